Background: an optimization exercise with open tools, aiming at small area and a short achievable clock period. Do not read the settings as production practice. RTL that was checked went through simulation tests only; none was proved equivalent to the original. Order is by start time. A run may have started before the one above it ended, and the first run may already hold edits. The series may have gaps, and a smaller design here may also do less where the tests do not look. No functional check of the RTL was part of runs 2 to 8, 10 to 12, 15, 16, 18, 19, 21, 22, 25 to 27, 31, 36 and 37.

==> flow/design.v <==
package csc_pkg;
	typedef logic [17:0] sram_addr_t;
	typedef logic [15:0] sram_word_t;
	typedef logic [7:0] pixel_t;
	localparam int IMG_WIDTH = 320;
	localparam int IMG_HEIGHT = 240;
	localparam int PAIRS_PER_ROW = 160;
	localparam int WORDS_PER_ROW = 80;      
	localparam int GROUPS = 19200;          
	localparam sram_addr_t Y_BASE = 18'd0;
	localparam sram_addr_t U_BASE = 18'd38400;
	localparam sram_addr_t V_BASE = 18'd57600;
	localparam sram_addr_t RGB_BASE = 18'd146944;
	localparam sram_addr_t RGB_LAST = 18'd262143;
endpackage
`timescale 1ns/100ps
module sram_arbiter (
	input logic CLOCK_50_I,
	input logic resetn,
	input logic cmd_we,
	input csc_pkg::sram_addr_t cmd_addr,
	input csc_pkg::sram_word_t cmd_wdata,
	output csc_pkg::sram_addr_t sram_addr,
	output csc_pkg::sram_word_t sram_wdata,
	output logic sram_we_n
);
	always_ff @(posedge CLOCK_50_I or negedge resetn) begin
		if (!resetn)
			sram_we_n <= 1'b1;
		else
			sram_we_n <= !cmd_we;
	end
	always_ff @(posedge CLOCK_50_I) begin
		sram_addr <= cmd_addr;
		sram_wdata <= cmd_wdata;
	end
endmodule
`timescale 1ns/100ps
module yuv_fetch (
	input logic CLOCK_50_I,
	input logic resetn,
	input logic start,
	output logic busy,
	output logic done,
	output logic [3:0] ph,
	output logic j_first,          
	output logic j_near_end,       
	output logic j_last,           
	output logic cmd_we,
	output csc_pkg::sram_addr_t cmd_addr
);
	logic [1:0] prime;             
	logic wr_on;
	logic done_pre;
	logic [6:0] jc;
	logic [15:0] ya;               
	logic [14:0] ca;               
	csc_pkg::sram_addr_t wa;       
	logic wr_now, last_wr;
	assign wr_now = busy && wr_on && (ph <= 4'd5);
	assign last_wr = wr_now && (wa == csc_pkg::RGB_LAST);
	assign cmd_we = wr_now;
	always_comb begin
		case (ph)
		4'd6, 4'd9: cmd_addr = csc_pkg::Y_BASE + csc_pkg::sram_addr_t'(ya);
		4'd7: cmd_addr = csc_pkg::U_BASE + csc_pkg::sram_addr_t'(ca);
		4'd8: cmd_addr = csc_pkg::V_BASE + csc_pkg::sram_addr_t'(ca);
		default: cmd_addr = wa;
		endcase
	end
	always_ff @(posedge CLOCK_50_I or negedge resetn) begin
		if (!resetn) begin
			busy <= 1'b0;
			done <= 1'b0;
			done_pre <= 1'b0;
			ph <= '0;
			prime <= '0;
			wr_on <= 1'b0;
			jc <= '0;
			j_first <= 1'b0;
			j_near_end <= 1'b0;
			j_last <= 1'b0;
			ya <= '0;
			ca <= '0;
			wa <= '0;
		end else begin
			done_pre <= last_wr;
			done <= done_pre;
			if (done_pre)
				busy <= 1'b0;
			if (!busy) begin
				if (start) begin
					busy <= 1'b1;
					ph <= 4'd6;
					prime <= 2'd3;
					wr_on <= 1'b0;
					jc <= 7'd77;
					j_first <= 1'b0;
					j_near_end <= 1'b0;
					j_last <= 1'b0;
					ya <= 16'hfffc;
					ca <= '0;
					wa <= csc_pkg::RGB_BASE;
				end
			end else begin
				ph <= (ph == 4'd9) ? 4'd0 : ph + 4'd1;
				if (ph == 4'd9) begin
					if (prime != 2'd0)
						prime <= prime - 2'd1;
					jc <= (jc == 7'd79) ? 7'd0 : jc + 7'd1;
					j_first <= (jc == 7'd79);
					j_near_end <= (jc == 7'd77);
					j_last <= (jc == 7'd78);
				end
				if (prime == 2'd0 && ph == 4'd1)
					wr_on <= 1'b1;
				if (last_wr)
					wr_on <= 1'b0;
				if (ph == 4'd6 || ph == 4'd9)
					ya <= ya + 16'd1;
				if (ph == 4'd8)
					ca <= ca + 15'd1;
				if (wr_now)
					wa <= wa + 18'd1;
			end
		end
	end
endmodule
`timescale 1ns/100ps
module chroma_interpolator (
	input logic CLOCK_50_I,
	input logic [3:0] ph,
	input logic j_first,
	input logic j_near_end,
	input logic j_last,
	input csc_pkg::sram_word_t rdata,
	output csc_pkg::pixel_t ce_u,       
	output csc_pkg::pixel_t ce_v,
	output csc_pkg::pixel_t c_odd       
);
	csc_pkg::pixel_t e [0:13];
	logic shift;
	logic pair_b;
	csc_pkg::pixel_t t0, t1, t2, t3, t4, t5;
	assign shift = (ph <= 4'd3);
	assign pair_b = ph[1];
	always_ff @(posedge CLOCK_50_I) begin
		if (shift) begin
			for (int i = 0; i < 11; i++)
				e[i] <= e[i + 1];
			e[11] <= (ph <= 4'd1) ? rdata[15:8] : e[12];
		end
		if (ph == 4'd1 || ph == 4'd2)
			e[12] <= e[13];
		if (ph <= 4'd1)
			e[13] <= rdata[7:0];
	end
	assign ce_u = e[4];
	assign ce_v = e[5];
	always_comb begin
		t0 = e[0];
		t1 = e[2];
		t2 = e[4];
		t3 = e[6];
		t4 = e[8];
		t5 = e[10];
		if (j_first && !pair_b) begin
			t0 = e[4];
			t1 = e[4];
		end
		if (j_first && pair_b)
			t0 = e[2];
		if (j_near_end && pair_b)
			t5 = e[8];
		if (j_last && !pair_b) begin
			t4 = e[6];
			t5 = e[6];
		end
		if (j_last && pair_b) begin
			t3 = e[4];
			t4 = e[4];
			t5 = e[4];
		end
	end
	logic signed [17:0] acc, p_o, p_m, p_i;
	logic signed [9:0] sh;
	assign p_o = {10'd0, t0} + {10'd0, t5};
	assign p_m = {10'd0, t1} + {10'd0, t4};
	assign p_i = {10'd0, t2} + {10'd0, t3};
	assign acc = 18'sd21 * p_o - 18'sd52 * p_m + 18'sd159 * p_i + 18'sd128;
	assign sh = acc[17:8];
	assign c_odd = sh[9] ? 8'h00 : (sh[8] ? 8'hff : sh[7:0]);
endmodule
`timescale 1ns/100ps
module csc_matrix (
	input logic CLOCK_50_I,
	input csc_pkg::pixel_t y_in,
	input csc_pkg::pixel_t u_in,
	input csc_pkg::pixel_t v_in,
	output csc_pkg::pixel_t r,
	output csc_pkg::pixel_t g,
	output csc_pkg::pixel_t b
);
	csc_pkg::pixel_t y, u, v;
	always_ff @(posedge CLOCK_50_I) begin
		y <= y_in;
		u <= u_in;
		v <= v_in;
	end
	logic signed [27:0] ys, us, vs, rs, gs, bs;
	assign ys = {20'd0, y} - 28'sd16;
	assign us = {20'd0, u} - 28'sd128;
	assign vs = {20'd0, v} - 28'sd128;
	assign rs = 28'sd76284 * ys + 28'sd104595 * vs;
	assign gs = 28'sd76284 * ys - 28'sd25624 * us - 28'sd53281 * vs;
	assign bs = 28'sd76284 * ys + 28'sd132251 * us;
	function automatic csc_pkg::pixel_t sat(input logic signed [27:0] s);
		if (s[27])
			sat = 8'h00;
		else if (s[26:24] != 3'd0)
			sat = 8'hff;
		else
			sat = s[23:16];
	endfunction
	assign r = sat(rs);
	assign g = sat(gs);
	assign b = sat(bs);
endmodule
`timescale 1ns/100ps
module rgb_store (
	input logic CLOCK_50_I,
	input logic [3:0] ph,
	input csc_pkg::pixel_t r,
	input csc_pkg::pixel_t g,
	input csc_pkg::pixel_t b,
	output csc_pkg::sram_word_t wdata
);
	csc_pkg::pixel_t r1, g1, b1;     
	csc_pkg::pixel_t r2, g2, b2;     
	always_ff @(posedge CLOCK_50_I) begin
		if (ph >= 4'd1 && ph <= 4'd4) begin
			r1 <= r;
			g1 <= g;
			b1 <= b;
			r2 <= r1;
			g2 <= g1;
			b2 <= b1;
		end
	end
	always_comb begin
		case (ph)
		4'd2: wdata = {r1, g1};
		4'd3, 4'd0: wdata = {b2, r1};
		4'd4: wdata = {g2, b2};
		4'd5: wdata = {r2, g2};
		default: wdata = {g1, b1};
		endcase
	end
endmodule
`timescale 1ns/100ps
module csc_top (
	input logic CLOCK_50_I,
	input logic resetn,
	input logic start,
	output logic busy,
	output logic done,
	output csc_pkg::sram_addr_t sram_addr,
	output csc_pkg::sram_word_t sram_wdata,
	output logic sram_we_n,
	input csc_pkg::sram_word_t sram_rdata
);
	logic [3:0] ph;
	logic j_first, j_near_end, j_last;
	logic cmd_we;
	csc_pkg::sram_addr_t cmd_addr;
	csc_pkg::sram_word_t cmd_wdata;
	csc_pkg::pixel_t ce_u, ce_v, c_odd, uo;
	csc_pkg::sram_word_t yh;         
	csc_pkg::pixel_t y_op, u_op, v_op;
	csc_pkg::pixel_t r, g, b;
	yuv_fetch seq_unit (
		.CLOCK_50_I, .resetn, .start, .busy, .done,
		.ph, .j_first, .j_near_end, .j_last,
		.cmd_we, .cmd_addr
	);
	chroma_interpolator interp_unit (
		.CLOCK_50_I, .ph, .j_first, .j_near_end, .j_last,
		.rdata(sram_rdata), .ce_u, .ce_v, .c_odd
	);
	always_ff @(posedge CLOCK_50_I) begin
		if (ph == 4'd9 || ph == 4'd2)
			yh <= sram_rdata;
		uo <= c_odd;     
	end
	always_comb begin
		if (ph[0]) begin
			y_op = yh[7:0];
			u_op = uo;
			v_op = c_odd;
		end else begin
			y_op = (ph == 4'd2) ? sram_rdata[15:8] : yh[15:8];
			u_op = ce_u;
			v_op = ce_v;
		end
	end
	csc_matrix matrix_unit (
		.CLOCK_50_I, .y_in(y_op), .u_in(u_op), .v_in(v_op),
		.r, .g, .b
	);
	rgb_store store_unit (
		.CLOCK_50_I, .ph, .r, .g, .b, .wdata(cmd_wdata)
	);
	sram_arbiter arbiter_unit (
		.CLOCK_50_I, .resetn,
		.cmd_we, .cmd_addr, .cmd_wdata,
		.sram_addr, .sram_wdata, .sram_we_n
	);
endmodule
==> flow/run.sh <==
#!/bin/bash
# synth_recipe.tcl (not shown) runs the flow's synth.tcl, then flattens the netlist and writes it again
# the make line also repeats each setting of config.mk as NAME=value (left out here)
make -C /OpenROAD-flow-scripts/flow DESIGN_CONFIG=/design/flow/config.mk WORK_HOME=/design/flow/orfs CLKGATE_MAP_FILE= SYNTH_SCRIPT=/design/flow/synth_recipe.tcl finish
==> flow/config.mk <==
export PLATFORM = sky130hd
export DESIGN_NAME = csc_top
export DESIGN_NICKNAME = csc_top
export VERILOG_FILES = /design/flow/design.v
export SDC_FILE = /design/flow/constraint.sdc
export NUM_CORES = 4
export LEC_CHECK = 0
export CAP_MARGIN = 20
export CORE_MARGIN = 2
export CORE_UTILIZATION = 50
export SLEW_MARGIN = 20
==> flow/constraint.sdc <==
create_clock -name core_clock -period 10.0 [get_ports {CLOCK_50_I}]
set_input_delay 2.0000 -clock core_clock [delete_from_list [all_inputs] [get_ports {CLOCK_50_I}]]
set_output_delay 2.0000 -clock core_clock [all_outputs]
set_load 0.01 [all_outputs]
==> results.toml, run 1 <==
[final_layout]
antenna_cells = 0
fillers = 5182
multi_input_area_sq_um = 19080
drive_above_1_share_pct = 6.469
instances_no_fill = 3741
finalInstanceArea_sq_um = 32450
syn2layout_area_growth_pct = 9.814
layout.area.seq_sq_um = 8361
layout.nets = 3747

[yosys]
syn_area_sq_um = 29550
postSynthAreaPerCell_sq_um = 10.33
synthCells = 2861
async_flop_share_pct = 22.44
synthFlopType = "edfxtp_1"
synth_commonest_cells = "552 x ha_1, 542 x inv_1, 235 x fa_1, 176 x edfxtp_1, 148 x nand2_1"
synth-seq-cells = 312
synth_top_cell_by_area = "ha_1"
synth_top_cell_area_share_pct = 23.37
netlist_top_cells_area = "ha_1 23%, edfxtp_1 18%, fa_1 16%"
yosys_warnings = 7
synth.distinct_cells = 84
synth_edf_count = 176
syn_nets = 3667
yosysMostFrequentCell = "ha_1"
seq_area_frac_synth_pct = 28.29

[floorplanning]
fp.dieW_microns = 247.1
start_util_pct = 50.36
io_pins = 56
core-area_sq_um = 58690
fp-row-count = 89
die-height_microns = 247.1
dieArea_sq_um = 61070

[place]
hpwl_microns = 58650
place_ws_ns = 0.08645
gp_congestion = 0.9002
dp.cells = 3677
dpl_cell_area_sq_um = 31200
portBuffers = 55

[timing]
slew_violations = 0
relSlewSlack_pct = 25.70
whs_ns = 0.4021
fin_ws_ns = 0.5207
post-route-period-util_pct = 94.79
tightestPinTransition_ns = 1.106
fmax_mhz = 105.5
setup_viol = 0
finalClockSkew_ns = 0.02232
finalHoldViolations = 0
fin_crit_ns = 9.479

[worst_setup_path]
cpMostUsedCell = "fa_1"
worst_path_max_delay_cell = "fa_1"
path_class = "flip-flop to flip-flop"
reg2reg_to = "matrix_unit.v[5]"
critPathCaptureType = "flip-flop"
r2r_slack_ns = 0.52
crit_arrival_ns = 9.91
cp.required_ns = 10.43
r2r_start = "seq_unit.ph[1]"
timing.critical_path.to = "matrix_unit.v[5]"
start_kind = "flip-flop"
rr_worst_depth = 36
slowest_delay_ns = 0.54
crit_path_max_fanout = 6
critPathLaunch = "seq_unit.ph[1]"

[global_routing]
antenna_found_initial = 1
grt_max_degree = 71
globalRouteTotalUtil_pct = 24.11
gr-total-overflow = 0
grt_pass1_wl_microns = 113700
grt_pass1_vias = 20960

[route]
ant_nets = 0
vias = 20470
first_iter_violations = 1180
wire_per_inst_microns = 19.11
drc = 0
first_pass_iters = 5
vias_per_cell = 5.470
wirelength_microns = 71510

[clocking]
clock_sink_count = 312
path_clk_slew_ns = 0.06
clkLatencyLatePin_ns = 0.55
numCtsBuffers = 35
postCtsHoldBufs = 0
clockBufferDepth = 3
cts.repair.resized = 0
htree_levels = 2
post-cts-setup-buffers = 0
clockRootBuffer = "clkbuf_16"
cts_tree = "done"

[run_status]
status = "complete, no violations"

[flow_run]
drv_cap = 0

[min_path]
hold_path_class = "flip-flop to flip-flop"
[stage by stage]
step / util (%) / setup TNS, ns
2_1_floorplan: - / 0
3_3_place_gp: 53.16 / 0
3_5_place_dp: 53.16 / 0
4_1_cts: 55.19 / 0
5_1_grt: 55.30 / -0.1065
6_report: 55.30 / 0
[logic make-up (layout without fill, tap and decap cells)]
group / Yosys count / after routing / synth area share [%]
compound gates: 456 / 456 / 10.17
flops: 312 / 312 / 28.29
buf+inv: 591 / 698 / 7.506
fa+ha+maj: 787 / 787 / 39.29
xor+xnor: 128 / 128 / 3.870
simple gates: 522 / 522 / 8.493
mux: 65 / 65 / 2.392
[placed cells by master (no fill, tap or decap), drive strengths merged, types with 22 or more instances in the layout]
| master | n |
|---|---|
| ha | 552 |
| inv | 549 |
| fa | 235 |
| edfxtp | 176 |
| nand2 | 148 |
| a21oi | 126 |
| nor2 | 124 |
| o21ai | 92 |
| xnor2 | 80 |
| dfrtp | 69 |
| nand3 | 67 |
| dfxtp | 66 |
| clkdlybuf4s50 | 54 |
| a22oi | 51 |
| xor2 | 47 |
| mux2 | 45 |
| clkbuf | 42 |
| nor3 | 41 |
| buf | 38 |
| o21a | 33 |
| a21o | 27 |
| and3 | 27 |
| o21bai | 22 |
[state kept, by name, indices dropped and copies added (netlist names), 2 cells and up]
name                     cells
arbiter_unit.sram_addr      18
store_unit.g1                8
matrix_unit.y                8
interp_unit.e              112
seq_unit.ya                 16
arbiter_unit.sram_wdata     16
seq_unit.jc                  7
store_unit.r1                8
seq_unit.ca                 15
store_unit.b1                8
store_unit.r2                8
store_unit.g2                8
uo                           8
seq_unit.wa                 18
yh                          16
seq_unit.prime               2
matrix_unit.u                8
seq_unit.ph                  4
matrix_unit.v                8
store_unit.b2                8
[routing by layer]
metal | GRT usage [%] | up-vias | wire length [microns]
met1 | 33.68 | 10070 | 33620
met4 | 6.095 | 2 | 1610
li1 | - | 9905 | -
met3 | 3.679 | 88 | 3233
met5 | 0 | - | 9
met2 | 39.18 | 400 | 33030
[layout make-up]
class / instances / share of cell area, %
clock buffer: 42 / 2.841
clock inverter: 22 / 0.8289
inverter: 542 / 6.269
multi-input combinational: 1958 / 58.78
sequential: 312 / 25.76
tap: 773 / 2.980
timing repair buffer: 92 / 2.537
[how the worst min path moves through the flow]
stage | slack, ns | cells past startpoint | endpoint | startpoint
after floorplan | 0.35 | 0 | seq_unit.done | seq_unit.done_pre
after global placement | 0.38 | 0 | seq_unit.done | seq_unit.done_pre
after detailed placement | 0.39 | 0 | seq_unit.done | seq_unit.done_pre
after CTS | 0.40 | 0 | seq_unit.done | seq_unit.done_pre
after global routing | 0.41 | 0 | seq_unit.done | seq_unit.done_pre
final | 0.40 | 0 | seq_unit.done | seq_unit.done_pre
[worst max-delay path: cells and delay by family (launching register included)]
family	cells	cell delay (ns)
AO/OA/AOI/OAI	5	0.99
AND/OR/NAND/NOR	7	1.01
buffers and inverters	6	0.36
XOR/XNOR	3	0.71
multiplexers	2	0.63
adder cells (fa/ha/maj)	13	5.20
flip-flops	1	0.43
Testbench counts, summed over its fixed seeds: frame cycles 1,536,224.
Power of run 1 is left out: the tool's default activity adds up to more than one toggle a clock period on the data nets, which glitch-free logic cannot reach.
==> run 2: changes to the inputs <==
--- a/flow/design.v
+++ b/flow/design.v
@@ -53,76 +53,64 @@
 	logic wr_on;
 	logic done_pre;
 	logic [6:0] jc;
-	logic [15:0] ya;               
-	logic [14:0] ca;               
+	logic [16:0] gy;               
+	logic [16:0] c_addr;
 	csc_pkg::sram_addr_t wa;       
 	logic wr_now, last_wr;
 	assign wr_now = busy && wr_on && (ph <= 4'd5);
 	assign last_wr = wr_now && (wa == csc_pkg::RGB_LAST);
 	assign cmd_we = wr_now;
+	assign c_addr = gy + ((ph == 4'd7) ? 17'(csc_pkg::U_BASE + 18'd2) : 17'(csc_pkg::V_BASE + 18'd2));
 	always_comb begin
-		case (ph)
-		4'd6, 4'd9: cmd_addr = csc_pkg::Y_BASE + csc_pkg::sram_addr_t'(ya);
-		4'd7: cmd_addr = csc_pkg::U_BASE + csc_pkg::sram_addr_t'(ca);
-		4'd8: cmd_addr = csc_pkg::V_BASE + csc_pkg::sram_addr_t'(ca);
-		default: cmd_addr = wa;
-		endcase
+		if (ph == 4'd6 || ph == 4'd9)
+			cmd_addr = {gy, ph[0]};
+		else if (ph == 4'd7 || ph == 4'd8)
+			cmd_addr = {1'b0, c_addr};
+		else
+			cmd_addr = wa;
 	end
 	always_ff @(posedge CLOCK_50_I or negedge resetn) begin
 		if (!resetn) begin
 			busy <= 1'b0;
 			done <= 1'b0;
 			done_pre <= 1'b0;
-			ph <= '0;
-			prime <= '0;
 			wr_on <= 1'b0;
-			jc <= '0;
-			j_first <= 1'b0;
-			j_near_end <= 1'b0;
-			j_last <= 1'b0;
-			ya <= '0;
-			ca <= '0;
-			wa <= '0;
 		end else begin
 			done_pre <= last_wr;
 			done <= done_pre;
 			if (done_pre)
 				busy <= 1'b0;
-			if (!busy) begin
-				if (start) begin
-					busy <= 1'b1;
-					ph <= 4'd6;
-					prime <= 2'd3;
-					wr_on <= 1'b0;
-					jc <= 7'd77;
-					j_first <= 1'b0;
-					j_near_end <= 1'b0;
-					j_last <= 1'b0;
-					ya <= 16'hfffc;
-					ca <= '0;
-					wa <= csc_pkg::RGB_BASE;
-				end
-			end else begin
-				ph <= (ph == 4'd9) ? 4'd0 : ph + 4'd1;
-				if (ph == 4'd9) begin
-					if (prime != 2'd0)
-						prime <= prime - 2'd1;
-					jc <= (jc == 7'd79) ? 7'd0 : jc + 7'd1;
-					j_first <= (jc == 7'd79);
-					j_near_end <= (jc == 7'd77);
-					j_last <= (jc == 7'd78);
-				end
-				if (prime == 2'd0 && ph == 4'd1)
-					wr_on <= 1'b1;
-				if (last_wr)
-					wr_on <= 1'b0;
-				if (ph == 4'd6 || ph == 4'd9)
-					ya <= ya + 16'd1;
-				if (ph == 4'd8)
-					ca <= ca + 15'd1;
-				if (wr_now)
-					wa <= wa + 18'd1;
+			else if (start)
+				busy <= 1'b1;
+			if (!busy || last_wr)
+				wr_on <= 1'b0;
+			else if (prime == 2'd0 && ph == 4'd1)
+				wr_on <= 1'b1;
+		end
+	end
+	always_ff @(posedge CLOCK_50_I) begin
+		if (!busy) begin
+			ph <= 4'd6;
+			prime <= 2'd3;
+			jc <= 7'd77;
+			j_first <= 1'b0;
+			j_near_end <= 1'b0;
+			j_last <= 1'b0;
+			gy <= 17'h1fffe;
+			wa <= csc_pkg::RGB_BASE;
+		end else begin
+			ph <= (ph == 4'd9) ? 4'd0 : ph + 4'd1;
+			if (ph == 4'd9) begin
+				if (prime != 2'd0)
+					prime <= prime - 2'd1;
+				jc <= (jc == 7'd79) ? 7'd0 : jc + 7'd1;
+				j_first <= (jc == 7'd79);
+				j_near_end <= (jc == 7'd77);
+				j_last <= (jc == 7'd78);
+				gy <= gy + 17'd1;
 			end
+			if (wr_now)
+				wa <= wa + 18'd1;
 		end
 	end
 endmodule
@@ -182,12 +170,17 @@
 			t5 = e[4];
 		end
 	end
-	logic signed [17:0] acc, p_o, p_m, p_i;
+	logic [8:0] p, q, m;
+	logic signed [17:0] acc, ps, nq, ms;
 	logic signed [9:0] sh;
-	assign p_o = {10'd0, t0} + {10'd0, t5};
-	assign p_m = {10'd0, t1} + {10'd0, t4};
-	assign p_i = {10'd0, t2} + {10'd0, t3};
-	assign acc = 18'sd21 * p_o - 18'sd52 * p_m + 18'sd159 * p_i + 18'sd128;
+	assign p = t0 + t5;
+	assign q = t1 + t4;
+	assign m = t2 + t3;
+	assign ps = {9'd0, p};
+	assign nq = {9'd0, ~q};
+	assign ms = {9'd0, m};
+	assign acc = (ms <<< 7) + (ms <<< 5) - ms + (ps <<< 4) + (ps <<< 2) + ps
+		+ (nq <<< 5) + (nq <<< 4) + (nq <<< 2) + 18'sd128 - 18'sd26572;
 	assign sh = acc[17:8];
 	assign c_odd = sh[9] ? 8'h00 : (sh[8] ? 8'hff : sh[7:0]);
 endmodule
@@ -207,17 +200,20 @@
 		u <= u_in;
 		v <= v_in;
 	end
-	logic signed [27:0] ys, us, vs, rs, gs, bs;
-	assign ys = {20'd0, y} - 28'sd16;
-	assign us = {20'd0, u} - 28'sd128;
-	assign vs = {20'd0, v} - 28'sd128;
-	assign rs = 28'sd76284 * ys + 28'sd104595 * vs;
-	assign gs = 28'sd76284 * ys - 28'sd25624 * us - 28'sd53281 * vs;
-	assign bs = 28'sd76284 * ys + 28'sd132251 * us;
-	function automatic csc_pkg::pixel_t sat(input logic signed [27:0] s);
-		if (s[27])
+	logic signed [26:0] ye, u1, v1, u3, v3, t, rs, gs, bs;
+	assign ye = {19'd0, y};
+	assign u1 = {{19{~u[7]}}, ~u[7], u[6:0]};
+	assign v1 = {{19{~v[7]}}, ~v[7], v[6:0]};
+	assign u3 = u1 + (u1 <<< 1);
+	assign v3 = v1 + (v1 <<< 1);
+	assign t = (ye <<< 16) + (ye <<< 13) + (ye <<< 11) + (ye <<< 9) - (ye <<< 2) - 27'sd1220544;
+	assign rs = t + (v3 <<< 15) + (v3 <<< 11) + (v1 <<< 7) + (v1 <<< 4) + v3;
+	assign gs = t - (u3 <<< 13) - (u1 <<< 10) - (u3 <<< 3) - (v3 <<< 14) - (v1 <<< 12) - (v1 <<< 5) - v1;
+	assign bs = t + (u1 <<< 17) + (u1 <<< 10) + (u1 <<< 7) + (u3 <<< 3) + u3;
+	function automatic csc_pkg::pixel_t sat(input logic signed [26:0] s);
+		if (s[26])
 			sat = 8'h00;
-		else if (s[26:24] != 3'd0)
+		else if (s[25:24] != 2'd0)
 			sat = 8'hff;
 		else
 			sat = s[23:16];
--- a/flow/config.mk
+++ b/flow/config.mk
@@ -5,7 +5,9 @@
 export SDC_FILE = /design/flow/constraint.sdc
 export NUM_CORES = 4
 export LEC_CHECK = 0
+export ABC_CLOCK_PERIOD_IN_PS = 4000
 export CAP_MARGIN = 20
 export CORE_MARGIN = 2
 export CORE_UTILIZATION = 50
+export SETUP_SLACK_MARGIN = 5
 export SLEW_MARGIN = 20
==> run 2 against run 1 <==
  * Still clean on timing, DRC and antenna
  * Synthesized cell count is 21% lower
  * Utilization increased by 5.0 points
  * Fmax grew 40%
  * Cell count down 19%
  * Register-to-register slack improved by 2.7 ns
  * Global-route usage decreased by 1.0 points
  * Synthesized area decreased by 20%
  * Critical path type unchanged
  * Critical endpoint is now matrix_unit.v[3]
==> results.toml, run 2 <==
[worst_setup_path]
path_class = "flip-flop to flip-flop"
r2r_start = "seq_unit.ph[1]"
worst_path_max_delay_cell = "fa_1"
start_kind = "flip-flop"
crit_arrival_ns = 7.23
critPathLaunch = "seq_unit.ph[1]"
critPathCaptureType = "flip-flop"
cp.required_ns = 10.46
cp.depth = 31
path_delay_family = "adder cells"
r2r_slack_ns = 3.24
crit_buf_inv = 8
crit_path_max_fanout = 7
timing.critical_path.to = "matrix_unit.v[3]"
rr_worst_depth = 31
slowest_delay_ns = 0.50
reg2reg_to = "matrix_unit.v[3]"

[route]
drc = 0
vias = 16630
first_iter_violations = 1062
vias_per_cell = 5.486
first_pass_iters = 5
dr_wl_met2_microns = 25410
m1WireLength_microns = 27100
wl_met3_microns = 2355
wire_per_inst_microns = 18.56
wirelength_microns = 56270
ant_nets = 0
highest_layer = "met4"

[yosys]
synth_edf_count = 176
synthCells = 2248
synthFlopType = "edfxtp_1"
synth-seq-cells = 298
synth_top_cell_area_share_pct = 22.26
synth_commonest_cells = "329 x inv_1, 303 x ha_1, 184 x fa_1, 176 x edfxtp_1, 128 x nand2_1"
postSynthAreaPerCell_sq_um = 10.56
netlist_top_cells_area = "edfxtp_1 22%, ha_1 16%, fa_1 16%"
synth.distinct_cells = 75
synth_top_cell_by_area = "edfxtp_1"
async_flop_share_pct = 1.678
syn_area_sq_um = 23740
syn_nets = 2754
seq_area_frac_synth_pct = 32.66
yosysMostFrequentCell = "inv_1"
yosys_warnings = 7

[flow_run]
drv_cap = 0

[place]
hpwl_microns = 42240
gp_congestion = 0.8799
portBuffers = 55

[final_layout]
syn2layout_area_growth_pct = 18.66
final_common_cell = "inv_1"
antenna_cells = 0
fillers = 3913
largest_register = "interp_unit.e"
largest_reg_flops = 112
final_cell_mix = "317 x inv_1, 275 x ha_1, 176 x fa_1, 176 x edfxtp_1, 121 x nand2_1"
layout.nets = 2904
top_regs = "interp_unit.e (112), arbiter_unit.sram_addr (18), seq_unit.wa (18)"
drive_above_1_share_pct = 16.42

[clocking]
clockRootBuffer = "clkbuf_16"
path_clk_slew_ns = 0.06
clkLatencyLatePin_ns = 0.55
postCtsHoldBufs = 0
htree_levels = 2
numCtsBuffers = 34
clockBufferDepth = 3
clock_sink_count = 298
cts_tree = "done"

[floorplanning]
core-area_sq_um = 46750
dieArea_sq_um = 49240
fp.dieW_microns = 221.9
die-height_microns = 221.9
start_util_pct = 50.78
io_pins = 56
fp-row-count = 79

[global_routing]
grt_pass1_wl_microns = 90160
grt_max_degree = 76
gr-total-overflow = 0
globalRouteTotalUtil_pct = 23.10
grt_pass1_vias = 16890
antenna_found_initial = 1

[timing]
tightestPinTransition_ns = 1.023
finalHoldViolations = 0
slew_violations = 0
fin_setup_tns_ns = 0
grt_setup_unrepaired = "true"
fmax_mhz = 147.8
finalClockSkew_ns = 0.01309
post-route-period-util_pct = 67.65
setup_viol = 0
relSlewSlack_pct = 31.78
fin_crit_ns = 6.765

[min_path]
hold_path_class = "flip-flop to flip-flop"

[run_status]
status = "complete, no violations"
## run 2: final cells by class
type | instances | area [sq um] | area share (%)
inverter | 330 | 1247 | 4.428
sequential | 298 | 7787 | 27.64
tap | 607 | 759.5 | 2.696
clock inverter | 19 | 185.2 | 0.6573
clock buffer | 43 | 945.9 | 3.358
timing repair buffer | 165 | 1444 | 5.125
multi-input combinational | 1569 | 15800 | 56.09
## run 2: per-layer routing
layer	global-route usage, %	vias to the layer above
met5	0	-
met4	6.691	0
met3	3.326	87
met2	36.80	316
met1	32.87	8194
li1	-	8030
## run 2: worst min path at each step
stage                      start             to  slack [ns]  depth (start not counted)
5_1_grt        seq_unit.done_pre  seq_unit.done        0.40                          0
3_5_place_dp   seq_unit.done_pre  seq_unit.done        0.38                          0
3_3_place_gp   seq_unit.done_pre  seq_unit.done        0.37                          0
6_report       seq_unit.done_pre  seq_unit.done        0.39                          0
4_1_cts        seq_unit.done_pre  seq_unit.done        0.39                          0
2_1_floorplan  seq_unit.done_pre  seq_unit.done        0.35                          0
## run 2: metrics by stage
step           cell area [sq um]  utilization [%]  setup slack, ns  hold slack [ns]  instances
5_1_grt                    28170            60.26            2.942           0.3972       3031
3_3_place_gp               25360            54.25            2.483           0.3693       2874
4_1_cts                    27660            59.16            3.246           0.3920       3001
2_1_floorplan              24160                -            3.506           0.3543       2248
6_report                   28170            60.26            3.235           0.3895       3031
3_5_place_dp               25360            54.25            2.283           0.3782       2874
## run 2: cells by family (layout without fill, tap and decap cells)
kind of cell | after synthesis | in the layout | synth area share, %
compound gates | 431 | 431 | 12.02
xor+xnor | 172 | 172 | 6.435
fa+ha+maj | 487 | 487 | 31.48
buf+inv | 381 | 557 | 6.034
flops | 298 | 298 | 32.66
mux | 65 | 65 | 2.941
simple gates | 414 | 414 | 8.432
## run 2: what timing repair did
action / CTS / global route
setup buffers: 65 / 30
setup endpoints to repair: 40 / 40
pin swaps: 73 / 62
resized for setup: 111 / 53
Power of run 2 is left out for the same reason.
==> run 3: changes to the inputs <==
--- a/flow/config.mk
+++ b/flow/config.mk
@@ -5,7 +5,6 @@
 export SDC_FILE = /design/flow/constraint.sdc
 export NUM_CORES = 4
 export LEC_CHECK = 0
-export ABC_CLOCK_PERIOD_IN_PS = 4000
 export CAP_MARGIN = 20
 export CORE_MARGIN = 2
 export CORE_UTILIZATION = 50
==> run 3 against run 2 <==
  * Clock skew unchanged
  * Utilization unchanged
  * Flip-flop and latch count unchanged
  * Die area unchanged
  * Sequential share of layout area unchanged
  * Non-clock buffer count unchanged
  * Cell count unchanged
  * Synthesized cell count unchanged
  * Clock-buffer cell count unchanged
  * Fmax unchanged
  * Setup slack unchanged
  * Global-route usage unchanged
==> results.toml, run 3 <==
[run_status]
status = "complete, no violations"

[final_layout]
top_regs = "interp_unit.e (112), arbiter_unit.sram_addr (18), seq_unit.wa (18)"
largest_reg_flops = 112
final_cell_mix = "317 x inv_1, 275 x ha_1, 176 x fa_1, 176 x edfxtp_1, 121 x nand2_1"
final_common_cell = "inv_1"
drive_above_1_share_pct = 16.42
fillers = 3913
largest_register = "interp_unit.e"
syn2layout_area_growth_pct = 18.66
layout.nets = 2904
antenna_cells = 0

[global_routing]
globalRouteTotalUtil_pct = 23.10
antenna_found_initial = 1
grt_pass1_wl_microns = 90160
grt_pass1_vias = 16890
gr-total-overflow = 0
grt_max_degree = 76

[worst_setup_path]
critPathCaptureType = "flip-flop"
cp.required_ns = 10.46
crit_arrival_ns = 7.23
start_kind = "flip-flop"
path_class = "flip-flop to flip-flop"
slowest_delay_ns = 0.50
worst_path_max_delay_cell = "fa_1"
r2r_slack_ns = 3.24
crit_path_max_fanout = 7

[timing]
finalHoldViolations = 0
slew_violations = 0
setup_viol = 0
fin_setup_tns_ns = 0
relSlewSlack_pct = 31.78
fmax_mhz = 147.8
grt_setup_unrepaired = "true"
tightestPinTransition_ns = 1.023
post-route-period-util_pct = 67.65
finalClockSkew_ns = 0.01309
fin_crit_ns = 6.765

[yosys]
seq_area_frac_synth_pct = 32.66
yosys_warnings = 7
synth_edf_count = 176
syn_area_sq_um = 23740
synthCells = 2248
synthFlopType = "edfxtp_1"
synth_top_cell_by_area = "edfxtp_1"
syn_nets = 2754
postSynthAreaPerCell_sq_um = 10.56
async_flop_share_pct = 1.678
synth_commonest_cells = "329 x inv_1, 303 x ha_1, 184 x fa_1, 176 x edfxtp_1, 128 x nand2_1"
yosysMostFrequentCell = "inv_1"
synth-seq-cells = 298
synth_top_cell_area_share_pct = 22.26
netlist_top_cells_area = "edfxtp_1 22%, ha_1 16%, fa_1 16%"
synth.distinct_cells = 75

[clocking]
htree_levels = 2
clock_sink_count = 298
clkLatencyLatePin_ns = 0.55
cts_tree = "done"
clockBufferDepth = 3
path_clk_slew_ns = 0.06
numCtsBuffers = 34
postCtsHoldBufs = 0
clockRootBuffer = "clkbuf_16"

[floorplanning]
core-area_sq_um = 46750
io_pins = 56
die-height_microns = 221.9
start_util_pct = 50.78
dieArea_sq_um = 49240
fp-row-count = 79
fp.dieW_microns = 221.9

[route]
wire_per_inst_microns = 18.56
ant_nets = 0
vias = 16630
wirelength_microns = 56270
first_iter_violations = 1062
drc = 0
vias_per_cell = 5.486
first_pass_iters = 5

[flow_run]
drv_cap = 0

[min_path]
hold_path_class = "flip-flop to flip-flop"

[place]
portBuffers = 55
gp_congestion = 0.8799
hpwl_microns = 42240
## run 3: logic make-up after synthesis
logic type	synth area share [%]
AOI/OAI and AO/OA	12.02
xor gates and xnor gates	6.435
adders and majority gates	31.48
buffers and inverters	6.034
DFF	32.66
muxes	2.941
and+or+nand+nor	8.432
## run 3: worst paths after layout
check	from	to	cells after the start
max	seq_unit.ph[1]	matrix_unit.v[3]	31
min	seq_unit.done_pre	seq_unit.done	0
max reg2reg	seq_unit.ph[1]	matrix_unit.v[3]	31
min reg2reg	seq_unit.done_pre	seq_unit.done	0
max in group asynchronous	resetn	arbiter_unit.sram_we_n	1
min in group asynchronous	resetn	seq_unit.wr_on	1
## run 3: what timing repair did
action                                  CTS  global route
endpoints found under the setup margin   40            40
resized for setup                       111            53
setup buffers                            65            30
hold endpoints to repair                  0             0
pin swaps                                73            62
## run 3: cell type report
class                   instances  area [sq um]  share of cell area (%)
repair buffers                165          1444                   5.125
inverters                     330          1247                   4.428
multi-input cells            1569         15800                   56.09
clock inverters                19         185.2                  0.6573
flip-flops and latches        298          7787                   27.64
clock buffers                  43         945.9                   3.358
well taps                     607         759.5                   2.696
## run 3: through the flow
stage	util (%)	hold slack (ns)	instance area [sq um]	std cells	setup WS [ns]
2_1_floorplan	-	0.3543	24160	2248	3.506
3_3_place_gp	54.25	0.3693	25360	2874	2.483
3_5_place_dp	54.25	0.3782	25360	2874	2.283
4_1_cts	59.16	0.3920	27660	3001	3.246
5_1_grt	60.26	0.3972	28170	3031	2.942
6_report	60.26	0.3895	28170	3031	3.235
## run 3: worst max-delay path: cells and delay by family (launching register included)
| kind | cells | cell delay, ns |
|---|---|---|
| flops | 1 | 0.45 |
| compound gates | 12 | 2.03 |
| buf+inv | 8 | 0.92 |
| mux | 1 | 0.18 |
| simple gates | 3 | 0.53 |
| fa+ha+maj | 6 | 2.27 |
| xor+xnor | 1 | 0.26 |
## run 3: metal layers
layer | vias up | share of wire (%) | track usage (%)
met1 | 8194 | 48 | 32.87
met3 | 87 | 4.2 | 3.326
met2 | 316 | 45 | 36.80
met5 | - | 0 | 0
met4 | 0 | 2.5 | 6.691
li1 | 8030 | - | -
Power of run 3 is left out for the same reason.
==> run 4: changes to the inputs <==
--- a/flow/design.v
+++ b/flow/design.v
@@ -84,7 +84,7 @@
 				busy <= 1'b1;
 			if (!busy || last_wr)
 				wr_on <= 1'b0;
-			else if (prime == 2'd0 && ph == 4'd1)
+			else if (prime == 2'd0 && ph == 4'd2)
 				wr_on <= 1'b1;
 		end
 	end
@@ -143,8 +143,8 @@
 		if (ph <= 4'd1)
 			e[13] <= rdata[7:0];
 	end
-	assign ce_u = e[4];
-	assign ce_v = e[5];
+	assign ce_u = e[3];
+	assign ce_v = e[4];
 	always_comb begin
 		t0 = e[0];
 		t1 = e[2];
@@ -170,15 +170,20 @@
 			t5 = e[4];
 		end
 	end
-	logic [8:0] p, q, m;
+	logic [8:0] p, q, m, p_r, q_r, m_r;
 	logic signed [17:0] acc, ps, nq, ms;
 	logic signed [9:0] sh;
 	assign p = t0 + t5;
 	assign q = t1 + t4;
 	assign m = t2 + t3;
-	assign ps = {9'd0, p};
-	assign nq = {9'd0, ~q};
-	assign ms = {9'd0, m};
+	always_ff @(posedge CLOCK_50_I) begin
+		p_r <= p;
+		q_r <= q;
+		m_r <= m;
+	end
+	assign ps = {9'd0, p_r};
+	assign nq = {9'd0, ~q_r};
+	assign ms = {9'd0, m_r};
 	assign acc = (ms <<< 7) + (ms <<< 5) - ms + (ps <<< 4) + (ps <<< 2) + ps
 		+ (nq <<< 5) + (nq <<< 4) + (nq <<< 2) + 18'sd128 - 18'sd26572;
 	assign sh = acc[17:8];
@@ -194,22 +199,23 @@
 	output csc_pkg::pixel_t g,
 	output csc_pkg::pixel_t b
 );
-	csc_pkg::pixel_t y, u, v;
+	logic signed [25:0] ye, t_in, t_r;
+	csc_pkg::pixel_t u, v;
+	assign ye = {18'd0, y_in};
+	assign t_in = (ye <<< 16) + (ye <<< 13) + (ye <<< 11) + (ye <<< 9) - (ye <<< 2) - 26'sd1220544;
 	always_ff @(posedge CLOCK_50_I) begin
-		y <= y_in;
+		t_r <= t_in;
 		u <= u_in;
 		v <= v_in;
 	end
-	logic signed [26:0] ye, u1, v1, u3, v3, t, rs, gs, bs;
-	assign ye = {19'd0, y};
+	logic signed [26:0] t, u1, v1, rs, gs, bs;
+	assign t = t_r;
 	assign u1 = {{19{~u[7]}}, ~u[7], u[6:0]};
 	assign v1 = {{19{~v[7]}}, ~v[7], v[6:0]};
-	assign u3 = u1 + (u1 <<< 1);
-	assign v3 = v1 + (v1 <<< 1);
-	assign t = (ye <<< 16) + (ye <<< 13) + (ye <<< 11) + (ye <<< 9) - (ye <<< 2) - 27'sd1220544;
-	assign rs = t + (v3 <<< 15) + (v3 <<< 11) + (v1 <<< 7) + (v1 <<< 4) + v3;
-	assign gs = t - (u3 <<< 13) - (u1 <<< 10) - (u3 <<< 3) - (v3 <<< 14) - (v1 <<< 12) - (v1 <<< 5) - v1;
-	assign bs = t + (u1 <<< 17) + (u1 <<< 10) + (u1 <<< 7) + (u3 <<< 3) + u3;
+	assign rs = t + (v1 <<< 17) - (v1 <<< 15) + (v1 <<< 13) - (v1 <<< 11) + (v1 <<< 7) + (v1 <<< 4) + (v1 <<< 2) - v1;
+	assign gs = t - (u1 <<< 15) + (u1 <<< 13) - (u1 <<< 10) - (u1 <<< 5) + (u1 <<< 3)
+		- (v1 <<< 16) + (v1 <<< 14) - (v1 <<< 12) - (v1 <<< 5) - v1;
+	assign bs = t + (u1 <<< 17) + (u1 <<< 10) + (u1 <<< 7) + (u1 <<< 5) - (u1 <<< 2) - u1;
 	function automatic csc_pkg::pixel_t sat(input logic signed [26:0] s);
 		if (s[26])
 			sat = 8'h00;
@@ -234,7 +240,7 @@
 	csc_pkg::pixel_t r1, g1, b1;     
 	csc_pkg::pixel_t r2, g2, b2;     
 	always_ff @(posedge CLOCK_50_I) begin
-		if (ph >= 4'd1 && ph <= 4'd4) begin
+		if (ph >= 4'd2 && ph <= 4'd5) begin
 			r1 <= r;
 			g1 <= g;
 			b1 <= b;
@@ -245,10 +251,10 @@
 	end
 	always_comb begin
 		case (ph)
-		4'd2: wdata = {r1, g1};
-		4'd3, 4'd0: wdata = {b2, r1};
-		4'd4: wdata = {g2, b2};
-		4'd5: wdata = {r2, g2};
+		4'd3: wdata = {r1, g1};
+		4'd4, 4'd1: wdata = {b2, r1};
+		4'd5: wdata = {g2, b2};
+		4'd0: wdata = {r2, g2};
 		default: wdata = {g1, b1};
 		endcase
 	end
@@ -289,12 +295,12 @@
 		uo <= c_odd;     
 	end
 	always_comb begin
-		if (ph[0]) begin
+		if (!ph[0]) begin
 			y_op = yh[7:0];
 			u_op = uo;
 			v_op = c_odd;
 		end else begin
-			y_op = (ph == 4'd2) ? sram_rdata[15:8] : yh[15:8];
+			y_op = yh[15:8];
 			u_op = ce_u;
 			v_op = ce_v;
 		end
==> run 4 against run 3 <==
  * Still clean
  * Flip-flop and latch count increased by 43
  * Critical path depth down 12
  * Fmax is 23% higher
  * Largest cell class unchanged
==> results.toml, run 4 <==
[worst_setup_path]
crit_path_max_fanout = 8
crit_arrival_ns = 5.93
critPathCaptureType = "flip-flop"
path_class = "flip-flop to flip-flop"
cp.required_ns = 10.44
r2r_slack_ns = 4.50
start_kind = "flip-flop"

[clocking]
clockRootBuffer = "clkbuf_16"
cts_tree = "done"
clockBufferDepth = 3
clkLatencyLatePin_ns = 0.59
path_clk_slew_ns = 0.06
htree_levels = 2
clock_sink_count = 341
numCtsBuffers = 41
postCtsHoldBufs = 0

[min_path]
hold_path_class = "flip-flop to flip-flop"

[global_routing]
grt_pass1_vias = 18470
grt_pass1_wl_microns = 99850
grt_max_degree = 88
antenna_found_initial = 1
met1_usage_pct = 30.10
grt_use_met3_pct = 3.500
globalRouteTotalUtil_pct = 23.81
grt-busiest-layer = "met2"
met2_usage_pct = 41.69
gr-total-overflow = 0

[yosys]
synth_simple_gate_area_share_pct = 7.385
synth_comb_area_leader = "adder cells"
postSynthAreaPerCell_sq_um = 10.79
synth-seq-cells = 341
seq_area_frac_synth_pct = 33.06
synthMuxAreaShare_pct = 2.886
yosys_warnings = 7
synth_top_cell_area_share_pct = 20.28
async_flop_share_pct = 1.466
synth_compound_area_share_pct = 11.20
synth_commonest_cells = "412 x inv_1, 314 x ha_1, 245 x fa_1, 182 x a21oi_1, 176 x edfxtp_1"
syn_nets = 2994
synthCells = 2416
synth.distinct_cells = 90
synth_xor_area_share_pct = 4.797
synthAdderAreaFrac_pct = 33.90
netlist_top_cells_area = "edfxtp_1 20%, fa_1 19%, ha_1 15%"
synthFlopType = "edfxtp_1"
yosysMostFrequentCell = "inv_1"
syn_area_sq_um = 26060
synth_edf_count = 176
synth_top_cell_by_area = "edfxtp_1"

[route]
wire_per_inst_microns = 18.86
vias_per_cell = 5.356
first_pass_iters = 5
ant_nets = 0
wirelength_microns = 61530
first_iter_violations = 961
drc = 0
vias = 17480

[final_layout]
largest_reg_flops = 112
drive_above_1_share_pct = 12.74
layout.nets = 3128
antenna_cells = 0
syn2layout_area_growth_pct = 15.13
final_cell_mix = "390 x inv_1, 301 x ha_1, 241 x fa_1"
final_common_cell = "inv_1"
finalInstanceArea_sq_um = 30000
instances_no_fill = 3263
top_regs = "interp_unit.e (112), matrix_unit.t_r (24)"
largest_register = "interp_unit.e"

[timing]
fin_setup_tns_ns = 0
grt_setup_unrepaired = "true"
relSlewSlack_pct = 40.67
post-route-period-util_pct = 54.99
finalHoldViolations = 0
slew_violations = 0
tightestPinTransition_ns = 0.8837
fin_crit_ns = 5.499
finalClockSkew_ns = 0.04094
fmax_mhz = 181.9
setup_viol = 0

[floorplanning]
dieArea_sq_um = 53960
fp.dieW_microns = 232.3
core-area_sq_um = 51410
fp-row-count = 83
io_pins = 56
die-height_microns = 232.3
start_util_pct = 50.69

[run_status]
status = "complete, no violations"

[place]
portBuffers = 55
dpl_cell_area_sq_um = 27620
gp_congestion = 0.9742
dp.cells = 3120
hpwl_microns = 45830

[flow_run]
drv_cap = 0
-- run 4: changes by cell type in the layout (fill, tap and decap cells not counted), sizes merged, moves of 12 or more --
cell / change
a21o: -12
xnor2: -19
clkinvlp: +16
fa: +61
dfxtp: +43
a21oi: +64
inv: +71
o21ai: +22
buf: -24
nor2: +15
nand2: -43
a22oi: -50
-- run 4: final cells by class --
class	count	area, sq um
clock inverter	23	187.7
timing repair buffer	142	1320
sequential	341	8681
tap	680	850.8
multi-input combinational	1610	16230
timing repair inverter	1	7.507
clock buffer	53	1124
fill	4351	21400
inverter	413	1603
-- run 4: repair_timing --
action | 4_1_cts | 5_1_grt
setup endpoints to repair | 40 | 33
pin swaps | 44 | 21
gates cloned | 4 | 0
gates resized for setup | 99 | 27
setup buffers | 57 | 6
-- run 4: metrics by stage --
stage	hold slack [ns]	setup slack, ns	utilization [%]
floorplan	0.3543	3.939	-
finish	0.3965	4.501	58.36
detailed placement	0.3852	3.308	53.73
global route	0.4077	4.317	58.36
global placement	0.3665	3.442	53.71
CTS	0.4048	4.519	57.97
-- run 4: worst max-delay path, stage by stage (launching register included) --
cell and delay (ns):
dfxtp_4 0.39, clkinvlp_4 0.17, buf_6 0.18, fa_1 0.50, inv_1 0.05, fa_1 0.52
fa_1 0.43, fa_1 0.49, inv_1 0.05, fa_1 0.52, inv_2 0.05, ha_4 0.22
a21o_1 0.15, a21o_1 0.17, a221oi_4 0.27, o21ai_2 0.11, a221oi_2 0.34, mux2_4 0.35
a21oi_4 0.24, o21a_1 0.16
-- run 4: final timing paths --
kind	start	endpoint	cells after the start
worst max-delay path	matrix_unit.v[1]	store_unit.g1[6]	19
worst min-delay path	seq_unit.done_pre	seq_unit.done	0
worst max register to register	matrix_unit.v[1]	store_unit.g1[6]	19
worst min register to register	seq_unit.done_pre	seq_unit.done	0
max in group asynchronous	resetn	arbiter_unit.sram_we_n	1
min in group asynchronous	resetn	seq_unit.wr_on	1
-- run 4: layer usage --
layer / routed length [microns] / vias up / share of wire (%)
met5: 0 / - / 0
met1: 26560 / 8639 / 43
li1: - / 8409 / -
met2: 30550 / 326 / 50
met4: 1923 / 0 / 3.1
met3: 2486 / 104 / 4.0
-- run 4: cell families after synthesis --
logic type,Yosys count
buffers and inverters,467
multiplexers,69
XOR/XNOR,141
AO/OA/AOI/OAI,453
flip-flops,341
adder cells (fa/ha/maj),559
AND/OR/NAND/NOR,386
Power of run 4 is left out for the same reason.
==> run 5: changes to the inputs <==
--- a/flow/design.v
+++ b/flow/design.v
@@ -57,13 +57,13 @@
 	logic [16:0] c_addr;
 	csc_pkg::sram_addr_t wa;       
 	logic wr_now, last_wr;
-	assign wr_now = busy && wr_on && (ph <= 4'd5);
+	assign wr_now = busy && wr_on && (ph != 4'd0) && (ph <= 4'd5 || ph == 4'd9);
 	assign last_wr = wr_now && (wa == csc_pkg::RGB_LAST);
 	assign cmd_we = wr_now;
 	assign c_addr = gy + ((ph == 4'd7) ? 17'(csc_pkg::U_BASE + 18'd2) : 17'(csc_pkg::V_BASE + 18'd2));
 	always_comb begin
-		if (ph == 4'd6 || ph == 4'd9)
-			cmd_addr = {gy, ph[0]};
+		if (ph == 4'd6 || ph == 4'd0)
+			cmd_addr = {gy, ph == 4'd0};
 		else if (ph == 4'd7 || ph == 4'd8)
 			cmd_addr = {1'b0, c_addr};
 		else
@@ -107,8 +107,9 @@
 				j_first <= (jc == 7'd79);
 				j_near_end <= (jc == 7'd77);
 				j_last <= (jc == 7'd78);
-				gy <= gy + 17'd1;
 			end
+			if (ph == 4'd0)
+				gy <= gy + 17'd1;
 			if (wr_now)
 				wa <= wa + 18'd1;
 		end
@@ -199,23 +200,22 @@
 	output csc_pkg::pixel_t g,
 	output csc_pkg::pixel_t b
 );
-	logic signed [25:0] ye, t_in, t_r;
-	csc_pkg::pixel_t u, v;
-	assign ye = {18'd0, y_in};
-	assign t_in = (ye <<< 16) + (ye <<< 13) + (ye <<< 11) + (ye <<< 9) - (ye <<< 2) - 26'sd1220544;
+	csc_pkg::pixel_t y, u, v;
 	always_ff @(posedge CLOCK_50_I) begin
-		t_r <= t_in;
+		y <= y_in;
 		u <= u_in;
 		v <= v_in;
 	end
-	logic signed [26:0] t, u1, v1, rs, gs, bs;
-	assign t = t_r;
+	logic signed [26:0] ye, u1, v1, u3, v3, t, rs, gs, bs;
+	assign ye = {19'd0, y};
 	assign u1 = {{19{~u[7]}}, ~u[7], u[6:0]};
 	assign v1 = {{19{~v[7]}}, ~v[7], v[6:0]};
-	assign rs = t + (v1 <<< 17) - (v1 <<< 15) + (v1 <<< 13) - (v1 <<< 11) + (v1 <<< 7) + (v1 <<< 4) + (v1 <<< 2) - v1;
-	assign gs = t - (u1 <<< 15) + (u1 <<< 13) - (u1 <<< 10) - (u1 <<< 5) + (u1 <<< 3)
-		- (v1 <<< 16) + (v1 <<< 14) - (v1 <<< 12) - (v1 <<< 5) - v1;
-	assign bs = t + (u1 <<< 17) + (u1 <<< 10) + (u1 <<< 7) + (u1 <<< 5) - (u1 <<< 2) - u1;
+	assign u3 = u1 + (u1 <<< 1);
+	assign v3 = v1 + (v1 <<< 1);
+	assign t = (ye <<< 16) + (ye <<< 13) + (ye <<< 11) + (ye <<< 9) - (ye <<< 2) - 27'sd1220544;
+	assign rs = t + (v3 <<< 15) + (v3 <<< 11) + (v1 <<< 7) + (v1 <<< 4) + v3;
+	assign gs = t - (u3 <<< 13) - (u1 <<< 10) - (u3 <<< 3) - (v3 <<< 14) - (v1 <<< 12) - (v1 <<< 5) - v1;
+	assign bs = t + (u1 <<< 17) + (u1 <<< 10) + (u1 <<< 7) + (u3 <<< 3) + u3;
 	function automatic csc_pkg::pixel_t sat(input logic signed [26:0] s);
 		if (s[26])
 			sat = 8'h00;
@@ -254,7 +254,7 @@
 		4'd3: wdata = {r1, g1};
 		4'd4, 4'd1: wdata = {b2, r1};
 		4'd5: wdata = {g2, b2};
-		4'd0: wdata = {r2, g2};
+		4'd9: wdata = {r2, g2};
 		default: wdata = {g1, b1};
 		endcase
 	end
@@ -290,7 +290,7 @@
 		.rdata(sram_rdata), .ce_u, .ce_v, .c_odd
 	);
 	always_ff @(posedge CLOCK_50_I) begin
-		if (ph == 4'd9 || ph == 4'd2)
+		if (ph == 4'd9 || ph == 4'd3)
 			yh <= sram_rdata;
 		uo <= c_odd;     
 	end
@@ -300,7 +300,7 @@
 			u_op = uo;
 			v_op = c_odd;
 		end else begin
-			y_op = yh[15:8];
+			y_op = (ph == 4'd3) ? sram_rdata[15:8] : yh[15:8];
 			u_op = ce_u;
 			v_op = ce_v;
 		end
==> run 5 against run 4 <==
  * Still clean on timing, DRC and antenna
  * Worst hold slack better by 0.0023 ns
  * Non-clock buffer count up 6
  * Routed wire length down 8.6%
  * Global-route usage down 0.53 points
  * Die area down 6.9%
  * Register-to-register slack worse by 1.1 ns
  * First-iteration DRC count down 14%
  * Highest routed layer unchanged
==> results.toml, run 5 <==
[run_status]
status = "complete, no violations"

[route]
vias_per_cell = 5.441
wirelength_microns = 56250
ant_nets = 0
wire_per_inst_microns = 18.66
first_iter_violations = 830
drc = 0
vias = 16400
first_pass_iters = 6

[final_layout]
fillers = 3968
largest_register = "interp_unit.e"
final_common_cell = "inv_1"
final_cell_mix = "278 x inv_1, 269 x ha_1, 177 x fa_1"
layout.nets = 2876
syn2layout_area_growth_pct = 18.12
antenna_cells = 0
drive_above_1_share_pct = 16.17
largest_reg_flops = 112
final_util_pct = 59.95
top_regs = "interp_unit.e (112), arbiter_unit.sram_addr (18), seq_unit.wa (18)"

[timing]
fin_crit_ns = 6.578
fin_setup_tns_ns = 0
fmax_mhz = 152.0
finalHoldViolations = 0
slew_violations = 0
whs_ns = 0.3988
finalClockSkew_ns = 0.02142
grt_setup_unrepaired = "true"
relSlewSlack_pct = 27.70
post-route-period-util_pct = 65.78
setup_viol = 0
tightestPinTransition_ns = 1.077

[worst_setup_path]
critPathLaunch = "matrix_unit.y[3]"
path_class = "flip-flop to flip-flop"
crit_arrival_ns = 6.85
critPathCaptureType = "flip-flop"
slowest_delay_ns = 0.50
worst_path_max_delay_cell = "fa_1"
r2r_start = "matrix_unit.y[3]"
r2r_slack_ns = 3.42
start_kind = "flip-flop"
cp.required_ns = 10.27
crit_path_max_fanout = 8

[yosys]
synth_commonest_cells = "303 x ha_1, 291 x inv_1, 184 x fa_1, 176 x edfxtp_1, 144 x dfxtp_1"
syn_nets = 2740
synth_edf_count = 176
synth-seq-cells = 325
postSynthAreaPerCell_sq_um = 10.85
async_flop_share_pct = 1.538
netlist_top_cells_area = "edfxtp_1 22%, ha_1 16%, fa_1 15%"
synth_top_cell_area_share_pct = 21.81
seq_area_frac_synth_pct = 34.22
yosysMostFrequentCell = "ha_1"
yosys_warnings = 7
syn_area_sq_um = 24230
synthFlopType = "edfxtp_1"
synthCells = 2234
synth.distinct_cells = 76
synth_top_cell_by_area = "edfxtp_1"

[floorplanning]
core-area_sq_um = 47750
fp-row-count = 80
io_pins = 56
start_util_pct = 50.76
die-height_microns = 224.2
dieArea_sq_um = 50250
fp.dieW_microns = 224.2

[place]
portBuffers = 55
hpwl_microns = 42850
gp_congestion = 0.8747

[global_routing]
grt_max_degree = 86
grt_pass1_wl_microns = 91820
gr-total-overflow = 0
antenna_found_initial = 0
grt_pass1_vias = 17270
globalRouteTotalUtil_pct = 23.28

[min_path]
hp-start = "seq_unit.done_pre"
hold_path_class = "flip-flop to flip-flop"

[clocking]
clock_sink_count = 325
path_clk_slew_ns = 0.06
cts_tree = "done"
htree_levels = 2
clockBufferDepth = 3
clkLatencyLatePin_ns = 0.55
clockRootBuffer = "clkbuf_16"
numCtsBuffers = 37
postCtsHoldBufs = 0

[flow_run]
drv_cap = 0
-- run 5: cell types whose count changed in the layout (fill, tap and decap cells not counted), moves of 11 or more --
cell / change
dfxtp_1: -11
ha_4: +18
nor2_1: -18
mux2i_1: +13
a21oi_1: -62
fa_1: -64
o21ai_0: -22
inv_1: -112
ha_1: -32
buf_4: +12
nand3_1: +13
a22oi_1: +29
clkinvlp_4: -14
-- run 5: cell type report --
cell class	instances	area (sq um)	share of cell area, %
clock buffers	49	1022	3.571
clock inverters	19	237.7	0.8305
inverters	292	1101	3.846
flip-flops and latches	325	8334	29.12
repair buffers	148	1287	4.498
multi-input cells	1566	15870	55.45
well taps	615	769.5	2.688
-- run 5: final timing paths --
path | end | depth (start not counted)
min reg2reg | seq_unit.done | 0
min in group asynchronous | seq_unit.done | 1
max reg2reg | store_unit.r1[5] | 31
max | store_unit.r1[5] | 31
min | seq_unit.done | 0
max in group asynchronous | arbiter_unit.sram_we_n | 1
-- run 5: repair_timing --
item                       4_1_cts  5_1_grt
resized for setup              113       57
setup buffers                   61       13
setup endpoints to repair       40       40
pin swaps                       63       35
-- run 5: cells by family (layout without fill, tap and decap cells) --
kind of cell	after synthesis	in the layout	share of synthesized area [%]
buffers and inverters	343	508	5.323
xor gates and xnor gates	175	175	6.474
muxes	78	78	3.428
DFF	325	325	34.22
and+or+nand+nor	399	399	8.204
AOI/OAI and AO/OA	427	427	11.50
adders and majority gates	487	487	30.84
-- run 5: per-layer routing --
layer	share of wire, %	track usage (%)	vias to the layer above
li1	-	-	8021
met1	44	29.72	8082
met2	50	41.44	213
met3	2.6	2.466	83
met4	3.1	7.333	0
met5	0	0	-
-- run 5: through the flow --
stage	instances	cell area [sq um]	setup WS, ns
5_1_grt	3014	28630	3.187
4_1_cts	3001	28260	3.492
6_report	3014	28630	3.422
3_5_place_dp	2872	25910	2.974
3_3_place_gp	2872	25900	3.141
2_1_floorplan	2234	24600	3.792
-- run 5: critical path: cells and delay by family, from the launching register on --
family,cells,cell delay [ns]
adders and majority gates,7,2.19
AOI/OAI and AO/OA,10,1.47
and+or+nand+nor,5,1.11
buffers and inverters,6,0.61
DFF,1,0.39
xor gates and xnor gates,2,0.33
muxes,1,0.21
Power of run 5 is left out for the same reason.
==> run 6: changes to the inputs <==
--- a/flow/design.v
+++ b/flow/design.v
@@ -56,15 +56,16 @@
 	logic [16:0] gy;               
 	logic [16:0] c_addr;
 	csc_pkg::sram_addr_t wa;       
-	logic wr_now, last_wr;
-	assign wr_now = busy && wr_on && (ph != 4'd0) && (ph <= 4'd5 || ph == 4'd9);
+	logic wr_ph, wr_now, last_wr;
+	assign wr_ph = (ph <= 4'd1) || (ph >= 4'd4 && ph <= 4'd6) || (ph == 4'd8);
+	assign wr_now = busy && wr_on && wr_ph;
 	assign last_wr = wr_now && (wa == csc_pkg::RGB_LAST);
 	assign cmd_we = wr_now;
-	assign c_addr = gy + ((ph == 4'd7) ? 17'(csc_pkg::U_BASE + 18'd2) : 17'(csc_pkg::V_BASE + 18'd2));
+	assign c_addr = gy + ((ph == 4'd2) ? 17'(csc_pkg::U_BASE + 18'd2) : 17'(csc_pkg::V_BASE + 18'd2));
 	always_comb begin
-		if (ph == 4'd6 || ph == 4'd0)
-			cmd_addr = {gy, ph == 4'd0};
-		else if (ph == 4'd7 || ph == 4'd8)
+		if (ph == 4'd7 || ph == 4'd9)
+			cmd_addr = {gy, ph[3]};
+		else if (ph == 4'd2 || ph == 4'd3)
 			cmd_addr = {1'b0, c_addr};
 		else
 			cmd_addr = wa;
@@ -84,13 +85,13 @@
 				busy <= 1'b1;
 			if (!busy || last_wr)
 				wr_on <= 1'b0;
-			else if (prime == 2'd0 && ph == 4'd2)
+			else if (prime == 2'd0 && ph == 4'd3)
 				wr_on <= 1'b1;
 		end
 	end
 	always_ff @(posedge CLOCK_50_I) begin
 		if (!busy) begin
-			ph <= 4'd6;
+			ph <= 4'd2;
 			prime <= 2'd3;
 			jc <= 7'd77;
 			j_first <= 1'b0;
@@ -107,9 +108,8 @@
 				j_first <= (jc == 7'd79);
 				j_near_end <= (jc == 7'd77);
 				j_last <= (jc == 7'd78);
-			end
-			if (ph == 4'd0)
 				gy <= gy + 17'd1;
+			end
 			if (wr_now)
 				wa <= wa + 18'd1;
 		end
@@ -127,7 +127,7 @@
 	output csc_pkg::pixel_t ce_v,
 	output csc_pkg::pixel_t c_odd       
 );
-	csc_pkg::pixel_t e [0:13];
+	csc_pkg::pixel_t e [0:15];
 	logic shift;
 	logic pair_b;
 	csc_pkg::pixel_t t0, t1, t2, t3, t4, t5;
@@ -135,14 +135,15 @@
 	assign pair_b = ph[1];
 	always_ff @(posedge CLOCK_50_I) begin
 		if (shift) begin
-			for (int i = 0; i < 11; i++)
+			for (int i = 0; i < 15; i++)
 				e[i] <= e[i + 1];
-			e[11] <= (ph <= 4'd1) ? rdata[15:8] : e[12];
+		end else if (ph == 4'd5) begin
+			e[12] <= rdata[15:8];
+			e[14] <= rdata[7:0];
+		end else if (ph == 4'd6) begin
+			e[13] <= rdata[15:8];
+			e[15] <= rdata[7:0];
 		end
-		if (ph == 4'd1 || ph == 4'd2)
-			e[12] <= e[13];
-		if (ph <= 4'd1)
-			e[13] <= rdata[7:0];
 	end
 	assign ce_u = e[3];
 	assign ce_v = e[4];
@@ -171,22 +172,25 @@
 			t5 = e[4];
 		end
 	end
-	logic [8:0] p, q, m, p_r, q_r, m_r;
-	logic signed [17:0] acc, ps, nq, ms;
-	logic signed [9:0] sh;
-	assign p = t0 + t5;
-	assign q = t1 + t4;
+	logic [8:0] m, m_r;
+	logic signed [9:0] d1, d2, d3, d1_r, d2_r, d3_r;
 	assign m = t2 + t3;
+	assign d1 = {2'b0, t2} + {2'b0, t3} - {2'b0, t1} - {2'b0, t4};
+	assign d2 = {2'b0, t0} + {2'b0, t5} - {2'b0, t1} - {2'b0, t4};
+	assign d3 = {2'b0, t0} + {2'b0, t5} - {2'b0, t2} - {2'b0, t3};
 	always_ff @(posedge CLOCK_50_I) begin
-		p_r <= p;
-		q_r <= q;
 		m_r <= m;
+		d1_r <= d1;
+		d2_r <= d2;
+		d3_r <= d3;
 	end
-	assign ps = {9'd0, p_r};
-	assign nq = {9'd0, ~q_r};
+	logic signed [17:0] acc, ms, e1, e2, e3;
+	logic signed [9:0] sh;
 	assign ms = {9'd0, m_r};
-	assign acc = (ms <<< 7) + (ms <<< 5) - ms + (ps <<< 4) + (ps <<< 2) + ps
-		+ (nq <<< 5) + (nq <<< 4) + (nq <<< 2) + 18'sd128 - 18'sd26572;
+	assign e1 = d1_r;
+	assign e2 = d2_r;
+	assign e3 = d3_r;
+	assign acc = (ms <<< 7) + (e1 <<< 5) + (e2 <<< 4) + (e2 <<< 2) + e3 + 18'sd128;
 	assign sh = acc[17:8];
 	assign c_odd = sh[9] ? 8'h00 : (sh[8] ? 8'hff : sh[7:0]);
 endmodule
@@ -200,33 +204,96 @@
 	output csc_pkg::pixel_t g,
 	output csc_pkg::pixel_t b
 );
-	csc_pkg::pixel_t y, u, v;
+	logic signed [26:0] ye, t_in, t_r;
+	csc_pkg::pixel_t u, v;
+	assign ye = {19'd0, y_in};
+	assign t_in = (ye <<< 16) + (ye <<< 13) + (ye <<< 11) + (ye <<< 9) - (ye <<< 2) - 27'sd1220544;
 	always_ff @(posedge CLOCK_50_I) begin
-		y <= y_in;
+		t_r <= t_in;
 		u <= u_in;
 		v <= v_in;
 	end
-	logic signed [26:0] ye, u1, v1, u3, v3, t, rs, gs, bs;
-	assign ye = {19'd0, y};
+	logic signed [26:0] u1, v1, un, vn;
 	assign u1 = {{19{~u[7]}}, ~u[7], u[6:0]};
 	assign v1 = {{19{~v[7]}}, ~v[7], v[6:0]};
-	assign u3 = u1 + (u1 <<< 1);
-	assign v3 = v1 + (v1 <<< 1);
-	assign t = (ye <<< 16) + (ye <<< 13) + (ye <<< 11) + (ye <<< 9) - (ye <<< 2) - 27'sd1220544;
-	assign rs = t + (v3 <<< 15) + (v3 <<< 11) + (v1 <<< 7) + (v1 <<< 4) + v3;
-	assign gs = t - (u3 <<< 13) - (u1 <<< 10) - (u3 <<< 3) - (v3 <<< 14) - (v1 <<< 12) - (v1 <<< 5) - v1;
-	assign bs = t + (u1 <<< 17) + (u1 <<< 10) + (u1 <<< 7) + (u3 <<< 3) + u3;
-	function automatic csc_pkg::pixel_t sat(input logic signed [26:0] s);
-		if (s[26])
+	assign un = ~u1;
+	assign vn = ~v1;
+	localparam int NR = 9;
+	localparam int NG = 12;
+	localparam int NB = 7;
+	logic signed [26:0] rr [NR];
+	logic signed [26:0] gr [NG];
+	logic signed [26:0] br [NB];
+	assign rr[0] = t_r;
+	assign rr[1] = v1 <<< 17;
+	assign rr[2] = vn <<< 15;
+	assign rr[3] = v1 <<< 13;
+	assign rr[4] = vn <<< 11;
+	assign rr[5] = v1 <<< 7;
+	assign rr[6] = v1 <<< 4;
+	assign rr[7] = v1 <<< 2;
+	assign rr[8] = vn + 27'sd34817;     
+	assign gr[0] = t_r;
+	assign gr[1] = un <<< 15;
+	assign gr[2] = u1 <<< 13;
+	assign gr[3] = un <<< 10;
+	assign gr[4] = un <<< 5;
+	assign gr[5] = u1 <<< 3;
+	assign gr[6] = vn <<< 16;
+	assign gr[7] = v1 <<< 14;
+	assign gr[8] = vn <<< 12;
+	assign gr[9] = vn <<< 5;
+	assign gr[10] = vn;
+	assign gr[11] = 27'sd103489;        
+	assign br[0] = t_r;
+	assign br[1] = u1 <<< 17;
+	assign br[2] = u1 <<< 10;
+	assign br[3] = u1 <<< 7;
+	assign br[4] = u1 <<< 5;
+	assign br[5] = un <<< 2;
+	assign br[6] = un + 27'sd5;         
+	logic signed [10:0] rh, gh, bh, rh_r, gh_r, bh_r;
+	logic [19:0] rl, gl, bl;
+	logic [3:0] rc_r, gc_r, bc_r;
+	always_comb begin
+		rh = '0;
+		rl = '0;
+		for (int i = 0; i < NR; i++) begin
+			rh = rh + rr[i][26:16];
+			rl = rl + {4'd0, rr[i][15:0]};
+		end
+		gh = '0;
+		gl = '0;
+		for (int i = 0; i < NG; i++) begin
+			gh = gh + gr[i][26:16];
+			gl = gl + {4'd0, gr[i][15:0]};
+		end
+		bh = '0;
+		bl = '0;
+		for (int i = 0; i < NB; i++) begin
+			bh = bh + br[i][26:16];
+			bl = bl + {4'd0, br[i][15:0]};
+		end
+	end
+	always_ff @(posedge CLOCK_50_I) begin
+		rh_r <= rh;
+		gh_r <= gh;
+		bh_r <= bh;
+		rc_r <= rl[19:16];
+		gc_r <= gl[19:16];
+		bc_r <= bl[19:16];
+	end
+	function automatic csc_pkg::pixel_t sat(input logic signed [10:0] s);
+		if (s[10])
 			sat = 8'h00;
-		else if (s[25:24] != 2'd0)
+		else if (s[9:8] != 2'd0)
 			sat = 8'hff;
 		else
-			sat = s[23:16];
+			sat = s[7:0];
 	endfunction
-	assign r = sat(rs);
-	assign g = sat(gs);
-	assign b = sat(bs);
+	assign r = sat(rh_r + {7'd0, rc_r});
+	assign g = sat(gh_r + {7'd0, gc_r});
+	assign b = sat(bh_r + {7'd0, bc_r});
 endmodule
 `timescale 1ns/100ps
 module rgb_store (
@@ -240,7 +307,7 @@
 	csc_pkg::pixel_t r1, g1, b1;     
 	csc_pkg::pixel_t r2, g2, b2;     
 	always_ff @(posedge CLOCK_50_I) begin
-		if (ph >= 4'd2 && ph <= 4'd5) begin
+		if (ph >= 4'd3 && ph <= 4'd6) begin
 			r1 <= r;
 			g1 <= g;
 			b1 <= b;
@@ -251,10 +318,10 @@
 	end
 	always_comb begin
 		case (ph)
-		4'd3: wdata = {r1, g1};
-		4'd4, 4'd1: wdata = {b2, r1};
-		4'd5: wdata = {g2, b2};
-		4'd9: wdata = {r2, g2};
+		4'd4: wdata = {r1, g1};
+		4'd5, 4'd0: wdata = {b2, r1};
+		4'd6: wdata = {g2, b2};
+		4'd8: wdata = {r2, g2};
 		default: wdata = {g1, b1};
 		endcase
 	end
@@ -290,7 +357,7 @@
 		.rdata(sram_rdata), .ce_u, .ce_v, .c_odd
 	);
 	always_ff @(posedge CLOCK_50_I) begin
-		if (ph == 4'd9 || ph == 4'd3)
+		if (ph == 4'd0 || ph == 4'd2)
 			yh <= sram_rdata;
 		uo <= c_odd;     
 	end
@@ -300,7 +367,7 @@
 			u_op = uo;
 			v_op = c_odd;
 		end else begin
-			y_op = (ph == 4'd3) ? sram_rdata[15:8] : yh[15:8];
+			y_op = yh[15:8];
 			u_op = ce_u;
 			v_op = ce_v;
 		end
==> run 6 against run 5 <==
  * Synthesized cell count grew 17%
  * Clock-buffer cell count grew 9
  * Synthesized area grew 15%
  * Worst hold slack got worse by 0.015 ns
  * Critical path type unchanged
==> results.toml, run 6 <==
[worst_setup_path]
path_cells = "inv_1 -> fa_1 -> fa_1 -> fa_1 -> inv_1 -> ha_1 -> o21ai_0 -> nand2b_1 -> o41a_1 -> a41o_1 -> nor4bb_1 -> nor3_2 -> a21oi_1 -> mux2_2"
cp.required_ns = 10.50
crit_arrival_ns = 5.26
critPathCaptureType = "flip-flop"
cp.depth = 14
r2r_slack_ns = 5.24
worst_path_max_delay_cell = "fa_1"
slowest_delay_ns = 0.55
crit_buf_inv = 2
crit_path_max_fanout = 8
cpMostUsedCell = "fa_1"
path_class = "flip-flop to flip-flop"
rr_worst_depth = 14
start_kind = "flip-flop"
path_delay_family = "adder cells"

[clocking]
clockBufferDepth = 3
cts_tree = "done"
path_clk_slew_ns = 0.06
clock_sink_count = 412
htree_levels = 2
numCtsBuffers = 44
postCtsHoldBufs = 0
clkLatencyLatePin_ns = 0.56
clockRootBuffer = "clkbuf_16"

[run_status]
status = "complete, no violations"

[timing]
tightestPinTransition_ns = 0.9640
finalHoldViolations = 0
relSlewSlack_pct = 35.66
grt_setup_unrepaired = "true"
finalClockSkew_ns = 0.01135
slew_violations = 0
fin_setup_tns_ns = 0
fin_ws_ns = 5.243
fin_crit_ns = 4.757
whs_ns = 0.3842
post-route-period-util_pct = 47.57
setup_viol = 0
fmax_mhz = 210.2

[yosys]
synthFlopType = "dfxtp_1"
synth_top_cell_by_area = "edfxtp_1"
synth-seq-cells = 412
seq_area_frac_synth_pct = 36.60
synth_top_cell_area_share_pct = 20.70
synth.distinct_cells = 65
yosysMostFrequentCell = "inv_1"
synth_edf_count = 192
synthCells = 2622
postSynthAreaPerCell_sq_um = 10.62
synth_commonest_cells = "399 x inv_1, 318 x ha_1, 227 x fa_1, 215 x dfxtp_1, 214 x nand2_1"
syn_nets = 3186
syn_area_sq_um = 27860
netlist_top_cells_area = "edfxtp_1 21%, fa_1 16%, dfxtp_1 15%"
yosys_warnings = 10
async_flop_share_pct = 1.214

[final_layout]
final_common_cell = "inv_1"
top_regs = "interp_unit.e (128), matrix_unit.t_r (25)"
multi_input_area_sq_um = 16050
largest_register = "interp_unit.e"
final_cell_mix = "391 x inv_1, 318 x ha_1, 227 x fa_1"
syn2layout_area_growth_pct = 11.69
largest_reg_flops = 128
layout.nets = 3280
drive_above_1_share_pct = 6.909
fillers = 4711
layout.area.seq_sq_um = 10240

[flow_run]
drv_cap = 0

[route]
wire_per_inst_microns = 17.08
vias_per_cell = 5.202
drc = 0
first_pass_iters = 7
wirelength_microns = 59770
ant_nets = 0
first_iter_violations = 1050
vias = 18200

[global_routing]
antenna_found_initial = 0
grt_max_degree = 93
grt_pass1_vias = 18740
globalRouteTotalUtil_pct = 21.60
gr-total-overflow = 0
grt_pass1_wl_microns = 97600

[floorplanning]
io_pins = 56
dieArea_sq_um = 57610
start_util_pct = 50.56
die-height_microns = 240.0
fp.dieW_microns = 240.0
core-area_sq_um = 55090
fp-row-count = 86

[min_path]
hold_path_class = "flip-flop to flip-flop"
holdPathStages = 0

[place]
portBuffers = 55
gp_congestion = 0.8768
place_ws_ns = 4.362
hpwl_microns = 46220
-- run 6: changes by cell type in the layout (fill, tap and decap cells not counted), sizes merged, moves of 18 or more --
cell   change
o21a      -18
dfxtp     +71
a22oi     -35
o21ai     +37
inv       +99
nand2    +118
buf       -48
mux2      -18
fa        +43
nor2      +25
-- run 6: through the flow --
stage	cells	util (%)	cell area, sq um
after detailed placement	3390	53.24	29330
after global routing	3498	56.47	31110
after CTS	3476	55.95	30830
after floorplan	2622	-	27870
after global placement	3389	53.21	29320
final	3499	56.47	31110
-- run 6: worst paths after layout --
path	start	end
max	interp_unit.d3_r[9]	matrix_unit.v[0]
min	seq_unit.done_pre	seq_unit.done
max reg2reg	interp_unit.d3_r[9]	matrix_unit.v[0]
min reg2reg	seq_unit.done_pre	seq_unit.done
max in group asynchronous	resetn	arbiter_unit.sram_we_n
min in group asynchronous	resetn	seq_unit.done
-- run 6: cell families after synthesis --
kind of cell / count (synthesis) / share of synthesized area, %
flip-flops: 412 / 36.60
AO/OA/AOI/OAI: 417 / 9.352
adder cells (fa/ha/maj): 545 / 30.60
buffers and inverters: 455 / 6.154
XOR/XNOR: 195 / 6.158
AND/OR/NAND/NOR: 544 / 9.096
multiplexers: 54 / 2.039
-- run 6: cell type report --
cell class	count	share of cell area (%)
clock buffer	58	3.937
multi-input combinational	1755	51.58
clock inverter	22	0.5590
antenna	1	0.008043
inverter	401	4.951
sequential	412	32.90
tap	748	3.008
timing repair inverter	1	0.01609
timing repair buffer	101	3.040
-- run 6: what timing repair did --
item | in CTS | in global routing
setup buffers | 5 | 20
pin swaps | 0 | 1
gates resized for setup | 19 | 27
setup endpoints to repair | 25 | 24
cloned | 1 | 0
hold endpoints to repair | 0 | 0
-- run 6: per-layer routing --
metal	GRT usage [%]	vias to the layer above	part of all wire, %
met5	0	-	0
met2	37.10	294	48
met4	6.512	0	2.6
li1	-	8969	-
met1	28.43	8852	46
met3	2.928	88	3.4
Power of run 6 is left out for the same reason.
==> run 7: changes to the inputs <==
--- a/flow/design.v
+++ b/flow/design.v
@@ -57,15 +57,15 @@
 	logic [16:0] c_addr;
 	csc_pkg::sram_addr_t wa;       
 	logic wr_ph, wr_now, last_wr;
-	assign wr_ph = (ph <= 4'd1) || (ph >= 4'd4 && ph <= 4'd6) || (ph == 4'd8);
+	assign wr_ph = (ph == 4'd1) || (ph == 4'd2) || (ph >= 4'd5 && ph <= 4'd7) || (ph == 4'd9);
 	assign wr_now = busy && wr_on && wr_ph;
 	assign last_wr = wr_now && (wa == csc_pkg::RGB_LAST);
 	assign cmd_we = wr_now;
-	assign c_addr = gy + ((ph == 4'd2) ? 17'(csc_pkg::U_BASE + 18'd2) : 17'(csc_pkg::V_BASE + 18'd2));
+	assign c_addr = gy + ((ph == 4'd3) ? 17'(csc_pkg::U_BASE + 18'd2) : 17'(csc_pkg::V_BASE + 18'd2));
 	always_comb begin
-		if (ph == 4'd7 || ph == 4'd9)
-			cmd_addr = {gy, ph[3]};
-		else if (ph == 4'd2 || ph == 4'd3)
+		if (ph == 4'd8 || ph == 4'd0)
+			cmd_addr = {gy, ph == 4'd0};
+		else if (ph == 4'd3 || ph == 4'd4)
 			cmd_addr = {1'b0, c_addr};
 		else
 			cmd_addr = wa;
@@ -85,13 +85,13 @@
 				busy <= 1'b1;
 			if (!busy || last_wr)
 				wr_on <= 1'b0;
-			else if (prime == 2'd0 && ph == 4'd3)
+			else if (prime == 2'd0 && ph == 4'd4)
 				wr_on <= 1'b1;
 		end
 	end
 	always_ff @(posedge CLOCK_50_I) begin
 		if (!busy) begin
-			ph <= 4'd2;
+			ph <= 4'd3;
 			prime <= 2'd3;
 			jc <= 7'd77;
 			j_first <= 1'b0;
@@ -108,8 +108,9 @@
 				j_first <= (jc == 7'd79);
 				j_near_end <= (jc == 7'd77);
 				j_last <= (jc == 7'd78);
-				gy <= gy + 17'd1;
 			end
+			if (ph == 4'd0)
+				gy <= gy + 17'd1;
 			if (wr_now)
 				wa <= wa + 18'd1;
 		end
@@ -137,16 +138,16 @@
 		if (shift) begin
 			for (int i = 0; i < 15; i++)
 				e[i] <= e[i + 1];
-		end else if (ph == 4'd5) begin
+		end else if (ph == 4'd6) begin
 			e[12] <= rdata[15:8];
 			e[14] <= rdata[7:0];
-		end else if (ph == 4'd6) begin
+		end else if (ph == 4'd7) begin
 			e[13] <= rdata[15:8];
 			e[15] <= rdata[7:0];
 		end
 	end
-	assign ce_u = e[3];
-	assign ce_v = e[4];
+	assign ce_u = e[2];
+	assign ce_v = e[3];
 	always_comb begin
 		t0 = e[0];
 		t1 = e[2];
@@ -185,14 +186,16 @@
 		d3_r <= d3;
 	end
 	logic signed [17:0] acc, ms, e1, e2, e3;
-	logic signed [9:0] sh;
+	logic signed [9:0] sh, sh_r;
 	assign ms = {9'd0, m_r};
 	assign e1 = d1_r;
 	assign e2 = d2_r;
 	assign e3 = d3_r;
 	assign acc = (ms <<< 7) + (e1 <<< 5) + (e2 <<< 4) + (e2 <<< 2) + e3 + 18'sd128;
 	assign sh = acc[17:8];
-	assign c_odd = sh[9] ? 8'h00 : (sh[8] ? 8'hff : sh[7:0]);
+	always_ff @(posedge CLOCK_50_I)
+		sh_r <= sh;
+	assign c_odd = sh_r[9] ? 8'h00 : (sh_r[8] ? 8'hff : sh_r[7:0]);
 endmodule
 `timescale 1ns/100ps
 module csc_matrix (
@@ -205,53 +208,53 @@
 	output csc_pkg::pixel_t b
 );
 	logic signed [26:0] ye, t_in, t_r;
-	csc_pkg::pixel_t u, v;
+	logic signed [9:0] u1_in, v1_in, u3_in, v3_in;
+	logic signed [9:0] u1_r, v1_r, u3_r, v3_r;
 	assign ye = {19'd0, y_in};
 	assign t_in = (ye <<< 16) + (ye <<< 13) + (ye <<< 11) + (ye <<< 9) - (ye <<< 2) - 27'sd1220544;
+	assign u1_in = {{3{~u_in[7]}}, u_in[6:0]};
+	assign v1_in = {{3{~v_in[7]}}, v_in[6:0]};
+	assign u3_in = u1_in + (u1_in <<< 1);
+	assign v3_in = v1_in + (v1_in <<< 1);
 	always_ff @(posedge CLOCK_50_I) begin
 		t_r <= t_in;
-		u <= u_in;
-		v <= v_in;
-	end
-	logic signed [26:0] u1, v1, un, vn;
-	assign u1 = {{19{~u[7]}}, ~u[7], u[6:0]};
-	assign v1 = {{19{~v[7]}}, ~v[7], v[6:0]};
-	assign un = ~u1;
-	assign vn = ~v1;
-	localparam int NR = 9;
-	localparam int NG = 12;
-	localparam int NB = 7;
+		u1_r <= u1_in;
+		v1_r <= v1_in;
+		u3_r <= u3_in;
+		v3_r <= v3_in;
+	end
+	logic signed [26:0] u1, v1, u3, v3;
+	assign u1 = u1_r;
+	assign v1 = v1_r;
+	assign u3 = u3_r;
+	assign v3 = v3_r;
+	localparam int NR = 6;
+	localparam int NG = 9;
+	localparam int NB = 6;
 	logic signed [26:0] rr [NR];
 	logic signed [26:0] gr [NG];
 	logic signed [26:0] br [NB];
 	assign rr[0] = t_r;
-	assign rr[1] = v1 <<< 17;
-	assign rr[2] = vn <<< 15;
-	assign rr[3] = v1 <<< 13;
-	assign rr[4] = vn <<< 11;
-	assign rr[5] = v1 <<< 7;
-	assign rr[6] = v1 <<< 4;
-	assign rr[7] = v1 <<< 2;
-	assign rr[8] = vn + 27'sd34817;     
+	assign rr[1] = v3 <<< 15;
+	assign rr[2] = v3 <<< 11;
+	assign rr[3] = v1 <<< 7;
+	assign rr[4] = v1 <<< 4;
+	assign rr[5] = v3;
 	assign gr[0] = t_r;
-	assign gr[1] = un <<< 15;
-	assign gr[2] = u1 <<< 13;
-	assign gr[3] = un <<< 10;
-	assign gr[4] = un <<< 5;
-	assign gr[5] = u1 <<< 3;
-	assign gr[6] = vn <<< 16;
-	assign gr[7] = v1 <<< 14;
-	assign gr[8] = vn <<< 12;
-	assign gr[9] = vn <<< 5;
-	assign gr[10] = vn;
-	assign gr[11] = 27'sd103489;        
+	assign gr[1] = ~u3 <<< 13;
+	assign gr[2] = ~u1 <<< 10;
+	assign gr[3] = ~u3 <<< 3;
+	assign gr[4] = ~v3 <<< 14;
+	assign gr[5] = ~v1 <<< 12;
+	assign gr[6] = ~v1 <<< 5;
+	assign gr[7] = ~v1;
+	assign gr[8] = 27'sd29737;          
 	assign br[0] = t_r;
 	assign br[1] = u1 <<< 17;
 	assign br[2] = u1 <<< 10;
 	assign br[3] = u1 <<< 7;
-	assign br[4] = u1 <<< 5;
-	assign br[5] = un <<< 2;
-	assign br[6] = un + 27'sd5;         
+	assign br[4] = u3 <<< 3;
+	assign br[5] = u3;
 	logic signed [10:0] rh, gh, bh, rh_r, gh_r, bh_r;
 	logic [19:0] rl, gl, bl;
 	logic [3:0] rc_r, gc_r, bc_r;
@@ -307,7 +310,7 @@
 	csc_pkg::pixel_t r1, g1, b1;     
 	csc_pkg::pixel_t r2, g2, b2;     
 	always_ff @(posedge CLOCK_50_I) begin
-		if (ph >= 4'd3 && ph <= 4'd6) begin
+		if (ph >= 4'd4 && ph <= 4'd7) begin
 			r1 <= r;
 			g1 <= g;
 			b1 <= b;
@@ -318,10 +321,10 @@
 	end
 	always_comb begin
 		case (ph)
-		4'd4: wdata = {r1, g1};
-		4'd5, 4'd0: wdata = {b2, r1};
-		4'd6: wdata = {g2, b2};
-		4'd8: wdata = {r2, g2};
+		4'd5: wdata = {r1, g1};
+		4'd6, 4'd1: wdata = {b2, r1};
+		4'd7: wdata = {g2, b2};
+		4'd9: wdata = {r2, g2};
 		default: wdata = {g1, b1};
 		endcase
 	end
@@ -357,12 +360,12 @@
 		.rdata(sram_rdata), .ce_u, .ce_v, .c_odd
 	);
 	always_ff @(posedge CLOCK_50_I) begin
-		if (ph == 4'd0 || ph == 4'd2)
+		if (ph == 4'd1 || ph == 4'd3)
 			yh <= sram_rdata;
 		uo <= c_odd;     
 	end
 	always_comb begin
-		if (!ph[0]) begin
+		if (ph[0]) begin
 			y_op = yh[7:0];
 			u_op = uo;
 			v_op = c_odd;
==> run 7 against run 6 <==
  * Design area decreased by 2.5%
  * Utilization decreased by 0.13 points
  * Global-route usage increased by 0.085 points
  * Synthesized cell count decreased by 2.9%
  * Flip-flop and latch count increased by 26
  * Routed wire length about the same
  * Register-to-register slack got worse by 0.04 ns
  * Cell count decreased by 3.9%
  * Worst hold slack improved by 0.019 ns
  * Setup slack got worse by 0.044 ns
  * Critical endpoint is now matrix_unit.gc_r[2]
  * Highest routed layer unchanged
==> results.toml, run 7 <==
[yosys]
syn_area_sq_um = 27200
postSynthAreaPerCell_sq_um = 10.69
synthCells = 2546
synthFlopType = "dfxtp_1"
synth_edf_count = 192
synthMuxAreaShare_pct = 2.079
async_flop_share_pct = 1.142
netlist_top_cells_area = "edfxtp_1 21%, dfxtp_1 18%, ha_1 15%"
synth_comb_area_leader = "adder cells"
yosys_warnings = 10
synth.distinct_cells = 66
synth_top_cell_by_area = "edfxtp_1"
synth_compound_area_share_pct = 9.014
seq_area_frac_synth_pct = 39.39
synthAdderAreaFrac_pct = 28.49
syn_nets = 3074
yosysMostFrequentCell = "inv_1"
synth_top_cell_area_share_pct = 21.19
synth_commonest_cells = "360 x inv_1, 325 x ha_1, 241 x dfxtp_1, 224 x nand2_1, 192 x edfxtp_1"
synth_xor_area_share_pct = 6.053
synth_simple_gate_area_share_pct = 9.300
synth-seq-cells = 438

[final_layout]
largest_register = "interp_unit.e"
top_regs = "interp_unit.e (128), matrix_unit.t_r (25)"
layout.area.seq_sq_um = 10730
multi_input_area_sq_um = 15000
fillers = 4614
largest_reg_flops = 128
final_common_cell = "inv_1"
final_cell_mix = "356 x inv_1, 325 x ha_1, 236 x dfxtp_1"
antenna_cells = 0
final_util_pct = 56.35
instances_no_fill = 3364
syn2layout_area_growth_pct = 11.46
layout.nets = 3156
drive_above_1_share_pct = 5.885

[floorplanning]
fp.dieW_microns = 237.3
start_util_pct = 50.55
dieArea_sq_um = 56290
io_pins = 56
die-height_microns = 237.3
core-area_sq_um = 53810
fp-row-count = 85

[route]
drc = 0
wirelength_microns = 59780
first_pass_iters = 5
ant_nets = 0
first_iter_violations = 849
vias_per_cell = 5.273
wire_per_inst_microns = 17.77
vias = 17740

[timing]
fin_ws_ns = 5.200
grt_setup_unrepaired = "true"
tightestPinTransition_ns = 1.082
slew_violations = 0
setup_viol = 0
finalHoldViolations = 0
fin_setup_tns_ns = 0
fin_crit_ns = 4.800
fmax_mhz = 208.3
relSlewSlack_pct = 27.86
finalClockSkew_ns = 0.01437
post-route-period-util_pct = 48.00

[global_routing]
met2_usage_pct = 36.15
antenna_found_initial = 0
grt-busiest-layer = "met2"
grt_max_degree = 88
grt_pass1_vias = 18010
grt_pass1_wl_microns = 95500
met1_usage_pct = 29.72
gr-total-overflow = 0
grt_use_met3_pct = 2.613
globalRouteTotalUtil_pct = 21.68

[place]
place_ws_ns = 4.370
gp_congestion = 0.8756
hpwl_microns = 45890
dp.cells = 3259
portBuffers = 55

[clocking]
cts_tree = "done"
path_clk_slew_ns = 0.06
clock_sink_count = 438
htree_levels = 2
clockRootBuffer = "clkbuf_16"
postCtsHoldBufs = 0
clockBufferDepth = 3
clkLatencyLatePin_ns = 0.59
numCtsBuffers = 48

[worst_setup_path]
start_kind = "flip-flop"
crit_path_max_fanout = 4
critPathCaptureType = "flip-flop"
crit_arrival_ns = 5.26
cp.required_ns = 10.46
path_class = "flip-flop to flip-flop"

[min_path]
hold_path_class = "flip-flop to flip-flop"

[flow_run]
drv_cap = 0

[run_status]
status = "complete, no violations"
## run 7: layer usage
metal | part of all wire (%) | vias to the layer above
li1 | - | 8696
met1 | 47 | 8664
met2 | 47 | 288
met3 | 3.7 | 89
met4 | 2.6 | 0
met5 | 0 | -
## run 7: final cells by class
| cell class | count | area share, % |
|---|---|---|
| Multi-Input combinational cell | 1698 | 49.47 |
| Sequential cell | 438 | 35.40 |
| Inverter | 361 | 4.506 |
| Clock buffer | 62 | 4.353 |
| Tap cell | 696 | 2.872 |
| Timing Repair Buffer | 80 | 2.513 |
| Clock inverter | 28 | 0.8624 |
| Timing Repair inverter | 1 | 0.02476 |
## run 7: path summary, 6_finish.rpt
kind | cells past startpoint | startpoint | end | slack (ns)
setup / recovery | 16 | matrix_unit.v1_r[6] | matrix_unit.gc_r[2] | 5.20
hold / removal | 0 | seq_unit.done_pre | seq_unit.done | 0.40
setup reg to reg | 16 | matrix_unit.v1_r[6] | matrix_unit.gc_r[2] | 5.20
hold reg to reg | 0 | seq_unit.done_pre | seq_unit.done | 0.40
max in group asynchronous | 1 | resetn | arbiter_unit.sram_we_n | 8.12
min in group asynchronous | 1 | resetn | seq_unit.done_pre | 1.62
## run 7: kinds of logic (layout without fill, tap and decap cells)
group	count (synthesis)	in the layout
fa+ha+maj	509	509
simple gates	548	548
buf+inv	410	532
compound gates	399	399
flops	438	438
xor+xnor	188	188
mux	54	54
## run 7: per-stage QoR
stage	instance area [sq um]	hold WS, ns
final	30320	0.4033
after global routing	30320	0.4139
after CTS	30190	0.4029
after detailed placement	28560	0.3757
after global placement	28560	0.3797
after floorplan	27260	0.3543
## run 7: critical path, stage by stage, from the launching register on
cell,delay (ns)
dfxtp_1,0.36
inv_1,0.30
fa_1,0.50
fa_1,0.51
inv_1,0.05
fa_1,0.53
inv_1,0.05
ha_1,0.31
ha_1,0.29
nand4_1,0.08
o41ai_1,0.43
a21oi_1,0.15
o311ai_0,0.34
o21ai_0,0.21
o21bai_1,0.25
a21oi_1,0.14
xor2_1,0.16
## run 7: what timing repair did
item                       4_1_cts  5_1_grt
setup buffers                    3       11
setup endpoints to repair       14       13
pin swaps                        0        0
resized for setup                7       10
cloned                           1        0
Power of run 7 is left out for the same reason.
==> run 8: changes to the inputs <==
==> flow/flow/run.sh (new file) <==
#!/bin/bash
set -u
export SETUP_SLACK_MARGIN=6.3
export BUFFER_PORTS_ARGS="-buffer_cell sky130_fd_sc_hd__buf_4"
bash standard.sh > standard_flow.log 2>&1
==> flow/standard.sh (new file) <==
#!/bin/bash
# synth_recipe.tcl (not shown) runs the flow's synth.tcl, then flattens the netlist and writes it again
# the make line also repeats each setting of config.mk as NAME=value (left out here)
make -C /OpenROAD-flow-scripts/flow DESIGN_CONFIG=/design/flow/config.mk WORK_HOME=/design/flow/orfs CLKGATE_MAP_FILE= SYNTH_SCRIPT=/design/flow/synth_recipe.tcl "${@:-finish}"
--- a/flow/config.mk
+++ b/flow/config.mk
@@ -8,5 +8,4 @@
 export CAP_MARGIN = 20
 export CORE_MARGIN = 2
 export CORE_UTILIZATION = 50
-export SETUP_SLACK_MARGIN = 5
 export SLEW_MARGIN = 20
removed: flow/run.sh
==> run 8 against run 7 <==
  * Critical path depth grew 2
  * Clock skew grew 0.0073 ns
  * First-iteration DRC count grew 11%
  * Flip-flop and latch count is the same
  * Global-route usage grew 0.85 points
  * Clock-buffer cell count shrank 2
  * Sequential share of layout area shrank 2.7 points
  * Routed wire length grew 5.1%
  * Largest cell class unchanged
  * Synthesized cell count is the same
  * Design area grew 8.7%
==> results.toml, run 8 <==
[run_status]
status = "complete, no violations"

[global_routing]
antenna_found_initial = 1
grt_pass1_vias = 18970
grt_max_degree = 75
gr-total-overflow = 0
grt_pass1_wl_microns = 99720
globalRouteTotalUtil_pct = 22.53

[worst_setup_path]
r2r_slack_ns = 5.67
rr_worst_depth = 18
path_class = "flip-flop to flip-flop"
crit_path_max_fanout = 4
worst_path_max_delay_cell = "fa_1"
path_cells = "clkinvlp_4 -> buf_6 -> fa_1 -> inv_2 -> fa_1 -> fa_1 -> fa_1 -> inv_2 -> ha_4 -> fa_2 -> a21oi_2 -> nor2_1 -> nor2_2 -> o21bai_1 -> a21oi_2 -> o21bai_1 -> a21oi_1 -> xnor2_1"
r2r_start = "matrix_unit.v1_r[7]"
critPathCaptureType = "flip-flop"
crit_arrival_ns = 4.80
reg2reg_to = "matrix_unit.gh_r[10]"
cp.required_ns = 10.48
start_kind = "flip-flop"
cpMostUsedCell = "fa_1"
slowest_delay_ns = 0.54

[min_path]
whs_endpoint = "seq_unit.done"
hold_path_class = "flip-flop to flip-flop"
hp-start = "seq_unit.done_pre"
holdPathStages = 0

[route]
first_iter_violations = 943
drc = 0
wirelength_microns = 62850
vias = 18390
vias_per_cell = 5.267
wire_per_inst_microns = 18.00
first_pass_iters = 5
ant_nets = 0

[timing]
grt_setup_unrepaired = "true"
fin_ws_ns = 5.675
finalClockSkew_ns = 0.02172
fin_setup_tns_ns = 0
slew_violations = 0
setup_viol = 0
tightestPinTransition_ns = 0.9993
post-route-period-util_pct = 43.25
fin_crit_ns = 4.325
fmax_mhz = 231.2
relSlewSlack_pct = 33.38
finalHoldViolations = 0

[clocking]
clockRootBuffer = "clkbuf_16"
numCtsBuffers = 48
path_clk_slew_ns = 0.07
postCtsHoldBufs = 0
htree_levels = 2
cts_tree = "done"
clockBufferDepth = 3
clock_sink_count = 438
clkLatencyLatePin_ns = 0.60

[yosys]
synth.distinct_cells = 66
postSynthAreaPerCell_sq_um = 10.69
netlist_top_cells_area = "edfxtp_1 21%, dfxtp_1 18%, ha_1 15%"
yosys_warnings = 10
synth_edf_count = 192
synth_top_cell_by_area = "edfxtp_1"
async_flop_share_pct = 1.142
syn_nets = 3074
synth-seq-cells = 438
synthFlopType = "dfxtp_1"
synth_commonest_cells = "360 x inv_1, 325 x ha_1, 241 x dfxtp_1, 224 x nand2_1, 192 x edfxtp_1"
synthCells = 2546
syn_area_sq_um = 27200
synth_top_cell_area_share_pct = 21.19
seq_area_frac_synth_pct = 39.39
yosysMostFrequentCell = "inv_1"

[flow_run]
drv_cap = 0

[floorplanning]
fp-row-count = 85
start_util_pct = 50.55
core-area_sq_um = 53810
dieArea_sq_um = 56290
die-height_microns = 237.3
fp.dieW_microns = 237.3
io_pins = 56

[final_layout]
largest_register = "interp_unit.e"
instances_no_fill = 3492
antenna_cells = 0
layout.nets = 3285
finalInstanceArea_sq_um = 32950
final_common_cell = "inv_1"
top_regs = "interp_unit.e (128), matrix_unit.t_r (25)"
largest_reg_flops = 128
drive_above_1_share_pct = 21.32
syn2layout_area_growth_pct = 21.12
final_cell_mix = "317 x inv_1, 277 x ha_1, 219 x nand2_1"

[place]
place_ws_ns = 4.484
hpwl_microns = 45110
dpl_cell_area_sq_um = 28630
gp_congestion = 0.8637
portBuffers = 55
dp.cells = 3259
-- run 8: cell count changes in the layout (fill, tap and decap cells not counted), sizes merged, moves of 2 or more --
cell           delta
clkbuf            -2
bufinv            +3
clkinv            +2
buf             +182
clkdlybuf4s50    -55
inv               -2
-- run 8: cell families (layout without fill, tap and decap cells) --
group	after synthesis	in the layout	share of synthesized area [%]
buf+inv	410	660	5.675
mux	54	54	2.079
xor+xnor	188	188	6.052
fa+ha+maj	509	509	28.49
simple gates	548	548	9.300
flops	438	438	39.39
compound gates	399	399	9.014
-- run 8: worst max path at each step --
stage	startpoint	endpoint	slack (ns)	cells past startpoint
after floorplan	matrix_unit.v1_r[7]	matrix_unit.gh_r[10]	5.12	18
after global placement	matrix_unit.v1_r[7]	matrix_unit.gh_r[10]	4.64	17
after detailed placement	matrix_unit.v1_r[7]	matrix_unit.gh_r[10]	4.48	17
after CTS	matrix_unit.v1_r[7]	matrix_unit.gh_r[10]	5.69	18
after global routing	matrix_unit.v1_r[7]	matrix_unit.gh_r[10]	5.51	18
final	matrix_unit.v1_r[7]	matrix_unit.gh_r[10]	5.67	18
-- run 8: through the flow --
stage / util, % / hold WS [ns]
after floorplan: - / 0.3543
after global placement: 53.20 / 0.3646
after detailed placement: 53.20 / 0.3670
after CTS: 59.66 / 0.3802
after global routing: 61.23 / 0.3918
final: 61.23 / 0.3773
-- run 8: layout make-up --
type | instances | area (sq um)
clock buffers | 60 | 1319
repair inverters | 2 | 15.01
repair buffers | 208 | 1778
multi-input cells | 1698 | 16450
fillers | 4279 | 20860
well taps | 696 | 870.8
inverters | 361 | 1393
flip-flops and latches | 438 | 10780
clock inverters | 29 | 346.6
-- run 8: critical path: cells and delay by family (launching register included) --
kind,cells,cell delay [ns]
buffers and inverters,4,0.30
DFF,1,0.37
adders and majority gates,6,2.60
AOI/OAI and AO/OA,5,0.68
and+or+nand+nor,2,0.18
xor gates and xnor gates,1,0.09
-- run 8: repair_timing --
action | CTS | global route
setup endpoints to repair | 71 | 55
pin swaps | 119 | 139
cloned | 3 | 0
hold endpoints to repair | 0 | 0
resized for setup | 224 | 132
setup buffers | 106 | 35
-- run 8: layer usage --
layer,routed length [microns],up-vias,GRT usage [%]
met5,0,-,0
met4,1857,0,7.052
met3,2693,105,3.507
met2,30050,319,37.80
met1,28250,9008,30.10
li1,-,8960,-
Power of run 8 is left out for the same reason.
==> run 9: changes to the inputs <==
--- a/flow/design.v
+++ b/flow/design.v
@@ -57,15 +57,15 @@
 	logic [16:0] c_addr;
 	csc_pkg::sram_addr_t wa;       
 	logic wr_ph, wr_now, last_wr;
-	assign wr_ph = (ph == 4'd1) || (ph == 4'd2) || (ph >= 4'd5 && ph <= 4'd7) || (ph == 4'd9);
+	assign wr_ph = (ph == 4'd0) || (ph >= 4'd5);
 	assign wr_now = busy && wr_on && wr_ph;
 	assign last_wr = wr_now && (wa == csc_pkg::RGB_LAST);
 	assign cmd_we = wr_now;
-	assign c_addr = gy + ((ph == 4'd3) ? 17'(csc_pkg::U_BASE + 18'd2) : 17'(csc_pkg::V_BASE + 18'd2));
+	assign c_addr = gy + ((ph == 4'd2) ? 17'(csc_pkg::U_BASE + 18'd2) : 17'(csc_pkg::V_BASE + 18'd2));
 	always_comb begin
-		if (ph == 4'd8 || ph == 4'd0)
-			cmd_addr = {gy, ph == 4'd0};
-		else if (ph == 4'd3 || ph == 4'd4)
+		if (ph == 4'd1 || ph == 4'd4)
+			cmd_addr = {gy, ph[0]};
+		else if (ph == 4'd2 || ph == 4'd3)
 			cmd_addr = {1'b0, c_addr};
 		else
 			cmd_addr = wa;
@@ -91,7 +91,7 @@
 	end
 	always_ff @(posedge CLOCK_50_I) begin
 		if (!busy) begin
-			ph <= 4'd3;
+			ph <= 4'd2;
 			prime <= 2'd3;
 			jc <= 7'd77;
 			j_first <= 1'b0;
@@ -109,7 +109,7 @@
 				j_near_end <= (jc == 7'd77);
 				j_last <= (jc == 7'd78);
 			end
-			if (ph == 4'd0)
+			if (ph == 4'd1)
 				gy <= gy + 17'd1;
 			if (wr_now)
 				wa <= wa + 18'd1;
@@ -132,16 +132,16 @@
 	logic shift;
 	logic pair_b;
 	csc_pkg::pixel_t t0, t1, t2, t3, t4, t5;
-	assign shift = (ph <= 4'd3);
-	assign pair_b = ph[1];
+	assign shift = (ph <= 4'd4) && (ph != 4'd2);
+	assign pair_b = (ph >= 4'd3);
 	always_ff @(posedge CLOCK_50_I) begin
 		if (shift) begin
 			for (int i = 0; i < 15; i++)
 				e[i] <= e[i + 1];
-		end else if (ph == 4'd6) begin
+		end else if (ph == 4'd5) begin
 			e[12] <= rdata[15:8];
 			e[14] <= rdata[7:0];
-		end else if (ph == 4'd7) begin
+		end else if (ph == 4'd6) begin
 			e[13] <= rdata[15:8];
 			e[15] <= rdata[7:0];
 		end
@@ -308,24 +308,19 @@
 	output csc_pkg::sram_word_t wdata
 );
 	csc_pkg::pixel_t r1, g1, b1;     
-	csc_pkg::pixel_t r2, g2, b2;     
+	csc_pkg::pixel_t g2, b2;         
 	always_ff @(posedge CLOCK_50_I) begin
-		if (ph >= 4'd4 && ph <= 4'd7) begin
-			r1 <= r;
-			g1 <= g;
-			b1 <= b;
-			r2 <= r1;
-			g2 <= g1;
-			b2 <= b1;
-		end
+		r1 <= r;
+		g1 <= g;
+		b1 <= b;
+		g2 <= g1;
+		b2 <= b1;
 	end
 	always_comb begin
 		case (ph)
-		4'd5: wdata = {r1, g1};
-		4'd6, 4'd1: wdata = {b2, r1};
-		4'd7: wdata = {g2, b2};
-		4'd9: wdata = {r2, g2};
-		default: wdata = {g1, b1};
+		4'd5, 4'd8: wdata = {r1, g1};
+		4'd6, 4'd9: wdata = {b2, r1};
+		default: wdata = {g2, b2};
 		endcase
 	end
 endmodule
@@ -360,12 +355,12 @@
 		.rdata(sram_rdata), .ce_u, .ce_v, .c_odd
 	);
 	always_ff @(posedge CLOCK_50_I) begin
-		if (ph == 4'd1 || ph == 4'd3)
+		if (ph == 4'd4 || ph == 4'd7)
 			yh <= sram_rdata;
 		uo <= c_odd;     
 	end
 	always_comb begin
-		if (ph[0]) begin
+		if (ph == 4'd3 || ph == 4'd6) begin
 			y_op = yh[7:0];
 			u_op = uo;
 			v_op = c_odd;
==> flow/run.sh (new file) <==
#!/bin/bash
# synth_recipe.tcl (not shown) runs the flow's synth.tcl, then flattens the netlist and writes it again
# the make line also repeats each setting of config.mk as NAME=value (left out here)
make -C /OpenROAD-flow-scripts/flow DESIGN_CONFIG=/design/flow/config.mk WORK_HOME=/design/flow/orfs CLKGATE_MAP_FILE= SYNTH_SCRIPT=/design/flow/synth_recipe.tcl finish
--- a/flow/config.mk
+++ b/flow/config.mk
@@ -8,4 +8,5 @@
 export CAP_MARGIN = 20
 export CORE_MARGIN = 2
 export CORE_UTILIZATION = 50
+export SETUP_SLACK_MARGIN = 5
 export SLEW_MARGIN = 20
removed: flow/flow/run.sh
removed: flow/standard.sh
==> run 9 against run 8 <==
  * Still clean on timing, DRC and antenna
  * Clock skew increased by 0.014 ns
  * Utilization shrank 4.6 points
  * Highest routed layer unchanged
  * Clock-buffer cell count did not move
  * Flip-flop and latch count decreased by 8
  * Fmax is 8.6% lower
  * Global-route usage down 0.93 points
  * Design area is 10% lower
  * Cell count shrank 5.9%
  * Via count fell by 6.2%
==> results.toml, run 9 <==
[run_status]
status = "complete, no violations"

[yosys]
synth-seq-cells = 430
synth_top_cell_area_share_pct = 21.32
synth_edf_count = 144
synthFlopType = "dfxtp_1"
yosys_warnings = 10
async_flop_share_pct = 1.163
synth_top_cell_by_area = "dfxtp_1"
synth.distinct_cells = 72
syn_area_sq_um = 26380
synth_commonest_cells = "328 x ha_1, 290 x inv_1, 281 x dfxtp_1, 239 x nand2_1, 182 x fa_1"
syn_nets = 3005
synthCells = 2476
netlist_top_cells_area = "dfxtp_1 21%, edfxtp_1 16%, ha_1 16%"
postSynthAreaPerCell_sq_um = 10.66
seq_area_frac_synth_pct = 38.19
yosysMostFrequentCell = "ha_1"

[final_layout]
final_common_cell = "ha_1"
antenna_cells = 0
top_regs = "interp_unit.e (128), matrix_unit.t_r (25)"
largest_register = "interp_unit.e"
final_cell_mix = "327 x ha_1, 287 x inv_1, 275 x dfxtp_1"
final_util_pct = 56.60
layout.nets = 3089
largest_reg_flops = 128
syn2layout_area_growth_pct = 12.28
drive_above_1_share_pct = 6.656
fillers = 4463

[worst_setup_path]
path_delay_family = "adder cells"
slowest_delay_ns = 0.56
start_kind = "flip-flop"
crit_arrival_ns = 5.27
path_class = "flip-flop to flip-flop"
r2r_slack_ns = 5.27
path_cells = "clkinvlp_4 -> fa_1 -> fa_1 -> fa_1 -> inv_1 -> fa_1 -> inv_1 -> ha_1 -> fa_1 -> a21oi_1 -> nor2_1 -> nor2_1 -> o21bai_1 -> a21oi_1 -> o21bai_1 -> a21oi_1 -> xnor2_1"
cp.required_ns = 10.53
cpMostUsedCell = "fa_1"
cp.depth = 17
worst_path_max_delay_cell = "dfxtp_4"
crit_path_max_fanout = 17
rr_worst_depth = 17
crit_buf_inv = 3
critPathCaptureType = "flip-flop"

[global_routing]
grt_pass1_vias = 17520
met2_usage_pct = 35.03
globalRouteTotalUtil_pct = 21.60
gr-total-overflow = 0
met1_usage_pct = 30.14
antenna_found_initial = 0
grt-busiest-layer = "met2"
grt_max_degree = 68
grt_pass1_wl_microns = 92050
grt_use_met3_pct = 2.856

[timing]
fin_ws_ns = 5.268
finalHoldViolations = 0
fin_crit_ns = 4.732
setup_viol = 0
tightestPinTransition_ns = 0.9894
relSlewSlack_pct = 33.97
slew_violations = 0
finalClockSkew_ns = 0.03597
grt_setup_unrepaired = "false"
post-route-period-util_pct = 47.32
fin_setup_tns_ns = 0
fmax_mhz = 211.3
whs_ns = 0.3233

[route]
ant_nets = 0
first_pass_iters = 5
drc = 0
first_iter_violations = 941
wirelength_microns = 57370
vias_per_cell = 5.246
wire_per_inst_microns = 17.45
vias = 17240

[floorplanning]
core-area_sq_um = 52340
fp.dieW_microns = 233.7
start_util_pct = 50.41
dieArea_sq_um = 54620
io_pins = 56
die-height_microns = 233.7
fp-row-count = 84

[place]
portBuffers = 55
hpwl_microns = 44060
gp_congestion = 0.8928
place_ws_ns = 4.029

[clocking]
postCtsHoldBufs = 0
clockRootBuffer = "clkbuf_16"
clockBufferDepth = 3
numCtsBuffers = 48
clkLatencyLatePin_ns = 0.60
clock_sink_count = 430
path_clk_slew_ns = 0.06
cts_tree = "done"
htree_levels = 2

[min_path]
holdPathStages = 0
hold_path_class = "flip-flop to flip-flop"

[flow_run]
drv_cap = 0
run 9: cell types whose count changed after synthesis, moves of 13 or more:
cell	previous run	this run
a21oi_1	147	134
edfxtp_1	192	144
nor2_1	123	108
nand2_1	224	239
inv_1	360	290
nand4_1	34	17
xnor2_1	122	136
mux2i_1	34	18
dfxtp_1	241	281
run 9: final cells by class:
type / instances / area [sq um] / share of cell area (%)
Multi-Input combinational cell: 1705 / 15170 / 51.21
Sequential cell: 430 / 10100 / 34.09
Clock buffer: 60 / 1266 / 4.274
Inverter: 291 / 1102 / 3.721
Tap cell: 688 / 860.8 / 2.906
Timing Repair Buffer: 82 / 787.0 / 2.657
Clock inverter: 29 / 330.3 / 1.115
Timing Repair inverter: 2 / 10.01 / 0.03379
run 9: cells by family after synthesis:
group           count (synthesis)  synth area share (%)
simple gates                  543                 9.413
fa+ha+maj                     513                 29.48
flops                         430                 38.19
compound gates                417                 9.959
buf+inv                       341                 4.889
xor+xnor                      198                 6.701
mux                            34                 1.366
run 9: metal layers:
| layer | vias to the layer above | wire, microns |
|---|---|---|
| met5 | - | 0 |
| met4 | 0 | 1601 |
| met3 | 101 | 2180 |
| met2 | 290 | 26250 |
| met1 | 8355 | 27340 |
| li1 | 8498 | - |
run 9: final timing paths:
kind / start / to
min in group asynchronous: resetn / seq_unit.busy
max reg2reg: matrix_unit.v1_r[7] / matrix_unit.gh_r[10]
max: matrix_unit.v1_r[7] / matrix_unit.gh_r[10]
min: store_unit.b1[5] / store_unit.b2[5]
max in group asynchronous: resetn / arbiter_unit.sram_we_n
min reg2reg: store_unit.b1[5] / store_unit.b2[5]
run 9: metrics by stage:
step,area (sq um),std cells
after CTS,29440,3275
after detailed placement,27680,3176
after floorplan,26410,2476
final,29620,3287
after global placement,27680,3176
after global routing,29620,3287
run 9: worst reg2reg max path: cells and delay by family, from the launching register on:
family,cells,cell delay (ns)
AOI/OAI and AO/OA,5,0.72
and+or+nand+nor,2,0.20
xor gates and xnor gates,1,0.13
DFF,1,0.56
buffers and inverters,3,0.35
adders and majority gates,6,2.69
run 9: what timing repair did:
action,in CTS,in global routing
pin swaps,3,4
cloned,2,0
resized for setup,22,19
endpoints found under the setup margin,25,18
setup buffers,8,11
Testbench counts for the RTL of run 9, summed over its fixed seeds: frame cycles 1,536,248.
Power of run 9 is left out for the same reason.
==> run 10: changes to the inputs <==
--- a/flow/design.v
+++ b/flow/design.v
@@ -57,15 +57,15 @@
 	logic [16:0] c_addr;
 	csc_pkg::sram_addr_t wa;       
 	logic wr_ph, wr_now, last_wr;
-	assign wr_ph = (ph == 4'd0) || (ph >= 4'd5);
+	assign wr_ph = (ph >= 4'd4);
 	assign wr_now = busy && wr_on && wr_ph;
 	assign last_wr = wr_now && (wa == csc_pkg::RGB_LAST);
 	assign cmd_we = wr_now;
-	assign c_addr = gy + ((ph == 4'd2) ? 17'(csc_pkg::U_BASE + 18'd2) : 17'(csc_pkg::V_BASE + 18'd2));
+	assign c_addr = gy + ((ph == 4'd1) ? 17'(csc_pkg::U_BASE + 18'd2) : 17'(csc_pkg::V_BASE + 18'd2));
 	always_comb begin
-		if (ph == 4'd1 || ph == 4'd4)
-			cmd_addr = {gy, ph[0]};
-		else if (ph == 4'd2 || ph == 4'd3)
+		if (ph == 4'd0 || ph == 4'd3)
+			cmd_addr = {gy, ph == 4'd0};
+		else if (ph == 4'd1 || ph == 4'd2)
 			cmd_addr = {1'b0, c_addr};
 		else
 			cmd_addr = wa;
@@ -85,13 +85,13 @@
 				busy <= 1'b1;
 			if (!busy || last_wr)
 				wr_on <= 1'b0;
-			else if (prime == 2'd0 && ph == 4'd4)
+			else if (prime == 2'd0 && ph == 4'd3)
 				wr_on <= 1'b1;
 		end
 	end
 	always_ff @(posedge CLOCK_50_I) begin
 		if (!busy) begin
-			ph <= 4'd2;
+			ph <= 4'd1;
 			prime <= 2'd3;
 			jc <= 7'd77;
 			j_first <= 1'b0;
@@ -109,7 +109,7 @@
 				j_near_end <= (jc == 7'd77);
 				j_last <= (jc == 7'd78);
 			end
-			if (ph == 4'd1)
+			if (ph == 4'd0)
 				gy <= gy + 17'd1;
 			if (wr_now)
 				wa <= wa + 18'd1;
@@ -138,10 +138,12 @@
 		if (shift) begin
 			for (int i = 0; i < 15; i++)
 				e[i] <= e[i + 1];
-		end else if (ph == 4'd5) begin
+		end
+		if (ph == 4'd4) begin
 			e[12] <= rdata[15:8];
 			e[14] <= rdata[7:0];
-		end else if (ph == 4'd6) begin
+		end
+		if (ph == 4'd5) begin
 			e[13] <= rdata[15:8];
 			e[15] <= rdata[7:0];
 		end
@@ -174,28 +176,27 @@
 		end
 	end
 	logic [8:0] m, m_r;
-	logic signed [9:0] d1, d2, d3, d1_r, d2_r, d3_r;
-	assign m = t2 + t3;
-	assign d1 = {2'b0, t2} + {2'b0, t3} - {2'b0, t1} - {2'b0, t4};
-	assign d2 = {2'b0, t0} + {2'b0, t5} - {2'b0, t1} - {2'b0, t4};
-	assign d3 = {2'b0, t0} + {2'b0, t5} - {2'b0, t2} - {2'b0, t3};
+	logic [9:0] d1, d2, d3, d1_r, d2_r, d3_r;
+	assign m = {1'b0, t2} + {1'b0, t3};
+	assign d1 = {2'd0, t2} + {2'd0, t3} + {2'd0, ~t1} + {2'd0, ~t4};
+	assign d2 = {2'd0, t0} + {2'd0, t5} + {2'd0, ~t1} + {2'd0, ~t4};
+	assign d3 = {2'd0, t0} + {2'd0, t5} + {2'd0, ~t2} + {2'd0, ~t3};
 	always_ff @(posedge CLOCK_50_I) begin
 		m_r <= m;
 		d1_r <= d1;
 		d2_r <= d2;
 		d3_r <= d3;
 	end
-	logic signed [17:0] acc, ms, e1, e2, e3;
-	logic signed [9:0] sh, sh_r;
-	assign ms = {9'd0, m_r};
-	assign e1 = d1_r;
-	assign e2 = d2_r;
-	assign e3 = d3_r;
-	assign acc = (ms <<< 7) + (e1 <<< 5) + (e2 <<< 4) + (e2 <<< 2) + e3 + 18'sd128;
-	assign sh = acc[17:8];
+	logic [16:0] acc;
+	logic [8:0] q8, q8_r;
+	logic signed [9:0] sh;
+	assign acc = {1'b0, m_r, 7'd0} + {2'd0, d1_r, 5'd0} + {3'd0, d2_r, 4'd0} + {5'd0, d2_r, 2'd0}
+		+ {7'd0, d3_r} + 17'd234;
+	assign q8 = acc[16:8];
 	always_ff @(posedge CLOCK_50_I)
-		sh_r <= sh;
-	assign c_odd = sh_r[9] ? 8'h00 : (sh_r[8] ? 8'hff : sh_r[7:0]);
+		q8_r <= q8;
+	assign sh = {1'b0, q8_r} - 10'sd106;
+	assign c_odd = sh[9] ? 8'h00 : (sh[8] ? 8'hff : sh[7:0]);
 endmodule
 `timescale 1ns/100ps
 module csc_matrix (
@@ -207,72 +208,76 @@
 	output csc_pkg::pixel_t g,
 	output csc_pkg::pixel_t b
 );
-	logic signed [26:0] ye, t_in, t_r;
-	logic signed [9:0] u1_in, v1_in, u3_in, v3_in;
-	logic signed [9:0] u1_r, v1_r, u3_r, v3_r;
-	assign ye = {19'd0, y_in};
-	assign t_in = (ye <<< 16) + (ye <<< 13) + (ye <<< 11) + (ye <<< 9) - (ye <<< 2) - 27'sd1220544;
-	assign u1_in = {{3{~u_in[7]}}, u_in[6:0]};
-	assign v1_in = {{3{~v_in[7]}}, v_in[6:0]};
-	assign u3_in = u1_in + (u1_in <<< 1);
-	assign v3_in = v1_in + (v1_in <<< 1);
+	logic [24:0] ye, t_in, t_r;
+	logic [9:0] u3_in, v3_in, u3, v3;
+	csc_pkg::pixel_t u, v;
+	assign ye = {17'd0, y_in};
+	assign t_in = (ye << 16) + (ye << 13) + (ye << 11) + (ye << 9) - (ye << 2);
+	assign u3_in = {2'd0, u_in} + {1'd0, u_in, 1'd0};
+	assign v3_in = {2'd0, v_in} + {1'd0, v_in, 1'd0};
 	always_ff @(posedge CLOCK_50_I) begin
 		t_r <= t_in;
-		u1_r <= u1_in;
-		v1_r <= v1_in;
-		u3_r <= u3_in;
-		v3_r <= v3_in;
-	end
-	logic signed [26:0] u1, v1, u3, v3;
-	assign u1 = u1_r;
-	assign v1 = v1_r;
-	assign u3 = u3_r;
-	assign v3 = v3_r;
+		u <= u_in;
+		v <= v_in;
+		u3 <= u3_in;
+		v3 <= v3_in;
+	end
 	localparam int NR = 6;
-	localparam int NG = 9;
+	localparam int NG = 8;
 	localparam int NB = 6;
-	logic signed [26:0] rr [NR];
-	logic signed [26:0] gr [NG];
-	logic signed [26:0] br [NB];
-	assign rr[0] = t_r;
-	assign rr[1] = v3 <<< 15;
-	assign rr[2] = v3 <<< 11;
-	assign rr[3] = v1 <<< 7;
-	assign rr[4] = v1 <<< 4;
-	assign rr[5] = v3;
-	assign gr[0] = t_r;
-	assign gr[1] = ~u3 <<< 13;
-	assign gr[2] = ~u1 <<< 10;
-	assign gr[3] = ~u3 <<< 3;
-	assign gr[4] = ~v3 <<< 14;
-	assign gr[5] = ~v1 <<< 12;
-	assign gr[6] = ~v1 <<< 5;
-	assign gr[7] = ~v1;
-	assign gr[8] = 27'sd29737;          
-	assign br[0] = t_r;
-	assign br[1] = u1 <<< 17;
-	assign br[2] = u1 <<< 10;
-	assign br[3] = u1 <<< 7;
-	assign br[4] = u3 <<< 3;
-	assign br[5] = u3;
-	logic signed [10:0] rh, gh, bh, rh_r, gh_r, bh_r;
+	localparam logic [15:0] KL_R = 16'd5824;
+	localparam logic [15:0] KL_G = 16'd45033;
+	localparam logic [15:0] KL_B = 16'd4800;
+	localparam logic signed [11:0] KH_R = -12'sd223;
+	localparam logic signed [11:0] KH_G = -12'sd269;
+	localparam logic signed [11:0] KH_B = -12'sd277;
+	logic [26:0] rr [NR];
+	logic [26:0] gr [NG];
+	logic [26:0] br [NB];
+	logic [9:0] nu3, nv3;
+	csc_pkg::pixel_t nu, nv;
+	assign nu3 = ~u3;
+	assign nv3 = ~v3;
+	assign nu = ~u;
+	assign nv = ~v;
+	assign rr[0] = {2'd0, t_r};
+	assign rr[1] = {2'd0, v3, 15'd0};
+	assign rr[2] = {6'd0, v3, 11'd0};
+	assign rr[3] = {12'd0, v, 7'd0};
+	assign rr[4] = {15'd0, v, 4'd0};
+	assign rr[5] = {17'd0, v3};
+	assign gr[0] = {2'd0, t_r};
+	assign gr[1] = {4'd0, nu3, 13'd0};
+	assign gr[2] = {9'd0, nu, 10'd0};
+	assign gr[3] = {14'd0, nu3, 3'd0};
+	assign gr[4] = {3'd0, nv3, 14'd0};
+	assign gr[5] = {7'd0, nv, 12'd0};
+	assign gr[6] = {14'd0, nv, 5'd0};
+	assign gr[7] = {19'd0, nv};
+	assign br[0] = {2'd0, t_r};
+	assign br[1] = {2'd0, u, 17'd0};
+	assign br[2] = {9'd0, u, 10'd0};
+	assign br[3] = {12'd0, u, 7'd0};
+	assign br[4] = {14'd0, u3, 3'd0};
+	assign br[5] = {17'd0, u3};
+	logic [10:0] rh, gh, bh, rh_r, gh_r, bh_r;
 	logic [19:0] rl, gl, bl;
 	logic [3:0] rc_r, gc_r, bc_r;
 	always_comb begin
 		rh = '0;
-		rl = '0;
+		rl = {4'd0, KL_R};
 		for (int i = 0; i < NR; i++) begin
 			rh = rh + rr[i][26:16];
 			rl = rl + {4'd0, rr[i][15:0]};
 		end
 		gh = '0;
-		gl = '0;
+		gl = {4'd0, KL_G};
 		for (int i = 0; i < NG; i++) begin
 			gh = gh + gr[i][26:16];
 			gl = gl + {4'd0, gr[i][15:0]};
 		end
 		bh = '0;
-		bl = '0;
+		bl = {4'd0, KL_B};
 		for (int i = 0; i < NB; i++) begin
 			bh = bh + br[i][26:16];
 			bl = bl + {4'd0, br[i][15:0]};
@@ -286,17 +291,17 @@
 		gc_r <= gl[19:16];
 		bc_r <= bl[19:16];
 	end
-	function automatic csc_pkg::pixel_t sat(input logic signed [10:0] s);
-		if (s[10])
+	function automatic csc_pkg::pixel_t sat(input logic signed [11:0] s);
+		if (s[11])
 			sat = 8'h00;
-		else if (s[9:8] != 2'd0)
+		else if (s[10:8] != 3'd0)
 			sat = 8'hff;
 		else
 			sat = s[7:0];
 	endfunction
-	assign r = sat(rh_r + {7'd0, rc_r});
-	assign g = sat(gh_r + {7'd0, gc_r});
-	assign b = sat(bh_r + {7'd0, bc_r});
+	assign r = sat({1'b0, rh_r} + {8'd0, rc_r} + KH_R);
+	assign g = sat({1'b0, gh_r} + {8'd0, gc_r} + KH_G);
+	assign b = sat({1'b0, bh_r} + {8'd0, bc_r} + KH_B);
 endmodule
 `timescale 1ns/100ps
 module rgb_store (
@@ -307,20 +312,16 @@
 	input csc_pkg::pixel_t b,
 	output csc_pkg::sram_word_t wdata
 );
-	csc_pkg::pixel_t r1, g1, b1;     
-	csc_pkg::pixel_t g2, b2;         
+	csc_pkg::pixel_t g1, b1;         
 	always_ff @(posedge CLOCK_50_I) begin
-		r1 <= r;
 		g1 <= g;
 		b1 <= b;
-		g2 <= g1;
-		b2 <= b1;
 	end
 	always_comb begin
 		case (ph)
-		4'd5, 4'd8: wdata = {r1, g1};
-		4'd6, 4'd9: wdata = {b2, r1};
-		default: wdata = {g2, b2};
+		4'd4, 4'd7: wdata = {r, g};
+		4'd5, 4'd8: wdata = {b1, r};
+		default: wdata = {g1, b1};
 		endcase
 	end
 endmodule
@@ -355,7 +356,7 @@
 		.rdata(sram_rdata), .ce_u, .ce_v, .c_odd
 	);
 	always_ff @(posedge CLOCK_50_I) begin
-		if (ph == 4'd4 || ph == 4'd7)
+		if (ph == 4'd3 || ph == 4'd6)
 			yh <= sram_rdata;
 		uo <= c_odd;     
 	end
==> run 10 against run 9 <==
  * Flip-flop and latch count down 26
  * Sequential share of layout area down 0.66 points
  * Still clean on timing, DRC and antenna
  * Via count up 0.52%
  * Worst hold slack better by 0.074 ns
  * Highest routed layer unchanged
  * Utilization up 0.21 points
  * First-iteration DRC count down 0.96%
==> results.toml, run 10 <==
[run_status]
status = "complete, no violations"

[route]
wire_per_inst_microns = 17.85
vias_per_cell = 5.350
m1WireLength_microns = 26980
highest_layer = "met4"
drc = 0
dr_wl_met2_microns = 27130
wirelength_microns = 57830
first_iter_violations = 932
wl_met3_microns = 2138
first_pass_iters = 5
ant_nets = 0
vias = 17330

[yosys]
syn_nets = 2921
synthMuxAreaShare_pct = 4.001
yosysMostFrequentCell = "ha_1"
synth_compound_area_share_pct = 10.76
synth_commonest_cells = "308 x ha_1, 301 x inv_1, 255 x dfxtp_1, 150 x nor2_1, 144 x edfxtp_1"
netlist_top_cells_area = "dfxtp_1 20%, edfxtp_1 17%, ha_1 15%"
synth_edf_count = 144
async_flop_share_pct = 1.238
seq_area_frac_synth_pct = 37.26
synthCells = 2462
yosys_warnings = 10
syn_area_sq_um = 25640
synthFlopType = "dfxtp_1"
synth_comb_area_leader = "adder cells"
synthAdderAreaFrac_pct = 25.33
synth_top_cell_by_area = "dfxtp_1"
postSynthAreaPerCell_sq_um = 10.42
synth_top_cell_area_share_pct = 19.91
synth-seq-cells = 404
synth_simple_gate_area_share_pct = 10.89
synth.distinct_cells = 79
synth_xor_area_share_pct = 6.557

[min_path]
whs_endpoint = "seq_unit.done"
holdPathStages = 0
hold_path_class = "flip-flop to flip-flop"
hp-start = "seq_unit.done_pre"

[final_layout]
drive_above_1_share_pct = 7.827
antenna_cells = 0
top_regs = "interp_unit.e (128), matrix_unit.t_r (23)"
final_common_cell = "ha_1"
syn2layout_area_growth_pct = 11.59
fillers = 4336
largest_register = "interp_unit.e"
layout.nets = 2991
final_cell_mix = "306 x ha_1, 300 x inv_1, 250 x dfxtp_1"
largest_reg_flops = 128

[timing]
finalClockSkew_ns = 0.04355
tightestPinTransition_ns = 1.121
slew_violations = 0
fin_setup_tns_ns = 0
fmax_mhz = 208.5
relSlewSlack_pct = 24.79
setup_viol = 0
fin_crit_ns = 4.796
grt_setup_unrepaired = "false"
finalHoldViolations = 0
post-route-period-util_pct = 47.96

[worst_setup_path]
start_kind = "flip-flop"
rr_worst_depth = 17
crit_path_max_fanout = 5
r2r_start = "matrix_unit.t_r[3]"
cp.required_ns = 10.44
reg2reg_to = "matrix_unit.gc_r[2]"
r2r_slack_ns = 5.20
crit_arrival_ns = 5.24
critPathCaptureType = "flip-flop"
path_class = "flip-flop to flip-flop"

[place]
portBuffers = 55
hpwl_microns = 45240
gp_congestion = 0.9283

[global_routing]
grt_pass1_vias = 17590
antenna_found_initial = 0
grt_pass1_wl_microns = 94160
grt_max_degree = 76
gr-total-overflow = 0
globalRouteTotalUtil_pct = 22.33

[floorplanning]
core-area_sq_um = 50380
fp-row-count = 82
io_pins = 56
dieArea_sq_um = 53120
start_util_pct = 50.91
fp.dieW_microns = 230.5
die-height_microns = 230.5

[clocking]
clkLatencyLatePin_ns = 0.60
numCtsBuffers = 45
clock_sink_count = 404
clockRootBuffer = "clkbuf_16"
postCtsHoldBufs = 0
path_clk_slew_ns = 0.06
htree_levels = 2
cts_tree = "done"
clockBufferDepth = 3

[flow_run]
drv_cap = 0
run 10: changes by cell type in the layout (fill, tap and decap cells not counted), sizes merged, moves of 15 or more:
cell and delta:
xnor2 -28, fa -50, dfxtp -26, o221ai +17
nand2 -102, ha -20, xor2 +22, nor2 +42
nand3 +16, mux2 +44, mux2i +17, a22oi -15
o21bai -26
run 10: cell families (layout without fill, tap and decap cells):
logic type      Yosys count  in the layout
compound gates          431            431
xor+xnor                192            192
fa+ha+maj               440            440
buf+inv                 350            455
flops                   404            404
mux                      95             95
simple gates            550            551
run 10: critical path, stage by stage (launching register included):
cell,delay (ns)
dfxtp_1,0.36
ha_1,0.24
or3_1,0.38
nor3_2,0.20
nand2_1,0.12
o21a_1,0.21
o21ai_0,0.19
xor2_1,0.19
fa_1,0.42
inv_1,0.08
fa_1,0.44
fa_1,0.57
inv_1,0.06
ha_1,0.32
o2111ai_1,0.12
o21bai_2,0.18
o31a_1,0.28
or2_2,0.27
run 10: what timing repair did:
item | CTS | global route
pin swaps | 1 | 4
setup endpoints to repair | 10 | 19
setup buffers | 0 | 6
gates resized for setup | 5 | 22
endpoints found under the hold margin | 0 | 0
gates cloned | 1 | 0
run 10: final cells by class:
| cell class | count | area, sq um | share of cell area, % |
|---|---|---|---|
| Sequential cell | 404 | 9567 | 33.43 |
| Timing Repair Buffer | 70 | 679.4 | 2.374 |
| Multi-Input combinational cell | 1709 | 14880 | 51.98 |
| Clock inverter | 26 | 287.8 | 1.006 |
| Tap cell | 672 | 840.8 | 2.938 |
| Inverter | 302 | 1134 | 3.961 |
| Clock buffer | 57 | 1234 | 4.311 |
run 10: how the worst max path moves through the flow:
stage,from,slack (ns),cells past startpoint,end
global placement,seq_unit.ph[0],4.59,15,matrix_unit.t_r[24]
finish,matrix_unit.t_r[3],5.20,17,matrix_unit.gc_r[2]
CTS,seq_unit.ph[3],4.97,19,interp_unit.d3_r[8]
floorplan,seq_unit.ph[0],5.34,17,matrix_unit.t_r[24]
detailed placement,seq_unit.ph[0],4.43,15,matrix_unit.t_r[24]
global route,matrix_unit.t_r[7],4.99,19,matrix_unit.gc_r[2]
run 10: through the flow:
step / hold slack [ns] / instance area (sq um) / worst slack, ns / util [%] / std cells
floorplan: 0.3543 / 25650 / 5.343 / - / 2462
global placement: 0.3842 / 26930 / 4.588 / 53.45 / 3150
detailed placement: 0.3717 / 26930 / 4.430 / 53.46 / 3150
CTS: 0.3985 / 28480 / 4.967 / 56.54 / 3234
global route: 0.4015 / 28620 / 4.994 / 56.81 / 3240
finish: 0.3970 / 28620 / 5.204 / 56.81 / 3240
run 10: layer usage:
layer  vias to the layer above  global-route usage, %
met1                      8267                  29.98
met4                         0                  7.097
met2                       336                  37.66
met5                         -                      0
li1                       8635                      -
met3                        96                  2.705
Power of run 10 is left out for the same reason.
==> run 11: changes to the inputs <==
--- a/flow/design.v
+++ b/flow/design.v
@@ -260,36 +260,48 @@
 	assign br[3] = {12'd0, u, 7'd0};
 	assign br[4] = {14'd0, u3, 3'd0};
 	assign br[5] = {17'd0, u3};
-	logic [10:0] rh, gh, bh, rh_r, gh_r, bh_r;
-	logic [19:0] rl, gl, bl;
-	logic [3:0] rc_r, gc_r, bc_r;
-	always_comb begin
-		rh = '0;
-		rl = {4'd0, KL_R};
-		for (int i = 0; i < NR; i++) begin
-			rh = rh + rr[i][26:16];
-			rl = rl + {4'd0, rr[i][15:0]};
-		end
-		gh = '0;
-		gl = {4'd0, KL_G};
-		for (int i = 0; i < NG; i++) begin
-			gh = gh + gr[i][26:16];
-			gl = gl + {4'd0, gr[i][15:0]};
-		end
-		bh = '0;
-		bl = {4'd0, KL_B};
-		for (int i = 0; i < NB; i++) begin
-			bh = bh + br[i][26:16];
-			bl = bl + {4'd0, br[i][15:0]};
-		end
-	end
+	function automatic logic [53:0] csa(input logic [26:0] a, input logic [26:0] b, input logic [26:0] c);
+		logic [26:0] sm, cy;
+		sm = a ^ b ^ c;
+		cy = (a & b) | (a & c) | (b & c);
+		csa = {sm, cy[25:0], 1'b0};
+	endfunction
+	logic [53:0] r1a, r1b, r2a, r3a, r4a;
+	logic [53:0] g1a, g1b, g1c, g2a, g2b, g3a, g4a;
+	logic [53:0] b1a, b1b, b2a, b3a, b4a;
+	assign r1a = csa(rr[0], rr[1], rr[2]);
+	assign r1b = csa(rr[3], rr[4], rr[5]);
+	assign r2a = csa(r1a[53:27], r1a[26:0], r1b[53:27]);
+	assign r3a = csa(r1b[26:0], {11'd0, KL_R}, r2a[53:27]);
+	assign r4a = csa(r2a[26:0], r3a[53:27], r3a[26:0]);
+	assign g1a = csa(gr[0], gr[1], gr[2]);
+	assign g1b = csa(gr[3], gr[4], gr[5]);
+	assign g1c = csa(gr[6], gr[7], {11'd0, KL_G});
+	assign g2a = csa(g1a[53:27], g1a[26:0], g1b[53:27]);
+	assign g2b = csa(g1b[26:0], g1c[53:27], g1c[26:0]);
+	assign g3a = csa(g2a[53:27], g2a[26:0], g2b[53:27]);
+	assign g4a = csa(g3a[53:27], g3a[26:0], g2b[26:0]);
+	assign b1a = csa(br[0], br[1], br[2]);
+	assign b1b = csa(br[3], br[4], br[5]);
+	assign b2a = csa(b1a[53:27], b1a[26:0], b1b[53:27]);
+	assign b3a = csa(b1b[26:0], {11'd0, KL_B}, b2a[53:27]);
+	assign b4a = csa(b2a[26:0], b3a[53:27], b3a[26:0]);
+	logic [16:0] rl, gl, bl;
+	logic [10:0] rs_r, rc_r, gs_r, gc_r, bs_r, bc_r;
+	logic rk_r, gk_r, bk_r;
+	assign rl = {1'b0, r4a[42:27]} + {1'b0, r4a[15:0]};
+	assign gl = {1'b0, g4a[42:27]} + {1'b0, g4a[15:0]};
+	assign bl = {1'b0, b4a[42:27]} + {1'b0, b4a[15:0]};
 	always_ff @(posedge CLOCK_50_I) begin
-		rh_r <= rh;
-		gh_r <= gh;
-		bh_r <= bh;
-		rc_r <= rl[19:16];
-		gc_r <= gl[19:16];
-		bc_r <= bl[19:16];
+		rs_r <= r4a[53:43];
+		rc_r <= r4a[26:16];
+		rk_r <= rl[16];
+		gs_r <= g4a[53:43];
+		gc_r <= g4a[26:16];
+		gk_r <= gl[16];
+		bs_r <= b4a[53:43];
+		bc_r <= b4a[26:16];
+		bk_r <= bl[16];
 	end
 	function automatic csc_pkg::pixel_t sat(input logic signed [11:0] s);
 		if (s[11])
@@ -299,9 +311,13 @@
 		else
 			sat = s[7:0];
 	endfunction
-	assign r = sat({1'b0, rh_r} + {8'd0, rc_r} + KH_R);
-	assign g = sat({1'b0, gh_r} + {8'd0, gc_r} + KH_G);
-	assign b = sat({1'b0, bh_r} + {8'd0, bc_r} + KH_B);
+	logic [10:0] rh, gh, bh;
+	assign rh = rs_r + rc_r + {10'd0, rk_r};
+	assign gh = gs_r + gc_r + {10'd0, gk_r};
+	assign bh = bs_r + bc_r + {10'd0, bk_r};
+	assign r = sat({1'b0, rh} + KH_R);
+	assign g = sat({1'b0, gh} + KH_G);
+	assign b = sat({1'b0, bh} + KH_B);
 endmodule
 `timescale 1ns/100ps
 module rgb_store (
==> run 11 against run 10 <==
  * Fmax up 1.3%
  * Register-to-register slack better by 0.06 ns
  * Cell count down 0.12%
  * Highest routed layer unchanged
==> results.toml, run 11 <==
[run_status]
status = "complete, no violations"

[timing]
grt_setup_unrepaired = "true"
fmax_mhz = 211.3
relSlewSlack_pct = 30.79
fin_crit_ns = 4.733
tightestPinTransition_ns = 1.038
slew_violations = 0
finalHoldViolations = 0
finalClockSkew_ns = 0.01316
fin_setup_tns_ns = 0
whs_ns = 0.3848
setup_viol = 0
post-route-period-util_pct = 47.33

[worst_setup_path]
r2r_slack_ns = 5.27
worst_path_max_delay_cell = "fa_1"
cpMostUsedCell = "ha_1"
reg2reg_to = "matrix_unit.t_r[23]"
path_class = "flip-flop to flip-flop"
start_kind = "flip-flop"
slowest_delay_ns = 0.43
crit_arrival_ns = 5.20
timing.critical_path.to = "matrix_unit.t_r[23]"
cp.required_ns = 10.46
path_cells = "inv_1 -> ha_1 -> mux2i_2 -> nor2_4 -> buf_12 -> mux2i_4 -> ha_1 -> inv_1 -> fa_1 -> ha_1 -> ha_1 -> or2_2 -> a21oi_1 -> a21oi_1 -> a21o_1 -> or2_2 -> a31o_2 -> xor2_1"
critPathLaunch = "seq_unit.ph[0]"
crit_path_max_fanout = 40
r2r_start = "seq_unit.ph[0]"
critPathCaptureType = "flip-flop"
rr_worst_depth = 18

[floorplanning]
fp.dieW_microns = 233.7
core-area_sq_um = 52340
io_pins = 56
die-height_microns = 233.7
fp-row-count = 84
dieArea_sq_um = 54630
start_util_pct = 50.42

[clocking]
clockBufferDepth = 3
clkLatencyLatePin_ns = 0.57
cts_tree = "done"
clockRootBuffer = "clkbuf_16"
numCtsBuffers = 47
clock_sink_count = 427
path_clk_slew_ns = 0.06
htree_levels = 2

[final_layout]
syn2layout_area_growth_pct = 11.44
finalInstanceArea_sq_um = 29410
layout.nets = 3066
largest_register = "interp_unit.e"
largest_reg_flops = 128
final_cell_mix = "388 x ha_1, 369 x inv_1, 278 x dfxtp_1"
final_common_cell = "ha_1"
instances_no_fill = 3236
top_regs = "interp_unit.e (128), matrix_unit.t_r (23)"
drive_above_1_share_pct = 8.163
antenna_cells = 0

[global_routing]
gr-total-overflow = 0
grt_max_degree = 54
antenna_found_initial = 1
globalRouteTotalUtil_pct = 20.86
grt_pass1_wl_microns = 89200
grt_pass1_vias = 17090

[flow_run]
drv_cap = 0

[yosys]
async_flop_share_pct = 1.171
syn_nets = 2993
yosysMostFrequentCell = "ha_1"
postSynthAreaPerCell_sq_um = 10.83
syn_area_sq_um = 26390
synthCells = 2437
synth_commonest_cells = "389 x ha_1, 369 x inv_1, 278 x dfxtp_1, 148 x fa_1, 144 x edfxtp_1"
synth_top_cell_by_area = "dfxtp_1"
synth_edf_count = 144
synth_top_cell_area_share_pct = 21.09
netlist_top_cells_area = "dfxtp_1 21%, ha_1 18%, edfxtp_1 16%"
synth-seq-cells = 427
yosys_warnings = 10
synth.distinct_cells = 89
seq_area_frac_synth_pct = 37.95
synthFlopType = "dfxtp_1"

[min_path]
holdPathStages = 0
hold_path_class = "flip-flop to flip-flop"

[place]
portBuffers = 55
dpl_cell_area_sq_um = 27690
gp_congestion = 0.8653
dp.cells = 3146
hpwl_microns = 44480

[route]
drc = 0
first_iter_violations = 991
wirelength_microns = 55810
wire_per_inst_microns = 17.25
vias_per_cell = 5.290
first_pass_iters = 6
ant_nets = 0
vias = 17120
[run 11: cell types whose count changed after synthesis, moves of 17 or more]
cell / before / now
ha_1: 308 / 389
nor2b_1: 34 / 13
inv_1: 301 / 369
xnor2_1: 111 / 84
nor2_1: 150 / 113
nand2_1: 138 / 100
o21ai_0: 92 / 73
nand2b_1: 28 / 11
dfxtp_1: 255 / 278
xor2_1: 81 / 64
[run 11: cell families after synthesis]
logic type,count (synthesis),share of synthesized area [%]
mux,85,3.499
buf+inv,416,6.102
flops,427,37.95
compound gates,426,10.57
xor+xnor,148,4.912
simple gates,398,7.297
fa+ha+maj,537,29.67
[run 11: cell type report]
type / count / area, sq um
Fill cell: 4500 / 22930
Multi-Input combinational cell: 1594 / 14910
Sequential cell: 427 / 10020
Inverter: 370 / 1389
Clock buffer: 60 / 1308
Tap cell: 688 / 860.8
Timing Repair Buffer: 70 / 679.4
Clock inverter: 27 / 242.7
[run 11: timing repair]
item	in CTS	in global routing
hold buffers	0	0
setup endpoints to repair	16	16
pin swaps	0	1
resized for setup	10	18
hold endpoints to repair	0	0
setup buffers	0	3
[run 11: metal layers]
layer | share of wire (%) | track usage (%)
met5 | 0 | 0
met4 | 2.1 | 5.380
met3 | 3.7 | 2.918
met2 | 46 | 33.72
met1 | 49 | 29.49
[run 11: worst min-delay path by stage]
stage / from / endpoint / slack [ns]
after floorplan: seq_unit.done_pre / seq_unit.done / 0.35
after global placement: seq_unit.done_pre / seq_unit.done / 0.37
after detailed placement: seq_unit.done_pre / seq_unit.done / 0.38
after CTS: seq_unit.done_pre / seq_unit.done / 0.39
after global routing: seq_unit.done_pre / seq_unit.done / 0.40
final: seq_unit.done_pre / seq_unit.done / 0.38
[run 11: metrics by stage]
step / setup WS (ns) / utilization, %
final: 5.267 / 56.19
after global routing: 4.983 / 56.19
after CTS: 4.973 / 55.95
after detailed placement: 4.551 / 52.91
after global placement: 4.773 / 52.91
after floorplan: 5.114 / -
[run 11: critical path: cells and delay by family (launching register included)]
kind                     cells  cell delay (ns)
AO/OA/AOI/OAI                4             0.71
XOR/XNOR                     1             0.13
adder cells (fa/ha/maj)      5             1.70
buffers and inverters        3             0.47
flip-flops                   1             0.37
multiplexers                 2             0.52
AND/OR/NAND/NOR              3             0.71
Power of run 11 is left out for the same reason.
==> run 12: changes to the inputs <==
--- a/flow/design.v
+++ b/flow/design.v
@@ -42,30 +42,66 @@
 	input logic start,
 	output logic busy,
 	output logic done,
-	output logic [3:0] ph,
-	output logic j_first,          
-	output logic j_near_end,       
-	output logic j_last,           
+	output logic c_shift,          
+	output logic c_ld_u,           
+	output logic c_ld_v,           
+	output logic c_first_a,        
+	output logic c_first_b,        
+	output logic c_near_b,         
+	output logic c_last_a,         
+	output logic c_last_b,         
+	output logic c_yh_ld,          
+	output logic c_ylo,            
+	output logic c_odd_op,         
+	output logic c_w_rg,           
+	output logic c_w_br,           
 	output logic cmd_we,
 	output csc_pkg::sram_addr_t cmd_addr
 );
+	logic [3:0] ph, ph_n;
 	logic [1:0] prime;             
 	logic wr_on;
 	logic done_pre;
 	logic [6:0] jc;
+	logic j_first, j_near_end, j_last;
+	logic jf_n, jn_n, jl_n;
 	logic [16:0] gy;               
 	logic [16:0] c_addr;
 	csc_pkg::sram_addr_t wa;       
-	logic wr_ph, wr_now, last_wr;
-	assign wr_ph = (ph >= 4'd4);
-	assign wr_now = busy && wr_on && wr_ph;
+	logic a_y, a_c, a_u, a_lsb, a_w;
+	logic wr_now, last_wr;
+	assign ph_n = !busy ? 4'd1 : (ph == 4'd9) ? 4'd0 : ph + 4'd1;
+	assign jf_n = (ph == 4'd9) ? (jc == 7'd79) : j_first;
+	assign jn_n = (ph == 4'd9) ? (jc == 7'd77) : j_near_end;
+	assign jl_n = (ph == 4'd9) ? (jc == 7'd78) : j_last;
+	always_ff @(posedge CLOCK_50_I) begin
+		c_shift <= (ph_n <= 4'd4) && (ph_n != 4'd2);
+		c_ld_u <= (ph_n == 4'd4);
+		c_ld_v <= (ph_n == 4'd5);
+		c_first_a <= busy && jf_n && (ph_n <= 4'd1);
+		c_first_b <= busy && jf_n && (ph_n == 4'd3 || ph_n == 4'd4);
+		c_near_b <= busy && jn_n && (ph_n == 4'd3 || ph_n == 4'd4);
+		c_last_a <= busy && jl_n && (ph_n <= 4'd1);
+		c_last_b <= busy && jl_n && (ph_n == 4'd3 || ph_n == 4'd4);
+		c_yh_ld <= (ph_n == 4'd3 || ph_n == 4'd6);
+		c_ylo <= (ph_n == 4'd2 || ph_n == 4'd5);
+		c_odd_op <= (ph_n == 4'd3 || ph_n == 4'd6);
+		c_w_rg <= (ph_n == 4'd4 || ph_n == 4'd7);
+		c_w_br <= (ph_n == 4'd5 || ph_n == 4'd8);
+		a_y <= (ph_n == 4'd0 || ph_n == 4'd3);
+		a_c <= (ph_n == 4'd1 || ph_n == 4'd2);
+		a_u <= (ph_n == 4'd1);
+		a_lsb <= (ph_n == 4'd0);
+		a_w <= (ph_n >= 4'd4);
+	end
+	assign wr_now = busy && wr_on && a_w;
 	assign last_wr = wr_now && (wa == csc_pkg::RGB_LAST);
 	assign cmd_we = wr_now;
-	assign c_addr = gy + ((ph == 4'd1) ? 17'(csc_pkg::U_BASE + 18'd2) : 17'(csc_pkg::V_BASE + 18'd2));
+	assign c_addr = gy + (a_u ? 17'(csc_pkg::U_BASE + 18'd2) : 17'(csc_pkg::V_BASE + 18'd2));
 	always_comb begin
-		if (ph == 4'd0 || ph == 4'd3)
-			cmd_addr = {gy, ph == 4'd0};
-		else if (ph == 4'd1 || ph == 4'd2)
+		if (a_y)
+			cmd_addr = {gy, a_lsb};
+		else if (a_c)
 			cmd_addr = {1'b0, c_addr};
 		else
 			cmd_addr = wa;
@@ -90,8 +126,8 @@
 		end
 	end
 	always_ff @(posedge CLOCK_50_I) begin
+		ph <= ph_n;
 		if (!busy) begin
-			ph <= 4'd1;
 			prime <= 2'd3;
 			jc <= 7'd77;
 			j_first <= 1'b0;
@@ -100,14 +136,13 @@
 			gy <= 17'h1fffe;
 			wa <= csc_pkg::RGB_BASE;
 		end else begin
-			ph <= (ph == 4'd9) ? 4'd0 : ph + 4'd1;
+			j_first <= jf_n;
+			j_near_end <= jn_n;
+			j_last <= jl_n;
 			if (ph == 4'd9) begin
 				if (prime != 2'd0)
 					prime <= prime - 2'd1;
 				jc <= (jc == 7'd79) ? 7'd0 : jc + 7'd1;
-				j_first <= (jc == 7'd79);
-				j_near_end <= (jc == 7'd77);
-				j_last <= (jc == 7'd78);
 			end
 			if (ph == 4'd0)
 				gy <= gy + 17'd1;
@@ -119,31 +154,31 @@
 `timescale 1ns/100ps
 module chroma_interpolator (
 	input logic CLOCK_50_I,
-	input logic [3:0] ph,
-	input logic j_first,
-	input logic j_near_end,
-	input logic j_last,
+	input logic c_shift,
+	input logic c_ld_u,
+	input logic c_ld_v,
+	input logic c_first_a,
+	input logic c_first_b,
+	input logic c_near_b,
+	input logic c_last_a,
+	input logic c_last_b,
 	input csc_pkg::sram_word_t rdata,
 	output csc_pkg::pixel_t ce_u,       
 	output csc_pkg::pixel_t ce_v,
 	output csc_pkg::pixel_t c_odd       
 );
 	csc_pkg::pixel_t e [0:15];
-	logic shift;
-	logic pair_b;
 	csc_pkg::pixel_t t0, t1, t2, t3, t4, t5;
-	assign shift = (ph <= 4'd4) && (ph != 4'd2);
-	assign pair_b = (ph >= 4'd3);
 	always_ff @(posedge CLOCK_50_I) begin
-		if (shift) begin
+		if (c_shift) begin
 			for (int i = 0; i < 15; i++)
 				e[i] <= e[i + 1];
 		end
-		if (ph == 4'd4) begin
+		if (c_ld_u) begin
 			e[12] <= rdata[15:8];
 			e[14] <= rdata[7:0];
 		end
-		if (ph == 4'd5) begin
+		if (c_ld_v) begin
 			e[13] <= rdata[15:8];
 			e[15] <= rdata[7:0];
 		end
@@ -157,19 +192,19 @@
 		t3 = e[6];
 		t4 = e[8];
 		t5 = e[10];
-		if (j_first && !pair_b) begin
+		if (c_first_a) begin
 			t0 = e[4];
 			t1 = e[4];
 		end
-		if (j_first && pair_b)
+		if (c_first_b)
 			t0 = e[2];
-		if (j_near_end && pair_b)
+		if (c_near_b)
 			t5 = e[8];
-		if (j_last && !pair_b) begin
+		if (c_last_a) begin
 			t4 = e[6];
 			t5 = e[6];
 		end
-		if (j_last && pair_b) begin
+		if (c_last_b) begin
 			t3 = e[4];
 			t4 = e[4];
 			t5 = e[4];
@@ -208,11 +243,30 @@
 	output csc_pkg::pixel_t g,
 	output csc_pkg::pixel_t b
 );
-	logic [24:0] ye, t_in, t_r;
+	function automatic logic [20:0] nib(input logic [3:0] n);
+		case (n)
+		4'd0: nib = 21'd0;
+		4'd1: nib = 21'd76284;
+		4'd2: nib = 21'd152568;
+		4'd3: nib = 21'd228852;
+		4'd4: nib = 21'd305136;
+		4'd5: nib = 21'd381420;
+		4'd6: nib = 21'd457704;
+		4'd7: nib = 21'd533988;
+		4'd8: nib = 21'd610272;
+		4'd9: nib = 21'd686556;
+		4'd10: nib = 21'd762840;
+		4'd11: nib = 21'd839124;
+		4'd12: nib = 21'd915408;
+		4'd13: nib = 21'd991692;
+		4'd14: nib = 21'd1067976;
+		default: nib = 21'd1144260;
+		endcase
+	endfunction
+	logic [24:0] t_in, t_r;
 	logic [9:0] u3_in, v3_in, u3, v3;
 	csc_pkg::pixel_t u, v;
-	assign ye = {17'd0, y_in};
-	assign t_in = (ye << 16) + (ye << 13) + (ye << 11) + (ye << 9) - (ye << 2);
+	assign t_in = {nib(y_in[7:4]), 4'd0} + {4'd0, nib(y_in[3:0])};
 	assign u3_in = {2'd0, u_in} + {1'd0, u_in, 1'd0};
 	assign v3_in = {2'd0, v_in} + {1'd0, v_in, 1'd0};
 	always_ff @(posedge CLOCK_50_I) begin
@@ -260,48 +314,36 @@
 	assign br[3] = {12'd0, u, 7'd0};
 	assign br[4] = {14'd0, u3, 3'd0};
 	assign br[5] = {17'd0, u3};
-	function automatic logic [53:0] csa(input logic [26:0] a, input logic [26:0] b, input logic [26:0] c);
-		logic [26:0] sm, cy;
-		sm = a ^ b ^ c;
-		cy = (a & b) | (a & c) | (b & c);
-		csa = {sm, cy[25:0], 1'b0};
-	endfunction
-	logic [53:0] r1a, r1b, r2a, r3a, r4a;
-	logic [53:0] g1a, g1b, g1c, g2a, g2b, g3a, g4a;
-	logic [53:0] b1a, b1b, b2a, b3a, b4a;
-	assign r1a = csa(rr[0], rr[1], rr[2]);
-	assign r1b = csa(rr[3], rr[4], rr[5]);
-	assign r2a = csa(r1a[53:27], r1a[26:0], r1b[53:27]);
-	assign r3a = csa(r1b[26:0], {11'd0, KL_R}, r2a[53:27]);
-	assign r4a = csa(r2a[26:0], r3a[53:27], r3a[26:0]);
-	assign g1a = csa(gr[0], gr[1], gr[2]);
-	assign g1b = csa(gr[3], gr[4], gr[5]);
-	assign g1c = csa(gr[6], gr[7], {11'd0, KL_G});
-	assign g2a = csa(g1a[53:27], g1a[26:0], g1b[53:27]);
-	assign g2b = csa(g1b[26:0], g1c[53:27], g1c[26:0]);
-	assign g3a = csa(g2a[53:27], g2a[26:0], g2b[53:27]);
-	assign g4a = csa(g3a[53:27], g3a[26:0], g2b[26:0]);
-	assign b1a = csa(br[0], br[1], br[2]);
-	assign b1b = csa(br[3], br[4], br[5]);
-	assign b2a = csa(b1a[53:27], b1a[26:0], b1b[53:27]);
-	assign b3a = csa(b1b[26:0], {11'd0, KL_B}, b2a[53:27]);
-	assign b4a = csa(b2a[26:0], b3a[53:27], b3a[26:0]);
-	logic [16:0] rl, gl, bl;
-	logic [10:0] rs_r, rc_r, gs_r, gc_r, bs_r, bc_r;
-	logic rk_r, gk_r, bk_r;
-	assign rl = {1'b0, r4a[42:27]} + {1'b0, r4a[15:0]};
-	assign gl = {1'b0, g4a[42:27]} + {1'b0, g4a[15:0]};
-	assign bl = {1'b0, b4a[42:27]} + {1'b0, b4a[15:0]};
+	logic [10:0] rh, gh, bh, rh_r, gh_r, bh_r;
+	logic [19:0] rl, gl, bl;
+	logic [3:0] rc_r, gc_r, bc_r;
+	always_comb begin
+		rh = '0;
+		rl = {4'd0, KL_R};
+		for (int i = 0; i < NR; i++) begin
+			rh = rh + rr[i][26:16];
+			rl = rl + {4'd0, rr[i][15:0]};
+		end
+		gh = '0;
+		gl = {4'd0, KL_G};
+		for (int i = 0; i < NG; i++) begin
+			gh = gh + gr[i][26:16];
+			gl = gl + {4'd0, gr[i][15:0]};
+		end
+		bh = '0;
+		bl = {4'd0, KL_B};
+		for (int i = 0; i < NB; i++) begin
+			bh = bh + br[i][26:16];
+			bl = bl + {4'd0, br[i][15:0]};
+		end
+	end
 	always_ff @(posedge CLOCK_50_I) begin
-		rs_r <= r4a[53:43];
-		rc_r <= r4a[26:16];
-		rk_r <= rl[16];
-		gs_r <= g4a[53:43];
-		gc_r <= g4a[26:16];
-		gk_r <= gl[16];
-		bs_r <= b4a[53:43];
-		bc_r <= b4a[26:16];
-		bk_r <= bl[16];
+		rh_r <= rh;
+		gh_r <= gh;
+		bh_r <= bh;
+		rc_r <= rl[19:16];
+		gc_r <= gl[19:16];
+		bc_r <= bl[19:16];
 	end
 	function automatic csc_pkg::pixel_t sat(input logic signed [11:0] s);
 		if (s[11])
@@ -311,18 +353,15 @@
 		else
 			sat = s[7:0];
 	endfunction
-	logic [10:0] rh, gh, bh;
-	assign rh = rs_r + rc_r + {10'd0, rk_r};
-	assign gh = gs_r + gc_r + {10'd0, gk_r};
-	assign bh = bs_r + bc_r + {10'd0, bk_r};
-	assign r = sat({1'b0, rh} + KH_R);
-	assign g = sat({1'b0, gh} + KH_G);
-	assign b = sat({1'b0, bh} + KH_B);
+	assign r = sat({1'b0, rh_r} + {8'd0, rc_r} + KH_R);
+	assign g = sat({1'b0, gh_r} + {8'd0, gc_r} + KH_G);
+	assign b = sat({1'b0, bh_r} + {8'd0, bc_r} + KH_B);
 endmodule
 `timescale 1ns/100ps
 module rgb_store (
 	input logic CLOCK_50_I,
-	input logic [3:0] ph,
+	input logic c_w_rg,
+	input logic c_w_br,
 	input csc_pkg::pixel_t r,
 	input csc_pkg::pixel_t g,
 	input csc_pkg::pixel_t b,
@@ -334,11 +373,12 @@
 		b1 <= b;
 	end
 	always_comb begin
-		case (ph)
-		4'd4, 4'd7: wdata = {r, g};
-		4'd5, 4'd8: wdata = {b1, r};
-		default: wdata = {g1, b1};
-		endcase
+		if (c_w_rg)
+			wdata = {r, g};
+		else if (c_w_br)
+			wdata = {b1, r};
+		else
+			wdata = {g1, b1};
 	end
 endmodule
 `timescale 1ns/100ps
@@ -353,8 +393,9 @@
 	output logic sram_we_n,
 	input csc_pkg::sram_word_t sram_rdata
 );
-	logic [3:0] ph;
-	logic j_first, j_near_end, j_last;
+	logic c_shift, c_ld_u, c_ld_v;
+	logic c_first_a, c_first_b, c_near_b, c_last_a, c_last_b;
+	logic c_yh_ld, c_ylo, c_odd_op, c_w_rg, c_w_br;
 	logic cmd_we;
 	csc_pkg::sram_addr_t cmd_addr;
 	csc_pkg::sram_word_t cmd_wdata;
@@ -364,25 +405,28 @@
 	csc_pkg::pixel_t r, g, b;
 	yuv_fetch seq_unit (
 		.CLOCK_50_I, .resetn, .start, .busy, .done,
-		.ph, .j_first, .j_near_end, .j_last,
+		.c_shift, .c_ld_u, .c_ld_v,
+		.c_first_a, .c_first_b, .c_near_b, .c_last_a, .c_last_b,
+		.c_yh_ld, .c_ylo, .c_odd_op, .c_w_rg, .c_w_br,
 		.cmd_we, .cmd_addr
 	);
 	chroma_interpolator interp_unit (
-		.CLOCK_50_I, .ph, .j_first, .j_near_end, .j_last,
+		.CLOCK_50_I, .c_shift, .c_ld_u, .c_ld_v,
+		.c_first_a, .c_first_b, .c_near_b, .c_last_a, .c_last_b,
 		.rdata(sram_rdata), .ce_u, .ce_v, .c_odd
 	);
 	always_ff @(posedge CLOCK_50_I) begin
-		if (ph == 4'd3 || ph == 4'd6)
+		if (c_yh_ld)
 			yh <= sram_rdata;
 		uo <= c_odd;     
 	end
+	always_ff @(posedge CLOCK_50_I)
+		y_op <= c_ylo ? yh[7:0] : yh[15:8];
 	always_comb begin
-		if (ph == 4'd3 || ph == 4'd6) begin
-			y_op = yh[7:0];
+		if (c_odd_op) begin
 			u_op = uo;
 			v_op = c_odd;
 		end else begin
-			y_op = yh[15:8];
 			u_op = ce_u;
 			v_op = ce_v;
 		end
@@ -392,7 +436,7 @@
 		.r, .g, .b
 	);
 	rgb_store store_unit (
-		.CLOCK_50_I, .ph, .r, .g, .b, .wdata(cmd_wdata)
+		.CLOCK_50_I, .c_w_rg, .c_w_br, .r, .g, .b, .wdata(cmd_wdata)
 	);
 	sram_arbiter arbiter_unit (
 		.CLOCK_50_I, .resetn,
==> run 12 against run 11 <==
  * First-iteration DRC count decreased by 14%
  * Non-clock buffer count decreased by 10
  * Worst hold slack got worse by 0.059 ns
  * Die area decreased by 0.71%
  * Utilization increased by 0.67 points
  * Routed wire length decreased by 1.8%
==> results.toml, run 12 <==
[run_status]
status = "complete, no violations"

[final_layout]
final_common_cell = "inv_1"
final_util_pct = 56.85
drive_above_1_share_pct = 6.045
syn2layout_area_growth_pct = 11.78
largest_register = "interp_unit.e"
layout.nets = 2992
largest_reg_flops = 128
top_regs = "interp_unit.e (128), matrix_unit.t_r (23)"
antenna_cells = 0
final_cell_mix = "304 x inv_1, 301 x dfxtp_1, 292 x ha_1"

[global_routing]
grt_pass1_wl_microns = 88690
grt-busiest-layer = "met2"
grt_pass1_vias = 17120
met2_usage_pct = 33.81
grt_use_met3_pct = 2.733
gr-total-overflow = 0
antenna_found_initial = 3
grt_max_degree = 57
met1_usage_pct = 28.41
globalRouteTotalUtil_pct = 20.66

[yosys]
synth.distinct_cells = 73
yosysMostFrequentCell = "dfxtp_1"
synthCells = 2502
synth-seq-cells = 455
async_flop_share_pct = 1.099
postSynthAreaPerCell_sq_um = 10.47
synth_edf_count = 144
syn_nets = 2939
netlist_top_cells_area = "dfxtp_1 23%, edfxtp_1 17%, ha_1 14%"
yosys_warnings = 10
synthFlopType = "dfxtp_1"
synth_top_cell_area_share_pct = 23.38
synth_top_cell_by_area = "dfxtp_1"
seq_area_frac_synth_pct = 40.37
syn_area_sq_um = 26200
synth_commonest_cells = "306 x dfxtp_1, 304 x inv_1, 292 x ha_1, 159 x o21ai_0, 147 x nand2_1"

[worst_setup_path]
crit_arrival_ns = 5.14
path_cells = "ha_1 -> or3_1 -> nor3_2 -> a31oi_1 -> o21ai_0 -> xor2_1 -> fa_1 -> inv_1 -> fa_1 -> fa_1 -> inv_1 -> ha_1 -> a2111oi_1 -> o21ai_1 -> o22ai_2 -> nor2_1 -> o21ai_0 -> nand2b_1"
cpMostUsedCell = "fa_1"
crit_path_max_fanout = 5
worst_path_max_delay_cell = "fa_1"
rr_worst_depth = 18
slowest_delay_ns = 0.56
cp.required_ns = 10.47
path_class = "flip-flop to flip-flop"
start_kind = "flip-flop"
critPathCaptureType = "flip-flop"

[timing]
grt_setup_unrepaired = "false"
fmax_mhz = 214.1
finalHoldViolations = 0
relSlewSlack_pct = 33.67
finalClockSkew_ns = 0.03880
fin_crit_ns = 4.670
post-route-period-util_pct = 46.70
tightestPinTransition_ns = 0.9936
fin_setup_tns_ns = 0
setup_viol = 0
slew_violations = 0

[clocking]
cts.repair.resized = 0
clockBufferDepth = 3
htree_levels = 2
path_clk_slew_ns = 0.06
cts_tree = "done"
clkLatencyLatePin_ns = 0.61
post-cts-setup-buffers = 0
postCtsHoldBufs = 0
clockRootBuffer = "clkbuf_16"
numCtsBuffers = 50
clock_sink_count = 455

[floorplanning]
core-area_sq_um = 51510
dieArea_sq_um = 54240
fp-row-count = 83
start_util_pct = 50.86
die-height_microns = 232.9
io_pins = 56
fp.dieW_microns = 232.9

[place]
portBuffers = 55
hpwl_microns = 43010
gp_congestion = 0.8854

[route]
first_pass_iters = 5
drc = 0
vias = 17290
vias_per_cell = 5.276
wire_per_inst_microns = 16.72
first_iter_violations = 857
wirelength_microns = 54780
ant_nets = 0

[flow_run]
drv_cap = 0

[min_path]
hold_path_class = "flip-flop to flip-flop"
holdPathStages = 0
run 12: cell types whose count changed after synthesis, moves of 28 or more:
cell,change
ha_1,-97
o21ai_0,+86
inv_1,-65
nand2_1,+47
mux2i_1,+34
xnor2_1,+31
dfxtp_1,+28
run 12: cell type report:
class	instances	area, sq um
Fill cell	4481	22230
Multi-Input combinational cell	1683	14270
Sequential cell	455	10590
Clock buffer	63	1414
Inverter	305	1145
Tap cell	680	850.8
Timing Repair Buffer	60	588.1
Clock inverter	31	430.4
run 12: final timing paths:
| path | from | slack (ns) | endpoint |
|---|---|---|---|
| max | matrix_unit.t_r[3] | 5.33 | matrix_unit.gc_r[2] |
| min | flip-flop | 0.33 | matrix_unit.t_r[2] |
| max reg2reg | matrix_unit.t_r[3] | 5.33 | matrix_unit.gc_r[2] |
| min reg2reg | flip-flop | 0.33 | matrix_unit.t_r[2] |
| max in group asynchronous | resetn | 8.15 | arbiter_unit.sram_we_n |
| min in group asynchronous | resetn | 1.60 | seq_unit.done |
run 12: logic make-up (layout without fill, tap and decap cells):
group	Yosys count	count (layout)	share of synthesized area, %
AND/OR/NAND/NOR	468	468	8.553
multiplexers	102	102	4.136
flip-flops	455	455	40.37
AO/OA/AOI/OAI	509	509	11.86
adder cells (fa/ha/maj)	418	418	23.57
buffers and inverters	364	459	5.287
XOR/XNOR	186	186	6.218
run 12: stage by stage:
step           instance area, sq um  hold slack, ns  setup WS [ns]  cells
5_1_grt                       29280          0.3440          4.965   3277
3_3_place_gp                  27400          0.3140          5.146   3183
6_report                      29280          0.3254          5.330   3277
2_1_floorplan                 26200          0.3096          5.472   2502
4_1_cts                       29250          0.3262          5.012   3277
3_5_place_dp                  27400          0.3121          5.026   3183
run 12: worst max-delay path, delay by kind of cell, from the launching register on:
family	cells	cell delay, ns
flops	1	0.37
xor+xnor	1	0.21
simple gates	4	0.75
fa+ha+maj	5	1.91
buf+inv	2	0.13
compound gates	6	1.19
run 12: routing by layer:
| metal | vias up | wire [microns] |
|---|---|---|
| li1 | 8670 | - |
| met1 | 8253 | 26210 |
| met2 | 286 | 25100 |
| met3 | 81 | 2062 |
| met4 | 0 | 1411 |
| met5 | - | 0 |
Power of run 12 is left out for the same reason.
==> run 13: changes to the inputs <==
--- a/flow/design.v
+++ b/flow/design.v
@@ -51,7 +51,6 @@
 	output logic c_last_a,         
 	output logic c_last_b,         
 	output logic c_yh_ld,          
-	output logic c_ylo,            
 	output logic c_odd_op,         
 	output logic c_w_rg,           
 	output logic c_w_br,           
@@ -84,7 +83,6 @@
 		c_last_a <= busy && jl_n && (ph_n <= 4'd1);
 		c_last_b <= busy && jl_n && (ph_n == 4'd3 || ph_n == 4'd4);
 		c_yh_ld <= (ph_n == 4'd3 || ph_n == 4'd6);
-		c_ylo <= (ph_n == 4'd2 || ph_n == 4'd5);
 		c_odd_op <= (ph_n == 4'd3 || ph_n == 4'd6);
 		c_w_rg <= (ph_n == 4'd4 || ph_n == 4'd7);
 		c_w_br <= (ph_n == 4'd5 || ph_n == 4'd8);
@@ -243,30 +241,11 @@
 	output csc_pkg::pixel_t g,
 	output csc_pkg::pixel_t b
 );
-	function automatic logic [20:0] nib(input logic [3:0] n);
-		case (n)
-		4'd0: nib = 21'd0;
-		4'd1: nib = 21'd76284;
-		4'd2: nib = 21'd152568;
-		4'd3: nib = 21'd228852;
-		4'd4: nib = 21'd305136;
-		4'd5: nib = 21'd381420;
-		4'd6: nib = 21'd457704;
-		4'd7: nib = 21'd533988;
-		4'd8: nib = 21'd610272;
-		4'd9: nib = 21'd686556;
-		4'd10: nib = 21'd762840;
-		4'd11: nib = 21'd839124;
-		4'd12: nib = 21'd915408;
-		4'd13: nib = 21'd991692;
-		4'd14: nib = 21'd1067976;
-		default: nib = 21'd1144260;
-		endcase
-	endfunction
-	logic [24:0] t_in, t_r;
+	logic [24:0] ye, t_in, t_r;
 	logic [9:0] u3_in, v3_in, u3, v3;
 	csc_pkg::pixel_t u, v;
-	assign t_in = {nib(y_in[7:4]), 4'd0} + {4'd0, nib(y_in[3:0])};
+	assign ye = {17'd0, y_in};
+	assign t_in = (ye << 16) + (ye << 13) + (ye << 11) + (ye << 9) - (ye << 2);
 	assign u3_in = {2'd0, u_in} + {1'd0, u_in, 1'd0};
 	assign v3_in = {2'd0, v_in} + {1'd0, v_in, 1'd0};
 	always_ff @(posedge CLOCK_50_I) begin
@@ -395,7 +374,7 @@
 );
 	logic c_shift, c_ld_u, c_ld_v;
 	logic c_first_a, c_first_b, c_near_b, c_last_a, c_last_b;
-	logic c_yh_ld, c_ylo, c_odd_op, c_w_rg, c_w_br;
+	logic c_yh_ld, c_odd_op, c_w_rg, c_w_br;
 	logic cmd_we;
 	csc_pkg::sram_addr_t cmd_addr;
 	csc_pkg::sram_word_t cmd_wdata;
@@ -407,7 +386,7 @@
 		.CLOCK_50_I, .resetn, .start, .busy, .done,
 		.c_shift, .c_ld_u, .c_ld_v,
 		.c_first_a, .c_first_b, .c_near_b, .c_last_a, .c_last_b,
-		.c_yh_ld, .c_ylo, .c_odd_op, .c_w_rg, .c_w_br,
+		.c_yh_ld, .c_odd_op, .c_w_rg, .c_w_br,
 		.cmd_we, .cmd_addr
 	);
 	chroma_interpolator interp_unit (
@@ -420,13 +399,13 @@
 			yh <= sram_rdata;
 		uo <= c_odd;     
 	end
-	always_ff @(posedge CLOCK_50_I)
-		y_op <= c_ylo ? yh[7:0] : yh[15:8];
 	always_comb begin
 		if (c_odd_op) begin
+			y_op = yh[7:0];
 			u_op = uo;
 			v_op = c_odd;
 		end else begin
+			y_op = yh[15:8];
 			u_op = ce_u;
 			v_op = ce_v;
 		end
--- a/flow/config.mk
+++ b/flow/config.mk
@@ -5,6 +5,7 @@
 export SDC_FILE = /design/flow/constraint.sdc
 export NUM_CORES = 4
 export LEC_CHECK = 0
+export ABC_AREA = 1
 export CAP_MARGIN = 20
 export CORE_MARGIN = 2
 export CORE_UTILIZATION = 50
==> run 13 against run 12 <==
  * Setup slack better by 0.099 ns
  * Non-clock buffer count is 2 lower
  * Routed wire length up 12%
==> results.toml, run 13 <==
[yosys]
yosys_warnings = 10
seq_area_frac_synth_pct = 36.82
synth_top_cell_area_share_pct = 20.23
synth.distinct_cells = 57
synth_commonest_cells = "596 x nand2_1, 515 x inv_1, 307 x ha_1, 271 x dfxtp_1, 204 x a21oi_1"
yosysMostFrequentCell = "nand2_1"
async_flop_share_pct = 1.190
synthCells = 3054
netlist_top_cells_area = "dfxtp_1 20%, edfxtp_1 16%, ha_1 14%"
synth-seq-cells = 420
syn_area_sq_um = 26820
synthFlopType = "dfxtp_1"
postSynthAreaPerCell_sq_um = 8.783
synth_top_cell_by_area = "dfxtp_1"
syn_nets = 3512
synth_edf_count = 144

[clocking]
path_clk_slew_ns = 0.06
clock_sink_count = 420
cts.repair.resized = 0
clockRootBuffer = "clkbuf_16"
postCtsHoldBufs = 0
numCtsBuffers = 47
clockBufferDepth = 3
htree_levels = 2
clkLatencyLatePin_ns = 0.60
post-cts-setup-buffers = 0
cts_tree = "done"

[global_routing]
antenna_found_initial = 0
gr-total-overflow = 0
grt_pass1_wl_microns = 101300
grt_pass1_vias = 19780
grt_max_degree = 72
globalRouteTotalUtil_pct = 22.64

[timing]
tightestPinTransition_ns = 0.9566
grt_setup_unrepaired = "false"
fin_setup_tns_ns = 0
slew_violations = 0
relSlewSlack_pct = 35.55
finalHoldViolations = 0
post-route-period-util_pct = 45.72
fmax_mhz = 218.7
setup_viol = 0
fin_ws_ns = 5.428
finalClockSkew_ns = 0.02600
fin_crit_ns = 4.572

[route]
ant_nets = 0
vias_per_cell = 5.159
vias = 19880
first_iter_violations = 1175
drc = 0
wirelength_microns = 61580
first_pass_iters = 5
wire_per_inst_microns = 15.98

[min_path]
hold_path_class = "flip-flop to flip-flop"
hp-start = "seq_unit.done_pre"
whs_endpoint = "seq_unit.done"
holdPathStages = 0

[final_layout]
multi_input_area_sq_um = 14800
finalInstanceArea_sq_um = 29760
layout.area.seq_sq_um = 9879
layout.nets = 3584
drive_above_1_share_pct = 4.614
final_common_cell = "nand2_1"
syn2layout_area_growth_pct = 10.95
final_cell_mix = "596 x nand2_1, 515 x inv_1, 307 x ha_1"
largest_reg_flops = 128
largest_register = "interp_unit.e"
fillers = 4830
top_regs = "interp_unit.e (128), matrix_unit.t_r (23)"
instances_no_fill = 3853

[worst_setup_path]
start_kind = "flip-flop"
crit_arrival_ns = 5.05
cp.required_ns = 10.48
r2r_start = "matrix_unit.t_r[3]"
critPathCaptureType = "flip-flop"
critPathLaunch = "matrix_unit.t_r[3]"
rr_worst_depth = 21
r2r_slack_ns = 5.43
crit_path_max_fanout = 5
reg2reg_to = "matrix_unit.gc_r[1]"
path_class = "flip-flop to flip-flop"

[floorplanning]
fp.dieW_microns = 235.6
start_util_pct = 50.84
core-area_sq_um = 52760
die-height_microns = 235.6
fp-row-count = 84
dieArea_sq_um = 55510
io_pins = 56

[place]
dpl_cell_area_sq_um = 28110
place_ws_ns = 5.478
hpwl_microns = 49510
dp.cells = 3765
portBuffers = 55
gp_congestion = 0.8979

[run_status]
status = "complete, no violations"

[flow_run]
drv_cap = 0
## run 13: changes by cell type after synthesis, moves of 37 or more
cell,change
nand2_1,+449
inv_1,+211
a21oi_1,+59
mux2i_1,-61
mux2_2,-40
a21o_1,-37
xor2_1,+51
xnor2_1,-81
nand3_1,+100
## run 13: worst max-delay path by stage
| stage | end | cells after the start |
|---|---|---|
| after floorplan | matrix_unit.gc_r[1] | 23 |
| after global placement | matrix_unit.gc_r[1] | 21 |
| after detailed placement | matrix_unit.gc_r[1] | 21 |
| after CTS | matrix_unit.gc_r[1] | 21 |
| after global routing | matrix_unit.gc_r[1] | 21 |
| final | matrix_unit.gc_r[1] | 21 |
## run 13: through the flow
stage / hold slack, ns / util (%)
floorplan: 0.3543 / -
global placement: 0.3878 / 53.28
detailed placement: 0.3843 / 53.28
CTS: 0.4090 / 56.40
global route: 0.4188 / 56.40
finish: 0.4068 / 56.41
## run 13: final cells by class
class                   count  area share [%]
multi-input cells        2067           49.73
flip-flops and latches    420           33.20
inverters                 532           6.710
clock buffers              72           4.726
well taps                 688           2.893
repair buffers             58           1.926
clock inverters            15          0.8072
diodes                      1        0.008409
## run 13: critical path, stage by stage, from the launching register on
cell and delay [ns]:
dfxtp_1 0.36, ha_1 0.22, or2_1 0.23, nor2_1 0.15, nand2_1 0.10, nor3_1 0.25
nand2_1 0.09, nand2_1 0.11, a21oi_1 0.08, xor2_1 0.16, fa_1 0.49, inv_1 0.06
fa_1 0.48, fa_1 0.54, inv_1 0.04, ha_1 0.30, a21oi_1 0.26, a21oi_1 0.11
nor3_1 0.26, nand2_1 0.08, nand2_1 0.06, nand2_1 0.04
## run 13: cells by family after synthesis
group	Yosys count	synth area share, %
DFF	420	36.82
and+or+nand+nor	1023	16.54
buffers and inverters	567	8.000
AOI/OAI and AO/OA	448	9.269
xor gates and xnor gates	157	5.197
adders and majority gates	439	24.17
## run 13: routing by layer
metal / share of wire, % / wire length (microns) / vias to the layer above / global-route usage [%]
li1: - / - / 10090 / -
met3: 4.5 / 2753 / 99 / 3.447
met5: 0 / 0 / - / 0
met1: 50 / 30840 / 9292 / 32.70
met4: 2.7 / 1643 / 0 / 6.524
met2: 43 / 26340 / 399 / 35.21
Testbench counts for the RTL of run 13, summed over its fixed seeds: frame cycles 1,536,248.
Power of run 13 is left out for the same reason.
==> run 14: changes to the inputs <==
--- a/flow/config.mk
+++ b/flow/config.mk
@@ -5,7 +5,6 @@
 export SDC_FILE = /design/flow/constraint.sdc
 export NUM_CORES = 4
 export LEC_CHECK = 0
-export ABC_AREA = 1
 export CAP_MARGIN = 20
 export CORE_MARGIN = 2
 export CORE_UTILIZATION = 50
==> run 14 against run 13 <==
  * Worst hold slack worse by 0.011 ns
  * Register-to-register slack got worse by 0.12 ns
  * Sequential share of layout area is 1.6 points higher
  * Routed wire length down 10%
  * Critical endpoint is now matrix_unit.gc_r[2]
  * Largest cell class unchanged
==> results.toml, run 14 <==
[run_status]
status = "complete, no violations"

[yosys]
synth_comb_area_leader = "adder cells"
yosysMostFrequentCell = "inv_1"
yosys_warnings = 10
synth_compound_area_share_pct = 10.85
synth_top_cell_by_area = "dfxtp_1"
synthCells = 2411
postSynthAreaPerCell_sq_um = 10.55
synthAdderAreaFrac_pct = 25.48
syn_area_sq_um = 25450
netlist_top_cells_area = "dfxtp_1 21%, edfxtp_1 17%, ha_1 15%"
synth-seq-cells = 420
synth_edf_count = 144
synth_commonest_cells = "319 x inv_1, 307 x ha_1, 271 x dfxtp_1, 144 x edfxtp_1, 132 x fa_1"
syn_nets = 2869
synthFlopType = "dfxtp_1"
synth_xor_area_share_pct = 6.780
synth_top_cell_area_share_pct = 21.32
synth.distinct_cells = 68
async_flop_share_pct = 1.190
synthMuxAreaShare_pct = 4.071
synth_simple_gate_area_share_pct = 8.511
seq_area_frac_synth_pct = 38.81

[floorplanning]
dieArea_sq_um = 52710
io_pins = 56
start_util_pct = 50.72
core-area_sq_um = 50170
fp-row-count = 82
fp.dieW_microns = 229.6
die-height_microns = 229.6

[timing]
post-route-period-util_pct = 46.88
fmax_mhz = 213.3
fin_setup_tns_ns = 0
slew_violations = 0
fin_crit_ns = 4.688
tightestPinTransition_ns = 0.9477
grt_setup_unrepaired = "true"
relSlewSlack_pct = 36.13
finalClockSkew_ns = 0.02269
setup_viol = 0
finalHoldViolations = 0

[route]
vias = 16710
wirelength_microns = 55180
first_pass_iters = 6
drc = 0
vias_per_cell = 5.252
first_iter_violations = 766
wire_per_inst_microns = 17.34
ant_nets = 0

[clocking]
htree_levels = 2
clock_sink_count = 420
clockBufferDepth = 3
cts_tree = "done"
clockRootBuffer = "clkbuf_16"
numCtsBuffers = 47
path_clk_slew_ns = 0.06
post-cts-setup-buffers = 0
clkLatencyLatePin_ns = 0.59

[final_layout]
top_regs = "interp_unit.e (128), matrix_unit.t_r (23)"
final_cell_mix = "319 x inv_1, 307 x ha_1, 265 x dfxtp_1"
instances_no_fill = 3182
finalInstanceArea_sq_um = 28400
largest_register = "interp_unit.e"
syn2layout_area_growth_pct = 11.60
fillers = 4337
antenna_cells = 0
drive_above_1_share_pct = 5.936
layout.nets = 2929
final_common_cell = "inv_1"
largest_reg_flops = 128

[worst_setup_path]
worst_path_max_delay_cell = "fa_1"
start_kind = "flip-flop"
cp.required_ns = 10.48
cpMostUsedCell = "inv_1"
path_class = "flip-flop to flip-flop"
slowest_delay_ns = 0.51
path_delay_family = "adder cells"
crit_buf_inv = 4
crit_path_max_fanout = 5
crit_arrival_ns = 5.16
path_cells = "inv_1 -> ha_1 -> inv_1 -> o21ai_0 -> or2_2 -> nor4_2 -> xnor2_1 -> fa_1 -> inv_1 -> fa_1 -> fa_1 -> inv_1 -> ha_1 -> nor2b_1 -> o21ai_0 -> o211ai_1 -> a21o_1 -> a311o_1 -> a21o_1"
critPathCaptureType = "flip-flop"

[flow_run]
drv_cap = 0

[place]
portBuffers = 55
dpl_cell_area_sq_um = 26680
gp_congestion = 0.8860
dp.cells = 3094
hpwl_microns = 43780

[global_routing]
antenna_found_initial = 0
grt_pass1_vias = 17220
gr-total-overflow = 0
grt_pass1_wl_microns = 90560
globalRouteTotalUtil_pct = 21.65
grt_max_degree = 95

[min_path]
hold_path_class = "flip-flop to flip-flop"
[run 14: layout make-up]
class	count	area (sq um)	share of cell area, %
clock buffers	60	1299	4.573
flip-flops and latches	420	9886	34.81
well taps	672	840.8	2.961
inverters	321	1205	4.243
repair buffers	59	584.3	2.058
clock inverters	28	405.4	1.428
multi-input cells	1622	14180	49.93
[run 14: cell families after synthesis]
logic type / after synthesis
AO/OA/AOI/OAI: 440
multiplexers: 99
flip-flops: 420
buffers and inverters: 369
AND/OR/NAND/NOR: 447
adder cells (fa/ha/maj): 439
XOR/XNOR: 197
[run 14: final timing paths]
path / startpoint / end / slack (ns) / cells after the start
worst max register to register: matrix_unit.t_r[6] / matrix_unit.gc_r[2] / 5.31 / 19
worst max-delay path: matrix_unit.t_r[6] / matrix_unit.gc_r[2] / 5.31 / 19
min in group asynchronous: resetn / seq_unit.busy / 1.63 / 1
worst min register to register: seq_unit.done_pre / seq_unit.done / 0.40 / 0
worst min-delay path: seq_unit.done_pre / seq_unit.done / 0.40 / 0
max in group asynchronous: resetn / arbiter_unit.sram_we_n / 8.12 / 1
[run 14: what timing repair did]
item / CTS / global route
hold buffers: 0 / 0
endpoints found under the setup margin: 0 / 4
gates resized for setup: 0 / 3
[run 14: metal layers]
| layer | track usage (%) | share of wire, % | up-vias |
|---|---|---|---|
| met5 | 0 | 0 | - |
| met4 | 7.244 | 3.0 | 0 |
| met3 | 2.988 | 3.2 | 84 |
| met1 | 27.17 | 45 | 8040 |
| li1 | - | - | 8348 |
| met2 | 38.26 | 49 | 241 |
[run 14: stage by stage]
stage / worst slack, ns / hold slack [ns] / util [%]
2_1_floorplan: 5.054 / 0.3543 / -
3_3_place_gp: 5.245 / 0.3822 / 53.18
3_5_place_dp: 5.113 / 0.3757 / 53.18
4_1_cts: 5.081 / 0.4020 / 56.57
5_1_grt: 4.992 / 0.4111 / 56.60
6_report: 5.312 / 0.3959 / 56.60
Power of run 14 is left out for the same reason.
==> run 15: changes to the inputs <==
--- a/flow/design.v
+++ b/flow/design.v
@@ -51,6 +51,7 @@
 	output logic c_last_a,         
 	output logic c_last_b,         
 	output logic c_yh_ld,          
+	output logic c_ylo,            
 	output logic c_odd_op,         
 	output logic c_w_rg,           
 	output logic c_w_br,           
@@ -83,6 +84,7 @@
 		c_last_a <= busy && jl_n && (ph_n <= 4'd1);
 		c_last_b <= busy && jl_n && (ph_n == 4'd3 || ph_n == 4'd4);
 		c_yh_ld <= (ph_n == 4'd3 || ph_n == 4'd6);
+		c_ylo <= (ph_n == 4'd2 || ph_n == 4'd5);
 		c_odd_op <= (ph_n == 4'd3 || ph_n == 4'd6);
 		c_w_rg <= (ph_n == 4'd4 || ph_n == 4'd7);
 		c_w_br <= (ph_n == 4'd5 || ph_n == 4'd8);
@@ -241,11 +243,30 @@
 	output csc_pkg::pixel_t g,
 	output csc_pkg::pixel_t b
 );
-	logic [24:0] ye, t_in, t_r;
+	function automatic logic [20:0] nib(input logic [3:0] n);
+		case (n)
+		4'd0: nib = 21'd0;
+		4'd1: nib = 21'd76284;
+		4'd2: nib = 21'd152568;
+		4'd3: nib = 21'd228852;
+		4'd4: nib = 21'd305136;
+		4'd5: nib = 21'd381420;
+		4'd6: nib = 21'd457704;
+		4'd7: nib = 21'd533988;
+		4'd8: nib = 21'd610272;
+		4'd9: nib = 21'd686556;
+		4'd10: nib = 21'd762840;
+		4'd11: nib = 21'd839124;
+		4'd12: nib = 21'd915408;
+		4'd13: nib = 21'd991692;
+		4'd14: nib = 21'd1067976;
+		default: nib = 21'd1144260;
+		endcase
+	endfunction
+	logic [24:0] t_in, t_r;
 	logic [9:0] u3_in, v3_in, u3, v3;
 	csc_pkg::pixel_t u, v;
-	assign ye = {17'd0, y_in};
-	assign t_in = (ye << 16) + (ye << 13) + (ye << 11) + (ye << 9) - (ye << 2);
+	assign t_in = {nib(y_in[7:4]), 4'd0} + {4'd0, nib(y_in[3:0])};
 	assign u3_in = {2'd0, u_in} + {1'd0, u_in, 1'd0};
 	assign v3_in = {2'd0, v_in} + {1'd0, v_in, 1'd0};
 	always_ff @(posedge CLOCK_50_I) begin
@@ -293,36 +314,48 @@
 	assign br[3] = {12'd0, u, 7'd0};
 	assign br[4] = {14'd0, u3, 3'd0};
 	assign br[5] = {17'd0, u3};
-	logic [10:0] rh, gh, bh, rh_r, gh_r, bh_r;
-	logic [19:0] rl, gl, bl;
-	logic [3:0] rc_r, gc_r, bc_r;
-	always_comb begin
-		rh = '0;
-		rl = {4'd0, KL_R};
-		for (int i = 0; i < NR; i++) begin
-			rh = rh + rr[i][26:16];
-			rl = rl + {4'd0, rr[i][15:0]};
-		end
-		gh = '0;
-		gl = {4'd0, KL_G};
-		for (int i = 0; i < NG; i++) begin
-			gh = gh + gr[i][26:16];
-			gl = gl + {4'd0, gr[i][15:0]};
-		end
-		bh = '0;
-		bl = {4'd0, KL_B};
-		for (int i = 0; i < NB; i++) begin
-			bh = bh + br[i][26:16];
-			bl = bl + {4'd0, br[i][15:0]};
-		end
-	end
+	function automatic logic [53:0] csa(input logic [26:0] a, input logic [26:0] b, input logic [26:0] c);
+		logic [26:0] sm, cy;
+		sm = a ^ b ^ c;
+		cy = (a & b) | (a & c) | (b & c);
+		csa = {sm, cy[25:0], 1'b0};
+	endfunction
+	logic [53:0] r1a, r1b, r2a, r3a, r4a;
+	logic [53:0] g1a, g1b, g1c, g2a, g2b, g3a, g4a;
+	logic [53:0] b1a, b1b, b2a, b3a, b4a;
+	assign r1a = csa(rr[0], rr[1], rr[2]);
+	assign r1b = csa(rr[3], rr[4], rr[5]);
+	assign r2a = csa(r1a[53:27], r1a[26:0], r1b[53:27]);
+	assign r3a = csa(r1b[26:0], {11'd0, KL_R}, r2a[53:27]);
+	assign r4a = csa(r2a[26:0], r3a[53:27], r3a[26:0]);
+	assign g1a = csa(gr[0], gr[1], gr[2]);
+	assign g1b = csa(gr[3], gr[4], gr[5]);
+	assign g1c = csa(gr[6], gr[7], {11'd0, KL_G});
+	assign g2a = csa(g1a[53:27], g1a[26:0], g1b[53:27]);
+	assign g2b = csa(g1b[26:0], g1c[53:27], g1c[26:0]);
+	assign g3a = csa(g2a[53:27], g2a[26:0], g2b[53:27]);
+	assign g4a = csa(g3a[53:27], g3a[26:0], g2b[26:0]);
+	assign b1a = csa(br[0], br[1], br[2]);
+	assign b1b = csa(br[3], br[4], br[5]);
+	assign b2a = csa(b1a[53:27], b1a[26:0], b1b[53:27]);
+	assign b3a = csa(b1b[26:0], {11'd0, KL_B}, b2a[53:27]);
+	assign b4a = csa(b2a[26:0], b3a[53:27], b3a[26:0]);
+	logic [16:0] rl, gl, bl;
+	logic [10:0] rs_r, rc_r, gs_r, gc_r, bs_r, bc_r;
+	logic rk_r, gk_r, bk_r;
+	assign rl = {1'b0, r4a[42:27]} + {1'b0, r4a[15:0]};
+	assign gl = {1'b0, g4a[42:27]} + {1'b0, g4a[15:0]};
+	assign bl = {1'b0, b4a[42:27]} + {1'b0, b4a[15:0]};
 	always_ff @(posedge CLOCK_50_I) begin
-		rh_r <= rh;
-		gh_r <= gh;
-		bh_r <= bh;
-		rc_r <= rl[19:16];
-		gc_r <= gl[19:16];
-		bc_r <= bl[19:16];
+		rs_r <= r4a[53:43];
+		rc_r <= r4a[26:16];
+		rk_r <= rl[16];
+		gs_r <= g4a[53:43];
+		gc_r <= g4a[26:16];
+		gk_r <= gl[16];
+		bs_r <= b4a[53:43];
+		bc_r <= b4a[26:16];
+		bk_r <= bl[16];
 	end
 	function automatic csc_pkg::pixel_t sat(input logic signed [11:0] s);
 		if (s[11])
@@ -332,9 +365,13 @@
 		else
 			sat = s[7:0];
 	endfunction
-	assign r = sat({1'b0, rh_r} + {8'd0, rc_r} + KH_R);
-	assign g = sat({1'b0, gh_r} + {8'd0, gc_r} + KH_G);
-	assign b = sat({1'b0, bh_r} + {8'd0, bc_r} + KH_B);
+	logic [10:0] rh, gh, bh;
+	assign rh = rs_r + rc_r + {10'd0, rk_r};
+	assign gh = gs_r + gc_r + {10'd0, gk_r};
+	assign bh = bs_r + bc_r + {10'd0, bk_r};
+	assign r = sat({1'b0, rh} + KH_R);
+	assign g = sat({1'b0, gh} + KH_G);
+	assign b = sat({1'b0, bh} + KH_B);
 endmodule
 `timescale 1ns/100ps
 module rgb_store (
@@ -374,7 +411,7 @@
 );
 	logic c_shift, c_ld_u, c_ld_v;
 	logic c_first_a, c_first_b, c_near_b, c_last_a, c_last_b;
-	logic c_yh_ld, c_odd_op, c_w_rg, c_w_br;
+	logic c_yh_ld, c_ylo, c_odd_op, c_w_rg, c_w_br;
 	logic cmd_we;
 	csc_pkg::sram_addr_t cmd_addr;
 	csc_pkg::sram_word_t cmd_wdata;
@@ -386,7 +423,7 @@
 		.CLOCK_50_I, .resetn, .start, .busy, .done,
 		.c_shift, .c_ld_u, .c_ld_v,
 		.c_first_a, .c_first_b, .c_near_b, .c_last_a, .c_last_b,
-		.c_yh_ld, .c_odd_op, .c_w_rg, .c_w_br,
+		.c_yh_ld, .c_ylo, .c_odd_op, .c_w_rg, .c_w_br,
 		.cmd_we, .cmd_addr
 	);
 	chroma_interpolator interp_unit (
@@ -399,13 +436,13 @@
 			yh <= sram_rdata;
 		uo <= c_odd;     
 	end
+	always_ff @(posedge CLOCK_50_I)
+		y_op <= c_ylo ? yh[7:0] : yh[15:8];
 	always_comb begin
 		if (c_odd_op) begin
-			y_op = yh[7:0];
 			u_op = uo;
 			v_op = c_odd;
 		end else begin
-			y_op = yh[15:8];
 			u_op = ce_u;
 			v_op = ce_v;
 		end
==> run 15 against run 14 <==
  * First-iteration DRC count increased by 2.0%
  * Via count increased by 6.7%
  * Utilization decreased by 0.74 points
  * Non-clock buffer count increased by 1
  * Die area increased by 8.9%
  * Clock-buffer cell count increased by 9
  * Fmax increased by 4.8%
  * Synthesized cell count increased by 7.5%
  * Cell count increased by 7.9%
  * Worst hold slack got worse by 0.061 ns
  * Critical path depth decreased by 2
  * Highest routed layer unchanged
==> results.toml, run 15 <==
[clocking]
path_clk_slew_ns = 0.06
clockBufferDepth = 3
htree_levels = 2
clock_sink_count = 478
clkLatencyLatePin_ns = 0.58
cts_tree = "done"
cts.repair.resized = 0
clockRootBuffer = "clkbuf_16"
postCtsHoldBufs = 0
numCtsBuffers = 51
post-cts-setup-buffers = 0

[final_layout]
top_regs = "interp_unit.e (128), matrix_unit.t_r (23)"
antenna_cells = 0
largest_register = "interp_unit.e"
layout.nets = 3182
final_cell_mix = "373 x ha_1, 358 x inv_1, 326 x dfxtp_1"
final_common_cell = "ha_1"
largest_reg_flops = 128
drive_above_1_share_pct = 5.994
syn2layout_area_growth_pct = 10.65

[worst_setup_path]
cp.required_ns = 10.51
r2r_start = "seq_unit.c_first_a"
r2r_slack_ns = 5.53
crit_arrival_ns = 4.98
path_class = "flip-flop to flip-flop"
start_kind = "flip-flop"
reg2reg_to = "interp_unit.d3_r[8]"
rr_worst_depth = 17
critPathCaptureType = "flip-flop"
crit_path_max_fanout = 16

[global_routing]
antenna_found_initial = 1
grt_pass1_vias = 17670
globalRouteTotalUtil_pct = 20.34
gr-total-overflow = 0
grt_max_degree = 90
grt_pass1_wl_microns = 92140

[route]
wirelength_microns = 57220
first_iter_violations = 781
wire_per_inst_microns = 16.66
drc = 0
ant_nets = 0
first_pass_iters = 5
vias = 17830
vias_per_cell = 5.191

[yosys]
synthCells = 2591
yosysMostFrequentCell = "ha_1"
syn_nets = 3125
yosys_warnings = 10
synth_edf_count = 144
synth-seq-cells = 478
synth_top_cell_area_share_pct = 23.73
netlist_top_cells_area = "dfxtp_1 24%, ha_1 17%, edfxtp_1 16%"
synth_top_cell_by_area = "dfxtp_1"
seq_area_frac_synth_pct = 39.76
synthFlopType = "dfxtp_1"
syn_area_sq_um = 27760
postSynthAreaPerCell_sq_um = 10.71
synth_commonest_cells = "373 x ha_1, 358 x inv_1, 329 x dfxtp_1, 144 x edfxtp_1, 142 x fa_1"
synth.distinct_cells = 83
async_flop_share_pct = 1.046

[timing]
fmax_mhz = 223.6
grt_setup_unrepaired = "false"
fin_setup_tns_ns = 0
tightestPinTransition_ns = 0.8657
setup_viol = 0
slew_violations = 0
fin_crit_ns = 4.472
relSlewSlack_pct = 40.63
post-route-period-util_pct = 44.72
finalClockSkew_ns = 0.01465
finalHoldViolations = 0

[place]
portBuffers = 55
hpwl_microns = 45660
gp_congestion = 0.8755

[floorplanning]
fp-row-count = 86
fp.dieW_microns = 239.6
dieArea_sq_um = 57420
io_pins = 56
core-area_sq_um = 54990
start_util_pct = 50.49
die-height_microns = 239.6

[min_path]
holdPathStages = 0
whs_endpoint = "matrix_unit.t_r[5]"
hold_path_class = "flip-flop to flip-flop"

[run_status]
status = "complete, no violations"

[flow_run]
drv_cap = 0
[run 15: how the worst max path moves through the flow]
| stage | startpoint | end | slack [ns] | cells past startpoint |
|---|---|---|---|---|
| after global placement | seq_unit.c_last_a | interp_unit.d3_r[9] | 5.66 | 20 |
| after CTS | seq_unit.c_first_a | interp_unit.d3_r[8] | 5.53 | 17 |
| final | seq_unit.c_first_a | interp_unit.d3_r[8] | 5.53 | 17 |
| after floorplan | seq_unit.c_near_b | interp_unit.d3_r[9] | 6.06 | 23 |
| after detailed placement | seq_unit.c_first_a | interp_unit.d3_r[8] | 5.53 | 17 |
| after global routing | seq_unit.c_last_b | interp_unit.d1_r[9] | 5.14 | 19 |
[run 15: routing by layer]
metal	global-route usage (%)	wire [microns]	up-vias
met5	0	0	-
met4	4.621	1029	0
met3	2.870	1706	54
met2	32.74	25830	218
met1	29.03	28650	8532
li1	-	-	9022
[run 15: logic make-up (layout without fill, tap and decap cells)]
logic type / count (synthesis) / count (layout) / share of synthesized area (%)
fa+ha+maj: 515 / 515 / 27.05
compound gates: 486 / 486 / 11.29
flops: 478 / 478 / 39.76
simple gates: 458 / 458 / 8.032
buf+inv: 414 / 509 / 5.629
xor+xnor: 141 / 141 / 4.449
mux: 99 / 99 / 3.795
[run 15: layout make-up]
| type | count | area, sq um |
|---|---|---|
| fill | 4771 | 24270 |
| multi-input combinational | 1699 | 15160 |
| sequential | 478 | 11040 |
| clock buffer | 69 | 1466 |
| inverter | 358 | 1344 |
| tap | 748 | 935.9 |
| timing repair buffer | 60 | 600.6 |
| clock inverter | 22 | 165.2 |
[run 15: per-stage QoR]
step | worst slack, ns | instances | util (%) | instance area (sq um) | hold slack [ns]
finish | 5.528 | 3434 | 55.86 | 30720 | 0.3344
global route | 5.142 | 3434 | 55.86 | 30720 | 0.3363
CTS | 5.529 | 3433 | 55.82 | 30690 | 0.3377
detailed placement | 5.527 | 3342 | 52.85 | 29060 | 0.3233
global placement | 5.656 | 3342 | 52.85 | 29060 | 0.3225
floorplan | 6.061 | 2591 | - | 27760 | 0.3096
[run 15: worst max-delay path: stages (launching register included)]
cell	delay [ns]
dfxtp_1	0.90
mux2i_1	0.18
o21ai_0	0.21
ha_1	0.19
inv_1	0.05
fa_1	0.40
xnor2_1	0.31
inv_1	0.10
fa_1	0.54
inv_1	0.06
ha_1	0.28
a21o_1	0.17
a21oi_1	0.24
o21bai_1	0.10
a21oi_1	0.23
o21bai_1	0.10
a21oi_1	0.19
xnor2_1	0.13
Power of run 15 is left out for the same reason.
==> run 16: changes to the inputs <==
--- a/flow/design.v
+++ b/flow/design.v
@@ -70,29 +70,29 @@
 	csc_pkg::sram_addr_t wa;       
 	logic a_y, a_c, a_u, a_lsb, a_w;
 	logic wr_now, last_wr;
-	assign ph_n = !busy ? 4'd1 : (ph == 4'd9) ? 4'd0 : ph + 4'd1;
+	assign ph_n = !busy ? 4'd2 : (ph == 4'd9) ? 4'd0 : ph + 4'd1;
 	assign jf_n = (ph == 4'd9) ? (jc == 7'd79) : j_first;
 	assign jn_n = (ph == 4'd9) ? (jc == 7'd77) : j_near_end;
 	assign jl_n = (ph == 4'd9) ? (jc == 7'd78) : j_last;
 	always_ff @(posedge CLOCK_50_I) begin
 		c_shift <= (ph_n <= 4'd4) && (ph_n != 4'd2);
-		c_ld_u <= (ph_n == 4'd4);
-		c_ld_v <= (ph_n == 4'd5);
+		c_ld_u <= (ph_n == 4'd5);
+		c_ld_v <= (ph_n == 4'd6);
 		c_first_a <= busy && jf_n && (ph_n <= 4'd1);
 		c_first_b <= busy && jf_n && (ph_n == 4'd3 || ph_n == 4'd4);
 		c_near_b <= busy && jn_n && (ph_n == 4'd3 || ph_n == 4'd4);
 		c_last_a <= busy && jl_n && (ph_n <= 4'd1);
 		c_last_b <= busy && jl_n && (ph_n == 4'd3 || ph_n == 4'd4);
-		c_yh_ld <= (ph_n == 4'd3 || ph_n == 4'd6);
-		c_ylo <= (ph_n == 4'd2 || ph_n == 4'd5);
-		c_odd_op <= (ph_n == 4'd3 || ph_n == 4'd6);
-		c_w_rg <= (ph_n == 4'd4 || ph_n == 4'd7);
-		c_w_br <= (ph_n == 4'd5 || ph_n == 4'd8);
-		a_y <= (ph_n == 4'd0 || ph_n == 4'd3);
-		a_c <= (ph_n == 4'd1 || ph_n == 4'd2);
-		a_u <= (ph_n == 4'd1);
-		a_lsb <= (ph_n == 4'd0);
-		a_w <= (ph_n >= 4'd4);
+		c_yh_ld <= (ph_n == 4'd4 || ph_n == 4'd7);
+		c_ylo <= (ph_n == 4'd3 || ph_n == 4'd6);
+		c_odd_op <= (ph_n == 4'd4 || ph_n == 4'd7);
+		c_w_rg <= (ph_n == 4'd5 || ph_n == 4'd8);
+		c_w_br <= (ph_n == 4'd6 || ph_n == 4'd9);
+		a_y <= (ph_n == 4'd1 || ph_n == 4'd4);
+		a_c <= (ph_n == 4'd2 || ph_n == 4'd3);
+		a_u <= (ph_n == 4'd2);
+		a_lsb <= (ph_n == 4'd1);
+		a_w <= (ph_n >= 4'd5) || (ph_n == 4'd0);
 	end
 	assign wr_now = busy && wr_on && a_w;
 	assign last_wr = wr_now && (wa == csc_pkg::RGB_LAST);
@@ -121,7 +121,7 @@
 				busy <= 1'b1;
 			if (!busy || last_wr)
 				wr_on <= 1'b0;
-			else if (prime == 2'd0 && ph == 4'd3)
+			else if (prime == 2'd0 && ph == 4'd4)
 				wr_on <= 1'b1;
 		end
 	end
@@ -144,7 +144,7 @@
 					prime <= prime - 2'd1;
 				jc <= (jc == 7'd79) ? 7'd0 : jc + 7'd1;
 			end
-			if (ph == 4'd0)
+			if (ph == 4'd1)
 				gy <= gy + 17'd1;
 			if (wr_now)
 				wa <= wa + 18'd1;
@@ -210,14 +210,21 @@
 			t5 = e[4];
 		end
 	end
-	logic [8:0] m, m_r;
+	logic [8:0] p, q, m, p_r, q_r, m_r, m_r2;
 	logic [9:0] d1, d2, d3, d1_r, d2_r, d3_r;
+	assign p = {1'b0, t0} + {1'b0, t5};
+	assign q = {1'b0, t1} + {1'b0, t4};
 	assign m = {1'b0, t2} + {1'b0, t3};
-	assign d1 = {2'd0, t2} + {2'd0, t3} + {2'd0, ~t1} + {2'd0, ~t4};
-	assign d2 = {2'd0, t0} + {2'd0, t5} + {2'd0, ~t1} + {2'd0, ~t4};
-	assign d3 = {2'd0, t0} + {2'd0, t5} + {2'd0, ~t2} + {2'd0, ~t3};
 	always_ff @(posedge CLOCK_50_I) begin
+		p_r <= p;
+		q_r <= q;
 		m_r <= m;
+	end
+	assign d1 = {1'b0, m_r} + {1'b0, ~q_r};
+	assign d2 = {1'b0, p_r} + {1'b0, ~q_r};
+	assign d3 = {1'b0, p_r} + {1'b0, ~m_r};
+	always_ff @(posedge CLOCK_50_I) begin
+		m_r2 <= m_r;
 		d1_r <= d1;
 		d2_r <= d2;
 		d3_r <= d3;
@@ -225,8 +232,8 @@
 	logic [16:0] acc;
 	logic [8:0] q8, q8_r;
 	logic signed [9:0] sh;
-	assign acc = {1'b0, m_r, 7'd0} + {2'd0, d1_r, 5'd0} + {3'd0, d2_r, 4'd0} + {5'd0, d2_r, 2'd0}
-		+ {7'd0, d3_r} + 17'd234;
+	assign acc = {1'b0, m_r2, 7'd0} + {2'd0, d1_r, 5'd0} + {3'd0, d2_r, 4'd0} + {5'd0, d2_r, 2'd0}
+		+ {7'd0, d3_r} + 17'd181;
 	assign q8 = acc[16:8];
 	always_ff @(posedge CLOCK_50_I)
 		q8_r <= q8;
@@ -243,30 +250,12 @@
 	output csc_pkg::pixel_t g,
 	output csc_pkg::pixel_t b
 );
-	function automatic logic [20:0] nib(input logic [3:0] n);
-		case (n)
-		4'd0: nib = 21'd0;
-		4'd1: nib = 21'd76284;
-		4'd2: nib = 21'd152568;
-		4'd3: nib = 21'd228852;
-		4'd4: nib = 21'd305136;
-		4'd5: nib = 21'd381420;
-		4'd6: nib = 21'd457704;
-		4'd7: nib = 21'd533988;
-		4'd8: nib = 21'd610272;
-		4'd9: nib = 21'd686556;
-		4'd10: nib = 21'd762840;
-		4'd11: nib = 21'd839124;
-		4'd12: nib = 21'd915408;
-		4'd13: nib = 21'd991692;
-		4'd14: nib = 21'd1067976;
-		default: nib = 21'd1144260;
-		endcase
-	endfunction
+	logic [24:0] ye;
 	logic [24:0] t_in, t_r;
 	logic [9:0] u3_in, v3_in, u3, v3;
 	csc_pkg::pixel_t u, v;
-	assign t_in = {nib(y_in[7:4]), 4'd0} + {4'd0, nib(y_in[3:0])};
+	assign ye = {17'd0, y_in};
+	assign t_in = (ye << 16) + (ye << 13) + (ye << 11) + (ye << 9) - (ye << 2);
 	assign u3_in = {2'd0, u_in} + {1'd0, u_in, 1'd0};
 	assign v3_in = {2'd0, v_in} + {1'd0, v_in, 1'd0};
 	always_ff @(posedge CLOCK_50_I) begin
@@ -279,12 +268,9 @@
 	localparam int NR = 6;
 	localparam int NG = 8;
 	localparam int NB = 6;
-	localparam logic [15:0] KL_R = 16'd5824;
-	localparam logic [15:0] KL_G = 16'd45033;
-	localparam logic [15:0] KL_B = 16'd4800;
-	localparam logic signed [11:0] KH_R = -12'sd223;
-	localparam logic signed [11:0] KH_G = -12'sd269;
-	localparam logic signed [11:0] KH_B = -12'sd277;
+	localparam logic [26:0] K_R = 27'(-14608704);
+	localparam logic [26:0] K_G = 27'(-17584151);
+	localparam logic [26:0] K_B = 27'(-18148672);
 	logic [26:0] rr [NR];
 	logic [26:0] gr [NG];
 	logic [26:0] br [NB];
@@ -326,11 +312,11 @@
 	assign r1a = csa(rr[0], rr[1], rr[2]);
 	assign r1b = csa(rr[3], rr[4], rr[5]);
 	assign r2a = csa(r1a[53:27], r1a[26:0], r1b[53:27]);
-	assign r3a = csa(r1b[26:0], {11'd0, KL_R}, r2a[53:27]);
+	assign r3a = csa(r1b[26:0], K_R, r2a[53:27]);
 	assign r4a = csa(r2a[26:0], r3a[53:27], r3a[26:0]);
 	assign g1a = csa(gr[0], gr[1], gr[2]);
 	assign g1b = csa(gr[3], gr[4], gr[5]);
-	assign g1c = csa(gr[6], gr[7], {11'd0, KL_G});
+	assign g1c = csa(gr[6], gr[7], K_G);
 	assign g2a = csa(g1a[53:27], g1a[26:0], g1b[53:27]);
 	assign g2b = csa(g1b[26:0], g1c[53:27], g1c[26:0]);
 	assign g3a = csa(g2a[53:27], g2a[26:0], g2b[53:27]);
@@ -338,7 +324,7 @@
 	assign b1a = csa(br[0], br[1], br[2]);
 	assign b1b = csa(br[3], br[4], br[5]);
 	assign b2a = csa(b1a[53:27], b1a[26:0], b1b[53:27]);
-	assign b3a = csa(b1b[26:0], {11'd0, KL_B}, b2a[53:27]);
+	assign b3a = csa(b1b[26:0], K_B, b2a[53:27]);
 	assign b4a = csa(b2a[26:0], b3a[53:27], b3a[26:0]);
 	logic [16:0] rl, gl, bl;
 	logic [10:0] rs_r, rc_r, gs_r, gc_r, bs_r, bc_r;
@@ -357,10 +343,10 @@
 		bc_r <= b4a[26:16];
 		bk_r <= bl[16];
 	end
-	function automatic csc_pkg::pixel_t sat(input logic signed [11:0] s);
-		if (s[11])
+	function automatic csc_pkg::pixel_t sat(input logic [10:0] s);
+		if (s[10])
 			sat = 8'h00;
-		else if (s[10:8] != 3'd0)
+		else if (s[9:8] != 2'd0)
 			sat = 8'hff;
 		else
 			sat = s[7:0];
@@ -369,9 +355,9 @@
 	assign rh = rs_r + rc_r + {10'd0, rk_r};
 	assign gh = gs_r + gc_r + {10'd0, gk_r};
 	assign bh = bs_r + bc_r + {10'd0, bk_r};
-	assign r = sat({1'b0, rh} + KH_R);
-	assign g = sat({1'b0, gh} + KH_G);
-	assign b = sat({1'b0, bh} + KH_B);
+	assign r = sat(rh);
+	assign g = sat(gh);
+	assign b = sat(bh);
 endmodule
 `timescale 1ns/100ps
 module rgb_store (
==> run 16 against run 15 <==
  * Still clean on timing, DRC and antenna
  * Critical path depth fell by 3
  * Flip-flop and latch count rose by 5
  * Cell count fell by 4.4%
  * Via count fell by 5.4%
  * Design area fell by 1.9%
  * First-iteration DRC count rose by 17%
  * Utilization rose by 0.36 points
  * Synthesized area fell by 2.6%
  * Fmax rose by 8.5%
  * Worst hold slack improved by 0.050 ns
  * Critical path type unchanged
==> results.toml, run 16 <==
[clocking]
clkLatencyLatePin_ns = 0.60
postCtsHoldBufs = 0
post-cts-setup-buffers = 0
htree_levels = 2
cts.repair.resized = 0
cts_tree = "done"
clockRootBuffer = "clkbuf_16"
path_clk_slew_ns = 0.06
clock_sink_count = 483
numCtsBuffers = 52
clockBufferDepth = 3

[global_routing]
antenna_found_initial = 1
grt_pass1_vias = 17390
grt_pass1_wl_microns = 91560
gr-total-overflow = 0
grt_max_degree = 62
globalRouteTotalUtil_pct = 20.56

[min_path]
holdPathStages = 0
hold_path_class = "flip-flop to flip-flop"

[final_layout]
largest_reg_flops = 128
antenna_cells = 0
top_regs = "interp_unit.e (128), matrix_unit.t_r (23)"
drive_above_1_share_pct = 6.381
final_cell_mix = "387 x inv_1, 379 x ha_1, 333 x dfxtp_1"
fillers = 4691
layout.nets = 3079
largest_register = "interp_unit.e"
final_common_cell = "inv_1"
syn2layout_area_growth_pct = 11.42

[worst_setup_path]
start_kind = "flip-flop"
crit_arrival_ns = 4.65
cp.required_ns = 10.53
crit_path_max_fanout = 4
rr_worst_depth = 14
cpMostUsedCell = "inv_1"
path_cells = "inv_1 -> fa_1 -> inv_1 -> fa_1 -> inv_1 -> fa_1 -> inv_1 -> ha_1 -> or3_1 -> o221a_2 -> a311o_1 -> o31a_1 -> a21oi_2 -> xnor2_1"
worst_path_max_delay_cell = "fa_1"
slowest_delay_ns = 0.53
cp.depth = 14
path_delay_family = "adder cells"
critPathCaptureType = "flip-flop"
path_class = "flip-flop to flip-flop"
crit_buf_inv = 4

[yosys]
synth_edf_count = 144
synth_commonest_cells = "387 x inv_1, 379 x ha_1, 334 x dfxtp_1, 144 x edfxtp_1, 138 x fa_1"
yosys_warnings = 10
synth.distinct_cells = 75
synth_top_cell_area_share_pct = 24.72
syn_nets = 3007
synthFlopType = "dfxtp_1"
yosysMostFrequentCell = "inv_1"
postSynthAreaPerCell_sq_um = 10.95
syn_area_sq_um = 27050
synth-seq-cells = 483
synth_top_cell_by_area = "dfxtp_1"
synthCells = 2471
async_flop_share_pct = 1.035
seq_area_frac_synth_pct = 41.18
netlist_top_cells_area = "dfxtp_1 25%, ha_1 18%, edfxtp_1 16%"

[floorplanning]
die-height_microns = 236.6
fp-row-count = 85
dieArea_sq_um = 55970
start_util_pct = 50.46
io_pins = 56
fp.dieW_microns = 236.6
core-area_sq_um = 53600

[route]
drc = 0
vias = 16870
wirelength_microns = 55850
vias_per_cell = 5.140
first_pass_iters = 5
ant_nets = 0
wire_per_inst_microns = 17.02
first_iter_violations = 915

[timing]
slew_violations = 0
finalHoldViolations = 0
setup_viol = 0
finalClockSkew_ns = 0.03146
fin_crit_ns = 4.123
relSlewSlack_pct = 34.38
tightestPinTransition_ns = 0.9829
fin_setup_tns_ns = 0
fmax_mhz = 242.5
post-route-period-util_pct = 41.23
grt_setup_unrepaired = "false"

[flow_run]
drv_cap = 0

[place]
gp_congestion = 0.9085
hpwl_microns = 44020
portBuffers = 55

[run_status]
status = "complete, no violations"
==> run 16: cell types whose count changed after synthesis, sizes merged, moves of 13 or more <==
cell | before | now
inv | 358 | 387
nor2 | 109 | 84
a31oi | 19 | 2
clkbuf | 51 | 36
mux2i | 58 | 43
nand3 | 37 | 22
nand2b | 6 | 20
nand2 | 135 | 122
==> run 16: worst paths after layout <==
check | startpoint | end | slack (ns)
worst max register to register | interp_unit.d2_r[5] | interp_unit.q8_r[8] | 5.88
worst min register to register | interp_unit.m_r[7] | interp_unit.m_r2[7] | 0.38
min in group asynchronous | resetn | seq_unit.wr_on | 1.62
max in group asynchronous | resetn | arbiter_unit.sram_we_n | 8.13
worst min-delay path | interp_unit.m_r[7] | interp_unit.m_r2[7] | 0.38
worst max-delay path | interp_unit.d2_r[5] | interp_unit.q8_r[8] | 5.88
==> run 16: area by class of cell <==
| cell class | count | area (sq um) | area share (%) |
|---|---|---|---|
| clock buffers | 67 | 1439 | 4.775 |
| inverters | 387 | 1453 | 4.820 |
| repair buffers | 60 | 595.6 | 1.976 |
| clock inverters | 30 | 350.3 | 1.163 |
| well taps | 696 | 870.8 | 2.890 |
| multi-input cells | 1559 | 14290 | 47.41 |
| flip-flops and latches | 483 | 11140 | 36.97 |
==> run 16: cells by family after synthesis <==
kind of cell	count (synthesis)	synth area share [%]
adder cells (fa/ha/maj)	517	27.75
multiplexers	94	3.715
XOR/XNOR	139	4.501
flip-flops	483	41.18
buffers and inverters	429	6.000
AND/OR/NAND/NOR	418	7.869
AO/OA/AOI/OAI	391	8.993
==> run 16: metrics by stage <==
step	utilization [%]	setup slack (ns)	area [sq um]	hold slack, ns	instances
2_1_floorplan	-	6.104	27050	0.3543	2471
3_3_place_gp	52.86	5.991	28330	0.3678	3184
3_5_place_dp	52.86	5.893	28330	0.3749	3184
4_1_cts	56.20	5.867	30120	0.3836	3281
5_1_grt	56.22	5.685	30140	0.3921	3282
6_report	56.22	5.877	30140	0.3849	3282
==> run 16: per-layer routing <==
layer  vias up  track usage (%)  share of wire, %  wire [microns]
met4         0            4.967               2.1            1185
met2       255            33.00                45           24920
met5         -                0                 0               0
met3        77            4.418               4.7            2628
met1      8056            28.45                49           27120
li1       8482                -                 -               -
Power of run 16 is left out for the same reason.
==> run 17: changes to the inputs <==
--- a/flow/design.v
+++ b/flow/design.v
@@ -268,9 +268,12 @@
 	localparam int NR = 6;
 	localparam int NG = 8;
 	localparam int NB = 6;
-	localparam logic [26:0] K_R = 27'(-14608704);
-	localparam logic [26:0] K_G = 27'(-17584151);
-	localparam logic [26:0] K_B = 27'(-18148672);
+	localparam logic [15:0] KL_R = 16'd5824;
+	localparam logic [15:0] KL_G = 16'd45033;
+	localparam logic [15:0] KL_B = 16'd4800;
+	localparam logic signed [11:0] KH_R = -12'sd223;
+	localparam logic signed [11:0] KH_G = -12'sd269;
+	localparam logic signed [11:0] KH_B = -12'sd277;
 	logic [26:0] rr [NR];
 	logic [26:0] gr [NG];
 	logic [26:0] br [NB];
@@ -312,11 +315,11 @@
 	assign r1a = csa(rr[0], rr[1], rr[2]);
 	assign r1b = csa(rr[3], rr[4], rr[5]);
 	assign r2a = csa(r1a[53:27], r1a[26:0], r1b[53:27]);
-	assign r3a = csa(r1b[26:0], K_R, r2a[53:27]);
+	assign r3a = csa(r1b[26:0], {11'd0, KL_R}, r2a[53:27]);
 	assign r4a = csa(r2a[26:0], r3a[53:27], r3a[26:0]);
 	assign g1a = csa(gr[0], gr[1], gr[2]);
 	assign g1b = csa(gr[3], gr[4], gr[5]);
-	assign g1c = csa(gr[6], gr[7], K_G);
+	assign g1c = csa(gr[6], gr[7], {11'd0, KL_G});
 	assign g2a = csa(g1a[53:27], g1a[26:0], g1b[53:27]);
 	assign g2b = csa(g1b[26:0], g1c[53:27], g1c[26:0]);
 	assign g3a = csa(g2a[53:27], g2a[26:0], g2b[53:27]);
@@ -324,7 +327,7 @@
 	assign b1a = csa(br[0], br[1], br[2]);
 	assign b1b = csa(br[3], br[4], br[5]);
 	assign b2a = csa(b1a[53:27], b1a[26:0], b1b[53:27]);
-	assign b3a = csa(b1b[26:0], K_B, b2a[53:27]);
+	assign b3a = csa(b1b[26:0], {11'd0, KL_B}, b2a[53:27]);
 	assign b4a = csa(b2a[26:0], b3a[53:27], b3a[26:0]);
 	logic [16:0] rl, gl, bl;
 	logic [10:0] rs_r, rc_r, gs_r, gc_r, bs_r, bc_r;
@@ -343,10 +346,10 @@
 		bc_r <= b4a[26:16];
 		bk_r <= bl[16];
 	end
-	function automatic csc_pkg::pixel_t sat(input logic [10:0] s);
-		if (s[10])
+	function automatic csc_pkg::pixel_t sat(input logic signed [11:0] s);
+		if (s[11])
 			sat = 8'h00;
-		else if (s[9:8] != 2'd0)
+		else if (s[10:8] != 3'd0)
 			sat = 8'hff;
 		else
 			sat = s[7:0];
@@ -355,9 +358,9 @@
 	assign rh = rs_r + rc_r + {10'd0, rk_r};
 	assign gh = gs_r + gc_r + {10'd0, gk_r};
 	assign bh = bs_r + bc_r + {10'd0, bk_r};
-	assign r = sat(rh);
-	assign g = sat(gh);
-	assign b = sat(bh);
+	assign r = sat({1'b0, rh} + KH_R);
+	assign g = sat({1'b0, gh} + KH_G);
+	assign b = sat({1'b0, bh} + KH_B);
 endmodule
 `timescale 1ns/100ps
 module rgb_store (
==> run 17 against run 16 <==
  * Utilization rose by 0.13 points
  * Critical endpoint is now arbiter_unit.sram_wdata[0]
  * Design area grew 0.82%
  * Routed wire length is 1.9% higher
  * Clock-buffer cell count is 2 higher
  * Setup slack better by 0.32 ns
  * Synthesized area grew 1.0%
==> results.toml, run 17 <==
[flow_run]
drv_cap = 0

[worst_setup_path]
cp.depth = 11
cp.required_ns = 10.49
crit_arrival_ns = 4.30
cpMostUsedCell = "fa_1"
path_cells = "fa_1 -> inv_1 -> fa_1 -> nor2b_1 -> o2111ai_1 -> and3_1 -> o41ai_1 -> xor2_1 -> o41a_2 -> o31ai_1 -> a221oi_1"
crit_buf_inv = 1
rr_worst_depth = 11
slowest_delay_ns = 0.86
path_delay_family = "compound AO/OA/AOI/OAI gates"
crit_path_max_fanout = 15
worst_path_max_delay_cell = "xor2_1"
start_kind = "flip-flop"
r2r_start = "matrix_unit.rk_r"
path_class = "flip-flop to flip-flop"
critPathCaptureType = "flip-flop"
critPathLaunch = "matrix_unit.rk_r"

[clocking]
clkLatencyLatePin_ns = 0.60
htree_levels = 2
numCtsBuffers = 51
path_clk_slew_ns = 0.07
clock_sink_count = 480
cts.repair.resized = 0
clockRootBuffer = "clkbuf_16"
clockBufferDepth = 3
post-cts-setup-buffers = 0
cts_tree = "done"
postCtsHoldBufs = 0

[floorplanning]
fp-row-count = 85
core-area_sq_um = 53920
die-height_microns = 237.8
start_util_pct = 50.68
dieArea_sq_um = 56540
fp.dieW_microns = 237.8
io_pins = 56

[yosys]
synth_commonest_cells = "394 x ha_1, 338 x inv_1, 331 x dfxtp_1, 144 x edfxtp_1, 126 x fa_1"
async_flop_share_pct = 1.042
netlist_top_cells_area = "dfxtp_1 24%, ha_1 18%, edfxtp_1 16%"
synth_top_cell_by_area = "dfxtp_1"
synth_edf_count = 144
synth-seq-cells = 480
synthFlopType = "dfxtp_1"
postSynthAreaPerCell_sq_um = 10.97
synthMuxAreaShare_pct = 3.901
syn_nets = 3031
synth_comb_area_leader = "adder cells"
synth_xor_area_share_pct = 4.803
seq_area_frac_synth_pct = 40.53
synth.distinct_cells = 89
syn_area_sq_um = 27330
synth_simple_gate_area_share_pct = 7.998
synth_compound_area_share_pct = 10.10
yosys_warnings = 10
synthCells = 2492
yosysMostFrequentCell = "ha_1"
synthAdderAreaFrac_pct = 27.27
synth_top_cell_area_share_pct = 24.25

[route]
wire_per_inst_microns = 17.28
wirelength_microns = 56900
drc = 0
first_pass_iters = 7
vias = 17230
ant_nets = 0
vias_per_cell = 5.231
first_iter_violations = 929

[timing]
fin_crit_ns = 3.806
slew_violations = 0
post-route-period-util_pct = 38.06
finalHoldViolations = 0
setup_viol = 0
tightestPinTransition_ns = 1.055
finalClockSkew_ns = 0.01908
fmax_mhz = 262.7
fin_setup_tns_ns = 0
relSlewSlack_pct = 29.42
grt_setup_unrepaired = "false"

[final_layout]
largest_reg_flops = 128
syn2layout_area_growth_pct = 11.18
final_cell_mix = "394 x ha_1, 338 x inv_1, 328 x dfxtp_1"
antenna_cells = 0
finalInstanceArea_sq_um = 30380
final_common_cell = "ha_1"
drive_above_1_share_pct = 6.854
layout.nets = 3094
largest_register = "interp_unit.e"
final_util_pct = 56.35
top_regs = "interp_unit.e (128), matrix_unit.t_r (23)"

[global_routing]
grt_pass1_vias = 17510
antenna_found_initial = 0
globalRouteTotalUtil_pct = 20.53
gr-total-overflow = 0
grt_max_degree = 60
grt_pass1_wl_microns = 92180

[min_path]
hp-start = "interp_unit.m_r[3]"
holdPathStages = 0
hold_path_class = "flip-flop to flip-flop"

[place]
hpwl_microns = 44870
portBuffers = 55
dpl_cell_area_sq_um = 28580
gp_congestion = 0.8932

[run_status]
status = "complete, no violations"
==> run 17: area by class of cell <==
cell class,count,area [sq um]
sequential,480,11080
inverter,338,1269
multi-input combinational,1625,14780
tap,696,870.8
clock inverter,26,387.9
timing repair buffer,59,580.6
clock buffer,69,1415
fill,4628,23540
==> run 17: routing by layer <==
metal / track usage [%] / wire length [microns] / up-vias
met3: 2.973 / 2147 / 67
met4: 5.451 / 1135 / 0
met2: 32.84 / 25730 / 253
met1: 29.20 / 27890 / 8196
li1: - / - / 8709
met5: 0 / 0 / -
==> run 17: worst paths after layout <==
| kind | to | slack (ns) |
|---|---|---|
| max reg2reg | arbiter_unit.sram_wdata[0] | 6.19 |
| min | interp_unit.m_r2[3] | 0.38 |
| max | arbiter_unit.sram_wdata[0] | 6.19 |
| max in group asynchronous | arbiter_unit.sram_we_n | 8.06 |
| min reg2reg | interp_unit.m_r2[3] | 0.38 |
| min in group asynchronous | seq_unit.done | 1.65 |
==> run 17: logic make-up after synthesis <==
group           count (synthesis)
xor+xnor                      149
flops                         480
simple gates                  425
buf+inv                       387
mux                           100
fa+ha+maj                     520
compound gates                431
==> run 17: through the flow <==
stage               instances  hold slack [ns]  setup slack, ns
detailed placement       3198           0.3713            6.285
floorplan                2492           0.3543            6.546
global placement         3198           0.3689            6.315
finish                   3293           0.3820            6.194
global route             3293           0.3870            5.954
CTS                      3293           0.3847            6.268
Testbench counts for the RTL of run 17, summed over its fixed seeds: frame cycles 1,536,248.
Power of run 17 is left out for the same reason.
==> run 18: changes to the inputs <==
--- a/flow/design.v
+++ b/flow/design.v
@@ -229,16 +229,14 @@
 		d2_r <= d2;
 		d3_r <= d3;
 	end
-	logic [16:0] acc;
-	logic [8:0] q8, q8_r;
-	logic signed [9:0] sh;
-	assign acc = {1'b0, m_r2, 7'd0} + {2'd0, d1_r, 5'd0} + {3'd0, d2_r, 4'd0} + {5'd0, d2_r, 2'd0}
-		+ {7'd0, d3_r} + 17'd181;
-	assign q8 = acc[16:8];
+	logic [17:0] acc;
+	logic [9:0] sh, sh_r;
+	assign acc = {2'd0, m_r2, 7'd0} + {3'd0, d1_r, 5'd0} + {4'd0, d2_r, 4'd0} + {6'd0, d2_r, 2'd0}
+		+ {8'd0, d3_r} + 18'(-26955);
+	assign sh = acc[17:8];
 	always_ff @(posedge CLOCK_50_I)
-		q8_r <= q8;
-	assign sh = {1'b0, q8_r} - 10'sd106;
-	assign c_odd = sh[9] ? 8'h00 : (sh[8] ? 8'hff : sh[7:0]);
+		sh_r <= sh;
+	assign c_odd = sh_r[9] ? 8'h00 : (sh_r[8] ? 8'hff : sh_r[7:0]);
 endmodule
 `timescale 1ns/100ps
 module csc_matrix (
@@ -268,12 +266,9 @@
 	localparam int NR = 6;
 	localparam int NG = 8;
 	localparam int NB = 6;
-	localparam logic [15:0] KL_R = 16'd5824;
-	localparam logic [15:0] KL_G = 16'd45033;
-	localparam logic [15:0] KL_B = 16'd4800;
-	localparam logic signed [11:0] KH_R = -12'sd223;
-	localparam logic signed [11:0] KH_G = -12'sd269;
-	localparam logic signed [11:0] KH_B = -12'sd277;
+	localparam logic [26:0] K_R = 27'(-14608704);
+	localparam logic [26:0] K_G = 27'(-17584151);
+	localparam logic [26:0] K_B = 27'(-18148672);
 	logic [26:0] rr [NR];
 	logic [26:0] gr [NG];
 	logic [26:0] br [NB];
@@ -315,11 +310,11 @@
 	assign r1a = csa(rr[0], rr[1], rr[2]);
 	assign r1b = csa(rr[3], rr[4], rr[5]);
 	assign r2a = csa(r1a[53:27], r1a[26:0], r1b[53:27]);
-	assign r3a = csa(r1b[26:0], {11'd0, KL_R}, r2a[53:27]);
+	assign r3a = csa(r1b[26:0], K_R, r2a[53:27]);
 	assign r4a = csa(r2a[26:0], r3a[53:27], r3a[26:0]);
 	assign g1a = csa(gr[0], gr[1], gr[2]);
 	assign g1b = csa(gr[3], gr[4], gr[5]);
-	assign g1c = csa(gr[6], gr[7], {11'd0, KL_G});
+	assign g1c = csa(gr[6], gr[7], K_G);
 	assign g2a = csa(g1a[53:27], g1a[26:0], g1b[53:27]);
 	assign g2b = csa(g1b[26:0], g1c[53:27], g1c[26:0]);
 	assign g3a = csa(g2a[53:27], g2a[26:0], g2b[53:27]);
@@ -327,7 +322,7 @@
 	assign b1a = csa(br[0], br[1], br[2]);
 	assign b1b = csa(br[3], br[4], br[5]);
 	assign b2a = csa(b1a[53:27], b1a[26:0], b1b[53:27]);
-	assign b3a = csa(b1b[26:0], {11'd0, KL_B}, b2a[53:27]);
+	assign b3a = csa(b1b[26:0], K_B, b2a[53:27]);
 	assign b4a = csa(b2a[26:0], b3a[53:27], b3a[26:0]);
 	logic [16:0] rl, gl, bl;
 	logic [10:0] rs_r, rc_r, gs_r, gc_r, bs_r, bc_r;
@@ -346,10 +341,10 @@
 		bc_r <= b4a[26:16];
 		bk_r <= bl[16];
 	end
-	function automatic csc_pkg::pixel_t sat(input logic signed [11:0] s);
-		if (s[11])
+	function automatic csc_pkg::pixel_t sat(input logic [10:0] s);
+		if (s[10])
 			sat = 8'h00;
-		else if (s[10:8] != 3'd0)
+		else if (s[9:8] != 2'd0)
 			sat = 8'hff;
 		else
 			sat = s[7:0];
@@ -358,9 +353,9 @@
 	assign rh = rs_r + rc_r + {10'd0, rk_r};
 	assign gh = gs_r + gc_r + {10'd0, gk_r};
 	assign bh = bs_r + bc_r + {10'd0, bk_r};
-	assign r = sat({1'b0, rh} + KH_R);
-	assign g = sat({1'b0, gh} + KH_G);
-	assign b = sat({1'b0, bh} + KH_B);
+	assign r = sat(rh);
+	assign g = sat(gh);
+	assign b = sat(bh);
 endmodule
 `timescale 1ns/100ps
 module rgb_store (
==> run 18 against run 17 <==
  * Still clean
  * Critical path depth up 7
  * Worst hold slack got worse by 0.0039 ns
  * Cell count up 1.3%
  * Clock skew about the same
  * Clock-buffer cell count down 5
  * Design area fell by 0.56%
  * Utilization fell by 0.32 points
  * Flip-flop and latch count rose by 4
  * Die area barely moved
  * Global-route usage shrank 1.1 points
  * Routed wire length fell by 6.0%
  * Critical endpoint is now interp_unit.sh_r[9]
==> results.toml, run 18 <==
[run_status]
status = "complete, no violations"

[yosys]
synthFlopType = "dfxtp_1"
synth_edf_count = 144
synth_xor_area_share_pct = 4.780
yosys_warnings = 10
synth_commonest_cells = "418 x inv_1, 391 x ha_1, 335 x dfxtp_1, 144 x edfxtp_1, 135 x nand2_1"
synthMuxAreaShare_pct = 3.639
synth_comb_area_leader = "adder cells"
synth-seq-cells = 484
synth_simple_gate_area_share_pct = 7.401
syn_nets = 3078
synth_top_cell_by_area = "dfxtp_1"
synth_compound_area_share_pct = 9.335
seq_area_frac_synth_pct = 40.86
netlist_top_cells_area = "dfxtp_1 25%, ha_1 18%, edfxtp_1 16%"
syn_area_sq_um = 27300
synth.distinct_cells = 80
yosysMostFrequentCell = "inv_1"
async_flop_share_pct = 1.033
synthAdderAreaFrac_pct = 27.52
postSynthAreaPerCell_sq_um = 10.76
synth_top_cell_area_share_pct = 24.56
synthCells = 2537

[timing]
grt_setup_unrepaired = "false"
finalClockSkew_ns = 0.01942
fmax_mhz = 231.6
post-route-period-util_pct = 43.18
tightestPinTransition_ns = 0.9541
slew_violations = 0
fin_setup_tns_ns = 0
finalHoldViolations = 0
fin_crit_ns = 4.318
whs_ns = 0.3781
relSlewSlack_pct = 36.31
setup_viol = 0

[global_routing]
grt_max_degree = 70
gr-total-overflow = 0
grt_pass1_vias = 17280
grt_pass1_wl_microns = 88020
antenna_found_initial = 3
globalRouteTotalUtil_pct = 19.42

[place]
gp_congestion = 0.8332
hpwl_microns = 42400
dp.cells = 3244
portBuffers = 55

[min_path]
hold_path_class = "flip-flop to flip-flop"
hp-start = "interp_unit.m_r[7]"

[final_layout]
top_regs = "interp_unit.e (128), matrix_unit.t_r (23)"
final_util_pct = 56.03
final_cell_mix = "418 x inv_1, 391 x ha_1, 333 x dfxtp_1"
largest_register = "interp_unit.e"
layout.nets = 3142
layout.area.seq_sq_um = 11160
multi_input_area_sq_um = 14380
final_common_cell = "inv_1"
instances_no_fill = 3336
drive_above_1_share_pct = 6.139
fillers = 4605
syn2layout_area_growth_pct = 10.66
largest_reg_flops = 128

[worst_setup_path]
cp.required_ns = 10.52
rr_worst_depth = 18
crit_path_max_fanout = 4
critPathLaunch = "interp_unit.d1_r[2]"
r2r_slack_ns = 5.68
path_class = "flip-flop to flip-flop"
timing.critical_path.to = "interp_unit.sh_r[9]"
crit_arrival_ns = 4.84
start_kind = "flip-flop"
r2r_start = "interp_unit.d1_r[2]"
critPathCaptureType = "flip-flop"
reg2reg_to = "interp_unit.sh_r[9]"

[flow_run]
drv_cap = 0

[floorplanning]
fp.dieW_microns = 237.7
io_pins = 56
dieArea_sq_um = 56490
core-area_sq_um = 53920
die-height_microns = 237.7
start_util_pct = 50.63
fp-row-count = 85

[clocking]
clkLatencyLatePin_ns = 0.58
post-cts-setup-buffers = 0
path_clk_slew_ns = 0.06
postCtsHoldBufs = 0
cts.repair.resized = 0
clock_sink_count = 484
numCtsBuffers = 51
clockBufferDepth = 3
clockRootBuffer = "clkbuf_16"
cts_tree = "done"
htree_levels = 2

[route]
wirelength_microns = 53500
first_pass_iters = 5
wire_per_inst_microns = 16.04
vias = 16950
ant_nets = 0
drc = 0
vias_per_cell = 5.080
first_iter_violations = 749
-- run 18: changes by cell type after synthesis, moves of 13 or more --
cell and delta:
a211oi_1 -14, a21o_1 +17, a31oi_1 -13, and3_1 -13
inv_1 +80, nand2_1 +27, nor3_1 -15, o21ai_0 +16
o21bai_1 -14
-- run 18: kinds of logic after synthesis --
group	Yosys count
AOI/OAI and AO/OA	412
xor gates and xnor gates	149
adders and majority gates	522
buffers and inverters	468
DFF	484
muxes	93
and+or+nand+nor	409
-- run 18: final cells by class --
type | instances | area share (%)
Antenna cell | 1 | 0.008282
Tap cell | 696 | 2.882
Timing Repair Buffer | 60 | 1.946
Clock buffer | 64 | 4.650
Multi-Input combinational cell | 1585 | 47.60
Inverter | 419 | 5.205
Clock inverter | 27 | 0.7578
Sequential cell | 484 | 36.95
-- run 18: worst min-delay path by stage --
stage | endpoint | slack (ns) | depth (start not counted)
floorplan | seq_unit.done | 0.35 | 0
global placement | matrix_unit.t_r[2] | 0.37 | 0
detailed placement | seq_unit.done | 0.37 | 0
CTS | interp_unit.m_r2[7] | 0.38 | 0
global route | matrix_unit.t_r[2] | 0.39 | 0
finish | interp_unit.m_r2[7] | 0.38 | 0
-- run 18: worst max-delay path, stage by stage (launching register included) --
cell and delay, ns:
dfxtp_1 0.31, ha_1 0.17, inv_1 0.06, fa_1 0.45
inv_1 0.07, a21oi_1 0.06, o21bai_1 0.20, xnor2_1 0.13
fa_1 0.54, inv_1 0.04, ha_1 0.28, ha_1 0.30
ha_1 0.35, a21o_1 0.18, a21oi_1 0.13, o21ai_1 0.13
o31a_1 0.31, or4b_1 0.47, nand3_1 0.09
-- run 18: through the flow --
stage,instance area (sq um),worst slack [ns]
finish,30210,5.682
global route,30210,5.432
global placement,28580,5.724
detailed placement,28580,5.664
CTS,30210,5.646
floorplan,27300,5.902
-- run 18: routing by layer --
layer	share of wire [%]	up-vias	GRT usage, %	wire length [microns]
met5	0	-	0	0
met4	1.4	0	4.136	743
met3	3.8	52	2.717	2054
met2	45	229	31.01	23980
met1	50	8033	28.15	26730
li1	-	8632	-	-
Power of run 18 is left out for the same reason.
==> run 19: changes to the inputs <==
--- a/flow/design.v
+++ b/flow/design.v
@@ -211,7 +211,9 @@
 		end
 	end
 	logic [8:0] p, q, m, p_r, q_r, m_r, m_r2;
-	logic [9:0] d1, d2, d3, d1_r, d2_r, d3_r;
+	logic [9:0] d1, d1_r;
+	logic [12:0] e2, e2_r;
+	logic [10:0] d3, d3_r;
 	assign p = {1'b0, t0} + {1'b0, t5};
 	assign q = {1'b0, t1} + {1'b0, t4};
 	assign m = {1'b0, t2} + {1'b0, t3};
@@ -221,22 +223,23 @@
 		m_r <= m;
 	end
 	assign d1 = {1'b0, m_r} + {1'b0, ~q_r};
-	assign d2 = {1'b0, p_r} + {1'b0, ~q_r};
-	assign d3 = {1'b0, p_r} + {1'b0, ~m_r};
+	assign e2 = {2'd0, p_r, 2'd0} + {4'd0, p_r} + {2'd0, ~q_r, 2'd0} + {4'd0, ~q_r};
+	assign d3 = {2'd0, p_r} + {2'd0, ~m_r} + 11'd181;
 	always_ff @(posedge CLOCK_50_I) begin
 		m_r2 <= m_r;
 		d1_r <= d1;
-		d2_r <= d2;
+		e2_r <= e2;
 		d3_r <= d3;
 	end
-	logic [17:0] acc;
-	logic [9:0] sh, sh_r;
-	assign acc = {2'd0, m_r2, 7'd0} + {3'd0, d1_r, 5'd0} + {4'd0, d2_r, 4'd0} + {6'd0, d2_r, 2'd0}
-		+ {8'd0, d3_r} + 18'(-26955);
-	assign sh = acc[17:8];
+	logic [16:0] acc;
+	logic [8:0] q8, q8_r;
+	logic signed [9:0] sh;
+	assign acc = {1'b0, m_r2, 7'd0} + {2'd0, d1_r, 5'd0} + {2'd0, e2_r, 2'd0} + {6'd0, d3_r};
+	assign q8 = acc[16:8];
 	always_ff @(posedge CLOCK_50_I)
-		sh_r <= sh;
-	assign c_odd = sh_r[9] ? 8'h00 : (sh_r[8] ? 8'hff : sh_r[7:0]);
+		q8_r <= q8;
+	assign sh = {1'b0, q8_r} - 10'sd106;
+	assign c_odd = sh[9] ? 8'h00 : (sh[8] ? 8'hff : sh[7:0]);
 endmodule
 `timescale 1ns/100ps
 module csc_matrix (
==> run 19 against run 18 <==
  * Still clean
  * Sequential share of layout area decreased by 0.59 points
  * Clock skew decreased by 0.0033 ns
  * Setup slack improved by 0.57 ns
  * Non-clock buffer count increased by 1
  * Synthesized cell count about the same
  * Die area increased by 1.3%
  * Critical path type unchanged
  * Highest routed layer unchanged
==> results.toml, run 19 <==
[final_layout]
layout.nets = 3147
drive_above_1_share_pct = 6.606
final_cell_mix = "382 x ha_1, 376 x inv_1, 335 x dfxtp_1"
largest_register = "interp_unit.e"
largest_reg_flops = 128
top_regs = "interp_unit.e (128), matrix_unit.t_r (23)"
syn2layout_area_growth_pct = 11.21
antenna_cells = 0
final_common_cell = "ha_1"

[floorplanning]
fp.dieW_microns = 239.2
die-height_microns = 239.2
core-area_sq_um = 54880
io_pins = 56
dieArea_sq_um = 57210
start_util_pct = 50.40
fp-row-count = 86

[timing]
whs_ns = 0.3756
finalClockSkew_ns = 0.01608
slew_violations = 0
finalHoldViolations = 0
post-route-period-util_pct = 37.48
fin_setup_tns_ns = 0
tightestPinTransition_ns = 1.082
fmax_mhz = 266.8
fin_crit_ns = 3.748
grt_setup_unrepaired = "false"
relSlewSlack_pct = 27.87
setup_viol = 0

[yosys]
postSynthAreaPerCell_sq_um = 10.90
synth.distinct_cells = 81
yosys_warnings = 10
syn_area_sq_um = 27660
async_flop_share_pct = 1.031
netlist_top_cells_area = "dfxtp_1 24%, ha_1 17%, edfxtp_1 16%"
synth_commonest_cells = "382 x ha_1, 376 x inv_1, 336 x dfxtp_1, 144 x edfxtp_1, 139 x fa_1"
synth_top_cell_by_area = "dfxtp_1"
syn_nets = 3078
synth_top_cell_area_share_pct = 24.32
synth-seq-cells = 485
yosysMostFrequentCell = "ha_1"
synthFlopType = "dfxtp_1"
synth_edf_count = 144
synthCells = 2538
seq_area_frac_synth_pct = 40.41

[worst_setup_path]
path_delay_family = "compound AO/OA/AOI/OAI gates"
path_cells = "inv_1 -> ha_1 -> inv_1 -> a21oi_1 -> nor2_1 -> nor3_1 -> a21oi_1 -> mux2i_1 -> inv_1 -> ha_1 -> a21o_1 -> a21oi_1 -> o21bai_1 -> a21o_1 -> a21oi_1 -> o21bai_1 -> xor2_1"
worst_path_max_delay_cell = "nor3_1"
crit_arrival_ns = 4.21
cp.required_ns = 10.47
start_kind = "flip-flop"
critPathCaptureType = "flip-flop"
path_class = "flip-flop to flip-flop"
crit_path_max_fanout = 8
r2r_slack_ns = 6.25
crit_buf_inv = 3
cpMostUsedCell = "a21oi_1"
slowest_delay_ns = 0.59

[clocking]
cts.repair.resized = 0
clockBufferDepth = 3
clkLatencyLatePin_ns = 0.59
post-cts-setup-buffers = 0
cts_tree = "done"
clockRootBuffer = "clkbuf_16"
numCtsBuffers = 52
postCtsHoldBufs = 0
htree_levels = 2
path_clk_slew_ns = 0.06
clock_sink_count = 485

[place]
gp_congestion = 0.8710
portBuffers = 55
hpwl_microns = 45490

[global_routing]
globalRouteTotalUtil_pct = 20.88
met2_usage_pct = 33.25
gr-total-overflow = 0
grt_pass1_vias = 17820
grt_max_degree = 86
met1_usage_pct = 29.11
grt_pass1_wl_microns = 94010
antenna_found_initial = 1
grt-busiest-layer = "met2"
grt_use_met3_pct = 3.227

[route]
wire_per_inst_microns = 17.18
ant_nets = 0
vias = 17330
first_iter_violations = 817
vias_per_cell = 5.168
drc = 0
first_pass_iters = 5
wirelength_microns = 57610

[min_path]
hold_path_class = "flip-flop to flip-flop"

[flow_run]
drv_cap = 0

[run_status]
status = "complete, no violations"
-- run 19: changes by cell type after synthesis, sizes merged, moves of 8 or more --
| cell | change |
|---|---|
| xnor2 | +8 |
| inv | -42 |
| o21a | +16 |
| mux2i | +8 |
| fa | +8 |
| nor2b | +13 |
| nor3 | +11 |
| xor2 | -10 |
| ha | -9 |
-- run 19: worst register-to-register path: stages, from the launching register on --
cell and delay, ns:
dfxtp_1 0.34, inv_1 0.07, ha_1 0.17, inv_1 0.04, a21oi_1 0.20, nor2_1 0.11, nor3_1 0.59, a21oi_1 0.17
mux2i_1 0.31, inv_1 0.20, ha_1 0.32, a21o_1 0.18, a21oi_1 0.24, o21bai_1 0.10, a21o_1 0.21, a21oi_1 0.15
o21bai_1 0.09, xor2_1 0.15
-- run 19: cell type report --
cell class	instances	area (sq um)
clock buffer	82	1639
clock inverter	14	153.9
fill	4751	24120
inverter	376	1411
multi-input combinational	1631	14880
sequential	485	11180
tap	704	880.8
timing repair buffer	61	610.6
-- run 19: per-layer routing --
layer,up-vias,wire [microns]
li1,8753,-
met1,8204,27790
met2,276,25630
met3,95,2429
met4,0,1758
met5,-,0
-- run 19: final timing paths --
check,from,endpoint,cells after the start
min,interp_unit.m_r[7],interp_unit.m_r2[7],0
max,interp_unit.q8_r[1],matrix_unit.v3[8],17
max in group asynchronous,resetn,arbiter_unit.sram_we_n,1
min in group asynchronous,resetn,seq_unit.done_pre,1
max reg2reg,interp_unit.q8_r[1],matrix_unit.v3[8],17
min reg2reg,interp_unit.m_r[7],interp_unit.m_r2[7],0
-- run 19: stage by stage --
stage          instances  worst slack, ns  cell area, sq um  utilization [%]
6_report            3353            6.252             30760            56.05
5_1_grt             3353            5.933             30760            56.05
4_1_cts             3353            6.236             30760            56.05
3_5_place_dp        3257            6.294             28970            52.78
3_3_place_gp        3255            6.366             28940            52.73
2_1_floorplan       2538            6.596             27660                -
-- run 19: cell families after synthesis --
logic type | count (synthesis) | share of synthesized area [%]
buffers and inverters | 422 | 5.786
DFF | 485 | 40.41
and+or+nand+nor | 415 | 7.568
xor gates and xnor gates | 147 | 4.682
muxes | 103 | 4.008
adders and majority gates | 521 | 27.34
AOI/OAI and AO/OA | 445 | 10.20
Power of run 19 is left out for the same reason.
==> run 20: changes to the inputs <==
==> flow/design.v: back to that of run 17 <==
==> flow/flow/run.sh (new file) <==
#!/bin/bash
set -u
export SETUP_SLACK_MARGIN=6.4
export BUFFER_PORTS_ARGS="-buffer_cell sky130_fd_sc_hd__buf_4"
bash standard.sh > standard_flow.log 2>&1
==> flow/standard.sh (new file) <==
#!/bin/bash
# synth_recipe.tcl (not shown) runs the flow's synth.tcl, then flattens the netlist and writes it again
# the make line also repeats each setting of config.mk as NAME=value (left out here)
make -C /OpenROAD-flow-scripts/flow DESIGN_CONFIG=/design/flow/config.mk WORK_HOME=/design/flow/orfs CLKGATE_MAP_FILE= SYNTH_SCRIPT=/design/flow/synth_recipe.tcl "${@:-finish}"
--- a/flow/config.mk
+++ b/flow/config.mk
@@ -8,5 +8,4 @@
 export CAP_MARGIN = 20
 export CORE_MARGIN = 2
 export CORE_UTILIZATION = 50
-export SETUP_SLACK_MARGIN = 5
 export SLEW_MARGIN = 20
removed: flow/run.sh
==> run 20 against run 19 <==
  * Synthesized cell count shrank 1.8%
  * Non-clock buffer count up 1
  * Flip-flop and latch count is 5 lower
  * Global-route usage decreased by 0.28 points
  * Utilization grew 0.25 points
  * Synthesized area down 1.2%
  * Sequential share of layout area rose by 0.24 points
  * Die area fell by 1.2%
  * Critical path type unchanged
  * Critical endpoint is now matrix_unit.gk_r
==> results.toml, run 20 <==
[floorplanning]
core-area_sq_um = 53920
io_pins = 56
fp.dieW_microns = 237.8
start_util_pct = 50.68
die-height_microns = 237.8
fp-row-count = 85
dieArea_sq_um = 56540

[clocking]
htree_levels = 2
clock_sink_count = 480
clockRootBuffer = "clkbuf_16"
cts_tree = "done"
clkLatencyLatePin_ns = 0.60
numCtsBuffers = 52
path_clk_slew_ns = 0.06
clockBufferDepth = 3

[yosys]
netlist_top_cells_area = "dfxtp_1 24%, ha_1 18%, edfxtp_1 16%"
synth_top_cell_by_area = "dfxtp_1"
synth_edf_count = 144
yosys_warnings = 10
postSynthAreaPerCell_sq_um = 10.97
synth_commonest_cells = "394 x ha_1, 338 x inv_1, 331 x dfxtp_1, 144 x edfxtp_1, 126 x fa_1"
synthFlopType = "dfxtp_1"
seq_area_frac_synth_pct = 40.53
async_flop_share_pct = 1.042
synth_top_cell_area_share_pct = 24.25
synth-seq-cells = 480
synthCells = 2492
syn_area_sq_um = 27330
synth.distinct_cells = 89
syn_nets = 3031
yosysMostFrequentCell = "ha_1"

[worst_setup_path]
r2r_slack_ns = 6.51
crit_buf_inv = 3
crit_path_max_fanout = 4
critPathCaptureType = "flip-flop"
cp.required_ns = 10.48
crit_arrival_ns = 3.97
worst_path_max_delay_cell = "fa_1"
start_kind = "flip-flop"
path_delay_family = "adder cells"
path_cells = "inv_1 -> ha_1 -> fa_1 -> fa_1 -> inv_1 -> fa_1 -> inv_1 -> ha_1 -> a21o_1 -> a211oi_2 -> o21ai_1 -> a21o_1"
path_class = "flip-flop to flip-flop"
critPathLaunch = "matrix_unit.u[2]"
slowest_delay_ns = 0.56
r2r_start = "matrix_unit.u[2]"

[timing]
tightestPinTransition_ns = 1.072
setup_viol = 0
grt_setup_unrepaired = "true"
post-route-period-util_pct = 34.89
relSlewSlack_pct = 28.56
fin_crit_ns = 3.489
fin_setup_tns_ns = 0
fmax_mhz = 286.6
finalHoldViolations = 0
finalClockSkew_ns = 0.02808
slew_violations = 0

[route]
wirelength_microns = 57050
first_pass_iters = 4
ant_nets = 0
vias_per_cell = 5.258
vias = 17330
drc = 0
wire_per_inst_microns = 17.30
first_iter_violations = 796

[final_layout]
antenna_cells = 0
final_cell_mix = "392 x ha_1, 338 x inv_1, 319 x dfxtp_1"
top_regs = "interp_unit.e (128), matrix_unit.t_r (23)"
syn2layout_area_growth_pct = 11.07
largest_register = "interp_unit.e"
largest_reg_flops = 128
final_common_cell = "ha_1"
drive_above_1_share_pct = 9.958
layout.nets = 3098

[place]
hpwl_microns = 44680
portBuffers = 55
gp_congestion = 0.9044

[global_routing]
grt_pass1_vias = 17490
met2_usage_pct = 33.34
grt-busiest-layer = "met2"
gr-total-overflow = 0
grt_max_degree = 86
grt_pass1_wl_microns = 92440
antenna_found_initial = 0
grt_use_met3_pct = 2.566
globalRouteTotalUtil_pct = 20.60
met1_usage_pct = 29.29

[min_path]
hp-start = "y_op[0]"
hold_path_class = "flip-flop to flip-flop"

[run_status]
status = "complete, no violations"

[flow_run]
drv_cap = 0
-- run 20: final timing paths --
kind | to | cells after the start
min reg2reg | matrix_unit.t_r[2] | 0
min | matrix_unit.t_r[2] | 0
max in group asynchronous | arbiter_unit.sram_we_n | 1
max | matrix_unit.gk_r | 12
min in group asynchronous | seq_unit.done | 1
max reg2reg | matrix_unit.gk_r | 12
-- run 20: layer usage --
layer  vias to the layer above  wire [microns]
met5                         -               0
li1                       8732               -
met2                       226           26020
met3                        70            1698
met1                      8306           28230
met4                         0            1111
-- run 20: layout make-up --
cell class | instances | area [sq um]
Fill cell | 4640 | 23570
Multi-Input combinational cell | 1625 | 14940
Sequential cell | 480 | 11110
Clock buffer | 75 | 1480
Inverter | 338 | 1269
Tap cell | 696 | 870.8
Timing Repair Buffer | 62 | 465.4
Clock inverter | 21 | 222.7
-- run 20: what timing repair did --
item	4_1_cts	5_1_grt
pin swaps	2	10
gates resized for setup	10	30
setup buffers	0	4
hold buffers	0	0
endpoints found under the setup margin	17	21
-- run 20: metrics by stage --
stage          hold WS [ns]  setup WS [ns]  instances  cell area, sq um  util (%)
3_3_place_gp         0.3772          6.262       3197             28430     52.73
6_report             0.3800          6.511       3297             30350     56.29
2_1_floorplan        0.3543          6.546       2492             27330         -
5_1_grt              0.3780          6.252       3297             30350     56.29
4_1_cts              0.3767          6.417       3293             30170     55.95
3_5_place_dp         0.3683          6.226       3197             28430     52.73
-- run 20: worst reg2reg max path: stages (launching register included) --
cell and delay (ns):
dfxtp_2 0.36, inv_1 0.06, ha_1 0.33, fa_1 0.49, fa_1 0.56, inv_1 0.06
fa_1 0.52, inv_1 0.04, ha_1 0.29, a21o_1 0.20, a211oi_2 0.20, o21ai_1 0.09
a21o_1 0.18
-- run 20: logic make-up after synthesis --
kind of cell,Yosys count,synth area share (%)
fa+ha+maj,520,27.27
compound gates,431,10.10
mux,100,3.901
xor+xnor,149,4.803
simple gates,425,7.998
flops,480,40.53
buf+inv,387,5.393
Testbench counts for the RTL of run 20, summed over its fixed seeds: frame cycles 1,536,248.
Power of run 20 is left out for the same reason.
==> run 21: changes to the inputs <==
--- a/flow/design.v
+++ b/flow/design.v
@@ -268,12 +268,9 @@
 	localparam int NR = 6;
 	localparam int NG = 8;
 	localparam int NB = 6;
-	localparam logic [15:0] KL_R = 16'd5824;
-	localparam logic [15:0] KL_G = 16'd45033;
-	localparam logic [15:0] KL_B = 16'd4800;
-	localparam logic signed [11:0] KH_R = -12'sd223;
-	localparam logic signed [11:0] KH_G = -12'sd269;
-	localparam logic signed [11:0] KH_B = -12'sd277;
+	localparam logic [26:0] K_R = 27'(-14608704);
+	localparam logic [26:0] K_G = 27'(-17584151);
+	localparam logic [26:0] K_B = 27'(-18148672);
 	logic [26:0] rr [NR];
 	logic [26:0] gr [NG];
 	logic [26:0] br [NB];
@@ -303,64 +300,35 @@
 	assign br[3] = {12'd0, u, 7'd0};
 	assign br[4] = {14'd0, u3, 3'd0};
 	assign br[5] = {17'd0, u3};
-	function automatic logic [53:0] csa(input logic [26:0] a, input logic [26:0] b, input logic [26:0] c);
-		logic [26:0] sm, cy;
-		sm = a ^ b ^ c;
-		cy = (a & b) | (a & c) | (b & c);
-		csa = {sm, cy[25:0], 1'b0};
-	endfunction
-	logic [53:0] r1a, r1b, r2a, r3a, r4a;
-	logic [53:0] g1a, g1b, g1c, g2a, g2b, g3a, g4a;
-	logic [53:0] b1a, b1b, b2a, b3a, b4a;
-	assign r1a = csa(rr[0], rr[1], rr[2]);
-	assign r1b = csa(rr[3], rr[4], rr[5]);
-	assign r2a = csa(r1a[53:27], r1a[26:0], r1b[53:27]);
-	assign r3a = csa(r1b[26:0], {11'd0, KL_R}, r2a[53:27]);
-	assign r4a = csa(r2a[26:0], r3a[53:27], r3a[26:0]);
-	assign g1a = csa(gr[0], gr[1], gr[2]);
-	assign g1b = csa(gr[3], gr[4], gr[5]);
-	assign g1c = csa(gr[6], gr[7], {11'd0, KL_G});
-	assign g2a = csa(g1a[53:27], g1a[26:0], g1b[53:27]);
-	assign g2b = csa(g1b[26:0], g1c[53:27], g1c[26:0]);
-	assign g3a = csa(g2a[53:27], g2a[26:0], g2b[53:27]);
-	assign g4a = csa(g3a[53:27], g3a[26:0], g2b[26:0]);
-	assign b1a = csa(br[0], br[1], br[2]);
-	assign b1b = csa(br[3], br[4], br[5]);
-	assign b2a = csa(b1a[53:27], b1a[26:0], b1b[53:27]);
-	assign b3a = csa(b1b[26:0], {11'd0, KL_B}, b2a[53:27]);
-	assign b4a = csa(b2a[26:0], b3a[53:27], b3a[26:0]);
-	logic [16:0] rl, gl, bl;
-	logic [10:0] rs_r, rc_r, gs_r, gc_r, bs_r, bc_r;
-	logic rk_r, gk_r, bk_r;
-	assign rl = {1'b0, r4a[42:27]} + {1'b0, r4a[15:0]};
-	assign gl = {1'b0, g4a[42:27]} + {1'b0, g4a[15:0]};
-	assign bl = {1'b0, b4a[42:27]} + {1'b0, b4a[15:0]};
+	logic [26:0] rs, gs, bs;
+	logic [10:0] rh_r, gh_r, bh_r;
+	always_comb begin
+		rs = K_R;
+		for (int i = 0; i < NR; i++)
+			rs = rs + rr[i];
+		gs = K_G;
+		for (int i = 0; i < NG; i++)
+			gs = gs + gr[i];
+		bs = K_B;
+		for (int i = 0; i < NB; i++)
+			bs = bs + br[i];
+	end
 	always_ff @(posedge CLOCK_50_I) begin
-		rs_r <= r4a[53:43];
-		rc_r <= r4a[26:16];
-		rk_r <= rl[16];
-		gs_r <= g4a[53:43];
-		gc_r <= g4a[26:16];
-		gk_r <= gl[16];
-		bs_r <= b4a[53:43];
-		bc_r <= b4a[26:16];
-		bk_r <= bl[16];
+		rh_r <= rs[26:16];
+		gh_r <= gs[26:16];
+		bh_r <= bs[26:16];
 	end
-	function automatic csc_pkg::pixel_t sat(input logic signed [11:0] s);
-		if (s[11])
+	function automatic csc_pkg::pixel_t sat(input logic [10:0] s);
+		if (s[10])
 			sat = 8'h00;
-		else if (s[10:8] != 3'd0)
+		else if (s[9:8] != 2'd0)
 			sat = 8'hff;
 		else
 			sat = s[7:0];
 	endfunction
-	logic [10:0] rh, gh, bh;
-	assign rh = rs_r + rc_r + {10'd0, rk_r};
-	assign gh = gs_r + gc_r + {10'd0, gk_r};
-	assign bh = bs_r + bc_r + {10'd0, bk_r};
-	assign r = sat({1'b0, rh} + KH_R);
-	assign g = sat({1'b0, gh} + KH_G);
-	assign b = sat({1'b0, bh} + KH_B);
+	assign r = sat(rh_r);
+	assign g = sat(gh_r);
+	assign b = sat(bh_r);
 endmodule
 `timescale 1ns/100ps
 module rgb_store (
==> run 21 against run 20 <==
  * Still clean
  * Fmax decreased by 8.1%
  * Critical path depth is 6 higher
  * Setup slack lost 0.31 ns
  * Sequential share of layout area decreased by 0.55 points
==> results.toml, run 21 <==
[run_status]
status = "complete, no violations"

[timing]
grt_setup_unrepaired = "true"
finalClockSkew_ns = 0.02755
setup_viol = 0
fmax_mhz = 263.5
relSlewSlack_pct = 31.17
slew_violations = 0
post-route-period-util_pct = 37.95
whs_ns = 0.3851
finalHoldViolations = 0
fin_crit_ns = 3.795
fin_setup_tns_ns = 0
tightestPinTransition_ns = 1.033

[worst_setup_path]
slowest_delay_ns = 0.57
start_kind = "flip-flop"
rr_worst_depth = 18
crit_path_max_fanout = 3
cpMostUsedCell = "inv_2"
reg2reg_to = "matrix_unit.bh_r[4]"
critPathCaptureType = "flip-flop"
r2r_start = "matrix_unit.u3[8]"
cp.required_ns = 10.51
worst_path_max_delay_cell = "fa_2"
path_cells = "inv_4 -> fa_2 -> inv_2 -> fa_2 -> inv_2 -> fa_1 -> inv_2 -> ha_4 -> a21o_1 -> a221oi_4 -> a21oi_2 -> o21ai_2 -> buf_4 -> buf_6 -> a31oi_4 -> a21o_1 -> a21oi_2 -> xnor2_1"
crit_buf_inv = 6
crit_arrival_ns = 4.31
r2r_slack_ns = 6.20
path_class = "flip-flop to flip-flop"
path_delay_family = "adder cells"

[clocking]
clockBufferDepth = 3
clockRootBuffer = "clkbuf_16"
clock_sink_count = 448
cts_tree = "done"
clkLatencyLatePin_ns = 0.60
numCtsBuffers = 48
postCtsHoldBufs = 0
htree_levels = 2
path_clk_slew_ns = 0.06

[yosys]
yosys_warnings = 10
synth_top_cell_area_share_pct = 23.66
yosysMostFrequentCell = "inv_1"
netlist_top_cells_area = "dfxtp_1 24%, edfxtp_1 17%, ha_1 17%"
seq_area_frac_synth_pct = 41.26
synth.distinct_cells = 66
async_flop_share_pct = 1.116
synthFlopType = "dfxtp_1"
synth_edf_count = 144
postSynthAreaPerCell_sq_um = 10.72
syn_nets = 2837
synth_top_cell_by_area = "dfxtp_1"
synth-seq-cells = 448
synthCells = 2360
syn_area_sq_um = 25290
synth_commonest_cells = "348 x inv_1, 342 x ha_1, 299 x dfxtp_1, 144 x edfxtp_1, 139 x nand2_1"

[route]
ant_nets = 0
first_pass_iters = 5
drc = 0
wire_per_inst_microns = 16.76
vias_per_cell = 5.064
first_iter_violations = 795
vias = 16110
wirelength_microns = 53330

[flow_run]
drv_cap = 0

[global_routing]
grt_max_degree = 81
grt_pass1_wl_microns = 87090
grt_pass1_vias = 16750
gr-total-overflow = 0
globalRouteTotalUtil_pct = 20.72
antenna_found_initial = 1

[place]
dpl_cell_area_sq_um = 26450
hpwl_microns = 41190
portBuffers = 55
gp_congestion = 0.8964

[final_layout]
syn2layout_area_growth_pct = 15.63
finalInstanceArea_sq_um = 29250
final_cell_mix = "325 x ha_1, 320 x inv_1, 255 x dfxtp_1"
layout.nets = 2948
final_common_cell = "ha_1"
antenna_cells = 0
drive_above_1_share_pct = 16.90
largest_reg_flops = 128
top_regs = "interp_unit.e (128), matrix_unit.t_r (23)"
largest_register = "interp_unit.e"

[floorplanning]
fp.dieW_microns = 228.9
die-height_microns = 228.9
io_pins = 56
dieArea_sq_um = 52400
core-area_sq_um = 50070
fp-row-count = 82
start_util_pct = 50.52

[min_path]
holdPathStages = 0
hp-start = "interp_unit.m_r[4]"
whs_endpoint = "interp_unit.m_r2[4]"
hold_path_class = "flip-flop to flip-flop"
-- run 21: changes by cell type in the layout (fill, tap and decap cells not counted), moves of 16 or more --
cell     before  now
nor2b_1      28   11
buf_4        62  100
inv_2         0   21
ha_1        392  325
fa_1        126  110
dfxtp_1     319  255
a21oi_2       2   27
inv_1       338  320
dfxtp_2       6   24
nor3_1       27    9
nor2_1       86  124
nand2_1     108  137
a21oi_1     122   88
-- run 21: worst max-delay path by stage --
stage / start / to / cells past startpoint / slack, ns
2_1_floorplan: matrix_unit.v3[4] / matrix_unit.gh_r[10] / 14 / 6.38
3_3_place_gp: matrix_unit.v[2] / matrix_unit.gh_r[10] / 15 / 5.91
3_5_place_dp: matrix_unit.v[2] / matrix_unit.gh_r[10] / 15 / 5.88
4_1_cts: matrix_unit.v[0] / matrix_unit.gh_r[10] / 15 / 6.20
5_1_grt: matrix_unit.u3[8] / matrix_unit.bh_r[4] / 18 / 6.05
6_report: matrix_unit.u3[8] / matrix_unit.bh_r[4] / 18 / 6.20
-- run 21: kinds of logic after synthesis --
kind of cell    after synthesis  share of synthesized area (%)
fa+ha+maj                   458                          26.10
flops                       448                          41.26
simple gates                423                          7.949
buf+inv                     397                          5.891
compound gates              374                          9.018
xor+xnor                    154                          5.332
mux                         106                          4.452
-- run 21: repair_timing --
item,in CTS,in global routing
hold endpoints to repair,0,0
setup buffers,27,23
setup endpoints to repair,37,36
pin swaps,51,76
gates resized for setup,133,84
-- run 21: cell type report --
type | count | area [sq um]
Sequential cell | 448 | 10540
Inverter | 348 | 1326
Timing Repair Buffer | 110 | 867.1
Multi-Input combinational cell | 1515 | 14040
Clock inverter | 33 | 372.9
Fill cell | 4325 | 20820
Tap cell | 672 | 840.8
Clock buffer | 55 | 1257
-- run 21: layer usage --
metal	vias to the layer above	track usage (%)	routed length, microns
li1	8193	-	-
met1	7631	27.92	25130
met2	207	35.17	25340
met3	76	2.495	1576
met4	0	5.864	1278
met5	-	0	0
-- run 21: stage by stage --
| step | cells | util (%) | worst slack [ns] |
|---|---|---|---|
| global route | 3181 | 58.42 | 6.052 |
| CTS | 3158 | 57.41 | 6.197 |
| floorplan | 2360 | - | 6.376 |
| global placement | 3043 | 52.83 | 5.913 |
| detailed placement | 3043 | 52.83 | 5.884 |
| finish | 3181 | 58.42 | 6.205 |
-- run 21: worst register-to-register path: stages (launching register included) --
cell	delay (ns)
dfxtp_4	0.36
inv_4	0.04
fa_2	0.57
inv_2	0.04
fa_2	0.32
inv_2	0.06
fa_1	0.42
inv_2	0.08
ha_4	0.19
a21o_1	0.20
a221oi_4	0.33
a21oi_2	0.11
o21ai_2	0.18
buf_4	0.14
buf_6	0.10
a31oi_4	0.08
a21o_1	0.23
a21oi_2	0.15
xnor2_1	0.12
Power of run 21 is left out for the same reason.
==> run 22: changes to the inputs <==
==> flow/flow/run.sh (replaced) <==
#!/bin/bash
set -u
export SETUP_SLACK_MARGIN=6.8
export BUFFER_PORTS_ARGS="-buffer_cell sky130_fd_sc_hd__buf_4"
bash standard.sh > standard_flow.log 2>&1
==> run 22 against run 21 <==
  * Design area grew 2.0%
  * Non-clock buffer count rose by 18
  * Worst hold slack better by 0.0064 ns
  * Clock-buffer cell count up 7
  * Fmax is 0.62% higher
  * Clock skew increased by 0.0012 ns
  * Largest cell class unchanged
  * Critical path depth is 1 lower
  * Via count is 1.3% higher
  * Register-to-register slack improved by 0.02 ns
  * Routed wire length up 1.4%
  * Synthesized area is the same
==> results.toml, run 22 <==
[global_routing]
met1_usage_pct = 28.12
gr-total-overflow = 0
grt-busiest-layer = "met2"
globalRouteTotalUtil_pct = 20.90
grt_pass1_vias = 16550
grt_max_degree = 64
grt_pass1_wl_microns = 87020
met2_usage_pct = 34.78
grt_use_met3_pct = 3.580
antenna_found_initial = 0

[route]
first_pass_iters = 5
first_iter_violations = 796
ant_nets = 0
wirelength_microns = 54050
wire_per_inst_microns = 16.88
vias_per_cell = 5.098
vias = 16320
drc = 0

[worst_setup_path]
critPathCaptureType = "flip-flop"
cp.required_ns = 10.51
path_delay_family = "adder cells"
start_kind = "flip-flop"
slowest_delay_ns = 0.57
worst_path_max_delay_cell = "fa_2"
crit_buf_inv = 5
reg2reg_to = "matrix_unit.bh_r[4]"
r2r_start = "matrix_unit.u[1]"
rr_worst_depth = 17
critPathLaunch = "matrix_unit.u[1]"
cpMostUsedCell = "inv_2"
cp.depth = 17
crit_path_max_fanout = 2
crit_arrival_ns = 4.29
path_class = "flip-flop to flip-flop"
r2r_slack_ns = 6.23
path_cells = "inv_4 -> fa_2 -> inv_2 -> fa_2 -> inv_2 -> fa_1 -> inv_2 -> ha_4 -> a21o_1 -> a221oi_4 -> a21oi_2 -> o21ai_2 -> buf_4 -> a31oi_4 -> a21o_1 -> a21oi_2 -> xnor2_1"

[final_layout]
top_regs = "interp_unit.e (128), matrix_unit.t_r (23)"
largest_reg_flops = 128
finalInstanceArea_sq_um = 29850
largest_register = "interp_unit.e"
final_cell_mix = "311 x ha_1, 310 x inv_1, 249 x dfxtp_1"
fillers = 4215
layout.nets = 2967
syn2layout_area_growth_pct = 18.00
drive_above_1_share_pct = 19.81
final_common_cell = "ha_1"

[place]
place_ws_ns = 6.036
dpl_cell_area_sq_um = 26660
hpwl_microns = 41490
portBuffers = 55
gp_congestion = 0.9500

[clocking]
postCtsHoldBufs = 0
clockBufferDepth = 3
clock_sink_count = 448
clkLatencyLatePin_ns = 0.60
path_clk_slew_ns = 0.06
numCtsBuffers = 49
htree_levels = 2
cts_tree = "done"
clockRootBuffer = "clkbuf_16"

[yosys]
synth_top_cell_by_area = "dfxtp_1"
synth.distinct_cells = 66
syn_area_sq_um = 25290
seq_area_frac_synth_pct = 41.26
synth_top_cell_area_share_pct = 23.66
synth_edf_count = 144
syn_nets = 2837
synthCells = 2360
async_flop_share_pct = 1.116
yosys_warnings = 10
netlist_top_cells_area = "dfxtp_1 24%, edfxtp_1 17%, ha_1 17%"
postSynthAreaPerCell_sq_um = 10.72
synthFlopType = "dfxtp_1"
yosysMostFrequentCell = "inv_1"
synth-seq-cells = 448
synth_commonest_cells = "348 x inv_1, 342 x ha_1, 299 x dfxtp_1, 144 x edfxtp_1, 139 x nand2_1"

[floorplanning]
die-height_microns = 228.9
fp.dieW_microns = 228.9
core-area_sq_um = 50070
start_util_pct = 50.52
fp-row-count = 82
io_pins = 56
dieArea_sq_um = 52400

[timing]
relSlewSlack_pct = 35.61
fin_ws_ns = 6.228
whs_ns = 0.3915
fin_crit_ns = 3.772
fin_setup_tns_ns = 0
grt_setup_unrepaired = "true"
slew_violations = 0
finalClockSkew_ns = 0.02873
finalHoldViolations = 0
tightestPinTransition_ns = 0.9637
fmax_mhz = 265.1
post-route-period-util_pct = 37.72
setup_viol = 0

[min_path]
hp-start = "interp_unit.m_r[3]"
whs_endpoint = "interp_unit.m_r2[3]"
holdPathStages = 0
hold_path_class = "flip-flop to flip-flop"

[run_status]
status = "complete, no violations"

[flow_run]
drv_cap = 0
run 22: how the worst max path moves through the flow:
stage / end / slack (ns)
after CTS: interp_unit.q8_r[7] / 6.26
after floorplan: interp_unit.q8_r[7] / 6.42
after detailed placement: matrix_unit.gh_r[10] / 6.04
after global placement: matrix_unit.gh_r[10] / 6.09
after global routing: matrix_unit.bh_r[4] / 6.02
final: matrix_unit.bh_r[4] / 6.23
run 22: cell families after synthesis:
group,Yosys count,share of synthesized area [%]
flip-flops,448,41.26
adder cells (fa/ha/maj),458,26.10
buffers and inverters,397,5.891
multiplexers,106,4.452
AND/OR/NAND/NOR,423,7.949
XOR/XNOR,154,5.332
AO/OA/AOI/OAI,374,9.018
run 22: routing by layer:
metal	vias up	wire length, microns
met1	7800	25500
met5	-	0
met4	0	1180
met3	76	1984
met2	212	25390
li1	8235	-
run 22: metrics by stage:
step           instances  util [%]
2_1_floorplan       2360         -
3_5_place_dp        3042     53.25
3_3_place_gp        3042     53.25
5_1_grt             3201     59.61
4_1_cts             3175     58.45
6_report            3202     59.61
run 22: timing repair:
item,CTS,global route
resized for setup,143,84
pin swaps,75,69
setup buffers,43,26
endpoints found under the hold margin,0,0
setup endpoints to repair,52,58
run 22: cell type report:
type	count	area (sq um)	area share (%)
multi-input cells	1515	14390	48.23
flip-flops and latches	448	10550	35.33
clock buffers	62	1351	4.528
inverters	348	1333	4.465
repair buffers	128	1039	3.480
well taps	672	840.8	2.817
clock inverters	28	341.6	1.144
diodes	1	2.502	0.008384
run 22: worst reg2reg max path, delay by kind of cell, from the launching register on:
| family | cells | cell delay (ns) |
|---|---|---|
| flip-flops | 1 | 0.36 |
| adder cells (fa/ha/maj) | 4 | 1.53 |
| buffers and inverters | 5 | 0.40 |
| AO/OA/AOI/OAI | 7 | 1.28 |
| XOR/XNOR | 1 | 0.13 |
Power of run 22 is left out for the same reason.
==> run 23: changes to the inputs <==
==> flow/design.v: back to that of run 17 <==
==> run 23 against run 22 <==
  * Design area up 6.1%
  * Worst hold slack got worse by 0.013 ns
  * Sequential share of layout area fell by 0.078 points
  * Clock-buffer cell count rose by 5
  * Flip-flop and latch count rose by 32
==> results.toml, run 23 <==
[min_path]
whs_endpoint = "interp_unit.m_r2[8]"
hp-start = "interp_unit.m_r[8]"
hold_path_class = "flip-flop to flip-flop"
holdPathStages = 0

[global_routing]
gr-total-overflow = 0
antenna_found_initial = 1
grt_pass1_vias = 17800
globalRouteTotalUtil_pct = 21.04
grt_max_degree = 81
grt_pass1_wl_microns = 93980

[final_layout]
final_common_cell = "ha_1"
instances_no_fill = 3337
antenna_cells = 0
final_cell_mix = "371 x ha_1, 323 x inv_1, 281 x dfxtp_1"
largest_reg_flops = 128
final_util_pct = 58.73
layout.nets = 3137
top_regs = "interp_unit.e (128), matrix_unit.t_r (23)"
largest_register = "interp_unit.e"
syn2layout_area_growth_pct = 15.87
drive_above_1_share_pct = 17.11

[yosys]
syn_area_sq_um = 27330
synth_top_cell_by_area = "dfxtp_1"
seq_area_frac_synth_pct = 40.53
synth-seq-cells = 480
postSynthAreaPerCell_sq_um = 10.97
synth.distinct_cells = 89
netlist_top_cells_area = "dfxtp_1 24%, ha_1 18%, edfxtp_1 16%"
synth_top_cell_area_share_pct = 24.25
synth_edf_count = 144
async_flop_share_pct = 1.042
yosysMostFrequentCell = "ha_1"
synth_commonest_cells = "394 x ha_1, 338 x inv_1, 331 x dfxtp_1, 144 x edfxtp_1, 126 x fa_1"
synthFlopType = "dfxtp_1"
yosys_warnings = 10
syn_nets = 3031
synthCells = 2492

[place]
hpwl_microns = 44920
dp.cells = 3197
portBuffers = 55
gp_congestion = 0.8889
place_ws_ns = 6.377

[run_status]
status = "complete, no violations"

[route]
ant_nets = 0
first_pass_iters = 5
vias = 17600
wire_per_inst_microns = 17.71
drc = 0
first_iter_violations = 802
vias_per_cell = 5.273
wirelength_microns = 59090

[clocking]
numCtsBuffers = 53
htree_levels = 2
clkLatencyLatePin_ns = 0.64
postCtsHoldBufs = 0
clockRootBuffer = "clkbuf_16"
clockBufferDepth = 3
cts_tree = "done"
path_clk_slew_ns = 0.07
clock_sink_count = 480

[worst_setup_path]
r2r_slack_ns = 6.71
rr_worst_depth = 15
path_class = "flip-flop to flip-flop"
crit_path_max_fanout = 2
reg2reg_to = "matrix_unit.bk_r"
crit_arrival_ns = 3.78
cp.required_ns = 10.49
critPathCaptureType = "flip-flop"
start_kind = "flip-flop"
r2r_start = "matrix_unit.u3[2]"

[timing]
fin_ws_ns = 6.709
finalHoldViolations = 0
post-route-period-util_pct = 32.91
relSlewSlack_pct = 27.72
setup_viol = 0
fmax_mhz = 303.9
finalClockSkew_ns = 0.04540
tightestPinTransition_ns = 1.083
slew_violations = 0
fin_setup_tns_ns = 0
grt_setup_unrepaired = "true"
fin_crit_ns = 3.291

[floorplanning]
fp-row-count = 85
die-height_microns = 237.8
core-area_sq_um = 53920
fp.dieW_microns = 237.8
dieArea_sq_um = 56540
io_pins = 56
start_util_pct = 50.68

[flow_run]
drv_cap = 0
run 23: cell count changes after synthesis, moves of 13 or more:
cell      delta
a211oi_1    +13
dfxtp_1     +32
ha_1        +52
nand2_1     -31
nor2_1      -40
nor2b_1     +16
nor3_1      +15
xnor2_1     -13
run 23: cells by family after synthesis:
| group | synth area share [%] |
|---|---|
| AOI/OAI and AO/OA | 10.10 |
| xor gates and xnor gates | 4.803 |
| adders and majority gates | 27.27 |
| buffers and inverters | 5.393 |
| DFF | 40.53 |
| muxes | 3.901 |
| and+or+nand+nor | 7.998 |
run 23: what timing repair did:
item                                    CTS  global route
setup buffers                            20            17
endpoints found under the setup margin   43            60
cloned                                    4             1
pin swaps                                64            71
gates resized for setup                 110            98
run 23: per-layer routing:
| layer | vias to the layer above | wire length, microns | global-route usage, % | part of all wire [%] |
|---|---|---|---|---|
| li1 | 8814 | - | - | - |
| met1 | 8424 | 28410 | 29.06 | 48 |
| met5 | - | 0 | 0 | 0 |
| met4 | 0 | 1424 | 6.442 | 2.4 |
| met2 | 272 | 27480 | 34.56 | 47 |
| met3 | 87 | 1779 | 2.648 | 3.0 |
run 23: layout make-up:
cell class / instances / area [sq um]
well taps: 696 / 870.8
flip-flops and latches: 480 / 11160
fillers: 4477 / 22260
repair buffers: 97 / 813.3
clock buffers: 67 / 1450
clock inverters: 31 / 447.9
inverters: 338 / 1271
multi-input cells: 1628 / 15650
run 23: through the flow:
step / cell area (sq um) / hold WS [ns]
after CTS: 31090 / 0.3778
after floorplan: 27390 / 0.3543
after global placement: 28490 / 0.3668
final: 31670 / 0.3785
after global routing: 31670 / 0.3830
after detailed placement: 28490 / 0.3672
run 23: worst max path at each step:
stage	start	end	slack (ns)	cells past startpoint
after CTS	seq_unit.busy	busy	6.66	2
after global routing	interp_unit.q8_r[1]	matrix_unit.v3[8]	6.57	18
after global placement	matrix_unit.rk_r	arbiter_unit.sram_wdata[0]	6.48	11
after floorplan	matrix_unit.u[0]	matrix_unit.gk_r	6.69	11
after detailed placement	interp_unit.q8_r[1]	matrix_unit.v3[8]	6.38	18
final	matrix_unit.u3[2]	matrix_unit.bk_r	6.71	15
run 23: critical path: stages, from the launching register on:
cell and delay, ns:
dfxtp_4 0.36, ha_4 0.27, ha_4 0.19, ha_4 0.25
inv_1 0.04, fa_1 0.47, inv_1 0.04, ha_1 0.26
and3_1 0.16, a31o_2 0.19, a21o_1 0.17, a211oi_2 0.22
o21bai_1 0.11, a211oi_2 0.21, o21a_1 0.17, o21ai_1 0.06
Testbench counts for the RTL of run 23, summed over its fixed seeds: frame cycles 1,536,248.
Power of run 23 is left out for the same reason.
==> run 24: changes to the inputs <==
--- a/flow/config.mk
+++ b/flow/config.mk
@@ -7,5 +7,5 @@
 export LEC_CHECK = 0
 export CAP_MARGIN = 20
 export CORE_MARGIN = 2
-export CORE_UTILIZATION = 50
+export CORE_UTILIZATION = 65
 export SLEW_MARGIN = 20
==> run 24 against run 23 <==
  * Still clean on timing, DRC and antenna
  * Design area fell by 1.1%
  * Synthesized area did not move
  * Register-to-register slack lost 0.02 ns
  * Clock-buffer cell count fell by 9
  * Global-route usage grew 6.0 points
  * Routed wire length up 0.86%
  * Setup slack lost 0.016 ns
  * Critical endpoint is now matrix_unit.gk_r
==> results.toml, run 24 <==
[global_routing]
grt_pass1_vias = 17940
grt_pass1_wl_microns = 93320
gr-total-overflow = 0
antenna_found_initial = 2
globalRouteTotalUtil_pct = 27.07
grt_max_degree = 91

[yosys]
async_flop_share_pct = 1.042
synth_edf_count = 144
synth-seq-cells = 480
netlist_top_cells_area = "dfxtp_1 24%, ha_1 18%, edfxtp_1 16%"
synth_top_cell_area_share_pct = 24.25
synth.distinct_cells = 89
synth_commonest_cells = "394 x ha_1, 338 x inv_1, 331 x dfxtp_1, 144 x edfxtp_1, 126 x fa_1"
syn_nets = 3031
yosys_warnings = 10
seq_area_frac_synth_pct = 40.53
synth_top_cell_by_area = "dfxtp_1"
syn_area_sq_um = 27330
yosysMostFrequentCell = "ha_1"
synthCells = 2492
postSynthAreaPerCell_sq_um = 10.97
synthFlopType = "dfxtp_1"

[floorplanning]
fp.dieW_microns = 209.0
start_util_pct = 65.44
dieArea_sq_um = 43700
die-height_microns = 209.0
fp-row-count = 75
io_pins = 56
core-area_sq_um = 41760

[worst_setup_path]
path_class = "flip-flop to flip-flop"
critPathCaptureType = "flip-flop"
crit_buf_inv = 2
slowest_delay_ns = 0.59
r2r_slack_ns = 6.69
cpMostUsedCell = "fa_1"
crit_path_max_fanout = 2
r2r_start = "matrix_unit.t_r[13]"
cp.required_ns = 10.49
reg2reg_to = "matrix_unit.gk_r"
worst_path_max_delay_cell = "fa_1"
path_delay_family = "adder cells"
crit_arrival_ns = 3.80
start_kind = "flip-flop"
rr_worst_depth = 10
path_cells = "fa_1 -> fa_1 -> fa_1 -> inv_2 -> fa_1 -> inv_2 -> ha_4 -> a211oi_2 -> o21ai_1 -> a21o_1"

[route]
ant_nets = 0
vias = 18000
vias_per_cell = 5.653
first_pass_iters = 5
wire_per_inst_microns = 18.73
drc = 0
wirelength_microns = 59600
first_iter_violations = 982

[final_layout]
fillers = 2885
top_regs = "interp_unit.e (128), matrix_unit.t_r (23)"
layout.nets = 3141
final_common_cell = "ha_1"
antenna_cells = 0
drive_above_1_share_pct = 17.02
final_cell_mix = "366 x ha_1, 313 x inv_1, 291 x dfxtp_1"
largest_reg_flops = 128
syn2layout_area_growth_pct = 14.64
largest_register = "interp_unit.e"

[timing]
finalClockSkew_ns = 0.01624
tightestPinTransition_ns = 0.9571
slew_violations = 0
post-route-period-util_pct = 33.07
relSlewSlack_pct = 36.10
fmax_mhz = 302.4
finalHoldViolations = 0
fin_setup_tns_ns = 0
grt_setup_unrepaired = "true"
fin_crit_ns = 3.307
setup_viol = 0

[min_path]
hold_path_class = "flip-flop to flip-flop"
holdPathStages = 0
whs_endpoint = "matrix_unit.t_r[2]"
hp-start = "y_op[0]"

[clocking]
numCtsBuffers = 51
postCtsHoldBufs = 0
htree_levels = 2
cts_tree = "done"
clockRootBuffer = "clkbuf_16"
clock_sink_count = 480
clkLatencyLatePin_ns = 0.61
path_clk_slew_ns = 0.07
clockBufferDepth = 3

[run_status]
status = "complete, no violations"

[place]
gp_congestion = 0.9611
hpwl_microns = 44780
portBuffers = 55

[flow_run]
drv_cap = 0
## run 24: cell counts after synthesis
Identical to the previous run, type by type.
## run 24: worst max-delay path by stage
stage	from	slack (ns)	cells past startpoint	end
2_1_floorplan	matrix_unit.u[0]	6.69	11	matrix_unit.gk_r
3_3_place_gp	matrix_unit.v[0]	6.54	12	matrix_unit.gk_r
3_5_place_dp	matrix_unit.rk_r	6.42	11	arbiter_unit.sram_wdata[1]
4_1_cts	matrix_unit.u3[2]	6.70	15	matrix_unit.bk_r
5_1_grt	matrix_unit.v3[9]	6.58	12	matrix_unit.rk_r
6_report	matrix_unit.t_r[13]	6.69	10	matrix_unit.gk_r
## run 24: area by class of cell
cell class              instances  area, sq um  share of cell area (%)
clock buffers                  58         1398                   4.461
clock inverters                37        411.6                   1.314
inverters                     338         1274                   4.066
multi-input cells            1626        15610                   49.81
flip-flops and latches        480        11150                   35.60
well taps                     539        674.4                   2.153
repair buffers                105        812.0                   2.592
## run 24: worst register-to-register path: cells and delay by family, from the launching register on
| kind | cells | cell delay (ns) |
|---|---|---|
| AO/OA/AOI/OAI | 3 | 0.46 |
| adder cells (fa/ha/maj) | 5 | 2.30 |
| buffers and inverters | 2 | 0.09 |
| flip-flops | 1 | 0.35 |
## run 24: metrics by stage
step / hold slack (ns) / utilization, % / std cells / setup slack [ns] / instance area, sq um
floorplan: 0.3543 / - / 2492 / 6.688 / 27390
global placement: 0.3622 / 67.81 / 3043 / 6.542 / 28320
detailed placement: 0.3635 / 67.81 / 3043 / 6.418 / 28320
CTS: 0.3646 / 73.47 / 3160 / 6.701 / 30680
global route: 0.3851 / 75.02 / 3183 / 6.583 / 31330
finish: 0.3765 / 75.02 / 3183 / 6.693 / 31330
## run 24: logic make-up after synthesis
family | synth area share (%)
fa+ha+maj | 27.27
flops | 40.53
compound gates | 10.10
simple gates | 7.998
buf+inv | 5.393
xor+xnor | 4.803
mux | 3.901
## run 24: timing repair
item / CTS / global route
pin swaps: 58 / 70
cloned: 0 / 1
setup endpoints to repair: 40 / 45
setup buffers: 22 / 22
gates resized for setup: 96 / 101
## run 24: metal layers
| metal | vias to the layer above | share of wire (%) | global-route usage (%) |
|---|---|---|---|
| met5 | - | 0 | 0 |
| met4 | 0 | 2.2 | 7.340 |
| met3 | 87 | 4.5 | 3.442 |
| met2 | 360 | 48 | 45.28 |
| met1 | 8729 | 45 | 37.37 |
| li1 | 8819 | - | - |
Power of run 24 is left out for the same reason.
==> run 25: changes to the inputs <==
--- a/flow/design.v
+++ b/flow/design.v
@@ -67,7 +67,7 @@
 	logic jf_n, jn_n, jl_n;
 	logic [16:0] gy;               
 	logic [16:0] c_addr;
-	csc_pkg::sram_addr_t wa;       
+	logic [16:0] wa;               
 	logic a_y, a_c, a_u, a_lsb, a_w;
 	logic wr_now, last_wr;
 	assign ph_n = !busy ? 4'd2 : (ph == 4'd9) ? 4'd0 : ph + 4'd1;
@@ -95,7 +95,7 @@
 		a_w <= (ph_n >= 4'd5) || (ph_n == 4'd0);
 	end
 	assign wr_now = busy && wr_on && a_w;
-	assign last_wr = wr_now && (wa == csc_pkg::RGB_LAST);
+	assign last_wr = wr_now && (wa == csc_pkg::RGB_LAST[16:0]);
 	assign cmd_we = wr_now;
 	assign c_addr = gy + (a_u ? 17'(csc_pkg::U_BASE + 18'd2) : 17'(csc_pkg::V_BASE + 18'd2));
 	always_comb begin
@@ -104,7 +104,7 @@
 		else if (a_c)
 			cmd_addr = {1'b0, c_addr};
 		else
-			cmd_addr = wa;
+			cmd_addr = {1'b1, wa};
 	end
 	always_ff @(posedge CLOCK_50_I or negedge resetn) begin
 		if (!resetn) begin
@@ -134,7 +134,7 @@
 			j_near_end <= 1'b0;
 			j_last <= 1'b0;
 			gy <= 17'h1fffe;
-			wa <= csc_pkg::RGB_BASE;
+			wa <= csc_pkg::RGB_BASE[16:0];
 		end else begin
 			j_first <= jf_n;
 			j_near_end <= jn_n;
@@ -147,7 +147,7 @@
 			if (ph == 4'd1)
 				gy <= gy + 17'd1;
 			if (wr_now)
-				wa <= wa + 18'd1;
+				wa <= wa + 17'd1;
 		end
 	end
 endmodule
@@ -210,8 +210,10 @@
 			t5 = e[4];
 		end
 	end
-	logic [8:0] p, q, m, p_r, q_r, m_r, m_r2;
-	logic [9:0] d1, d2, d3, d1_r, d2_r, d3_r;
+	logic [8:0] p, q, m, p_r, q_r, m_r;
+	logic [11:0] f, f_r;
+	logic [12:0] e2, e2_r;
+	logic [10:0] d3, d3_r;
 	assign p = {1'b0, t0} + {1'b0, t5};
 	assign q = {1'b0, t1} + {1'b0, t4};
 	assign m = {1'b0, t2} + {1'b0, t3};
@@ -220,25 +222,22 @@
 		q_r <= q;
 		m_r <= m;
 	end
-	assign d1 = {1'b0, m_r} + {1'b0, ~q_r};
-	assign d2 = {1'b0, p_r} + {1'b0, ~q_r};
-	assign d3 = {1'b0, p_r} + {1'b0, ~m_r};
+	assign f = {1'b0, m_r, 2'd0} + {3'd0, m_r} + {3'd0, ~q_r};
+	assign e2 = {2'd0, p_r, 2'd0} + {4'd0, p_r} + {2'd0, ~q_r, 2'd0} + {4'd0, ~q_r};
+	assign d3 = {2'd0, p_r} + {2'd0, ~m_r} + 11'd181;
 	always_ff @(posedge CLOCK_50_I) begin
-		m_r2 <= m_r;
-		d1_r <= d1;
-		d2_r <= d2;
+		f_r <= f;
+		e2_r <= e2;
 		d3_r <= d3;
 	end
 	logic [16:0] acc;
-	logic [8:0] q8, q8_r;
 	logic signed [9:0] sh;
-	assign acc = {1'b0, m_r2, 7'd0} + {2'd0, d1_r, 5'd0} + {3'd0, d2_r, 4'd0} + {5'd0, d2_r, 2'd0}
-		+ {7'd0, d3_r} + 17'd181;
-	assign q8 = acc[16:8];
+	csc_pkg::pixel_t c_odd_r;
+	assign acc = {f_r, 5'd0} + {2'd0, e2_r, 2'd0} + {6'd0, d3_r};
+	assign sh = {1'b0, acc[16:8]} - 10'sd106;
 	always_ff @(posedge CLOCK_50_I)
-		q8_r <= q8;
-	assign sh = {1'b0, q8_r} - 10'sd106;
-	assign c_odd = sh[9] ? 8'h00 : (sh[8] ? 8'hff : sh[7:0]);
+		c_odd_r <= sh[9] ? 8'h00 : (sh[8] ? 8'hff : sh[7:0]);
+	assign c_odd = c_odd_r;
 endmodule
 `timescale 1ns/100ps
 module csc_matrix (
--- a/flow/config.mk
+++ b/flow/config.mk
@@ -7,5 +7,5 @@
 export LEC_CHECK = 0
 export CAP_MARGIN = 20
 export CORE_MARGIN = 2
-export CORE_UTILIZATION = 65
+export CORE_UTILIZATION = 50
 export SLEW_MARGIN = 20
==> run 25 against run 24 <==
  * Highest routed layer unchanged
  * Still clean on timing, DRC and antenna
  * Worst hold slack worse by 0.029 ns
  * Via count up 0.67%
  * Fmax up 0.99%
  * Critical endpoint unchanged
  * Routed wire length up 2.5%
  * Largest cell class unchanged
  * Utilization down 16 points
  * Clock skew up 0.062 ns
  * Die area up 31%
  * Synthesized area up 1.3%
  * Setup slack better by 0.032 ns
==> results.toml, run 25 <==
[run_status]
status = "complete, no violations"

[timing]
post-route-period-util_pct = 32.74
grt_setup_unrepaired = "true"
slew_violations = 0
fmax_mhz = 305.4
fin_crit_ns = 3.274
finalHoldViolations = 0
relSlewSlack_pct = 33.21
setup_viol = 0
finalClockSkew_ns = 0.07807
tightestPinTransition_ns = 1.002
fin_setup_tns_ns = 0

[flow_run]
drv_cap = 0

[worst_setup_path]
path_cells = "inv_2 -> fa_1 -> fa_1 -> fa_1 -> inv_1 -> fa_1 -> inv_1 -> ha_4 -> nand4_1 -> o21a_1 -> o21ai_2"
slowest_delay_ns = 0.54
crit_arrival_ns = 3.81
critPathCaptureType = "flip-flop"
crit_buf_inv = 3
cp.required_ns = 10.53
start_kind = "flip-flop"
cpMostUsedCell = "fa_1"
path_delay_family = "adder cells"
worst_path_max_delay_cell = "fa_1"
path_class = "flip-flop to flip-flop"
crit_path_max_fanout = 2

[global_routing]
met2_usage_pct = 36.59
grt_use_met3_pct = 3.238
grt_pass1_vias = 18370
antenna_found_initial = 0
met1_usage_pct = 28.32
grt-busiest-layer = "met2"
gr-total-overflow = 0
globalRouteTotalUtil_pct = 21.50
grt_pass1_wl_microns = 96930
grt_max_degree = 80

[yosys]
synth_edf_count = 144
synth.distinct_cells = 86
synth_top_cell_area_share_pct = 23.43
async_flop_share_pct = 1.057
syn_area_sq_um = 27680
synthCells = 2569
yosys_warnings = 10
synthFlopType = "dfxtp_1"
postSynthAreaPerCell_sq_um = 10.77
syn_nets = 3111
netlist_top_cells_area = "dfxtp_1 23%, ha_1 18%, edfxtp_1 16%"
seq_area_frac_synth_pct = 39.51
synth-seq-cells = 473
yosysMostFrequentCell = "ha_1"
synth_commonest_cells = "397 x ha_1, 341 x inv_1, 324 x dfxtp_1, 144 x edfxtp_1"
synth_top_cell_by_area = "dfxtp_1"

[clocking]
clkLatencyLatePin_ns = 0.64
path_clk_slew_ns = 0.06
clockBufferDepth = 3
numCtsBuffers = 52
clock_sink_count = 473
htree_levels = 2
cts_tree = "done"
clockRootBuffer = "clkbuf_16"
postCtsHoldBufs = 0

[floorplanning]
die-height_microns = 239.3
fp.dieW_microns = 239.3
start_util_pct = 50.44
fp-row-count = 86
io_pins = 56
core-area_sq_um = 54880
dieArea_sq_um = 57260

[final_layout]
antenna_cells = 0
final_common_cell = "ha_1"
drive_above_1_share_pct = 18.58
largest_register = "interp_unit.e"
top_regs = "interp_unit.e (128), matrix_unit.t_r (23), arbiter_unit.sram_addr (18)"
largest_reg_flops = 128
syn2layout_area_growth_pct = 17.10
fillers = 4635
final_cell_mix = "361 x ha_1, 316 x inv_1, 277 x dfxtp_1"
layout.nets = 3250

[route]
vias_per_cell = 5.243
drc = 0
first_pass_iters = 5
first_iter_violations = 823
wirelength_microns = 61080
ant_nets = 0
vias = 18120
wire_per_inst_microns = 17.68

[place]
hpwl_microns = 46180
portBuffers = 55
gp_congestion = 0.8915

[min_path]
hold_path_class = "flip-flop to flip-flop"
## run 25: timing repair
action / 4_1_cts / 5_1_grt
gates cloned: 1 / 0
setup buffers: 43 / 30
resized for setup: 149 / 127
endpoints found under the setup margin: 39 / 53
pin swaps: 69 / 104
## run 25: worst reg2reg max path, cell delays in order, from the launching register on
cell     delay [ns]
dfxtp_4        0.36
inv_2          0.06
fa_1           0.52
fa_1           0.44
fa_1           0.50
inv_1          0.06
fa_1           0.54
inv_1          0.06
ha_4           0.26
nand4_1        0.08
o21a_1         0.20
o21ai_2        0.14
## run 25: per-stage QoR
stage	hold slack, ns	area [sq um]	util (%)	std cells	worst slack, ns
final	0.3479	32410	59.06	3455	6.726
after global routing	0.3412	32410	59.06	3455	6.606
after CTS	0.3323	31600	57.58	3425	6.682
after detailed placement	0.3556	28870	52.62	3284	6.373
after global placement	0.3560	28870	52.62	3284	6.406
after floorplan	0.3257	27730	-	2569	6.765
## run 25: layout make-up
cell class | instances | area, sq um | area share, %
Sequential cell | 473 | 11050 | 34.09
Clock buffer | 76 | 1494 | 4.609
Timing Repair Buffer | 132 | 1072 | 3.308
Multi-Input combinational cell | 1708 | 16370 | 50.51
Tap cell | 704 | 880.8 | 2.718
Inverter | 341 | 1291 | 3.984
Clock inverter | 21 | 252.7 | 0.7798
## run 25: final timing paths
| kind | from | endpoint | slack [ns] | cells past startpoint |
|---|---|---|---|---|
| max in group asynchronous | resetn | arbiter_unit.sram_we_n | 8.66 | 1 |
| setup / recovery | matrix_unit.u[3] | matrix_unit.gk_r | 6.73 | 11 |
| min in group asynchronous | resetn | seq_unit.wr_on | 1.14 | 1 |
| hold reg to reg | interp_unit.e[11][1] | interp_unit.e[10][1] | 0.35 | 0 |
| hold / removal | interp_unit.e[11][1] | interp_unit.e[10][1] | 0.35 | 0 |
| setup reg to reg | matrix_unit.u[3] | matrix_unit.gk_r | 6.73 | 11 |
## run 25: routing by layer
metal  vias up  share of wire, %
li1       9099                 -
met1      8658                46
met2       260                48
met3        99               3.1
met4         0               2.8
met5         -                 0
## run 25: cell families (layout without fill, tap and decap cells)
family,Yosys count,after routing,share of synthesized area [%]
fa+ha+maj,523,523,27.06
flops,473,473,39.51
simple gates,468,468,8.471
compound gates,445,446,10.38
buf+inv,389,570,5.289
xor+xnor,168,168,5.343
mux,103,103,3.946
Power of run 25 is left out for the same reason.
==> run 26: changes to the inputs <==
--- a/flow/design.v
+++ b/flow/design.v
@@ -67,35 +67,35 @@
 	logic jf_n, jn_n, jl_n;
 	logic [16:0] gy;               
 	logic [16:0] c_addr;
-	logic [16:0] wa;               
+	csc_pkg::sram_addr_t wa;       
 	logic a_y, a_c, a_u, a_lsb, a_w;
 	logic wr_now, last_wr;
-	assign ph_n = !busy ? 4'd2 : (ph == 4'd9) ? 4'd0 : ph + 4'd1;
+	assign ph_n = !busy ? 4'd1 : (ph == 4'd9) ? 4'd0 : ph + 4'd1;
 	assign jf_n = (ph == 4'd9) ? (jc == 7'd79) : j_first;
 	assign jn_n = (ph == 4'd9) ? (jc == 7'd77) : j_near_end;
 	assign jl_n = (ph == 4'd9) ? (jc == 7'd78) : j_last;
 	always_ff @(posedge CLOCK_50_I) begin
 		c_shift <= (ph_n <= 4'd4) && (ph_n != 4'd2);
-		c_ld_u <= (ph_n == 4'd5);
-		c_ld_v <= (ph_n == 4'd6);
+		c_ld_u <= (ph_n == 4'd4);
+		c_ld_v <= (ph_n == 4'd5);
 		c_first_a <= busy && jf_n && (ph_n <= 4'd1);
 		c_first_b <= busy && jf_n && (ph_n == 4'd3 || ph_n == 4'd4);
 		c_near_b <= busy && jn_n && (ph_n == 4'd3 || ph_n == 4'd4);
 		c_last_a <= busy && jl_n && (ph_n <= 4'd1);
 		c_last_b <= busy && jl_n && (ph_n == 4'd3 || ph_n == 4'd4);
-		c_yh_ld <= (ph_n == 4'd4 || ph_n == 4'd7);
-		c_ylo <= (ph_n == 4'd3 || ph_n == 4'd6);
-		c_odd_op <= (ph_n == 4'd4 || ph_n == 4'd7);
-		c_w_rg <= (ph_n == 4'd5 || ph_n == 4'd8);
-		c_w_br <= (ph_n == 4'd6 || ph_n == 4'd9);
-		a_y <= (ph_n == 4'd1 || ph_n == 4'd4);
-		a_c <= (ph_n == 4'd2 || ph_n == 4'd3);
-		a_u <= (ph_n == 4'd2);
-		a_lsb <= (ph_n == 4'd1);
-		a_w <= (ph_n >= 4'd5) || (ph_n == 4'd0);
+		c_yh_ld <= (ph_n == 4'd3 || ph_n == 4'd6);
+		c_ylo <= (ph_n == 4'd2 || ph_n == 4'd5);
+		c_odd_op <= (ph_n == 4'd3 || ph_n == 4'd6);
+		c_w_rg <= (ph_n == 4'd4 || ph_n == 4'd7);
+		c_w_br <= (ph_n == 4'd5 || ph_n == 4'd8);
+		a_y <= (ph_n == 4'd0 || ph_n == 4'd3);
+		a_c <= (ph_n == 4'd1 || ph_n == 4'd2);
+		a_u <= (ph_n == 4'd1);
+		a_lsb <= (ph_n == 4'd0);
+		a_w <= (ph_n >= 4'd4);
 	end
 	assign wr_now = busy && wr_on && a_w;
-	assign last_wr = wr_now && (wa == csc_pkg::RGB_LAST[16:0]);
+	assign last_wr = wr_now && (wa == csc_pkg::RGB_LAST);
 	assign cmd_we = wr_now;
 	assign c_addr = gy + (a_u ? 17'(csc_pkg::U_BASE + 18'd2) : 17'(csc_pkg::V_BASE + 18'd2));
 	always_comb begin
@@ -104,7 +104,7 @@
 		else if (a_c)
 			cmd_addr = {1'b0, c_addr};
 		else
-			cmd_addr = {1'b1, wa};
+			cmd_addr = wa;
 	end
 	always_ff @(posedge CLOCK_50_I or negedge resetn) begin
 		if (!resetn) begin
@@ -121,7 +121,7 @@
 				busy <= 1'b1;
 			if (!busy || last_wr)
 				wr_on <= 1'b0;
-			else if (prime == 2'd0 && ph == 4'd4)
+			else if (prime == 2'd0 && ph == 4'd3)
 				wr_on <= 1'b1;
 		end
 	end
@@ -134,7 +134,7 @@
 			j_near_end <= 1'b0;
 			j_last <= 1'b0;
 			gy <= 17'h1fffe;
-			wa <= csc_pkg::RGB_BASE[16:0];
+			wa <= csc_pkg::RGB_BASE;
 		end else begin
 			j_first <= jf_n;
 			j_near_end <= jn_n;
@@ -144,10 +144,10 @@
 					prime <= prime - 2'd1;
 				jc <= (jc == 7'd79) ? 7'd0 : jc + 7'd1;
 			end
-			if (ph == 4'd1)
+			if (ph == 4'd0)
 				gy <= gy + 17'd1;
 			if (wr_now)
-				wa <= wa + 17'd1;
+				wa <= wa + 18'd1;
 		end
 	end
 endmodule
@@ -210,34 +210,28 @@
 			t5 = e[4];
 		end
 	end
-	logic [8:0] p, q, m, p_r, q_r, m_r;
-	logic [11:0] f, f_r;
-	logic [12:0] e2, e2_r;
-	logic [10:0] d3, d3_r;
-	assign p = {1'b0, t0} + {1'b0, t5};
-	assign q = {1'b0, t1} + {1'b0, t4};
+	logic [8:0] m, m_r;
+	logic [9:0] d1, d2, d3, d1_r, d2_r, d3_r;
 	assign m = {1'b0, t2} + {1'b0, t3};
+	assign d1 = {2'd0, t2} + {2'd0, t3} + {2'd0, ~t1} + {2'd0, ~t4};
+	assign d2 = {2'd0, t0} + {2'd0, t5} + {2'd0, ~t1} + {2'd0, ~t4};
+	assign d3 = {2'd0, t0} + {2'd0, t5} + {2'd0, ~t2} + {2'd0, ~t3};
 	always_ff @(posedge CLOCK_50_I) begin
-		p_r <= p;
-		q_r <= q;
 		m_r <= m;
-	end
-	assign f = {1'b0, m_r, 2'd0} + {3'd0, m_r} + {3'd0, ~q_r};
-	assign e2 = {2'd0, p_r, 2'd0} + {4'd0, p_r} + {2'd0, ~q_r, 2'd0} + {4'd0, ~q_r};
-	assign d3 = {2'd0, p_r} + {2'd0, ~m_r} + 11'd181;
-	always_ff @(posedge CLOCK_50_I) begin
-		f_r <= f;
-		e2_r <= e2;
+		d1_r <= d1;
+		d2_r <= d2;
 		d3_r <= d3;
 	end
 	logic [16:0] acc;
+	logic [8:0] q8, q8_r;
 	logic signed [9:0] sh;
-	csc_pkg::pixel_t c_odd_r;
-	assign acc = {f_r, 5'd0} + {2'd0, e2_r, 2'd0} + {6'd0, d3_r};
-	assign sh = {1'b0, acc[16:8]} - 10'sd106;
+	assign acc = {1'b0, m_r, 7'd0} + {2'd0, d1_r, 5'd0} + {3'd0, d2_r, 4'd0} + {5'd0, d2_r, 2'd0}
+		+ {7'd0, d3_r} + 17'd234;
+	assign q8 = acc[16:8];
 	always_ff @(posedge CLOCK_50_I)
-		c_odd_r <= sh[9] ? 8'h00 : (sh[8] ? 8'hff : sh[7:0]);
-	assign c_odd = c_odd_r;
+		q8_r <= q8;
+	assign sh = {1'b0, q8_r} - 10'sd106;
+	assign c_odd = sh[9] ? 8'h00 : (sh[8] ? 8'hff : sh[7:0]);
 endmodule
 `timescale 1ns/100ps
 module csc_matrix (
==> run 26 against run 25 <==
  * Still clean
  * Cell count down 3.7%
  * Design area down 1.4%
  * Worst hold slack better by 0.065 ns
  * Global-route usage decreased by 0.66 points
  * Setup slack lost 0.44 ns
  * Synthesized area shrank 3.4%
  * Utilization is 1.6 points higher
  * Critical endpoint is now interp_unit.d3_r[7]
  * Largest cell class unchanged
  * Highest routed layer unchanged
==> results.toml, run 26 <==
[worst_setup_path]
r2r_slack_ns = 6.28
cp.required_ns = 10.50
critPathLaunch = "seq_unit.c_near_b"
r2r_start = "seq_unit.c_near_b"
crit_path_max_fanout = 3
path_class = "flip-flop to flip-flop"
start_kind = "flip-flop"
crit_arrival_ns = 4.21
reg2reg_to = "interp_unit.d3_r[7]"
critPathCaptureType = "flip-flop"
rr_worst_depth = 20

[final_layout]
drive_above_1_share_pct = 21.90
antenna_cells = 0
fillers = 4303
largest_register = "interp_unit.e"
top_regs = "interp_unit.e (128), matrix_unit.t_r (23)"
final_cell_mix = "347 x ha_1, 326 x inv_1, 262 x dfxtp_1"
instances_no_fill = 3327
final_common_cell = "ha_1"
largest_reg_flops = 128
syn2layout_area_growth_pct = 19.61
layout.nets = 3154

[timing]
setup_viol = 0
finalClockSkew_ns = 0.02642
finalHoldViolations = 0
slew_violations = 0
grt_setup_unrepaired = "true"
post-route-period-util_pct = 37.19
fin_setup_tns_ns = 0
tightestPinTransition_ns = 1.063
relSlewSlack_pct = 29.06
fmax_mhz = 268.9
fin_crit_ns = 3.719

[min_path]
hp-start = "interp_unit.e[1][7]"
whs_endpoint = "interp_unit.e[0][7]"
holdPathStages = 0
hold_path_class = "flip-flop to flip-flop"

[yosys]
synth_top_cell_by_area = "dfxtp_1"
synth_top_cell_area_share_pct = 22.70
postSynthAreaPerCell_sq_um = 11.03
synth.distinct_cells = 85
async_flop_share_pct = 1.106
netlist_top_cells_area = "dfxtp_1 23%, ha_1 18%, edfxtp_1 16%"
seq_area_frac_synth_pct = 39.35
synth-seq-cells = 452
synthFlopType = "dfxtp_1"
synth_edf_count = 144
syn_area_sq_um = 26730
syn_nets = 2979
synthCells = 2424
synth_commonest_cells = "388 x ha_1, 358 x inv_1, 303 x dfxtp_1, 148 x fa_1, 144 x edfxtp_1"
yosys_warnings = 10
yosysMostFrequentCell = "ha_1"

[clocking]
path_clk_slew_ns = 0.06
clkLatencyLatePin_ns = 0.59
postCtsHoldBufs = 0
cts_tree = "done"
htree_levels = 2
clock_sink_count = 452
clockBufferDepth = 3
clockRootBuffer = "clkbuf_16"
numCtsBuffers = 49

[route]
drc = 0
vias_per_cell = 5.198
wirelength_microns = 58000
first_iter_violations = 610
ant_nets = 0
first_pass_iters = 4
wire_per_inst_microns = 17.43
vias = 17290

[global_routing]
grt_pass1_vias = 17590
grt_pass1_wl_microns = 92810
antenna_found_initial = 0
gr-total-overflow = 0
grt_max_degree = 60
globalRouteTotalUtil_pct = 20.83

[run_status]
status = "complete, no violations"

[place]
portBuffers = 55
gp_congestion = 0.8580
hpwl_microns = 44110
dp.cells = 3128

[floorplanning]
die-height_microns = 235.2
fp.dieW_microns = 235.2
start_util_pct = 50.76
dieArea_sq_um = 55320
core-area_sq_um = 52660
fp-row-count = 84
io_pins = 56

[flow_run]
drv_cap = 0
==> run 26: cell count changes after synthesis, sizes merged, moves of 12 or more <==
cell / previous run / this run
fa: 126 / 148
xnor2: 118 / 96
o21bai: 35 / 23
o21ai: 118 / 104
a21oi: 126 / 110
inv: 341 / 358
nor2: 104 / 91
dfxtp: 324 / 303
nand2: 126 / 113
==> run 26: critical path, cell delays in order (launching register included) <==
cell and delay [ns]:
dfxtp_4 0.37, buf_6 0.11, mux2i_2 0.20, nor2_1 0.08
a21oi_2 0.11, o21ai_2 0.08, fa_2 0.42, a21o_1 0.18
a21oi_2 0.15, buf_4 0.16, xnor2_4 0.12, inv_2 0.06
fa_1 0.55, inv_2 0.06, ha_4 0.26, inv_2 0.04
o21ai_2 0.16, a21oi_2 0.07, o21bai_1 0.19, buf_4 0.14
xor2_1 0.11
==> run 26: what timing repair did <==
item | CTS | global route
setup buffers | 84 | 22
endpoints found under the setup margin | 58 | 58
pin swaps | 120 | 74
gates cloned | 2 | 0
resized for setup | 177 | 107
==> run 26: logic make-up (layout without fill, tap and decap cells) <==
group / count (synthesis) / count (layout) / share of synthesized area (%)
adders and majority gates: 536 / 536 / 29.25
DFF: 452 / 452 / 39.35
buffers and inverters: 400 / 615 / 5.618
and+or+nand+nor: 396 / 396 / 7.453
AOI/OAI and AO/OA: 390 / 390 / 9.260
xor gates and xnor gates: 148 / 148 / 4.991
muxes: 102 / 102 / 4.078
==> run 26: layout make-up <==
type                       instances  area [sq um]  area share [%]
clock buffer                      63          1331           4.165
clock inverter                    28         380.4           1.190
inverter                         358          1364           4.266
multi-input combinational       1572         16060           50.23
sequential                       452         10630           33.24
tap                              688         860.8           2.693
timing repair buffer             166          1348           4.215
==> run 26: how the worst max path moves through the flow <==
stage | depth (start not counted) | end
floorplan | 20 | interp_unit.d3_r[9]
global placement | 16 | interp_unit.d3_r[8]
detailed placement | 16 | interp_unit.d3_r[8]
CTS | 19 | interp_unit.d3_r[9]
global route | 20 | interp_unit.d3_r[7]
finish | 20 | interp_unit.d3_r[7]
==> run 26: through the flow <==
stage               hold slack (ns)  util, %  setup WS [ns]  cell area, sq um
finish                       0.4132    60.71          6.281             31970
global route                 0.4243    60.71          6.066             31970
CTS                          0.4152    59.48          6.247             31320
detailed placement           0.3832    53.53          5.742             28180
global placement             0.3792    53.53          5.846             28180
floorplan                    0.3541        -          6.436             27110
==> run 26: metal layers <==
metal  vias to the layer above  routed length (microns)  share of wire, %  GRT usage (%)
li1                       8596                        -                 -              -
met1                      8429                    28190                49          29.73
met2                       197                    27120                47          33.79
met3                        71                     1634               2.8          2.814
met4                         0                     1060               1.8          4.603
met5                         -                        0                 0              0
Power of run 26 is left out for the same reason.
==> run 27: changes to the inputs <==
--- a/flow/design.v
+++ b/flow/design.v
@@ -45,6 +45,8 @@
 	output logic c_shift,          
 	output logic c_ld_u,           
 	output logic c_ld_v,           
+	output logic c_plo,            
+	output logic c_pv,             
 	output logic c_first_a,        
 	output logic c_first_b,        
 	output logic c_near_b,         
@@ -70,29 +72,31 @@
 	csc_pkg::sram_addr_t wa;       
 	logic a_y, a_c, a_u, a_lsb, a_w;
 	logic wr_now, last_wr;
-	assign ph_n = !busy ? 4'd1 : (ph == 4'd9) ? 4'd0 : ph + 4'd1;
+	assign ph_n = !busy ? 4'd2 : (ph == 4'd9) ? 4'd0 : ph + 4'd1;
 	assign jf_n = (ph == 4'd9) ? (jc == 7'd79) : j_first;
 	assign jn_n = (ph == 4'd9) ? (jc == 7'd77) : j_near_end;
 	assign jl_n = (ph == 4'd9) ? (jc == 7'd78) : j_last;
 	always_ff @(posedge CLOCK_50_I) begin
 		c_shift <= (ph_n <= 4'd4) && (ph_n != 4'd2);
-		c_ld_u <= (ph_n == 4'd4);
-		c_ld_v <= (ph_n == 4'd5);
+		c_ld_u <= (ph_n == 4'd5);
+		c_ld_v <= (ph_n == 4'd6);
+		c_plo <= (ph_n == 4'd3 || ph_n == 4'd4);
+		c_pv <= (ph_n == 4'd1 || ph_n == 4'd4);
 		c_first_a <= busy && jf_n && (ph_n <= 4'd1);
 		c_first_b <= busy && jf_n && (ph_n == 4'd3 || ph_n == 4'd4);
 		c_near_b <= busy && jn_n && (ph_n == 4'd3 || ph_n == 4'd4);
 		c_last_a <= busy && jl_n && (ph_n <= 4'd1);
 		c_last_b <= busy && jl_n && (ph_n == 4'd3 || ph_n == 4'd4);
-		c_yh_ld <= (ph_n == 4'd3 || ph_n == 4'd6);
-		c_ylo <= (ph_n == 4'd2 || ph_n == 4'd5);
-		c_odd_op <= (ph_n == 4'd3 || ph_n == 4'd6);
-		c_w_rg <= (ph_n == 4'd4 || ph_n == 4'd7);
-		c_w_br <= (ph_n == 4'd5 || ph_n == 4'd8);
-		a_y <= (ph_n == 4'd0 || ph_n == 4'd3);
-		a_c <= (ph_n == 4'd1 || ph_n == 4'd2);
-		a_u <= (ph_n == 4'd1);
-		a_lsb <= (ph_n == 4'd0);
-		a_w <= (ph_n >= 4'd4);
+		c_yh_ld <= (ph_n == 4'd4 || ph_n == 4'd7);
+		c_ylo <= (ph_n == 4'd3 || ph_n == 4'd6);
+		c_odd_op <= (ph_n == 4'd4 || ph_n == 4'd7);
+		c_w_rg <= (ph_n == 4'd5 || ph_n == 4'd8);
+		c_w_br <= (ph_n == 4'd6 || ph_n == 4'd9);
+		a_y <= (ph_n == 4'd1 || ph_n == 4'd4);
+		a_c <= (ph_n == 4'd2 || ph_n == 4'd3);
+		a_u <= (ph_n == 4'd2);
+		a_lsb <= (ph_n == 4'd1);
+		a_w <= (ph_n >= 4'd5) || (ph_n == 4'd0);
 	end
 	assign wr_now = busy && wr_on && a_w;
 	assign last_wr = wr_now && (wa == csc_pkg::RGB_LAST);
@@ -121,7 +125,7 @@
 				busy <= 1'b1;
 			if (!busy || last_wr)
 				wr_on <= 1'b0;
-			else if (prime == 2'd0 && ph == 4'd3)
+			else if (prime == 2'd0 && ph == 4'd4)
 				wr_on <= 1'b1;
 		end
 	end
@@ -144,7 +148,7 @@
 					prime <= prime - 2'd1;
 				jc <= (jc == 7'd79) ? 7'd0 : jc + 7'd1;
 			end
-			if (ph == 4'd0)
+			if (ph == 4'd1)
 				gy <= gy + 17'd1;
 			if (wr_now)
 				wa <= wa + 18'd1;
@@ -157,6 +161,8 @@
 	input logic c_shift,
 	input logic c_ld_u,
 	input logic c_ld_v,
+	input logic c_plo,                  
+	input logic c_pv,                   
 	input logic c_first_a,
 	input logic c_first_b,
 	input logic c_near_b,
@@ -167,20 +173,27 @@
 	output csc_pkg::pixel_t ce_v,
 	output csc_pkg::pixel_t c_odd       
 );
-	csc_pkg::pixel_t e [0:15];
+	csc_pkg::pixel_t e [0:11];
+	csc_pkg::pixel_t u_hi, v_hi, u_lo, v_lo;
 	csc_pkg::pixel_t t0, t1, t2, t3, t4, t5;
 	always_ff @(posedge CLOCK_50_I) begin
 		if (c_shift) begin
-			for (int i = 0; i < 15; i++)
+			for (int i = 0; i < 11; i++)
 				e[i] <= e[i + 1];
+			case ({c_plo, c_pv})
+			2'b00: e[11] <= u_hi;
+			2'b01: e[11] <= v_hi;
+			2'b10: e[11] <= u_lo;
+			default: e[11] <= v_lo;
+			endcase
 		end
 		if (c_ld_u) begin
-			e[12] <= rdata[15:8];
-			e[14] <= rdata[7:0];
+			u_hi <= rdata[15:8];
+			u_lo <= rdata[7:0];
 		end
 		if (c_ld_v) begin
-			e[13] <= rdata[15:8];
-			e[15] <= rdata[7:0];
+			v_hi <= rdata[15:8];
+			v_lo <= rdata[7:0];
 		end
 	end
 	assign ce_u = e[2];
@@ -210,14 +223,21 @@
 			t5 = e[4];
 		end
 	end
-	logic [8:0] m, m_r;
+	logic [8:0] p, q, m, p_r, q_r, m_r, m_r2;
 	logic [9:0] d1, d2, d3, d1_r, d2_r, d3_r;
+	assign p = {1'b0, t0} + {1'b0, t5};
+	assign q = {1'b0, t1} + {1'b0, t4};
 	assign m = {1'b0, t2} + {1'b0, t3};
-	assign d1 = {2'd0, t2} + {2'd0, t3} + {2'd0, ~t1} + {2'd0, ~t4};
-	assign d2 = {2'd0, t0} + {2'd0, t5} + {2'd0, ~t1} + {2'd0, ~t4};
-	assign d3 = {2'd0, t0} + {2'd0, t5} + {2'd0, ~t2} + {2'd0, ~t3};
 	always_ff @(posedge CLOCK_50_I) begin
+		p_r <= p;
+		q_r <= q;
 		m_r <= m;
+	end
+	assign d1 = {1'b0, m_r} + {1'b0, ~q_r};
+	assign d2 = {1'b0, p_r} + {1'b0, ~q_r};
+	assign d3 = {1'b0, p_r} + {1'b0, ~m_r};
+	always_ff @(posedge CLOCK_50_I) begin
+		m_r2 <= m_r;
 		d1_r <= d1;
 		d2_r <= d2;
 		d3_r <= d3;
@@ -225,8 +245,8 @@
 	logic [16:0] acc;
 	logic [8:0] q8, q8_r;
 	logic signed [9:0] sh;
-	assign acc = {1'b0, m_r, 7'd0} + {2'd0, d1_r, 5'd0} + {3'd0, d2_r, 4'd0} + {5'd0, d2_r, 2'd0}
-		+ {7'd0, d3_r} + 17'd234;
+	assign acc = {1'b0, m_r2, 7'd0} + {2'd0, d1_r, 5'd0} + {3'd0, d2_r, 4'd0} + {5'd0, d2_r, 2'd0}
+		+ {7'd0, d3_r} + 17'd181;
 	assign q8 = acc[16:8];
 	always_ff @(posedge CLOCK_50_I)
 		q8_r <= q8;
@@ -391,7 +411,7 @@
 	output logic sram_we_n,
 	input csc_pkg::sram_word_t sram_rdata
 );
-	logic c_shift, c_ld_u, c_ld_v;
+	logic c_shift, c_ld_u, c_ld_v, c_plo, c_pv;
 	logic c_first_a, c_first_b, c_near_b, c_last_a, c_last_b;
 	logic c_yh_ld, c_ylo, c_odd_op, c_w_rg, c_w_br;
 	logic cmd_we;
@@ -403,13 +423,13 @@
 	csc_pkg::pixel_t r, g, b;
 	yuv_fetch seq_unit (
 		.CLOCK_50_I, .resetn, .start, .busy, .done,
-		.c_shift, .c_ld_u, .c_ld_v,
+		.c_shift, .c_ld_u, .c_ld_v, .c_plo, .c_pv,
 		.c_first_a, .c_first_b, .c_near_b, .c_last_a, .c_last_b,
 		.c_yh_ld, .c_ylo, .c_odd_op, .c_w_rg, .c_w_br,
 		.cmd_we, .cmd_addr
 	);
 	chroma_interpolator interp_unit (
-		.CLOCK_50_I, .c_shift, .c_ld_u, .c_ld_v,
+		.CLOCK_50_I, .c_shift, .c_ld_u, .c_ld_v, .c_plo, .c_pv,
 		.c_first_a, .c_first_b, .c_near_b, .c_last_a, .c_last_b,
 		.rdata(sram_rdata), .ce_u, .ce_v, .c_odd
 	);
==> run 27 against run 26 <==
  * Still clean
  * Cell count rose by 0.78%
  * Routed wire length rose by 0.96%
  * Via count rose by 2.1%
  * Flip-flop and latch count rose by 29
  * Synthesized area grew 2.3%
==> results.toml, run 27 <==
[worst_setup_path]
reg2reg_to = "matrix_unit.gk_r"
rr_worst_depth = 12
r2r_slack_ns = 6.60
start_kind = "flip-flop"
cp.required_ns = 10.50
r2r_start = "matrix_unit.v[0]"
critPathCaptureType = "flip-flop"
worst_path_max_delay_cell = "fa_1"
crit_arrival_ns = 3.89
path_cells = "inv_1 -> ha_4 -> fa_1 -> fa_1 -> inv_1 -> fa_1 -> inv_1 -> ha_1 -> o21ai_1 -> nand2b_1 -> a31o_2 -> a21o_1"
crit_path_max_fanout = 7
path_class = "flip-flop to flip-flop"
slowest_delay_ns = 0.55

[timing]
relSlewSlack_pct = 36.81
finalHoldViolations = 0
post-route-period-util_pct = 33.96
slew_violations = 0
fin_setup_tns_ns = 0
tightestPinTransition_ns = 0.9478
fmax_mhz = 294.4
grt_setup_unrepaired = "true"
setup_viol = 0
fin_crit_ns = 3.396
finalClockSkew_ns = 0.02708

[route]
first_iter_violations = 762
wire_per_inst_microns = 17.46
vias = 17650
vias_per_cell = 5.263
wirelength_microns = 58560
ant_nets = 0
first_pass_iters = 5
drc = 0

[yosys]
yosys_warnings = 10
synth_top_cell_by_area = "dfxtp_1"
synth_top_cell_area_share_pct = 24.31
syn_area_sq_um = 27340
synth_commonest_cells = "394 x ha_1, 354 x inv_1, 332 x dfxtp_1, 144 x edfxtp_1, 126 x fa_1"
yosysMostFrequentCell = "ha_1"
synthCells = 2491
synthFlopType = "dfxtp_1"
postSynthAreaPerCell_sq_um = 10.98
async_flop_share_pct = 1.040
netlist_top_cells_area = "dfxtp_1 24%, ha_1 18%, edfxtp_1 16%"
synth.distinct_cells = 83
synth-seq-cells = 481
synth_edf_count = 144
seq_area_frac_synth_pct = 40.58
syn_nets = 3030

[clocking]
postCtsHoldBufs = 0
clock_sink_count = 481
path_clk_slew_ns = 0.06
clockBufferDepth = 3
clockRootBuffer = "clkbuf_16"
clkLatencyLatePin_ns = 0.60
numCtsBuffers = 52
cts_tree = "done"
htree_levels = 2

[min_path]
whs_endpoint = "seq_unit.done"
hp-start = "seq_unit.done_pre"
holdPathStages = 0
hold_path_class = "flip-flop to flip-flop"

[global_routing]
grt_pass1_vias = 18160
grt_max_degree = 72
globalRouteTotalUtil_pct = 21.08
gr-total-overflow = 0
antenna_found_initial = 0
grt_pass1_wl_microns = 94840

[final_layout]
final_common_cell = "ha_1"
largest_register = "interp_unit.e"
largest_reg_flops = 96
top_regs = "interp_unit.e (96), matrix_unit.t_r (23)"
layout.nets = 3153
drive_above_1_share_pct = 17.05
syn2layout_area_growth_pct = 16.00
antenna_cells = 0
final_cell_mix = "369 x ha_1, 336 x inv_1, 286 x dfxtp_1"

[place]
portBuffers = 55
gp_congestion = 0.9345
hpwl_microns = 44760

[run_status]
status = "complete, no violations"

[floorplanning]
die-height_microns = 237.9
dieArea_sq_um = 56580
fp.dieW_microns = 237.9
core-area_sq_um = 53920
start_util_pct = 50.71
fp-row-count = 85
io_pins = 56

[flow_run]
drv_cap = 0
-- run 27: logic make-up (layout without fill, tap and decap cells) --
family | count (synthesis) | in the layout | synth area share (%)
muxes | 81 | 81 | 3.446
DFF | 481 | 481 | 40.58
AOI/OAI and AO/OA | 449 | 449 | 10.90
adders and majority gates | 520 | 520 | 27.25
buffers and inverters | 399 | 565 | 5.505
and+or+nand+nor | 414 | 414 | 7.605
xor gates and xnor gates | 147 | 147 | 4.709
-- run 27: how the worst max path moves through the flow --
stage	from	endpoint	slack (ns)	depth (start not counted)
5_1_grt	matrix_unit.u[3]	matrix_unit.gk_r	6.51	12
3_5_place_dp	interp_unit.q8_r[1]	matrix_unit.v3[8]	6.28	18
4_1_cts	matrix_unit.u[3]	matrix_unit.gk_r	6.62	12
2_1_floorplan	matrix_unit.u[0]	matrix_unit.gk_r	6.79	12
6_report	matrix_unit.v[0]	matrix_unit.gk_r	6.60	12
3_3_place_gp	interp_unit.q8_r[1]	matrix_unit.v3[8]	6.40	18
-- run 27: cell type report --
class	instances	area (sq um)
clock buffers	72	1531
clock inverters	25	270.3
fillers	4498	22200
inverters	354	1336
multi-input cells	1611	15640
flip-flops and latches	481	11200
well taps	696	870.8
repair buffers	114	878.3
-- run 27: per-stage QoR --
step | instance area, sq um | std cells | util (%) | setup WS, ns | hold slack, ns
after global placement | 28590 | 3201 | 53.03 | 6.396 | 0.3748
final | 31720 | 3353 | 58.83 | 6.604 | 0.3752
after global routing | 31720 | 3353 | 58.83 | 6.511 | 0.3854
after floorplan | 27450 | 2491 | - | 6.786 | 0.3543
after CTS | 31160 | 3335 | 57.78 | 6.619 | 0.3782
after detailed placement | 28590 | 3201 | 53.03 | 6.281 | 0.3675
-- run 27: metal layers --
| metal | wire (microns) | GRT usage [%] | vias to the layer above |
|---|---|---|---|
| met5 | 0 | 0 | - |
| met3 | 2242 | 3.297 | 106 |
| li1 | - | - | 8854 |
| met2 | 26630 | 34.16 | 241 |
| met4 | 1491 | 6.385 | 0 |
| met1 | 28200 | 29.17 | 8447 |
-- run 27: what timing repair did --
item	CTS	global route
setup buffers	37	18
hold endpoints to repair	0	0
setup endpoints to repair	49	59
gates resized for setup	122	99
pin swaps	58	66
-- run 27: critical path: cells and delay by family, from the launching register on --
kind | cells | cell delay (ns)
fa+ha+maj | 5 | 2.08
compound gates | 3 | 0.52
flops | 1 | 0.42
buf+inv | 3 | 0.21
simple gates | 1 | 0.07
Power of run 27 is left out for the same reason.
==> run 28: changes to the inputs <==
==> flow/design.v: back to that of run 17 <==
--- a/flow/config.mk
+++ b/flow/config.mk
@@ -8,4 +8,5 @@
 export CAP_MARGIN = 20
 export CORE_MARGIN = 2
 export CORE_UTILIZATION = 50
+export CTS_BUF_LIST = sky130_fd_sc_hd__clkbuf_4 sky130_fd_sc_hd__clkbuf_8
 export SLEW_MARGIN = 20
==> run 28 against run 27 <==
  * Flip-flop and latch count down 1
  * Utilization up 0.20 points
  * Fmax rose by 2.5%
  * Non-clock buffer count decreased by 2
  * Synthesized cell count hardly changed
  * Critical path depth is 10 lower
  * Global-route usage increased by 0.081 points
  * Register-to-register slack gained 0.13 ns
  * Largest cell class unchanged
==> results.toml, run 28 <==
[run_status]
status = "complete, no violations"

[worst_setup_path]
critPathCaptureType = "primary output"
start_kind = "flip-flop"
crit_buf_inv = 2
path_cells = "buf_12 -> buf_6"
path_class = "flip-flop to primary output"
crit_arrival_ns = 1.31
path_delay_family = "flip-flops"
worst_path_max_delay_cell = "dfrtp_2"
slowest_delay_ns = 0.42
cp.required_ns = 8.00
crit_path_max_fanout = 2

[final_layout]
instances_no_fill = 3404
final_common_cell = "ha_1"
layout.nets = 3179
largest_reg_flops = 128
largest_register = "interp_unit.e"
drive_above_1_share_pct = 19.50
antenna_cells = 0
top_regs = "interp_unit.e (128), matrix_unit.t_r (23)"
syn2layout_area_growth_pct = 16.46
final_cell_mix = "373 x ha_1, 321 x inv_1, 277 x dfxtp_1"

[global_routing]
antenna_found_initial = 1
grt_pass1_vias = 18120
grt_pass1_wl_microns = 94670
grt_max_degree = 81
gr-total-overflow = 0
globalRouteTotalUtil_pct = 21.16

[clocking]
htree_levels = 3
clockRootBuffer = "clkbuf_8"
numCtsBuffers = 82
cts_tree = "done"
path_clk_slew_ns = 0.06
clkLatencyLatePin_ns = 0.66
clock_sink_count = 480
clockBufferDepth = 3
postCtsHoldBufs = 0

[yosys]
postSynthAreaPerCell_sq_um = 10.97
syn_area_sq_um = 27330
seq_area_frac_synth_pct = 40.53
syn_nets = 3031
yosys_warnings = 10
synth_top_cell_area_share_pct = 24.25
async_flop_share_pct = 1.042
synthFlopType = "dfxtp_1"
synth-seq-cells = 480
synthCells = 2492
synth_top_cell_by_area = "dfxtp_1"
yosysMostFrequentCell = "ha_1"
netlist_top_cells_area = "dfxtp_1 24%, ha_1 18%, edfxtp_1 16%"
synth_edf_count = 144
synth.distinct_cells = 89
synth_commonest_cells = "394 x ha_1, 338 x inv_1, 331 x dfxtp_1, 144 x edfxtp_1, 126 x fa_1"

[floorplanning]
die-height_microns = 237.8
dieArea_sq_um = 56540
start_util_pct = 50.68
io_pins = 56
core-area_sq_um = 53920
fp-row-count = 85
fp.dieW_microns = 237.8

[timing]
setup_viol = 0
post-route-period-util_pct = 33.14
relSlewSlack_pct = 26.14
fin_setup_tns_ns = 0
finalClockSkew_ns = 0.02664
whs_ns = 0.3782
slew_violations = 0
tightestPinTransition_ns = 1.106
grt_setup_unrepaired = "true"
finalHoldViolations = 0
fmax_mhz = 301.7
fin_crit_ns = 3.314
fin_ws_ns = 6.686

[route]
drc = 0
vias_per_cell = 5.220
vias = 17770
ant_nets = 0
first_pass_iters = 7
wirelength_microns = 59630
first_iter_violations = 831
wire_per_inst_microns = 17.52

[flow_run]
drv_cap = 0

[place]
hpwl_microns = 44920
gp_congestion = 0.8889
dp.cells = 3197
portBuffers = 55
place_ws_ns = 6.377

[min_path]
hold_path_class = "flip-flop to flip-flop"
[run 28: changes by cell type after synthesis, moves of 8 or more]
cell and delta:
mux2_2 +24, inv_1 -16, a21oi_1 +14, nand2_1 -12
o211ai_1 -12, nor3_1 +11, a211oi_1 +9, nor2b_1 +9
mux4_2 -8, nand4_1 +8, o31ai_1 +8
[run 28: layout make-up]
cell class,count,area [sq um]
Sequential cell,480,11180
Clock buffer,114,1456
Clock inverter,38,471.7
Timing Repair Buffer,112,937.1
Inverter,338,1271
Multi-Input combinational cell,1626,15640
Tap cell,696,870.8
Fill cell,4511,22090
[run 28: logic make-up (layout without fill, tap and decap cells)]
logic type | Yosys count | in the layout | share of synthesized area [%]
AOI/OAI and AO/OA | 431 | 432 | 10.10
xor gates and xnor gates | 149 | 149 | 4.803
adders and majority gates | 520 | 520 | 27.27
buffers and inverters | 387 | 602 | 5.393
DFF | 480 | 480 | 40.53
muxes | 100 | 100 | 3.901
and+or+nand+nor | 425 | 425 | 7.998
[run 28: through the flow]
stage	utilization [%]	instance area, sq um
global route	59.03	31830
global placement	52.84	28490
finish	59.03	31830
CTS	57.63	31070
floorplan	-	27390
detailed placement	52.84	28490
[run 28: path summary, 6_finish.rpt]
path,start,end,slack [ns],cells past startpoint
max in group asynchronous,resetn,arbiter_unit.sram_we_n,8.67,1
max,seq_unit.busy,busy,6.69,2
max reg2reg,interp_unit.d3_r[6],interp_unit.q8_r[8],6.73,11
min,interp_unit.m_r[8],interp_unit.m_r2[8],0.38,0
min reg2reg,interp_unit.m_r[8],interp_unit.m_r2[8],0.38,0
min in group asynchronous,resetn,seq_unit.done,1.13,1
[run 28: per-layer routing]
layer  GRT usage (%)  share of wire (%)
met2           34.74                 47
met5               0                  0
met3           3.136                3.4
met4           6.099                1.8
met1           29.08                 48
[run 28: repair_timing]
item,CTS,global route
cloned,2,1
setup buffers,23,29
gates resized for setup,103,120
pin swaps,60,82
setup endpoints to repair,45,60
[run 28: worst reg2reg max path: stages, from the launching register on]
cell,delay [ns]
dfxtp_2,0.32
fa_1,0.55
fa_1,0.43
fa_1,0.45
ha_2,0.21
a311oi_2,0.26
nor2_2,0.10
o211ai_1,0.29
a41o_1,0.22
nand2_2,0.07
a21oi_2,0.15
xnor2_1,0.14
Testbench counts for the RTL of run 28, summed over its fixed seeds: frame cycles 1,536,248.
Power of run 28 is left out for the same reason.
==> run 29: changes to the inputs <==
==> flow/flow/run.sh (replaced) <==
#!/bin/bash
set -u
export SETUP_SLACK_MARGIN=7.0
export BUFFER_PORTS_ARGS="-buffer_cell sky130_fd_sc_hd__buf_4"
bash standard.sh > standard_flow.log 2>&1
--- a/flow/config.mk
+++ b/flow/config.mk
@@ -8,5 +8,5 @@
 export CAP_MARGIN = 20
 export CORE_MARGIN = 2
 export CORE_UTILIZATION = 50
-export CTS_BUF_LIST = sky130_fd_sc_hd__clkbuf_4 sky130_fd_sc_hd__clkbuf_8
+export CTS_BUF_LIST = sky130_fd_sc_hd__clkbuf_8
 export SLEW_MARGIN = 20
==> run 29 against run 28 <==
  * Non-clock buffer count is 44 higher
  * Largest cell class unchanged
  * Clock-buffer cell count fell by 20
  * Worst hold slack got worse by 0.0038 ns
  * Global-route usage is 0.56 points higher
  * Design area grew 3.1%
  * Fmax fell by 0.29%
  * First-iteration DRC count is 2.0% lower
  * Critical path depth grew 13
  * Flip-flop and latch count unchanged
  * Synthesized area stayed put
  * Setup slack worse by 0.0096 ns
  * Via count grew 2.2%
==> results.toml, run 29 <==
[route]
vias_per_cell = 5.275
vias = 18160
wire_per_inst_microns = 17.85
wl_met3_microns = 2513
ant_nets = 0
first_iter_violations = 814
drc = 0
m1WireLength_microns = 28540
highest_layer = "met4"
first_pass_iters = 5
wirelength_microns = 61470
dr_wl_met2_microns = 28820

[place]
portBuffers = 55
gp_congestion = 0.9196
hpwl_microns = 45020
dp.cells = 3197

[yosys]
synthFlopType = "dfxtp_1"
synth_commonest_cells = "394 x ha_1, 338 x inv_1, 331 x dfxtp_1, 144 x edfxtp_1, 126 x fa_1"
synth_edf_count = 144
synth_top_cell_by_area = "dfxtp_1"
synth.distinct_cells = 89
syn_area_sq_um = 27330
async_flop_share_pct = 1.042
syn_nets = 3031
postSynthAreaPerCell_sq_um = 10.97
yosys_warnings = 10
synth-seq-cells = 480
yosysMostFrequentCell = "ha_1"
seq_area_frac_synth_pct = 40.53
synth_top_cell_area_share_pct = 24.25
netlist_top_cells_area = "dfxtp_1 24%, ha_1 18%, edfxtp_1 16%"
synthCells = 2492

[clocking]
clock_sink_count = 480
clkLatencyLatePin_ns = 0.68
path_clk_slew_ns = 0.06
postCtsHoldBufs = 0
clockBufferDepth = 3
cts_tree = "done"
clockRootBuffer = "clkbuf_8"
numCtsBuffers = 80
htree_levels = 3

[final_layout]
syn2layout_area_growth_pct = 20.01
instances_no_fill = 3443
final_util_pct = 60.83
final_cell_mix = "364 x ha_1, 337 x inv_1, 247 x dfxtp_1"
drive_above_1_share_pct = 23.49
final_common_cell = "ha_1"
largest_register = "interp_unit.e"
top_regs = "interp_unit.e (128), matrix_unit.t_r (23)"
fillers = 4305
layout.nets = 3220
largest_reg_flops = 128

[global_routing]
grt_max_degree = 90
gr-total-overflow = 0
globalRouteTotalUtil_pct = 21.72
grt_pass1_vias = 18590
antenna_found_initial = 1
grt_pass1_wl_microns = 96930

[min_path]
hold_path_class = "flip-flop to flip-flop"

[worst_setup_path]
cp.required_ns = 10.54
crit_arrival_ns = 3.86
critPathCaptureType = "flip-flop"
r2r_slack_ns = 6.68
start_kind = "flip-flop"
crit_path_max_fanout = 3
path_class = "flip-flop to flip-flop"

[floorplanning]
fp-row-count = 85
start_util_pct = 50.68
core-area_sq_um = 53920
io_pins = 56
fp.dieW_microns = 237.8
die-height_microns = 237.8
dieArea_sq_um = 56540

[timing]
relSlewSlack_pct = 32.53
slew_violations = 0
grt_setup_unrepaired = "true"
setup_viol = 0
fmax_mhz = 300.8
tightestPinTransition_ns = 1.011
finalClockSkew_ns = 0.04637
post-route-period-util_pct = 33.24
fin_setup_tns_ns = 0
finalHoldViolations = 0
fin_crit_ns = 3.324

[run_status]
status = "complete, no violations"

[flow_run]
drv_cap = 0
run 29: final cells by class:
cell class / instances / area (sq um) / share of cell area, %
diodes: 1 / 2.502 / 0.007630
clock inverters: 53 / 498.0 / 1.518
clock buffers: 94 / 1294 / 3.945
flip-flops and latches: 480 / 11220 / 34.22
inverters: 338 / 1279 / 3.899
repair buffers: 156 / 1421 / 4.334
multi-input cells: 1625 / 16210 / 49.43
well taps: 696 / 870.8 / 2.655
run 29: cell families after synthesis:
group,count (synthesis),share of synthesized area (%)
AND/OR/NAND/NOR,425,7.998
buffers and inverters,387,5.393
flip-flops,480,40.53
XOR/XNOR,149,4.803
adder cells (fa/ha/maj),520,27.27
multiplexers,100,3.901
AO/OA/AOI/OAI,431,10.10
run 29: worst max-delay path, cell delays in order, from the launching register on:
cell      delay (ns)
dfxtp_4         0.37
ha_1            0.29
ha_1            0.28
ha_1            0.14
inv_1           0.05
fa_1            0.50
inv_1           0.04
ha_1            0.26
and3_1          0.14
a31o_2          0.20
a21o_1          0.17
a211oi_2        0.18
o21bai_1        0.09
a211oi_1        0.21
o21a_1          0.19
o21ai_1         0.07
run 29: path summary, 6_finish.rpt:
kind	from	endpoint	depth (start not counted)
setup / recovery	matrix_unit.u3[1]	matrix_unit.bk_r	15
hold / removal	seq_unit.done_pre	seq_unit.done	0
setup reg to reg	matrix_unit.u3[1]	matrix_unit.bk_r	15
hold reg to reg	seq_unit.done_pre	seq_unit.done	0
max in group asynchronous	resetn	arbiter_unit.sram_we_n	1
min in group asynchronous	resetn	seq_unit.done	1
run 29: stage by stage:
stage	setup slack, ns	cell area (sq um)	hold slack [ns]
3_5_place_dp	6.278	28550	0.3771
4_1_cts	6.636	31870	0.3788
6_report	6.676	32800	0.3744
2_1_floorplan	6.688	27450	0.3543
5_1_grt	6.500	32800	0.3919
3_3_place_gp	6.329	28550	0.3681
run 29: routing by layer:
| metal | vias to the layer above | global-route usage [%] |
|---|---|---|
| li1 | 8989 | - |
| met4 | 0 | 7.681 |
| met2 | 311 | 35.03 |
| met5 | - | 0 |
| met1 | 8742 | 29.55 |
| met3 | 120 | 3.670 |
run 29: what timing repair did:
action / in CTS / in global routing
setup endpoints to repair: 96 / 104
gates cloned: 0 / 0
setup buffers: 67 / 31
resized for setup: 258 / 136
pin swaps: 94 / 88
Power of run 29 is left out for the same reason.
==> run 30: changes to the inputs <==
==> flow/flow/run.sh (replaced) <==
#!/bin/bash
set -u
export SETUP_SLACK_MARGIN=6.8
export BUFFER_PORTS_ARGS="-buffer_cell sky130_fd_sc_hd__buf_4"
bash standard.sh > standard_flow.log 2>&1
--- a/flow/config.mk
+++ b/flow/config.mk
@@ -5,8 +5,8 @@
 export SDC_FILE = /design/flow/constraint.sdc
 export NUM_CORES = 4
 export LEC_CHECK = 0
-export CAP_MARGIN = 20
+export CAP_MARGIN = 5
 export CORE_MARGIN = 2
 export CORE_UTILIZATION = 50
 export CTS_BUF_LIST = sky130_fd_sc_hd__clkbuf_8
-export SLEW_MARGIN = 20
+export SLEW_MARGIN = 5
==> run 30 against run 29 <==
  * Still clean on timing, DRC and antenna
  * Flip-flop and latch count unchanged
  * Setup slack improved by 0.011 ns
  * Clock skew decreased by 0.020 ns
  * First-iteration DRC count is 8.2% lower
  * Routed wire length decreased by 3.3%
  * Worst hold slack gained 0.0038 ns
  * Non-clock buffer count down 47
  * Utilization is 2.2 points lower
  * Critical path depth down 13
  * Critical endpoint is now busy
==> results.toml, run 30 <==
[run_status]
status = "complete, no violations"

[global_routing]
globalRouteTotalUtil_pct = 21.14
grt_max_degree = 81
met1_usage_pct = 29.07
grt_use_met3_pct = 3.136
grt-busiest-layer = "met2"
antenna_found_initial = 1
gr-total-overflow = 0
met2_usage_pct = 34.71
grt_pass1_vias = 18110
grt_pass1_wl_microns = 94620

[min_path]
holdPathStages = 0
hold_path_class = "flip-flop to flip-flop"

[worst_setup_path]
critPathLaunch = "seq_unit.busy"
r2r_start = "matrix_unit.u3[4]"
timing.critical_path.to = "busy"
r2r_slack_ns = 6.73
cp.required_ns = 8.00
crit_path_max_fanout = 2
start_kind = "flip-flop"
path_class = "flip-flop to primary output"
crit_arrival_ns = 1.31
reg2reg_to = "matrix_unit.bk_r"
critPathCaptureType = "primary output"
rr_worst_depth = 13

[yosys]
synth_edf_count = 144
synthCells = 2492
synth_xor_area_share_pct = 4.803
synth-seq-cells = 480
yosysMostFrequentCell = "ha_1"
synthAdderAreaFrac_pct = 27.27
synth_compound_area_share_pct = 10.10
syn_nets = 3031
synth_comb_area_leader = "adder cells"
yosys_warnings = 10
async_flop_share_pct = 1.042
synthMuxAreaShare_pct = 3.901
synth_top_cell_area_share_pct = 24.25
synth_commonest_cells = "394 x ha_1, 338 x inv_1, 331 x dfxtp_1, 144 x edfxtp_1, 126 x fa_1"
synth_simple_gate_area_share_pct = 7.998
synth.distinct_cells = 89
synth_top_cell_by_area = "dfxtp_1"
postSynthAreaPerCell_sq_um = 10.97
netlist_top_cells_area = "dfxtp_1 24%, ha_1 18%, edfxtp_1 16%"
syn_area_sq_um = 27330
synthFlopType = "dfxtp_1"
seq_area_frac_synth_pct = 40.53

[floorplanning]
fp.dieW_microns = 237.8
fp-row-count = 85
core-area_sq_um = 53920
dieArea_sq_um = 56540
start_util_pct = 50.68
die-height_microns = 237.8
io_pins = 56

[final_layout]
fillers = 4528
layout.nets = 3176
final_cell_mix = "373 x ha_1, 340 x inv_1, 279 x dfxtp_1"
top_regs = "interp_unit.e (128), matrix_unit.t_r (23)"
layout.area.seq_sq_um = 11170
largest_register = "interp_unit.e"
final_common_cell = "ha_1"
multi_input_area_sq_um = 15530
drive_above_1_share_pct = 18.30
syn2layout_area_growth_pct = 15.67
antenna_cells = 0
largest_reg_flops = 128

[clocking]
clock_sink_count = 480
clockRootBuffer = "clkbuf_8"
htree_levels = 3
clockBufferDepth = 3
clkLatencyLatePin_ns = 0.66
numCtsBuffers = 82
cts_tree = "done"
path_clk_slew_ns = 0.06

[route]
vias = 17760
ant_nets = 0
wire_per_inst_microns = 17.48
drc = 0
wirelength_microns = 59460
first_pass_iters = 7
vias_per_cell = 5.221
first_iter_violations = 747

[timing]
finalClockSkew_ns = 0.02623
setup_viol = 0
tightestPinTransition_ns = 1.146
post-route-period-util_pct = 33.13
fin_crit_ns = 3.313
fin_setup_tns_ns = 0
slew_violations = 0
relSlewSlack_pct = 23.53
fin_ws_ns = 6.687
grt_setup_unrepaired = "true"
fmax_mhz = 301.8
finalHoldViolations = 0

[place]
portBuffers = 55
place_ws_ns = 6.377
hpwl_microns = 44920
gp_congestion = 0.8889

[flow_run]
drv_cap = 0
run 30: cell counts after synthesis:
No cell type changed its count.
run 30: critical path: stages (launching register included):
cell and delay [ns]:
dfrtp_2 0.42, buf_12 0.13, buf_6 0.11
run 30: worst min path at each step:
stage                             startpoint                  end  slack (ns)
final                     interp_unit.m_r[8]  interp_unit.m_r2[8]        0.38
after global routing      interp_unit.m_r[7]  interp_unit.m_r2[7]        0.39
after CTS                 interp_unit.m_r[7]  interp_unit.m_r2[7]        0.38
after detailed placement   seq_unit.done_pre        seq_unit.done        0.37
after global placement     seq_unit.done_pre        seq_unit.done        0.37
after floorplan            seq_unit.done_pre        seq_unit.done        0.35
run 30: per-stage QoR:
step / cells / utilization [%] / hold WS [ns] / cell area (sq um)
4_1_cts: 3374 / 57.50 / 0.3790 / 31000
6_report: 3401 / 58.62 / 0.3782 / 31610
3_3_place_gp: 3197 / 52.84 / 0.3668 / 28490
2_1_floorplan: 2492 / - / 0.3543 / 27390
3_5_place_dp: 3197 / 52.84 / 0.3672 / 28490
5_1_grt: 3401 / 58.62 / 0.3899 / 31610
run 30: area by class of cell:
type	instances	area share (%)
clock buffers	96	4.180
clock inverters	56	1.706
inverters	338	4.022
multi-input cells	1626	49.12
flip-flops and latches	480	35.35
well taps	696	2.755
repair buffers	109	2.870
run 30: timing repair:
action,CTS,global route
pin swaps,60,72
hold buffers,0,0
gates cloned,2,1
endpoints found under the setup margin,45,59
gates resized for setup,103,99
setup buffers,23,26
run 30: logic make-up after synthesis:
kind of cell	count (synthesis)
adders and majority gates	520
muxes	100
and+or+nand+nor	425
xor gates and xnor gates	149
AOI/OAI and AO/OA	431
DFF	480
buffers and inverters	387
run 30: metal layers:
metal  up-vias  part of all wire [%]
met1      8502                    48
li1       8902                     -
met3        75                   3.2
met4         0                   1.8
met5         -                     0
met2       279                    47
Power of run 30 is left out for the same reason.
==> run 31: changes to the inputs <==
--- a/flow/design.v
+++ b/flow/design.v
@@ -330,20 +330,20 @@
 	assign b3a = csa(b1b[26:0], {11'd0, KL_B}, b2a[53:27]);
 	assign b4a = csa(b2a[26:0], b3a[53:27], b3a[26:0]);
 	logic [16:0] rl, gl, bl;
-	logic [10:0] rs_r, rc_r, gs_r, gc_r, bs_r, bc_r;
+	logic [10:0] rh, gh, bh, rh_r, gh_r, bh_r;
 	logic rk_r, gk_r, bk_r;
 	assign rl = {1'b0, r4a[42:27]} + {1'b0, r4a[15:0]};
 	assign gl = {1'b0, g4a[42:27]} + {1'b0, g4a[15:0]};
 	assign bl = {1'b0, b4a[42:27]} + {1'b0, b4a[15:0]};
+	assign rh = r4a[53:43] + r4a[26:16];
+	assign gh = g4a[53:43] + g4a[26:16];
+	assign bh = b4a[53:43] + b4a[26:16];
 	always_ff @(posedge CLOCK_50_I) begin
-		rs_r <= r4a[53:43];
-		rc_r <= r4a[26:16];
+		rh_r <= rh;
 		rk_r <= rl[16];
-		gs_r <= g4a[53:43];
-		gc_r <= g4a[26:16];
+		gh_r <= gh;
 		gk_r <= gl[16];
-		bs_r <= b4a[53:43];
-		bc_r <= b4a[26:16];
+		bh_r <= bh;
 		bk_r <= bl[16];
 	end
 	function automatic csc_pkg::pixel_t sat(input logic signed [11:0] s);
@@ -354,13 +354,9 @@
 		else
 			sat = s[7:0];
 	endfunction
-	logic [10:0] rh, gh, bh;
-	assign rh = rs_r + rc_r + {10'd0, rk_r};
-	assign gh = gs_r + gc_r + {10'd0, gk_r};
-	assign bh = bs_r + bc_r + {10'd0, bk_r};
-	assign r = sat({1'b0, rh} + KH_R);
-	assign g = sat({1'b0, gh} + KH_G);
-	assign b = sat({1'b0, bh} + KH_B);
+	assign r = sat({1'b0, rh_r + {10'd0, rk_r}} + KH_R);
+	assign g = sat({1'b0, gh_r + {10'd0, gk_r}} + KH_G);
+	assign b = sat({1'b0, bh_r + {10'd0, bk_r}} + KH_B);
 endmodule
 `timescale 1ns/100ps
 module rgb_store (
--- a/flow/config.mk
+++ b/flow/config.mk
@@ -5,8 +5,8 @@
 export SDC_FILE = /design/flow/constraint.sdc
 export NUM_CORES = 4
 export LEC_CHECK = 0
-export CAP_MARGIN = 5
+export CAP_MARGIN = 20
 export CORE_MARGIN = 2
 export CORE_UTILIZATION = 50
 export CTS_BUF_LIST = sky130_fd_sc_hd__clkbuf_8
-export SLEW_MARGIN = 5
+export SLEW_MARGIN = 20
==> run 31 against run 30 <==
  * Flip-flop and latch count is 29 lower
  * Fmax down 19%
  * Register-to-register slack got worse by 0.84 ns
  * Non-clock buffer count up 24
  * Synthesized cell count is 2.9% higher
  * Critical path depth up 18
  * Still clean
  * Die area about the same
==> results.toml, run 31 <==
[route]
vias = 18310
first_pass_iters = 5
ant_nets = 0
first_iter_violations = 955
wirelength_microns = 59920
vias_per_cell = 5.255
wire_per_inst_microns = 17.20
drc = 0

[timing]
fmax_mhz = 243.3
post-route-period-util_pct = 41.11
finalHoldViolations = 0
grt_setup_unrepaired = "true"
finalClockSkew_ns = 0.04302
relSlewSlack_pct = 38.51
setup_viol = 0
tightestPinTransition_ns = 0.9168
fin_setup_tns_ns = 0
fin_crit_ns = 4.111
slew_violations = 0

[worst_setup_path]
start_kind = "flip-flop"
critPathCaptureType = "flip-flop"
r2r_start = "matrix_unit.u[6]"
path_class = "flip-flop to flip-flop"
r2r_slack_ns = 5.89
rr_worst_depth = 20
reg2reg_to = "matrix_unit.gh_r[10]"
cp.required_ns = 10.57
crit_arrival_ns = 4.68
crit_path_max_fanout = 2

[yosys]
synthFlopType = "dfxtp_1"
synth.distinct_cells = 83
syn_nets = 3111
syn_area_sq_um = 27350
postSynthAreaPerCell_sq_um = 10.66
synth_edf_count = 144
synthCells = 2565
synth_commonest_cells = "403 x ha_1, 358 x inv_1, 302 x dfxtp_1, 144 x edfxtp_1, 142 x a21oi_1"
synth_top_cell_by_area = "dfxtp_1"
seq_area_frac_synth_pct = 38.37
netlist_top_cells_area = "dfxtp_1 22%, ha_1 18%, edfxtp_1 16%"
yosysMostFrequentCell = "ha_1"
synth-seq-cells = 451
synth_top_cell_area_share_pct = 22.10
yosys_warnings = 10
async_flop_share_pct = 1.109

[run_status]
status = "complete, no violations"

[clocking]
clockRootBuffer = "clkbuf_8"
htree_levels = 3
numCtsBuffers = 80
cts_tree = "done"
clockBufferDepth = 3
clock_sink_count = 451
postCtsHoldBufs = 0
clkLatencyLatePin_ns = 0.68
path_clk_slew_ns = 0.06

[floorplanning]
core-area_sq_um = 53920
start_util_pct = 50.73
fp-row-count = 85
fp.dieW_microns = 237.9
die-height_microns = 237.9
dieArea_sq_um = 56600
io_pins = 56

[min_path]
whs_endpoint = "interp_unit.m_r2[5]"
hp-start = "interp_unit.m_r[5]"
hold_path_class = "flip-flop to flip-flop"
holdPathStages = 0

[place]
portBuffers = 55
dpl_cell_area_sq_um = 28470
hpwl_microns = 45520
gp_congestion = 0.9079

[global_routing]
gr-total-overflow = 0
antenna_found_initial = 3
grt_pass1_vias = 18240
globalRouteTotalUtil_pct = 21.28
grt_pass1_wl_microns = 95220
grt_max_degree = 61

[final_layout]
drive_above_1_share_pct = 18.23
top_regs = "interp_unit.e (128), matrix_unit.t_r (23)"
largest_reg_flops = 128
syn2layout_area_growth_pct = 15.67
final_common_cell = "inv_1"
layout.nets = 3269
largest_register = "interp_unit.e"
final_cell_mix = "363 x inv_1, 362 x ha_1, 255 x dfxtp_1"
finalInstanceArea_sq_um = 31640

[flow_run]
drv_cap = 0
## run 31: critical path, stage by stage (launching register included)
cell      delay (ns)
dfxtp_2         0.35
inv_4           0.04
fa_1            0.53
inv_1           0.06
fa_1            0.49
inv_2           0.04
fa_1            0.47
inv_1           0.05
fa_2            0.52
inv_2           0.04
ha_4            0.15
inv_2           0.05
fa_2            0.20
nor2b_1         0.05
o21ai_1         0.16
a21boi_1        0.11
o21ai_1         0.20
a21boi_2        0.09
o21ai_1         0.14
nand2b_1        0.10
a31o_2          0.20
## run 31: cell type report
| cell class | count | area, sq um |
|---|---|---|
| clock buffers | 93 | 1280 |
| well taps | 696 | 870.8 |
| inverters | 359 | 1355 |
| multi-input cells | 1698 | 16040 |
| repair buffers | 133 | 1055 |
| fillers | 4560 | 22280 |
| clock inverters | 53 | 444.2 |
| diodes | 1 | 2.502 |
| flip-flops and latches | 451 | 10590 |
## run 31: how the worst max path moves through the flow
stage,startpoint,end,depth (start not counted)
floorplan,matrix_unit.u3[3],matrix_unit.gh_r[10],20
global placement,matrix_unit.u3[3],matrix_unit.gh_r[10],20
detailed placement,matrix_unit.u3[3],matrix_unit.gh_r[8],20
CTS,matrix_unit.u[6],matrix_unit.gh_r[8],20
global route,matrix_unit.u[6],matrix_unit.gh_r[10],20
finish,matrix_unit.u[6],matrix_unit.gh_r[10],20
## run 31: cells by family (layout without fill, tap and decap cells)
kind of cell	Yosys count	after routing	synth area share (%)
buffers and inverters	416	638	5.896
other	0	1	0
DFF	451	451	38.37
xor gates and xnor gates	187	187	5.987
muxes	101	101	3.929
AOI/OAI and AO/OA	427	427	9.711
and+or+nand+nor	456	456	8.599
adders and majority gates	527	527	27.51
## run 31: metrics by stage
step	utilization (%)	hold slack [ns]	cells	setup slack [ns]
detailed placement	52.80	0.3823	3262	5.771
CTS	57.11	0.3900	3444	5.955
finish	58.68	0.3857	3484	5.889
floorplan	-	0.3543	2565	6.032
global route	58.68	0.3920	3484	5.699
global placement	52.80	0.3632	3262	5.835
## run 31: layer usage
metal  up-vias  part of all wire, %  track usage, %
met2       348                   46           33.76
li1       9120                    -               -
met1      8737                   47           29.44
met3       103                  5.0           4.014
met4         2                  2.3           6.766
met5         -                0.022               0
## run 31: timing repair
action,CTS,global route
setup buffers,36,39
gates resized for setup,102,107
setup endpoints to repair,52,64
pin swaps,42,76
Power of run 31 is left out for the same reason.
==> run 32: changes to the inputs <==
--- a/flow/design.v
+++ b/flow/design.v
@@ -330,20 +330,20 @@
 	assign b3a = csa(b1b[26:0], {11'd0, KL_B}, b2a[53:27]);
 	assign b4a = csa(b2a[26:0], b3a[53:27], b3a[26:0]);
 	logic [16:0] rl, gl, bl;
-	logic [10:0] rh, gh, bh, rh_r, gh_r, bh_r;
+	logic [10:0] rs_r, rc_r, gs_r, gc_r, bs_r, bc_r;
 	logic rk_r, gk_r, bk_r;
 	assign rl = {1'b0, r4a[42:27]} + {1'b0, r4a[15:0]};
 	assign gl = {1'b0, g4a[42:27]} + {1'b0, g4a[15:0]};
 	assign bl = {1'b0, b4a[42:27]} + {1'b0, b4a[15:0]};
-	assign rh = r4a[53:43] + r4a[26:16];
-	assign gh = g4a[53:43] + g4a[26:16];
-	assign bh = b4a[53:43] + b4a[26:16];
 	always_ff @(posedge CLOCK_50_I) begin
-		rh_r <= rh;
+		rs_r <= r4a[53:43];
+		rc_r <= r4a[26:16];
 		rk_r <= rl[16];
-		gh_r <= gh;
+		gs_r <= g4a[53:43];
+		gc_r <= g4a[26:16];
 		gk_r <= gl[16];
-		bh_r <= bh;
+		bs_r <= b4a[53:43];
+		bc_r <= b4a[26:16];
 		bk_r <= bl[16];
 	end
 	function automatic csc_pkg::pixel_t sat(input logic signed [11:0] s);
@@ -354,9 +354,13 @@
 		else
 			sat = s[7:0];
 	endfunction
-	assign r = sat({1'b0, rh_r + {10'd0, rk_r}} + KH_R);
-	assign g = sat({1'b0, gh_r + {10'd0, gk_r}} + KH_G);
-	assign b = sat({1'b0, bh_r + {10'd0, bk_r}} + KH_B);
+	logic [10:0] rh, gh, bh;
+	assign rh = rs_r + rc_r + {10'd0, rk_r};
+	assign gh = gs_r + gc_r + {10'd0, gk_r};
+	assign bh = bs_r + bc_r + {10'd0, bk_r};
+	assign r = sat({1'b0, rh} + KH_R);
+	assign g = sat({1'b0, gh} + KH_G);
+	assign b = sat({1'b0, bh} + KH_B);
 endmodule
 `timescale 1ns/100ps
 module rgb_store (
==> run 32 against run 31 <==
  * Global-route usage down 0.13 points
  * Cell count decreased by 2.4%
  * Die area barely moved
  * Critical path depth down 18
  * Routed wire length down 0.76%
  * Clock skew fell by 0.017 ns
  * Largest cell class unchanged
  * Utilization decreased by 0.053 points
  * Setup slack improved by 0.80 ns
  * Clock-buffer cell count rose by 3
  * Fmax increased by 24%
==> results.toml, run 32 <==
[yosys]
yosys_warnings = 10
netlist_top_cells_area = "dfxtp_1 24%, ha_1 18%, edfxtp_1 16%"
synth-seq-cells = 480
synth_commonest_cells = "394 x ha_1, 338 x inv_1, 331 x dfxtp_1, 144 x edfxtp_1, 126 x fa_1"
seq_area_frac_synth_pct = 40.53
synthCells = 2492
synthFlopType = "dfxtp_1"
yosysMostFrequentCell = "ha_1"
synth_top_cell_by_area = "dfxtp_1"
syn_area_sq_um = 27330
synth_edf_count = 144
async_flop_share_pct = 1.042
postSynthAreaPerCell_sq_um = 10.97
syn_nets = 3031
synth_top_cell_area_share_pct = 24.25
synth.distinct_cells = 89

[final_layout]
syn2layout_area_growth_pct = 15.68
drive_above_1_share_pct = 18.37
multi_input_area_sq_um = 15530
largest_register = "interp_unit.e"
largest_reg_flops = 128
top_regs = "interp_unit.e (128), matrix_unit.t_r (23)"
final_cell_mix = "373 x ha_1, 340 x inv_1, 277 x dfxtp_1"
final_util_pct = 58.63
fillers = 4527
antenna_cells = 0
layout.nets = 3176
layout.area.seq_sq_um = 11180
final_common_cell = "ha_1"

[run_status]
status = "complete, no violations"

[route]
first_pass_iters = 7
first_iter_violations = 747
wire_per_inst_microns = 17.48
vias_per_cell = 5.223
vias = 17760
drc = 0
ant_nets = 0
wirelength_microns = 59460

[floorplanning]
fp.dieW_microns = 237.8
dieArea_sq_um = 56540
fp-row-count = 85
core-area_sq_um = 53920
io_pins = 56
die-height_microns = 237.8
start_util_pct = 50.68

[clocking]
numCtsBuffers = 82
clockRootBuffer = "clkbuf_8"
path_clk_slew_ns = 0.06
clock_sink_count = 480
cts_tree = "done"
clockBufferDepth = 3
clkLatencyLatePin_ns = 0.66
htree_levels = 3

[global_routing]
gr-total-overflow = 0
antenna_found_initial = 1
globalRouteTotalUtil_pct = 21.14
grt_pass1_wl_microns = 94620
grt_max_degree = 81
grt_pass1_vias = 18110

[worst_setup_path]
path_class = "flip-flop to primary output"
critPathCaptureType = "primary output"
reg2reg_to = "matrix_unit.bk_r"
crit_path_max_fanout = 2
start_kind = "flip-flop"
crit_arrival_ns = 1.31
r2r_slack_ns = 6.73
r2r_start = "matrix_unit.u3[4]"
cp.required_ns = 8.00
rr_worst_depth = 13

[timing]
tightestPinTransition_ns = 1.035
finalHoldViolations = 0
slew_violations = 0
fmax_mhz = 301.8
grt_setup_unrepaired = "true"
relSlewSlack_pct = 30.88
fin_setup_tns_ns = 0
post-route-period-util_pct = 33.13
setup_viol = 0
fin_crit_ns = 3.313
finalClockSkew_ns = 0.02616

[min_path]
hold_path_class = "flip-flop to flip-flop"
holdPathStages = 0
hp-start = "interp_unit.m_r[8]"
whs_endpoint = "interp_unit.m_r2[8]"

[place]
gp_congestion = 0.8889
portBuffers = 55
hpwl_microns = 44920

[flow_run]
drv_cap = 0
-- run 32: cell count changes after synthesis, sizes merged, moves of 16 or more --
cell,change
inv,-21
dfxtp,+29
a21oi,-19
xnor2,-36
a21o,-17
a211oi,+16
-- run 32: worst max-delay path: stages, from the launching register on --
cell and delay, ns:
dfrtp_2 0.42, buf_12 0.13, buf_6 0.11
-- run 32: cells by family after synthesis --
| kind of cell | after synthesis | share of synthesized area (%) |
|---|---|---|
| AND/OR/NAND/NOR | 425 | 7.998 |
| multiplexers | 100 | 3.901 |
| XOR/XNOR | 149 | 4.803 |
| buffers and inverters | 387 | 5.393 |
| flip-flops | 480 | 40.53 |
| adder cells (fa/ha/maj) | 520 | 27.27 |
| AO/OA/AOI/OAI | 431 | 10.10 |
-- run 32: repair_timing --
| item | CTS | global route |
|---|---|---|
| setup buffers | 23 | 26 |
| pin swaps | 60 | 72 |
| hold buffers | 0 | 0 |
| endpoints found under the setup margin | 45 | 59 |
| gates cloned | 2 | 1 |
| resized for setup | 103 | 99 |
-- run 32: how the worst max path moves through the flow --
stage                                  to                 from  cells after the start
3_3_place_gp   arbiter_unit.sram_wdata[0]     matrix_unit.rk_r                     11
3_5_place_dp            matrix_unit.v3[8]  interp_unit.q8_r[1]                     18
6_report                             busy        seq_unit.busy                      2
4_1_cts                              busy        seq_unit.busy                      2
2_1_floorplan            matrix_unit.gk_r     matrix_unit.u[0]                     11
5_1_grt                  matrix_unit.bk_r    matrix_unit.u3[4]                     13
-- run 32: per-layer routing --
metal / global-route usage (%) / wire length (microns)
met3: 3.136 / 1921
met2: 34.71 / 27940
met5: 0 / 0
met1: 29.07 / 28520
met4: 6.099 / 1089
-- run 32: stage by stage --
stage	cells	hold slack (ns)	cell area, sq um	setup slack, ns
after floorplan	2492	0.3543	27390	6.688
after global placement	3197	0.3668	28490	6.480
after detailed placement	3197	0.3672	28490	6.377
after CTS	3374	0.3790	31000	6.627
after global routing	3401	0.3899	31610	6.573
final	3401	0.3782	31610	6.687
-- run 32: final cells by class --
type	instances	area share (%)
clock buffer	96	4.180
clock inverter	56	1.706
inverter	338	4.021
multi-input combinational	1626	49.12
sequential	480	35.35
tap	696	2.755
timing repair buffer	109	2.869
Testbench counts for the RTL of run 32, summed over its fixed seeds: frame cycles 1,536,248.
Power of run 32 is left out for the same reason.
==> run 33: changes to the inputs <==
--- a/flow/config.mk
+++ b/flow/config.mk
@@ -9,4 +9,6 @@
 export CORE_MARGIN = 2
 export CORE_UTILIZATION = 50
 export CTS_BUF_LIST = sky130_fd_sc_hd__clkbuf_8
+export CTS_CLUSTER_DIAMETER = 60
+export CTS_CLUSTER_SIZE = 18
 export SLEW_MARGIN = 20
==> run 33 against run 32 <==
  * Clock-buffer cell count shrank 53
  * Clock skew grew 0.036 ns
  * Flip-flop and latch count stayed put
  * Register-to-register slack about the same
  * Fmax down 0.89%
  * Synthesized area did not move
  * Critical path type unchanged
  * Critical endpoint unchanged
==> results.toml, run 33 <==
[final_layout]
fillers = 4580
top_regs = "interp_unit.e (128), matrix_unit.t_r (23)"
final_cell_mix = "371 x ha_1, 330 x inv_1, 282 x dfxtp_1"
largest_register = "interp_unit.e"
finalInstanceArea_sq_um = 30750
antenna_cells = 0
layout.nets = 3134
final_common_cell = "ha_1"
layout.area.seq_sq_um = 11160
multi_input_area_sq_um = 15630
largest_reg_flops = 128
instances_no_fill = 3323
drive_above_1_share_pct = 16.79
syn2layout_area_growth_pct = 12.52

[worst_setup_path]
path_class = "flip-flop to primary output"
start_kind = "flip-flop"
cp.required_ns = 8.00
slowest_delay_ns = 0.44
path_cells = "buf_12 -> buf_6"
crit_path_max_fanout = 2
critPathCaptureType = "primary output"
crit_arrival_ns = 1.34
worst_path_max_delay_cell = "dfrtp_2"
rr_worst_depth = 10

[global_routing]
antenna_found_initial = 1
grt_pass1_wl_microns = 92860
globalRouteTotalUtil_pct = 20.71
gr-total-overflow = 0
grt_pass1_vias = 17570
grt_max_degree = 81

[timing]
finalClockSkew_ns = 0.06193
fin_crit_ns = 3.343
setup_viol = 0
post-route-period-util_pct = 33.43
grt_setup_unrepaired = "true"
fmax_mhz = 299.2
tightestPinTransition_ns = 1.081
finalHoldViolations = 0
fin_setup_tns_ns = 0
slew_violations = 0
whs_ns = 0.3831
relSlewSlack_pct = 27.87

[place]
dpl_cell_area_sq_um = 28490
portBuffers = 55
gp_congestion = 0.8889
dp.cells = 3197
hpwl_microns = 44920

[floorplanning]
die-height_microns = 237.8
fp-row-count = 85
start_util_pct = 50.68
dieArea_sq_um = 56540
io_pins = 56
core-area_sq_um = 53920
fp.dieW_microns = 237.8

[yosys]
postSynthAreaPerCell_sq_um = 10.97
synth_top_cell_by_area = "dfxtp_1"
synth_top_cell_area_share_pct = 24.25
synthFlopType = "dfxtp_1"
async_flop_share_pct = 1.042
synth-seq-cells = 480
yosysMostFrequentCell = "ha_1"
syn_nets = 3031
synth.distinct_cells = 89
seq_area_frac_synth_pct = 40.53
yosys_warnings = 10
syn_area_sq_um = 27330
netlist_top_cells_area = "dfxtp_1 24%, ha_1 18%, edfxtp_1 16%"
synth_edf_count = 144
synthCells = 2492
synth_commonest_cells = "394 x ha_1, 338 x inv_1, 331 x dfxtp_1, 144 x edfxtp_1, 126 x fa_1"

[clocking]
cts_tree = "done"
numCtsBuffers = 40
postCtsHoldBufs = 0
path_clk_slew_ns = 0.11
clockBufferDepth = 3
clockRootBuffer = "clkbuf_8"
clkLatencyLatePin_ns = 0.67
clock_sink_count = 480
htree_levels = 2

[route]
vias_per_cell = 5.264
first_pass_iters = 5
vias = 17490
wire_per_inst_microns = 17.56
wirelength_microns = 58340
ant_nets = 0
drc = 0
first_iter_violations = 864

[min_path]
holdPathStages = 0
hold_path_class = "flip-flop to flip-flop"

[run_status]
status = "complete, no violations"

[flow_run]
drv_cap = 0
[run 33: kinds of logic (layout without fill, tap and decap cells)]
family,after synthesis,after routing,share of synthesized area (%)
fa+ha+maj,520,520,27.27
flops,480,480,40.53
compound gates,431,431,10.10
simple gates,425,425,7.998
buf+inv,387,520,5.393
xor+xnor,149,150,4.803
mux,100,101,3.901
[run 33: final cells by class]
type / count / share of cell area, %
sequential: 480 / 36.30
tap: 696 / 2.832
inverter: 338 / 4.146
multi-input combinational: 1627 / 50.84
clock buffer: 43 / 1.925
clock inverter: 31 / 0.9847
timing repair buffer: 108 / 2.978
[run 33: worst max-delay path: cells and delay by family, from the launching register on]
family | cells | cell delay, ns
buf+inv | 2 | 0.24
flops | 1 | 0.44
[run 33: final timing paths]
check	startpoint	endpoint	slack, ns
max reg2reg	interp_unit.d3_r[9]	interp_unit.q8_r[8]	6.74
min	interp_unit.m_r[7]	interp_unit.m_r2[7]	0.38
min reg2reg	interp_unit.m_r[7]	interp_unit.m_r2[7]	0.38
min in group asynchronous	resetn	seq_unit.wr_on	1.10
max	seq_unit.busy	busy	6.66
max in group asynchronous	resetn	arbiter_unit.sram_we_n	8.70
[run 33: metal layers]
| layer | part of all wire (%) | vias to the layer above | global-route usage (%) |
|---|---|---|---|
| met5 | 0 | - | 0 |
| met4 | 2.1 | 0 | 5.432 |
| met3 | 2.6 | 74 | 2.125 |
| met2 | 47 | 248 | 34.23 |
| met1 | 49 | 8384 | 29.11 |
| li1 | - | 8786 | - |
[run 33: metrics by stage]
stage | setup WS (ns) | utilization [%]
floorplan | 6.688 | -
global placement | 6.480 | 52.84
detailed placement | 6.377 | 52.84
CTS | 6.585 | 55.80
global route | 6.584 | 57.03
finish | 6.657 | 57.03
[run 33: timing repair]
item                       CTS  global route
gates resized for setup    107           101
setup buffers               23            25
setup endpoints to repair   46            62
pin swaps                   56            73
cloned                       4             0
Power of run 33 is left out for the same reason.
==> run 34: changes to the inputs <==
--- a/flow/config.mk
+++ b/flow/config.mk
@@ -8,7 +8,7 @@
 export CAP_MARGIN = 20
 export CORE_MARGIN = 2
 export CORE_UTILIZATION = 50
-export CTS_BUF_LIST = sky130_fd_sc_hd__clkbuf_8
-export CTS_CLUSTER_DIAMETER = 60
-export CTS_CLUSTER_SIZE = 18
+export CTS_BUF_LIST = sky130_fd_sc_hd__clkbuf_16
+export CTS_CLUSTER_DIAMETER = 100
+export CTS_CLUSTER_SIZE = 24
 export SLEW_MARGIN = 20
==> run 34 against run 33 <==
  * Still clean
  * Synthesized cell count unchanged
  * Worst hold slack better by 0.00068 ns
  * Utilization down 0.67 points
  * Flip-flop and latch count unchanged
  * Synthesized area unchanged
  * Global-route usage down 0.19 points
  * Non-clock buffer count down 7
  * Cell count down 1.2%
  * Setup slack better by 0.066 ns
  * Routed wire length down 0.51%
  * Clock-buffer cell count down 18
==> results.toml, run 34 <==
[route]
drc = 0
first_iter_violations = 850
wire_per_inst_microns = 17.67
wirelength_microns = 58040
ant_nets = 0
first_pass_iters = 5
vias = 17380
vias_per_cell = 5.291

[clocking]
clkLatencyLatePin_ns = 0.58
htree_levels = 1
path_clk_slew_ns = 0.10
cts_tree = "done"
postCtsHoldBufs = 0
clockRootBuffer = "clkbuf_16"
clock_sink_count = 480
clockBufferDepth = 3
numCtsBuffers = 25

[yosys]
synthCells = 2492
synthFlopType = "dfxtp_1"
synth_top_cell_by_area = "dfxtp_1"
synth_top_cell_area_share_pct = 24.25
seq_area_frac_synth_pct = 40.53
yosys_warnings = 10
synth_edf_count = 144
async_flop_share_pct = 1.042
syn_nets = 3031
synth-seq-cells = 480
synth_commonest_cells = "394 x ha_1, 338 x inv_1, 331 x dfxtp_1, 144 x edfxtp_1, 126 x fa_1"
netlist_top_cells_area = "dfxtp_1 24%, ha_1 18%, edfxtp_1 16%"
synth.distinct_cells = 89
yosysMostFrequentCell = "ha_1"
syn_area_sq_um = 27330
postSynthAreaPerCell_sq_um = 10.97

[worst_setup_path]
start_kind = "flip-flop"
critPathCaptureType = "flip-flop"
crit_path_max_fanout = 3
timing.critical_path.to = "interp_unit.q8_r[8]"
rr_worst_depth = 10
cp.required_ns = 10.49
crit_arrival_ns = 3.77
r2r_slack_ns = 6.72
reg2reg_to = "interp_unit.q8_r[8]"
path_class = "flip-flop to flip-flop"
r2r_start = "interp_unit.d2_r[4]"
critPathLaunch = "interp_unit.d2_r[4]"

[final_layout]
largest_reg_flops = 128
final_common_cell = "ha_1"
antenna_cells = 0
drive_above_1_share_pct = 14.91
top_regs = "interp_unit.e (128), matrix_unit.t_r (23)"
largest_register = "interp_unit.e"
multi_input_area_sq_um = 15500
layout.area.seq_sq_um = 11170
final_util_pct = 56.36
fillers = 4641
instances_no_fill = 3284
syn2layout_area_growth_pct = 11.20
final_cell_mix = "373 x ha_1, 334 x inv_1, 281 x dfxtp_1"
layout.nets = 3112

[global_routing]
grt_pass1_vias = 17480
grt_use_met3_pct = 1.684
antenna_found_initial = 1
grt-busiest-layer = "met2"
grt_pass1_wl_microns = 92760
globalRouteTotalUtil_pct = 20.53
grt_max_degree = 81
met1_usage_pct = 29.20
met2_usage_pct = 34.64
gr-total-overflow = 0

[place]
hpwl_microns = 44920
gp_congestion = 0.8889
portBuffers = 55
dp.cells = 3197

[timing]
fin_setup_tns_ns = 0
setup_viol = 0
slew_violations = 0
grt_setup_unrepaired = "true"
whs_ns = 0.3838
finalClockSkew_ns = 0.01537
tightestPinTransition_ns = 1.022
fmax_mhz = 305.2
fin_crit_ns = 3.277
relSlewSlack_pct = 31.75
post-route-period-util_pct = 32.77
finalHoldViolations = 0

[floorplanning]
io_pins = 56
fp.dieW_microns = 237.8
dieArea_sq_um = 56540
core-area_sq_um = 53920
fp-row-count = 85
start_util_pct = 50.68
die-height_microns = 237.8

[run_status]
status = "complete, no violations"

[flow_run]
drv_cap = 0

[min_path]
hold_path_class = "flip-flop to flip-flop"
run 34: cell count changes in the layout (fill, tap and decap cells not counted), moves of 4 or more:
| cell | delta |
|---|---|
| clkbuf_8 | -43 |
| clkbuf_16 | +25 |
| buf_4 | -6 |
| clkinvlp_4 | -4 |
| inv_1 | +4 |
| inv_6 | -4 |
run 34: how the worst min path moves through the flow:
stage | slack, ns | from | end | cells after the start
2_1_floorplan | 0.35 | seq_unit.done_pre | seq_unit.done | 0
3_5_place_dp | 0.37 | seq_unit.done_pre | seq_unit.done | 0
5_1_grt | 0.39 | y_op[0] | matrix_unit.t_r[2] | 0
3_3_place_gp | 0.37 | seq_unit.done_pre | seq_unit.done | 0
4_1_cts | 0.38 | y_op[0] | matrix_unit.t_r[2] | 0
6_report | 0.38 | interp_unit.m_r[8] | interp_unit.m_r2[8] | 0
run 34: per-layer routing:
metal / up-vias / wire length [microns]
met5: - / 0
met4: 0 / 979
met3: 51 / 1202
met2: 206 / 27420
met1: 8389 / 28430
li1: 8729 / -
run 34: through the flow:
stage	cell area, sq um	worst slack, ns
5_1_grt	30390	6.599
2_1_floorplan	27390	6.688
6_report	30390	6.723
4_1_cts	29890	6.664
3_5_place_dp	28490	6.377
3_3_place_gp	28490	6.480
run 34: kinds of logic (layout without fill, tap and decap cells):
logic type      Yosys count  after routing  share of synthesized area (%)
fa+ha+maj               520            520                          27.27
mux                     100            100                          3.901
xor+xnor                149            150                          4.803
buf+inv                 387            481                          5.393
simple gates            425            425                          7.998
flops                   480            480                          40.53
compound gates          431            432                          10.10
run 34: worst max-delay path, stage by stage (launching register included):
cell and delay (ns):
dfxtp_2 0.35, fa_1 0.55, fa_1 0.43, fa_1 0.47, ha_2 0.20, or3_4 0.37
o211ai_1 0.28, a41o_1 0.22, nand2_2 0.07, a21oi_2 0.14, xnor2_1 0.13
run 34: area by class of cell:
cell class                      instances  share of cell area (%)
Multi-Input combinational cell       1627                   51.00
Sequential cell                       480                   36.75
Inverter                              338                   4.183
Tap cell                              696                   2.866
Timing Repair Buffer                  101                   2.787
Clock buffer                           25                   2.059
Clock inverter                         17                  0.3582
run 34: repair_timing:
item                                    CTS  global route
resized for setup                       101            89
pin swaps                                61            63
setup buffers                            23            18
endpoints found under the setup margin   43            59
hold endpoints to repair                  0             0
cloned                                    3             1
Power of run 34 is left out for the same reason.
==> run 35: changes to the inputs <==
--- a/flow/config.mk
+++ b/flow/config.mk
@@ -8,7 +8,7 @@
 export CAP_MARGIN = 20
 export CORE_MARGIN = 2
 export CORE_UTILIZATION = 50
-export CTS_BUF_LIST = sky130_fd_sc_hd__clkbuf_16
+export CTS_BUF_LIST = sky130_fd_sc_hd__clkbuf_8 sky130_fd_sc_hd__clkbuf_16
 export CTS_CLUSTER_DIAMETER = 100
 export CTS_CLUSTER_SIZE = 24
 export SLEW_MARGIN = 20
==> run 35 against run 34 <==
  * Non-clock buffer count unchanged
  * Register-to-register slack about the same
  * First-iteration DRC count up 5.2%
  * Design area about the same
  * Clock skew about the same
  * Flip-flop and latch count unchanged
  * Synthesized cell count unchanged
  * Utilization about the same
  * Fmax about the same
  * Critical endpoint unchanged
==> results.toml, run 35 <==
[place]
portBuffers = 55
dp.cells = 3197
gp_congestion = 0.8889
hpwl_microns = 44920

[yosys]
syn_area_sq_um = 27330
synth_edf_count = 144
netlist_top_cells_area = "dfxtp_1 24%, ha_1 18%, edfxtp_1 16%"
synth_top_cell_area_share_pct = 24.25
synth.distinct_cells = 89
async_flop_share_pct = 1.042
synthCells = 2492
synth-seq-cells = 480
syn_nets = 3031
synth_top_cell_by_area = "dfxtp_1"
synthFlopType = "dfxtp_1"
seq_area_frac_synth_pct = 40.53
synth_commonest_cells = "394 x ha_1, 338 x inv_1, 331 x dfxtp_1, 144 x edfxtp_1, 126 x fa_1"
yosysMostFrequentCell = "ha_1"
yosys_warnings = 10
postSynthAreaPerCell_sq_um = 10.97

[floorplanning]
core-area_sq_um = 53920
fp-row-count = 85
start_util_pct = 50.68
die-height_microns = 237.8
dieArea_sq_um = 56540
io_pins = 56
fp.dieW_microns = 237.8

[worst_setup_path]
rr_worst_depth = 10
path_class = "flip-flop to flip-flop"
path_cells = "fa_1 -> fa_1 -> fa_1 -> ha_2 -> or3_4 -> o211ai_1 -> a41o_1 -> nand2_2 -> a21oi_2 -> xnor2_1"
crit_arrival_ns = 3.77
cp.required_ns = 10.49
r2r_slack_ns = 6.72
start_kind = "flip-flop"
reg2reg_to = "interp_unit.q8_r[8]"
slowest_delay_ns = 0.55
cpMostUsedCell = "fa_1"
critPathCaptureType = "flip-flop"
worst_path_max_delay_cell = "fa_1"
crit_path_max_fanout = 3
r2r_start = "interp_unit.d2_r[4]"
crit_buf_inv = 0
path_delay_family = "adder cells"

[global_routing]
grt_pass1_wl_microns = 92740
globalRouteTotalUtil_pct = 20.53
grt_max_degree = 81
antenna_found_initial = 1
gr-total-overflow = 0
grt_pass1_vias = 17480

[timing]
fmax_mhz = 305.1
finalClockSkew_ns = 0.01510
grt_setup_unrepaired = "true"
setup_viol = 0
post-route-period-util_pct = 32.77
fin_setup_tns_ns = 0
finalHoldViolations = 0
tightestPinTransition_ns = 1.010
relSlewSlack_pct = 32.57
fin_crit_ns = 3.277
slew_violations = 0
whs_ns = 0.3840

[clocking]
path_clk_slew_ns = 0.10
cts_tree = "done"
clock_sink_count = 480
numCtsBuffers = 25
clkLatencyLatePin_ns = 0.58
clockBufferDepth = 3
clockRootBuffer = "clkbuf_16"
postCtsHoldBufs = 0
htree_levels = 1

[min_path]
whs_endpoint = "interp_unit.m_r2[8]"
holdPathStages = 0
hold_path_class = "flip-flop to flip-flop"
hp-start = "interp_unit.m_r[8]"

[final_layout]
instances_no_fill = 3284
largest_register = "interp_unit.e"
largest_reg_flops = 128
antenna_cells = 0
top_regs = "interp_unit.e (128), matrix_unit.t_r (23)"
fillers = 4640
syn2layout_area_growth_pct = 11.24
drive_above_1_share_pct = 14.91
final_common_cell = "ha_1"
final_cell_mix = "373 x ha_1, 334 x inv_1, 281 x dfxtp_1"
layout.nets = 3112

[flow_run]
drv_cap = 0

[route]
first_iter_violations = 894
vias_per_cell = 5.284
vias = 17350
first_pass_iters = 5
wire_per_inst_microns = 17.66
drc = 0
wirelength_microns = 57990
ant_nets = 0

[run_status]
status = "complete, no violations"
-- run 35: cell count changes in the layout (fill, tap and decap cells not counted) --
cell / delta
clkbuf_8: +1
inv_2: -1
-- run 35: layout make-up --
| cell class | count | area (sq um) | area share, % |
|---|---|---|---|
| tap | 696 | 870.8 | 2.865 |
| sequential | 480 | 11170 | 36.74 |
| clock buffer | 26 | 639.4 | 2.103 |
| inverter | 338 | 1271 | 4.182 |
| multi-input combinational | 1627 | 15500 | 50.98 |
| timing repair buffer | 101 | 847.1 | 2.786 |
| clock inverter | 16 | 105.1 | 0.3457 |
-- run 35: cell families after synthesis --
logic type,Yosys count,share of synthesized area [%]
flip-flops,480,40.53
buffers and inverters,387,5.393
adder cells (fa/ha/maj),520,27.27
AO/OA/AOI/OAI,431,10.10
XOR/XNOR,149,4.803
AND/OR/NAND/NOR,425,7.998
multiplexers,100,3.901
-- run 35: timing repair --
item,in CTS,in global routing
setup endpoints to repair,43,59
gates cloned,3,1
setup buffers,23,18
pin swaps,61,63
resized for setup,101,89
-- run 35: worst max path at each step --
stage	depth (start not counted)	from	endpoint
2_1_floorplan	11	matrix_unit.u[0]	matrix_unit.gk_r
4_1_cts	15	matrix_unit.u3[5]	matrix_unit.bk_r
5_1_grt	13	matrix_unit.u[0]	matrix_unit.bk_r
3_3_place_gp	11	matrix_unit.rk_r	arbiter_unit.sram_wdata[0]
3_5_place_dp	18	interp_unit.q8_r[1]	matrix_unit.v3[8]
6_report	10	interp_unit.d2_r[4]	interp_unit.q8_r[8]
-- run 35: per-stage QoR --
step                      utilization (%)  setup slack, ns  instance area [sq um]
final                               56.38            6.723                  30400
after global routing                56.38            6.599                  30400
after CTS                           55.45            6.664                  29900
after detailed placement            52.84            6.377                  28490
after global placement              52.84            6.480                  28490
after floorplan                         -            6.688                  27390
-- run 35: routing by layer --
metal	global-route usage [%]	vias up	wire, microns
met5	0	-	0
met4	3.659	0	983
met3	1.684	51	1149
met2	34.62	196	27350
met1	29.20	8373	28510
li1	-	8732	-
Power of run 35 is left out for the same reason.
==> run 36: changes to the inputs <==
==> flow/design.v: back to that of run 27 <==
--- a/flow/config.mk
+++ b/flow/config.mk
@@ -8,7 +8,7 @@
 export CAP_MARGIN = 20
 export CORE_MARGIN = 2
 export CORE_UTILIZATION = 50
-export CTS_BUF_LIST = sky130_fd_sc_hd__clkbuf_8 sky130_fd_sc_hd__clkbuf_16
+export CTS_BUF_LIST = sky130_fd_sc_hd__clkbuf_16
 export CTS_CLUSTER_DIAMETER = 100
 export CTS_CLUSTER_SIZE = 24
 export SLEW_MARGIN = 20
==> run 36 against run 35 <==
  * Utilization rose by 0.40 points
  * Via count increased by 0.68%
  * Critical path type unchanged
  * Setup slack worse by 0.16 ns
  * Routed wire length fell by 0.63%
  * Largest cell class unchanged
  * Clock skew is 0.013 ns higher
  * Fmax fell by 4.5%
==> results.toml, run 36 <==
[run_status]
status = "complete, no violations"

[floorplanning]
start_util_pct = 50.71
die-height_microns = 237.9
dieArea_sq_um = 56580
io_pins = 56
fp.dieW_microns = 237.9
fp-row-count = 85
core-area_sq_um = 53920

[final_layout]
largest_register = "interp_unit.e"
largest_reg_flops = 96
drive_above_1_share_pct = 14.97
layout.area.seq_sq_um = 11190
antenna_cells = 0
top_regs = "interp_unit.e (96), matrix_unit.t_r (23)"
layout.nets = 3126
fillers = 4597
instances_no_fill = 3301
multi_input_area_sq_um = 15560
final_common_cell = "ha_1"
syn2layout_area_growth_pct = 11.97
final_cell_mix = "369 x ha_1, 345 x inv_1, 289 x dfxtp_1"

[yosys]
syn_nets = 3030
synth_top_cell_by_area = "dfxtp_1"
synth_edf_count = 144
synth-seq-cells = 481
seq_area_frac_synth_pct = 40.58
synth_commonest_cells = "394 x ha_1, 354 x inv_1, 332 x dfxtp_1, 144 x edfxtp_1, 126 x fa_1"
postSynthAreaPerCell_sq_um = 10.98
synthFlopType = "dfxtp_1"
syn_area_sq_um = 27340
yosys_warnings = 10
synth_top_cell_area_share_pct = 24.31
synthCells = 2491
netlist_top_cells_area = "dfxtp_1 24%, ha_1 18%, edfxtp_1 16%"
yosysMostFrequentCell = "ha_1"
async_flop_share_pct = 1.040
synth.distinct_cells = 83

[timing]
post-route-period-util_pct = 34.32
finalHoldViolations = 0
slew_violations = 0
tightestPinTransition_ns = 1.025
grt_setup_unrepaired = "true"
fin_crit_ns = 3.432
fin_setup_tns_ns = 0
relSlewSlack_pct = 31.53
setup_viol = 0
fmax_mhz = 291.4
finalClockSkew_ns = 0.02810

[route]
drc = 0
ant_nets = 0
wirelength_microns = 57620
vias_per_cell = 5.292
vias = 17470
first_pass_iters = 5
first_iter_violations = 715
wire_per_inst_microns = 17.46

[clocking]
clkLatencyLatePin_ns = 0.61
htree_levels = 1
cts_tree = "done"
numCtsBuffers = 26
path_clk_slew_ns = 0.10
postCtsHoldBufs = 0
clock_sink_count = 481
clockRootBuffer = "clkbuf_16"
clockBufferDepth = 3

[global_routing]
globalRouteTotalUtil_pct = 20.65
grt_pass1_wl_microns = 93270
grt_pass1_vias = 17770
gr-total-overflow = 0
antenna_found_initial = 0
grt_max_degree = 72

[min_path]
hold_path_class = "flip-flop to flip-flop"

[worst_setup_path]
path_class = "flip-flop to flip-flop"
cp.required_ns = 10.49
crit_arrival_ns = 3.92
start_kind = "flip-flop"
crit_path_max_fanout = 2
critPathCaptureType = "flip-flop"

[place]
hpwl_microns = 44760
dp.cells = 3201
gp_congestion = 0.9345
portBuffers = 55

[flow_run]
drv_cap = 0
[run 36: logic make-up (layout without fill, tap and decap cells)]
logic type                 after synthesis  in the layout  synth area share [%]
xor gates and xnor gates               147            147                 4.709
and+or+nand+nor                        414            414                 7.605
DFF                                    481            481                 40.58
buffers and inverters                  399            513                 5.505
muxes                                   81             81                 3.446
AOI/OAI and AO/OA                      449            449                 10.90
adders and majority gates              520            520                 27.25
[run 36: path summary, 6_finish.rpt]
check,start,end,slack [ns],cells past startpoint
min in group asynchronous,resetn,seq_unit.busy,1.18,1
setup / recovery,matrix_unit.u[3],matrix_unit.gk_r,6.57,12
setup reg to reg,matrix_unit.u[3],matrix_unit.gk_r,6.57,12
hold / removal,seq_unit.done_pre,seq_unit.done,0.38,0
hold reg to reg,seq_unit.done_pre,seq_unit.done,0.38,0
max in group asynchronous,resetn,arbiter_unit.sram_we_n,8.63,1
[run 36: repair_timing]
item / CTS / global route
setup buffers: 41 / 13
gates resized for setup: 126 / 80
endpoints found under the setup margin: 50 / 60
pin swaps: 68 / 61
[run 36: worst max-delay path: stages, from the launching register on]
cell and delay (ns):
dfxtp_4 0.38, inv_4 0.04, fa_1 0.52, fa_1 0.44, fa_1 0.50, inv_1 0.06
fa_1 0.47, inv_1 0.04, ha_2 0.17, nor3_2 0.18, o211ai_1 0.14, a31o_2 0.22
a21o_1 0.17
[run 36: routing by layer]
| metal | GRT usage (%) | wire length [microns] | share of wire (%) | vias to the layer above |
|---|---|---|---|---|
| met1 | 29.23 | 28080 | 49 | 8427 |
| met4 | 4.383 | 1112 | 1.9 | 0 |
| met5 | 0 | 0 | 0 | - |
| met2 | 34.03 | 26340 | 46 | 199 |
| li1 | - | - | - | 8774 |
| met3 | 2.603 | 2087 | 3.6 | 70 |
[run 36: per-stage QoR]
| step | hold WS, ns | area [sq um] | utilization, % | worst slack (ns) |
|---|---|---|---|---|
| 6_report | 0.3848 | 30620 | 56.78 | 6.568 |
| 5_1_grt | 0.3955 | 30620 | 56.78 | 6.484 |
| 4_1_cts | 0.3888 | 30190 | 55.99 | 6.583 |
| 3_3_place_gp | 0.3748 | 28590 | 53.03 | 6.396 |
| 3_5_place_dp | 0.3675 | 28590 | 53.03 | 6.281 |
| 2_1_floorplan | 0.3543 | 27450 | - | 6.786 |
[run 36: layout make-up]
cell class,instances,share of cell area [%]
inverter,354,4.365
clock inverter,20,0.4700
sequential,481,36.55
tap,696,2.844
timing repair buffer,113,2.832
clock buffer,26,2.125
multi-input combinational,1611,50.82
Power of run 36 is left out for the same reason.
==> run 37: changes to the inputs <==
==> flow/design.v: back to that of run 16 <==
==> run 37 against run 36 <==
  * Critical path depth grew 2
  * Design area fell by 3.1%
  * Routed wire length shrank 3.3%
  * Via count shrank 4.3%
  * Critical endpoint is now interp_unit.q8_r[8]
  * Synthesized cell count down 0.80%
==> results.toml, run 37 <==
[clocking]
clockBufferDepth = 3
clkLatencyLatePin_ns = 0.57
clock_sink_count = 483
cts_tree = "done"
postCtsHoldBufs = 0
numCtsBuffers = 24
htree_levels = 1
clockRootBuffer = "clkbuf_16"
path_clk_slew_ns = 0.09

[floorplanning]
core-area_sq_um = 53600
die-height_microns = 236.6
fp-row-count = 85
fp.dieW_microns = 236.6
io_pins = 56
start_util_pct = 50.46
dieArea_sq_um = 55970

[yosys]
synthCells = 2471
seq_area_frac_synth_pct = 41.18
synth_top_cell_by_area = "dfxtp_1"
synth_edf_count = 144
yosys_warnings = 10
synth_commonest_cells = "387 x inv_1, 379 x ha_1, 334 x dfxtp_1, 144 x edfxtp_1, 138 x fa_1"
synth.distinct_cells = 75
syn_nets = 3007
postSynthAreaPerCell_sq_um = 10.95
netlist_top_cells_area = "dfxtp_1 25%, ha_1 18%, edfxtp_1 16%"
syn_area_sq_um = 27050
synth_top_cell_area_share_pct = 24.72
synthFlopType = "dfxtp_1"
synth-seq-cells = 483
async_flop_share_pct = 1.035
yosysMostFrequentCell = "inv_1"

[final_layout]
antenna_cells = 0
drive_above_1_share_pct = 12.34
final_cell_mix = "376 x inv_1, 351 x ha_1, 292 x dfxtp_1"
largest_register = "interp_unit.e"
syn2layout_area_growth_pct = 9.682
largest_reg_flops = 128
top_regs = "interp_unit.e (128), matrix_unit.t_r (23)"
layout.nets = 3075
final_common_cell = "inv_1"

[global_routing]
globalRouteTotalUtil_pct = 20.33
antenna_found_initial = 2
grt_max_degree = 61
grt_pass1_wl_microns = 91270
grt_pass1_vias = 17140
gr-total-overflow = 0

[route]
highest_layer = "met4"
first_iter_violations = 867
vias = 16720
wirelength_microns = 55700
first_pass_iters = 5
ant_nets = 0
wl_met3_microns = 1469
dr_wl_met2_microns = 25230
vias_per_cell = 5.145
m1WireLength_microns = 27890
drc = 0
wire_per_inst_microns = 17.14

[worst_setup_path]
path_cells = "inv_2 -> fa_1 -> inv_1 -> fa_1 -> inv_2 -> fa_1 -> inv_1 -> ha_2 -> or3_4 -> o221a_4 -> a311o_1 -> o31a_1 -> a21oi_2 -> xnor2_1"
worst_path_max_delay_cell = "fa_1"
cpMostUsedCell = "fa_1"
rr_worst_depth = 14
slowest_delay_ns = 0.52
reg2reg_to = "interp_unit.q8_r[8]"
path_class = "flip-flop to flip-flop"
r2r_slack_ns = 6.34
crit_arrival_ns = 4.17
critPathLaunch = "interp_unit.d3_r[9]"
critPathCaptureType = "flip-flop"
start_kind = "flip-flop"
cp.required_ns = 10.50
crit_path_max_fanout = 2
r2r_start = "interp_unit.d3_r[9]"
timing.critical_path.to = "interp_unit.q8_r[8]"

[place]
portBuffers = 55
hpwl_microns = 43980
gp_congestion = 0.8903

[timing]
post-route-period-util_pct = 36.63
grt_setup_unrepaired = "true"
fmax_mhz = 273.0
fin_crit_ns = 3.663
tightestPinTransition_ns = 1.024
finalClockSkew_ns = 0.01497
finalHoldViolations = 0
whs_ns = 0.3804
setup_viol = 0
fin_setup_tns_ns = 0
relSlewSlack_pct = 31.64
slew_violations = 0

[min_path]
hp-start = "y_op[0]"
hold_path_class = "flip-flop to flip-flop"

[flow_run]
drv_cap = 0

[run_status]
status = "complete, no violations"
-- run 37: routing by layer --
layer	global-route usage, %	vias to the layer above
met5	0	-
met4	4.373	0
met3	2.063	60
met2	32.80	202
met1	29.69	8024
li1	-	8429
-- run 37: layout make-up --
class | instances | area, sq um
tap | 696 | 870.8
sequential | 483 | 11210
inverter | 387 | 1464
clock inverter | 15 | 70.07
timing repair buffer | 84 | 653.1
clock buffer | 25 | 625.6
multi-input combinational | 1559 | 14770
fill | 4675 | 23940
-- run 37: worst max-delay path, delay by kind of cell (launching register included) --
kind                       cells  cell delay, ns
adders and majority gates      4            1.66
xor gates and xnor gates       1            0.13
buffers and inverters          4            0.16
AOI/OAI and AO/OA              4            0.97
and+or+nand+nor                1            0.33
DFF                            1            0.33
-- run 37: what timing repair did --
| item | 4_1_cts | 5_1_grt |
|---|---|---|
| resized for setup | 57 | 79 |
| setup endpoints to repair | 22 | 31 |
| cloned | 0 | 0 |
| setup buffers | 14 | 11 |
| pin swaps | 25 | 44 |
-- run 37: worst min-delay path by stage --
stage / cells after the start / to / slack [ns]
2_1_floorplan: 0 / seq_unit.done / 0.35
3_3_place_gp: 0 / matrix_unit.t_r[2] / 0.38
3_5_place_dp: 0 / matrix_unit.t_r[2] / 0.38
4_1_cts: 0 / matrix_unit.t_r[2] / 0.38
5_1_grt: 0 / matrix_unit.t_r[2] / 0.39
6_report: 0 / matrix_unit.t_r[2] / 0.38
-- run 37: cells by family after synthesis --
kind of cell	count (synthesis)	synth area share (%)
AO/OA/AOI/OAI	391	8.993
XOR/XNOR	139	4.501
flip-flops	483	41.18
buffers and inverters	429	6.000
adder cells (fa/ha/maj)	517	27.75
AND/OR/NAND/NOR	418	7.869
multiplexers	94	3.715
-- run 37: metrics by stage --
stage / std cells / worst slack [ns] / util [%] / cell area [sq um]
5_1_grt: 3249 / 6.224 / 55.35 / 29670
6_report: 3249 / 6.337 / 55.35 / 29670
3_5_place_dp: 3184 / 6.240 / 52.78 / 28290
4_1_cts: 3238 / 6.295 / 54.69 / 29310
2_1_floorplan: 2471 / 6.418 / - / 27140
3_3_place_gp: 3184 / 6.329 / 52.78 / 28290
Power of run 37 is left out for the same reason.

port drivers added, routing unchanged:
The results above use ideal ports. As a check the final layouts listed here were re-extracted and re-timed, cells and wires unchanged. Step 1: set_driving_cell puts a clkbuf_16 on CLOCK_50_I and a buf_2 on each other input, an assumption about the parent block. Step 2 adds t to the input delays and takes it off the output delays; t is the mean of the earliest and latest rising clock arrival at the registers after step 1. Input paths then give back, and output paths get back, about the clock's delay inside the block. Three values: ideal, step 1, step 2; two values: the first two.
| run | t, ns | setup slack, ns | worst setup path at the end | worst data-port slew with drivers (ns) |
|---|---|---|---|---|
| run 1 | 0.603 | 0.521 / 0.521 / 0.521 | register to register | 0.04 |
| run 2 | 0.603 | 3.235 / 3.235 / 3.235 | register to register | 0.03 |
| run 3 | 0.603 | 3.235 / 3.235 / 3.235 | register to register | 0.03 |
| run 4 | 0.620 | 4.501 / 4.501 / 4.501 | register to register | 0.03 |
| run 5 | 0.593 | 3.422 / 3.422 / 3.422 | register to register | 0.04 |
| run 6 | 0.622 | 5.243 / 5.243 / 5.243 | register to register | 0.03 |
| run 7 | 0.643 | 5.200 / 5.200 / 5.200 | register to register | 0.08 |
| run 8 | 0.639 | 5.675 / 5.675 / 5.675 | register to register | 0.07 |
| run 9 | 0.642 | 5.268 / 5.268 / 5.268 | register to register | 0.04 |
| run 10 | 0.637 | 5.204 / 5.204 / 5.204 | register to register | 0.04 |
| run 11 | 0.623 | 5.267 / 5.267 / 5.267 | register to register | 0.04 |
| run 12 | 0.657 | 5.330 / 5.330 / 5.330 | register to register | 0.04 |
| run 13 | 0.645 | 5.428 / 5.428 / 5.428 | register to register | 0.04 |
| run 14 | 0.642 | 5.312 / 5.312 / 5.312 | register to register | 0.06 |
| run 15 | 0.637 | 5.528 / 5.528 / 5.528 | register to register | 0.03 |
| run 16 | 0.647 | 5.877 / 5.877 / 5.877 | register to register | 0.04 |
| run 17 | 0.654 | 6.194 / 6.194 / 6.194 | register to register | 0.04 |
| run 18 | 0.633 | 5.682 / 5.682 / 5.682 | register to register | 0.03 |
| run 19 | 0.639 | 6.252 / 6.252 / 6.252 | register to register | 0.03 |
| run 20 | 0.641 | 6.511 / 6.511 / 6.511 | register to register | 0.04 |
| run 21 | 0.651 | 6.205 / 6.205 / 6.205 | register to register | 0.04 |
| run 22 | 0.645 | 6.228 / 6.228 / 6.228 | register to register | 0.04 |
| run 23 | 0.670 | 6.709 / 6.659 / 6.709 | register to register | 0.03 |
| run 24 | 0.657 | 6.693 / 6.693 / 6.693 | register to register | 0.04 |
| run 25 | 0.664 | 6.726 / 6.675 / 6.726 | register to register | 0.03 |
| run 26 | 0.633 | 6.281 / 6.281 / 6.281 | register to register | 0.04 |
| run 27 | 0.647 | 6.604 / 6.604 / 6.604 | register to register | 0.04 |
| run 28 | 0.703 | 6.686 / 6.630 / 6.731 | register to register | 0.04 |
| run 29 | 0.712 | 6.676 / 6.658 / 6.676 | register to register | 0.04 |
| run 30 | 0.702 | 6.687 / 6.632 / 6.728 | register to register | 0.04 |
| run 31 | 0.714 | 5.889 / 5.889 / 5.889 | register to register | 0.03 |
| run 32 | 0.702 | 6.687 / 6.632 / 6.728 | register to register | 0.04 |
| run 33 | 0.692 | 6.657 / 6.604 / 6.736 | register to register | 0.03 |
| run 34 | 0.625 | 6.723 / 6.707 / 6.723 | register to register | 0.03 |
| run 35 | 0.625 | 6.723 / 6.704 / 6.723 | register to register | 0.03 |
| run 36 | 0.651 | 6.568 / 6.568 / 6.568 | register to register | 0.04 |
| run 37 | 0.627 | 6.337 / 6.337 / 6.337 | register to register | 0.04 |
After both steps every run listed still meets setup and hold.
